From an optimization exercise on the open Yosys and OpenROAD flow, aimed at small area, a short achievable clock period and few clock cycles; shortcuts taken in it are not production practice. The RTL was checked by simulation tests, not by an equivalence proof against the original design. The runs stand in the order in which they began. Some may have run side by side, so a run need not build on the results above it, and the first need not be the original design. The series may have gaps, and a smaller design here may also do less where the tests do not look.

[design/flow/run.sh]
#!/bin/bash
# synth_recipe.tcl (not shown) runs the flow's synth.tcl, then flattens the netlist and writes it again
# the make line also repeats each setting of config.mk as NAME=value (left out here)
make -C /OpenROAD-flow-scripts/flow DESIGN_CONFIG=/design/flow/config.mk WORK_HOME=/design/flow/orfs CLKGATE_MAP_FILE= SYNTH_SCRIPT=/design/flow/synth_recipe.tcl finish
[design/flow/config.mk]
export PLATFORM = sky130hd
export DESIGN_NAME = sliding_mode_attitude_control
export DESIGN_NICKNAME = sliding_mode_attitude_control
export VERILOG_FILES = /design/flow/design.v
export SDC_FILE = /design/flow/constraint.sdc
export NUM_CORES = 4
export LEC_CHECK = 0
export CAP_MARGIN = 20
export CORE_MARGIN = 8
export CORE_UTILIZATION = 40
export SLEW_MARGIN = 20
[design/flow/constraint.sdc]
create_clock -name core_clock -period 20.0 [get_ports {clock}]
set_input_delay 4.0000 -clock core_clock [delete_from_list [all_inputs] [get_ports {clock}]]
set_output_delay 4.0000 -clock core_clock [all_outputs]
set_load 0.01 [all_outputs]
[design/flow/design.v]
package smac_pkg;
   localparam int IN_W      = 16;
   localparam int DT_W      = 20;
   localparam int DTC_W     = 15;
   localparam int INERTIA_W = 20;
   localparam int GAIN_W    = 24;
   localparam int POWER_W   = 31;
   localparam int SUM_W     = 56;
   localparam int NUM_W     = 56;
   localparam int MUL_W     = 32;
   localparam int TIME_W    = 20;
   localparam int CSR_AW    = 4;
   localparam int CSR_DW    = 32;
   localparam int FRAC_BITS_DEF = 10;
   localparam int WINDOW_US_DEF = 500000;
   localparam logic [63:0] PI_Q30 = 64'd3373259426;
   localparam logic [DTC_W-1:0] DT_MIN = DTC_W'(125);
   localparam logic [DTC_W-1:0] DT_MAX = DTC_W'(20000);
   localparam logic signed [IN_W-1:0] DRIVE_MAX = 16'sh7FFF;
   localparam logic signed [IN_W-1:0] DRIVE_MIN = 16'sh8000;
   localparam logic [INERTIA_W-1:0] INERTIA_ROLL_RST  = INERTIA_W'(20000);
   localparam logic [INERTIA_W-1:0] INERTIA_PITCH_RST = INERTIA_W'(20000);
   localparam logic [INERTIA_W-1:0] INERTIA_YAW_RST   = INERTIA_W'(40000);
   localparam logic [GAIN_W-1:0]    TORQUE_GAIN_RST   = GAIN_W'(250000);
   localparam logic [1:0] REG_INERTIA_ROLL  = 2'd0;
   localparam logic [1:0] REG_INERTIA_PITCH = 2'd1;
   localparam logic [1:0] REG_INERTIA_YAW   = 2'd2;
   localparam logic [1:0] REG_TORQUE_GAIN   = 2'd3;
endpackage
import smac_pkg::*;
module smac_mul (
   input  logic                                 clock,
   input  logic signed [smac_pkg::MUL_W-1:0]    op_a,
   input  logic signed [smac_pkg::MUL_W-1:0]    op_b,
   output logic signed [2*smac_pkg::MUL_W-1:0]  product
);
   logic signed [2*MUL_W-1:0] prod_ff;
   logic signed [2*MUL_W-1:0] prod_in;
   assign prod_in = op_a * op_b;
   always_ff @(posedge clock) begin
      prod_ff <= prod_in;
   end
   assign product = prod_ff;
endmodule
import smac_pkg::*;
module smac_div #(
   parameter int DIVD_W = smac_pkg::SUM_W,
   parameter int DVS_W  = smac_pkg::GAIN_W + smac_pkg::FRAC_BITS_DEF
) (
   input  logic              clock,
   input  logic              reset,
   input  logic              start,
   input  logic [DIVD_W-1:0] dividend,
   input  logic [DVS_W-1:0]  divisor,
   output logic              done,
   output logic [DIVD_W-1:0] quotient
);
   localparam int CNT_W = $clog2(DIVD_W);
   logic              busy_ff, busy_in;
   logic              done_ff, done_in;
   logic [CNT_W-1:0]  cnt_ff, cnt_in;
   logic [DVS_W-1:0]  rem_ff, rem_in;
   logic [DIVD_W-1:0] quo_ff, quo_in;
   logic [DVS_W-1:0]  dvs_ff, dvs_in;
   logic [DVS_W:0]    rem_sh;
   logic [DVS_W+1:0]  diff;
   always_comb begin
      busy_in = busy_ff;
      done_in = 1'b0;
      cnt_in  = cnt_ff;
      rem_in  = rem_ff;
      quo_in  = quo_ff;
      dvs_in  = dvs_ff;
      rem_sh  = {rem_ff, quo_ff[DIVD_W-1]};
      diff    = {1'b0, rem_sh} - {2'b00, dvs_ff};
      if (start) begin
         busy_in = 1'b1;
         cnt_in  = CNT_W'(DIVD_W - 1);
         rem_in  = '0;
         quo_in  = dividend;
         dvs_in  = divisor;
      end else if (busy_ff) begin
         if (!diff[DVS_W+1]) begin
            rem_in = diff[DVS_W-1:0];
            quo_in = {quo_ff[DIVD_W-2:0], 1'b1};
         end else begin
            rem_in = rem_sh[DVS_W-1:0];
            quo_in = {quo_ff[DIVD_W-2:0], 1'b0};
         end
         cnt_in = cnt_ff - CNT_W'(1);
         if (cnt_ff == '0) begin
            busy_in = 1'b0;
            done_in = 1'b1;
         end
      end
   end
   always_ff @(posedge clock) begin
      if (reset) begin
         busy_ff <= 1'b0;
         done_ff <= 1'b0;
      end else begin
         busy_ff <= busy_in;
         done_ff <= done_in;
      end
      cnt_ff <= cnt_in;
      rem_ff <= rem_in;
      quo_ff <= quo_in;
      dvs_ff <= dvs_in;
   end
   assign done     = done_ff;
   assign quotient = quo_ff;
endmodule
import smac_pkg::*;
module sliding_mode_attitude_control #(
   parameter int FRAC_BITS = smac_pkg::FRAC_BITS_DEF,
   parameter int WINDOW_US = smac_pkg::WINDOW_US_DEF
) (
   input  logic                                    clock,
   input  logic                                    reset,
   input  logic                                    req_valid,
   output logic                                    req_stall,
   input  logic signed [smac_pkg::IN_W-1:0]        req_roll_angle,
   input  logic signed [smac_pkg::IN_W-1:0]        req_pitch_angle,
   input  logic signed [smac_pkg::IN_W-1:0]        req_yaw_angle,
   input  logic signed [smac_pkg::IN_W-1:0]        req_roll_target,
   input  logic signed [smac_pkg::IN_W-1:0]        req_pitch_target,
   input  logic signed [smac_pkg::IN_W-1:0]        req_yaw_target,
   input  logic signed [smac_pkg::IN_W-1:0]        req_roll_rate,
   input  logic signed [smac_pkg::IN_W-1:0]        req_pitch_rate,
   input  logic signed [smac_pkg::IN_W-1:0]        req_yaw_rate,
   input  logic signed [smac_pkg::IN_W-1:0]        req_thrust_cmd,
   input  logic        [smac_pkg::DT_W-1:0]        req_elapsed_us,
   output logic                                    rsp_valid,
   input  logic                                    rsp_stall,
   output logic signed [smac_pkg::IN_W-1:0]        rsp_roll_drive,
   output logic signed [smac_pkg::IN_W-1:0]        rsp_pitch_drive,
   output logic signed [smac_pkg::IN_W-1:0]        rsp_yaw_drive,
   output logic signed [smac_pkg::IN_W-1:0]        rsp_throttle_drive,
   output logic                                    rsp_power_ready,
   output logic        [smac_pkg::POWER_W-1:0]     rsp_roll_power,
   output logic        [smac_pkg::POWER_W-1:0]     rsp_pitch_power,
   output logic        [smac_pkg::POWER_W-1:0]     rsp_yaw_power,
   output logic        [smac_pkg::POWER_W-1:0]     rsp_throttle_power,
   input  logic                                    psel,
   input  logic                                    penable,
   input  logic                                    pwrite,
   input  logic        [smac_pkg::CSR_AW-1:0]      paddr,
   input  logic        [smac_pkg::CSR_DW-1:0]      pwdata,
   output logic        [smac_pkg::CSR_DW-1:0]      prdata,
   output logic                                    pready
);
   localparam int DVS_W = GAIN_W + FRAC_BITS;
   localparam logic [16:0] PI_FLOOR = 17'(PI_Q30 >> (30 - FRAC_BITS));
   localparam logic signed [17:0] ONE_Q = 18'sd1 <<< FRAC_BITS;
   localparam logic [TIME_W-1:0] WINDOW_LIM = TIME_W'(WINDOW_US);
   localparam logic [3:0] ST_IDLE     = 4'd0;
   localparam logic [3:0] ST_AX_M0    = 4'd1;
   localparam logic [3:0] ST_AX_M1    = 4'd2;
   localparam logic [3:0] ST_AX_M2    = 4'd3;
   localparam logic [3:0] ST_AX_M3    = 4'd4;
   localparam logic [3:0] ST_AX_DIV   = 4'd5;
   localparam logic [3:0] ST_EN_M0    = 4'd6;
   localparam logic [3:0] ST_EN_M1    = 4'd7;
   localparam logic [3:0] ST_EN_M2    = 4'd8;
   localparam logic [3:0] ST_WIN      = 4'd9;
   localparam logic [3:0] ST_PW_START = 4'd10;
   localparam logic [3:0] ST_PW_DIV   = 4'd11;
   localparam logic [3:0] ST_OUT      = 4'd12;
   logic [INERTIA_W-1:0] ixx_ff, iyy_ff, izz_ff;
   logic [GAIN_W-1:0]    gain_ff;
   logic                 csr_wr;
   assign pready = 1'b1;
   assign csr_wr = psel && penable && pwrite;
   always_ff @(posedge clock) begin
      if (reset) begin
         ixx_ff  <= INERTIA_ROLL_RST;
         iyy_ff  <= INERTIA_PITCH_RST;
         izz_ff  <= INERTIA_YAW_RST;
         gain_ff <= TORQUE_GAIN_RST;
      end else if (csr_wr) begin
         unique case (paddr[3:2])
            REG_INERTIA_ROLL:  ixx_ff  <= pwdata[INERTIA_W-1:0];
            REG_INERTIA_PITCH: iyy_ff  <= pwdata[INERTIA_W-1:0];
            REG_INERTIA_YAW:   izz_ff  <= pwdata[INERTIA_W-1:0];
            REG_TORQUE_GAIN:   gain_ff <= pwdata[GAIN_W-1:0];
            default: ;
         endcase
      end
   end
   always_comb begin
      unique case (paddr[3:2])
         REG_INERTIA_ROLL:  prdata = CSR_DW'(ixx_ff);
         REG_INERTIA_PITCH: prdata = CSR_DW'(iyy_ff);
         REG_INERTIA_YAW:   prdata = CSR_DW'(izz_ff);
         REG_TORQUE_GAIN:   prdata = CSR_DW'(gain_ff);
         default:           prdata = '0;
      endcase
   end
   logic [3:0]                state_ff, state_in;
   logic [1:0]                axis_ff, axis_in;
   logic [1:0]                k_ff, k_in;
   logic [2:0][IN_W-1:0] ang_ff;
   logic [2:0][IN_W-1:0] ang_in;
   logic [2:0][IN_W-1:0] tgt_ff;
   logic [2:0][IN_W-1:0] tgt_in;
   logic [2:0][IN_W-1:0] rate_ff;
   logic [2:0][IN_W-1:0] rate_in;
   logic [3:0][IN_W-1:0] drv_ff;
   logic [3:0][IN_W-1:0] drv_in;
   logic [3:0][POWER_W-1:0] pw_ff;
   logic [3:0][POWER_W-1:0] pw_in;
   logic                      rdy_ff, rdy_in;
   logic [DTC_W-1:0]          dt_ff, dt_in;
   logic signed [NUM_W-1:0]   acc_ff, acc_in;
   logic                      neg_ff, neg_in;
   logic [3:0][SUM_W-1:0] sum_ff;
   logic [3:0][SUM_W-1:0] sum_in;
   logic [TIME_W-1:0]         time_ff, time_in;
   logic                      out_valid_ff, out_valid_in;
   logic [3:0][IN_W-1:0] out_drv_ff;
   logic [3:0][IN_W-1:0] out_drv_in;
   logic [3:0][POWER_W-1:0] out_pw_ff;
   logic [3:0][POWER_W-1:0] out_pw_in;
   logic                      out_rdy_ff, out_rdy_in;
   logic signed [MUL_W-1:0]   mul_a, mul_b;
   logic signed [2*MUL_W-1:0] prod;
   logic                      div_start, div_done;
   logic [SUM_W-1:0]          div_dvd, div_quo;
   logic [DVS_W-1:0]          div_dvs;
   smac_mul u_mul (
      .clock   (clock),
      .op_a    (mul_a),
      .op_b    (mul_b),
      .product (prod)
   );
   smac_div #(
      .DIVD_W (SUM_W),
      .DVS_W  (DVS_W)
   ) u_div (
      .clock    (clock),
      .reset    (reset),
      .start    (div_start),
      .dividend (div_dvd),
      .divisor  (div_dvs),
      .done     (div_done),
      .quotient (div_quo)
   );
   logic signed [IN_W-1:0]      ang_sel, tgt_sel, rate_sel, r1_sel, r2_sel;
   logic [INERTIA_W-1:0]        inertia_sel;
   logic signed [INERTIA_W:0]   cross_sel;
   logic signed [16:0]          z_c;
   logic signed [17:0]          s_c, sg_c;
   logic signed [18:0]          term_c;
   logic signed [NUM_W-1:0]     num_c;
   logic [NUM_W-1:0]            num_mag;
   logic signed [IN_W-1:0]      sat_c;
   logic [16:0]                 qlo;
   logic [DTC_W-1:0]            dt_clamp;
   logic [TIME_W-1:0]           time_new;
   always_comb begin
      case (axis_ff)
         2'd0: begin
            ang_sel = ang_ff[0]; tgt_sel = tgt_ff[0]; rate_sel = rate_ff[0];
            inertia_sel = ixx_ff;
            cross_sel = $signed({1'b0, iyy_ff}) - $signed({1'b0, izz_ff});
            r1_sel = rate_ff[1]; r2_sel = rate_ff[2];
         end
         2'd1: begin
            ang_sel = ang_ff[1]; tgt_sel = tgt_ff[1]; rate_sel = rate_ff[1];
            inertia_sel = iyy_ff;
            cross_sel = $signed({1'b0, izz_ff}) - $signed({1'b0, ixx_ff});
            r1_sel = rate_ff[0]; r2_sel = rate_ff[2];
         end
         default: begin
            ang_sel = ang_ff[2]; tgt_sel = tgt_ff[2]; rate_sel = rate_ff[2];
            inertia_sel = izz_ff;
            cross_sel = $signed({1'b0, ixx_ff}) - $signed({1'b0, iyy_ff});
            r1_sel = rate_ff[0]; r2_sel = rate_ff[1];
         end
      endcase
      z_c  = 17'(tgt_sel) - 17'(ang_sel);
      s_c  = 18'(rate_sel) - 18'(z_c);
      sg_c = (s_c > 0) ? ONE_Q : ((s_c < 0) ? -ONE_Q : 18'sd0);
      term_c = -(19'(sg_c)) - 19'(s_c) - 19'(rate_sel);
   end
   assign num_c   = acc_ff - $signed(prod[NUM_W-1:0]);
   assign num_mag = num_c[NUM_W-1] ? NUM_W'(-num_c) : NUM_W'(num_c);
   assign qlo = div_quo[16:0];
   always_comb begin
      if (neg_ff) begin
         sat_c = (div_quo > SUM_W'(32768)) ? DRIVE_MIN : IN_W'(17'd0 - qlo);
      end else begin
         sat_c = (div_quo > SUM_W'(32767)) ? DRIVE_MAX : $signed(div_quo[IN_W-1:0]);
      end
   end
   assign dt_clamp = (req_elapsed_us < DT_W'(DT_MIN)) ? DT_MIN :
                     (req_elapsed_us > DT_W'(DT_MAX)) ? DT_MAX :
                     req_elapsed_us[DTC_W-1:0];
   assign time_new = time_ff + TIME_W'(dt_ff);
   always_comb begin
      unique case (state_ff)
         ST_AX_M0: begin
            mul_a = MUL_W'($signed({1'b0, inertia_sel}));
            mul_b = MUL_W'(term_c);
         end
         ST_AX_M1: begin
            mul_a = MUL_W'(r1_sel);
            mul_b = MUL_W'(r2_sel);
         end
         ST_AX_M2: begin
            mul_a = MUL_W'(cross_sel);
            mul_b = prod[MUL_W-1:0];
         end
         ST_EN_M0: begin
            mul_a = MUL_W'($signed(drv_ff[k_ff]));
            mul_b = MUL_W'($signed(drv_ff[k_ff]));
         end
         ST_EN_M1: begin
            mul_a = prod[MUL_W-1:0];
            mul_b = MUL_W'($signed({1'b0, dt_ff}));
         end
         default: begin
            mul_a = '0;
            mul_b = '0;
         end
      endcase
   end
   always_comb begin
      state_in  = state_ff;
      axis_in   = axis_ff;
      k_in      = k_ff;
      ang_in    = ang_ff;
      tgt_in    = tgt_ff;
      rate_in   = rate_ff;
      drv_in    = drv_ff;
      pw_in     = pw_ff;
      rdy_in    = rdy_ff;
      dt_in     = dt_ff;
      acc_in    = acc_ff;
      neg_in    = neg_ff;
      sum_in    = sum_ff;
      time_in   = time_ff;
      div_start = 1'b0;
      div_dvd   = NUM_W'(num_mag);
      div_dvs   = {gain_ff, {FRAC_BITS{1'b0}}};
      out_valid_in = out_valid_ff && rsp_stall;
      out_drv_in   = out_drv_ff;
      out_pw_in    = out_pw_ff;
      out_rdy_in   = out_rdy_ff;
      unique case (state_ff)
         ST_IDLE: begin
            if (req_valid) begin
               ang_in[0]  = req_roll_angle;
               ang_in[1]  = req_pitch_angle;
               ang_in[2]  = req_yaw_angle;
               tgt_in[0]  = ($signed({req_roll_target[15], req_roll_target[15],
                             req_roll_target}) <= $signed({1'b0, PI_FLOOR}))
                             ? req_roll_target : '0;
               tgt_in[1]  = ($signed({req_pitch_target[15], req_pitch_target[15],
                             req_pitch_target}) <= $signed({1'b0, PI_FLOOR}))
                             ? req_pitch_target : '0;
               tgt_in[2]  = ($signed({req_yaw_target[15], req_yaw_target[15],
                             req_yaw_target}) <= $signed({1'b0, PI_FLOOR}))
                             ? req_yaw_target : '0;
               rate_in[0] = req_roll_rate;
               rate_in[1] = req_pitch_rate;
               rate_in[2] = req_yaw_rate;
               drv_in[3]  = req_thrust_cmd;
               dt_in      = dt_clamp;
               axis_in    = 2'd0;
               state_in   = ST_AX_M0;
            end
         end
         ST_AX_M0: state_in = ST_AX_M1;
         ST_AX_M1: begin
            acc_in   = $signed(prod[NUM_W-1:0]) <<< FRAC_BITS;
            state_in = ST_AX_M2;
         end
         ST_AX_M2: state_in = ST_AX_M3;
         ST_AX_M3: begin
            if (gain_ff == '0) begin
               drv_in[axis_ff] = (num_c > 0) ? DRIVE_MAX :
                                 ((num_c < 0) ? DRIVE_MIN : '0);
               if (axis_ff == 2'd2) begin
                  k_in     = 2'd0;
                  state_in = ST_EN_M0;
               end else begin
                  axis_in  = axis_ff + 2'd1;
                  state_in = ST_AX_M0;
               end
            end else begin
               neg_in    = num_c[NUM_W-1];
               div_start = 1'b1;
               state_in  = ST_AX_DIV;
            end
         end
         ST_AX_DIV: begin
            if (div_done) begin
               drv_in[axis_ff] = sat_c;
               if (axis_ff == 2'd2) begin
                  k_in     = 2'd0;
                  state_in = ST_EN_M0;
               end else begin
                  axis_in  = axis_ff + 2'd1;
                  state_in = ST_AX_M0;
               end
            end
         end
         ST_EN_M0: state_in = ST_EN_M1;
         ST_EN_M1: state_in = ST_EN_M2;
         ST_EN_M2: begin
            sum_in[k_ff] = sum_ff[k_ff] + prod[SUM_W-1:0];
            if (k_ff == 2'd3) begin
               state_in = ST_WIN;
            end else begin
               k_in     = k_ff + 2'd1;
               state_in = ST_EN_M0;
            end
         end
         ST_WIN: begin
            time_in = time_new;
            if (time_new > WINDOW_LIM) begin
               rdy_in   = 1'b1;
               k_in     = 2'd0;
               state_in = ST_PW_START;
            end else begin
               rdy_in   = 1'b0;
               pw_in    = '0;
               state_in = ST_OUT;
            end
         end
         ST_PW_START: begin
            div_dvd   = sum_ff[k_ff];
            div_dvs   = DVS_W'(time_ff);
            div_start = 1'b1;
            state_in  = ST_PW_DIV;
         end
         ST_PW_DIV: begin
            if (div_done) begin
               pw_in[k_ff]  = div_quo[POWER_W-1:0];
               sum_in[k_ff] = '0;
               if (k_ff == 2'd3) begin
                  time_in  = '0;
                  state_in = ST_OUT;
               end else begin
                  k_in     = k_ff + 2'd1;
                  state_in = ST_PW_START;
               end
            end
         end
         ST_OUT: begin
            if (!out_valid_ff || !rsp_stall) begin
               out_valid_in = 1'b1;
               out_drv_in   = drv_ff;
               out_pw_in    = pw_ff;
               out_rdy_in   = rdy_ff;
               state_in     = ST_IDLE;
            end
         end
         default: state_in = ST_IDLE;
      endcase
   end
   always_ff @(posedge clock) begin
      if (reset) begin
         state_ff     <= ST_IDLE;
         out_valid_ff <= 1'b0;
         sum_ff       <= '0;
         time_ff      <= '0;
      end else begin
         state_ff     <= state_in;
         out_valid_ff <= out_valid_in;
         sum_ff       <= sum_in;
         time_ff      <= time_in;
      end
      axis_ff    <= axis_in;
      k_ff       <= k_in;
      ang_ff     <= ang_in;
      tgt_ff     <= tgt_in;
      rate_ff    <= rate_in;
      drv_ff     <= drv_in;
      pw_ff      <= pw_in;
      rdy_ff     <= rdy_in;
      dt_ff      <= dt_in;
      acc_ff     <= acc_in;
      neg_ff     <= neg_in;
      out_drv_ff <= out_drv_in;
      out_pw_ff  <= out_pw_in;
      out_rdy_ff <= out_rdy_in;
   end
   assign req_stall          = (state_ff != ST_IDLE);
   assign rsp_valid          = out_valid_ff;
   assign rsp_roll_drive     = out_drv_ff[0];
   assign rsp_pitch_drive    = out_drv_ff[1];
   assign rsp_yaw_drive      = out_drv_ff[2];
   assign rsp_throttle_drive = out_drv_ff[3];
   assign rsp_power_ready    = out_rdy_ff;
   assign rsp_roll_power     = out_pw_ff[0];
   assign rsp_pitch_power    = out_pw_ff[1];
   assign rsp_yaw_power      = out_pw_ff[2];
   assign rsp_throttle_power = out_pw_ff[3];
endmodule
==> out/qor.txt, run 1 <==
CTS clk-pin slew, worst paths: 0.07 ns
hpwl dp: 255,000 um
Num CTS Buffers: 115
Critical Path AT: 18.98 ns
RSZ-0062 raised after global routing: false
H-tree depth: 3
initial antenna violation count: 24
row count: 179
Hold Buf Count CTS: 0
Max FO, Critical Path: 38
IO Count: 447
pin slew with the least headroom to its limit: 1.17 ns
post-synthesis instance total: 10.1k
worst-skew pair later-pin latency: 0.80 ns
outcome: no timing/DRC/antenna violations
GRT overflow: 0
Fin. Hold Viols: 0
clk buf depth: 3
routed vias: 77.5k
hold crit path type: reg2reg
TNS Setup: 0 ns
Layout Nets: 11.9k
DR iter-0 viols: 7,740
async set-reset flop share out of synthesis: 0%
Initial Util: 40.2%
period utilization: 91.9%
slowest stage cell, crit path: nor2_4
Setup crit end kind: flip-flop
Post-synth EDFFs: 678
Area Overhead vs Synth: 12.2%
post-synthesis sequential area ratio: 30.3%
clk sink count: 1,109
die height: 505 um
number of DRC violations after detailed routing: 0
setup bufs post-CTS: 0
FF+latch count, synth: 1,109
CP Class: reg2reg
# setup viols final: 0
first-pass GRT wire length: 505,000 um
share of cells above drive strength 1: 5.80%
maximum clock frequency: 54.4 MHz
most used cell, CP: fa_1
dpl ws: 1.95 ns
Port Buffers: 427
Slew HR: 21.0%
Critical Path Max Stage Delay: 0.77 ns
antenna viol nets, final: 0
clk_skew: 0.0929 ns
Synth cell types: 114
DR vias/cell: 5.74
cts repair resizes: 0
fin. max-slew vios: 0
drt total wl: 336,000 um
CTS Root Cell: clkbuf_16
mapped cell area: 0.0956 mm2
number of global-route vias before repair: 78.8k
Final Wtd Congestion: 0.974
GRT Resource Usage Total: 25.7%
Final min period: 18.38 ns
setup ws final: 1.62 ns
worst-case hold slack: 0.433 ns
Post-synth top flop: edfxtp_1
average wire per standard cell: 24.9 um
most frequent cells in the layout: 1,376 x inv_1, 1,354 x nand2_1, 1,013 x fa_1
commonest non-fill, non-tap cell in the layout: inv_1
CTS tree: built
Setup crit start kind: flip-flop
Critical Path RT: 20.60 ns
Yosys Warn Count: 3
Die Span X: 505 um
Avg Cell Area, Syn: 9.51 um2
max cap viols: 0
DRT Pass-1 Iters: 9
Die ar.: 0.255 mm2
core area: 0.238 mm2
largest net degree at the start of global routing: 160
layout make-up:
type                    count  area, um2
diodes                      3       7.51
clock buffers             149       3120
clock inverters            68        703
fillers                 22600     131000
inverters                1384       5200
multi-input cells        7021      59700
flip-flops and latches   1109      29000
well taps                3167       3960
repair buffers            589       5550
per-layer routing:
layer  global-route usage [%]  vias up  share of wire (%)
li1                         -    34200                  -
met1                     34.0    38800                 41
met2                     40.7     3736                 45
met3                     5.79      767                9.5
met4                     10.7        6                4.9
met5                        0        -              0.010
metrics by stage:
step	std cells	utilization, %	area (um2)
after floorplan	10100	-	95600
after global placement	13300	43.4	103000
after detailed placement	13300	43.5	103000
after CTS	13500	45.1	107000
after global routing	13500	45.1	107000
final	13500	45.1	107000
cells by family (layout without fill, tap and decap cells):
family	Yosys count	in the layout	share of synthesized area (%)
mux	156	156	2.91
flops	1109	1109	30.3
simple gates	2940	2940	14.1
other cells	2	12	0.00786
xor+xnor	315	315	2.92
buf+inv	1931	2190	7.67
compound gates	2127	2127	14.8
fa+ha+maj	1474	1474	27.2
cells in the mapped netlist (all sizes together) (19+ instances only):
library cell | count | share of area (%)
dfxtp | 431 | 9.0
o21a | 52 | 0.41
clkbuf | 474 | 1.9
a221o | 38 | 0.40
nand2b | 50 | 0.33
o21ai | 397 | 2.1
ha | 461 | 6.0
a22o | 141 | 1.3
and3 | 51 | 0.33
buf | 73 | 0.38
nor3 | 114 | 0.62
a21boi | 28 | 0.22
xor2 | 105 | 0.96
nand4 | 34 | 0.23
or2 | 22 | 0.14
and2 | 251 | 1.6
mux4 | 97 | 2.3
fa | 1013 | 21
nand2 | 1360 | 5.4
o2111ai | 28 | 0.26
or3 | 53 | 0.35
nor2b | 172 | 1.1
a211oi | 61 | 0.48
nor2 | 634 | 2.5
mux2i | 55 | 0.58
o31ai | 32 | 0.27
o211ai | 71 | 0.57
nor4 | 45 | 0.38
edfxtp | 678 | 21
o21bai | 40 | 0.31
a21o | 186 | 1.5
a21oi | 573 | 3.0
xnor2 | 208 | 1.9
a32oi | 19 | 0.17
a22oi | 186 | 1.5
nand3 | 93 | 0.49
o22ai | 32 | 0.21
a31oi | 54 | 0.37
inv | 1378 | 5.4
state kept, by name, indices dropped and copies added (netlist names), 6 cells and up:
name / count
time_ff: 20
out_pw_ff: 124
gain_ff: 24
rate_ff: 48
ixx_ff: 20
pw_ff: 124
out_drv_ff: 64
u_div.cnt_ff: 6
tgt_ff: 48
iyy_ff: 20
izz_ff: 20
u_mul.prod_ff: 56
drv_ff: 64
u_div.dvs_ff: 34
sum_ff: 224
dt_ff: 15
acc_ff: 46
ang_ff: 48
u_div.rem_ff: 34
u_div.quo_ff: 56
final timing paths:
check,from,to,slack [ns],cells after the start
setup / recovery,axis_ff[0],u_mul.prod_ff[54],1.62,60
hold / removal,pw_ff[68],out_pw_ff[68],0.43,0
setup reg to reg,axis_ff[0],u_mul.prod_ff[54],1.62,60
hold reg to reg,pw_ff[68],out_pw_ff[68],0.43,0
critical path: cells and delay by family, from the launching register on:
family | cells | cell delay [ns]
adders and majority gates | 16 | 6.72
AOI/OAI and AO/OA | 25 | 5.78
and+or+nand+nor | 9 | 3.18
buffers and inverters | 8 | 0.91
xor gates and xnor gates | 2 | 0.89
DFF | 1 | 0.59
Testbench counts, summed over its fixed seeds: cycles 477,064.
Power of run 1 is left out: the tool's default activity adds up to more than one toggle a clock period on the data nets, which glitch-free logic cannot reach.
==> inputs of run 2 (changes only) <==
==> design/flow/design.v (replaced) <==
package smac_pkg;
   localparam int IN_W      = 16;
   localparam int DT_W      = 20;
   localparam int DTC_W     = 15;
   localparam int INERTIA_W = 20;
   localparam int GAIN_W    = 24;
   localparam int POWER_W   = 31;
   localparam int SUM_W     = 56;
   localparam int NUM_W     = 56;
   localparam int MUL_W     = 32;
   localparam int TIME_W    = 20;
   localparam int CSR_AW    = 4;
   localparam int CSR_DW    = 32;
   localparam int FRAC_BITS_DEF = 10;
   localparam int WINDOW_US_DEF = 500000;
   localparam logic [63:0] PI_Q30 = 64'd3373259426;
   localparam logic [DTC_W-1:0] DT_MIN = DTC_W'(125);
   localparam logic [DTC_W-1:0] DT_MAX = DTC_W'(20000);
   localparam logic signed [IN_W-1:0] DRIVE_MAX = 16'sh7FFF;
   localparam logic signed [IN_W-1:0] DRIVE_MIN = 16'sh8000;
   localparam logic [INERTIA_W-1:0] INERTIA_ROLL_RST  = INERTIA_W'(20000);
   localparam logic [INERTIA_W-1:0] INERTIA_PITCH_RST = INERTIA_W'(20000);
   localparam logic [INERTIA_W-1:0] INERTIA_YAW_RST   = INERTIA_W'(40000);
   localparam logic [GAIN_W-1:0]    TORQUE_GAIN_RST   = GAIN_W'(250000);
   localparam logic [1:0] REG_INERTIA_ROLL  = 2'd0;
   localparam logic [1:0] REG_INERTIA_PITCH = 2'd1;
   localparam logic [1:0] REG_INERTIA_YAW   = 2'd2;
   localparam logic [1:0] REG_TORQUE_GAIN   = 2'd3;
endpackage
import smac_pkg::*;
module smac_sq16 (
   input  logic [15:0] m,
   output logic [31:0] sq
);
   logic [15:0][31:0] rows;
   always_comb begin
      for (int i = 0; i < 16; i++) begin
         rows[i] = '0;
         if (m[i]) begin
            rows[i][2*i] = 1'b1;
            for (int j = i + 1; j < 16; j++) rows[i][i+j+1] = m[j];
         end
      end
   end
   always_comb begin
      sq = '0;
      for (int i = 0; i < 16; i++) sq = sq + rows[i];
   end
endmodule
import smac_pkg::*;
module smac_dstep #(
   parameter int K = 1
) (
   input  logic [23:0] g,
   input  logic [23:0] r_i,
   input  logic [15:0] x_i,
   output logic [23:0] r_o,
   output logic [15:0] x_o
);
   always_comb begin
      logic [24:0] rr;
      logic [25:0] df;
      r_o = r_i;
      x_o = x_i;
      for (int k = 0; k < K; k++) begin
         rr = {r_o, x_o[15]};
         df = {1'b0, rr} - {2'b00, g};
         if (!df[25]) r_o = df[23:0];
         else         r_o = rr[23:0];
         x_o = {x_o[14:0], !df[25]};
      end
   end
endmodule
module smac_pdiv #(
   parameter int K   = 2,
   parameter int NIT = 38
) (
   input  logic        clock,
   input  logic        reset,
   input  logic        start,
   input  logic [55:0] dvd,
   input  logic [18:0] dvs,
   output logic        busy,
   output logic        last,
   output logic [30:0] quo
);
   localparam int NCYC  = NIT / K;
   localparam int CNT_W = $clog2(NCYC + 1);
   logic [18:0]      r_ff;
   logic [NIT-1:0]   x_ff;
   logic             busy_ff;
   logic [CNT_W-1:0] cnt_ff;
   logic [18:0]    r_nx;
   logic [NIT-1:0] x_nx;
   always_comb begin
      logic [19:0] rr;
      logic [20:0] df;
      r_nx = r_ff;
      x_nx = x_ff;
      for (int k = 0; k < K; k++) begin
         rr = {r_nx, x_nx[NIT-1]};
         df = {1'b0, rr} - {2'b00, dvs};
         if (!df[20]) r_nx = df[18:0];
         else         r_nx = rr[18:0];
         x_nx = {x_nx[NIT-2:0], !df[20]};
      end
   end
   always_ff @(posedge clock) begin
      if (reset) begin
         busy_ff <= 1'b0;
      end else if (start) begin
         busy_ff <= 1'b1;
      end else if (busy_ff && cnt_ff == CNT_W'(NCYC - 1)) begin
         busy_ff <= 1'b0;
      end
      if (start) begin
         cnt_ff <= '0;
         r_ff   <= 19'(dvd >> NIT);
         x_ff   <= dvd[NIT-1:0];
      end else if (busy_ff) begin
         cnt_ff <= cnt_ff + CNT_W'(1);
         r_ff   <= r_nx;
         x_ff   <= x_nx;
      end
   end
   assign busy = busy_ff;
   assign last = busy_ff && (cnt_ff == CNT_W'(NCYC - 1));
   assign quo  = x_ff[30:0];
endmodule
import smac_pkg::*;
module sliding_mode_attitude_control #(
   parameter int FRAC_BITS = smac_pkg::FRAC_BITS_DEF,
   parameter int WINDOW_US = smac_pkg::WINDOW_US_DEF
) (
   input  logic                                    clock,
   input  logic                                    reset,
   input  logic                                    req_valid,
   output logic                                    req_stall,
   input  logic signed [smac_pkg::IN_W-1:0]        req_roll_angle,
   input  logic signed [smac_pkg::IN_W-1:0]        req_pitch_angle,
   input  logic signed [smac_pkg::IN_W-1:0]        req_yaw_angle,
   input  logic signed [smac_pkg::IN_W-1:0]        req_roll_target,
   input  logic signed [smac_pkg::IN_W-1:0]        req_pitch_target,
   input  logic signed [smac_pkg::IN_W-1:0]        req_yaw_target,
   input  logic signed [smac_pkg::IN_W-1:0]        req_roll_rate,
   input  logic signed [smac_pkg::IN_W-1:0]        req_pitch_rate,
   input  logic signed [smac_pkg::IN_W-1:0]        req_yaw_rate,
   input  logic signed [smac_pkg::IN_W-1:0]        req_thrust_cmd,
   input  logic        [smac_pkg::DT_W-1:0]        req_elapsed_us,
   output logic                                    rsp_valid,
   input  logic                                    rsp_stall,
   output logic signed [smac_pkg::IN_W-1:0]        rsp_roll_drive,
   output logic signed [smac_pkg::IN_W-1:0]        rsp_pitch_drive,
   output logic signed [smac_pkg::IN_W-1:0]        rsp_yaw_drive,
   output logic signed [smac_pkg::IN_W-1:0]        rsp_throttle_drive,
   output logic                                    rsp_power_ready,
   output logic        [smac_pkg::POWER_W-1:0]     rsp_roll_power,
   output logic        [smac_pkg::POWER_W-1:0]     rsp_pitch_power,
   output logic        [smac_pkg::POWER_W-1:0]     rsp_yaw_power,
   output logic        [smac_pkg::POWER_W-1:0]     rsp_throttle_power,
   input  logic                                    psel,
   input  logic                                    penable,
   input  logic                                    pwrite,
   input  logic        [smac_pkg::CSR_AW-1:0]      paddr,
   input  logic        [smac_pkg::CSR_DW-1:0]      pwdata,
   output logic        [smac_pkg::CSR_DW-1:0]      prdata,
   output logic                                    pready
);
   localparam logic signed [17:0] PI_FLOOR = 18'(PI_Q30 >> (30 - FRAC_BITS));
   localparam logic [TIME_W-1:0] WINDOW_LIM = TIME_W'(WINDOW_US);
   localparam int DS_N = 5;
   localparam int DS_K = 3;
   localparam int PD_K   = 2;
   localparam int PD_NIT = 38;
   logic [INERTIA_W-1:0] ixx_ff, iyy_ff, izz_ff;
   logic [GAIN_W-1:0]    gain_ff;
   logic                 csr_wr;
   logic [GAIN_W-1:0]    rd_sel;
   logic [GAIN_W-1:0]    prdata_ff;
   logic [2:0][INERTIA_W:0] cross_ff;
   assign pready = 1'b1;
   assign csr_wr = psel && penable && pwrite;
   always_ff @(posedge clock) begin
      if (reset) begin
         ixx_ff  <= INERTIA_ROLL_RST;
         iyy_ff  <= INERTIA_PITCH_RST;
         izz_ff  <= INERTIA_YAW_RST;
         gain_ff <= TORQUE_GAIN_RST;
      end else if (csr_wr) begin
         case (paddr[3:2])
            REG_INERTIA_ROLL:  ixx_ff  <= pwdata[INERTIA_W-1:0];
            REG_INERTIA_PITCH: iyy_ff  <= pwdata[INERTIA_W-1:0];
            REG_INERTIA_YAW:   izz_ff  <= pwdata[INERTIA_W-1:0];
            default:           gain_ff <= pwdata[GAIN_W-1:0];
         endcase
      end
   end
   always_comb begin
      case (paddr[3:2])
         REG_INERTIA_ROLL:  rd_sel = GAIN_W'(ixx_ff);
         REG_INERTIA_PITCH: rd_sel = GAIN_W'(iyy_ff);
         REG_INERTIA_YAW:   rd_sel = GAIN_W'(izz_ff);
         default:           rd_sel = gain_ff;
      endcase
   end
   always_ff @(posedge clock) begin
      prdata_ff   <= rd_sel;
      cross_ff[0] <= {1'b0, iyy_ff} - {1'b0, izz_ff};
      cross_ff[1] <= {1'b0, izz_ff} - {1'b0, ixx_ff};
      cross_ff[2] <= {1'b0, ixx_ff} - {1'b0, iyy_ff};
   end
   assign prdata = CSR_DW'(prdata_ff);
   logic run_ff, stall_ff;
   logic run;
   assign run = run_ff;
   logic              v0;
   logic [2:0][15:0]  ang0, tgt0, w0;
   logic [15:0]       thr0;
   logic [DT_W-1:0]   dt0;
   always_ff @(posedge clock) begin
      if (reset)    v0 <= 1'b0;
      else if (run) v0 <= req_valid;
      if (run) begin
         ang0[0] <= req_roll_angle;  ang0[1] <= req_pitch_angle;  ang0[2] <= req_yaw_angle;
         tgt0[0] <= req_roll_target; tgt0[1] <= req_pitch_target; tgt0[2] <= req_yaw_target;
         w0[0]   <= req_roll_rate;   w0[1]   <= req_pitch_rate;   w0[2]   <= req_yaw_rate;
         thr0    <= req_thrust_cmd;
         dt0     <= req_elapsed_us;
      end
   end
   logic [2:0][18:0]  term_c;
   logic [2:0][31:0]  p_c;
   logic [DTC_W-1:0]  dtc_c;
   logic [TIME_W-1:0] time_ff, time_new;
   logic [18:0]       tsnap_ff;
   logic              close_c;
   always_comb begin
      for (int a = 0; a < 3; a++) begin
         logic signed [17:0] t, s, sg;
         t  = ($signed(tgt0[a]) <= PI_FLOOR) ? 18'($signed(tgt0[a])) : 18'sd0;
         s  = 18'($signed(w0[a])) - t + 18'($signed(ang0[a]));
         sg = (s > 0) ? 18'sd1024 : ((s < 0) ? -18'sd1024 : 18'sd0);
         term_c[a] = 19'(t) - 19'($signed(ang0[a])) - (19'($signed(w0[a])) <<< 1) - 19'(sg);
      end
      dtc_c = (dt0 < DT_W'(DT_MIN)) ? DT_MIN :
              (dt0 > DT_W'(DT_MAX)) ? DT_MAX : dt0[DTC_W-1:0];
   end
   logic signed [31:0] p0_c, p1_c, p2_c;
   assign p0_c = $signed(w0[1]) * $signed(w0[2]);
   assign p1_c = $signed(w0[0]) * $signed(w0[2]);
   assign p2_c = $signed(w0[0]) * $signed(w0[1]);
   assign p_c[0] = p0_c;
   assign p_c[1] = p1_c;
   assign p_c[2] = p2_c;
   assign time_new = time_ff + TIME_W'(dtc_c);
   assign close_c  = (time_new > WINDOW_LIM);
   always_ff @(posedge clock) begin
      if (reset) begin
         time_ff <= '0;
      end else if (run && v0) begin
         time_ff <= close_c ? '0 : time_new;
      end
      if (run && v0 && close_c) tsnap_ff <= time_new[18:0];
   end
   logic              v1, cl1;
   logic [2:0][18:0]  term1;
   logic [2:0][31:0]  p1;
   logic [15:0]       thr1;
   logic [DTC_W-1:0]  dt1;
   always_ff @(posedge clock) begin
      if (reset)    v1 <= 1'b0;
      else if (run) v1 <= v0;
      if (run) begin
         cl1   <= close_c;
         term1 <= term_c;
         p1    <= p_c;
         thr1  <= thr0;
         dt1   <= dtc_c;
      end
   end
   logic [2:0][38:0] a_c;
   logic [2:0][51:0] b_c;
   logic [2:0][INERTIA_W-1:0] inertia;
   assign inertia[0] = ixx_ff;
   assign inertia[1] = iyy_ff;
   assign inertia[2] = izz_ff;
   generate
      for (genvar a = 0; a < 3; a++) begin : g_s2
         logic signed [38:0] am;
         logic signed [51:0] bm;
         assign am = $signed({1'b0, inertia[a]}) * $signed(term1[a]);
         assign bm = $signed(cross_ff[a]) * $signed(p1[a]);
         assign a_c[a] = am;
         assign b_c[a] = bm;
      end
   endgenerate
   logic              v2, cl2;
   logic [2:0][38:0]  a2;
   logic [2:0][51:0]  b2;
   logic [15:0]       thr2;
   logic [DTC_W-1:0]  dt2;
   always_ff @(posedge clock) begin
      if (reset)    v2 <= 1'b0;
      else if (run) v2 <= v1;
      if (run) begin
         cl2  <= cl1;
         a2   <= a_c;
         b2   <= b_c;
         thr2 <= thr1;
         dt2  <= dt1;
      end
   end
   logic [2:0][23:0] r3_c;
   logic [2:0][15:0] x3_c;
   logic [2:0]       ovf_c, neg_c, nz_c;
   generate
      for (genvar a = 0; a < 3; a++) begin : g_s3
         logic signed [51:0] d1, d2;
         logic [51:0]        mag;
         logic [40:0]        m;
         assign d1  = ($signed(a2[a]) <<< 10) - $signed(b2[a]);
         assign d2  = $signed(b2[a]) - ($signed(a2[a]) <<< 10);
         assign mag = d1[51] ? d2 : d1;
         assign m   = mag[50:10];
         assign neg_c[a] = d1[51];
         assign nz_c[a]  = |d1;
         assign ovf_c[a] = (m[40:16] >= {1'b0, gain_ff});
         smac_dstep #(.K(1)) u_step (
            .g   (gain_ff),
            .r_i (m[39:16]),
            .x_i (m[15:0]),
            .r_o (r3_c[a]),
            .x_o (x3_c[a])
         );
      end
   endgenerate
   logic [DS_N:0]            vd, cld;
   logic [DS_N:0][2:0][23:0] rd;
   logic [DS_N:0][2:0][15:0] xd;
   logic [DS_N:0][2:0]       ovfd, negd, nzd;
   logic [DS_N:0][15:0]      thrd;
   logic [DS_N:0][DTC_W-1:0] dtd;
   always_ff @(posedge clock) begin
      if (reset)    vd[0] <= 1'b0;
      else if (run) vd[0] <= v2;
      if (run) begin
         cld[0]  <= cl2;
         rd[0]   <= r3_c;
         xd[0]   <= x3_c;
         ovfd[0] <= ovf_c;
         negd[0] <= neg_c;
         nzd[0]  <= nz_c;
         thrd[0] <= thr2;
         dtd[0]  <= dt2;
      end
   end
   logic [DS_N:1][2:0][23:0] rd_c;
   logic [DS_N:1][2:0][15:0] xd_c;
   generate
      for (genvar st = 1; st <= DS_N; st++) begin : g_div
         for (genvar a = 0; a < 3; a++) begin : g_ax
            smac_dstep #(.K(DS_K)) u_step (
               .g   (gain_ff),
               .r_i (rd[st-1][a]),
               .x_i (xd[st-1][a]),
               .r_o (rd_c[st][a]),
               .x_o (xd_c[st][a])
            );
         end
      end
   endgenerate
   always_ff @(posedge clock) begin
      for (int st = 1; st <= DS_N; st++) begin
         if (reset)    vd[st] <= 1'b0;
         else if (run) vd[st] <= vd[st-1];
         if (run) begin
            cld[st]  <= cld[st-1];
            rd[st]   <= rd_c[st];
            xd[st]   <= xd_c[st];
            ovfd[st] <= ovfd[st-1];
            negd[st] <= negd[st-1];
            nzd[st]  <= nzd[st-1];
            thrd[st] <= thrd[st-1];
            dtd[st]  <= dtd[st-1];
         end
      end
   end
   logic [3:0][15:0] mag_c, drv_c;
   logic [3:0][31:0] sq_c;
   always_comb begin
      for (int a = 0; a < 3; a++) begin
         logic [15:0] q;
         q = xd[DS_N][a];
         if (!nzd[DS_N][a])                  mag_c[a] = 16'd0;
         else if (ovfd[DS_N][a] || q[15])    mag_c[a] = negd[DS_N][a] ? 16'd32768 : 16'd32767;
         else                                mag_c[a] = q;
         drv_c[a] = negd[DS_N][a] ? 16'(-mag_c[a]) : mag_c[a];
      end
      mag_c[3] = thrd[DS_N][15] ? 16'(-thrd[DS_N]) : thrd[DS_N];
      drv_c[3] = thrd[DS_N];
   end
   generate
      for (genvar k = 0; k < 4; k++) begin : g_sq
         smac_sq16 u_sq (.m(mag_c[k]), .sq(sq_c[k]));
      end
   endgenerate
   logic              v9, cl9;
   logic [3:0][15:0]  drv9;
   logic [3:0][30:0]  sq9;
   logic [DTC_W-1:0]  dt9;
   always_ff @(posedge clock) begin
      if (reset)    v9 <= 1'b0;
      else if (run) v9 <= vd[DS_N];
      if (run) begin
         cl9  <= cld[DS_N];
         drv9 <= drv_c;
         for (int k = 0; k < 4; k++) sq9[k] <= sq_c[k][30:0];
         dt9  <= dtd[DS_N];
      end
   end
   logic [3:0][SUM_W-1:0] e_ff, e_new;
   logic                  pd_start;
   logic [3:0]            pd_busy, pd_last;
   logic [3:0][30:0]      pd_quo;
   always_comb begin
      for (int k = 0; k < 4; k++)
         e_new[k] = e_ff[k] + sq9[k] * dt9;
   end
   assign pd_start = run && v9 && cl9;
   always_ff @(posedge clock) begin
      if (reset) begin
         e_ff <= '0;
      end else if (run && v9) begin
         e_ff <= cl9 ? '0 : e_new;
      end
   end
   generate
      for (genvar k = 0; k < 4; k++) begin : g_pd
         smac_pdiv #(.K(PD_K), .NIT(PD_NIT)) u_pdiv (
            .clock (clock),
            .reset (reset),
            .start (pd_start),
            .dvd   (e_new[k]),
            .dvs   (tsnap_ff),
            .busy  (pd_busy[k]),
            .last  (pd_last[k]),
            .quo   (pd_quo[k])
         );
      end
   endgenerate
   logic              vr, rdyr;
   logic [3:0][15:0]  drvr;
   always_ff @(posedge clock) begin
      if (reset)    vr <= 1'b0;
      else if (run) vr <= v9;
      if (run) begin
         rdyr <= cl9;
         drvr <= drv9;
      end
   end
   logic              vo, rdyo, vs, rdys;
   logic [3:0][15:0]  drvo, drvs;
   logic              pop, push, o_free;
   logic              vo_nx, vs_nx, pd_busy_nx;
   assign pop    = vo && !rsp_stall;
   assign push   = run && vr;
   assign o_free = !vo || pop;
   always_comb begin
      if (o_free) begin
         vo_nx = vs || push;
         vs_nx = vs && push;
      end else begin
         vo_nx = vo;
         vs_nx = vs || push;
      end
      pd_busy_nx = pd_start || (pd_busy[0] && !pd_last[0]);
   end
   always_ff @(posedge clock) begin
      if (reset) begin
         vo       <= 1'b0;
         vs       <= 1'b0;
         run_ff   <= 1'b1;
         stall_ff <= 1'b0;
      end else begin
         vo       <= vo_nx;
         vs       <= vs_nx;
         run_ff   <= !(vo_nx && vs_nx) && !pd_busy_nx;
         stall_ff <= (vo_nx && vs_nx) || pd_busy_nx;
      end
      if (o_free) begin
         if (vs) begin
            drvo <= drvs;
            rdyo <= rdys;
         end else begin
            drvo <= drvr;
            rdyo <= rdyr;
         end
      end
      if (push && !(o_free && !vs)) begin
         drvs <= drvr;
         rdys <= rdyr;
      end
   end
   assign req_stall          = stall_ff;
   assign rsp_valid          = vo;
   assign rsp_roll_drive     = drvo[0];
   assign rsp_pitch_drive    = drvo[1];
   assign rsp_yaw_drive      = drvo[2];
   assign rsp_throttle_drive = drvo[3];
   assign rsp_power_ready    = rdyo;
   assign rsp_roll_power     = rdyo ? pd_quo[0] : '0;
   assign rsp_pitch_power    = rdyo ? pd_quo[1] : '0;
   assign rsp_yaw_power      = rdyo ? pd_quo[2] : '0;
   assign rsp_throttle_power = rdyo ? pd_quo[3] : '0;
endmodule
==> run 2 against run 1 <==
  * Routed wire length increased to 3.4 times the previous value
  * Global-route usage decreased by 3.2 points
  * Flip-flop and latch count increased by 1547
  * Core utilization decreased by 1.8 points
  * Fmax increased by 36%
  * Final cell count increased to 4.1 times the previous value
  * Critical endpoint is now g_div[4].g_ax[1].u_step.r_i[12]
  * Highest routed layer unchanged
==> out/qor.txt, run 2 <==
routed vias: 295k (was 77.5k)
synth top area cells: fa_1 29%, edfxtp_1 17%, ha_1 12%, inv_1 6.6%, nand2_1 5.4% (was edfxtp_1 21%, fa_1 21%, dfxtp_1 9.0%, ha_1 6.0%, inv_1 5.4%)
max cap viols: 0 (unchanged)
Hold Buf Count CTS: 0 (unchanged)
clk buf depth: 4 (was 3)
row count: 363 (was 179)
CTS Root Cell: clkbuf_16 (unchanged)
Critical Path Max Stage Delay: 0.73 ns (was 0.77 ns)
Post-synth top flop: edfxtp_1 (unchanged)
TNS Setup: 0 ns (unchanged)
Final Wtd Congestion: 0.926 (was 0.974)
post-synthesis instance total: 42.0k (was 10.1k)
core area: 0.977 mm2 (was 0.238 mm2)
register area: 0.0752 mm2 (was 0.0290 mm2)
Die Span X: 1010 um (was 505 um)
GRT Resource Usage Total: 22.5% (was 25.7%)
Fin. Hold Viols: 0 (unchanged)
most used cell, CP: buf_4 (was fa_1)
Max FO, Critical Path: 21 (was 38)
Critical Path AT: 14.15 ns (was 18.98 ns)
average wire per standard cell: 21.0 um (was 24.9 um)
clk sink count: 2,656 (was 1,109)
hpwl dp: 916,000 um (was 255,000 um)
CTS clk-pin slew, worst paths: 0.05 ns (was 0.07 ns)
critical register-to-register path startpoint: gain_ff[0] (was axis_ff[0])
RSZ-0062 raised after global routing: false (unchanged)
slowest stage cell, crit path: or3_1 (was nor2_4)
worst-skew pair later-pin latency: 1.03 ns (was 0.80 ns)
Yosys Warn Count: 5 (was 3)
share of cells above drive strength 1: 4.30% (was 5.80%)
cts repair resizes: 0 (unchanged)
largest net degree at the start of global routing: 165 (was 160)
FF+latch count, synth: 2,656 (was 1,109)
first-pass GRT wire length: 1,790,000 um (was 505,000 um)
Top delay family on crit path: compound AO/OA/AOI/OAI gates (was adder cells)
CTS tree: built (unchanged)
reg2reg path depth: 47 (was 60)
DR vias/cell: 5.36 (was 5.74)
Initial Util: 40.1% (was 40.2%)
Slew HR: 18.8% (was 21.0%)
clk_skew: 0.0950 ns (was 0.0929 ns)
Final min period: 13.48 ns (was 18.38 ns)
Avg Cell Area, Syn: 9.34 um2 (was 9.51 um2)
hold crit path type: reg2reg (unchanged)
mapped cell area: 0.392 mm2 (was 0.0956 mm2)
met1 usage in global routing: 28.9% (was 34.0%)
M3 GR Usage: 2.73% (was 5.79%)
antenna viol nets, final: 0 (unchanged)
commonest non-fill, non-tap cell in the layout: inv_1 (unchanged)
Fillers: 94.0k (was 22.6k)
max reg flops: 360 (was 224)
DR iter-0 viols: 19.7k (was 7,740)
flop-to-flop setup slack: 6.52 ns (was 1.62 ns)
GRT overflow: 0 (unchanged)
# setup viols final: 0 (unchanged)
Yosys top cell by area: fa_1 (was edfxtp_1)
Setup crit start kind: flip-flop (unchanged)
period utilization: 67.4% (was 91.9%)
met2 Usage GRT: 38.1% (was 40.7%)
async set-reset flop share out of synthesis: 0% (unchanged)
number of global-route vias before repair: 309k (was 78.8k)
share of Yosys cell area claimed by the top area cell type: 29.4% (was 21.3%)
Hold Path End: xd[88] (was out_pw_ff[68])
Synth cell types: 103 (was 114)
Port Buffers: 427 (unchanged)
outcome: no timing/DRC/antenna violations (unchanged)
die height: 1010 um (was 505 um)
maximum clock frequency: 74.2 MHz (was 54.4 MHz)
Post-synth EDFFs: 2,198 (was 678)
DRT Pass-1 Iters: 7 (was 9)
Synth top cells by count: 6,905 x inv_1, 5,756 x fa_1, 5,622 x nand2_1 (was 1,378 x inv_1, 1,358 x nand2_1, 1,013 x fa_1)
GRT busiest layer: met2 (unchanged)
most numerous cell in the Yosys netlist: inv_1 (unchanged)
Critical Path RT: 20.67 ns (was 20.60 ns)
Die ar.: 1.01 mm2 (was 0.255 mm2)
initial antenna violation count: 107 (was 24)
Area Overhead vs Synth: 7.95% (was 12.2%)
Hold Path Depth: 0 (unchanged)
setup bufs post-CTS: 0 (unchanged)
hold path startpoint: xd[37] (was pw_ff[68])
pin slew with the least headroom to its limit: 1.22 ns (was 1.17 ns)
CP Class: reg2reg (unchanged)
IO Count: 447 (unchanged)
Layout Nets: 51.5k (was 11.9k)
R2R Path End: g_div[4].g_ax[1].u_step.r_i[12] (was u_mul.prod_ff[54])
multi-input logic area: 0.285 mm2 (was 0.0597 mm2)
H-tree depth: 5 (was 3)
fin. max-slew vios: 0 (unchanged)
Num CTS Buffers: 330 (was 115)
Setup crit end kind: flip-flop (unchanged)
Worst Path Buf+Inv: 8 (unchanged)
drt total wl: 1,160,000 um (was 336,000 um)
number of DRC violations after detailed routing: 0 (unchanged)
post-synthesis sequential area ratio: 19.2% (was 30.3%)
most frequent cells in the layout: 6,882 x inv_1, 5,756 x fa_1, 5,618 x nand2_1 (was 1,376 x inv_1, 1,354 x nand2_1, 1,013 x fa_1)
-- run 2: cell count changes after synthesis, moves of 1054 or more --
cell / before / now
edfxtp_1: 678 / 2198
xnor2_1: 207 / 1383
nand2_1: 1358 / 5622
clkbuf_1: 474 / 1528
fa_1: 1013 / 5756
ha_1: 461 / 3781
and2_1: 249 / 1790
nor2_1: 634 / 2204
inv_1: 1378 / 6905
a21oi_1: 573 / 1915
-- run 2: layout make-up --
class	instances	share of cell area, %
Antenna cell	133	0.0786
Clock buffer	395	2.08
Timing Repair Buffer	1017	2.14
Multi-Input combinational cell	30800	67.3
Sequential cell	2656	17.8
Tap cell	13000	3.83
Clock inverter	213	0.590
Inverter	6952	6.18
-- run 2: how the worst max path moves through the flow --
| stage | from | to | slack [ns] | cells past startpoint |
|---|---|---|---|---|
| global placement | gain_ff[1] | g_div[2].g_ax[2].u_step.r_i[22] | 6.49 | 46 |
| CTS | gain_ff[0] | g_div[4].g_ax[1].u_step.r_i[12] | 6.68 | 47 |
| global route | gain_ff[1] | g_div[4].g_ax[1].u_step.r_i[21] | 5.82 | 47 |
| finish | gain_ff[0] | g_div[4].g_ax[1].u_step.r_i[12] | 6.52 | 47 |
| detailed placement | gain_ff[0] | g_div[4].g_ax[1].u_step.r_i[12] | 6.63 | 47 |
| floorplan | run_ff | run_ff | 3.68 | 6 |
-- run 2: logic make-up (layout without fill, tap and decap cells) --
| logic type | Yosys count | count (layout) | share of synthesized area, % |
|---|---|---|---|
| buf+inv | 8604 | 8577 | 8.26 |
| simple gates | 12000 | 12000 | 13.9 |
| fa+ha+maj | 9537 | 9537 | 41.5 |
| other cells | 2 | 191 | 0.00192 |
| mux | 852 | 852 | 2.46 |
| flops | 2656 | 2656 | 19.2 |
| xor+xnor | 2021 | 2021 | 4.51 |
| compound gates | 6335 | 6335 | 10.2 |
-- run 2: layer usage --
layer | share of wire [%] | routed length [um]
met1 | 42 | 482000
met2 | 47 | 547000
met3 | 5.9 | 68400
met4 | 5.2 | 60500
met5 | 0.020 | 237
-- run 2: metrics by stage --
step / hold WS [ns] / cells / setup slack [ns] / utilization (%) / instance area [um2]
floorplan: 0.400 / 42000 / 3.68 / - / 392000
global placement: 0.400 / 54300 / 6.49 / 42.1 / 411000
detailed placement: 0.405 / 54400 / 6.63 / 42.1 / 411000
CTS: 0.342 / 55000 / 6.68 / 43.3 / 423000
global route: 0.359 / 55100 / 5.82 / 43.3 / 423000
finish: 0.361 / 55100 / 6.52 / 43.3 / 423000
Testbench counts for the RTL of run 2, summed over its fixed seeds: cycles 2,648.
Power of run 2 is left out for the same reason.
## Run 3: large edit since run 2, in outline
design/flow/design.v: 515 -> 4065 lines; modules unchanged: 2
  smac_benc16s: new, 31 lines
  smac_benc20u: new, 40 lines
  smac_benc21s: new, 40 lines
  smac_benc15u: new, 31 lines
  smac_mul_x: new, 548 lines, not shown
  smac_mul_n: new, 1703 lines, shown in part
  smac_sq16: edited, 19 -> 310 lines
  smac_energy: new, 836 lines, not shown
  sliding_mode_attitude_control: edited, 385 -> 416 lines
  code outside the modules changed too, not shown
==> module smac_benc16s as of run 3 <==
module smac_benc16s (
   input  logic [15:0] y,
   output logic [7:0] d_one,
   output logic [7:0] d_two,
   output logic [7:0] d_neg
);
   assign d_one[0] = y[0] ^ 1'b0;
   assign d_two[0] = (y[1] & ~y[0] & ~1'b0) | (~y[1] & y[0] & 1'b0);
   assign d_neg[0] = y[1];
   assign d_one[1] = y[2] ^ y[1];
   assign d_two[1] = (y[3] & ~y[2] & ~y[1]) | (~y[3] & y[2] & y[1]);
   assign d_neg[1] = y[3];
   assign d_one[2] = y[4] ^ y[3];
   assign d_two[2] = (y[5] & ~y[4] & ~y[3]) | (~y[5] & y[4] & y[3]);
   assign d_neg[2] = y[5];
   assign d_one[3] = y[6] ^ y[5];
   assign d_two[3] = (y[7] & ~y[6] & ~y[5]) | (~y[7] & y[6] & y[5]);
   assign d_neg[3] = y[7];
   assign d_one[4] = y[8] ^ y[7];
   assign d_two[4] = (y[9] & ~y[8] & ~y[7]) | (~y[9] & y[8] & y[7]);
   assign d_neg[4] = y[9];
   assign d_one[5] = y[10] ^ y[9];
   assign d_two[5] = (y[11] & ~y[10] & ~y[9]) | (~y[11] & y[10] & y[9]);
   assign d_neg[5] = y[11];
   assign d_one[6] = y[12] ^ y[11];
   assign d_two[6] = (y[13] & ~y[12] & ~y[11]) | (~y[13] & y[12] & y[11]);
   assign d_neg[6] = y[13];
   assign d_one[7] = y[14] ^ y[13];
   assign d_two[7] = (y[15] & ~y[14] & ~y[13]) | (~y[15] & y[14] & y[13]);
   assign d_neg[7] = y[15];
endmodule
==> module smac_benc20u as of run 3 <==
module smac_benc20u (
   input  logic [19:0] y,
   output logic [10:0] d_one,
   output logic [10:0] d_two,
   output logic [10:0] d_neg
);
   assign d_one[0] = y[0] ^ 1'b0;
   assign d_two[0] = (y[1] & ~y[0] & ~1'b0) | (~y[1] & y[0] & 1'b0);
   assign d_neg[0] = y[1];
   assign d_one[1] = y[2] ^ y[1];
   assign d_two[1] = (y[3] & ~y[2] & ~y[1]) | (~y[3] & y[2] & y[1]);
   assign d_neg[1] = y[3];
   assign d_one[2] = y[4] ^ y[3];
   assign d_two[2] = (y[5] & ~y[4] & ~y[3]) | (~y[5] & y[4] & y[3]);
   assign d_neg[2] = y[5];
   assign d_one[3] = y[6] ^ y[5];
   assign d_two[3] = (y[7] & ~y[6] & ~y[5]) | (~y[7] & y[6] & y[5]);
   assign d_neg[3] = y[7];
   assign d_one[4] = y[8] ^ y[7];
   assign d_two[4] = (y[9] & ~y[8] & ~y[7]) | (~y[9] & y[8] & y[7]);
   assign d_neg[4] = y[9];
   assign d_one[5] = y[10] ^ y[9];
   assign d_two[5] = (y[11] & ~y[10] & ~y[9]) | (~y[11] & y[10] & y[9]);
   assign d_neg[5] = y[11];
   assign d_one[6] = y[12] ^ y[11];
   assign d_two[6] = (y[13] & ~y[12] & ~y[11]) | (~y[13] & y[12] & y[11]);
   assign d_neg[6] = y[13];
   assign d_one[7] = y[14] ^ y[13];
   assign d_two[7] = (y[15] & ~y[14] & ~y[13]) | (~y[15] & y[14] & y[13]);
   assign d_neg[7] = y[15];
   assign d_one[8] = y[16] ^ y[15];
   assign d_two[8] = (y[17] & ~y[16] & ~y[15]) | (~y[17] & y[16] & y[15]);
   assign d_neg[8] = y[17];
   assign d_one[9] = y[18] ^ y[17];
   assign d_two[9] = (y[19] & ~y[18] & ~y[17]) | (~y[19] & y[18] & y[17]);
   assign d_neg[9] = y[19];
   assign d_one[10] = 1'b0 ^ y[19];
   assign d_two[10] = (1'b0 & ~1'b0 & ~y[19]) | (~1'b0 & 1'b0 & y[19]);
   assign d_neg[10] = 1'b0;
endmodule
==> module smac_benc21s as of run 3 <==
module smac_benc21s (
   input  logic [20:0] y,
   output logic [10:0] d_one,
   output logic [10:0] d_two,
   output logic [10:0] d_neg
);
   assign d_one[0] = y[0] ^ 1'b0;
   assign d_two[0] = (y[1] & ~y[0] & ~1'b0) | (~y[1] & y[0] & 1'b0);
   assign d_neg[0] = y[1];
   assign d_one[1] = y[2] ^ y[1];
   assign d_two[1] = (y[3] & ~y[2] & ~y[1]) | (~y[3] & y[2] & y[1]);
   assign d_neg[1] = y[3];
   assign d_one[2] = y[4] ^ y[3];
   assign d_two[2] = (y[5] & ~y[4] & ~y[3]) | (~y[5] & y[4] & y[3]);
   assign d_neg[2] = y[5];
   assign d_one[3] = y[6] ^ y[5];
   assign d_two[3] = (y[7] & ~y[6] & ~y[5]) | (~y[7] & y[6] & y[5]);
   assign d_neg[3] = y[7];
   assign d_one[4] = y[8] ^ y[7];
   assign d_two[4] = (y[9] & ~y[8] & ~y[7]) | (~y[9] & y[8] & y[7]);
   assign d_neg[4] = y[9];
   assign d_one[5] = y[10] ^ y[9];
   assign d_two[5] = (y[11] & ~y[10] & ~y[9]) | (~y[11] & y[10] & y[9]);
   assign d_neg[5] = y[11];
   assign d_one[6] = y[12] ^ y[11];
   assign d_two[6] = (y[13] & ~y[12] & ~y[11]) | (~y[13] & y[12] & y[11]);
   assign d_neg[6] = y[13];
   assign d_one[7] = y[14] ^ y[13];
   assign d_two[7] = (y[15] & ~y[14] & ~y[13]) | (~y[15] & y[14] & y[13]);
   assign d_neg[7] = y[15];
   assign d_one[8] = y[16] ^ y[15];
   assign d_two[8] = (y[17] & ~y[16] & ~y[15]) | (~y[17] & y[16] & y[15]);
   assign d_neg[8] = y[17];
   assign d_one[9] = y[18] ^ y[17];
   assign d_two[9] = (y[19] & ~y[18] & ~y[17]) | (~y[19] & y[18] & y[17]);
   assign d_neg[9] = y[19];
   assign d_one[10] = y[20] ^ y[19];
   assign d_two[10] = (y[20] & ~y[20] & ~y[19]) | (~y[20] & y[20] & y[19]);
   assign d_neg[10] = y[20];
endmodule
==> module smac_benc15u as of run 3 <==
module smac_benc15u (
   input  logic [14:0] y,
   output logic [7:0] d_one,
   output logic [7:0] d_two,
   output logic [7:0] d_neg
);
   assign d_one[0] = y[0] ^ 1'b0;
   assign d_two[0] = (y[1] & ~y[0] & ~1'b0) | (~y[1] & y[0] & 1'b0);
   assign d_neg[0] = y[1];
   assign d_one[1] = y[2] ^ y[1];
   assign d_two[1] = (y[3] & ~y[2] & ~y[1]) | (~y[3] & y[2] & y[1]);
   assign d_neg[1] = y[3];
   assign d_one[2] = y[4] ^ y[3];
   assign d_two[2] = (y[5] & ~y[4] & ~y[3]) | (~y[5] & y[4] & y[3]);
   assign d_neg[2] = y[5];
   assign d_one[3] = y[6] ^ y[5];
   assign d_two[3] = (y[7] & ~y[6] & ~y[5]) | (~y[7] & y[6] & y[5]);
   assign d_neg[3] = y[7];
   assign d_one[4] = y[8] ^ y[7];
   assign d_two[4] = (y[9] & ~y[8] & ~y[7]) | (~y[9] & y[8] & y[7]);
   assign d_neg[4] = y[9];
   assign d_one[5] = y[10] ^ y[9];
   assign d_two[5] = (y[11] & ~y[10] & ~y[9]) | (~y[11] & y[10] & y[9]);
   assign d_neg[5] = y[11];
   assign d_one[6] = y[12] ^ y[11];
   assign d_two[6] = (y[13] & ~y[12] & ~y[11]) | (~y[13] & y[12] & y[11]);
   assign d_neg[6] = y[13];
   assign d_one[7] = y[14] ^ y[13];
   assign d_two[7] = (1'b0 & ~y[14] & ~y[13]) | (~1'b0 & y[14] & y[13]);
   assign d_neg[7] = 1'b0;
endmodule
==> module smac_mul_n as of run 3, first 38 of 1703 lines <==
module smac_mul_n (
   input  logic [18:0] u,
   input  logic [10:0] i_one,
   input  logic [10:0] i_two,
   input  logic [10:0] i_neg,
   input  logic [19:0] i,
   input  logic [0:0] sn,
   input  logic [0:0] sp,
   input  logic [36:0] x,
   input  logic [7:0] r_one,
   input  logic [7:0] r_two,
   input  logic [7:0] r_neg,
   output logic [51:0] y
);
   wire w1 = ~(((x[0] & r_one[0])) ^ r_neg[0]);
   wire w2 = ~(r_neg[0]);
   wire w3 = ~(((x[1] & r_one[0]) | (x[0] & r_two[0])) ^ r_neg[0]);
   wire w4 = ~(((x[2] & r_one[0]) | (x[1] & r_two[0])) ^ r_neg[0]);
   wire w5 = ~(((x[0] & r_one[1])) ^ r_neg[1]);
   wire w6 = ~(r_neg[1]);
   wire w7 = ~(((x[3] & r_one[0]) | (x[2] & r_two[0])) ^ r_neg[0]);
   wire w8 = ~(((x[1] & r_one[1]) | (x[0] & r_two[1])) ^ r_neg[1]);
   wire w9 = ~(((x[4] & r_one[0]) | (x[3] & r_two[0])) ^ r_neg[0]);
   wire w10 = ~(((x[2] & r_one[1]) | (x[1] & r_two[1])) ^ r_neg[1]);
   wire w11 = ~(((x[0] & r_one[2])) ^ r_neg[2]);
   wire w12 = ~(r_neg[2]);
   wire w13 = ~(((x[5] & r_one[0]) | (x[4] & r_two[0])) ^ r_neg[0]);
   wire w14 = ~(((x[3] & r_one[1]) | (x[2] & r_two[1])) ^ r_neg[1]);
   wire w15 = ~(((x[1] & r_one[2]) | (x[0] & r_two[2])) ^ r_neg[2]);
   wire w16 = ~(((x[6] & r_one[0]) | (x[5] & r_two[0])) ^ r_neg[0]);
   wire w17 = ~(((x[4] & r_one[1]) | (x[3] & r_two[1])) ^ r_neg[1]);
   wire w18 = ~(((x[2] & r_one[2]) | (x[1] & r_two[2])) ^ r_neg[2]);
   wire w19 = ~(((x[0] & r_one[3])) ^ r_neg[3]);
   wire w20 = ~(r_neg[3]);
   wire w21 = ~(((x[7] & r_one[0]) | (x[6] & r_two[0])) ^ r_neg[0]);
   wire w22 = ~(((x[5] & r_one[1]) | (x[4] & r_two[1])) ^ r_neg[1]);
   wire w23 = ~(((x[3] & r_one[2]) | (x[2] & r_two[2])) ^ r_neg[2]);
   wire w24 = ~(((x[1] & r_one[3]) | (x[0] & r_two[3])) ^ r_neg[3]);
==> module smac_sq16 as of run 3 <==
module smac_sq16 (
   input  logic [15:0] a,
   output logic [30:0] y
);
   wire w1 = a[0] & a[1];
   wire w2 = a[0] & a[2];
   wire w3 = a[0] & a[3];
   wire w4 = a[1] & a[2];
   wire w5 = a[0] & a[4];
   wire w6 = a[1] & a[3];
   wire w7 = a[0] & a[5];
   wire w8 = a[1] & a[4];
   wire w9 = a[2] & a[3];
   wire w10 = a[0] & a[6];
   wire w11 = a[1] & a[5];
   wire w12 = a[2] & a[4];
   wire w13 = a[0] & a[7];
   wire w14 = a[1] & a[6];
   wire w15 = a[2] & a[5];
   wire w16 = a[3] & a[4];
   wire w17 = a[0] & a[8];
   wire w18 = a[1] & a[7];
   wire w19 = a[2] & a[6];
   wire w20 = a[3] & a[5];
   wire w21 = a[0] & a[9];
   wire w22 = a[1] & a[8];
   wire w23 = a[2] & a[7];
   wire w24 = a[3] & a[6];
   wire w25 = a[4] & a[5];
   wire w26 = a[0] & a[10];
   wire w27 = a[1] & a[9];
   wire w28 = a[2] & a[8];
   wire w29 = a[3] & a[7];
   wire w30 = a[4] & a[6];
   wire w31 = a[0] & a[11];
   wire w32 = a[1] & a[10];
   wire w33 = a[2] & a[9];
   wire w34 = a[3] & a[8];
   wire w35 = a[4] & a[7];
   wire w36 = a[5] & a[6];
   wire w37 = a[0] & a[12];
   wire w38 = a[1] & a[11];
   wire w39 = a[2] & a[10];
   wire w40 = a[3] & a[9];
   wire w41 = a[4] & a[8];
   wire w42 = a[5] & a[7];
   wire w43 = a[0] & a[13];
   wire w44 = a[1] & a[12];
   wire w45 = a[2] & a[11];
   wire w46 = a[3] & a[10];
   wire w47 = a[4] & a[9];
   wire w48 = a[5] & a[8];
   wire w49 = a[6] & a[7];
   wire w50 = a[0] & a[14];
   wire w51 = a[1] & a[13];
   wire w52 = a[2] & a[12];
   wire w53 = a[3] & a[11];
   wire w54 = a[4] & a[10];
   wire w55 = a[5] & a[9];
   wire w56 = a[6] & a[8];
   wire w57 = a[0] & a[15];
   wire w58 = a[1] & a[14];
   wire w59 = a[2] & a[13];
   wire w60 = a[3] & a[12];
   wire w61 = a[4] & a[11];
   wire w62 = a[5] & a[10];
   wire w63 = a[6] & a[9];
   wire w64 = a[7] & a[8];
   wire w65 = a[1] & a[15];
   wire w66 = a[2] & a[14];
   wire w67 = a[3] & a[13];
   wire w68 = a[4] & a[12];
   wire w69 = a[5] & a[11];
   wire w70 = a[6] & a[10];
   wire w71 = a[7] & a[9];
   wire w72 = a[2] & a[15];
   wire w73 = a[3] & a[14];
   wire w74 = a[4] & a[13];
   wire w75 = a[5] & a[12];
   wire w76 = a[6] & a[11];
   wire w77 = a[7] & a[10];
   wire w78 = a[8] & a[9];
   wire w79 = a[3] & a[15];
   wire w80 = a[4] & a[14];
   wire w81 = a[5] & a[13];
   wire w82 = a[6] & a[12];
   wire w83 = a[7] & a[11];
   wire w84 = a[8] & a[10];
   wire w85 = a[4] & a[15];
   wire w86 = a[5] & a[14];
   wire w87 = a[6] & a[13];
   wire w88 = a[7] & a[12];
   wire w89 = a[8] & a[11];
   wire w90 = a[9] & a[10];
   wire w91 = a[5] & a[15];
   wire w92 = a[6] & a[14];
   wire w93 = a[7] & a[13];
   wire w94 = a[8] & a[12];
   wire w95 = a[9] & a[11];
   wire w96 = a[6] & a[15];
   wire w97 = a[7] & a[14];
   wire w98 = a[8] & a[13];
   wire w99 = a[9] & a[12];
   wire w100 = a[10] & a[11];
   wire w101 = a[7] & a[15];
   wire w102 = a[8] & a[14];
   wire w103 = a[9] & a[13];
   wire w104 = a[10] & a[12];
   wire w105 = a[8] & a[15];
   wire w106 = a[9] & a[14];
   wire w107 = a[10] & a[13];
   wire w108 = a[11] & a[12];
   wire w109 = a[9] & a[15];
   wire w110 = a[10] & a[14];
   wire w111 = a[11] & a[13];
   wire w112 = a[10] & a[15];
   wire w113 = a[11] & a[14];
   wire w114 = a[12] & a[13];
   wire w115 = a[11] & a[15];
   wire w116 = a[12] & a[14];
   wire w117 = a[12] & a[15];
   wire w118 = a[13] & a[14];
   wire w119 = a[13] & a[15];
   wire w120 = a[14] & a[15];
   wire w121 = w31 ^ w32;
   wire w122 = w31 & w32;
   wire w123 = w37 ^ w38;
   wire w124 = w37 & w38;
   wire w125 = w43 ^ w44 ^ w45;
   wire w126 = (w43 & w44) | (w43 & w45) | (w44 & w45);
   wire w127 = w46 ^ w47;
   wire w128 = w46 & w47;
   wire w129 = w50 ^ w51 ^ w52;
   wire w130 = (w50 & w51) | (w50 & w52) | (w51 & w52);
   wire w131 = w53 ^ w54;
   wire w132 = w53 & w54;
   wire w133 = w57 ^ w58 ^ w59;
   wire w134 = (w57 & w58) | (w57 & w59) | (w58 & w59);
   wire w135 = w60 ^ w61 ^ w62;
   wire w136 = (w60 & w61) | (w60 & w62) | (w61 & w62);
   wire w137 = w63 ^ w64;
   wire w138 = w63 & w64;
   wire w139 = w65 ^ w66 ^ w67;
   wire w140 = (w65 & w66) | (w65 & w67) | (w66 & w67);
   wire w141 = w68 ^ w69 ^ w70;
   wire w142 = (w68 & w69) | (w68 & w70) | (w69 & w70);
   wire w143 = w72 ^ w73 ^ w74;
   wire w144 = (w72 & w73) | (w72 & w74) | (w73 & w74);
   wire w145 = w75 ^ w76 ^ w77;
   wire w146 = (w75 & w76) | (w75 & w77) | (w76 & w77);
   wire w147 = w79 ^ w80 ^ w81;
   wire w148 = (w79 & w80) | (w79 & w81) | (w80 & w81);
   wire w149 = w85 ^ w86 ^ w87;
   wire w150 = (w85 & w86) | (w85 & w87) | (w86 & w87);
   wire w151 = w13 ^ w14;
   wire w152 = w13 & w14;
   wire w153 = w17 ^ w18;
   wire w154 = w17 & w18;
   wire w155 = w21 ^ w22 ^ w23;
   wire w156 = (w21 & w22) | (w21 & w23) | (w22 & w23);
   wire w157 = w24 ^ w25;
   wire w158 = w24 & w25;
   wire w159 = w26 ^ w27 ^ w28;
   wire w160 = (w26 & w27) | (w26 & w28) | (w27 & w28);
   wire w161 = w29 ^ w30;
   wire w162 = w29 & w30;
   wire w163 = w121 ^ w33 ^ w34;
   wire w164 = (w121 & w33) | (w121 & w34) | (w33 & w34);
   wire w165 = w35 ^ w36 ^ a[6];
   wire w166 = (w35 & w36) | (w35 & a[6]) | (w36 & a[6]);
   wire w167 = w122 ^ w123 ^ w39;
   wire w168 = (w122 & w123) | (w122 & w39) | (w123 & w39);
   wire w169 = w40 ^ w41 ^ w42;
   wire w170 = (w40 & w41) | (w40 & w42) | (w41 & w42);
   wire w171 = w124 ^ w125 ^ w127;
   wire w172 = (w124 & w125) | (w124 & w127) | (w125 & w127);
   wire w173 = w48 ^ w49 ^ a[7];
   wire w174 = (w48 & w49) | (w48 & a[7]) | (w49 & a[7]);
   wire w175 = w126 ^ w128 ^ w129;
   wire w176 = (w126 & w128) | (w126 & w129) | (w128 & w129);
   wire w177 = w131 ^ w55 ^ w56;
   wire w178 = (w131 & w55) | (w131 & w56) | (w55 & w56);
   wire w179 = w130 ^ w132 ^ w133;
   wire w180 = (w130 & w132) | (w130 & w133) | (w132 & w133);
   wire w181 = w135 ^ w137 ^ a[8];
   wire w182 = (w135 & w137) | (w135 & a[8]) | (w137 & a[8]);
   wire w183 = w134 ^ w136 ^ w138;
   wire w184 = (w134 & w136) | (w134 & w138) | (w136 & w138);
   wire w185 = w139 ^ w141 ^ w71;
   wire w186 = (w139 & w141) | (w139 & w71) | (w141 & w71);
   wire w187 = w140 ^ w142 ^ w143;
   wire w188 = (w140 & w142) | (w140 & w143) | (w142 & w143);
   wire w189 = w145 ^ w78 ^ a[9];
   wire w190 = (w145 & w78) | (w145 & a[9]) | (w78 & a[9]);
   wire w191 = w144 ^ w146 ^ w147;
   wire w192 = (w144 & w146) | (w144 & w147) | (w146 & w147);
   wire w193 = w82 ^ w83 ^ w84;
   wire w194 = (w82 & w83) | (w82 & w84) | (w83 & w84);
   wire w195 = w148 ^ w149 ^ w88;
   wire w196 = (w148 & w149) | (w148 & w88) | (w149 & w88);
   wire w197 = w89 ^ w90 ^ a[10];
   wire w198 = (w89 & w90) | (w89 & a[10]) | (w90 & a[10]);
   wire w199 = w150 ^ w91 ^ w92;
   wire w200 = (w150 & w91) | (w150 & w92) | (w91 & w92);
   wire w201 = w93 ^ w94 ^ w95;
   wire w202 = (w93 & w94) | (w93 & w95) | (w94 & w95);
   wire w203 = w96 ^ w97 ^ w98;
   wire w204 = (w96 & w97) | (w96 & w98) | (w97 & w98);
   wire w205 = w99 ^ w100 ^ a[11];
   wire w206 = (w99 & w100) | (w99 & a[11]) | (w100 & a[11]);
   wire w207 = w101 ^ w102 ^ w103;
   wire w208 = (w101 & w102) | (w101 & w103) | (w102 & w103);
   wire w209 = w105 ^ w106 ^ w107;
   wire w210 = (w105 & w106) | (w105 & w107) | (w106 & w107);
   wire w211 = w7 ^ w8;
   wire w212 = w7 & w8;
   wire w213 = w10 ^ w11;
   wire w214 = w10 & w11;
   wire w215 = w151 ^ w15 ^ w16;
   wire w216 = (w151 & w15) | (w151 & w16) | (w15 & w16);
   wire w217 = w152 ^ w153 ^ w19;
   wire w218 = (w152 & w153) | (w152 & w19) | (w153 & w19);
   wire w219 = w154 ^ w155 ^ w157;
   wire w220 = (w154 & w155) | (w154 & w157) | (w155 & w157);
   wire w221 = w156 ^ w158 ^ w159;
   wire w222 = (w156 & w158) | (w156 & w159) | (w158 & w159);
   wire w223 = w160 ^ w162 ^ w163;
   wire w224 = (w160 & w162) | (w160 & w163) | (w162 & w163);
   wire w225 = w164 ^ w166 ^ w167;
   wire w226 = (w164 & w166) | (w164 & w167) | (w166 & w167);
   wire w227 = w168 ^ w170 ^ w171;
   wire w228 = (w168 & w170) | (w168 & w171) | (w170 & w171);
   wire w229 = w172 ^ w174 ^ w175;
   wire w230 = (w172 & w174) | (w172 & w175) | (w174 & w175);
   wire w231 = w176 ^ w178 ^ w179;
   wire w232 = (w176 & w178) | (w176 & w179) | (w178 & w179);
   wire w233 = w180 ^ w182 ^ w183;
   wire w234 = (w180 & w182) | (w180 & w183) | (w182 & w183);
   wire w235 = w184 ^ w186 ^ w187;
   wire w236 = (w184 & w186) | (w184 & w187) | (w186 & w187);
   wire w237 = w188 ^ w190 ^ w191;
   wire w238 = (w188 & w190) | (w188 & w191) | (w190 & w191);
   wire w239 = w192 ^ w194 ^ w195;
   wire w240 = (w192 & w194) | (w192 & w195) | (w194 & w195);
   wire w241 = w196 ^ w198 ^ w199;
   wire w242 = (w196 & w198) | (w196 & w199) | (w198 & w199);
   wire w243 = w200 ^ w202 ^ w203;
   wire w244 = (w200 & w202) | (w200 & w203) | (w202 & w203);
   wire w245 = w204 ^ w206 ^ w207;
   wire w246 = (w204 & w206) | (w204 & w207) | (w206 & w207);
   wire w247 = w208 ^ w209 ^ w108;
   wire w248 = (w208 & w209) | (w208 & w108) | (w209 & w108);
   wire w249 = w210 ^ w109 ^ w110;
   wire w250 = (w210 & w109) | (w210 & w110) | (w109 & w110);
   wire w251 = w112 ^ w113 ^ w114;
   wire w252 = (w112 & w113) | (w112 & w114) | (w113 & w114);
   wire w253 = w3 ^ w4;
   wire w254 = w3 & w4;
   wire w255 = w5 ^ w6;
   wire w256 = w5 & w6;
   wire w257 = w211 ^ w9 ^ a[3];
   wire w258 = (w211 & w9) | (w211 & a[3]) | (w9 & a[3]);
   wire w259 = w212 ^ w213 ^ w12;
   wire w260 = (w212 & w213) | (w212 & w12) | (w213 & w12);
   wire w261 = w214 ^ w215 ^ a[4];
   wire w262 = (w214 & w215) | (w214 & a[4]) | (w215 & a[4]);
   wire w263 = w216 ^ w217 ^ w20;
   wire w264 = (w216 & w217) | (w216 & w20) | (w217 & w20);
   wire w265 = w218 ^ w219 ^ a[5];
   wire w266 = (w218 & w219) | (w218 & a[5]) | (w219 & a[5]);
   wire w267 = w220 ^ w221 ^ w161;
   wire w268 = (w220 & w221) | (w220 & w161) | (w221 & w161);
   wire w269 = w222 ^ w223 ^ w165;
   wire w270 = (w222 & w223) | (w222 & w165) | (w223 & w165);
   wire w271 = w224 ^ w225 ^ w169;
   wire w272 = (w224 & w225) | (w224 & w169) | (w225 & w169);
   wire w273 = w226 ^ w227 ^ w173;
   wire w274 = (w226 & w227) | (w226 & w173) | (w227 & w173);
   wire w275 = w228 ^ w229 ^ w177;
   wire w276 = (w228 & w229) | (w228 & w177) | (w229 & w177);
   wire w277 = w230 ^ w231 ^ w181;
   wire w278 = (w230 & w231) | (w230 & w181) | (w231 & w181);
   wire w279 = w232 ^ w233 ^ w185;
   wire w280 = (w232 & w233) | (w232 & w185) | (w233 & w185);
   wire w281 = w234 ^ w235 ^ w189;
   wire w282 = (w234 & w235) | (w234 & w189) | (w235 & w189);
   wire w283 = w236 ^ w237 ^ w193;
   wire w284 = (w236 & w237) | (w236 & w193) | (w237 & w193);
   wire w285 = w238 ^ w239 ^ w197;
   wire w286 = (w238 & w239) | (w238 & w197) | (w239 & w197);
   wire w287 = w240 ^ w241 ^ w201;
   wire w288 = (w240 & w241) | (w240 & w201) | (w241 & w201);
   wire w289 = w242 ^ w243 ^ w205;
   wire w290 = (w242 & w243) | (w242 & w205) | (w243 & w205);
   wire w291 = w244 ^ w245 ^ w104;
   wire w292 = (w244 & w245) | (w244 & w104) | (w245 & w104);
   wire w293 = w246 ^ w247 ^ a[12];
   wire w294 = (w246 & w247) | (w246 & a[12]) | (w247 & a[12]);
   wire w295 = w248 ^ w249 ^ w111;
   wire w296 = (w248 & w249) | (w248 & w111) | (w249 & w111);
   wire w297 = w250 ^ w251 ^ a[13];
   wire w298 = (w250 & w251) | (w250 & a[13]) | (w251 & a[13]);
   wire w299 = w252 ^ w115 ^ w116;
   wire w300 = (w252 & w115) | (w252 & w116) | (w115 & w116);
   wire w301 = w117 ^ w118 ^ a[14];
   wire w302 = (w117 & w118) | (w117 & a[14]) | (w118 & a[14]);
   wire [30:0] r0 = {w120, w302, w300, w298, w296, w294, w292, w290, w288, w286, w284, w282, w280, w278, w276, w274, w272, w270, w268, w266, w264, w262, w260, w258, w256, w254, w253, w2, w1, 1'b0, a[0]};
   wire [30:0] r1 = {a[15], w119, w301, w299, w297, w295, w293, w291, w289, w287, w285, w283, w281, w279, w277, w275, w273, w271, w269, w267, w265, w263, w261, w259, w257, w255, a[2], 1'b0, a[1], 1'b0, 1'b0};
   assign y = r0 + r1;
endmodule
==> module sliding_mode_attitude_control, changes in run 3 <==
@@ -40,4 +40,3 @@
    localparam logic [TIME_W-1:0] WINDOW_LIM = TIME_W'(WINDOW_US);
-   localparam int DS_N = 5;
-   localparam int DS_K = 3;
+   localparam int DS_N = 8;
    localparam int PD_K   = 2;
@@ -49,3 +48,6 @@
    logic [GAIN_W-1:0]    prdata_ff;
-   logic [2:0][INERTIA_W:0] cross_ff;
+   logic [2:0][INERTIA_W:0] cross_c;
+   logic [2:0][10:0]        c_one_c, c_two_c, c_neg_c, c_one, c_two, c_neg;
+   logic [2:0][10:0]        i_one_c, i_two_c, i_neg_c, i_one, i_two, i_neg;
+   logic [2:0][INERTIA_W-1:0] inertia;
    assign pready = 1'b1;
@@ -77,6 +79,17 @@
       prdata_ff   <= rd_sel;
-      cross_ff[0] <= {1'b0, iyy_ff} - {1'b0, izz_ff};
-      cross_ff[1] <= {1'b0, izz_ff} - {1'b0, ixx_ff};
-      cross_ff[2] <= {1'b0, ixx_ff} - {1'b0, iyy_ff};
+      c_one <= c_one_c; c_two <= c_two_c; c_neg <= c_neg_c;
+      i_one <= i_one_c; i_two <= i_two_c; i_neg <= i_neg_c;
    end
+   assign cross_c[0] = {1'b0, iyy_ff} - {1'b0, izz_ff};
+   assign cross_c[1] = {1'b0, izz_ff} - {1'b0, ixx_ff};
+   assign cross_c[2] = {1'b0, ixx_ff} - {1'b0, iyy_ff};
+   assign inertia[0] = ixx_ff;
+   assign inertia[1] = iyy_ff;
+   assign inertia[2] = izz_ff;
+   generate
+      for (genvar a = 0; a < 3; a++) begin : g_enc
+         smac_benc21s u_cenc (.y(cross_c[a]), .d_one(c_one_c[a]), .d_two(c_two_c[a]), .d_neg(c_neg_c[a]));
+         smac_benc20u u_ienc (.y(inertia[a]), .d_one(i_one_c[a]), .d_two(i_two_c[a]), .d_neg(i_neg_c[a]));
+      end
+   endgenerate
    assign prdata = CSR_DW'(prdata_ff);
@@ -100,4 +113,5 @@
    end
-   logic [2:0][18:0]  term_c;
-   logic [2:0][31:0]  p_c;
+   logic [2:0][18:0]  u_c;
+   logic [2:0]        sp_c, sn_c;
+   logic [2:0][36:0]  x_c;
    logic [DTC_W-1:0]  dtc_c;
@@ -108,7 +122,8 @@
       for (int a = 0; a < 3; a++) begin
-         logic signed [17:0] t, s, sg;
+         logic signed [17:0] t, s;
          t  = ($signed(tgt0[a]) <= PI_FLOOR) ? 18'($signed(tgt0[a])) : 18'sd0;
          s  = 18'($signed(w0[a])) - t + 18'($signed(ang0[a]));
-         sg = (s > 0) ? 18'sd1024 : ((s < 0) ? -18'sd1024 : 18'sd0);
-         term_c[a] = 19'(t) - 19'($signed(ang0[a])) - (19'($signed(w0[a])) <<< 1) - 19'(sg);
+         u_c[a]  = (19'($signed(w0[a])) <<< 1) - 19'(t) + 19'($signed(ang0[a]));
+         sp_c[a] = (s > 0);
+         sn_c[a] = (s < 0);
       end
@@ -117,22 +132,16 @@
    end
-   logic signed [31:0] p0_c, p1_c, p2_c;
-   assign p0_c = $signed(w0[1]) * $signed(w0[2]);
-   assign p1_c = $signed(w0[0]) * $signed(w0[2]);
-   assign p2_c = $signed(w0[0]) * $signed(w0[1]);
-   assign p_c[0] = p0_c;
-   assign p_c[1] = p1_c;
-   assign p_c[2] = p2_c;
-   assign time_new = time_ff + TIME_W'(dtc_c);
-   assign close_c  = (time_new > WINDOW_LIM);
-   always_ff @(posedge clock) begin
-      if (reset) begin
-         time_ff <= '0;
-      end else if (run && v0) begin
-         time_ff <= close_c ? '0 : time_new;
-      end
-      if (run && v0 && close_c) tsnap_ff <= time_new[18:0];
-   end
-   logic              v1, cl1;
-   logic [2:0][18:0]  term1;
-   logic [2:0][31:0]  p1;
+   logic [2:0][7:0] r2_one_c, r2_two_c, r2_neg_c;
+   smac_benc16s u_w2enc (.y(w0[2]), .d_one(r2_one_c[0]), .d_two(r2_two_c[0]), .d_neg(r2_neg_c[0]));
+   smac_benc16s u_w1enc (.y(w0[1]), .d_one(r2_one_c[2]), .d_two(r2_two_c[2]), .d_neg(r2_neg_c[2]));
+   assign r2_one_c[1] = r2_one_c[0];
+   assign r2_two_c[1] = r2_two_c[0];
+   assign r2_neg_c[1] = r2_neg_c[0];
+   smac_mul_x u_mul_x0 (.a(w0[1]), .c_one(c_one[0]), .c_two(c_two[0]), .c_neg(c_neg[0]), .y(x_c[0]));
+   smac_mul_x u_mul_x1 (.a(w0[0]), .c_one(c_one[1]), .c_two(c_two[1]), .c_neg(c_neg[1]), .y(x_c[1]));
+   smac_mul_x u_mul_x2 (.a(w0[0]), .c_one(c_one[2]), .c_two(c_two[2]), .c_neg(c_neg[2]), .y(x_c[2]));
+   logic              v1;
+   logic [2:0][18:0]  u1;
+   logic [2:0]        sp1, sn1;
+   logic [2:0][36:0]  x1;
+   logic [2:0][7:0]   r2_one, r2_two, r2_neg;
    logic [15:0]       thr1;
@@ -143,5 +152,9 @@
       if (run) begin
-         cl1   <= close_c;
-         term1 <= term_c;
-         p1    <= p_c;
+         u1    <= u_c;
+         sp1   <= sp_c;
+         sn1   <= sn_c;
+         x1    <= x_c;
+         r2_one <= r2_one_c;
+         r2_two <= r2_two_c;
+         r2_neg <= r2_neg_c;
          thr1  <= thr0;
@@ -150,21 +163,22 @@
    end
-   logic [2:0][38:0] a_c;
-   logic [2:0][51:0] b_c;
-   logic [2:0][INERTIA_W-1:0] inertia;
-   assign inertia[0] = ixx_ff;
-   assign inertia[1] = iyy_ff;
-   assign inertia[2] = izz_ff;
+   logic [2:0][51:0] n_c;
    generate
       for (genvar a = 0; a < 3; a++) begin : g_s2
-         logic signed [38:0] am;
-         logic signed [51:0] bm;
-         assign am = $signed({1'b0, inertia[a]}) * $signed(term1[a]);
-         assign bm = $signed(cross_ff[a]) * $signed(p1[a]);
-         assign a_c[a] = am;
-         assign b_c[a] = bm;
+         smac_mul_n u_mul_n (.u(u1[a]), .i_one(i_one[a]), .i_two(i_two[a]), .i_neg(i_neg[a]),
+                             .i(inertia[a]), .sn(sn1[a]), .sp(sp1[a]), .x(x1[a]),
+                             .r_one(r2_one[a]), .r_two(r2_two[a]), .r_neg(r2_neg[a]), .y(n_c[a]));
       end
    endgenerate
+   assign time_new = time_ff + TIME_W'(dt1);
+   assign close_c  = (time_new > WINDOW_LIM);
+   always_ff @(posedge clock) begin
+      if (reset) begin
+         time_ff <= '0;
+      end else if (run && v1) begin
+         time_ff <= close_c ? '0 : time_new;
+      end
+      if (run && v1 && close_c) tsnap_ff <= time_new[18:0];
+   end
    logic              v2, cl2;
-   logic [2:0][38:0]  a2;
-   logic [2:0][51:0]  b2;
+   logic [2:0][51:0]  n2;
    logic [15:0]       thr2;
@@ -175,5 +189,4 @@
       if (run) begin
-         cl2  <= cl1;
-         a2   <= a_c;
-         b2   <= b_c;
+         cl2  <= close_c;
+         n2   <= n_c;
          thr2 <= thr1;
@@ -187,11 +200,8 @@
       for (genvar a = 0; a < 3; a++) begin : g_s3
-         logic signed [51:0] d1, d2;
-         logic [51:0]        mag;
-         logic [40:0]        m;
-         assign d1  = ($signed(a2[a]) <<< 10) - $signed(b2[a]);
-         assign d2  = $signed(b2[a]) - ($signed(a2[a]) <<< 10);
-         assign mag = d1[51] ? d2 : d1;
-         assign m   = mag[50:10];
-         assign neg_c[a] = d1[51];
-         assign nz_c[a]  = |d1;
+         logic [41:0] m_neg;
+         logic [40:0] m;
+         assign m_neg = ~n2[a][51:10] + 42'(n2[a][9:0] == 10'd0);
+         assign m     = n2[a][51] ? m_neg[40:0] : n2[a][50:10];
+         assign neg_c[a] = n2[a][51];
+         assign nz_c[a]  = |n2[a];
          assign ovf_c[a] = (m[40:16] >= {1'b0, gain_ff});
@@ -228,2 +238,7 @@
    logic [DS_N:1][2:0][15:0] xd_c;
+   logic [DS_N:0][GAIN_W-1:0] gcp;
+   always_ff @(posedge clock) begin
+      gcp[0] <= gain_ff;
+      for (int st = 1; st <= DS_N; st++) gcp[st] <= gcp[st-1];
+   end
    generate
@@ -231,4 +246,4 @@
          for (genvar a = 0; a < 3; a++) begin : g_ax
-            smac_dstep #(.K(DS_K)) u_step (
-               .g   (gain_ff),
+            smac_dstep #(.K((st == DS_N) ? 1 : 2)) u_step (
+               .g   (gcp[st]),
                .r_i (rd[st-1][a]),
@@ -241,2 +256,15 @@
    endgenerate
+   logic [2:0][15:0] magp_c;
+   logic [15:0]      thrm_c;
+   logic             thrs;
+   assign thrm_c = thrd[DS_N-1][15] ? 16'(-thrd[DS_N-1]) : thrd[DS_N-1];
+   always_comb begin
+      for (int a = 0; a < 3; a++) begin
+         logic [15:0] q;
+         q = xd_c[DS_N][a];
+         if (!nzd[DS_N-1][a])                      magp_c[a] = 16'd0;
+         else if (ovfd[DS_N-1][a] || q[15])        magp_c[a] = negd[DS_N-1][a] ? 16'd32768 : 16'd32767;
+         else                                      magp_c[a] = q;
+      end
+   end
    always_ff @(posedge clock) begin
@@ -245,2 +273,3 @@
          else if (run) vd[st] <= vd[st-1];
+         if (run && st == DS_N) thrs <= thrd[DS_N-1][15];
          if (run) begin
@@ -248,3 +277,3 @@
             rd[st]   <= rd_c[st];
-            xd[st]   <= xd_c[st];
+            xd[st]   <= (st == DS_N) ? magp_c : xd_c[st];
             ovfd[st] <= ovfd[st-1];
@@ -252,3 +281,3 @@
             nzd[st]  <= nzd[st-1];
-            thrd[st] <= thrd[st-1];
+            thrd[st] <= (st == DS_N) ? thrm_c : thrd[st-1];
             dtd[st]  <= dtd[st-1];
@@ -258,14 +287,10 @@
    logic [3:0][15:0] mag_c, drv_c;
-   logic [3:0][31:0] sq_c;
+   logic [3:0][30:0] sq_c;
    always_comb begin
       for (int a = 0; a < 3; a++) begin
-         logic [15:0] q;
-         q = xd[DS_N][a];
-         if (!nzd[DS_N][a])                  mag_c[a] = 16'd0;
-         else if (ovfd[DS_N][a] || q[15])    mag_c[a] = negd[DS_N][a] ? 16'd32768 : 16'd32767;
-         else                                mag_c[a] = q;
+         mag_c[a] = xd[DS_N][a];
          drv_c[a] = negd[DS_N][a] ? 16'(-mag_c[a]) : mag_c[a];
       end
-      mag_c[3] = thrd[DS_N][15] ? 16'(-thrd[DS_N]) : thrd[DS_N];
-      drv_c[3] = thrd[DS_N];
+      mag_c[3] = thrd[DS_N];
+      drv_c[3] = thrs ? 16'(-thrd[DS_N]) : thrd[DS_N];
    end
@@ -273,3 +298,3 @@
       for (genvar k = 0; k < 4; k++) begin : g_sq
-         smac_sq16 u_sq (.m(mag_c[k]), .sq(sq_c[k]));
+         smac_sq16 u_sq (.a(mag_c[k]), .y(sq_c[k][30:0]));
       end
@@ -279,3 +304,5 @@
    logic [3:0][30:0]  sq9;
-   logic [DTC_W-1:0]  dt9;
+   logic [7:0]        dt9_one, dt9_two, dt9_neg;
+   logic [7:0]        dte_one, dte_two, dte_neg;
+   smac_benc15u u_dtenc (.y(dtd[DS_N]), .d_one(dte_one), .d_two(dte_two), .d_neg(dte_neg));
    always_ff @(posedge clock) begin
@@ -286,4 +313,6 @@
          drv9 <= drv_c;
-         for (int k = 0; k < 4; k++) sq9[k] <= sq_c[k][30:0];
-         dt9  <= dtd[DS_N];
+         sq9  <= sq_c;
+         dt9_one <= dte_one;
+         dt9_two <= dte_two;
+         dt9_neg <= dte_neg;
       end
@@ -294,6 +323,8 @@
    logic [3:0][30:0]      pd_quo;
-   always_comb begin
-      for (int k = 0; k < 4; k++)
-         e_new[k] = e_ff[k] + sq9[k] * dt9;
-   end
+   generate
+      for (genvar k = 0; k < 4; k++) begin : g_en
+         smac_energy u_energy (.e(e_ff[k]), .a(sq9[k]), .b_one(dt9_one), .b_two(dt9_two),
+                               .b_neg(dt9_neg), .y(e_new[k]));
+      end
+   endgenerate
    assign pd_start = run && v9 && cl9;
--- a/design/flow/config.mk
+++ b/design/flow/config.mk
@@ -9,3 +9,3 @@
 export CORE_MARGIN = 8
-export CORE_UTILIZATION = 40
+export CORE_UTILIZATION = 50
 export SLEW_MARGIN = 20
==> run 3 against run 2 <==
  * Design area shrank 7.9%
  * Non-clock buffer count is 177 higher
  * Register-to-register slack better by 4.3 ns
  * Core utilization grew 11 points
  * Still clean
  * Clock skew rose by 0.017 ns
  * Critical path depth is 24 lower
  * Flip-flop and latch count is 779 higher
  * Die area fell by 26%
  * Area after synthesis decreased by 7.6%
==> out/qor.txt, run 3 <==
Final Wtd Congestion: 0.952 (was 0.926)
clk sink count: 3,435 (was 2,656)
average wire per standard cell: 25.8 um (was 21.0 um)
multi-input logic area: 0.240 mm2 (was 0.285 mm2)
most numerous cell in the Yosys netlist: inv_1 (unchanged)
period utilization: 46.1% (was 67.4%)
GRT overflow: 0 (unchanged)
synth top area cells: edfxtp_1 22%, fa_1 17%, ha_1 9.3%, xnor2_1 7.5%, a22oi_1 5.8% (was fa_1 29%, edfxtp_1 17%, ha_1 12%, inv_1 6.6%, nand2_1 5.4%)
slowest stage cell, crit path: edfxtp_1 (was or3_1)
core area: 0.722 mm2 (was 0.977 mm2)
share of Yosys cell area claimed by the top area cell type: 21.8% (was 29.4%)
TNS Setup: 0 ns (unchanged)
hpwl dp: 897,000 um (was 916,000 um)
mapped cell area: 0.362 mm2 (was 0.392 mm2)
CP Cell Sequence: buf_4 > buf_4 > buf_4 > a22oi_1 > fa_1 > fa_1 > inv_1 > fa_1 > inv_1 > fa_1 > inv_1 > ha_1 > nand2_1 > o21ai_0 > a21oi_1 > o21ai_0 > o31ai_1 > o21ai_0 > a221o_1 > a211o_1 > a21oi_1 > xor2_1 > a21oi_1
antenna viol nets, final: 0 (unchanged)
post-synthesis sequential area ratio: 26.3% (was 19.2%)
GRT Resource Usage Total: 31.4% (was 22.5%)
max reg flops: 576 (was 360)
async set-reset flop share out of synthesis: 0% (unchanged)
Area Overhead vs Synth: 7.64% (was 7.95%)
Critical Path RT: 20.72 ns (was 20.67 ns)
Critical Path AT: 9.93 ns (was 14.15 ns)
commonest non-fill, non-tap cell in the layout: inv_1 (unchanged)
CTS clk-pin slew, worst paths: 0.07 ns (was 0.05 ns)
Post-Place Cells: 46.3k (was 54.4k)
Critical Path Max Stage Delay: 0.94 ns (was 0.73 ns)
Worst Path Buf+Inv: 6 (was 8)
row count: 312 (was 363)
setup bufs post-CTS: 0 (unchanged)
Layout Nets: 43.1k (was 51.5k)
outcome: no timing/DRC/antenna violations (unchanged)
Post-synth top flop: edfxtp_1 (unchanged)
Fin. Hold Viols: 0 (unchanged)
routed vias: 283k (was 295k)
Setup crit start kind: flip-flop (unchanged)
Yosys Warn Count: 4 (was 5)
Synth cell types: 107 (was 103)
pin slew with the least headroom to its limit: 1.29 ns (was 1.22 ns)
register area: 0.0952 mm2 (was 0.0752 mm2)
FF+latch count, synth: 3,435 (was 2,656)
largest net degree at the start of global routing: 165 (unchanged)
drt total wl: 1,210,000 um (was 1,160,000 um)
Yosys top cell by area: edfxtp_1 (was fa_1)
maximum clock frequency: 109 MHz (was 74.2 MHz)
Post-synth EDFFs: 2,635 (was 2,198)
share of cells above drive strength 1: 6.39% (was 4.30%)
most used cell, CP: fa_1 (was buf_4)
Top delay family on crit path: compound AO/OA/AOI/OAI gates (unchanged)
Final Instance Count excl. Fillers: 47.1k (was 55.1k)
# setup viols final: 0 (unchanged)
IO Count: 447 (unchanged)
fin. max-slew vios: 0 (unchanged)
Final min period: 9.21 ns (was 13.48 ns)
RSZ-0062 raised after global routing: false (unchanged)
H-tree depth: 5 (unchanged)
CTS Root Cell: clkbuf_16 (unchanged)
hold crit path type: reg2reg (unchanged)
clk buf depth: 4 (unchanged)
DR vias/cell: 6.02 (was 5.36)
Die ar.: 0.752 mm2 (was 1.01 mm2)
die height: 867 um (was 1010 um)
CP Class: reg2reg (unchanged)
Fillers: 64.7k (was 94.0k)
post-synthesis instance total: 37.8k (was 42.0k)
setup ws final: 10.79 ns (was 6.52 ns)
worst-skew pair later-pin latency: 1.11 ns (was 1.03 ns)
Setup crit end kind: flip-flop (unchanged)
Hold Buf Count CTS: 0 (unchanged)
most frequent cells in the layout: 5,097 x inv_1, 3,143 x fa_1, 3,085 x xnor2_1 (was 6,882 x inv_1, 5,756 x fa_1, 5,618 x nand2_1)
number of DRC violations after detailed routing: 0 (unchanged)
dpl ws: 10.86 ns (was 6.63 ns)
initial antenna violation count: 87 (was 107)
Slew HR: 12.9% (was 18.8%)
Die Span X: 867 um (was 1010 um)
DR iter-0 viols: 25.9k (was 19.7k)
CTS tree: built (unchanged)
Avg Cell Area, Syn: 9.59 um2 (was 9.34 um2)
number of global-route vias before repair: 285k (was 309k)
clk_skew: 0.112 ns (was 0.0950 ns)
DRT Pass-1 Iters: 12 (was 7)
Port Buffers: 427 (unchanged)
max cap viols: 0 (unchanged)
Synth top cells by count: 5,099 x inv_1, 3,143 x fa_1, 3,091 x xnor2_1 (was 6,905 x inv_1, 5,756 x fa_1, 5,622 x nand2_1)
first-pass GRT wire length: 1,810,000 um (was 1,790,000 um)
Initial Util: 50.2% (was 40.1%)
Num CTS Buffers: 400 (was 330)
cts repair resizes: 0 (unchanged)
Max FO, Critical Path: 31 (was 21)
## run 3: metal layers
layer | track usage (%) | vias up | part of all wire, %
met5 | 0.0635 | - | 0.042
met4 | 19.0 | 50 | 7.2
met3 | 5.79 | 3167 | 8.4
met2 | 49.4 | 12800 | 44
met1 | 40.2 | 140000 | 40
li1 | - | 127000 | -
## run 3: per-stage QoR
step                area [um2]  hold WS (ns)  utilization [%]
floorplan               362000         0.310                -
global placement        376000         0.311             52.1
detailed placement      376000         0.312             52.1
CTS                     390000         0.320             54.0
global route            390000         0.333             54.0
finish                  390000         0.323             54.0
## run 3: final timing paths
kind	cells past startpoint	end	startpoint	slack, ns
worst max-delay path	23	g_pd[3].u_pdiv.r_ff[6]	dt9_one[7]	10.79
worst min-delay path	0	xd[61]	xd[11]	0.32
worst max register to register	23	g_pd[3].u_pdiv.r_ff[6]	dt9_one[7]	10.79
worst min register to register	0	xd[61]	xd[11]	0.32
## run 3: final cells by class
type / count / area share [%]
tap: 9577 / 3.07
inverter: 5111 / 4.92
sequential: 3435 / 24.4
multi-input combinational: 26900 / 61.4
antenna: 79 / 0.0507
clock buffer: 487 / 2.71
clock inverter: 263 / 0.750
timing repair buffer: 1194 / 2.64
## run 3: logic make-up (layout without fill, tap and decap cells)
family | after synthesis | in the layout | synth area share, %
buffers and inverters | 7375 | 7055 | 7.67
AO/OA/AOI/OAI | 8806 | 8806 | 16.2
multiplexers | 855 | 855 | 2.69
other | 2 | 88 | 0.00207
AND/OR/NAND/NOR | 6561 | 6561 | 8.69
adder cells (fa/ha/maj) | 5829 | 5829 | 26.6
XOR/XNOR | 4887 | 4887 | 11.8
flip-flops | 3435 | 3435 | 26.3
Testbench counts for the RTL of run 3, summed over its fixed seeds: cycles 2,672.
Power of run 3 is left out for the same reason.
==> inputs of run 4 (changes only) <==
--- a/design/flow/design.v
+++ b/design/flow/design.v
@@ -171,2 +171,48 @@
 endmodule
+module smac_benc24u (
+   input  logic [23:0] y,
+   output logic [12:0] d_one,
+   output logic [12:0] d_two,
+   output logic [12:0] d_neg
+);
+   assign d_one[0] = y[0] ^ 1'b0;
+   assign d_two[0] = (y[1] & ~y[0] & ~1'b0) | (~y[1] & y[0] & 1'b0);
+   assign d_neg[0] = y[1];
+   assign d_one[1] = y[2] ^ y[1];
+   assign d_two[1] = (y[3] & ~y[2] & ~y[1]) | (~y[3] & y[2] & y[1]);
+   assign d_neg[1] = y[3];
+   assign d_one[2] = y[4] ^ y[3];
+   assign d_two[2] = (y[5] & ~y[4] & ~y[3]) | (~y[5] & y[4] & y[3]);
+   assign d_neg[2] = y[5];
+   assign d_one[3] = y[6] ^ y[5];
+   assign d_two[3] = (y[7] & ~y[6] & ~y[5]) | (~y[7] & y[6] & y[5]);
+   assign d_neg[3] = y[7];
+   assign d_one[4] = y[8] ^ y[7];
+   assign d_two[4] = (y[9] & ~y[8] & ~y[7]) | (~y[9] & y[8] & y[7]);
+   assign d_neg[4] = y[9];
+   assign d_one[5] = y[10] ^ y[9];
+   assign d_two[5] = (y[11] & ~y[10] & ~y[9]) | (~y[11] & y[10] & y[9]);
+   assign d_neg[5] = y[11];
+   assign d_one[6] = y[12] ^ y[11];
+   assign d_two[6] = (y[13] & ~y[12] & ~y[11]) | (~y[13] & y[12] & y[11]);
+   assign d_neg[6] = y[13];
+   assign d_one[7] = y[14] ^ y[13];
+   assign d_two[7] = (y[15] & ~y[14] & ~y[13]) | (~y[15] & y[14] & y[13]);
+   assign d_neg[7] = y[15];
+   assign d_one[8] = y[16] ^ y[15];
+   assign d_two[8] = (y[17] & ~y[16] & ~y[15]) | (~y[17] & y[16] & y[15]);
+   assign d_neg[8] = y[17];
+   assign d_one[9] = y[18] ^ y[17];
+   assign d_two[9] = (y[19] & ~y[18] & ~y[17]) | (~y[19] & y[18] & y[17]);
+   assign d_neg[9] = y[19];
+   assign d_one[10] = y[20] ^ y[19];
+   assign d_two[10] = (y[21] & ~y[20] & ~y[19]) | (~y[21] & y[20] & y[19]);
+   assign d_neg[10] = y[21];
+   assign d_one[11] = y[22] ^ y[21];
+   assign d_two[11] = (y[23] & ~y[22] & ~y[21]) | (~y[23] & y[22] & y[21]);
+   assign d_neg[11] = y[23];
+   assign d_one[12] = 1'b0 ^ y[23];
+   assign d_two[12] = (1'b0 & ~1'b0 & ~y[23]) | (~1'b0 & 1'b0 & y[23]);
+   assign d_neg[12] = 1'b0;
+endmodule
 module smac_mul_x (
@@ -2422,2 +2468,1128 @@
 endmodule
+module smac_mul_q (
+   input  logic [17:0] a,
+   input  logic [10:0] r_one,
+   input  logic [10:0] r_two,
+   input  logic [10:0] r_neg,
+   output logic [37:0] y
+);
+   wire w1 = ((a[0] & r_one[0])) ^ r_neg[0];
+   wire w2 = ((a[1] & r_one[0]) | (a[0] & r_two[0])) ^ r_neg[0];
+   wire w3 = ((a[2] & r_one[0]) | (a[1] & r_two[0])) ^ r_neg[0];
+   wire w4 = ((a[0] & r_one[1])) ^ r_neg[1];
+   wire w5 = ((a[3] & r_one[0]) | (a[2] & r_two[0])) ^ r_neg[0];
+   wire w6 = ((a[1] & r_one[1]) | (a[0] & r_two[1])) ^ r_neg[1];
+   wire w7 = ((a[4] & r_one[0]) | (a[3] & r_two[0])) ^ r_neg[0];
+   wire w8 = ((a[2] & r_one[1]) | (a[1] & r_two[1])) ^ r_neg[1];
+   wire w9 = ((a[0] & r_one[2])) ^ r_neg[2];
+   wire w10 = ((a[5] & r_one[0]) | (a[4] & r_two[0])) ^ r_neg[0];
+   wire w11 = ((a[3] & r_one[1]) | (a[2] & r_two[1])) ^ r_neg[1];
+   wire w12 = ((a[1] & r_one[2]) | (a[0] & r_two[2])) ^ r_neg[2];
+   wire w13 = ((a[6] & r_one[0]) | (a[5] & r_two[0])) ^ r_neg[0];
+   wire w14 = ((a[4] & r_one[1]) | (a[3] & r_two[1])) ^ r_neg[1];
+   wire w15 = ((a[2] & r_one[2]) | (a[1] & r_two[2])) ^ r_neg[2];
+   wire w16 = ((a[0] & r_one[3])) ^ r_neg[3];
+   wire w17 = ((a[7] & r_one[0]) | (a[6] & r_two[0])) ^ r_neg[0];
+   wire w18 = ((a[5] & r_one[1]) | (a[4] & r_two[1])) ^ r_neg[1];
+   wire w19 = ((a[3] & r_one[2]) | (a[2] & r_two[2])) ^ r_neg[2];
+   wire w20 = ((a[1] & r_one[3]) | (a[0] & r_two[3])) ^ r_neg[3];
+   wire w21 = ((a[8] & r_one[0]) | (a[7] & r_two[0])) ^ r_neg[0];
+   wire w22 = ((a[6] & r_one[1]) | (a[5] & r_two[1])) ^ r_neg[1];
+   wire w23 = ((a[4] & r_one[2]) | (a[3] & r_two[2])) ^ r_neg[2];
+   wire w24 = ((a[2] & r_one[3]) | (a[1] & r_two[3])) ^ r_neg[3];
+   wire w25 = ((a[0] & r_one[4])) ^ r_neg[4];
+   wire w26 = ((a[9] & r_one[0]) | (a[8] & r_two[0])) ^ r_neg[0];
+   wire w27 = ((a[7] & r_one[1]) | (a[6] & r_two[1])) ^ r_neg[1];
+   wire w28 = ((a[5] & r_one[2]) | (a[4] & r_two[2])) ^ r_neg[2];
+   wire w29 = ((a[3] & r_one[3]) | (a[2] & r_two[3])) ^ r_neg[3];
+   wire w30 = ((a[1] & r_one[4]) | (a[0] & r_two[4])) ^ r_neg[4];
+   wire w31 = ((a[10] & r_one[0]) | (a[9] & r_two[0])) ^ r_neg[0];
+   wire w32 = ((a[8] & r_one[1]) | (a[7] & r_two[1])) ^ r_neg[1];
+   wire w33 = ((a[6] & r_one[2]) | (a[5] & r_two[2])) ^ r_neg[2];
+   wire w34 = ((a[4] & r_one[3]) | (a[3] & r_two[3])) ^ r_neg[3];
+   wire w35 = ((a[2] & r_one[4]) | (a[1] & r_two[4])) ^ r_neg[4];
+   wire w36 = ((a[0] & r_one[5])) ^ r_neg[5];
+   wire w37 = ((a[11] & r_one[0]) | (a[10] & r_two[0])) ^ r_neg[0];
+   wire w38 = ((a[9] & r_one[1]) | (a[8] & r_two[1])) ^ r_neg[1];
+   wire w39 = ((a[7] & r_one[2]) | (a[6] & r_two[2])) ^ r_neg[2];
+   wire w40 = ((a[5] & r_one[3]) | (a[4] & r_two[3])) ^ r_neg[3];
+   wire w41 = ((a[3] & r_one[4]) | (a[2] & r_two[4])) ^ r_neg[4];
+   wire w42 = ((a[1] & r_one[5]) | (a[0] & r_two[5])) ^ r_neg[5];
+   wire w43 = ((a[12] & r_one[0]) | (a[11] & r_two[0])) ^ r_neg[0];
+   wire w44 = ((a[10] & r_one[1]) | (a[9] & r_two[1])) ^ r_neg[1];
+   wire w45 = ((a[8] & r_one[2]) | (a[7] & r_two[2])) ^ r_neg[2];
+   wire w46 = ((a[6] & r_one[3]) | (a[5] & r_two[3])) ^ r_neg[3];
+   wire w47 = ((a[4] & r_one[4]) | (a[3] & r_two[4])) ^ r_neg[4];
+   wire w48 = ((a[2] & r_one[5]) | (a[1] & r_two[5])) ^ r_neg[5];
+   wire w49 = ((a[0] & r_one[6])) ^ r_neg[6];
+   wire w50 = ((a[13] & r_one[0]) | (a[12] & r_two[0])) ^ r_neg[0];
+   wire w51 = ((a[11] & r_one[1]) | (a[10] & r_two[1])) ^ r_neg[1];
+   wire w52 = ((a[9] & r_one[2]) | (a[8] & r_two[2])) ^ r_neg[2];
+   wire w53 = ((a[7] & r_one[3]) | (a[6] & r_two[3])) ^ r_neg[3];
+   wire w54 = ((a[5] & r_one[4]) | (a[4] & r_two[4])) ^ r_neg[4];
+   wire w55 = ((a[3] & r_one[5]) | (a[2] & r_two[5])) ^ r_neg[5];
+   wire w56 = ((a[1] & r_one[6]) | (a[0] & r_two[6])) ^ r_neg[6];
+   wire w57 = ((a[14] & r_one[0]) | (a[13] & r_two[0])) ^ r_neg[0];
+   wire w58 = ((a[12] & r_one[1]) | (a[11] & r_two[1])) ^ r_neg[1];
+   wire w59 = ((a[10] & r_one[2]) | (a[9] & r_two[2])) ^ r_neg[2];
+   wire w60 = ((a[8] & r_one[3]) | (a[7] & r_two[3])) ^ r_neg[3];
+   wire w61 = ((a[6] & r_one[4]) | (a[5] & r_two[4])) ^ r_neg[4];
+   wire w62 = ((a[4] & r_one[5]) | (a[3] & r_two[5])) ^ r_neg[5];
+   wire w63 = ((a[2] & r_one[6]) | (a[1] & r_two[6])) ^ r_neg[6];
+   wire w64 = ((a[0] & r_one[7])) ^ r_neg[7];
+   wire w65 = ((a[15] & r_one[0]) | (a[14] & r_two[0])) ^ r_neg[0];
+   wire w66 = ((a[13] & r_one[1]) | (a[12] & r_two[1])) ^ r_neg[1];
+   wire w67 = ((a[11] & r_one[2]) | (a[10] & r_two[2])) ^ r_neg[2];
+   wire w68 = ((a[9] & r_one[3]) | (a[8] & r_two[3])) ^ r_neg[3];
+   wire w69 = ((a[7] & r_one[4]) | (a[6] & r_two[4])) ^ r_neg[4];
+   wire w70 = ((a[5] & r_one[5]) | (a[4] & r_two[5])) ^ r_neg[5];
+   wire w71 = ((a[3] & r_one[6]) | (a[2] & r_two[6])) ^ r_neg[6];
+   wire w72 = ((a[1] & r_one[7]) | (a[0] & r_two[7])) ^ r_neg[7];
+   wire w73 = ((a[16] & r_one[0]) | (a[15] & r_two[0])) ^ r_neg[0];
+   wire w74 = ((a[14] & r_one[1]) | (a[13] & r_two[1])) ^ r_neg[1];
+   wire w75 = ((a[12] & r_one[2]) | (a[11] & r_two[2])) ^ r_neg[2];
+   wire w76 = ((a[10] & r_one[3]) | (a[9] & r_two[3])) ^ r_neg[3];
+   wire w77 = ((a[8] & r_one[4]) | (a[7] & r_two[4])) ^ r_neg[4];
+   wire w78 = ((a[6] & r_one[5]) | (a[5] & r_two[5])) ^ r_neg[5];
+   wire w79 = ((a[4] & r_one[6]) | (a[3] & r_two[6])) ^ r_neg[6];
+   wire w80 = ((a[2] & r_one[7]) | (a[1] & r_two[7])) ^ r_neg[7];
+   wire w81 = ((a[0] & r_one[8])) ^ r_neg[8];
+   wire w82 = ((a[17] & r_one[0]) | (a[16] & r_two[0])) ^ r_neg[0];
+   wire w83 = ((a[15] & r_one[1]) | (a[14] & r_two[1])) ^ r_neg[1];
+   wire w84 = ((a[13] & r_one[2]) | (a[12] & r_two[2])) ^ r_neg[2];
+   wire w85 = ((a[11] & r_one[3]) | (a[10] & r_two[3])) ^ r_neg[3];
+   wire w86 = ((a[9] & r_one[4]) | (a[8] & r_two[4])) ^ r_neg[4];
+   wire w87 = ((a[7] & r_one[5]) | (a[6] & r_two[5])) ^ r_neg[5];
+   wire w88 = ((a[5] & r_one[6]) | (a[4] & r_two[6])) ^ r_neg[6];
+   wire w89 = ((a[3] & r_one[7]) | (a[2] & r_two[7])) ^ r_neg[7];
+   wire w90 = ((a[1] & r_one[8]) | (a[0] & r_two[8])) ^ r_neg[8];
+   wire w91 = ((a[17] & r_two[0])) ^ r_neg[0];
+   wire w92 = ((a[16] & r_one[1]) | (a[15] & r_two[1])) ^ r_neg[1];
+   wire w93 = ((a[14] & r_one[2]) | (a[13] & r_two[2])) ^ r_neg[2];
+   wire w94 = ((a[12] & r_one[3]) | (a[11] & r_two[3])) ^ r_neg[3];
+   wire w95 = ((a[10] & r_one[4]) | (a[9] & r_two[4])) ^ r_neg[4];
+   wire w96 = ((a[8] & r_one[5]) | (a[7] & r_two[5])) ^ r_neg[5];
+   wire w97 = ((a[6] & r_one[6]) | (a[5] & r_two[6])) ^ r_neg[6];
+   wire w98 = ((a[4] & r_one[7]) | (a[3] & r_two[7])) ^ r_neg[7];
+   wire w99 = ((a[2] & r_one[8]) | (a[1] & r_two[8])) ^ r_neg[8];
+   wire w100 = ((a[0] & r_one[9])) ^ r_neg[9];
+   wire w101 = ~((1'b0) ^ r_neg[0]);
+   wire w102 = ((a[17] & r_one[1]) | (a[16] & r_two[1])) ^ r_neg[1];
+   wire w103 = ((a[15] & r_one[2]) | (a[14] & r_two[2])) ^ r_neg[2];
+   wire w104 = ((a[13] & r_one[3]) | (a[12] & r_two[3])) ^ r_neg[3];
+   wire w105 = ((a[11] & r_one[4]) | (a[10] & r_two[4])) ^ r_neg[4];
+   wire w106 = ((a[9] & r_one[5]) | (a[8] & r_two[5])) ^ r_neg[5];
+   wire w107 = ((a[7] & r_one[6]) | (a[6] & r_two[6])) ^ r_neg[6];
+   wire w108 = ((a[5] & r_one[7]) | (a[4] & r_two[7])) ^ r_neg[7];
+   wire w109 = ((a[3] & r_one[8]) | (a[2] & r_two[8])) ^ r_neg[8];
+   wire w110 = ((a[1] & r_one[9]) | (a[0] & r_two[9])) ^ r_neg[9];
+   wire w111 = ((a[17] & r_two[1])) ^ r_neg[1];
+   wire w112 = ((a[16] & r_one[2]) | (a[15] & r_two[2])) ^ r_neg[2];
+   wire w113 = ((a[14] & r_one[3]) | (a[13] & r_two[3])) ^ r_neg[3];
+   wire w114 = ((a[12] & r_one[4]) | (a[11] & r_two[4])) ^ r_neg[4];
+   wire w115 = ((a[10] & r_one[5]) | (a[9] & r_two[5])) ^ r_neg[5];
+   wire w116 = ((a[8] & r_one[6]) | (a[7] & r_two[6])) ^ r_neg[6];
+   wire w117 = ((a[6] & r_one[7]) | (a[5] & r_two[7])) ^ r_neg[7];
+   wire w118 = ((a[4] & r_one[8]) | (a[3] & r_two[8])) ^ r_neg[8];
+   wire w119 = ((a[2] & r_one[9]) | (a[1] & r_two[9])) ^ r_neg[9];
+   wire w120 = ((a[0] & r_one[10])) ^ r_neg[10];
+   wire w121 = ~((1'b0) ^ r_neg[1]);
+   wire w122 = ((a[17] & r_one[2]) | (a[16] & r_two[2])) ^ r_neg[2];
+   wire w123 = ((a[15] & r_one[3]) | (a[14] & r_two[3])) ^ r_neg[3];
+   wire w124 = ((a[13] & r_one[4]) | (a[12] & r_two[4])) ^ r_neg[4];
+   wire w125 = ((a[11] & r_one[5]) | (a[10] & r_two[5])) ^ r_neg[5];
+   wire w126 = ((a[9] & r_one[6]) | (a[8] & r_two[6])) ^ r_neg[6];
+   wire w127 = ((a[7] & r_one[7]) | (a[6] & r_two[7])) ^ r_neg[7];
+   wire w128 = ((a[5] & r_one[8]) | (a[4] & r_two[8])) ^ r_neg[8];
+   wire w129 = ((a[3] & r_one[9]) | (a[2] & r_two[9])) ^ r_neg[9];
+   wire w130 = ((a[1] & r_one[10]) | (a[0] & r_two[10])) ^ r_neg[10];
+   wire w131 = ((a[17] & r_two[2])) ^ r_neg[2];
+   wire w132 = ((a[16] & r_one[3]) | (a[15] & r_two[3])) ^ r_neg[3];
+   wire w133 = ((a[14] & r_one[4]) | (a[13] & r_two[4])) ^ r_neg[4];
+   wire w134 = ((a[12] & r_one[5]) | (a[11] & r_two[5])) ^ r_neg[5];
+   wire w135 = ((a[10] & r_one[6]) | (a[9] & r_two[6])) ^ r_neg[6];
+   wire w136 = ((a[8] & r_one[7]) | (a[7] & r_two[7])) ^ r_neg[7];
+   wire w137 = ((a[6] & r_one[8]) | (a[5] & r_two[8])) ^ r_neg[8];
+   wire w138 = ((a[4] & r_one[9]) | (a[3] & r_two[9])) ^ r_neg[9];
+   wire w139 = ((a[2] & r_one[10]) | (a[1] & r_two[10])) ^ r_neg[10];
+   wire w140 = ~((1'b0) ^ r_neg[2]);
+   wire w141 = ((a[17] & r_one[3]) | (a[16] & r_two[3])) ^ r_neg[3];
+   wire w142 = ((a[15] & r_one[4]) | (a[14] & r_two[4])) ^ r_neg[4];
+   wire w143 = ((a[13] & r_one[5]) | (a[12] & r_two[5])) ^ r_neg[5];
+   wire w144 = ((a[11] & r_one[6]) | (a[10] & r_two[6])) ^ r_neg[6];
+   wire w145 = ((a[9] & r_one[7]) | (a[8] & r_two[7])) ^ r_neg[7];
+   wire w146 = ((a[7] & r_one[8]) | (a[6] & r_two[8])) ^ r_neg[8];
+   wire w147 = ((a[5] & r_one[9]) | (a[4] & r_two[9])) ^ r_neg[9];
+   wire w148 = ((a[3] & r_one[10]) | (a[2] & r_two[10])) ^ r_neg[10];
+   wire w149 = ((a[17] & r_two[3])) ^ r_neg[3];
+   wire w150 = ((a[16] & r_one[4]) | (a[15] & r_two[4])) ^ r_neg[4];
+   wire w151 = ((a[14] & r_one[5]) | (a[13] & r_two[5])) ^ r_neg[5];
+   wire w152 = ((a[12] & r_one[6]) | (a[11] & r_two[6])) ^ r_neg[6];
+   wire w153 = ((a[10] & r_one[7]) | (a[9] & r_two[7])) ^ r_neg[7];
+   wire w154 = ((a[8] & r_one[8]) | (a[7] & r_two[8])) ^ r_neg[8];
+   wire w155 = ((a[6] & r_one[9]) | (a[5] & r_two[9])) ^ r_neg[9];
+   wire w156 = ((a[4] & r_one[10]) | (a[3] & r_two[10])) ^ r_neg[10];
+   wire w157 = ~((1'b0) ^ r_neg[3]);
+   wire w158 = ((a[17] & r_one[4]) | (a[16] & r_two[4])) ^ r_neg[4];
+   wire w159 = ((a[15] & r_one[5]) | (a[14] & r_two[5])) ^ r_neg[5];
+   wire w160 = ((a[13] & r_one[6]) | (a[12] & r_two[6])) ^ r_neg[6];
+   wire w161 = ((a[11] & r_one[7]) | (a[10] & r_two[7])) ^ r_neg[7];
+   wire w162 = ((a[9] & r_one[8]) | (a[8] & r_two[8])) ^ r_neg[8];
+   wire w163 = ((a[7] & r_one[9]) | (a[6] & r_two[9])) ^ r_neg[9];
+   wire w164 = ((a[5] & r_one[10]) | (a[4] & r_two[10])) ^ r_neg[10];
+   wire w165 = ((a[17] & r_two[4])) ^ r_neg[4];
+   wire w166 = ((a[16] & r_one[5]) | (a[15] & r_two[5])) ^ r_neg[5];
+   wire w167 = ((a[14] & r_one[6]) | (a[13] & r_two[6])) ^ r_neg[6];
+   wire w168 = ((a[12] & r_one[7]) | (a[11] & r_two[7])) ^ r_neg[7];
+   wire w169 = ((a[10] & r_one[8]) | (a[9] & r_two[8])) ^ r_neg[8];
+   wire w170 = ((a[8] & r_one[9]) | (a[7] & r_two[9])) ^ r_neg[9];
+   wire w171 = ((a[6] & r_one[10]) | (a[5] & r_two[10])) ^ r_neg[10];
+   wire w172 = ~((1'b0) ^ r_neg[4]);
+   wire w173 = ((a[17] & r_one[5]) | (a[16] & r_two[5])) ^ r_neg[5];
+   wire w174 = ((a[15] & r_one[6]) | (a[14] & r_two[6])) ^ r_neg[6];
+   wire w175 = ((a[13] & r_one[7]) | (a[12] & r_two[7])) ^ r_neg[7];
+   wire w176 = ((a[11] & r_one[8]) | (a[10] & r_two[8])) ^ r_neg[8];
+   wire w177 = ((a[9] & r_one[9]) | (a[8] & r_two[9])) ^ r_neg[9];
+   wire w178 = ((a[7] & r_one[10]) | (a[6] & r_two[10])) ^ r_neg[10];
+   wire w179 = ((a[17] & r_two[5])) ^ r_neg[5];
+   wire w180 = ((a[16] & r_one[6]) | (a[15] & r_two[6])) ^ r_neg[6];
+   wire w181 = ((a[14] & r_one[7]) | (a[13] & r_two[7])) ^ r_neg[7];
+   wire w182 = ((a[12] & r_one[8]) | (a[11] & r_two[8])) ^ r_neg[8];
+   wire w183 = ((a[10] & r_one[9]) | (a[9] & r_two[9])) ^ r_neg[9];
+   wire w184 = ((a[8] & r_one[10]) | (a[7] & r_two[10])) ^ r_neg[10];
+   wire w185 = ~((1'b0) ^ r_neg[5]);
+   wire w186 = ((a[17] & r_one[6]) | (a[16] & r_two[6])) ^ r_neg[6];
+   wire w187 = ((a[15] & r_one[7]) | (a[14] & r_two[7])) ^ r_neg[7];
+   wire w188 = ((a[13] & r_one[8]) | (a[12] & r_two[8])) ^ r_neg[8];
+   wire w189 = ((a[11] & r_one[9]) | (a[10] & r_two[9])) ^ r_neg[9];
+   wire w190 = ((a[9] & r_one[10]) | (a[8] & r_two[10])) ^ r_neg[10];
+   wire w191 = ((a[17] & r_two[6])) ^ r_neg[6];
+   wire w192 = ((a[16] & r_one[7]) | (a[15] & r_two[7])) ^ r_neg[7];
+   wire w193 = ((a[14] & r_one[8]) | (a[13] & r_two[8])) ^ r_neg[8];
+   wire w194 = ((a[12] & r_one[9]) | (a[11] & r_two[9])) ^ r_neg[9];
+   wire w195 = ((a[10] & r_one[10]) | (a[9] & r_two[10])) ^ r_neg[10];
+   wire w196 = ~((1'b0) ^ r_neg[6]);
+   wire w197 = ((a[17] & r_one[7]) | (a[16] & r_two[7])) ^ r_neg[7];
+   wire w198 = ((a[15] & r_one[8]) | (a[14] & r_two[8])) ^ r_neg[8];
+   wire w199 = ((a[13] & r_one[9]) | (a[12] & r_two[9])) ^ r_neg[9];
+   wire w200 = ((a[11] & r_one[10]) | (a[10] & r_two[10])) ^ r_neg[10];
+   wire w201 = ((a[17] & r_two[7])) ^ r_neg[7];
+   wire w202 = ((a[16] & r_one[8]) | (a[15] & r_two[8])) ^ r_neg[8];
+   wire w203 = ((a[14] & r_one[9]) | (a[13] & r_two[9])) ^ r_neg[9];
+   wire w204 = ((a[12] & r_one[10]) | (a[11] & r_two[10])) ^ r_neg[10];
+   wire w205 = ~((1'b0) ^ r_neg[7]);
+   wire w206 = ((a[17] & r_one[8]) | (a[16] & r_two[8])) ^ r_neg[8];
+   wire w207 = ((a[15] & r_one[9]) | (a[14] & r_two[9])) ^ r_neg[9];
+   wire w208 = ((a[13] & r_one[10]) | (a[12] & r_two[10])) ^ r_neg[10];
+   wire w209 = ((a[17] & r_two[8])) ^ r_neg[8];
+   wire w210 = ((a[16] & r_one[9]) | (a[15] & r_two[9])) ^ r_neg[9];
+   wire w211 = ((a[14] & r_one[10]) | (a[13] & r_two[10])) ^ r_neg[10];
+   wire w212 = ~((1'b0) ^ r_neg[8]);
+   wire w213 = ((a[17] & r_one[9]) | (a[16] & r_two[9])) ^ r_neg[9];
+   wire w214 = ((a[15] & r_one[10]) | (a[14] & r_two[10])) ^ r_neg[10];
+   wire w215 = ((a[17] & r_two[9])) ^ r_neg[9];
+   wire w216 = ((a[16] & r_one[10]) | (a[15] & r_two[10])) ^ r_neg[10];
+   wire w217 = ~((1'b0) ^ r_neg[9]);
+   wire w218 = ((a[17] & r_one[10]) | (a[16] & r_two[10])) ^ r_neg[10];
+   wire w219 = w73 ^ w74;
+   wire w220 = w73 & w74;
+   wire w221 = w82 ^ w83;
+   wire w222 = w82 & w83;
+   wire w223 = w91 ^ w92 ^ w93;
+   wire w224 = (w91 & w92) | (w91 & w93) | (w92 & w93);
+   wire w225 = w94 ^ w95;
+   wire w226 = w94 & w95;
+   wire w227 = w101 ^ w102 ^ w103;
+   wire w228 = (w101 & w102) | (w101 & w103) | (w102 & w103);
+   wire w229 = w104 ^ w105 ^ w106;
+   wire w230 = (w104 & w105) | (w104 & w106) | (w105 & w106);
+   wire w231 = w111 ^ w112 ^ w113;
+   wire w232 = (w111 & w112) | (w111 & w113) | (w112 & w113);
+   wire w233 = w114 ^ w115 ^ w116;
+   wire w234 = (w114 & w115) | (w114 & w116) | (w115 & w116);
+   wire w235 = w117 ^ w118;
+   wire w236 = w117 & w118;
+   wire w237 = w121 ^ w122 ^ w123;
+   wire w238 = (w121 & w122) | (w121 & w123) | (w122 & w123);
+   wire w239 = w124 ^ w125 ^ w126;
+   wire w240 = (w124 & w125) | (w124 & w126) | (w125 & w126);
+   wire w241 = w131 ^ w132 ^ w133;
+   wire w242 = (w131 & w132) | (w131 & w133) | (w132 & w133);
+   wire w243 = w134 ^ w135;
+   wire w244 = w134 & w135;
+   wire w245 = w140 ^ w141 ^ w142;
+   wire w246 = (w140 & w141) | (w140 & w142) | (w141 & w142);
+   wire w247 = w149 ^ w150;
+   wire w248 = w149 & w150;
+   wire w249 = w31 ^ w32;
+   wire w250 = w31 & w32;
+   wire w251 = w37 ^ w38;
+   wire w252 = w37 & w38;
+   wire w253 = w43 ^ w44 ^ w45;
+   wire w254 = (w43 & w44) | (w43 & w45) | (w44 & w45);
+   wire w255 = w46 ^ w47;
+   wire w256 = w46 & w47;
+   wire w257 = w50 ^ w51 ^ w52;
+   wire w258 = (w50 & w51) | (w50 & w52) | (w51 & w52);
+   wire w259 = w53 ^ w54;
+   wire w260 = w53 & w54;
+   wire w261 = w57 ^ w58 ^ w59;
+   wire w262 = (w57 & w58) | (w57 & w59) | (w58 & w59);
+   wire w263 = w60 ^ w61 ^ w62;
+   wire w264 = (w60 & w61) | (w60 & w62) | (w61 & w62);
+   wire w265 = w63 ^ w64;
+   wire w266 = w63 & w64;
+   wire w267 = w65 ^ w66 ^ w67;
+   wire w268 = (w65 & w66) | (w65 & w67) | (w66 & w67);
+   wire w269 = w68 ^ w69 ^ w70;
+   wire w270 = (w68 & w69) | (w68 & w70) | (w69 & w70);
+   wire w271 = w71 ^ w72;
+   wire w272 = w71 & w72;
+   wire w273 = w219 ^ w75 ^ w76;
+   wire w274 = (w219 & w75) | (w219 & w76) | (w75 & w76);
+   wire w275 = w77 ^ w78 ^ w79;
+   wire w276 = (w77 & w78) | (w77 & w79) | (w78 & w79);
+   wire w277 = w80 ^ w81 ^ r_neg[8];
+   wire w278 = (w80 & w81) | (w80 & r_neg[8]) | (w81 & r_neg[8]);
+   wire w279 = w220 ^ w221 ^ w84;
+   wire w280 = (w220 & w221) | (w220 & w84) | (w221 & w84);
+   wire w281 = w85 ^ w86 ^ w87;
+   wire w282 = (w85 & w86) | (w85 & w87) | (w86 & w87);
+   wire w283 = w88 ^ w89 ^ w90;
+   wire w284 = (w88 & w89) | (w88 & w90) | (w89 & w90);
+   wire w285 = w222 ^ w223 ^ w225;
+   wire w286 = (w222 & w223) | (w222 & w225) | (w223 & w225);
+   wire w287 = w96 ^ w97 ^ w98;
+   wire w288 = (w96 & w97) | (w96 & w98) | (w97 & w98);
+   wire w289 = w99 ^ w100 ^ r_neg[9];
+   wire w290 = (w99 & w100) | (w99 & r_neg[9]) | (w100 & r_neg[9]);
+   wire w291 = w224 ^ w226 ^ w227;
+   wire w292 = (w224 & w226) | (w224 & w227) | (w226 & w227);
+   wire w293 = w229 ^ w107 ^ w108;
+   wire w294 = (w229 & w107) | (w229 & w108) | (w107 & w108);
+   wire w295 = w109 ^ w110 ^ 1'b1;
+   wire w296 = (w109 & w110) | (w109 & 1'b1) | (w110 & 1'b1);
+   wire w297 = w228 ^ w230 ^ w231;
+   wire w298 = (w228 & w230) | (w228 & w231) | (w230 & w231);
+   wire w299 = w233 ^ w235 ^ w119;
+   wire w300 = (w233 & w235) | (w233 & w119) | (w235 & w119);
+   wire w301 = w120 ^ r_neg[10] ^ 1'b1;
+   wire w302 = (w120 & r_neg[10]) | (w120 & 1'b1) | (r_neg[10] & 1'b1);
+   wire w303 = w232 ^ w234 ^ w236;
+   wire w304 = (w232 & w234) | (w232 & w236) | (w234 & w236);
+   wire w305 = w237 ^ w239 ^ w127;
+   wire w306 = (w237 & w239) | (w237 & w127) | (w239 & w127);
+   wire w307 = w128 ^ w129 ^ w130;
+   wire w308 = (w128 & w129) | (w128 & w130) | (w129 & w130);
+   wire w309 = w238 ^ w240 ^ w241;
+   wire w310 = (w238 & w240) | (w238 & w241) | (w240 & w241);
+   wire w311 = w243 ^ w136 ^ w137;
+   wire w312 = (w243 & w136) | (w243 & w137) | (w136 & w137);
+   wire w313 = w138 ^ w139 ^ 1'b1;
+   wire w314 = (w138 & w139) | (w138 & 1'b1) | (w139 & 1'b1);
+   wire w315 = w242 ^ w244 ^ w245;
+   wire w316 = (w242 & w244) | (w242 & w245) | (w244 & w245);
+   wire w317 = w143 ^ w144 ^ w145;
+   wire w318 = (w143 & w144) | (w143 & w145) | (w144 & w145);
+   wire w319 = w146 ^ w147 ^ w148;
+   wire w320 = (w146 & w147) | (w146 & w148) | (w147 & w148);
+   wire w321 = w246 ^ w247 ^ w151;
+   wire w322 = (w246 & w247) | (w246 & w151) | (w247 & w151);
+   wire w323 = w152 ^ w153 ^ w154;
+   wire w324 = (w152 & w153) | (w152 & w154) | (w153 & w154);
+   wire w325 = w155 ^ w156 ^ 1'b1;
+   wire w326 = (w155 & w156) | (w155 & 1'b1) | (w156 & 1'b1);
+   wire w327 = w248 ^ w157 ^ w158;
+   wire w328 = (w248 & w157) | (w248 & w158) | (w157 & w158);
+   wire w329 = w159 ^ w160 ^ w161;
+   wire w330 = (w159 & w160) | (w159 & w161) | (w160 & w161);
+   wire w331 = w162 ^ w163 ^ w164;
+   wire w332 = (w162 & w163) | (w162 & w164) | (w163 & w164);
+   wire w333 = w165 ^ w166 ^ w167;
+   wire w334 = (w165 & w166) | (w165 & w167) | (w166 & w167);
+   wire w335 = w168 ^ w169 ^ w170;
+   wire w336 = (w168 & w169) | (w168 & w170) | (w169 & w170);
+   wire w337 = w171 ^ 1'b1;
+   wire w338 = w171 & 1'b1;
+   wire w339 = w172 ^ w173 ^ w174;
+   wire w340 = (w172 & w173) | (w172 & w174) | (w173 & w174);
+   wire w341 = w175 ^ w176 ^ w177;
+   wire w342 = (w175 & w176) | (w175 & w177) | (w176 & w177);
+   wire w343 = w179 ^ w180 ^ w181;
+   wire w344 = (w179 & w180) | (w179 & w181) | (w180 & w181);
+   wire w345 = w182 ^ w183;
+   wire w346 = w182 & w183;
+   wire w347 = w185 ^ w186 ^ w187;
+   wire w348 = (w185 & w186) | (w185 & w187) | (w186 & w187);
+   wire w349 = w191 ^ w192;
+   wire w350 = w191 & w192;
+   wire w351 = w13 ^ w14;
+   wire w352 = w13 & w14;
+   wire w353 = w17 ^ w18;
+   wire w354 = w17 & w18;
+   wire w355 = w21 ^ w22 ^ w23;
+   wire w356 = (w21 & w22) | (w21 & w23) | (w22 & w23);
+   wire w357 = w24 ^ w25;
+   wire w358 = w24 & w25;
+   wire w359 = w26 ^ w27 ^ w28;
+   wire w360 = (w26 & w27) | (w26 & w28) | (w27 & w28);
+   wire w361 = w29 ^ w30;
+   wire w362 = w29 & w30;
+   wire w363 = w249 ^ w33 ^ w34;
+   wire w364 = (w249 & w33) | (w249 & w34) | (w33 & w34);
+   wire w365 = w35 ^ w36 ^ r_neg[5];
+   wire w366 = (w35 & w36) | (w35 & r_neg[5]) | (w36 & r_neg[5]);
+   wire w367 = w250 ^ w251 ^ w39;
+   wire w368 = (w250 & w251) | (w250 & w39) | (w251 & w39);
+   wire w369 = w40 ^ w41 ^ w42;
+   wire w370 = (w40 & w41) | (w40 & w42) | (w41 & w42);
+   wire w371 = w252 ^ w253 ^ w255;
+   wire w372 = (w252 & w253) | (w252 & w255) | (w253 & w255);
+   wire w373 = w48 ^ w49 ^ r_neg[6];
+   wire w374 = (w48 & w49) | (w48 & r_neg[6]) | (w49 & r_neg[6]);
+   wire w375 = w254 ^ w256 ^ w257;
+   wire w376 = (w254 & w256) | (w254 & w257) | (w256 & w257);
+   wire w377 = w259 ^ w55 ^ w56;
+   wire w378 = (w259 & w55) | (w259 & w56) | (w55 & w56);
+   wire w379 = w258 ^ w260 ^ w261;
+   wire w380 = (w258 & w260) | (w258 & w261) | (w260 & w261);
+   wire w381 = w263 ^ w265 ^ r_neg[7];
+   wire w382 = (w263 & w265) | (w263 & r_neg[7]) | (w265 & r_neg[7]);
+   wire w383 = w262 ^ w264 ^ w266;
+   wire w384 = (w262 & w264) | (w262 & w266) | (w264 & w266);
+   wire w385 = w267 ^ w269 ^ w271;
+   wire w386 = (w267 & w269) | (w267 & w271) | (w269 & w271);
+   wire w387 = w268 ^ w270 ^ w272;
+   wire w388 = (w268 & w270) | (w268 & w272) | (w270 & w272);
+   wire w389 = w273 ^ w275 ^ w277;
+   wire w390 = (w273 & w275) | (w273 & w277) | (w275 & w277);
+   wire w391 = w274 ^ w276 ^ w278;
+   wire w392 = (w274 & w276) | (w274 & w278) | (w276 & w278);
+   wire w393 = w279 ^ w281 ^ w283;
+   wire w394 = (w279 & w281) | (w279 & w283) | (w281 & w283);
+   wire w395 = w280 ^ w282 ^ w284;
+   wire w396 = (w280 & w282) | (w280 & w284) | (w282 & w284);
+   wire w397 = w285 ^ w287 ^ w289;
+   wire w398 = (w285 & w287) | (w285 & w289) | (w287 & w289);
+   wire w399 = w286 ^ w288 ^ w290;
+   wire w400 = (w286 & w288) | (w286 & w290) | (w288 & w290);
+   wire w401 = w291 ^ w293 ^ w295;
+   wire w402 = (w291 & w293) | (w291 & w295) | (w293 & w295);
+   wire w403 = w292 ^ w294 ^ w296;
+   wire w404 = (w292 & w294) | (w292 & w296) | (w294 & w296);
+   wire w405 = w297 ^ w299 ^ w301;
+   wire w406 = (w297 & w299) | (w297 & w301) | (w299 & w301);
+   wire w407 = w298 ^ w300 ^ w302;
+   wire w408 = (w298 & w300) | (w298 & w302) | (w300 & w302);
+   wire w409 = w303 ^ w305 ^ w307;
+   wire w410 = (w303 & w305) | (w303 & w307) | (w305 & w307);
+   wire w411 = w304 ^ w306 ^ w308;
+   wire w412 = (w304 & w306) | (w304 & w308) | (w306 & w308);
+   wire w413 = w309 ^ w311 ^ w313;
+   wire w414 = (w309 & w311) | (w309 & w313) | (w311 & w313);
+   wire w415 = w310 ^ w312 ^ w314;
+   wire w416 = (w310 & w312) | (w310 & w314) | (w312 & w314);
+   wire w417 = w315 ^ w317 ^ w319;
+   wire w418 = (w315 & w317) | (w315 & w319) | (w317 & w319);
+   wire w419 = w316 ^ w318 ^ w320;
+   wire w420 = (w316 & w318) | (w316 & w320) | (w318 & w320);
+   wire w421 = w321 ^ w323 ^ w325;
+   wire w422 = (w321 & w323) | (w321 & w325) | (w323 & w325);
+   wire w423 = w322 ^ w324 ^ w326;
+   wire w424 = (w322 & w324) | (w322 & w326) | (w324 & w326);
+   wire w425 = w327 ^ w329 ^ w331;
+   wire w426 = (w327 & w329) | (w327 & w331) | (w329 & w331);
+   wire w427 = w328 ^ w330 ^ w332;
+   wire w428 = (w328 & w330) | (w328 & w332) | (w330 & w332);
+   wire w429 = w333 ^ w335 ^ w337;
+   wire w430 = (w333 & w335) | (w333 & w337) | (w335 & w337);
+   wire w431 = w334 ^ w336 ^ w338;
+   wire w432 = (w334 & w336) | (w334 & w338) | (w336 & w338);
+   wire w433 = w339 ^ w341 ^ w178;
+   wire w434 = (w339 & w341) | (w339 & w178) | (w341 & w178);
+   wire w435 = w340 ^ w342 ^ w343;
+   wire w436 = (w340 & w342) | (w340 & w343) | (w342 & w343);
+   wire w437 = w345 ^ w184 ^ 1'b1;
+   wire w438 = (w345 & w184) | (w345 & 1'b1) | (w184 & 1'b1);
+   wire w439 = w344 ^ w346 ^ w347;
+   wire w440 = (w344 & w346) | (w344 & w347) | (w346 & w347);
+   wire w441 = w188 ^ w189 ^ w190;
+   wire w442 = (w188 & w189) | (w188 & w190) | (w189 & w190);
+   wire w443 = w348 ^ w349 ^ w193;
+   wire w444 = (w348 & w349) | (w348 & w193) | (w349 & w193);
+   wire w445 = w194 ^ w195 ^ 1'b1;
+   wire w446 = (w194 & w195) | (w194 & 1'b1) | (w195 & 1'b1);
+   wire w447 = w350 ^ w196 ^ w197;
+   wire w448 = (w350 & w196) | (w350 & w197) | (w196 & w197);
+   wire w449 = w198 ^ w199 ^ w200;
+   wire w450 = (w198 & w199) | (w198 & w200) | (w199 & w200);
+   wire w451 = w201 ^ w202 ^ w203;
+   wire w452 = (w201 & w202) | (w201 & w203) | (w202 & w203);
+   wire w453 = w204 ^ 1'b1;
+   wire w454 = w204 & 1'b1;
+   wire w455 = w205 ^ w206 ^ w207;
+   wire w456 = (w205 & w206) | (w205 & w207) | (w206 & w207);
+   wire w457 = w209 ^ w210;
+   wire w458 = w209 & w210;
+   wire w459 = w7 ^ w8;
+   wire w460 = w7 & w8;
+   wire w461 = w10 ^ w11;
+   wire w462 = w10 & w11;
+   wire w463 = w351 ^ w15 ^ w16;
+   wire w464 = (w351 & w15) | (w351 & w16) | (w15 & w16);
+   wire w465 = w352 ^ w353 ^ w19;
+   wire w466 = (w352 & w353) | (w352 & w19) | (w353 & w19);
+   wire w467 = w354 ^ w355 ^ w357;
+   wire w468 = (w354 & w355) | (w354 & w357) | (w355 & w357);
+   wire w469 = w356 ^ w358 ^ w359;
+   wire w470 = (w356 & w358) | (w356 & w359) | (w358 & w359);
+   wire w471 = w360 ^ w362 ^ w363;
+   wire w472 = (w360 & w362) | (w360 & w363) | (w362 & w363);
+   wire w473 = w364 ^ w366 ^ w367;
+   wire w474 = (w364 & w366) | (w364 & w367) | (w366 & w367);
+   wire w475 = w368 ^ w370 ^ w371;
+   wire w476 = (w368 & w370) | (w368 & w371) | (w370 & w371);
+   wire w477 = w372 ^ w374 ^ w375;
+   wire w478 = (w372 & w374) | (w372 & w375) | (w374 & w375);
+   wire w479 = w376 ^ w378 ^ w379;
+   wire w480 = (w376 & w378) | (w376 & w379) | (w378 & w379);
+   wire w481 = w380 ^ w382 ^ w383;
+   wire w482 = (w380 & w382) | (w380 & w383) | (w382 & w383);
+   wire w483 = w384 ^ w386 ^ w387;
+   wire w484 = (w384 & w386) | (w384 & w387) | (w386 & w387);
+   wire w485 = w388 ^ w390 ^ w391;
+   wire w486 = (w388 & w390) | (w388 & w391) | (w390 & w391);
+   wire w487 = w392 ^ w394 ^ w395;
+   wire w488 = (w392 & w394) | (w392 & w395) | (w394 & w395);
+   wire w489 = w396 ^ w398 ^ w399;
+   wire w490 = (w396 & w398) | (w396 & w399) | (w398 & w399);
+   wire w491 = w400 ^ w402 ^ w403;
+   wire w492 = (w400 & w402) | (w400 & w403) | (w402 & w403);
+   wire w493 = w404 ^ w406 ^ w407;
+   wire w494 = (w404 & w406) | (w404 & w407) | (w406 & w407);
+   wire w495 = w408 ^ w410 ^ w411;
+   wire w496 = (w408 & w410) | (w408 & w411) | (w410 & w411);
+   wire w497 = w412 ^ w414 ^ w415;
+   wire w498 = (w412 & w414) | (w412 & w415) | (w414 & w415);
+   wire w499 = w416 ^ w418 ^ w419;
+   wire w500 = (w416 & w418) | (w416 & w419) | (w418 & w419);
+   wire w501 = w420 ^ w422 ^ w423;
+   wire w502 = (w420 & w422) | (w420 & w423) | (w422 & w423);
+   wire w503 = w424 ^ w426 ^ w427;
+   wire w504 = (w424 & w426) | (w424 & w427) | (w426 & w427);
+   wire w505 = w428 ^ w430 ^ w431;
+   wire w506 = (w428 & w430) | (w428 & w431) | (w430 & w431);
+   wire w507 = w432 ^ w434 ^ w435;
+   wire w508 = (w432 & w434) | (w432 & w435) | (w434 & w435);
+   wire w509 = w436 ^ w438 ^ w439;
+   wire w510 = (w436 & w438) | (w436 & w439) | (w438 & w439);
+   wire w511 = w440 ^ w442 ^ w443;
+   wire w512 = (w440 & w442) | (w440 & w443) | (w442 & w443);
+   wire w513 = w444 ^ w446 ^ w447;
+   wire w514 = (w444 & w446) | (w444 & w447) | (w446 & w447);
+   wire w515 = w448 ^ w450 ^ w451;
+   wire w516 = (w448 & w450) | (w448 & w451) | (w450 & w451);
+   wire w517 = w452 ^ w454 ^ w455;
+   wire w518 = (w452 & w454) | (w452 & w455) | (w454 & w455);
+   wire w519 = w456 ^ w457 ^ w211;
+   wire w520 = (w456 & w457) | (w456 & w211) | (w457 & w211);
+   wire w521 = w458 ^ w212 ^ w213;
+   wire w522 = (w458 & w212) | (w458 & w213) | (w212 & w213);
+   wire w523 = w215 ^ w216;
+   wire w524 = w215 & w216;
+   wire w525 = w3 ^ w4;
+   wire w526 = w3 & w4;
+   wire w527 = w5 ^ w6;
+   wire w528 = w5 & w6;
+   wire w529 = w459 ^ w9 ^ r_neg[2];
+   wire w530 = (w459 & w9) | (w459 & r_neg[2]) | (w9 & r_neg[2]);
+   wire w531 = w460 ^ w461 ^ w12;
+   wire w532 = (w460 & w461) | (w460 & w12) | (w461 & w12);
+   wire w533 = w462 ^ w463 ^ r_neg[3];
+   wire w534 = (w462 & w463) | (w462 & r_neg[3]) | (w463 & r_neg[3]);
+   wire w535 = w464 ^ w465 ^ w20;
+   wire w536 = (w464 & w465) | (w464 & w20) | (w465 & w20);
+   wire w537 = w466 ^ w467 ^ r_neg[4];
+   wire w538 = (w466 & w467) | (w466 & r_neg[4]) | (w467 & r_neg[4]);
+   wire w539 = w468 ^ w469 ^ w361;
+   wire w540 = (w468 & w469) | (w468 & w361) | (w469 & w361);
+   wire w541 = w470 ^ w471 ^ w365;
+   wire w542 = (w470 & w471) | (w470 & w365) | (w471 & w365);
+   wire w543 = w472 ^ w473 ^ w369;
+   wire w544 = (w472 & w473) | (w472 & w369) | (w473 & w369);
+   wire w545 = w474 ^ w475 ^ w373;
+   wire w546 = (w474 & w475) | (w474 & w373) | (w475 & w373);
+   wire w547 = w476 ^ w477 ^ w377;
+   wire w548 = (w476 & w477) | (w476 & w377) | (w477 & w377);
+   wire w549 = w478 ^ w479 ^ w381;
+   wire w550 = (w478 & w479) | (w478 & w381) | (w479 & w381);
+   wire w551 = w480 ^ w481 ^ w385;
+   wire w552 = (w480 & w481) | (w480 & w385) | (w481 & w385);
+   wire w553 = w482 ^ w483 ^ w389;
+   wire w554 = (w482 & w483) | (w482 & w389) | (w483 & w389);
+   wire w555 = w484 ^ w485 ^ w393;
+   wire w556 = (w484 & w485) | (w484 & w393) | (w485 & w393);
+   wire w557 = w486 ^ w487 ^ w397;
+   wire w558 = (w486 & w487) | (w486 & w397) | (w487 & w397);
+   wire w559 = w488 ^ w489 ^ w401;
+   wire w560 = (w488 & w489) | (w488 & w401) | (w489 & w401);
+   wire w561 = w490 ^ w491 ^ w405;
+   wire w562 = (w490 & w491) | (w490 & w405) | (w491 & w405);
+   wire w563 = w492 ^ w493 ^ w409;
+   wire w564 = (w492 & w493) | (w492 & w409) | (w493 & w409);
+   wire w565 = w494 ^ w495 ^ w413;
+   wire w566 = (w494 & w495) | (w494 & w413) | (w495 & w413);
+   wire w567 = w496 ^ w497 ^ w417;
+   wire w568 = (w496 & w497) | (w496 & w417) | (w497 & w417);
+   wire w569 = w498 ^ w499 ^ w421;
+   wire w570 = (w498 & w499) | (w498 & w421) | (w499 & w421);
+   wire w571 = w500 ^ w501 ^ w425;
+   wire w572 = (w500 & w501) | (w500 & w425) | (w501 & w425);
+   wire w573 = w502 ^ w503 ^ w429;
+   wire w574 = (w502 & w503) | (w502 & w429) | (w503 & w429);
+   wire w575 = w504 ^ w505 ^ w433;
+   wire w576 = (w504 & w505) | (w504 & w433) | (w505 & w433);
+   wire w577 = w506 ^ w507 ^ w437;
+   wire w578 = (w506 & w507) | (w506 & w437) | (w507 & w437);
+   wire w579 = w508 ^ w509 ^ w441;
+   wire w580 = (w508 & w509) | (w508 & w441) | (w509 & w441);
+   wire w581 = w510 ^ w511 ^ w445;
+   wire w582 = (w510 & w511) | (w510 & w445) | (w511 & w445);
+   wire w583 = w512 ^ w513 ^ w449;
+   wire w584 = (w512 & w513) | (w512 & w449) | (w513 & w449);
+   wire w585 = w514 ^ w515 ^ w453;
+   wire w586 = (w514 & w515) | (w514 & w453) | (w515 & w453);
+   wire w587 = w516 ^ w517 ^ w208;
+   wire w588 = (w516 & w517) | (w516 & w208) | (w517 & w208);
+   wire w589 = w518 ^ w519 ^ 1'b1;
+   wire w590 = (w518 & w519) | (w518 & 1'b1) | (w519 & 1'b1);
+   wire w591 = w520 ^ w521 ^ w214;
+   wire w592 = (w520 & w521) | (w520 & w214) | (w521 & w214);
+   wire w593 = w522 ^ w523 ^ 1'b1;
+   wire w594 = (w522 & w523) | (w522 & 1'b1) | (w523 & 1'b1);
+   wire w595 = w524 ^ w217 ^ w218;
+   wire w596 = (w524 & w217) | (w524 & w218) | (w217 & w218);
+   wire [37:0] r0 = {w594, w592, w590, w588, w586, w584, w582, w580, w578, w576, w574, w572, w570, w568, w566, w564, w562, w560, w558, w556, w554, w552, w550, w548, w546, w544, w542, w540, w538, w536, w534, w532, w530, w528, w526, w525, w2, w1};
+   wire [37:0] r1 = {w595, w593, w591, w589, w587, w585, w583, w581, w579, w577, w575, w573, w571, w569, w567, w565, w563, w561, w559, w557, w555, w553, w551, w549, w547, w545, w543, w541, w539, w537, w535, w533, w531, w529, w527, r_neg[1], 1'b0, r_neg[0]};
+   assign y = r0 + r1;
+endmodule
+module smac_mul_r (
+   input  logic [25:0] m,
+   input  logic [15:0] q,
+   input  logic [12:0] g_one,
+   input  logic [12:0] g_two,
+   input  logic [12:0] g_neg,
+   output logic [25:0] y
+);
+   wire w1 = ~(((q[0] & g_one[0])) ^ g_neg[0]);
+   wire w2 = ~(g_neg[0]);
+   wire w3 = ~(((q[1] & g_one[0]) | (q[0] & g_two[0])) ^ g_neg[0]);
+   wire w4 = ~(((q[2] & g_one[0]) | (q[1] & g_two[0])) ^ g_neg[0]);
+   wire w5 = ~(((q[0] & g_one[1])) ^ g_neg[1]);
+   wire w6 = ~(g_neg[1]);
+   wire w7 = ~(((q[3] & g_one[0]) | (q[2] & g_two[0])) ^ g_neg[0]);
+   wire w8 = ~(((q[1] & g_one[1]) | (q[0] & g_two[1])) ^ g_neg[1]);
+   wire w9 = ~(((q[4] & g_one[0]) | (q[3] & g_two[0])) ^ g_neg[0]);
+   wire w10 = ~(((q[2] & g_one[1]) | (q[1] & g_two[1])) ^ g_neg[1]);
+   wire w11 = ~(((q[0] & g_one[2])) ^ g_neg[2]);
+   wire w12 = ~(g_neg[2]);
+   wire w13 = ~(((q[5] & g_one[0]) | (q[4] & g_two[0])) ^ g_neg[0]);
+   wire w14 = ~(((q[3] & g_one[1]) | (q[2] & g_two[1])) ^ g_neg[1]);
+   wire w15 = ~(((q[1] & g_one[2]) | (q[0] & g_two[2])) ^ g_neg[2]);
+   wire w16 = ~(((q[6] & g_one[0]) | (q[5] & g_two[0])) ^ g_neg[0]);
+   wire w17 = ~(((q[4] & g_one[1]) | (q[3] & g_two[1])) ^ g_neg[1]);
+   wire w18 = ~(((q[2] & g_one[2]) | (q[1] & g_two[2])) ^ g_neg[2]);
+   wire w19 = ~(((q[0] & g_one[3])) ^ g_neg[3]);
+   wire w20 = ~(g_neg[3]);
+   wire w21 = ~(((q[7] & g_one[0]) | (q[6] & g_two[0])) ^ g_neg[0]);
+   wire w22 = ~(((q[5] & g_one[1]) | (q[4] & g_two[1])) ^ g_neg[1]);
+   wire w23 = ~(((q[3] & g_one[2]) | (q[2] & g_two[2])) ^ g_neg[2]);
+   wire w24 = ~(((q[1] & g_one[3]) | (q[0] & g_two[3])) ^ g_neg[3]);
+   wire w25 = ~(((q[8] & g_one[0]) | (q[7] & g_two[0])) ^ g_neg[0]);
+   wire w26 = ~(((q[6] & g_one[1]) | (q[5] & g_two[1])) ^ g_neg[1]);
+   wire w27 = ~(((q[4] & g_one[2]) | (q[3] & g_two[2])) ^ g_neg[2]);
+   wire w28 = ~(((q[2] & g_one[3]) | (q[1] & g_two[3])) ^ g_neg[3]);
+   wire w29 = ~(((q[0] & g_one[4])) ^ g_neg[4]);
+   wire w30 = ~(g_neg[4]);
+   wire w31 = ~(((q[9] & g_one[0]) | (q[8] & g_two[0])) ^ g_neg[0]);
+   wire w32 = ~(((q[7] & g_one[1]) | (q[6] & g_two[1])) ^ g_neg[1]);
+   wire w33 = ~(((q[5] & g_one[2]) | (q[4] & g_two[2])) ^ g_neg[2]);
+   wire w34 = ~(((q[3] & g_one[3]) | (q[2] & g_two[3])) ^ g_neg[3]);
+   wire w35 = ~(((q[1] & g_one[4]) | (q[0] & g_two[4])) ^ g_neg[4]);
+   wire w36 = ~(((q[10] & g_one[0]) | (q[9] & g_two[0])) ^ g_neg[0]);
+   wire w37 = ~(((q[8] & g_one[1]) | (q[7] & g_two[1])) ^ g_neg[1]);
+   wire w38 = ~(((q[6] & g_one[2]) | (q[5] & g_two[2])) ^ g_neg[2]);
+   wire w39 = ~(((q[4] & g_one[3]) | (q[3] & g_two[3])) ^ g_neg[3]);
+   wire w40 = ~(((q[2] & g_one[4]) | (q[1] & g_two[4])) ^ g_neg[4]);
+   wire w41 = ~(((q[0] & g_one[5])) ^ g_neg[5]);
+   wire w42 = ~(g_neg[5]);
+   wire w43 = ~(((q[11] & g_one[0]) | (q[10] & g_two[0])) ^ g_neg[0]);
+   wire w44 = ~(((q[9] & g_one[1]) | (q[8] & g_two[1])) ^ g_neg[1]);
+   wire w45 = ~(((q[7] & g_one[2]) | (q[6] & g_two[2])) ^ g_neg[2]);
+   wire w46 = ~(((q[5] & g_one[3]) | (q[4] & g_two[3])) ^ g_neg[3]);
+   wire w47 = ~(((q[3] & g_one[4]) | (q[2] & g_two[4])) ^ g_neg[4]);
+   wire w48 = ~(((q[1] & g_one[5]) | (q[0] & g_two[5])) ^ g_neg[5]);
+   wire w49 = ~(((q[12] & g_one[0]) | (q[11] & g_two[0])) ^ g_neg[0]);
+   wire w50 = ~(((q[10] & g_one[1]) | (q[9] & g_two[1])) ^ g_neg[1]);
+   wire w51 = ~(((q[8] & g_one[2]) | (q[7] & g_two[2])) ^ g_neg[2]);
+   wire w52 = ~(((q[6] & g_one[3]) | (q[5] & g_two[3])) ^ g_neg[3]);
+   wire w53 = ~(((q[4] & g_one[4]) | (q[3] & g_two[4])) ^ g_neg[4]);
+   wire w54 = ~(((q[2] & g_one[5]) | (q[1] & g_two[5])) ^ g_neg[5]);
+   wire w55 = ~(((q[0] & g_one[6])) ^ g_neg[6]);
+   wire w56 = ~(g_neg[6]);
+   wire w57 = ~(((q[13] & g_one[0]) | (q[12] & g_two[0])) ^ g_neg[0]);
+   wire w58 = ~(((q[11] & g_one[1]) | (q[10] & g_two[1])) ^ g_neg[1]);
+   wire w59 = ~(((q[9] & g_one[2]) | (q[8] & g_two[2])) ^ g_neg[2]);
+   wire w60 = ~(((q[7] & g_one[3]) | (q[6] & g_two[3])) ^ g_neg[3]);
+   wire w61 = ~(((q[5] & g_one[4]) | (q[4] & g_two[4])) ^ g_neg[4]);
+   wire w62 = ~(((q[3] & g_one[5]) | (q[2] & g_two[5])) ^ g_neg[5]);
+   wire w63 = ~(((q[1] & g_one[6]) | (q[0] & g_two[6])) ^ g_neg[6]);
+   wire w64 = ~(((q[14] & g_one[0]) | (q[13] & g_two[0])) ^ g_neg[0]);
+   wire w65 = ~(((q[12] & g_one[1]) | (q[11] & g_two[1])) ^ g_neg[1]);
+   wire w66 = ~(((q[10] & g_one[2]) | (q[9] & g_two[2])) ^ g_neg[2]);
+   wire w67 = ~(((q[8] & g_one[3]) | (q[7] & g_two[3])) ^ g_neg[3]);
+   wire w68 = ~(((q[6] & g_one[4]) | (q[5] & g_two[4])) ^ g_neg[4]);
+   wire w69 = ~(((q[4] & g_one[5]) | (q[3] & g_two[5])) ^ g_neg[5]);
+   wire w70 = ~(((q[2] & g_one[6]) | (q[1] & g_two[6])) ^ g_neg[6]);
+   wire w71 = ~(((q[0] & g_one[7])) ^ g_neg[7]);
+   wire w72 = ~(g_neg[7]);
+   wire w73 = ~(((q[15] & g_one[0]) | (q[14] & g_two[0])) ^ g_neg[0]);
+   wire w74 = ~(((q[13] & g_one[1]) | (q[12] & g_two[1])) ^ g_neg[1]);
+   wire w75 = ~(((q[11] & g_one[2]) | (q[10] & g_two[2])) ^ g_neg[2]);
+   wire w76 = ~(((q[9] & g_one[3]) | (q[8] & g_two[3])) ^ g_neg[3]);
+   wire w77 = ~(((q[7] & g_one[4]) | (q[6] & g_two[4])) ^ g_neg[4]);
+   wire w78 = ~(((q[5] & g_one[5]) | (q[4] & g_two[5])) ^ g_neg[5]);
+   wire w79 = ~(((q[3] & g_one[6]) | (q[2] & g_two[6])) ^ g_neg[6]);
+   wire w80 = ~(((q[1] & g_one[7]) | (q[0] & g_two[7])) ^ g_neg[7]);
+   wire w81 = ~(((q[15] & g_two[0])) ^ g_neg[0]);
+   wire w82 = ~(((q[14] & g_one[1]) | (q[13] & g_two[1])) ^ g_neg[1]);
+   wire w83 = ~(((q[12] & g_one[2]) | (q[11] & g_two[2])) ^ g_neg[2]);
+   wire w84 = ~(((q[10] & g_one[3]) | (q[9] & g_two[3])) ^ g_neg[3]);
+   wire w85 = ~(((q[8] & g_one[4]) | (q[7] & g_two[4])) ^ g_neg[4]);
+   wire w86 = ~(((q[6] & g_one[5]) | (q[5] & g_two[5])) ^ g_neg[5]);
+   wire w87 = ~(((q[4] & g_one[6]) | (q[3] & g_two[6])) ^ g_neg[6]);
+   wire w88 = ~(((q[2] & g_one[7]) | (q[1] & g_two[7])) ^ g_neg[7]);
+   wire w89 = ~(((q[0] & g_one[8])) ^ g_neg[8]);
+   wire w90 = ~(g_neg[8]);
+   wire w91 = (1'b0) ^ g_neg[0];
+   wire w92 = ~(((q[15] & g_one[1]) | (q[14] & g_two[1])) ^ g_neg[1]);
+   wire w93 = ~(((q[13] & g_one[2]) | (q[12] & g_two[2])) ^ g_neg[2]);
+   wire w94 = ~(((q[11] & g_one[3]) | (q[10] & g_two[3])) ^ g_neg[3]);
+   wire w95 = ~(((q[9] & g_one[4]) | (q[8] & g_two[4])) ^ g_neg[4]);
+   wire w96 = ~(((q[7] & g_one[5]) | (q[6] & g_two[5])) ^ g_neg[5]);
+   wire w97 = ~(((q[5] & g_one[6]) | (q[4] & g_two[6])) ^ g_neg[6]);
+   wire w98 = ~(((q[3] & g_one[7]) | (q[2] & g_two[7])) ^ g_neg[7]);
+   wire w99 = ~(((q[1] & g_one[8]) | (q[0] & g_two[8])) ^ g_neg[8]);
+   wire w100 = ~(((q[15] & g_two[1])) ^ g_neg[1]);
+   wire w101 = ~(((q[14] & g_one[2]) | (q[13] & g_two[2])) ^ g_neg[2]);
+   wire w102 = ~(((q[12] & g_one[3]) | (q[11] & g_two[3])) ^ g_neg[3]);
+   wire w103 = ~(((q[10] & g_one[4]) | (q[9] & g_two[4])) ^ g_neg[4]);
+   wire w104 = ~(((q[8] & g_one[5]) | (q[7] & g_two[5])) ^ g_neg[5]);
+   wire w105 = ~(((q[6] & g_one[6]) | (q[5] & g_two[6])) ^ g_neg[6]);
+   wire w106 = ~(((q[4] & g_one[7]) | (q[3] & g_two[7])) ^ g_neg[7]);
+   wire w107 = ~(((q[2] & g_one[8]) | (q[1] & g_two[8])) ^ g_neg[8]);
+   wire w108 = ~(((q[0] & g_one[9])) ^ g_neg[9]);
+   wire w109 = ~(g_neg[9]);
+   wire w110 = (1'b0) ^ g_neg[1];
+   wire w111 = ~(((q[15] & g_one[2]) | (q[14] & g_two[2])) ^ g_neg[2]);
+   wire w112 = ~(((q[13] & g_one[3]) | (q[12] & g_two[3])) ^ g_neg[3]);
+   wire w113 = ~(((q[11] & g_one[4]) | (q[10] & g_two[4])) ^ g_neg[4]);
+   wire w114 = ~(((q[9] & g_one[5]) | (q[8] & g_two[5])) ^ g_neg[5]);
+   wire w115 = ~(((q[7] & g_one[6]) | (q[6] & g_two[6])) ^ g_neg[6]);
+   wire w116 = ~(((q[5] & g_one[7]) | (q[4] & g_two[7])) ^ g_neg[7]);
+   wire w117 = ~(((q[3] & g_one[8]) | (q[2] & g_two[8])) ^ g_neg[8]);
+   wire w118 = ~(((q[1] & g_one[9]) | (q[0] & g_two[9])) ^ g_neg[9]);
+   wire w119 = ~(((q[15] & g_two[2])) ^ g_neg[2]);
+   wire w120 = ~(((q[14] & g_one[3]) | (q[13] & g_two[3])) ^ g_neg[3]);
+   wire w121 = ~(((q[12] & g_one[4]) | (q[11] & g_two[4])) ^ g_neg[4]);
+   wire w122 = ~(((q[10] & g_one[5]) | (q[9] & g_two[5])) ^ g_neg[5]);
+   wire w123 = ~(((q[8] & g_one[6]) | (q[7] & g_two[6])) ^ g_neg[6]);
+   wire w124 = ~(((q[6] & g_one[7]) | (q[5] & g_two[7])) ^ g_neg[7]);
+   wire w125 = ~(((q[4] & g_one[8]) | (q[3] & g_two[8])) ^ g_neg[8]);
+   wire w126 = ~(((q[2] & g_one[9]) | (q[1] & g_two[9])) ^ g_neg[9]);
+   wire w127 = ~(((q[0] & g_one[10])) ^ g_neg[10]);
+   wire w128 = ~(g_neg[10]);
+   wire w129 = (1'b0) ^ g_neg[2];
+   wire w130 = ~(((q[15] & g_one[3]) | (q[14] & g_two[3])) ^ g_neg[3]);
+   wire w131 = ~(((q[13] & g_one[4]) | (q[12] & g_two[4])) ^ g_neg[4]);
+   wire w132 = ~(((q[11] & g_one[5]) | (q[10] & g_two[5])) ^ g_neg[5]);
+   wire w133 = ~(((q[9] & g_one[6]) | (q[8] & g_two[6])) ^ g_neg[6]);
+   wire w134 = ~(((q[7] & g_one[7]) | (q[6] & g_two[7])) ^ g_neg[7]);
+   wire w135 = ~(((q[5] & g_one[8]) | (q[4] & g_two[8])) ^ g_neg[8]);
+   wire w136 = ~(((q[3] & g_one[9]) | (q[2] & g_two[9])) ^ g_neg[9]);
+   wire w137 = ~(((q[1] & g_one[10]) | (q[0] & g_two[10])) ^ g_neg[10]);
+   wire w138 = ~(((q[15] & g_two[3])) ^ g_neg[3]);
+   wire w139 = ~(((q[14] & g_one[4]) | (q[13] & g_two[4])) ^ g_neg[4]);
+   wire w140 = ~(((q[12] & g_one[5]) | (q[11] & g_two[5])) ^ g_neg[5]);
+   wire w141 = ~(((q[10] & g_one[6]) | (q[9] & g_two[6])) ^ g_neg[6]);
+   wire w142 = ~(((q[8] & g_one[7]) | (q[7] & g_two[7])) ^ g_neg[7]);
+   wire w143 = ~(((q[6] & g_one[8]) | (q[5] & g_two[8])) ^ g_neg[8]);
+   wire w144 = ~(((q[4] & g_one[9]) | (q[3] & g_two[9])) ^ g_neg[9]);
+   wire w145 = ~(((q[2] & g_one[10]) | (q[1] & g_two[10])) ^ g_neg[10]);
+   wire w146 = ~(((q[0] & g_one[11])) ^ g_neg[11]);
+   wire w147 = ~(g_neg[11]);
+   wire w148 = (1'b0) ^ g_neg[3];
+   wire w149 = ~(((q[15] & g_one[4]) | (q[14] & g_two[4])) ^ g_neg[4]);
+   wire w150 = ~(((q[13] & g_one[5]) | (q[12] & g_two[5])) ^ g_neg[5]);
+   wire w151 = ~(((q[11] & g_one[6]) | (q[10] & g_two[6])) ^ g_neg[6]);
+   wire w152 = ~(((q[9] & g_one[7]) | (q[8] & g_two[7])) ^ g_neg[7]);
+   wire w153 = ~(((q[7] & g_one[8]) | (q[6] & g_two[8])) ^ g_neg[8]);
+   wire w154 = ~(((q[5] & g_one[9]) | (q[4] & g_two[9])) ^ g_neg[9]);
+   wire w155 = ~(((q[3] & g_one[10]) | (q[2] & g_two[10])) ^ g_neg[10]);
+   wire w156 = ~(((q[1] & g_one[11]) | (q[0] & g_two[11])) ^ g_neg[11]);
+   wire w157 = ~(((q[15] & g_two[4])) ^ g_neg[4]);
+   wire w158 = ~(((q[14] & g_one[5]) | (q[13] & g_two[5])) ^ g_neg[5]);
+   wire w159 = ~(((q[12] & g_one[6]) | (q[11] & g_two[6])) ^ g_neg[6]);
+   wire w160 = ~(((q[10] & g_one[7]) | (q[9] & g_two[7])) ^ g_neg[7]);
+   wire w161 = ~(((q[8] & g_one[8]) | (q[7] & g_two[8])) ^ g_neg[8]);
+   wire w162 = ~(((q[6] & g_one[9]) | (q[5] & g_two[9])) ^ g_neg[9]);
+   wire w163 = ~(((q[4] & g_one[10]) | (q[3] & g_two[10])) ^ g_neg[10]);
+   wire w164 = ~(((q[2] & g_one[11]) | (q[1] & g_two[11])) ^ g_neg[11]);
+   wire w165 = ~(((q[0] & g_one[12])) ^ g_neg[12]);
+   wire w166 = ~(g_neg[12]);
+   wire w167 = (1'b0) ^ g_neg[4];
+   wire w168 = ~(((q[15] & g_one[5]) | (q[14] & g_two[5])) ^ g_neg[5]);
+   wire w169 = ~(((q[13] & g_one[6]) | (q[12] & g_two[6])) ^ g_neg[6]);
+   wire w170 = ~(((q[11] & g_one[7]) | (q[10] & g_two[7])) ^ g_neg[7]);
+   wire w171 = ~(((q[9] & g_one[8]) | (q[8] & g_two[8])) ^ g_neg[8]);
+   wire w172 = ~(((q[7] & g_one[9]) | (q[6] & g_two[9])) ^ g_neg[9]);
+   wire w173 = ~(((q[5] & g_one[10]) | (q[4] & g_two[10])) ^ g_neg[10]);
+   wire w174 = ~(((q[3] & g_one[11]) | (q[2] & g_two[11])) ^ g_neg[11]);
+   wire w175 = ~(((q[1] & g_one[12]) | (q[0] & g_two[12])) ^ g_neg[12]);
+   wire w176 = m[14] ^ w64;
+   wire w177 = m[14] & w64;
+   wire w178 = m[15] ^ w73;
+   wire w179 = m[15] & w73;
+   wire w180 = m[16] ^ w81 ^ w82;
+   wire w181 = (m[16] & w81) | (m[16] & w82) | (w81 & w82);
+   wire w182 = w83 ^ w84;
+   wire w183 = w83 & w84;
+   wire w184 = m[17] ^ w91 ^ w92;
+   wire w185 = (m[17] & w91) | (m[17] & w92) | (w91 & w92);
+   wire w186 = w93 ^ w94 ^ w95;
+   wire w187 = (w93 & w94) | (w93 & w95) | (w94 & w95);
+   wire w188 = m[18] ^ w100 ^ w101;
+   wire w189 = (m[18] & w100) | (m[18] & w101) | (w100 & w101);
+   wire w190 = w102 ^ w103 ^ w104;
+   wire w191 = (w102 & w103) | (w102 & w104) | (w103 & w104);
+   wire w192 = w105 ^ w106;
+   wire w193 = w105 & w106;
+   wire w194 = m[19] ^ w110 ^ w111;
+   wire w195 = (m[19] & w110) | (m[19] & w111) | (w110 & w111);
+   wire w196 = w112 ^ w113 ^ w114;
+   wire w197 = (w112 & w113) | (w112 & w114) | (w113 & w114);
+   wire w198 = m[20] ^ w119 ^ w120;
+   wire w199 = (m[20] & w119) | (m[20] & w120) | (w119 & w120);
+   wire w200 = w121 ^ w122 ^ w123;
+   wire w201 = (w121 & w122) | (w121 & w123) | (w122 & w123);
+   wire w202 = w124 ^ w125;
+   wire w203 = w124 & w125;
+   wire w204 = m[21] ^ w129 ^ w130;
+   wire w205 = (m[21] & w129) | (m[21] & w130) | (w129 & w130);
+   wire w206 = w131 ^ w132 ^ w133;
+   wire w207 = (w131 & w132) | (w131 & w133) | (w132 & w133);
+   wire w208 = m[22] ^ w138 ^ w139;
+   wire w209 = (m[22] & w138) | (m[22] & w139) | (w138 & w139);
+   wire w210 = w140 ^ w141 ^ w142;
+   wire w211 = (w140 & w141) | (w140 & w142) | (w141 & w142);
+   wire w212 = w143 ^ w144;
+   wire w213 = w143 & w144;
+   wire w214 = m[23] ^ w148 ^ w149;
+   wire w215 = (m[23] & w148) | (m[23] & w149) | (w148 & w149);
+   wire w216 = w150 ^ w151 ^ w152;
+   wire w217 = (w150 & w151) | (w150 & w152) | (w151 & w152);
+   wire w218 = m[24] ^ w157 ^ w158;
+   wire w219 = (m[24] & w157) | (m[24] & w158) | (w157 & w158);
+   wire w220 = w159 ^ w160 ^ w161;
+   wire w221 = (w159 & w160) | (w159 & w161) | (w160 & w161);
+   wire w222 = w162 ^ w163;
+   wire w223 = w162 & w163;
+   wire w224 = m[25] ^ w167 ^ w168;
+   wire w225 = (m[25] & w167) | (m[25] & w168) | (w167 & w168);
+   wire w226 = w169 ^ w170 ^ w171;
+   wire w227 = (w169 & w170) | (w169 & w171) | (w170 & w171);
+   wire w228 = m[8] ^ w25;
+   wire w229 = m[8] & w25;
+   wire w230 = m[9] ^ w31;
+   wire w231 = m[9] & w31;
+   wire w232 = m[10] ^ w36 ^ w37;
+   wire w233 = (m[10] & w36) | (m[10] & w37) | (w36 & w37);
+   wire w234 = w38 ^ w39;
+   wire w235 = w38 & w39;
+   wire w236 = m[11] ^ w43 ^ w44;
+   wire w237 = (m[11] & w43) | (m[11] & w44) | (w43 & w44);
+   wire w238 = w45 ^ w46;
+   wire w239 = w45 & w46;
+   wire w240 = m[12] ^ w49 ^ w50;
+   wire w241 = (m[12] & w49) | (m[12] & w50) | (w49 & w50);
+   wire w242 = w51 ^ w52 ^ w53;
+   wire w243 = (w51 & w52) | (w51 & w53) | (w52 & w53);
+   wire w244 = w54 ^ w55;
+   wire w245 = w54 & w55;
+   wire w246 = m[13] ^ w57 ^ w58;
+   wire w247 = (m[13] & w57) | (m[13] & w58) | (w57 & w58);
+   wire w248 = w59 ^ w60 ^ w61;
+   wire w249 = (w59 & w60) | (w59 & w61) | (w60 & w61);
+   wire w250 = w62 ^ w63;
+   wire w251 = w62 & w63;
+   wire w252 = w176 ^ w65 ^ w66;
+   wire w253 = (w176 & w65) | (w176 & w66) | (w65 & w66);
+   wire w254 = w67 ^ w68 ^ w69;
+   wire w255 = (w67 & w68) | (w67 & w69) | (w68 & w69);
+   wire w256 = w70 ^ w71 ^ w72;
+   wire w257 = (w70 & w71) | (w70 & w72) | (w71 & w72);
+   wire w258 = w177 ^ w178 ^ w74;
+   wire w259 = (w177 & w178) | (w177 & w74) | (w178 & w74);
+   wire w260 = w75 ^ w76 ^ w77;
+   wire w261 = (w75 & w76) | (w75 & w77) | (w76 & w77);
+   wire w262 = w78 ^ w79 ^ w80;
+   wire w263 = (w78 & w79) | (w78 & w80) | (w79 & w80);
+   wire w264 = w179 ^ w180 ^ w182;
+   wire w265 = (w179 & w180) | (w179 & w182) | (w180 & w182);
+   wire w266 = w85 ^ w86 ^ w87;
+   wire w267 = (w85 & w86) | (w85 & w87) | (w86 & w87);
+   wire w268 = w88 ^ w89 ^ w90;
+   wire w269 = (w88 & w89) | (w88 & w90) | (w89 & w90);
+   wire w270 = w181 ^ w183 ^ w184;
+   wire w271 = (w181 & w183) | (w181 & w184) | (w183 & w184);
+   wire w272 = w186 ^ w96 ^ w97;
+   wire w273 = (w186 & w96) | (w186 & w97) | (w96 & w97);
+   wire w274 = w98 ^ w99 ^ 1'b1;
+   wire w275 = (w98 & w99) | (w98 & 1'b1) | (w99 & 1'b1);
+   wire w276 = w185 ^ w187 ^ w188;
+   wire w277 = (w185 & w187) | (w185 & w188) | (w187 & w188);
+   wire w278 = w190 ^ w192 ^ w107;
+   wire w279 = (w190 & w192) | (w190 & w107) | (w192 & w107);
+   wire w280 = w108 ^ w109 ^ 1'b1;
+   wire w281 = (w108 & w109) | (w108 & 1'b1) | (w109 & 1'b1);
+   wire w282 = w189 ^ w191 ^ w193;
+   wire w283 = (w189 & w191) | (w189 & w193) | (w191 & w193);
+   wire w284 = w194 ^ w196 ^ w115;
+   wire w285 = (w194 & w196) | (w194 & w115) | (w196 & w115);
+   wire w286 = w116 ^ w117 ^ w118;
+   wire w287 = (w116 & w117) | (w116 & w118) | (w117 & w118);
+   wire w288 = w195 ^ w197 ^ w198;
+   wire w289 = (w195 & w197) | (w195 & w198) | (w197 & w198);
+   wire w290 = w200 ^ w202 ^ w126;
+   wire w291 = (w200 & w202) | (w200 & w126) | (w202 & w126);
+   wire w292 = w127 ^ w128 ^ 1'b1;
+   wire w293 = (w127 & w128) | (w127 & 1'b1) | (w128 & 1'b1);
+   wire w294 = w199 ^ w201 ^ w203;
+   wire w295 = (w199 & w201) | (w199 & w203) | (w201 & w203);
+   wire w296 = w204 ^ w206 ^ w134;
+   wire w297 = (w204 & w206) | (w204 & w134) | (w206 & w134);
+   wire w298 = w135 ^ w136 ^ w137;
+   wire w299 = (w135 & w136) | (w135 & w137) | (w136 & w137);
+   wire w300 = w205 ^ w207 ^ w208;
+   wire w301 = (w205 & w207) | (w205 & w208) | (w207 & w208);
+   wire w302 = w210 ^ w212 ^ w145;
+   wire w303 = (w210 & w212) | (w210 & w145) | (w212 & w145);
+   wire w304 = w146 ^ w147 ^ 1'b1;
+   wire w305 = (w146 & w147) | (w146 & 1'b1) | (w147 & 1'b1);
+   wire w306 = w209 ^ w211 ^ w213;
+   wire w307 = (w209 & w211) | (w209 & w213) | (w211 & w213);
+   wire w308 = w214 ^ w216 ^ w153;
+   wire w309 = (w214 & w216) | (w214 & w153) | (w216 & w153);
+   wire w310 = w154 ^ w155 ^ w156;
+   wire w311 = (w154 & w155) | (w154 & w156) | (w155 & w156);
+   wire w312 = w215 ^ w217 ^ w218;
+   wire w313 = (w215 & w217) | (w215 & w218) | (w217 & w218);
+   wire w314 = w220 ^ w222 ^ w164;
+   wire w315 = (w220 & w222) | (w220 & w164) | (w222 & w164);
+   wire w316 = w165 ^ w166 ^ 1'b1;
+   wire w317 = (w165 & w166) | (w165 & 1'b1) | (w166 & 1'b1);
+   wire w318 = w219 ^ w221 ^ w223;
+   wire w319 = (w219 & w221) | (w219 & w223) | (w221 & w223);
+   wire w320 = w224 ^ w226 ^ w172;
+   wire w321 = (w224 & w226) | (w224 & w172) | (w226 & w172);
+   wire w322 = w173 ^ w174 ^ w175;
+   wire w323 = (w173 & w174) | (w173 & w175) | (w174 & w175);
+   wire w324 = m[4] ^ w9;
+   wire w325 = m[4] & w9;
+   wire w326 = m[5] ^ w13;
+   wire w327 = m[5] & w13;
+   wire w328 = m[6] ^ w16 ^ w17;
+   wire w329 = (m[6] & w16) | (m[6] & w17) | (w16 & w17);
+   wire w330 = w18 ^ w19;
+   wire w331 = w18 & w19;
+   wire w332 = m[7] ^ w21 ^ w22;
+   wire w333 = (m[7] & w21) | (m[7] & w22) | (w21 & w22);
+   wire w334 = w23 ^ w24;
+   wire w335 = w23 & w24;
+   wire w336 = w228 ^ w26 ^ w27;
+   wire w337 = (w228 & w26) | (w228 & w27) | (w26 & w27);
+   wire w338 = w28 ^ w29 ^ w30;
+   wire w339 = (w28 & w29) | (w28 & w30) | (w29 & w30);
+   wire w340 = w229 ^ w230 ^ w32;
+   wire w341 = (w229 & w230) | (w229 & w32) | (w230 & w32);
+   wire w342 = w33 ^ w34 ^ w35;
+   wire w343 = (w33 & w34) | (w33 & w35) | (w34 & w35);
+   wire w344 = w231 ^ w232 ^ w234;
+   wire w345 = (w231 & w232) | (w231 & w234) | (w232 & w234);
+   wire w346 = w40 ^ w41 ^ w42;
+   wire w347 = (w40 & w41) | (w40 & w42) | (w41 & w42);
+   wire w348 = w233 ^ w235 ^ w236;
+   wire w349 = (w233 & w235) | (w233 & w236) | (w235 & w236);
+   wire w350 = w238 ^ w47 ^ w48;
+   wire w351 = (w238 & w47) | (w238 & w48) | (w47 & w48);
+   wire w352 = w237 ^ w239 ^ w240;
+   wire w353 = (w237 & w239) | (w237 & w240) | (w239 & w240);
+   wire w354 = w242 ^ w244 ^ w56;
+   wire w355 = (w242 & w244) | (w242 & w56) | (w244 & w56);
+   wire w356 = w241 ^ w243 ^ w245;
+   wire w357 = (w241 & w243) | (w241 & w245) | (w243 & w245);
+   wire w358 = w246 ^ w248 ^ w250;
+   wire w359 = (w246 & w248) | (w246 & w250) | (w248 & w250);
+   wire w360 = w247 ^ w249 ^ w251;
+   wire w361 = (w247 & w249) | (w247 & w251) | (w249 & w251);
+   wire w362 = w252 ^ w254 ^ w256;
+   wire w363 = (w252 & w254) | (w252 & w256) | (w254 & w256);
+   wire w364 = w253 ^ w255 ^ w257;
+   wire w365 = (w253 & w255) | (w253 & w257) | (w255 & w257);
+   wire w366 = w258 ^ w260 ^ w262;
+   wire w367 = (w258 & w260) | (w258 & w262) | (w260 & w262);
+   wire w368 = w259 ^ w261 ^ w263;
+   wire w369 = (w259 & w261) | (w259 & w263) | (w261 & w263);
+   wire w370 = w264 ^ w266 ^ w268;
+   wire w371 = (w264 & w266) | (w264 & w268) | (w266 & w268);
+   wire w372 = w265 ^ w267 ^ w269;
+   wire w373 = (w265 & w267) | (w265 & w269) | (w267 & w269);
+   wire w374 = w270 ^ w272 ^ w274;
+   wire w375 = (w270 & w272) | (w270 & w274) | (w272 & w274);
+   wire w376 = w271 ^ w273 ^ w275;
+   wire w377 = (w271 & w273) | (w271 & w275) | (w273 & w275);
+   wire w378 = w276 ^ w278 ^ w280;
+   wire w379 = (w276 & w278) | (w276 & w280) | (w278 & w280);
+   wire w380 = w277 ^ w279 ^ w281;
+   wire w381 = (w277 & w279) | (w277 & w281) | (w279 & w281);
+   wire w382 = w282 ^ w284 ^ w286;
+   wire w383 = (w282 & w284) | (w282 & w286) | (w284 & w286);
+   wire w384 = w283 ^ w285 ^ w287;
+   wire w385 = (w283 & w285) | (w283 & w287) | (w285 & w287);
+   wire w386 = w288 ^ w290 ^ w292;
+   wire w387 = (w288 & w290) | (w288 & w292) | (w290 & w292);
+   wire w388 = w289 ^ w291 ^ w293;
+   wire w389 = (w289 & w291) | (w289 & w293) | (w291 & w293);
+   wire w390 = w294 ^ w296 ^ w298;
+   wire w391 = (w294 & w296) | (w294 & w298) | (w296 & w298);
+   wire w392 = w295 ^ w297 ^ w299;
+   wire w393 = (w295 & w297) | (w295 & w299) | (w297 & w299);
+   wire w394 = w300 ^ w302 ^ w304;
+   wire w395 = (w300 & w302) | (w300 & w304) | (w302 & w304);
+   wire w396 = w301 ^ w303 ^ w305;
+   wire w397 = (w301 & w303) | (w301 & w305) | (w303 & w305);
+   wire w398 = w306 ^ w308 ^ w310;
+   wire w399 = (w306 & w308) | (w306 & w310) | (w308 & w310);
+   wire w400 = w307 ^ w309 ^ w311;
+   wire w401 = (w307 & w309) | (w307 & w311) | (w309 & w311);
+   wire w402 = w312 ^ w314 ^ w316;
+   wire w403 = (w312 & w314) | (w312 & w316) | (w314 & w316);
+   wire w404 = w313 ^ w315 ^ w317;
+   wire w405 = (w313 & w315) | (w313 & w317) | (w315 & w317);
+   wire w406 = w318 ^ w320 ^ w322;
+   wire w407 = (w318 & w320) | (w318 & w322) | (w320 & w322);
+   wire w408 = m[2] ^ w4;
+   wire w409 = m[2] & w4;
+   wire w410 = m[3] ^ w7;
+   wire w411 = m[3] & w7;
+   wire w412 = w324 ^ w10 ^ w11;
+   wire w413 = (w324 & w10) | (w324 & w11) | (w10 & w11);
+   wire w414 = w325 ^ w326 ^ w14;
+   wire w415 = (w325 & w326) | (w325 & w14) | (w326 & w14);
+   wire w416 = w327 ^ w328 ^ w330;
+   wire w417 = (w327 & w328) | (w327 & w330) | (w328 & w330);
+   wire w418 = w329 ^ w331 ^ w332;
+   wire w419 = (w329 & w331) | (w329 & w332) | (w331 & w332);
+   wire w420 = w333 ^ w335 ^ w336;
+   wire w421 = (w333 & w335) | (w333 & w336) | (w335 & w336);
+   wire w422 = w337 ^ w339 ^ w340;
+   wire w423 = (w337 & w339) | (w337 & w340) | (w339 & w340);
+   wire w424 = w341 ^ w343 ^ w344;
+   wire w425 = (w341 & w343) | (w341 & w344) | (w343 & w344);
+   wire w426 = w345 ^ w347 ^ w348;
+   wire w427 = (w345 & w347) | (w345 & w348) | (w347 & w348);
+   wire w428 = w349 ^ w351 ^ w352;
+   wire w429 = (w349 & w351) | (w349 & w352) | (w351 & w352);
+   wire w430 = w353 ^ w355 ^ w356;
+   wire w431 = (w353 & w355) | (w353 & w356) | (w355 & w356);
+   wire w432 = w357 ^ w359 ^ w360;
+   wire w433 = (w357 & w359) | (w357 & w360) | (w359 & w360);
+   wire w434 = w361 ^ w363 ^ w364;
+   wire w435 = (w361 & w363) | (w361 & w364) | (w363 & w364);
+   wire w436 = w365 ^ w367 ^ w368;
+   wire w437 = (w365 & w367) | (w365 & w368) | (w367 & w368);
+   wire w438 = w369 ^ w371 ^ w372;
+   wire w439 = (w369 & w371) | (w369 & w372) | (w371 & w372);
+   wire w440 = w373 ^ w375 ^ w376;
+   wire w441 = (w373 & w375) | (w373 & w376) | (w375 & w376);
+   wire w442 = w377 ^ w379 ^ w380;
+   wire w443 = (w377 & w379) | (w377 & w380) | (w379 & w380);
+   wire w444 = w381 ^ w383 ^ w384;
+   wire w445 = (w381 & w383) | (w381 & w384) | (w383 & w384);
+   wire w446 = w385 ^ w387 ^ w388;
+   wire w447 = (w385 & w387) | (w385 & w388) | (w387 & w388);
+   wire w448 = w389 ^ w391 ^ w392;
+   wire w449 = (w389 & w391) | (w389 & w392) | (w391 & w392);
+   wire w450 = w393 ^ w395 ^ w396;
+   wire w451 = (w393 & w395) | (w393 & w396) | (w395 & w396);
+   wire w452 = w397 ^ w399 ^ w400;
+   wire w453 = (w397 & w399) | (w397 & w400) | (w399 & w400);
+   wire w454 = w401 ^ w403 ^ w404;
+   wire w455 = (w401 & w403) | (w401 & w404) | (w403 & w404);
+   wire w456 = m[0] ^ w1;
+   wire w457 = m[0] & w1;
+   wire w458 = m[1] ^ w3;
+   wire w459 = m[1] & w3;
+   wire w460 = w408 ^ w5 ^ w6;
+   wire w461 = (w408 & w5) | (w408 & w6) | (w5 & w6);
+   wire w462 = w409 ^ w410 ^ w8;
+   wire w463 = (w409 & w410) | (w409 & w8) | (w410 & w8);
+   wire w464 = w411 ^ w412 ^ w12;
+   wire w465 = (w411 & w412) | (w411 & w12) | (w412 & w12);
+   wire w466 = w413 ^ w414 ^ w15;
+   wire w467 = (w413 & w414) | (w413 & w15) | (w414 & w15);
+   wire w468 = w415 ^ w416 ^ w20;
+   wire w469 = (w415 & w416) | (w415 & w20) | (w416 & w20);
+   wire w470 = w417 ^ w418 ^ w334;
+   wire w471 = (w417 & w418) | (w417 & w334) | (w418 & w334);
+   wire w472 = w419 ^ w420 ^ w338;
+   wire w473 = (w419 & w420) | (w419 & w338) | (w420 & w338);
+   wire w474 = w421 ^ w422 ^ w342;
+   wire w475 = (w421 & w422) | (w421 & w342) | (w422 & w342);
+   wire w476 = w423 ^ w424 ^ w346;
+   wire w477 = (w423 & w424) | (w423 & w346) | (w424 & w346);
+   wire w478 = w425 ^ w426 ^ w350;
+   wire w479 = (w425 & w426) | (w425 & w350) | (w426 & w350);
+   wire w480 = w427 ^ w428 ^ w354;
+   wire w481 = (w427 & w428) | (w427 & w354) | (w428 & w354);
+   wire w482 = w429 ^ w430 ^ w358;
+   wire w483 = (w429 & w430) | (w429 & w358) | (w430 & w358);
+   wire w484 = w431 ^ w432 ^ w362;
+   wire w485 = (w431 & w432) | (w431 & w362) | (w432 & w362);
+   wire w486 = w433 ^ w434 ^ w366;
+   wire w487 = (w433 & w434) | (w433 & w366) | (w434 & w366);
+   wire w488 = w435 ^ w436 ^ w370;
+   wire w489 = (w435 & w436) | (w435 & w370) | (w436 & w370);
+   wire w490 = w437 ^ w438 ^ w374;
+   wire w491 = (w437 & w438) | (w437 & w374) | (w438 & w374);
+   wire w492 = w439 ^ w440 ^ w378;
+   wire w493 = (w439 & w440) | (w439 & w378) | (w440 & w378);
+   wire w494 = w441 ^ w442 ^ w382;
+   wire w495 = (w441 & w442) | (w441 & w382) | (w442 & w382);
+   wire w496 = w443 ^ w444 ^ w386;
+   wire w497 = (w443 & w444) | (w443 & w386) | (w444 & w386);
+   wire w498 = w445 ^ w446 ^ w390;
+   wire w499 = (w445 & w446) | (w445 & w390) | (w446 & w390);
+   wire w500 = w447 ^ w448 ^ w394;
+   wire w501 = (w447 & w448) | (w447 & w394) | (w448 & w394);
+   wire w502 = w449 ^ w450 ^ w398;
+   wire w503 = (w449 & w450) | (w449 & w398) | (w450 & w398);
+   wire w504 = w451 ^ w452 ^ w402;
+   wire w505 = (w451 & w452) | (w451 & w402) | (w452 & w402);
+   wire w506 = w453 ^ w454 ^ w406;
+   wire w507 = (w453 & w454) | (w453 & w406) | (w454 & w406);
+   wire [25:0] r0 = {w505, w503, w501, w499, w497, w495, w493, w491, w489, w487, w485, w483, w481, w479, w477, w475, w473, w471, w469, w467, w465, w463, w461, w459, w457, w456};
+   wire [25:0] r1 = {w506, w504, w502, w500, w498, w496, w494, w492, w490, w488, w486, w484, w482, w480, w478, w476, w474, w472, w470, w468, w466, w464, w462, w460, w458, w2};
+   assign y = r0 + r1;
+endmodule
 module smac_sq16 (
@@ -3569,11 +4741,15 @@
 import smac_pkg::*;
-module smac_dstep #(
-   parameter int K = 1
-) (
-   input  logic [23:0] g,
-   input  logic [23:0] r_i,
-   input  logic [15:0] x_i,
-   output logic [23:0] r_o,
-   output logic [15:0] x_o
+module smac_recip (
+   input  logic        clock,
+   input  logic        reset,
+   input  logic        start,
+   input  logic [23:0] gn,
+   output logic        busy,
+   output logic        last,
+   output logic [19:0] r
 );
+   logic [23:0] rem_ff, rem_nx;
+   logic [19:0] q_ff, q_nx;
+   logic [3:0]  cnt_ff;
+   logic        busy_ff;
    always_comb begin
@@ -3581,12 +4757,33 @@
       logic [25:0] df;
-      r_o = r_i;
-      x_o = x_i;
-      for (int k = 0; k < K; k++) begin
-         rr = {r_o, x_o[15]};
-         df = {1'b0, rr} - {2'b00, g};
-         if (!df[25]) r_o = df[23:0];
-         else         r_o = rr[23:0];
-         x_o = {x_o[14:0], !df[25]};
+      rem_nx = rem_ff;
+      q_nx   = q_ff;
+      for (int k = 0; k < 2; k++) begin
+         rr = {rem_nx, 1'b0};
+         df = {1'b0, rr} - {2'b00, gn};
+         if (!df[25]) rem_nx = df[23:0];
+         else         rem_nx = rr[23:0];
+         q_nx = {q_nx[18:0], !df[25]};
       end
    end
+   always_ff @(posedge clock) begin
+      if (reset) begin
+         busy_ff <= 1'b0;
+      end else if (start) begin
+         busy_ff <= 1'b1;
+      end else if (busy_ff && cnt_ff == 4'd9) begin
+         busy_ff <= 1'b0;
+      end
+      if (start) begin
+         cnt_ff <= '0;
+         rem_ff <= 24'h200000;
+         q_ff   <= '0;
+      end else if (busy_ff) begin
+         cnt_ff <= cnt_ff + 4'd1;
+         rem_ff <= rem_nx;
+         q_ff   <= q_nx;
+      end
+   end
+   assign busy = busy_ff;
+   assign last = busy_ff && (cnt_ff == 4'd9);
+   assign r    = q_ff;
 endmodule
@@ -3689,3 +4886,2 @@
    localparam logic [TIME_W-1:0] WINDOW_LIM = TIME_W'(WINDOW_US);
-   localparam int DS_N = 8;
    localparam int PD_K   = 2;
@@ -3744,2 +4940,33 @@
    assign prdata = CSR_DW'(prdata_ff);
+   logic [4:0]        gsh_c, gsh_ff;
+   logic [23:0]       gn_c, gn_ff;
+   logic [GAIN_W-1:0] gcp_ff;
+   logic [12:0]       gc_one_c, gc_two_c, gc_neg_c, gc_one, gc_two, gc_neg;
+   logic [10:0]       rc_one_c, rc_two_c, rc_neg_c, rc_one, rc_two, rc_neg;
+   logic [19:0]       rcp;
+   logic              rc_start_ff, rc_busy, rc_last;
+   always_comb begin
+      gsh_c = 5'd0;
+      for (int i = 0; i < 24; i++) if (gain_ff[i]) gsh_c = 5'(23 - i);
+   end
+   assign gn_c = gain_ff << gsh_c;
+   always_ff @(posedge clock) begin
+      rc_start_ff <= reset || (csr_wr && paddr[3:2] == REG_TORQUE_GAIN);
+      gsh_ff <= gsh_c;
+      gn_ff  <= gn_c;
+      gcp_ff <= gain_ff;
+      gc_one <= gc_one_c; gc_two <= gc_two_c; gc_neg <= gc_neg_c;
+      rc_one <= rc_one_c; rc_two <= rc_two_c; rc_neg <= rc_neg_c;
+   end
+   smac_recip u_recip (
+      .clock (clock),
+      .reset (reset),
+      .start (rc_start_ff && !reset),
+      .gn    (gn_ff),
+      .busy  (rc_busy),
+      .last  (rc_last),
+      .r     (rcp)
+   );
+   smac_benc24u u_genc (.y(gain_ff), .d_one(gc_one_c), .d_two(gc_two_c), .d_neg(gc_neg_c));
+   smac_benc20u u_renc (.y(rcp), .d_one(rc_one_c), .d_two(rc_two_c), .d_neg(rc_neg_c));
    logic run_ff, stall_ff;
@@ -3844,4 +5071,4 @@
    end
-   logic [2:0][23:0] r3_c;
-   logic [2:0][15:0] x3_c;
+   logic [2:0][17:0] mt_c;
+   logic [2:0][25:0] ml_c;
    logic [2:0]       ovf_c, neg_c, nz_c;
@@ -3851,4 +5078,6 @@
          logic [40:0] m;
+         logic [63:0] msh;
          assign m_neg = ~n2[a][51:10] + 42'(n2[a][9:0] == 10'd0);
          assign m     = n2[a][51] ? m_neg[40:0] : n2[a][50:10];
+         assign msh   = {23'd0, m} << gsh_ff;
          assign neg_c[a] = n2[a][51];
@@ -3856,79 +5085,106 @@
          assign ovf_c[a] = (m[40:16] >= {1'b0, gain_ff});
-         smac_dstep #(.K(1)) u_step (
-            .g   (gain_ff),
-            .r_i (m[39:16]),
-            .x_i (m[15:0]),
-            .r_o (r3_c[a]),
-            .x_o (x3_c[a])
-         );
+         assign mt_c[a]  = msh[39:22];
+         assign ml_c[a]  = m[25:0];
       end
    endgenerate
-   logic [DS_N:0]            vd, cld;
-   logic [DS_N:0][2:0][23:0] rd;
-   logic [DS_N:0][2:0][15:0] xd;
-   logic [DS_N:0][2:0]       ovfd, negd, nzd;
-   logic [DS_N:0][15:0]      thrd;
-   logic [DS_N:0][DTC_W-1:0] dtd;
+   logic              v3, cl3;
+   logic [2:0][17:0]  mt3;
+   logic [2:0][25:0]  ml3;
+   logic [2:0]        ovf3, neg3, nz3;
+   logic [15:0]       thr3;
+   logic [DTC_W-1:0]  dt3;
    always_ff @(posedge clock) begin
-      if (reset)    vd[0] <= 1'b0;
-      else if (run) vd[0] <= v2;
+      if (reset)    v3 <= 1'b0;
+      else if (run) v3 <= v2;
       if (run) begin
-         cld[0]  <= cl2;
-         rd[0]   <= r3_c;
-         xd[0]   <= x3_c;
-         ovfd[0] <= ovf_c;
-         negd[0] <= neg_c;
-         nzd[0]  <= nz_c;
-         thrd[0] <= thr2;
-         dtd[0]  <= dt2;
+         cl3  <= cl2;
+         mt3  <= mt_c;
+         ml3  <= ml_c;
+         ovf3 <= ovf_c;
+         neg3 <= neg_c;
+         nz3  <= nz_c;
+         thr3 <= thr2;
+         dt3  <= dt2;
       end
    end
-   logic [DS_N:1][2:0][23:0] rd_c;
-   logic [DS_N:1][2:0][15:0] xd_c;
-   logic [DS_N:0][GAIN_W-1:0] gcp;
+   logic [2:0][37:0] qp_c;
+   generate
+      for (genvar a = 0; a < 3; a++) begin : g_s4
+         smac_mul_q u_mul_q (.a(mt3[a]), .r_one(rc_one), .r_two(rc_two), .r_neg(rc_neg), .y(qp_c[a]));
+      end
+   endgenerate
+   logic              v4, cl4;
+   logic [2:0][15:0]  qe4;
+   logic [2:0][25:0]  ml4;
+   logic [2:0]        ovf4, neg4, nz4;
+   logic [15:0]       thr4;
+   logic [DTC_W-1:0]  dt4;
    always_ff @(posedge clock) begin
-      gcp[0] <= gain_ff;
-      for (int st = 1; st <= DS_N; st++) gcp[st] <= gcp[st-1];
+      if (reset)    v4 <= 1'b0;
+      else if (run) v4 <= v3;
+      if (run) begin
+         cl4  <= cl3;
+         for (int a = 0; a < 3; a++) qe4[a] <= qp_c[a][34:19];
+         ml4  <= ml3;
+         ovf4 <= ovf3;
+         neg4 <= neg3;
+         nz4  <= nz3;
+         thr4 <= thr3;
+         dt4  <= dt3;
+      end
    end
+   logic [2:0][25:0] rm_c;
    generate
-      for (genvar st = 1; st <= DS_N; st++) begin : g_div
-         for (genvar a = 0; a < 3; a++) begin : g_ax
-            smac_dstep #(.K((st == DS_N) ? 1 : 2)) u_step (
-               .g   (gcp[st]),
-               .r_i (rd[st-1][a]),
-               .x_i (xd[st-1][a]),
-               .r_o (rd_c[st][a]),
-               .x_o (xd_c[st][a])
-            );
-         end
+      for (genvar a = 0; a < 3; a++) begin : g_s5
+         smac_mul_r u_mul_r (.m(ml4[a]), .q(qe4[a]), .g_one(gc_one), .g_two(gc_two), .g_neg(gc_neg),
+                             .y(rm_c[a]));
       end
    endgenerate
+   logic              v5, cl5;
+   logic [2:0][15:0]  qe5;
+   logic [2:0][25:0]  rm5;
+   logic [2:0]        ovf5, neg5, nz5;
+   logic [15:0]       thr5;
+   logic [DTC_W-1:0]  dt5;
+   always_ff @(posedge clock) begin
+      if (reset)    v5 <= 1'b0;
+      else if (run) v5 <= v4;
+      if (run) begin
+         cl5  <= cl4;
+         qe5  <= qe4;
+         rm5  <= rm_c;
+         ovf5 <= ovf4;
+         neg5 <= neg4;
+         nz5  <= nz4;
+         thr5 <= thr4;
+         dt5  <= dt4;
+      end
+   end
    logic [2:0][15:0] magp_c;
    logic [15:0]      thrm_c;
-   logic             thrs;
-   assign thrm_c = thrd[DS_N-1][15] ? 16'(-thrd[DS_N-1]) : thrd[DS_N-1];
    always_comb begin
       for (int a = 0; a < 3; a++) begin
-         logic [15:0] q;
-         q = xd_c[DS_N][a];
-         if (!nzd[DS_N-1][a])                      magp_c[a] = 16'd0;
-         else if (ovfd[DS_N-1][a] || q[15])        magp_c[a] = negd[DS_N-1][a] ? 16'd32768 : 16'd32767;
-         else                                      magp_c[a] = q;
+         logic [16:0] q;
+         q = 17'(qe5[a]) + 17'(rm5[a] >= {2'b00, gcp_ff});
+         if (!nz5[a])                      magp_c[a] = 16'd0;
+         else if (ovf5[a] || q[16] || q[15]) magp_c[a] = neg5[a] ? 16'd32768 : 16'd32767;
+         else                              magp_c[a] = q[15:0];
       end
    end
+   assign thrm_c = thr5[15] ? 16'(-thr5) : thr5;
+   logic              v6, cl6, thrs6;
+   logic [2:0][15:0]  mag6;
+   logic [2:0]        neg6;
+   logic [15:0]       thrm6;
+   logic [DTC_W-1:0]  dt6;
    always_ff @(posedge clock) begin
-      for (int st = 1; st <= DS_N; st++) begin
-         if (reset)    vd[st] <= 1'b0;
-         else if (run) vd[st] <= vd[st-1];
-         if (run && st == DS_N) thrs <= thrd[DS_N-1][15];
-         if (run) begin
-            cld[st]  <= cld[st-1];
-            rd[st]   <= rd_c[st];
-            xd[st]   <= (st == DS_N) ? magp_c : xd_c[st];
-            ovfd[st] <= ovfd[st-1];
-            negd[st] <= negd[st-1];
-            nzd[st]  <= nzd[st-1];
-            thrd[st] <= (st == DS_N) ? thrm_c : thrd[st-1];
-            dtd[st]  <= dtd[st-1];
-         end
+      if (reset)    v6 <= 1'b0;
+      else if (run) v6 <= v5;
+      if (run) begin
+         cl6   <= cl5;
+         mag6  <= magp_c;
+         neg6  <= neg5;
+         thrm6 <= thrm_c;
+         thrs6 <= thr5[15];
+         dt6   <= dt5;
       end
@@ -3939,7 +5195,7 @@
       for (int a = 0; a < 3; a++) begin
-         mag_c[a] = xd[DS_N][a];
-         drv_c[a] = negd[DS_N][a] ? 16'(-mag_c[a]) : mag_c[a];
+         mag_c[a] = mag6[a];
+         drv_c[a] = neg6[a] ? 16'(-mag_c[a]) : mag_c[a];
       end
-      mag_c[3] = thrd[DS_N];
-      drv_c[3] = thrs ? 16'(-thrd[DS_N]) : thrd[DS_N];
+      mag_c[3] = thrm6;
+      drv_c[3] = thrs6 ? 16'(-thrm6) : thrm6;
    end
@@ -3955,8 +5211,8 @@
    logic [7:0]        dte_one, dte_two, dte_neg;
-   smac_benc15u u_dtenc (.y(dtd[DS_N]), .d_one(dte_one), .d_two(dte_two), .d_neg(dte_neg));
+   smac_benc15u u_dtenc (.y(dt6), .d_one(dte_one), .d_two(dte_two), .d_neg(dte_neg));
    always_ff @(posedge clock) begin
       if (reset)    v9 <= 1'b0;
-      else if (run) v9 <= vd[DS_N];
+      else if (run) v9 <= v6;
       if (run) begin
-         cl9  <= cld[DS_N];
+         cl9  <= cl6;
          drv9 <= drv_c;
@@ -4013,3 +5269,3 @@
    logic              pop, push, o_free;
-   logic              vo_nx, vs_nx, pd_busy_nx;
+   logic              vo_nx, vs_nx, pd_busy_nx, rc_hold_nx;
    assign pop    = vo && !rsp_stall;
@@ -4026,2 +5282,4 @@
       pd_busy_nx = pd_start || (pd_busy[0] && !pd_last[0]);
+      rc_hold_nx = rc_start_ff || (rc_busy && !rc_last) ||
+                   (csr_wr && paddr[3:2] == REG_TORQUE_GAIN);
    end
@@ -4031,4 +5289,4 @@
          vs       <= 1'b0;
-         run_ff   <= 1'b1;
-         stall_ff <= 1'b0;
+         run_ff   <= 1'b0;
+         stall_ff <= 1'b1;
       end else begin
@@ -4036,4 +5294,4 @@
          vs       <= vs_nx;
-         run_ff   <= !(vo_nx && vs_nx) && !pd_busy_nx;
-         stall_ff <= (vo_nx && vs_nx) || pd_busy_nx;
+         run_ff   <= !(vo_nx && vs_nx) && !pd_busy_nx && !rc_hold_nx;
+         stall_ff <= (vo_nx && vs_nx) || pd_busy_nx || rc_hold_nx;
       end
--- a/design/flow/config.mk
+++ b/design/flow/config.mk
@@ -9,3 +9,3 @@
 export CORE_MARGIN = 8
-export CORE_UTILIZATION = 50
+export CORE_UTILIZATION = 40
 export SLEW_MARGIN = 20
==> run 4 against run 3 <==
  * Final cell count decreased by 2.1%
  * Non-clock buffer count is 74 higher
  * Routed wire length down 2.7%
  * Synthesized cell count shrank 5.3%
  * Critical path depth fell by 1
  * First-iteration DRC count grew 6.6%
  * Register-to-register slack got worse by 0.89 ns
  * Sequential share of layout area decreased by 4.9 points
  * Worst setup slack worse by 0.89 ns
  * Via count down 6.0%
  * Highest routed layer unchanged
  * Design area down 7.3%
  * Still clean on timing, DRC and antenna
==> out/qor.txt, run 4 <==
CP Class: reg2reg (unchanged)
most frequent cells in the layout: 5,741 x inv_1, 3,912 x fa_1, 3,690 x a22oi_1 (was 5,097 x inv_1, 3,143 x fa_1, 3,085 x xnor2_1)
clk sink count: 2,589 (was 3,435)
GRT Resource Usage Total: 26.3% (was 31.4%)
routed vias: 266k (was 283k)
Synth cell types: 100 (was 107)
synth top area cells: fa_1 23%, edfxtp_1 17%, xnor2_1 9.5%, a22oi_1 8.3%, ha_1 7.4% (was edfxtp_1 22%, fa_1 17%, ha_1 9.3%, xnor2_1 7.5%, a22oi_1 5.8%)
Slew HR: 5.38% (was 12.9%)
FF+latch count, synth: 2,589 (was 3,435)
die height: 932 um (was 867 um)
async set-reset flop share out of synthesis: 0% (unchanged)
number of global-route vias before repair: 275k (was 285k)
pin slew with the least headroom to its limit: 1.41 ns (was 1.29 ns)
# setup viols final: 0 (unchanged)
mapped cell area: 0.335 mm2 (was 0.362 mm2)
Synth top cells by count: 5,746 x inv_1, 3,912 x fa_1, 3,690 x a22oi_1 (was 5,099 x inv_1, 3,143 x fa_1, 3,091 x xnor2_1)
core area: 0.837 mm2 (was 0.722 mm2)
Fin. Hold Viols: 0 (unchanged)
setup bufs post-CTS: 0 (unchanged)
Die ar.: 0.868 mm2 (was 0.752 mm2)
CTS clk-pin slew, worst paths: 0.06 ns (was 0.07 ns)
Post-synth EDFFs: 1,854 (was 2,635)
hpwl dp: 841,000 um (was 897,000 um)
Max FO, Critical Path: 21 (was 31)
H-tree depth: 5 (unchanged)
max cap viols: 0 (unchanged)
antenna viol nets, final: 0 (unchanged)
Die Span X: 932 um (was 867 um)
Area Overhead vs Synth: 7.81% (was 7.64%)
Port Buffers: 427 (unchanged)
Yosys Warn Count: 3 (was 4)
Hold Buf Count CTS: 0 (unchanged)
Post-synth top flop: edfxtp_1 (unchanged)
post-synthesis instance total: 35.8k (was 37.8k)
cts repair resizes: 0 (unchanged)
row count: 336 (was 312)
Yosys top cell by area: fa_1 (was edfxtp_1)
DR iter-0 viols: 27.6k (was 25.9k)
maximum clock frequency: 99.0 MHz (was 109 MHz)
hold crit path type: reg2reg (unchanged)
CTS Root Cell: clkbuf_16 (unchanged)
Initial Util: 40.1% (was 50.2%)
slowest stage cell, crit path: edfxtp_1 (unchanged)
Final Wtd Congestion: 0.959 (was 0.952)
Critical Path AT: 10.75 ns (was 9.93 ns)
drt total wl: 1,180,000 um (was 1,210,000 um)
RSZ-0062 raised after global routing: false (unchanged)
Critical Path Max Stage Delay: 1.11 ns (was 0.94 ns)
clk_skew: 0.0877 ns (was 0.112 ns)
CTS tree: built (unchanged)
GRT overflow: 0 (unchanged)
TNS Setup: 0 ns (unchanged)
Avg Cell Area, Syn: 9.38 um2 (was 9.59 um2)
average wire per standard cell: 25.6 um (was 25.8 um)
period utilization: 50.5% (was 46.1%)
most used cell, CP: fa_1 (unchanged)
Setup crit start kind: flip-flop (unchanged)
Final min period: 10.10 ns (was 9.21 ns)
IO Count: 447 (unchanged)
CP Cell Sequence: a22oi_1 > xor2_1 > fa_1 > fa_1 > inv_1 > fa_1 > fa_1 > fa_1 > fa_1 > inv_1 > fa_1 > ha_1 > nand4_1 > nor2_1 > and3_1 > nand3_1 > o21ai_1 > o221ai_1 > nand3b_1 > o21ai_0 > a21boi_0 > xnor2_1 (was buf_4 > buf_4 > buf_4 > a22oi_1 > fa_1 > fa_1 > inv_1 > fa_1 > inv_1 > fa_1 > inv_1 > ha_1 > nand2_1 > o21ai_0 > a21oi_1 > o21ai_0 > o31ai_1 > o21ai_0 > a221o_1 > a211o_1 > a21oi_1 > xor2_1 > a21oi_1)
number of DRC violations after detailed routing: 0 (unchanged)
DRT Pass-1 Iters: 9 (was 12)
first-pass GRT wire length: 1,760,000 um (was 1,810,000 um)
DR vias/cell: 5.78 (was 6.02)
Layout Nets: 40.8k (was 43.1k)
worst-skew pair later-pin latency: 1.08 ns (was 1.11 ns)
clk buf depth: 4 (unchanged)
share of cells above drive strength 1: 5.20% (was 6.39%)
Setup crit end kind: flip-flop (unchanged)
fin. max-slew vios: 0 (unchanged)
max reg flops: 224 (was 576)
most numerous cell in the Yosys netlist: inv_1 (unchanged)
initial antenna violation count: 97 (was 87)
Num CTS Buffers: 322 (was 400)
worst-case hold slack: 0.372 ns (was 0.323 ns)
Critical Path RT: 20.65 ns (was 20.72 ns)
commonest non-fill, non-tap cell in the layout: inv_1 (unchanged)
post-synthesis sequential area ratio: 21.0% (was 26.3%)
largest net degree at the start of global routing: 162 (was 165)
share of Yosys cell area claimed by the top area cell type: 23.4% (was 21.8%)
outcome: no timing/DRC/antenna violations (unchanged)
==> run 4: area by class of cell <==
class | count | area [um2]
Sequential cell | 2589 | 70500
Antenna cell | 63 | 158
Fill cell | 80700 | 475000
Tap cell | 11200 | 14000
Inverter | 5778 | 21700
Multi-Input combinational cell | 24700 | 233000
Clock buffer | 394 | 8550
Clock inverter | 207 | 2480
Timing Repair Buffer | 1268 | 10900
==> run 4: worst paths after layout <==
kind | from | endpoint | slack [ns] | cells after the start
min reg2reg | u_recip.q_ff[19] | rc_neg[9] | 0.37 | 0
min | u_recip.q_ff[19] | rc_neg[9] | 0.37 | 0
max | u1[52] | n2[151] | 9.90 | 22
max reg2reg | u1[52] | n2[151] | 9.90 | 22
==> run 4: per-stage QoR <==
step / utilization (%) / std cells / cell area, um2 / setup slack [ns]
6_report: 43.2 / 46100 / 362000 / 9.90
5_1_grt: 43.2 / 46100 / 361000 / 9.78
4_1_cts: 43.2 / 46100 / 361000 / 10.12
3_5_place_dp: 41.9 / 45500 / 350000 / 10.22
3_3_place_gp: 41.9 / 45500 / 350000 / 10.30
2_1_floorplan: - / 35800 / 335000 / 6.08
==> run 4: worst max-delay path, delay by kind of cell, from the launching register on <==
| family | cells | cell delay (ns) |
|---|---|---|
| and+or+nand+nor | 5 | 1.29 |
| DFF | 1 | 1.11 |
| AOI/OAI and AO/OA | 5 | 1.99 |
| buffers and inverters | 2 | 0.12 |
| adders and majority gates | 8 | 4.08 |
| xor gates and xnor gates | 2 | 1.17 |
==> run 4: routing by layer <==
layer  share of wire (%)  up-vias  global-route usage (%)  routed length [um]
met4                 7.3       58                    16.2               86400
li1                    -   116000                       -                   -
met1                  38   133000                    32.7              451000
met3                  10     3537                    6.58              123000
met5               0.033        -                       0                 385
met2                  44    14600                    41.2              520000
==> run 4: kinds of logic after synthesis <==
logic type	share of synthesized area [%]
compound gates	15.9
xor+xnor	13.9
fa+ha+maj	30.8
buf+inv	9.52
flops	21.0
mux	1.68
other cells	0.00224
simple gates	7.26
Testbench counts for the RTL of run 4, summed over its fixed seeds: cycles 2,632.
Power of run 4 is left out for the same reason.
==> inputs of run 5 (changes only) <==
--- a/design/flow/design.v
+++ b/design/flow/design.v
@@ -777,3 +777,4 @@
    input  logic [7:0] r_neg,
-   output logic [51:0] y
+   output logic [51:0] y0,
+   output logic [51:0] y1
 );
@@ -2466,3 +2467,4 @@
    wire [51:0] r1 = {w1684, w1682, w1680, w1678, w1676, w1674, w1672, w1670, w1668, w1666, w1664, w1662, w1660, w1658, w1656, w1654, w1652, w1650, w1648, w1646, w1644, w1642, w1640, w1638, w1636, w1634, w1632, w1630, w1628, w1626, w1624, w1622, w1620, w1618, w1616, w1614, w1612, w1610, w1608, w1606, w1604, w1602, w1600, w1598, w1596, w1594, w1592, w1590, w1588, w6, 1'b0, w2};
-   assign y = r0 + r1;
+   assign y0 = r0;
+   assign y1 = r1;
 endmodule
@@ -2475,600 +2477,430 @@
 );
-   wire w1 = ((a[0] & r_one[0])) ^ r_neg[0];
-   wire w2 = ((a[1] & r_one[0]) | (a[0] & r_two[0])) ^ r_neg[0];
-   wire w3 = ((a[2] & r_one[0]) | (a[1] & r_two[0])) ^ r_neg[0];
-   wire w4 = ((a[0] & r_one[1])) ^ r_neg[1];
-   wire w5 = ((a[3] & r_one[0]) | (a[2] & r_two[0])) ^ r_neg[0];
-   wire w6 = ((a[1] & r_one[1]) | (a[0] & r_two[1])) ^ r_neg[1];
-   wire w7 = ((a[4] & r_one[0]) | (a[3] & r_two[0])) ^ r_neg[0];
-   wire w8 = ((a[2] & r_one[1]) | (a[1] & r_two[1])) ^ r_neg[1];
-   wire w9 = ((a[0] & r_one[2])) ^ r_neg[2];
-   wire w10 = ((a[5] & r_one[0]) | (a[4] & r_two[0])) ^ r_neg[0];
-   wire w11 = ((a[3] & r_one[1]) | (a[2] & r_two[1])) ^ r_neg[1];
-   wire w12 = ((a[1] & r_one[2]) | (a[0] & r_two[2])) ^ r_neg[2];
-   wire w13 = ((a[6] & r_one[0]) | (a[5] & r_two[0])) ^ r_neg[0];
-   wire w14 = ((a[4] & r_one[1]) | (a[3] & r_two[1])) ^ r_neg[1];
-   wire w15 = ((a[2] & r_one[2]) | (a[1] & r_two[2])) ^ r_neg[2];
-   wire w16 = ((a[0] & r_one[3])) ^ r_neg[3];
-   wire w17 = ((a[7] & r_one[0]) | (a[6] & r_two[0])) ^ r_neg[0];
-   wire w18 = ((a[5] & r_one[1]) | (a[4] & r_two[1])) ^ r_neg[1];
-   wire w19 = ((a[3] & r_one[2]) | (a[2] & r_two[2])) ^ r_neg[2];
-   wire w20 = ((a[1] & r_one[3]) | (a[0] & r_two[3])) ^ r_neg[3];
-   wire w21 = ((a[8] & r_one[0]) | (a[7] & r_two[0])) ^ r_neg[0];
-   wire w22 = ((a[6] & r_one[1]) | (a[5] & r_two[1])) ^ r_neg[1];
-   wire w23 = ((a[4] & r_one[2]) | (a[3] & r_two[2])) ^ r_neg[2];
-   wire w24 = ((a[2] & r_one[3]) | (a[1] & r_two[3])) ^ r_neg[3];
-   wire w25 = ((a[0] & r_one[4])) ^ r_neg[4];
-   wire w26 = ((a[9] & r_one[0]) | (a[8] & r_two[0])) ^ r_neg[0];
-   wire w27 = ((a[7] & r_one[1]) | (a[6] & r_two[1])) ^ r_neg[1];
-   wire w28 = ((a[5] & r_one[2]) | (a[4] & r_two[2])) ^ r_neg[2];
-   wire w29 = ((a[3] & r_one[3]) | (a[2] & r_two[3])) ^ r_neg[3];
-   wire w30 = ((a[1] & r_one[4]) | (a[0] & r_two[4])) ^ r_neg[4];
-   wire w31 = ((a[10] & r_one[0]) | (a[9] & r_two[0])) ^ r_neg[0];
-   wire w32 = ((a[8] & r_one[1]) | (a[7] & r_two[1])) ^ r_neg[1];
-   wire w33 = ((a[6] & r_one[2]) | (a[5] & r_two[2])) ^ r_neg[2];
-   wire w34 = ((a[4] & r_one[3]) | (a[3] & r_two[3])) ^ r_neg[3];
-   wire w35 = ((a[2] & r_one[4]) | (a[1] & r_two[4])) ^ r_neg[4];
-   wire w36 = ((a[0] & r_one[5])) ^ r_neg[5];
-   wire w37 = ((a[11] & r_one[0]) | (a[10] & r_two[0])) ^ r_neg[0];
-   wire w38 = ((a[9] & r_one[1]) | (a[8] & r_two[1])) ^ r_neg[1];
-   wire w39 = ((a[7] & r_one[2]) | (a[6] & r_two[2])) ^ r_neg[2];
-   wire w40 = ((a[5] & r_one[3]) | (a[4] & r_two[3])) ^ r_neg[3];
-   wire w41 = ((a[3] & r_one[4]) | (a[2] & r_two[4])) ^ r_neg[4];
-   wire w42 = ((a[1] & r_one[5]) | (a[0] & r_two[5])) ^ r_neg[5];
-   wire w43 = ((a[12] & r_one[0]) | (a[11] & r_two[0])) ^ r_neg[0];
-   wire w44 = ((a[10] & r_one[1]) | (a[9] & r_two[1])) ^ r_neg[1];
-   wire w45 = ((a[8] & r_one[2]) | (a[7] & r_two[2])) ^ r_neg[2];
-   wire w46 = ((a[6] & r_one[3]) | (a[5] & r_two[3])) ^ r_neg[3];
-   wire w47 = ((a[4] & r_one[4]) | (a[3] & r_two[4])) ^ r_neg[4];
-   wire w48 = ((a[2] & r_one[5]) | (a[1] & r_two[5])) ^ r_neg[5];
-   wire w49 = ((a[0] & r_one[6])) ^ r_neg[6];
-   wire w50 = ((a[13] & r_one[0]) | (a[12] & r_two[0])) ^ r_neg[0];
-   wire w51 = ((a[11] & r_one[1]) | (a[10] & r_two[1])) ^ r_neg[1];
-   wire w52 = ((a[9] & r_one[2]) | (a[8] & r_two[2])) ^ r_neg[2];
-   wire w53 = ((a[7] & r_one[3]) | (a[6] & r_two[3])) ^ r_neg[3];
-   wire w54 = ((a[5] & r_one[4]) | (a[4] & r_two[4])) ^ r_neg[4];
-   wire w55 = ((a[3] & r_one[5]) | (a[2] & r_two[5])) ^ r_neg[5];
-   wire w56 = ((a[1] & r_one[6]) | (a[0] & r_two[6])) ^ r_neg[6];
-   wire w57 = ((a[14] & r_one[0]) | (a[13] & r_two[0])) ^ r_neg[0];
-   wire w58 = ((a[12] & r_one[1]) | (a[11] & r_two[1])) ^ r_neg[1];
-   wire w59 = ((a[10] & r_one[2]) | (a[9] & r_two[2])) ^ r_neg[2];
-   wire w60 = ((a[8] & r_one[3]) | (a[7] & r_two[3])) ^ r_neg[3];
-   wire w61 = ((a[6] & r_one[4]) | (a[5] & r_two[4])) ^ r_neg[4];
-   wire w62 = ((a[4] & r_one[5]) | (a[3] & r_two[5])) ^ r_neg[5];
-   wire w63 = ((a[2] & r_one[6]) | (a[1] & r_two[6])) ^ r_neg[6];
-   wire w64 = ((a[0] & r_one[7])) ^ r_neg[7];
-   wire w65 = ((a[15] & r_one[0]) | (a[14] & r_two[0])) ^ r_neg[0];
-   wire w66 = ((a[13] & r_one[1]) | (a[12] & r_two[1])) ^ r_neg[1];
-   wire w67 = ((a[11] & r_one[2]) | (a[10] & r_two[2])) ^ r_neg[2];
-   wire w68 = ((a[9] & r_one[3]) | (a[8] & r_two[3])) ^ r_neg[3];
-   wire w69 = ((a[7] & r_one[4]) | (a[6] & r_two[4])) ^ r_neg[4];
-   wire w70 = ((a[5] & r_one[5]) | (a[4] & r_two[5])) ^ r_neg[5];
-   wire w71 = ((a[3] & r_one[6]) | (a[2] & r_two[6])) ^ r_neg[6];
-   wire w72 = ((a[1] & r_one[7]) | (a[0] & r_two[7])) ^ r_neg[7];
-   wire w73 = ((a[16] & r_one[0]) | (a[15] & r_two[0])) ^ r_neg[0];
-   wire w74 = ((a[14] & r_one[1]) | (a[13] & r_two[1])) ^ r_neg[1];
-   wire w75 = ((a[12] & r_one[2]) | (a[11] & r_two[2])) ^ r_neg[2];
-   wire w76 = ((a[10] & r_one[3]) | (a[9] & r_two[3])) ^ r_neg[3];
-   wire w77 = ((a[8] & r_one[4]) | (a[7] & r_two[4])) ^ r_neg[4];
-   wire w78 = ((a[6] & r_one[5]) | (a[5] & r_two[5])) ^ r_neg[5];
-   wire w79 = ((a[4] & r_one[6]) | (a[3] & r_two[6])) ^ r_neg[6];
-   wire w80 = ((a[2] & r_one[7]) | (a[1] & r_two[7])) ^ r_neg[7];
-   wire w81 = ((a[0] & r_one[8])) ^ r_neg[8];
-   wire w82 = ((a[17] & r_one[0]) | (a[16] & r_two[0])) ^ r_neg[0];
-   wire w83 = ((a[15] & r_one[1]) | (a[14] & r_two[1])) ^ r_neg[1];
-   wire w84 = ((a[13] & r_one[2]) | (a[12] & r_two[2])) ^ r_neg[2];
-   wire w85 = ((a[11] & r_one[3]) | (a[10] & r_two[3])) ^ r_neg[3];
-   wire w86 = ((a[9] & r_one[4]) | (a[8] & r_two[4])) ^ r_neg[4];
-   wire w87 = ((a[7] & r_one[5]) | (a[6] & r_two[5])) ^ r_neg[5];
-   wire w88 = ((a[5] & r_one[6]) | (a[4] & r_two[6])) ^ r_neg[6];
-   wire w89 = ((a[3] & r_one[7]) | (a[2] & r_two[7])) ^ r_neg[7];
-   wire w90 = ((a[1] & r_one[8]) | (a[0] & r_two[8])) ^ r_neg[8];
-   wire w91 = ((a[17] & r_two[0])) ^ r_neg[0];
-   wire w92 = ((a[16] & r_one[1]) | (a[15] & r_two[1])) ^ r_neg[1];
-   wire w93 = ((a[14] & r_one[2]) | (a[13] & r_two[2])) ^ r_neg[2];
-   wire w94 = ((a[12] & r_one[3]) | (a[11] & r_two[3])) ^ r_neg[3];
-   wire w95 = ((a[10] & r_one[4]) | (a[9] & r_two[4])) ^ r_neg[4];
-   wire w96 = ((a[8] & r_one[5]) | (a[7] & r_two[5])) ^ r_neg[5];
-   wire w97 = ((a[6] & r_one[6]) | (a[5] & r_two[6])) ^ r_neg[6];
-   wire w98 = ((a[4] & r_one[7]) | (a[3] & r_two[7])) ^ r_neg[7];
-   wire w99 = ((a[2] & r_one[8]) | (a[1] & r_two[8])) ^ r_neg[8];
-   wire w100 = ((a[0] & r_one[9])) ^ r_neg[9];
-   wire w101 = ~((1'b0) ^ r_neg[0]);
-   wire w102 = ((a[17] & r_one[1]) | (a[16] & r_two[1])) ^ r_neg[1];
-   wire w103 = ((a[15] & r_one[2]) | (a[14] & r_two[2])) ^ r_neg[2];
-   wire w104 = ((a[13] & r_one[3]) | (a[12] & r_two[3])) ^ r_neg[3];
-   wire w105 = ((a[11] & r_one[4]) | (a[10] & r_two[4])) ^ r_neg[4];
-   wire w106 = ((a[9] & r_one[5]) | (a[8] & r_two[5])) ^ r_neg[5];
-   wire w107 = ((a[7] & r_one[6]) | (a[6] & r_two[6])) ^ r_neg[6];
-   wire w108 = ((a[5] & r_one[7]) | (a[4] & r_two[7])) ^ r_neg[7];
-   wire w109 = ((a[3] & r_one[8]) | (a[2] & r_two[8])) ^ r_neg[8];
-   wire w110 = ((a[1] & r_one[9]) | (a[0] & r_two[9])) ^ r_neg[9];
-   wire w111 = ((a[17] & r_two[1])) ^ r_neg[1];
-   wire w112 = ((a[16] & r_one[2]) | (a[15] & r_two[2])) ^ r_neg[2];
-   wire w113 = ((a[14] & r_one[3]) | (a[13] & r_two[3])) ^ r_neg[3];
-   wire w114 = ((a[12] & r_one[4]) | (a[11] & r_two[4])) ^ r_neg[4];
-   wire w115 = ((a[10] & r_one[5]) | (a[9] & r_two[5])) ^ r_neg[5];
-   wire w116 = ((a[8] & r_one[6]) | (a[7] & r_two[6])) ^ r_neg[6];
-   wire w117 = ((a[6] & r_one[7]) | (a[5] & r_two[7])) ^ r_neg[7];
-   wire w118 = ((a[4] & r_one[8]) | (a[3] & r_two[8])) ^ r_neg[8];
-   wire w119 = ((a[2] & r_one[9]) | (a[1] & r_two[9])) ^ r_neg[9];
-   wire w120 = ((a[0] & r_one[10])) ^ r_neg[10];
-   wire w121 = ~((1'b0) ^ r_neg[1]);
-   wire w122 = ((a[17] & r_one[2]) | (a[16] & r_two[2])) ^ r_neg[2];
-   wire w123 = ((a[15] & r_one[3]) | (a[14] & r_two[3])) ^ r_neg[3];
-   wire w124 = ((a[13] & r_one[4]) | (a[12] & r_two[4])) ^ r_neg[4];
-   wire w125 = ((a[11] & r_one[5]) | (a[10] & r_two[5])) ^ r_neg[5];
-   wire w126 = ((a[9] & r_one[6]) | (a[8] & r_two[6])) ^ r_neg[6];
-   wire w127 = ((a[7] & r_one[7]) | (a[6] & r_two[7])) ^ r_neg[7];
-   wire w128 = ((a[5] & r_one[8]) | (a[4] & r_two[8])) ^ r_neg[8];
-   wire w129 = ((a[3] & r_one[9]) | (a[2] & r_two[9])) ^ r_neg[9];
-   wire w130 = ((a[1] & r_one[10]) | (a[0] & r_two[10])) ^ r_neg[10];
-   wire w131 = ((a[17] & r_two[2])) ^ r_neg[2];
-   wire w132 = ((a[16] & r_one[3]) | (a[15] & r_two[3])) ^ r_neg[3];
-   wire w133 = ((a[14] & r_one[4]) | (a[13] & r_two[4])) ^ r_neg[4];
-   wire w134 = ((a[12] & r_one[5]) | (a[11] & r_two[5])) ^ r_neg[5];
-   wire w135 = ((a[10] & r_one[6]) | (a[9] & r_two[6])) ^ r_neg[6];
-   wire w136 = ((a[8] & r_one[7]) | (a[7] & r_two[7])) ^ r_neg[7];
-   wire w137 = ((a[6] & r_one[8]) | (a[5] & r_two[8])) ^ r_neg[8];
-   wire w138 = ((a[4] & r_one[9]) | (a[3] & r_two[9])) ^ r_neg[9];
-   wire w139 = ((a[2] & r_one[10]) | (a[1] & r_two[10])) ^ r_neg[10];
-   wire w140 = ~((1'b0) ^ r_neg[2]);
-   wire w141 = ((a[17] & r_one[3]) | (a[16] & r_two[3])) ^ r_neg[3];
-   wire w142 = ((a[15] & r_one[4]) | (a[14] & r_two[4])) ^ r_neg[4];
-   wire w143 = ((a[13] & r_one[5]) | (a[12] & r_two[5])) ^ r_neg[5];
-   wire w144 = ((a[11] & r_one[6]) | (a[10] & r_two[6])) ^ r_neg[6];
-   wire w145 = ((a[9] & r_one[7]) | (a[8] & r_two[7])) ^ r_neg[7];
-   wire w146 = ((a[7] & r_one[8]) | (a[6] & r_two[8])) ^ r_neg[8];
-   wire w147 = ((a[5] & r_one[9]) | (a[4] & r_two[9])) ^ r_neg[9];
-   wire w148 = ((a[3] & r_one[10]) | (a[2] & r_two[10])) ^ r_neg[10];
-   wire w149 = ((a[17] & r_two[3])) ^ r_neg[3];
-   wire w150 = ((a[16] & r_one[4]) | (a[15] & r_two[4])) ^ r_neg[4];
-   wire w151 = ((a[14] & r_one[5]) | (a[13] & r_two[5])) ^ r_neg[5];
-   wire w152 = ((a[12] & r_one[6]) | (a[11] & r_two[6])) ^ r_neg[6];
-   wire w153 = ((a[10] & r_one[7]) | (a[9] & r_two[7])) ^ r_neg[7];
-   wire w154 = ((a[8] & r_one[8]) | (a[7] & r_two[8])) ^ r_neg[8];
-   wire w155 = ((a[6] & r_one[9]) | (a[5] & r_two[9])) ^ r_neg[9];
-   wire w156 = ((a[4] & r_one[10]) | (a[3] & r_two[10])) ^ r_neg[10];
-   wire w157 = ~((1'b0) ^ r_neg[3]);
-   wire w158 = ((a[17] & r_one[4]) | (a[16] & r_two[4])) ^ r_neg[4];
-   wire w159 = ((a[15] & r_one[5]) | (a[14] & r_two[5])) ^ r_neg[5];
-   wire w160 = ((a[13] & r_one[6]) | (a[12] & r_two[6])) ^ r_neg[6];
-   wire w161 = ((a[11] & r_one[7]) | (a[10] & r_two[7])) ^ r_neg[7];
-   wire w162 = ((a[9] & r_one[8]) | (a[8] & r_two[8])) ^ r_neg[8];
-   wire w163 = ((a[7] & r_one[9]) | (a[6] & r_two[9])) ^ r_neg[9];
-   wire w164 = ((a[5] & r_one[10]) | (a[4] & r_two[10])) ^ r_neg[10];
-   wire w165 = ((a[17] & r_two[4])) ^ r_neg[4];
-   wire w166 = ((a[16] & r_one[5]) | (a[15] & r_two[5])) ^ r_neg[5];
-   wire w167 = ((a[14] & r_one[6]) | (a[13] & r_two[6])) ^ r_neg[6];
-   wire w168 = ((a[12] & r_one[7]) | (a[11] & r_two[7])) ^ r_neg[7];
-   wire w169 = ((a[10] & r_one[8]) | (a[9] & r_two[8])) ^ r_neg[8];
-   wire w170 = ((a[8] & r_one[9]) | (a[7] & r_two[9])) ^ r_neg[9];
-   wire w171 = ((a[6] & r_one[10]) | (a[5] & r_two[10])) ^ r_neg[10];
-   wire w172 = ~((1'b0) ^ r_neg[4]);
-   wire w173 = ((a[17] & r_one[5]) | (a[16] & r_two[5])) ^ r_neg[5];
-   wire w174 = ((a[15] & r_one[6]) | (a[14] & r_two[6])) ^ r_neg[6];
-   wire w175 = ((a[13] & r_one[7]) | (a[12] & r_two[7])) ^ r_neg[7];
-   wire w176 = ((a[11] & r_one[8]) | (a[10] & r_two[8])) ^ r_neg[8];
-   wire w177 = ((a[9] & r_one[9]) | (a[8] & r_two[9])) ^ r_neg[9];
-   wire w178 = ((a[7] & r_one[10]) | (a[6] & r_two[10])) ^ r_neg[10];
-   wire w179 = ((a[17] & r_two[5])) ^ r_neg[5];
-   wire w180 = ((a[16] & r_one[6]) | (a[15] & r_two[6])) ^ r_neg[6];
-   wire w181 = ((a[14] & r_one[7]) | (a[13] & r_two[7])) ^ r_neg[7];
-   wire w182 = ((a[12] & r_one[8]) | (a[11] & r_two[8])) ^ r_neg[8];
-   wire w183 = ((a[10] & r_one[9]) | (a[9] & r_two[9])) ^ r_neg[9];
-   wire w184 = ((a[8] & r_one[10]) | (a[7] & r_two[10])) ^ r_neg[10];
-   wire w185 = ~((1'b0) ^ r_neg[5]);
-   wire w186 = ((a[17] & r_one[6]) | (a[16] & r_two[6])) ^ r_neg[6];
-   wire w187 = ((a[15] & r_one[7]) | (a[14] & r_two[7])) ^ r_neg[7];
-   wire w188 = ((a[13] & r_one[8]) | (a[12] & r_two[8])) ^ r_neg[8];
-   wire w189 = ((a[11] & r_one[9]) | (a[10] & r_two[9])) ^ r_neg[9];
-   wire w190 = ((a[9] & r_one[10]) | (a[8] & r_two[10])) ^ r_neg[10];
-   wire w191 = ((a[17] & r_two[6])) ^ r_neg[6];
-   wire w192 = ((a[16] & r_one[7]) | (a[15] & r_two[7])) ^ r_neg[7];
-   wire w193 = ((a[14] & r_one[8]) | (a[13] & r_two[8])) ^ r_neg[8];
-   wire w194 = ((a[12] & r_one[9]) | (a[11] & r_two[9])) ^ r_neg[9];
-   wire w195 = ((a[10] & r_one[10]) | (a[9] & r_two[10])) ^ r_neg[10];
-   wire w196 = ~((1'b0) ^ r_neg[6]);
-   wire w197 = ((a[17] & r_one[7]) | (a[16] & r_two[7])) ^ r_neg[7];
-   wire w198 = ((a[15] & r_one[8]) | (a[14] & r_two[8])) ^ r_neg[8];
-   wire w199 = ((a[13] & r_one[9]) | (a[12] & r_two[9])) ^ r_neg[9];
-   wire w200 = ((a[11] & r_one[10]) | (a[10] & r_two[10])) ^ r_neg[10];
-   wire w201 = ((a[17] & r_two[7])) ^ r_neg[7];
-   wire w202 = ((a[16] & r_one[8]) | (a[15] & r_two[8])) ^ r_neg[8];
-   wire w203 = ((a[14] & r_one[9]) | (a[13] & r_two[9])) ^ r_neg[9];
-   wire w204 = ((a[12] & r_one[10]) | (a[11] & r_two[10])) ^ r_neg[10];
-   wire w205 = ~((1'b0) ^ r_neg[7]);
-   wire w206 = ((a[17] & r_one[8]) | (a[16] & r_two[8])) ^ r_neg[8];
-   wire w207 = ((a[15] & r_one[9]) | (a[14] & r_two[9])) ^ r_neg[9];
-   wire w208 = ((a[13] & r_one[10]) | (a[12] & r_two[10])) ^ r_neg[10];
-   wire w209 = ((a[17] & r_two[8])) ^ r_neg[8];
-   wire w210 = ((a[16] & r_one[9]) | (a[15] & r_two[9])) ^ r_neg[9];
-   wire w211 = ((a[14] & r_one[10]) | (a[13] & r_two[10])) ^ r_neg[10];
-   wire w212 = ~((1'b0) ^ r_neg[8]);
-   wire w213 = ((a[17] & r_one[9]) | (a[16] & r_two[9])) ^ r_neg[9];
-   wire w214 = ((a[15] & r_one[10]) | (a[14] & r_two[10])) ^ r_neg[10];
-   wire w215 = ((a[17] & r_two[9])) ^ r_neg[9];
-   wire w216 = ((a[16] & r_one[10]) | (a[15] & r_two[10])) ^ r_neg[10];
-   wire w217 = ~((1'b0) ^ r_neg[9]);
-   wire w218 = ((a[17] & r_one[10]) | (a[16] & r_two[10])) ^ r_neg[10];
-   wire w219 = w73 ^ w74;
-   wire w220 = w73 & w74;
-   wire w221 = w82 ^ w83;
-   wire w222 = w82 & w83;
-   wire w223 = w91 ^ w92 ^ w93;
-   wire w224 = (w91 & w92) | (w91 & w93) | (w92 & w93);
-   wire w225 = w94 ^ w95;
-   wire w226 = w94 & w95;
-   wire w227 = w101 ^ w102 ^ w103;
-   wire w228 = (w101 & w102) | (w101 & w103) | (w102 & w103);
-   wire w229 = w104 ^ w105 ^ w106;
-   wire w230 = (w104 & w105) | (w104 & w106) | (w105 & w106);
-   wire w231 = w111 ^ w112 ^ w113;
-   wire w232 = (w111 & w112) | (w111 & w113) | (w112 & w113);
-   wire w233 = w114 ^ w115 ^ w116;
-   wire w234 = (w114 & w115) | (w114 & w116) | (w115 & w116);
-   wire w235 = w117 ^ w118;
-   wire w236 = w117 & w118;
-   wire w237 = w121 ^ w122 ^ w123;
-   wire w238 = (w121 & w122) | (w121 & w123) | (w122 & w123);
-   wire w239 = w124 ^ w125 ^ w126;
-   wire w240 = (w124 & w125) | (w124 & w126) | (w125 & w126);
-   wire w241 = w131 ^ w132 ^ w133;
-   wire w242 = (w131 & w132) | (w131 & w133) | (w132 & w133);
-   wire w243 = w134 ^ w135;
-   wire w244 = w134 & w135;
-   wire w245 = w140 ^ w141 ^ w142;
-   wire w246 = (w140 & w141) | (w140 & w142) | (w141 & w142);
-   wire w247 = w149 ^ w150;
-   wire w248 = w149 & w150;
-   wire w249 = w31 ^ w32;
-   wire w250 = w31 & w32;
-   wire w251 = w37 ^ w38;
-   wire w252 = w37 & w38;
-   wire w253 = w43 ^ w44 ^ w45;
-   wire w254 = (w43 & w44) | (w43 & w45) | (w44 & w45);
-   wire w255 = w46 ^ w47;
-   wire w256 = w46 & w47;
-   wire w257 = w50 ^ w51 ^ w52;
-   wire w258 = (w50 & w51) | (w50 & w52) | (w51 & w52);
-   wire w259 = w53 ^ w54;
-   wire w260 = w53 & w54;
-   wire w261 = w57 ^ w58 ^ w59;
-   wire w262 = (w57 & w58) | (w57 & w59) | (w58 & w59);
-   wire w263 = w60 ^ w61 ^ w62;
-   wire w264 = (w60 & w61) | (w60 & w62) | (w61 & w62);
-   wire w265 = w63 ^ w64;
-   wire w266 = w63 & w64;
-   wire w267 = w65 ^ w66 ^ w67;
-   wire w268 = (w65 & w66) | (w65 & w67) | (w66 & w67);
-   wire w269 = w68 ^ w69 ^ w70;
-   wire w270 = (w68 & w69) | (w68 & w70) | (w69 & w70);
-   wire w271 = w71 ^ w72;
-   wire w272 = w71 & w72;
-   wire w273 = w219 ^ w75 ^ w76;
-   wire w274 = (w219 & w75) | (w219 & w76) | (w75 & w76);
-   wire w275 = w77 ^ w78 ^ w79;
-   wire w276 = (w77 & w78) | (w77 & w79) | (w78 & w79);
-   wire w277 = w80 ^ w81 ^ r_neg[8];
-   wire w278 = (w80 & w81) | (w80 & r_neg[8]) | (w81 & r_neg[8]);
-   wire w279 = w220 ^ w221 ^ w84;
-   wire w280 = (w220 & w221) | (w220 & w84) | (w221 & w84);
-   wire w281 = w85 ^ w86 ^ w87;
-   wire w282 = (w85 & w86) | (w85 & w87) | (w86 & w87);
-   wire w283 = w88 ^ w89 ^ w90;
-   wire w284 = (w88 & w89) | (w88 & w90) | (w89 & w90);
-   wire w285 = w222 ^ w223 ^ w225;
-   wire w286 = (w222 & w223) | (w222 & w225) | (w223 & w225);
-   wire w287 = w96 ^ w97 ^ w98;
-   wire w288 = (w96 & w97) | (w96 & w98) | (w97 & w98);
-   wire w289 = w99 ^ w100 ^ r_neg[9];
-   wire w290 = (w99 & w100) | (w99 & r_neg[9]) | (w100 & r_neg[9]);
-   wire w291 = w224 ^ w226 ^ w227;
-   wire w292 = (w224 & w226) | (w224 & w227) | (w226 & w227);
-   wire w293 = w229 ^ w107 ^ w108;
-   wire w294 = (w229 & w107) | (w229 & w108) | (w107 & w108);
-   wire w295 = w109 ^ w110 ^ 1'b1;
-   wire w296 = (w109 & w110) | (w109 & 1'b1) | (w110 & 1'b1);
-   wire w297 = w228 ^ w230 ^ w231;
-   wire w298 = (w228 & w230) | (w228 & w231) | (w230 & w231);
-   wire w299 = w233 ^ w235 ^ w119;
-   wire w300 = (w233 & w235) | (w233 & w119) | (w235 & w119);
-   wire w301 = w120 ^ r_neg[10] ^ 1'b1;
-   wire w302 = (w120 & r_neg[10]) | (w120 & 1'b1) | (r_neg[10] & 1'b1);
-   wire w303 = w232 ^ w234 ^ w236;
-   wire w304 = (w232 & w234) | (w232 & w236) | (w234 & w236);
-   wire w305 = w237 ^ w239 ^ w127;
-   wire w306 = (w237 & w239) | (w237 & w127) | (w239 & w127);
-   wire w307 = w128 ^ w129 ^ w130;
-   wire w308 = (w128 & w129) | (w128 & w130) | (w129 & w130);
-   wire w309 = w238 ^ w240 ^ w241;
-   wire w310 = (w238 & w240) | (w238 & w241) | (w240 & w241);
-   wire w311 = w243 ^ w136 ^ w137;
-   wire w312 = (w243 & w136) | (w243 & w137) | (w136 & w137);
-   wire w313 = w138 ^ w139 ^ 1'b1;
-   wire w314 = (w138 & w139) | (w138 & 1'b1) | (w139 & 1'b1);
-   wire w315 = w242 ^ w244 ^ w245;
-   wire w316 = (w242 & w244) | (w242 & w245) | (w244 & w245);
-   wire w317 = w143 ^ w144 ^ w145;
-   wire w318 = (w143 & w144) | (w143 & w145) | (w144 & w145);
-   wire w319 = w146 ^ w147 ^ w148;
-   wire w320 = (w146 & w147) | (w146 & w148) | (w147 & w148);
-   wire w321 = w246 ^ w247 ^ w151;
-   wire w322 = (w246 & w247) | (w246 & w151) | (w247 & w151);
-   wire w323 = w152 ^ w153 ^ w154;
-   wire w324 = (w152 & w153) | (w152 & w154) | (w153 & w154);
-   wire w325 = w155 ^ w156 ^ 1'b1;
-   wire w326 = (w155 & w156) | (w155 & 1'b1) | (w156 & 1'b1);
-   wire w327 = w248 ^ w157 ^ w158;
-   wire w328 = (w248 & w157) | (w248 & w158) | (w157 & w158);
-   wire w329 = w159 ^ w160 ^ w161;
-   wire w330 = (w159 & w160) | (w159 & w161) | (w160 & w161);
-   wire w331 = w162 ^ w163 ^ w164;
-   wire w332 = (w162 & w163) | (w162 & w164) | (w163 & w164);
-   wire w333 = w165 ^ w166 ^ w167;
-   wire w334 = (w165 & w166) | (w165 & w167) | (w166 & w167);
-   wire w335 = w168 ^ w169 ^ w170;
-   wire w336 = (w168 & w169) | (w168 & w170) | (w169 & w170);
-   wire w337 = w171 ^ 1'b1;
-   wire w338 = w171 & 1'b1;
-   wire w339 = w172 ^ w173 ^ w174;
-   wire w340 = (w172 & w173) | (w172 & w174) | (w173 & w174);
-   wire w341 = w175 ^ w176 ^ w177;
-   wire w342 = (w175 & w176) | (w175 & w177) | (w176 & w177);
-   wire w343 = w179 ^ w180 ^ w181;
-   wire w344 = (w179 & w180) | (w179 & w181) | (w180 & w181);
-   wire w345 = w182 ^ w183;
-   wire w346 = w182 & w183;
-   wire w347 = w185 ^ w186 ^ w187;
-   wire w348 = (w185 & w186) | (w185 & w187) | (w186 & w187);
-   wire w349 = w191 ^ w192;
-   wire w350 = w191 & w192;
-   wire w351 = w13 ^ w14;
-   wire w352 = w13 & w14;
-   wire w353 = w17 ^ w18;
-   wire w354 = w17 & w18;
-   wire w355 = w21 ^ w22 ^ w23;
-   wire w356 = (w21 & w22) | (w21 & w23) | (w22 & w23);
-   wire w357 = w24 ^ w25;
-   wire w358 = w24 & w25;
-   wire w359 = w26 ^ w27 ^ w28;
-   wire w360 = (w26 & w27) | (w26 & w28) | (w27 & w28);
-   wire w361 = w29 ^ w30;
-   wire w362 = w29 & w30;
-   wire w363 = w249 ^ w33 ^ w34;
-   wire w364 = (w249 & w33) | (w249 & w34) | (w33 & w34);
-   wire w365 = w35 ^ w36 ^ r_neg[5];
-   wire w366 = (w35 & w36) | (w35 & r_neg[5]) | (w36 & r_neg[5]);
-   wire w367 = w250 ^ w251 ^ w39;
-   wire w368 = (w250 & w251) | (w250 & w39) | (w251 & w39);
-   wire w369 = w40 ^ w41 ^ w42;
-   wire w370 = (w40 & w41) | (w40 & w42) | (w41 & w42);
-   wire w371 = w252 ^ w253 ^ w255;
-   wire w372 = (w252 & w253) | (w252 & w255) | (w253 & w255);
-   wire w373 = w48 ^ w49 ^ r_neg[6];
-   wire w374 = (w48 & w49) | (w48 & r_neg[6]) | (w49 & r_neg[6]);
-   wire w375 = w254 ^ w256 ^ w257;
-   wire w376 = (w254 & w256) | (w254 & w257) | (w256 & w257);
-   wire w377 = w259 ^ w55 ^ w56;
-   wire w378 = (w259 & w55) | (w259 & w56) | (w55 & w56);
-   wire w379 = w258 ^ w260 ^ w261;
-   wire w380 = (w258 & w260) | (w258 & w261) | (w260 & w261);
-   wire w381 = w263 ^ w265 ^ r_neg[7];
-   wire w382 = (w263 & w265) | (w263 & r_neg[7]) | (w265 & r_neg[7]);
-   wire w383 = w262 ^ w264 ^ w266;
-   wire w384 = (w262 & w264) | (w262 & w266) | (w264 & w266);
-   wire w385 = w267 ^ w269 ^ w271;
-   wire w386 = (w267 & w269) | (w267 & w271) | (w269 & w271);
-   wire w387 = w268 ^ w270 ^ w272;
-   wire w388 = (w268 & w270) | (w268 & w272) | (w270 & w272);
-   wire w389 = w273 ^ w275 ^ w277;
-   wire w390 = (w273 & w275) | (w273 & w277) | (w275 & w277);
-   wire w391 = w274 ^ w276 ^ w278;
-   wire w392 = (w274 & w276) | (w274 & w278) | (w276 & w278);
-   wire w393 = w279 ^ w281 ^ w283;
-   wire w394 = (w279 & w281) | (w279 & w283) | (w281 & w283);
-   wire w395 = w280 ^ w282 ^ w284;
-   wire w396 = (w280 & w282) | (w280 & w284) | (w282 & w284);
-   wire w397 = w285 ^ w287 ^ w289;
-   wire w398 = (w285 & w287) | (w285 & w289) | (w287 & w289);
-   wire w399 = w286 ^ w288 ^ w290;
-   wire w400 = (w286 & w288) | (w286 & w290) | (w288 & w290);
-   wire w401 = w291 ^ w293 ^ w295;
-   wire w402 = (w291 & w293) | (w291 & w295) | (w293 & w295);
-   wire w403 = w292 ^ w294 ^ w296;
-   wire w404 = (w292 & w294) | (w292 & w296) | (w294 & w296);
-   wire w405 = w297 ^ w299 ^ w301;
-   wire w406 = (w297 & w299) | (w297 & w301) | (w299 & w301);
-   wire w407 = w298 ^ w300 ^ w302;
-   wire w408 = (w298 & w300) | (w298 & w302) | (w300 & w302);
-   wire w409 = w303 ^ w305 ^ w307;
-   wire w410 = (w303 & w305) | (w303 & w307) | (w305 & w307);
-   wire w411 = w304 ^ w306 ^ w308;
-   wire w412 = (w304 & w306) | (w304 & w308) | (w306 & w308);
-   wire w413 = w309 ^ w311 ^ w313;
-   wire w414 = (w309 & w311) | (w309 & w313) | (w311 & w313);
-   wire w415 = w310 ^ w312 ^ w314;
-   wire w416 = (w310 & w312) | (w310 & w314) | (w312 & w314);
-   wire w417 = w315 ^ w317 ^ w319;
-   wire w418 = (w315 & w317) | (w315 & w319) | (w317 & w319);
-   wire w419 = w316 ^ w318 ^ w320;
-   wire w420 = (w316 & w318) | (w316 & w320) | (w318 & w320);
-   wire w421 = w321 ^ w323 ^ w325;
-   wire w422 = (w321 & w323) | (w321 & w325) | (w323 & w325);
-   wire w423 = w322 ^ w324 ^ w326;
-   wire w424 = (w322 & w324) | (w322 & w326) | (w324 & w326);
-   wire w425 = w327 ^ w329 ^ w331;
-   wire w426 = (w327 & w329) | (w327 & w331) | (w329 & w331);
-   wire w427 = w328 ^ w330 ^ w332;
-   wire w428 = (w328 & w330) | (w328 & w332) | (w330 & w332);
-   wire w429 = w333 ^ w335 ^ w337;
-   wire w430 = (w333 & w335) | (w333 & w337) | (w335 & w337);
-   wire w431 = w334 ^ w336 ^ w338;
-   wire w432 = (w334 & w336) | (w334 & w338) | (w336 & w338);
-   wire w433 = w339 ^ w341 ^ w178;
-   wire w434 = (w339 & w341) | (w339 & w178) | (w341 & w178);
-   wire w435 = w340 ^ w342 ^ w343;
-   wire w436 = (w340 & w342) | (w340 & w343) | (w342 & w343);
-   wire w437 = w345 ^ w184 ^ 1'b1;
-   wire w438 = (w345 & w184) | (w345 & 1'b1) | (w184 & 1'b1);
-   wire w439 = w344 ^ w346 ^ w347;
-   wire w440 = (w344 & w346) | (w344 & w347) | (w346 & w347);
-   wire w441 = w188 ^ w189 ^ w190;
-   wire w442 = (w188 & w189) | (w188 & w190) | (w189 & w190);
-   wire w443 = w348 ^ w349 ^ w193;
-   wire w444 = (w348 & w349) | (w348 & w193) | (w349 & w193);
-   wire w445 = w194 ^ w195 ^ 1'b1;
-   wire w446 = (w194 & w195) | (w194 & 1'b1) | (w195 & 1'b1);
-   wire w447 = w350 ^ w196 ^ w197;
-   wire w448 = (w350 & w196) | (w350 & w197) | (w196 & w197);
-   wire w449 = w198 ^ w199 ^ w200;
-   wire w450 = (w198 & w199) | (w198 & w200) | (w199 & w200);
-   wire w451 = w201 ^ w202 ^ w203;
-   wire w452 = (w201 & w202) | (w201 & w203) | (w202 & w203);
-   wire w453 = w204 ^ 1'b1;
-   wire w454 = w204 & 1'b1;
-   wire w455 = w205 ^ w206 ^ w207;
-   wire w456 = (w205 & w206) | (w205 & w207) | (w206 & w207);
-   wire w457 = w209 ^ w210;
-   wire w458 = w209 & w210;
-   wire w459 = w7 ^ w8;
-   wire w460 = w7 & w8;
-   wire w461 = w10 ^ w11;
-   wire w462 = w10 & w11;
-   wire w463 = w351 ^ w15 ^ w16;
-   wire w464 = (w351 & w15) | (w351 & w16) | (w15 & w16);
-   wire w465 = w352 ^ w353 ^ w19;
-   wire w466 = (w352 & w353) | (w352 & w19) | (w353 & w19);
-   wire w467 = w354 ^ w355 ^ w357;
-   wire w468 = (w354 & w355) | (w354 & w357) | (w355 & w357);
-   wire w469 = w356 ^ w358 ^ w359;
-   wire w470 = (w356 & w358) | (w356 & w359) | (w358 & w359);
-   wire w471 = w360 ^ w362 ^ w363;
-   wire w472 = (w360 & w362) | (w360 & w363) | (w362 & w363);
-   wire w473 = w364 ^ w366 ^ w367;
-   wire w474 = (w364 & w366) | (w364 & w367) | (w366 & w367);
-   wire w475 = w368 ^ w370 ^ w371;
-   wire w476 = (w368 & w370) | (w368 & w371) | (w370 & w371);
-   wire w477 = w372 ^ w374 ^ w375;
-   wire w478 = (w372 & w374) | (w372 & w375) | (w374 & w375);
-   wire w479 = w376 ^ w378 ^ w379;
-   wire w480 = (w376 & w378) | (w376 & w379) | (w378 & w379);
-   wire w481 = w380 ^ w382 ^ w383;
-   wire w482 = (w380 & w382) | (w380 & w383) | (w382 & w383);
-   wire w483 = w384 ^ w386 ^ w387;
-   wire w484 = (w384 & w386) | (w384 & w387) | (w386 & w387);
-   wire w485 = w388 ^ w390 ^ w391;
-   wire w486 = (w388 & w390) | (w388 & w391) | (w390 & w391);
-   wire w487 = w392 ^ w394 ^ w395;
-   wire w488 = (w392 & w394) | (w392 & w395) | (w394 & w395);
-   wire w489 = w396 ^ w398 ^ w399;
-   wire w490 = (w396 & w398) | (w396 & w399) | (w398 & w399);
-   wire w491 = w400 ^ w402 ^ w403;
-   wire w492 = (w400 & w402) | (w400 & w403) | (w402 & w403);
-   wire w493 = w404 ^ w406 ^ w407;
-   wire w494 = (w404 & w406) | (w404 & w407) | (w406 & w407);
-   wire w495 = w408 ^ w410 ^ w411;
-   wire w496 = (w408 & w410) | (w408 & w411) | (w410 & w411);
-   wire w497 = w412 ^ w414 ^ w415;
-   wire w498 = (w412 & w414) | (w412 & w415) | (w414 & w415);
-   wire w499 = w416 ^ w418 ^ w419;
-   wire w500 = (w416 & w418) | (w416 & w419) | (w418 & w419);
-   wire w501 = w420 ^ w422 ^ w423;
-   wire w502 = (w420 & w422) | (w420 & w423) | (w422 & w423);
-   wire w503 = w424 ^ w426 ^ w427;
-   wire w504 = (w424 & w426) | (w424 & w427) | (w426 & w427);
-   wire w505 = w428 ^ w430 ^ w431;
-   wire w506 = (w428 & w430) | (w428 & w431) | (w430 & w431);
-   wire w507 = w432 ^ w434 ^ w435;
-   wire w508 = (w432 & w434) | (w432 & w435) | (w434 & w435);
-   wire w509 = w436 ^ w438 ^ w439;
-   wire w510 = (w436 & w438) | (w436 & w439) | (w438 & w439);
-   wire w511 = w440 ^ w442 ^ w443;
-   wire w512 = (w440 & w442) | (w440 & w443) | (w442 & w443);
-   wire w513 = w444 ^ w446 ^ w447;
-   wire w514 = (w444 & w446) | (w444 & w447) | (w446 & w447);
-   wire w515 = w448 ^ w450 ^ w451;
-   wire w516 = (w448 & w450) | (w448 & w451) | (w450 & w451);
-   wire w517 = w452 ^ w454 ^ w455;
-   wire w518 = (w452 & w454) | (w452 & w455) | (w454 & w455);
-   wire w519 = w456 ^ w457 ^ w211;
-   wire w520 = (w456 & w457) | (w456 & w211) | (w457 & w211);
-   wire w521 = w458 ^ w212 ^ w213;
-   wire w522 = (w458 & w212) | (w458 & w213) | (w212 & w213);
-   wire w523 = w215 ^ w216;
-   wire w524 = w215 & w216;
-   wire w525 = w3 ^ w4;
-   wire w526 = w3 & w4;
-   wire w527 = w5 ^ w6;
-   wire w528 = w5 & w6;
-   wire w529 = w459 ^ w9 ^ r_neg[2];
-   wire w530 = (w459 & w9) | (w459 & r_neg[2]) | (w9 & r_neg[2]);
-   wire w531 = w460 ^ w461 ^ w12;
-   wire w532 = (w460 & w461) | (w460 & w12) | (w461 & w12);
-   wire w533 = w462 ^ w463 ^ r_neg[3];
-   wire w534 = (w462 & w463) | (w462 & r_neg[3]) | (w463 & r_neg[3]);
-   wire w535 = w464 ^ w465 ^ w20;
-   wire w536 = (w464 & w465) | (w464 & w20) | (w465 & w20);
-   wire w537 = w466 ^ w467 ^ r_neg[4];
-   wire w538 = (w466 & w467) | (w466 & r_neg[4]) | (w467 & r_neg[4]);
-   wire w539 = w468 ^ w469 ^ w361;
-   wire w540 = (w468 & w469) | (w468 & w361) | (w469 & w361);
-   wire w541 = w470 ^ w471 ^ w365;
-   wire w542 = (w470 & w471) | (w470 & w365) | (w471 & w365);
-   wire w543 = w472 ^ w473 ^ w369;
-   wire w544 = (w472 & w473) | (w472 & w369) | (w473 & w369);
-   wire w545 = w474 ^ w475 ^ w373;
-   wire w546 = (w474 & w475) | (w474 & w373) | (w475 & w373);
-   wire w547 = w476 ^ w477 ^ w377;
-   wire w548 = (w476 & w477) | (w476 & w377) | (w477 & w377);
-   wire w549 = w478 ^ w479 ^ w381;
-   wire w550 = (w478 & w479) | (w478 & w381) | (w479 & w381);
-   wire w551 = w480 ^ w481 ^ w385;
-   wire w552 = (w480 & w481) | (w480 & w385) | (w481 & w385);
-   wire w553 = w482 ^ w483 ^ w389;
-   wire w554 = (w482 & w483) | (w482 & w389) | (w483 & w389);
-   wire w555 = w484 ^ w485 ^ w393;
-   wire w556 = (w484 & w485) | (w484 & w393) | (w485 & w393);
-   wire w557 = w486 ^ w487 ^ w397;
-   wire w558 = (w486 & w487) | (w486 & w397) | (w487 & w397);
-   wire w559 = w488 ^ w489 ^ w401;
-   wire w560 = (w488 & w489) | (w488 & w401) | (w489 & w401);
-   wire w561 = w490 ^ w491 ^ w405;
-   wire w562 = (w490 & w491) | (w490 & w405) | (w491 & w405);
-   wire w563 = w492 ^ w493 ^ w409;
-   wire w564 = (w492 & w493) | (w492 & w409) | (w493 & w409);
-   wire w565 = w494 ^ w495 ^ w413;
-   wire w566 = (w494 & w495) | (w494 & w413) | (w495 & w413);
-   wire w567 = w496 ^ w497 ^ w417;
-   wire w568 = (w496 & w497) | (w496 & w417) | (w497 & w417);
-   wire w569 = w498 ^ w499 ^ w421;
-   wire w570 = (w498 & w499) | (w498 & w421) | (w499 & w421);
-   wire w571 = w500 ^ w501 ^ w425;
-   wire w572 = (w500 & w501) | (w500 & w425) | (w501 & w425);
-   wire w573 = w502 ^ w503 ^ w429;
-   wire w574 = (w502 & w503) | (w502 & w429) | (w503 & w429);
-   wire w575 = w504 ^ w505 ^ w433;
-   wire w576 = (w504 & w505) | (w504 & w433) | (w505 & w433);
-   wire w577 = w506 ^ w507 ^ w437;
-   wire w578 = (w506 & w507) | (w506 & w437) | (w507 & w437);
-   wire w579 = w508 ^ w509 ^ w441;
-   wire w580 = (w508 & w509) | (w508 & w441) | (w509 & w441);
-   wire w581 = w510 ^ w511 ^ w445;
-   wire w582 = (w510 & w511) | (w510 & w445) | (w511 & w445);
-   wire w583 = w512 ^ w513 ^ w449;
-   wire w584 = (w512 & w513) | (w512 & w449) | (w513 & w449);
-   wire w585 = w514 ^ w515 ^ w453;
-   wire w586 = (w514 & w515) | (w514 & w453) | (w515 & w453);
-   wire w587 = w516 ^ w517 ^ w208;
-   wire w588 = (w516 & w517) | (w516 & w208) | (w517 & w208);
-   wire w589 = w518 ^ w519 ^ 1'b1;
-   wire w590 = (w518 & w519) | (w518 & 1'b1) | (w519 & 1'b1);
-   wire w591 = w520 ^ w521 ^ w214;
-   wire w592 = (w520 & w521) | (w520 & w214) | (w521 & w214);
-   wire w593 = w522 ^ w523 ^ 1'b1;
-   wire w594 = (w522 & w523) | (w522 & 1'b1) | (w523 & 1'b1);
-   wire w595 = w524 ^ w217 ^ w218;
-   wire w596 = (w524 & w217) | (w524 & w218) | (w217 & w218);
-   wire [37:0] r0 = {w594, w592, w590, w588, w586, w584, w582, w580, w578, w576, w574, w572, w570, w568, w566, w564, w562, w560, w558, w556, w554, w552, w550, w548, w546, w544, w542, w540, w538, w536, w534, w532, w530, w528, w526, w525, w2, w1};
-   wire [37:0] r1 = {w595, w593, w591, w589, w587, w585, w583, w581, w579, w577, w575, w573, w571, w569, w567, w565, w563, w561, w559, w557, w555, w553, w551, w549, w547, w545, w543, w541, w539, w537, w535, w533, w531, w529, w527, r_neg[1], 1'b0, r_neg[0]};
+   wire w1 = ((a[15] & r_one[0]) | (a[14] & r_two[0])) ^ r_neg[0];
+   wire w2 = ((a[13] & r_one[1]) | (a[12] & r_two[1])) ^ r_neg[1];
+   wire w3 = ((a[11] & r_one[2]) | (a[10] & r_two[2])) ^ r_neg[2];
+   wire w4 = ((a[9] & r_one[3]) | (a[8] & r_two[3])) ^ r_neg[3];
+   wire w5 = ((a[7] & r_one[4]) | (a[6] & r_two[4])) ^ r_neg[4];
+   wire w6 = ((a[5] & r_one[5]) | (a[4] & r_two[5])) ^ r_neg[5];
+   wire w7 = ((a[3] & r_one[6]) | (a[2] & r_two[6])) ^ r_neg[6];
+   wire w8 = ((a[1] & r_one[7]) | (a[0] & r_two[7])) ^ r_neg[7];
+   wire w9 = ((a[16] & r_one[0]) | (a[15] & r_two[0])) ^ r_neg[0];
+   wire w10 = ((a[14] & r_one[1]) | (a[13] & r_two[1])) ^ r_neg[1];
+   wire w11 = ((a[12] & r_one[2]) | (a[11] & r_two[2])) ^ r_neg[2];
+   wire w12 = ((a[10] & r_one[3]) | (a[9] & r_two[3])) ^ r_neg[3];
+   wire w13 = ((a[8] & r_one[4]) | (a[7] & r_two[4])) ^ r_neg[4];
+   wire w14 = ((a[6] & r_one[5]) | (a[5] & r_two[5])) ^ r_neg[5];
+   wire w15 = ((a[4] & r_one[6]) | (a[3] & r_two[6])) ^ r_neg[6];
+   wire w16 = ((a[2] & r_one[7]) | (a[1] & r_two[7])) ^ r_neg[7];
+   wire w17 = ((a[0] & r_one[8])) ^ r_neg[8];
+   wire w18 = ((a[17] & r_one[0]) | (a[16] & r_two[0])) ^ r_neg[0];
+   wire w19 = ((a[15] & r_one[1]) | (a[14] & r_two[1])) ^ r_neg[1];
+   wire w20 = ((a[13] & r_one[2]) | (a[12] & r_two[2])) ^ r_neg[2];
+   wire w21 = ((a[11] & r_one[3]) | (a[10] & r_two[3])) ^ r_neg[3];
+   wire w22 = ((a[9] & r_one[4]) | (a[8] & r_two[4])) ^ r_neg[4];
+   wire w23 = ((a[7] & r_one[5]) | (a[6] & r_two[5])) ^ r_neg[5];
+   wire w24 = ((a[5] & r_one[6]) | (a[4] & r_two[6])) ^ r_neg[6];
+   wire w25 = ((a[3] & r_one[7]) | (a[2] & r_two[7])) ^ r_neg[7];
+   wire w26 = ((a[1] & r_one[8]) | (a[0] & r_two[8])) ^ r_neg[8];
+   wire w27 = ((a[17] & r_two[0])) ^ r_neg[0];
+   wire w28 = ((a[16] & r_one[1]) | (a[15] & r_two[1])) ^ r_neg[1];
+   wire w29 = ((a[14] & r_one[2]) | (a[13] & r_two[2])) ^ r_neg[2];
+   wire w30 = ((a[12] & r_one[3]) | (a[11] & r_two[3])) ^ r_neg[3];
+   wire w31 = ((a[10] & r_one[4]) | (a[9] & r_two[4])) ^ r_neg[4];
+   wire w32 = ((a[8] & r_one[5]) | (a[7] & r_two[5])) ^ r_neg[5];
+   wire w33 = ((a[6] & r_one[6]) | (a[5] & r_two[6])) ^ r_neg[6];
+   wire w34 = ((a[4] & r_one[7]) | (a[3] & r_two[7])) ^ r_neg[7];
+   wire w35 = ((a[2] & r_one[8]) | (a[1] & r_two[8])) ^ r_neg[8];
+   wire w36 = ((a[0] & r_one[9])) ^ r_neg[9];
+   wire w37 = ~((1'b0) ^ r_neg[0]);
+   wire w38 = ((a[17] & r_one[1]) | (a[16] & r_two[1])) ^ r_neg[1];
+   wire w39 = ((a[15] & r_one[2]) | (a[14] & r_two[2])) ^ r_neg[2];
+   wire w40 = ((a[13] & r_one[3]) | (a[12] & r_two[3])) ^ r_neg[3];
+   wire w41 = ((a[11] & r_one[4]) | (a[10] & r_two[4])) ^ r_neg[4];
+   wire w42 = ((a[9] & r_one[5]) | (a[8] & r_two[5])) ^ r_neg[5];
+   wire w43 = ((a[7] & r_one[6]) | (a[6] & r_two[6])) ^ r_neg[6];
+   wire w44 = ((a[5] & r_one[7]) | (a[4] & r_two[7])) ^ r_neg[7];
+   wire w45 = ((a[3] & r_one[8]) | (a[2] & r_two[8])) ^ r_neg[8];
+   wire w46 = ((a[1] & r_one[9]) | (a[0] & r_two[9])) ^ r_neg[9];
+   wire w47 = ((a[17] & r_two[1])) ^ r_neg[1];
+   wire w48 = ((a[16] & r_one[2]) | (a[15] & r_two[2])) ^ r_neg[2];
+   wire w49 = ((a[14] & r_one[3]) | (a[13] & r_two[3])) ^ r_neg[3];
+   wire w50 = ((a[12] & r_one[4]) | (a[11] & r_two[4])) ^ r_neg[4];
+   wire w51 = ((a[10] & r_one[5]) | (a[9] & r_two[5])) ^ r_neg[5];
+   wire w52 = ((a[8] & r_one[6]) | (a[7] & r_two[6])) ^ r_neg[6];
+   wire w53 = ((a[6] & r_one[7]) | (a[5] & r_two[7])) ^ r_neg[7];
+   wire w54 = ((a[4] & r_one[8]) | (a[3] & r_two[8])) ^ r_neg[8];
+   wire w55 = ((a[2] & r_one[9]) | (a[1] & r_two[9])) ^ r_neg[9];
+   wire w56 = ((a[0] & r_one[10])) ^ r_neg[10];
+   wire w57 = ~((1'b0) ^ r_neg[1]);
+   wire w58 = ((a[17] & r_one[2]) | (a[16] & r_two[2])) ^ r_neg[2];
+   wire w59 = ((a[15] & r_one[3]) | (a[14] & r_two[3])) ^ r_neg[3];
+   wire w60 = ((a[13] & r_one[4]) | (a[12] & r_two[4])) ^ r_neg[4];
+   wire w61 = ((a[11] & r_one[5]) | (a[10] & r_two[5])) ^ r_neg[5];
+   wire w62 = ((a[9] & r_one[6]) | (a[8] & r_two[6])) ^ r_neg[6];
+   wire w63 = ((a[7] & r_one[7]) | (a[6] & r_two[7])) ^ r_neg[7];
+   wire w64 = ((a[5] & r_one[8]) | (a[4] & r_two[8])) ^ r_neg[8];
+   wire w65 = ((a[3] & r_one[9]) | (a[2] & r_two[9])) ^ r_neg[9];
+   wire w66 = ((a[1] & r_one[10]) | (a[0] & r_two[10])) ^ r_neg[10];
+   wire w67 = ((a[17] & r_two[2])) ^ r_neg[2];
+   wire w68 = ((a[16] & r_one[3]) | (a[15] & r_two[3])) ^ r_neg[3];
+   wire w69 = ((a[14] & r_one[4]) | (a[13] & r_two[4])) ^ r_neg[4];
+   wire w70 = ((a[12] & r_one[5]) | (a[11] & r_two[5])) ^ r_neg[5];
+   wire w71 = ((a[10] & r_one[6]) | (a[9] & r_two[6])) ^ r_neg[6];
+   wire w72 = ((a[8] & r_one[7]) | (a[7] & r_two[7])) ^ r_neg[7];
+   wire w73 = ((a[6] & r_one[8]) | (a[5] & r_two[8])) ^ r_neg[8];
+   wire w74 = ((a[4] & r_one[9]) | (a[3] & r_two[9])) ^ r_neg[9];
+   wire w75 = ((a[2] & r_one[10]) | (a[1] & r_two[10])) ^ r_neg[10];
+   wire w76 = ~((1'b0) ^ r_neg[2]);
+   wire w77 = ((a[17] & r_one[3]) | (a[16] & r_two[3])) ^ r_neg[3];
+   wire w78 = ((a[15] & r_one[4]) | (a[14] & r_two[4])) ^ r_neg[4];
+   wire w79 = ((a[13] & r_one[5]) | (a[12] & r_two[5])) ^ r_neg[5];
+   wire w80 = ((a[11] & r_one[6]) | (a[10] & r_two[6])) ^ r_neg[6];
+   wire w81 = ((a[9] & r_one[7]) | (a[8] & r_two[7])) ^ r_neg[7];
+   wire w82 = ((a[7] & r_one[8]) | (a[6] & r_two[8])) ^ r_neg[8];
+   wire w83 = ((a[5] & r_one[9]) | (a[4] & r_two[9])) ^ r_neg[9];
+   wire w84 = ((a[3] & r_one[10]) | (a[2] & r_two[10])) ^ r_neg[10];
+   wire w85 = ((a[17] & r_two[3])) ^ r_neg[3];
+   wire w86 = ((a[16] & r_one[4]) | (a[15] & r_two[4])) ^ r_neg[4];
+   wire w87 = ((a[14] & r_one[5]) | (a[13] & r_two[5])) ^ r_neg[5];
+   wire w88 = ((a[12] & r_one[6]) | (a[11] & r_two[6])) ^ r_neg[6];
+   wire w89 = ((a[10] & r_one[7]) | (a[9] & r_two[7])) ^ r_neg[7];
+   wire w90 = ((a[8] & r_one[8]) | (a[7] & r_two[8])) ^ r_neg[8];
+   wire w91 = ((a[6] & r_one[9]) | (a[5] & r_two[9])) ^ r_neg[9];
+   wire w92 = ((a[4] & r_one[10]) | (a[3] & r_two[10])) ^ r_neg[10];
+   wire w93 = ~((1'b0) ^ r_neg[3]);
+   wire w94 = ((a[17] & r_one[4]) | (a[16] & r_two[4])) ^ r_neg[4];
+   wire w95 = ((a[15] & r_one[5]) | (a[14] & r_two[5])) ^ r_neg[5];
+   wire w96 = ((a[13] & r_one[6]) | (a[12] & r_two[6])) ^ r_neg[6];
+   wire w97 = ((a[11] & r_one[7]) | (a[10] & r_two[7])) ^ r_neg[7];
+   wire w98 = ((a[9] & r_one[8]) | (a[8] & r_two[8])) ^ r_neg[8];
+   wire w99 = ((a[7] & r_one[9]) | (a[6] & r_two[9])) ^ r_neg[9];
+   wire w100 = ((a[5] & r_one[10]) | (a[4] & r_two[10])) ^ r_neg[10];
+   wire w101 = ((a[17] & r_two[4])) ^ r_neg[4];
+   wire w102 = ((a[16] & r_one[5]) | (a[15] & r_two[5])) ^ r_neg[5];
+   wire w103 = ((a[14] & r_one[6]) | (a[13] & r_two[6])) ^ r_neg[6];
+   wire w104 = ((a[12] & r_one[7]) | (a[11] & r_two[7])) ^ r_neg[7];
+   wire w105 = ((a[10] & r_one[8]) | (a[9] & r_two[8])) ^ r_neg[8];
+   wire w106 = ((a[8] & r_one[9]) | (a[7] & r_two[9])) ^ r_neg[9];
+   wire w107 = ((a[6] & r_one[10]) | (a[5] & r_two[10])) ^ r_neg[10];
+   wire w108 = ~((1'b0) ^ r_neg[4]);
+   wire w109 = ((a[17] & r_one[5]) | (a[16] & r_two[5])) ^ r_neg[5];
+   wire w110 = ((a[15] & r_one[6]) | (a[14] & r_two[6])) ^ r_neg[6];
+   wire w111 = ((a[13] & r_one[7]) | (a[12] & r_two[7])) ^ r_neg[7];
+   wire w112 = ((a[11] & r_one[8]) | (a[10] & r_two[8])) ^ r_neg[8];
+   wire w113 = ((a[9] & r_one[9]) | (a[8] & r_two[9])) ^ r_neg[9];
+   wire w114 = ((a[7] & r_one[10]) | (a[6] & r_two[10])) ^ r_neg[10];
+   wire w115 = ((a[17] & r_two[5])) ^ r_neg[5];
+   wire w116 = ((a[16] & r_one[6]) | (a[15] & r_two[6])) ^ r_neg[6];
+   wire w117 = ((a[14] & r_one[7]) | (a[13] & r_two[7])) ^ r_neg[7];
+   wire w118 = ((a[12] & r_one[8]) | (a[11] & r_two[8])) ^ r_neg[8];
+   wire w119 = ((a[10] & r_one[9]) | (a[9] & r_two[9])) ^ r_neg[9];
+   wire w120 = ((a[8] & r_one[10]) | (a[7] & r_two[10])) ^ r_neg[10];
+   wire w121 = ~((1'b0) ^ r_neg[5]);
+   wire w122 = ((a[17] & r_one[6]) | (a[16] & r_two[6])) ^ r_neg[6];
+   wire w123 = ((a[15] & r_one[7]) | (a[14] & r_two[7])) ^ r_neg[7];
+   wire w124 = ((a[13] & r_one[8]) | (a[12] & r_two[8])) ^ r_neg[8];
+   wire w125 = ((a[11] & r_one[9]) | (a[10] & r_two[9])) ^ r_neg[9];
+   wire w126 = ((a[9] & r_one[10]) | (a[8] & r_two[10])) ^ r_neg[10];
+   wire w127 = ((a[17] & r_two[6])) ^ r_neg[6];
+   wire w128 = ((a[16] & r_one[7]) | (a[15] & r_two[7])) ^ r_neg[7];
+   wire w129 = ((a[14] & r_one[8]) | (a[13] & r_two[8])) ^ r_neg[8];
+   wire w130 = ((a[12] & r_one[9]) | (a[11] & r_two[9])) ^ r_neg[9];
+   wire w131 = ((a[10] & r_one[10]) | (a[9] & r_two[10])) ^ r_neg[10];
+   wire w132 = ~((1'b0) ^ r_neg[6]);
+   wire w133 = ((a[17] & r_one[7]) | (a[16] & r_two[7])) ^ r_neg[7];
+   wire w134 = ((a[15] & r_one[8]) | (a[14] & r_two[8])) ^ r_neg[8];
+   wire w135 = ((a[13] & r_one[9]) | (a[12] & r_two[9])) ^ r_neg[9];
+   wire w136 = ((a[11] & r_one[10]) | (a[10] & r_two[10])) ^ r_neg[10];
+   wire w137 = ((a[17] & r_two[7])) ^ r_neg[7];
+   wire w138 = ((a[16] & r_one[8]) | (a[15] & r_two[8])) ^ r_neg[8];
+   wire w139 = ((a[14] & r_one[9]) | (a[13] & r_two[9])) ^ r_neg[9];
+   wire w140 = ((a[12] & r_one[10]) | (a[11] & r_two[10])) ^ r_neg[10];
+   wire w141 = ~((1'b0) ^ r_neg[7]);
+   wire w142 = ((a[17] & r_one[8]) | (a[16] & r_two[8])) ^ r_neg[8];
+   wire w143 = ((a[15] & r_one[9]) | (a[14] & r_two[9])) ^ r_neg[9];
+   wire w144 = ((a[13] & r_one[10]) | (a[12] & r_two[10])) ^ r_neg[10];
+   wire w145 = ((a[17] & r_two[8])) ^ r_neg[8];
+   wire w146 = ((a[16] & r_one[9]) | (a[15] & r_two[9])) ^ r_neg[9];
+   wire w147 = ((a[14] & r_one[10]) | (a[13] & r_two[10])) ^ r_neg[10];
+   wire w148 = ~((1'b0) ^ r_neg[8]);
+   wire w149 = ((a[17] & r_one[9]) | (a[16] & r_two[9])) ^ r_neg[9];
+   wire w150 = ((a[15] & r_one[10]) | (a[14] & r_two[10])) ^ r_neg[10];
+   wire w151 = ((a[17] & r_two[9])) ^ r_neg[9];
+   wire w152 = ((a[16] & r_one[10]) | (a[15] & r_two[10])) ^ r_neg[10];
+   wire w153 = ~((1'b0) ^ r_neg[9]);
+   wire w154 = ((a[17] & r_one[10]) | (a[16] & r_two[10])) ^ r_neg[10];
+   wire w155 = w9 ^ w10;
+   wire w156 = w9 & w10;
+   wire w157 = w18 ^ w19;
+   wire w158 = w18 & w19;
+   wire w159 = w27 ^ w28 ^ w29;
+   wire w160 = (w27 & w28) | (w27 & w29) | (w28 & w29);
+   wire w161 = w30 ^ w31;
+   wire w162 = w30 & w31;
+   wire w163 = w37 ^ w38 ^ w39;
+   wire w164 = (w37 & w38) | (w37 & w39) | (w38 & w39);
+   wire w165 = w40 ^ w41 ^ w42;
+   wire w166 = (w40 & w41) | (w40 & w42) | (w41 & w42);
+   wire w167 = w47 ^ w48 ^ w49;
+   wire w168 = (w47 & w48) | (w47 & w49) | (w48 & w49);
+   wire w169 = w50 ^ w51 ^ w52;
+   wire w170 = (w50 & w51) | (w50 & w52) | (w51 & w52);
+   wire w171 = w53 ^ w54;
+   wire w172 = w53 & w54;
+   wire w173 = w57 ^ w58 ^ w59;
+   wire w174 = (w57 & w58) | (w57 & w59) | (w58 & w59);
+   wire w175 = w60 ^ w61 ^ w62;
+   wire w176 = (w60 & w61) | (w60 & w62) | (w61 & w62);
+   wire w177 = w67 ^ w68 ^ w69;
+   wire w178 = (w67 & w68) | (w67 & w69) | (w68 & w69);
+   wire w179 = w70 ^ w71;
+   wire w180 = w70 & w71;
+   wire w181 = w76 ^ w77 ^ w78;
+   wire w182 = (w76 & w77) | (w76 & w78) | (w77 & w78);
+   wire w183 = w85 ^ w86;
+   wire w184 = w85 & w86;
+   wire w185 = w1 ^ w2 ^ w3;
+   wire w186 = (w1 & w2) | (w1 & w3) | (w2 & w3);
+   wire w187 = w155 ^ w11 ^ w12;
+   wire w188 = (w155 & w11) | (w155 & w12) | (w11 & w12);
+   wire w189 = w13 ^ w14 ^ w15;
+   wire w190 = (w13 & w14) | (w13 & w15) | (w14 & w15);
+   wire w191 = w156 ^ w157 ^ w20;
+   wire w192 = (w156 & w157) | (w156 & w20) | (w157 & w20);
+   wire w193 = w21 ^ w22 ^ w23;
+   wire w194 = (w21 & w22) | (w21 & w23) | (w22 & w23);
+   wire w195 = w24 ^ w25;
+   wire w196 = w24 & w25;
+   wire w197 = w158 ^ w159 ^ w161;
+   wire w198 = (w158 & w159) | (w158 & w161) | (w159 & w161);
+   wire w199 = w32 ^ w33 ^ w34;
+   wire w200 = (w32 & w33) | (w32 & w34) | (w33 & w34);
+   wire w201 = w35 ^ w36 ^ r_neg[9];
+   wire w202 = (w35 & w36) | (w35 & r_neg[9]) | (w36 & r_neg[9]);
+   wire w203 = w160 ^ w162 ^ w163;
+   wire w204 = (w160 & w162) | (w160 & w163) | (w162 & w163);
+   wire w205 = w165 ^ w43 ^ w44;
+   wire w206 = (w165 & w43) | (w165 & w44) | (w43 & w44);
+   wire w207 = w45 ^ w46 ^ 1'b1;
+   wire w208 = (w45 & w46) | (w45 & 1'b1) | (w46 & 1'b1);
+   wire w209 = w164 ^ w166 ^ w167;
+   wire w210 = (w164 & w166) | (w164 & w167) | (w166 & w167);
+   wire w211 = w169 ^ w171 ^ w55;
+   wire w212 = (w169 & w171) | (w169 & w55) | (w171 & w55);
+   wire w213 = w56 ^ r_neg[10] ^ 1'b1;
+   wire w214 = (w56 & r_neg[10]) | (w56 & 1'b1) | (r_neg[10] & 1'b1);
+   wire w215 = w168 ^ w170 ^ w172;
+   wire w216 = (w168 & w170) | (w168 & w172) | (w170 & w172);
+   wire w217 = w173 ^ w175 ^ w63;
+   wire w218 = (w173 & w175) | (w173 & w63) | (w175 & w63);
+   wire w219 = w64 ^ w65 ^ w66;
+   wire w220 = (w64 & w65) | (w64 & w66) | (w65 & w66);
+   wire w221 = w174 ^ w176 ^ w177;
+   wire w222 = (w174 & w176) | (w174 & w177) | (w176 & w177);
+   wire w223 = w179 ^ w72 ^ w73;
+   wire w224 = (w179 & w72) | (w179 & w73) | (w72 & w73);
+   wire w225 = w74 ^ w75 ^ 1'b1;
+   wire w226 = (w74 & w75) | (w74 & 1'b1) | (w75 & 1'b1);
+   wire w227 = w178 ^ w180 ^ w181;
+   wire w228 = (w178 & w180) | (w178 & w181) | (w180 & w181);
+   wire w229 = w79 ^ w80 ^ w81;
+   wire w230 = (w79 & w80) | (w79 & w81) | (w80 & w81);
+   wire w231 = w82 ^ w83 ^ w84;
+   wire w232 = (w82 & w83) | (w82 & w84) | (w83 & w84);
+   wire w233 = w182 ^ w183 ^ w87;
+   wire w234 = (w182 & w183) | (w182 & w87) | (w183 & w87);
+   wire w235 = w88 ^ w89 ^ w90;
+   wire w236 = (w88 & w89) | (w88 & w90) | (w89 & w90);
+   wire w237 = w91 ^ w92 ^ 1'b1;
+   wire w238 = (w91 & w92) | (w91 & 1'b1) | (w92 & 1'b1);
+   wire w239 = w184 ^ w93 ^ w94;
+   wire w240 = (w184 & w93) | (w184 & w94) | (w93 & w94);
+   wire w241 = w95 ^ w96 ^ w97;
+   wire w242 = (w95 & w96) | (w95 & w97) | (w96 & w97);
+   wire w243 = w98 ^ w99 ^ w100;
+   wire w244 = (w98 & w99) | (w98 & w100) | (w99 & w100);
+   wire w245 = w101 ^ w102 ^ w103;
+   wire w246 = (w101 & w102) | (w101 & w103) | (w102 & w103);
+   wire w247 = w104 ^ w105 ^ w106;
+   wire w248 = (w104 & w105) | (w104 & w106) | (w105 & w106);
+   wire w249 = w107 ^ 1'b1;
+   wire w250 = w107 & 1'b1;
+   wire w251 = w108 ^ w109 ^ w110;
+   wire w252 = (w108 & w109) | (w108 & w110) | (w109 & w110);
+   wire w253 = w111 ^ w112 ^ w113;
+   wire w254 = (w111 & w112) | (w111 & w113) | (w112 & w113);
+   wire w255 = w115 ^ w116 ^ w117;
+   wire w256 = (w115 & w116) | (w115 & w117) | (w116 & w117);
+   wire w257 = w118 ^ w119;
+   wire w258 = w118 & w119;
+   wire w259 = w121 ^ w122 ^ w123;
+   wire w260 = (w121 & w122) | (w121 & w123) | (w122 & w123);
+   wire w261 = w127 ^ w128;
+   wire w262 = w127 & w128;
+   wire w263 = w185 ^ w4 ^ w5;
+   wire w264 = (w185 & w4) | (w185 & w5) | (w4 & w5);
+   wire w265 = w186 ^ w187 ^ w189;
+   wire w266 = (w186 & w187) | (w186 & w189) | (w187 & w189);
+   wire w267 = w16 ^ w17;
+   wire w268 = w16 & w17;
+   wire w269 = w188 ^ w190 ^ w191;
+   wire w270 = (w188 & w190) | (w188 & w191) | (w190 & w191);
+   wire w271 = w193 ^ w195 ^ w26;
+   wire w272 = (w193 & w195) | (w193 & w26) | (w195 & w26);
+   wire w273 = w192 ^ w194 ^ w196;
+   wire w274 = (w192 & w194) | (w192 & w196) | (w194 & w196);
+   wire w275 = w197 ^ w199 ^ w201;
+   wire w276 = (w197 & w199) | (w197 & w201) | (w199 & w201);
+   wire w277 = w198 ^ w200 ^ w202;
+   wire w278 = (w198 & w200) | (w198 & w202) | (w200 & w202);
+   wire w279 = w203 ^ w205 ^ w207;
+   wire w280 = (w203 & w205) | (w203 & w207) | (w205 & w207);
+   wire w281 = w204 ^ w206 ^ w208;
+   wire w282 = (w204 & w206) | (w204 & w208) | (w206 & w208);
+   wire w283 = w209 ^ w211 ^ w213;
+   wire w284 = (w209 & w211) | (w209 & w213) | (w211 & w213);
+   wire w285 = w210 ^ w212 ^ w214;
+   wire w286 = (w210 & w212) | (w210 & w214) | (w212 & w214);
+   wire w287 = w215 ^ w217 ^ w219;
+   wire w288 = (w215 & w217) | (w215 & w219) | (w217 & w219);
+   wire w289 = w216 ^ w218 ^ w220;
+   wire w290 = (w216 & w218) | (w216 & w220) | (w218 & w220);
+   wire w291 = w221 ^ w223 ^ w225;
+   wire w292 = (w221 & w223) | (w221 & w225) | (w223 & w225);
+   wire w293 = w222 ^ w224 ^ w226;
+   wire w294 = (w222 & w224) | (w222 & w226) | (w224 & w226);
+   wire w295 = w227 ^ w229 ^ w231;
+   wire w296 = (w227 & w229) | (w227 & w231) | (w229 & w231);
+   wire w297 = w228 ^ w230 ^ w232;
+   wire w298 = (w228 & w230) | (w228 & w232) | (w230 & w232);
+   wire w299 = w233 ^ w235 ^ w237;
+   wire w300 = (w233 & w235) | (w233 & w237) | (w235 & w237);
+   wire w301 = w234 ^ w236 ^ w238;
+   wire w302 = (w234 & w236) | (w234 & w238) | (w236 & w238);
+   wire w303 = w239 ^ w241 ^ w243;
+   wire w304 = (w239 & w241) | (w239 & w243) | (w241 & w243);
+   wire w305 = w240 ^ w242 ^ w244;
+   wire w306 = (w240 & w242) | (w240 & w244) | (w242 & w244);
+   wire w307 = w245 ^ w247 ^ w249;
+   wire w308 = (w245 & w247) | (w245 & w249) | (w247 & w249);
+   wire w309 = w246 ^ w248 ^ w250;
+   wire w310 = (w246 & w248) | (w246 & w250) | (w248 & w250);
+   wire w311 = w251 ^ w253 ^ w114;
+   wire w312 = (w251 & w253) | (w251 & w114) | (w253 & w114);
+   wire w313 = w252 ^ w254 ^ w255;
+   wire w314 = (w252 & w254) | (w252 & w255) | (w254 & w255);
+   wire w315 = w257 ^ w120 ^ 1'b1;
+   wire w316 = (w257 & w120) | (w257 & 1'b1) | (w120 & 1'b1);
+   wire w317 = w256 ^ w258 ^ w259;
+   wire w318 = (w256 & w258) | (w256 & w259) | (w258 & w259);
+   wire w319 = w124 ^ w125 ^ w126;
+   wire w320 = (w124 & w125) | (w124 & w126) | (w125 & w126);
+   wire w321 = w260 ^ w261 ^ w129;
+   wire w322 = (w260 & w261) | (w260 & w129) | (w261 & w129);
+   wire w323 = w130 ^ w131 ^ 1'b1;
+   wire w324 = (w130 & w131) | (w130 & 1'b1) | (w131 & 1'b1);
+   wire w325 = w262 ^ w132 ^ w133;
+   wire w326 = (w262 & w132) | (w262 & w133) | (w132 & w133);
+   wire w327 = w134 ^ w135 ^ w136;
+   wire w328 = (w134 & w135) | (w134 & w136) | (w135 & w136);
+   wire w329 = w137 ^ w138 ^ w139;
+   wire w330 = (w137 & w138) | (w137 & w139) | (w138 & w139);
+   wire w331 = w140 ^ 1'b1;
+   wire w332 = w140 & 1'b1;
+   wire w333 = w141 ^ w142 ^ w143;
+   wire w334 = (w141 & w142) | (w141 & w143) | (w142 & w143);
+   wire w335 = w145 ^ w146;
+   wire w336 = w145 & w146;
+   wire w337 = w263 ^ w6;
+   wire w338 = w263 & w6;
+   wire w339 = w264 ^ w265 ^ w267;
+   wire w340 = (w264 & w265) | (w264 & w267) | (w265 & w267);
+   wire w341 = w266 ^ w268 ^ w269;
+   wire w342 = (w266 & w268) | (w266 & w269) | (w268 & w269);
+   wire w343 = w270 ^ w272 ^ w273;
+   wire w344 = (w270 & w272) | (w270 & w273) | (w272 & w273);
+   wire w345 = w274 ^ w276 ^ w277;
+   wire w346 = (w274 & w276) | (w274 & w277) | (w276 & w277);
+   wire w347 = w278 ^ w280 ^ w281;
+   wire w348 = (w278 & w280) | (w278 & w281) | (w280 & w281);
+   wire w349 = w282 ^ w284 ^ w285;
+   wire w350 = (w282 & w284) | (w282 & w285) | (w284 & w285);
+   wire w351 = w286 ^ w288 ^ w289;
+   wire w352 = (w286 & w288) | (w286 & w289) | (w288 & w289);
+   wire w353 = w290 ^ w292 ^ w293;
+   wire w354 = (w290 & w292) | (w290 & w293) | (w292 & w293);
+   wire w355 = w294 ^ w296 ^ w297;
+   wire w356 = (w294 & w296) | (w294 & w297) | (w296 & w297);
+   wire w357 = w298 ^ w300 ^ w301;
+   wire w358 = (w298 & w300) | (w298 & w301) | (w300 & w301);
+   wire w359 = w302 ^ w304 ^ w305;
+   wire w360 = (w302 & w304) | (w302 & w305) | (w304 & w305);
+   wire w361 = w306 ^ w308 ^ w309;
+   wire w362 = (w306 & w308) | (w306 & w309) | (w308 & w309);
+   wire w363 = w310 ^ w312 ^ w313;
+   wire w364 = (w310 & w312) | (w310 & w313) | (w312 & w313);
+   wire w365 = w314 ^ w316 ^ w317;
+   wire w366 = (w314 & w316) | (w314 & w317) | (w316 & w317);
+   wire w367 = w318 ^ w320 ^ w321;
+   wire w368 = (w318 & w320) | (w318 & w321) | (w320 & w321);
+   wire w369 = w322 ^ w324 ^ w325;
+   wire w370 = (w322 & w324) | (w322 & w325) | (w324 & w325);
+   wire w371 = w326 ^ w328 ^ w329;
+   wire w372 = (w326 & w328) | (w326 & w329) | (w328 & w329);
+   wire w373 = w330 ^ w332 ^ w333;
+   wire w374 = (w330 & w332) | (w330 & w333) | (w332 & w333);
+   wire w375 = w334 ^ w335 ^ w147;
+   wire w376 = (w334 & w335) | (w334 & w147) | (w335 & w147);
+   wire w377 = w336 ^ w148 ^ w149;
+   wire w378 = (w336 & w148) | (w336 & w149) | (w148 & w149);
+   wire w379 = w151 ^ w152;
+   wire w380 = w151 & w152;
+   wire w381 = w337 ^ w7;
+   wire w382 = w337 & w7;
+   wire w383 = w338 ^ w339 ^ r_neg[8];
+   wire w384 = (w338 & w339) | (w338 & r_neg[8]) | (w339 & r_neg[8]);
+   wire w385 = w340 ^ w341 ^ w271;
+   wire w386 = (w340 & w341) | (w340 & w271) | (w341 & w271);
+   wire w387 = w342 ^ w343 ^ w275;
+   wire w388 = (w342 & w343) | (w342 & w275) | (w343 & w275);
+   wire w389 = w344 ^ w345 ^ w279;
+   wire w390 = (w344 & w345) | (w344 & w279) | (w345 & w279);
+   wire w391 = w346 ^ w347 ^ w283;
+   wire w392 = (w346 & w347) | (w346 & w283) | (w347 & w283);
+   wire w393 = w348 ^ w349 ^ w287;
+   wire w394 = (w348 & w349) | (w348 & w287) | (w349 & w287);
+   wire w395 = w350 ^ w351 ^ w291;
+   wire w396 = (w350 & w351) | (w350 & w291) | (w351 & w291);
+   wire w397 = w352 ^ w353 ^ w295;
+   wire w398 = (w352 & w353) | (w352 & w295) | (w353 & w295);
+   wire w399 = w354 ^ w355 ^ w299;
+   wire w400 = (w354 & w355) | (w354 & w299) | (w355 & w299);
+   wire w401 = w356 ^ w357 ^ w303;
+   wire w402 = (w356 & w357) | (w356 & w303) | (w357 & w303);
+   wire w403 = w358 ^ w359 ^ w307;
+   wire w404 = (w358 & w359) | (w358 & w307) | (w359 & w307);
+   wire w405 = w360 ^ w361 ^ w311;
+   wire w406 = (w360 & w361) | (w360 & w311) | (w361 & w311);
+   wire w407 = w362 ^ w363 ^ w315;
+   wire w408 = (w362 & w363) | (w362 & w315) | (w363 & w315);
+   wire w409 = w364 ^ w365 ^ w319;
+   wire w410 = (w364 & w365) | (w364 & w319) | (w365 & w319);
+   wire w411 = w366 ^ w367 ^ w323;
+   wire w412 = (w366 & w367) | (w366 & w323) | (w367 & w323);
+   wire w413 = w368 ^ w369 ^ w327;
+   wire w414 = (w368 & w369) | (w368 & w327) | (w369 & w327);
+   wire w415 = w370 ^ w371 ^ w331;
+   wire w416 = (w370 & w371) | (w370 & w331) | (w371 & w331);
+   wire w417 = w372 ^ w373 ^ w144;
+   wire w418 = (w372 & w373) | (w372 & w144) | (w373 & w144);
+   wire w419 = w374 ^ w375 ^ 1'b1;
+   wire w420 = (w374 & w375) | (w374 & 1'b1) | (w375 & 1'b1);
+   wire w421 = w376 ^ w377 ^ w150;
+   wire w422 = (w376 & w377) | (w376 & w150) | (w377 & w150);
+   wire w423 = w378 ^ w379 ^ 1'b1;
+   wire w424 = (w378 & w379) | (w378 & 1'b1) | (w379 & 1'b1);
+   wire w425 = w380 ^ w153 ^ w154;
+   wire w426 = (w380 & w153) | (w380 & w154) | (w153 & w154);
+   wire [37:0] r0 = {w424, w422, w420, w418, w416, w414, w412, w410, w408, w406, w404, w402, w400, w398, w396, w394, w392, w390, w388, w386, w384, w382, w381, 1'b0, 1'b0, 1'b0, 1'b0, 1'b0, 1'b0, 1'b0, 1'b0, 1'b0, 1'b0, 1'b0, 1'b0, 1'b0, 1'b0, 1'b0};
+   wire [37:0] r1 = {w425, w423, w421, w419, w417, w415, w413, w411, w409, w407, w405, w403, w401, w399, w397, w395, w393, w391, w389, w387, w385, w383, w8, 1'b0, 1'b0, 1'b0, 1'b0, 1'b0, 1'b0, 1'b0, 1'b0, 1'b0, 1'b0, 1'b0, 1'b0, 1'b0, 1'b0, 1'b0};
    assign y = r0 + r1;
@@ -5039,3 +4871,3 @@
    end
-   logic [2:0][51:0] n_c;
+   logic [2:0][51:0] n0_c, n1_c;
    generate
@@ -5044,3 +4876,4 @@
                              .i(inertia[a]), .sn(sn1[a]), .sp(sp1[a]), .x(x1[a]),
-                             .r_one(r2_one[a]), .r_two(r2_two[a]), .r_neg(r2_neg[a]), .y(n_c[a]));
+                             .r_one(r2_one[a]), .r_two(r2_two[a]), .r_neg(r2_neg[a]),
+                             .y0(n0_c[a]), .y1(n1_c[a]));
       end
@@ -5058,3 +4891,3 @@
    logic              v2, cl2;
-   logic [2:0][51:0]  n2;
+   logic [2:0][51:0]  n2s, n2c;
    logic [15:0]       thr2;
@@ -5066,3 +4899,4 @@
          cl2  <= close_c;
-         n2   <= n_c;
+         n2s  <= n0_c;
+         n2c  <= n1_c;
          thr2 <= thr1;
@@ -5076,2 +4910,3 @@
       for (genvar a = 0; a < 3; a++) begin : g_s3
+         logic [51:0] nn;
          logic [41:0] m_neg;
@@ -5079,7 +4914,8 @@
          logic [63:0] msh;
-         assign m_neg = ~n2[a][51:10] + 42'(n2[a][9:0] == 10'd0);
-         assign m     = n2[a][51] ? m_neg[40:0] : n2[a][50:10];
+         assign nn    = n2s[a] + n2c[a];
+         assign m_neg = ~nn[51:10] + 42'(nn[9:0] == 10'd0);
+         assign m     = nn[51] ? m_neg[40:0] : nn[50:10];
          assign msh   = {23'd0, m} << gsh_ff;
-         assign neg_c[a] = n2[a][51];
-         assign nz_c[a]  = |n2[a];
+         assign neg_c[a] = nn[51];
+         assign nz_c[a]  = |nn;
          assign ovf_c[a] = (m[40:16] >= {1'b0, gain_ff});
@@ -5126,3 +4962,3 @@
          cl4  <= cl3;
-         for (int a = 0; a < 3; a++) qe4[a] <= qp_c[a][34:19];
+         for (int a = 0; a < 3; a++) qe4[a] <= qp_c[a][37] ? 16'd0 : qp_c[a][34:19];
          ml4  <= ml3;
@@ -5167,3 +5003,3 @@
          logic [16:0] q;
-         q = 17'(qe5[a]) + 17'(rm5[a] >= {2'b00, gcp_ff});
+         q = 17'(qe5[a]) + 17'(rm5[a] >= {2'b00, gcp_ff}) + 17'(rm5[a] >= {1'b0, gcp_ff, 1'b0});
          if (!nz5[a])                      magp_c[a] = 16'd0;
--- a/design/flow/config.mk
+++ b/design/flow/config.mk
@@ -7,5 +7,5 @@
 export LEC_CHECK = 0
-export CAP_MARGIN = 20
+export CAP_MARGIN = 70
 export CORE_MARGIN = 8
 export CORE_UTILIZATION = 40
-export SLEW_MARGIN = 20
+export SLEW_MARGIN = 70
==> run 5 against run 4 <==
  * Non-clock buffer count is 1061 higher
  * Core utilization is 1.9 points higher
  * Fmax is 20% higher
  * Area after synthesis is 0.90% higher
  * Design area is 5.4% higher
  * Final cell count is 3.3% higher
  * Die area is 0.89% higher
  * Global-route usage is 0.45 points higher
  * Critical path type unchanged
==> out/qor.txt, run 5 <==
Hold Buf Count CTS: 0 (unchanged)
core area: 0.845 mm2 (was 0.837 mm2)
Die ar.: 0.876 mm2 (was 0.868 mm2)
DR iter-0 viols: 27.8k (was 27.6k)
synth top area cells: fa_1 23%, edfxtp_1 18%, xnor2_1 8.6%, a22oi_1 7.8%, ha_1 7.3% (was fa_1 23%, edfxtp_1 17%, xnor2_1 9.5%, a22oi_1 8.3%, ha_1 7.4%)
setup ws final: 11.56 ns (was 9.90 ns)
Layout Nets: 42.1k (was 40.8k)
Setup crit start kind: flip-flop (unchanged)
Critical Path Max Stage Delay: 0.53 ns (was 1.11 ns)
critical register-to-register path startpoint: dt9_neg[3] (was u1[52])
Synth cell types: 123 (was 100)
RSZ-0062 raised after global routing: false (unchanged)
number of global-route vias before repair: 282k (was 275k)
crit path from: dt9_neg[3] (was u1[52])
period utilization: 42.2% (was 50.5%)
flop-to-flop setup slack: 11.56 ns (was 9.90 ns)
Top delay family on crit path: compound AO/OA/AOI/OAI gates (was adder cells)
Post-synth EDFFs: 2,005 (was 1,854)
hold crit path type: reg2reg (unchanged)
Slew HR: 66.5% (was 5.38%)
slowest stage cell, crit path: fa_1 (was edfxtp_1)
reg2reg path depth: 29 (was 22)
clk_skew: 0.182 ns (was 0.0877 ns)
clk sink count: 2,740 (was 2,589)
Port Buffers: 427 (unchanged)
Hold Path End: drvr[3] (was rc_neg[9])
Avg Cell Area, Syn: 9.39 um2 (was 9.38 um2)
outcome: no timing/DRC/antenna violations (unchanged)
async set-reset flop share out of synthesis: 0% (unchanged)
Critical Path AT: 9.21 ns (was 10.75 ns)
clk buf depth: 4 (unchanged)
share of cells above drive strength 1: 10.2% (was 5.20%)
Fillers: 80.0k (was 80.7k)
CP Class: reg2reg (unchanged)
H-tree depth: 5 (unchanged)
Setup crit end kind: flip-flop (unchanged)
Area Overhead vs Synth: 12.6% (was 7.81%)
post-synthesis instance total: 36.0k (was 35.8k)
number of DRC violations after detailed routing: 0 (unchanged)
CTS tree: built (unchanged)
cts repair resizes: 0 (unchanged)
max reg flops: 224 (unchanged)
first-pass GRT wire length: 1,800,000 um (was 1,760,000 um)
Final Wtd Congestion: 0.957 (was 0.959)
most used cell, CP: fa_1 (unchanged)
CTS Root Cell: clkbuf_16 (unchanged)
most frequent cells in the layout: 5,912 x inv_1, 3,822 x fa_1, 3,537 x a22oi_1 (was 5,741 x inv_1, 3,912 x fa_1, 3,690 x a22oi_1)
Post-synth top flop: edfxtp_1 (unchanged)
Worst Path Buf+Inv: 7 (was 2)
antenna viol nets, final: 0 (unchanged)
CTS clk-pin slew, worst paths: 0.06 ns (about the same)
die height: 936 um (was 932 um)
R2R Path End: g_pd[2].u_pdiv.r_ff[15] (was n2[151])
commonest non-fill, non-tap cell in the layout: inv_1 (unchanged)
hpwl dp: 912,000 um (was 841,000 um)
fin. max-slew vios: 0 (unchanged)
mapped cell area: 0.338 mm2 (was 0.335 mm2)
drt total wl: 1,200,000 um (was 1,180,000 um)
DRT Pass-1 Iters: 7 (was 9)
Yosys top cell by area: fa_1 (unchanged)
Num CTS Buffers: 342 (was 322)
worst-skew pair later-pin latency: 1.16 ns (was 1.08 ns)
maximum clock frequency: 119 MHz (was 99.0 MHz)
Hold Path Depth: 0 (unchanged)
IO Count: 447 (unchanged)
max cap viols: 0 (unchanged)
GRT overflow: 0 (unchanged)
Final min period: 8.44 ns (was 10.10 ns)
Max FO, Critical Path: 30 (was 21)
Die Span X: 936 um (was 932 um)
pin slew with the least headroom to its limit: 0.502 ns (was 1.41 ns)
Critical Path RT: 20.77 ns (was 20.65 ns)
FF+latch count, synth: 2,740 (was 2,589)
largest net degree at the start of global routing: 77 (was 162)
hold path startpoint: drv9[3] (was u_recip.q_ff[19])
DR vias/cell: 5.73 (was 5.78)
most numerous cell in the Yosys netlist: inv_1 (unchanged)
post-synthesis sequential area ratio: 22.1% (was 21.0%)
dpl ws: 11.55 ns (was 10.22 ns)
Fin. Hold Viols: 0 (unchanged)
row count: 338 (was 336)
initial antenna violation count: 113 (was 97)
Synth top cells by count: 5,960 x inv_1, 3,822 x fa_1, 3,538 x a22oi_1 (was 5,746 x inv_1, 3,912 x fa_1, 3,690 x a22oi_1)
average wire per standard cell: 25.3 um (was 25.6 um)
# setup viols final: 0 (unchanged)
share of Yosys cell area claimed by the top area cell type: 22.6% (was 23.4%)
TNS Setup: 0 ns (unchanged)
setup bufs post-CTS: 0 (unchanged)
GRT Resource Usage Total: 26.8% (was 26.3%)
Yosys Warn Count: 3 (unchanged)
Initial Util: 40.1% (about the same)
routed vias: 273k (was 266k)
run 5: cell types whose count changed after synthesis, moves of 33 or more:
cell,before,now
xnor2_1,3623,3312
inv_1,5746,5960
a22oi_1,3690,3538
edfxtp_1,1854,2005
nor3_1,193,324
a21o_1,465,370
fa_1,3912,3822
nand2_1,1661,1743
clkbuf_1,2243,2162
a21boi_0,60,113
nand3_1,267,320
nor2_1,1384,1427
xor2_1,1702,1737
nand2b_1,207,174
run 5: area by class of cell:
type / count / area (um2) / area share [%]
Inverter: 5997 / 22600 / 5.93
Antenna cell: 73 / 183 / 0.0479
Timing Repair Buffer: 2329 / 21300 / 5.58
Clock buffer: 417 / 9190 / 2.41
Clock inverter: 222 / 2490 / 0.654
Tap cell: 11200 / 14000 / 3.68
Multi-Input combinational cell: 24700 / 236000 / 61.9
Sequential cell: 2740 / 75300 / 19.8
run 5: cells by family after synthesis:
kind of cell / share of synthesized area [%]
adder cells (fa/ha/maj): 30.0
multiplexers: 1.73
XOR/XNOR: 13.1
AO/OA/AOI/OAI: 15.7
flip-flops: 22.1
AND/OR/NAND/NOR: 7.78
other: 0.00222
buffers and inverters: 9.61
run 5: how the worst max path moves through the flow:
stage                                         end  cells past startpoint
after floorplan                            run_ff                      6
after global placement    g_pd[2].u_pdiv.r_ff[15]                     28
after detailed placement   g_pd[2].u_pdiv.r_ff[1]                     36
after CTS                  g_pd[2].u_pdiv.r_ff[1]                     36
after global routing       g_pd[2].u_pdiv.r_ff[1]                     36
final                     g_pd[2].u_pdiv.r_ff[15]                     29
run 5: per-stage QoR:
step | area [um2] | std cells | utilization [%] | hold slack [ns]
CTS | 379000 | 47500 | 44.9 | 0.294
detailed placement | 367000 | 46900 | 43.5 | 0.363
floorplan | 338000 | 36000 | - | 0.329
finish | 381000 | 47700 | 45.1 | 0.286
global placement | 353000 | 45800 | 41.8 | 0.367
global route | 381000 | 47600 | 45.1 | 0.316
run 5: worst reg2reg max path: cells and delay by family, from the launching register on:
kind,cells,cell delay (ns)
AO/OA/AOI/OAI,13,3.09
adder cells (fa/ha/maj),5,2.18
buffers and inverters,7,1.84
XOR/XNOR,2,0.42
flip-flops,1,0.36
AND/OR/NAND/NOR,1,0.11
multiplexers,1,0.10
run 5: routing by layer:
layer  GRT usage (%)  share of wire, %  vias to the layer above
li1                -                 -                   119000
met1            33.2                38                   135000
met2            42.0                44                    14600
met3            6.79                10                     3666
met4            16.1               7.4                       66
met5               0             0.036                        -
Testbench counts for the RTL of run 5, summed over its fixed seeds: cycles 2,632.
Power of run 5 is left out for the same reason.
==> inputs of run 6 (changes only) <==
--- a/design/flow/config.mk
+++ b/design/flow/config.mk
@@ -9,3 +9,3 @@
 export CORE_MARGIN = 8
-export CORE_UTILIZATION = 40
+export CORE_UTILIZATION = 50
 export SLEW_MARGIN = 70
==> run 6 against run 5 <==
  * Critical endpoint unchanged
  * Critical path type unchanged
  * Clock skew fell by 0.089 ns
  * Routed wire length increased by 1.1%
  * First-iteration DRC count increased by 2.8%
  * Worst hold slack gained 0.088 ns
  * Clock-buffer cell count is 6 lower
  * Largest cell class unchanged
  * Flip-flop and latch count did not move
  * Highest routed layer unchanged
  * Still clean on timing, DRC and antenna
==> out/qor.txt, run 6 <==
DRT Pass-1 Iters: 10 (was 7)
Final Wtd Congestion: 0.977 (was 0.957)
hold path startpoint: ml3[1] (was drv9[3])
number of global-route vias before repair: 278k (was 282k)
Initial Util: 50.1% (was 40.1%)
Fin. Hold Viols: 0 (unchanged)
TNS Setup: 0 ns (unchanged)
post-synthesis sequential area ratio: 22.1% (unchanged)
worst-skew pair later-pin latency: 1.07 ns (was 1.16 ns)
Critical Path RT: 20.79 ns (was 20.77 ns)
cts repair resizes: 0 (unchanged)
commonest non-fill, non-tap cell in the layout: inv_1 (unchanged)
clk_skew: 0.0922 ns (was 0.182 ns)
pin slew with the least headroom to its limit: 0.556 ns (was 0.502 ns)
number of DRC violations after detailed routing: 0 (unchanged)
critical register-to-register path startpoint: dt9_neg[6] (was dt9_neg[3])
Die ar.: 0.703 mm2 (was 0.876 mm2)
routed vias: 273k (about the same)
Setup crit start kind: flip-flop (unchanged)
H-tree depth: 5 (unchanged)
Final min period: 8.92 ns (was 8.44 ns)
row count: 302 (was 338)
antenna viol nets, final: 0 (unchanged)
Avg Cell Area, Syn: 9.39 um2 (unchanged)
Slew HR: 62.8% (was 66.5%)
slowest stage cell, crit path: edfxtp_1 (was fa_1)
core area: 0.675 mm2 (was 0.845 mm2)
first-pass GRT wire length: 1,810,000 um (was 1,800,000 um)
most used cell, CP: inv_1 (was fa_1)
Area Overhead vs Synth: 11.9% (was 12.6%)
Critical Path AT: 9.71 ns (was 9.21 ns)
Top delay family on crit path: compound AO/OA/AOI/OAI gates (unchanged)
Post-synth EDFFs: 2,005 (unchanged)
average wire per standard cell: 26.8 um (was 25.3 um)
post-synthesis instance total: 36.0k (unchanged)
fin. max-slew vios: 0 (unchanged)
Critical Path Max Stage Delay: 0.57 ns (was 0.53 ns)
CTS Root Cell: clkbuf_16 (unchanged)
max cap viols: 0 (unchanged)
Num CTS Buffers: 333 (was 342)
DR vias/cell: 6.01 (was 5.73)
initial antenna violation count: 109 (was 113)
Layout Nets: 42.1k (about the same)
Synth top cells by count: 5,960 x inv_1, 3,822 x fa_1, 3,538 x a22oi_1 (unchanged)
CP Class: reg2reg (unchanged)
most frequent cells in the layout: 5,918 x inv_1, 3,822 x fa_1, 3,537 x a22oi_1 (was 5,912 x inv_1, 3,822 x fa_1, 3,537 x a22oi_1)
share of Yosys cell area claimed by the top area cell type: 22.6% (unchanged)
period utilization: 44.6% (was 42.2%)
hold crit path type: reg2reg (unchanged)
crit path from: dt9_neg[6] (was dt9_neg[3])
CTS tree: built (unchanged)
Synth cell types: 123 (unchanged)
Worst Path Buf+Inv: 9 (was 7)
die height: 839 um (was 936 um)
maximum clock frequency: 112 MHz (was 119 MHz)
mapped cell area: 0.338 mm2 (unchanged)
clk buf depth: 4 (unchanged)
async set-reset flop share out of synthesis: 0% (unchanged)
RSZ-0062 raised after global routing: false (unchanged)
share of cells above drive strength 1: 10.2% (about the same)
Yosys Warn Count: 3 (unchanged)
max reg flops: 224 (unchanged)
Setup crit end kind: flip-flop (unchanged)
largest net degree at the start of global routing: 84 (was 77)
# setup viols final: 0 (unchanged)
DR iter-0 viols: 28.6k (was 27.8k)
hpwl dp: 915,000 um (was 912,000 um)
GRT Resource Usage Total: 33.8% (was 26.8%)
Port Buffers: 427 (unchanged)
CTS clk-pin slew, worst paths: 0.06 ns (about the same)
drt total wl: 1,220,000 um (was 1,200,000 um)
GRT overflow: 0 (unchanged)
outcome: no timing/DRC/antenna violations (unchanged)
Post-synth top flop: edfxtp_1 (unchanged)
most numerous cell in the Yosys netlist: inv_1 (unchanged)
Yosys top cell by area: fa_1 (unchanged)
Max FO, Critical Path: 31 (was 30)
Die Span X: 839 um (was 936 um)
FF+latch count, synth: 2,740 (unchanged)
synth top area cells: fa_1 23%, edfxtp_1 18%, xnor2_1 8.6%, a22oi_1 7.8%, ha_1 7.3% (unchanged)
IO Count: 447 (unchanged)
clk sink count: 2,740 (unchanged)
setup bufs post-CTS: 0 (unchanged)
Hold Buf Count CTS: 0 (unchanged)
run 6: per-layer routing:
metal / wire (um) / share of wire, % / vias to the layer above / track usage [%]
li1: - / - / 119000 / -
met1: 463000 / 38 / 136000 / 42.1
met2: 534000 / 44 / 14400 / 52.3
met3: 119000 / 9.8 / 3743 / 7.97
met4: 101000 / 8.3 / 32 / 22.8
met5: 229 / 0.019 / - / 0.0341
run 6: kinds of logic (layout without fill, tap and decap cells):
group	after synthesis	in the layout	synth area share, %
buf+inv	8641	8969	9.61
compound gates	7746	7746	15.7
fa+ha+maj	5811	5811	30.0
simple gates	5536	5536	7.78
xor+xnor	5055	5055	13.1
flops	2740	2740	22.1
mux	506	506	1.73
other cells	2	109	0.00222
run 6: layout make-up:
class                      instances  area [um2]
fill                           59700      297000
multi-input combinational      24700      236000
sequential                      2740       75300
inverter                        5997       22600
timing repair buffer            2350       21000
tap                             8968       11200
clock buffer                     411        8940
clock inverter                   211        2960
antenna                          100         250
run 6: worst paths after layout:
| path | endpoint | slack (ns) | depth (start not counted) |
|---|---|---|---|
| hold / removal | ml4[1] | 0.37 | 0 |
| setup reg to reg | g_pd[2].u_pdiv.r_ff[15] | 11.08 | 31 |
| setup / recovery | g_pd[2].u_pdiv.r_ff[15] | 11.08 | 31 |
| hold reg to reg | ml4[1] | 0.37 | 0 |
run 6: worst register-to-register path: cells and delay by family (launching register included):
family	cells	cell delay [ns]
AO/OA/AOI/OAI	13	3.15
buffers and inverters	9	2.21
multiplexers	1	0.11
AND/OR/NAND/NOR	1	0.11
adder cells (fa/ha/maj)	5	2.07
XOR/XNOR	2	0.45
flip-flops	1	0.57
run 6: stage by stage:
step / setup WS, ns / util (%) / hold slack [ns] / std cells / cell area, um2
2_1_floorplan: 5.06 / - / 0.329 / 36000 / 338000
3_3_place_gp: 10.06 / 51.9 / 0.363 / 43600 / 350000
3_5_place_dp: 11.25 / 54.0 / 0.364 / 44700 / 364000
4_1_cts: 11.22 / 55.7 / 0.352 / 45300 / 376000
5_1_grt: 10.67 / 56.1 / 0.360 / 45400 / 379000
6_report: 11.08 / 56.1 / 0.374 / 45400 / 379000
Power of run 6 is left out for the same reason.

## what the ideal ports hide
In the flow no input, the clock included, has a driving cell. The finished layouts below were timed again as built, in two steps.
Step 1 assumes that a clkbuf_16 drives the clock port and a buf_2 every other input.
Step 2 times the ports against the registers' clock, not the clock port: input delays grow and output delays shrink by t, the midpoint of the rising clock arrivals with the driver on.
a / b / c = ideal / step 1 / step 2; a / b = the first two.
| run | shift t [ns] | slack for setup (ns) | latest minus earliest clock arrival (ns) |
|---|---|---|---|
| run 1 | 0.848 | 1.622 / 1.622 / 1.622 | 0.093 / 0.092 |
| run 2 | 1.133 | 6.523 / 6.523 / 6.523 | 0.113 / 0.113 |
| run 3 | 1.208 | 10.788 / 10.788 / 10.788 | 0.125 / 0.125 |
| run 4 | 1.179 | 9.897 / 9.897 / 9.897 | 0.099 / 0.099 |
| run 5 | 1.221 | 11.563 / 11.563 / 11.563 | 0.188 / 0.188 |
| run 6 | 1.179 | 11.081 / 11.081 / 11.081 | 0.097 / 0.096 |
After both steps every run listed still meets setup and hold.
